This design comes from an exercise in tuning for small area, a short achievable clock period and few clock cycles on the open sky130 flow, not from production work.
Where RTL was checked, it was by simulation tests only, not by an equivalence proof against the original.
Order is by start time. A run may have started before the one above it ended, and the first run may already hold edits.
Some runs may be left out. An edit can pass the tests and still lose a function that they never use.
Function not checked in runs 2 to 4, 10 to 15, 18, 30, 34 to 36, 40, 43 to 45, 47 to 51, 56 to 59, 62 to 65 and 67: the RTL went through the layout flow alone.
Power is estimated from default activity; no workload was simulated.

**run.sh**
```bash
#!/bin/bash
# synth_recipe.tcl (not shown) runs the flow's synth.tcl, then flattens the netlist and writes it again
# the make line also repeats each setting of config.mk as NAME=value (left out here)
make -C /OpenROAD-flow-scripts/flow DESIGN_CONFIG=/design/flow/config.mk WORK_HOME=/design/flow/orfs CLKGATE_MAP_FILE= SYNTH_SCRIPT=/design/flow/synth_recipe.tcl finish
```
**config.mk**
```make
export PLATFORM = sky130hd
export DESIGN_NAME = cpuCore
export DESIGN_NICKNAME = cpuCore
export VERILOG_FILES = /design/flow/design.v
export SDC_FILE = /design/flow/constraint.sdc
export NUM_CORES = 4
export LEC_CHECK = 0
export CAP_MARGIN = 20
export CORE_AREA = 5.06 5.44 215.41 214.88
export DIE_AREA = 0 0 220.41 220.32
export SLEW_MARGIN = 20
```
**constraint.sdc**
```tcl
create_clock -name core_clock -period 5.0 [get_ports {CLK}]
set_input_delay 1.0000 -clock core_clock [delete_from_list [all_inputs] [get_ports {CLK}]]
set_output_delay 1.0000 -clock core_clock [all_outputs]
set_load 0.01 [all_outputs]
```
**design.v**
```verilog
`timescale 1ns/1ps
module cpuCore (
  input  logic        CLK,
  input  logic        RST,
  input  logic        en,
  input  logic        start,
  output logic [7:0]  instAddr,
  input  logic [15:0] inst,
  output logic [7:0]  dataAddr,
  output logic        dataWe,
  output logic [15:0] dataOut,
  input  logic [15:0] dataIn,
  output logic        running
);
  localparam logic [4:0] OP_HALT = 5'b00001, OP_LOAD = 5'b00010, OP_STORE = 5'b00011,
    OP_ADD = 5'b10000, OP_ADDI = 5'b10001, OP_SUB = 5'b10011, OP_SUBI = 5'b10100,
    OP_INC = 5'b10110, OP_LDIL = 5'b10111, OP_LDIH = 5'b11000, OP_XOR = 5'b11001,
    OP_AND = 5'b11010, OP_OR = 5'b11011;
  function automatic logic writesOf(input logic [4:0] op);
    writesOf = (op == OP_LOAD) || (op[4] && op != 5'b10010 && op != 5'b10101);
  endfunction
  logic        runQ, haltedQ, resumed;
  logic [7:0]  pc;
  logic [15:0] regs [8];
  logic [7:0]  valid;   
  logic [15:0] opA, opB;
  logic [4:0]  eOp;
  logic [2:0]  eDest;
  logic [3:0]  eOff;
  logic        eWrites, eHalt, eStore, eSub;
  logic [15:0] sum, shl, shr, res;
  logic [4:0]  fOp;
  logic [2:0]  raA, raB;
  logic [7:0]  fImm;
  logic [15:0] rA, rB, vA, vB, nB;
  logic        fwdOn;
  assign instAddr = pc;
  assign fOp  = inst[15:11];
  assign fImm = inst[7:0];
  assign raA  = (fOp == OP_ADDI || fOp == OP_SUBI) ? inst[10:8] : inst[6:4];
  assign raB  = (fOp == OP_STORE) ? inst[10:8] : inst[2:0];
  assign rA   = valid[raA] ? regs[raA] : 16'h0000;
  assign rB   = valid[raB] ? regs[raB] : 16'h0000;
  assign fwdOn = runQ && eWrites;
  assign vA = (fwdOn && eDest == raA) ? res : rA;
  assign vB = (fwdOn && eDest == raB) ? res : rB;
  always_comb begin
    case (fOp)
      OP_ADDI, OP_SUBI, OP_LDIL: nB = {8'h00, fImm};
      OP_LDIH:                   nB = {fImm, 8'h00};
      OP_INC:                    nB = 16'd1;
      default:                   nB = vB;
    endcase
  end
  always_ff @(posedge CLK) begin
    opA   <= vA;
    opB   <= nB;
    eOp   <= fOp;
    eDest <= inst[10:8];
    eOff  <= inst[3:0];
  end
  assign eWrites = writesOf(eOp);
  assign eHalt   = (eOp == OP_HALT);
  assign eStore  = (eOp == OP_STORE);
  assign eSub    = (eOp == OP_SUB) || (eOp == OP_SUBI);
  assign sum = opA + (eSub ? ~opB : opB) + {15'd0, eSub};
  assign shl = opA << opB[3:0];
  assign shr = 16'($signed({eOp[0] & opA[15], opA}) >>> opB[3:0]);
  always_comb begin
    case (eOp)
      OP_LOAD:                  res = dataIn;
      OP_LDIL, OP_LDIH:         res = opB;
      OP_XOR:                   res = opA ^ opB;
      OP_AND:                   res = opA & opB;
      OP_OR:                    res = opA | opB;
      5'b11100, 5'b11101:       res = shl;
      5'b11110, 5'b11111:       res = shr;
      default:                  res = sum;
    endcase
  end
  always_ff @(posedge CLK) begin
    if (runQ && eWrites) begin
      regs[eDest] <= res;
    end
  end
  always_ff @(posedge CLK or posedge RST) begin
    if (RST) begin
      valid <= '0;
    end else if (runQ && eWrites) begin
      valid[eDest] <= 1'b1;
    end
  end
  assign dataAddr = opA[7:0] + {4'h0, eOff};
  assign dataOut  = opB;
  assign dataWe   = runQ && eStore;
  assign running = runQ && !(eHalt && !resumed);
  always_ff @(posedge CLK or posedge RST) begin
    if (RST) begin
      runQ    <= 1'b0;
      haltedQ <= 1'b0;
      resumed <= 1'b0;
      pc      <= '0;
    end else begin
      resumed <= 1'b0;
      if (runQ) begin
        if (eHalt) begin
          runQ    <= 1'b0;
          haltedQ <= 1'b1;
        end else if (!en) begin
          runQ <= 1'b0;   
        end else begin
          pc <= pc + 8'd1;
        end
      end else if (en && start && !haltedQ) begin
        runQ    <= 1'b1;
        resumed <= 1'b1;
        pc      <= pc + 8'd1;
      end
    end
  end
endmodule
```
==> run summary, run 1 <==
Status
The run finished with no timing, DRC or antenna violations.

Power
Of the total power, registers draw 0.420. The switching component of the power is 1.79 mW. The worst vdd rail ir drop is 0.272 mV. The combinational share of power is 0.321. The clock power share is 0.260.

The leakage dissipation is 5.27 nW. The switching share of power is 0.352. The internal power consumption is 3.29 mW. Dividing total power by cell area gives a power density of 355 mW/mm2.

Clocking
After clock tree synthesis, the flow added hold-fix buffers numbering 0. The H-tree was split into 4 levels. The clock tree root buffer cell is clkbuf_16. The clock passes through at most 2 buffers. Buffers added to address setup during post-CTS repair amount to 0.

The later pin in the worst-skew pair is clocked with a latency of 0.44 ns. In this run, post-CTS repair resized a total of 0 instances. TritonCTS built the clock tree. Clock-pin slew was measured on the worst setup and hold paths at 0.07 ns. The number of buffers added by the clock tree synthesis step is 17. For this design, the sink count on the clock tree is 191.

Place
The final weighted congestion in routability-driven placement is 0.916. The number of buffer cells added on primary ports is 69. The HPWL after detailed placement is 28500 um. After detailed placement, the total cell area comes to 0.0137 mm2.

Timing
The clock period minus final worst setup slack is 4.30 ns. The final clock skew is 0.0114 ns. In the finished design, the share of the clock period the worst path needs comes to 0.861.

Measured against its own limit, the worst slew margin works out to 0.273. Setup repair after global routing left no endpoint under its margin. Hold timing on the final database bottoms out at a slack of 0.487 ns. For the pin with the worst max-slew slack, the measured transition is 1.09 ns. The final-report max-slew violation count is 0. The final-report hold violation count is 0. The total of endpoints with negative setup slack in the final report is 0.

The total negative slack for setup checks is 0 ns. The highest clock rate is 232 MHz.

Synth
The share of the yosys chip area belonging to registers is 0.420. The number of enable flip-flop cells after synthesis is 128. In the synthesized netlist the dominant register cell turns out to be edfxtp_1. Counting distinct cell types in the post-synthesis netlist gives 81. In the synthesized netlist, the number of instances is 1325.

When the netlist entered floorplanning its net count stood at 1420. Each instance of the synthesized netlist takes up on average 9.35 um2. The mapped cell area is 0.0124 mm2.

For this run, the number of Yosys warnings is 1. The synthesized flop and latch total is 191. After synthesis, the share of flip-flops with an asynchronous set or reset is 0.0995.

Global route
The first-pass GRT wire length is 61500 um. For this run the aggregate overflow at the end of global routing stands at 0. Entering global routing, the biggest net connects 53 pins. The via count of the first global-routing pass came to 10400.

The initial antenna violation count is 0. The global router's overall resource usage is 0.163.

Min path
The worst hold path terminates at resumed$_DFF_PP0_. The worst min-delay path startpoint is haltedQ$_DFFE_PP0P_. Along the worst hold path, the cell count comes to 1. The worst hold path class is register to register.

Route
Dividing the detail-routed wire length by the instance count gives 20.5 um. The remaining number of nets flagged by the antenna check after routing is 0. The total via count after detailed routing is 10600. After detailed routing, the number of remaining DRC violations is 0.

The number of DRC violations after detailed-routing iteration 0 is 969. Wires add up to 40200 um. The number of iterations in the first detailed-routing pass is 8. In the routed layout, each cell is associated on average with a via count of 5.43.

Floorplan
The die is 220 um wide. The floorplan step defined a die boundary enclosing 0.0486 mm2. The effective utilization at floorplan is 0.281. After floorplanning, the core was sized to cover 0.0440 mm2. The floorplan has 77 rows.

The number of top-level pins is 70. The floorplan step set the die height to 220 um.

Finish
After the last flow step, the layout net total stands at 1452. The fraction of layout instances using a drive strength above 1 is 0.0942. The number of antenna diodes in the final layout is 0. The area growth from synthesis to layout is 15.5%.

The final standard cell area without fillers is 0.0143 mm2.

Critical path
The worst setup path is captured at a register. The worst register-to-register path has a setup slack of 0.70 ns. The critical register-to-register path endpoint is regs[4][14]$_DFFE_PP_. Data arrives at the worst endpoint at 4.40 ns. The worst setup path is launched from a register. The number of cells on the worst reg-to-reg path is 12. The setup path with the least slack is of type register to register. The required arrival time at the worst endpoint is 5.10 ns.

The worst register-to-register path begins at eOp[2]$_DFF_P_. Of all nets on the critical path, the largest fanout is 13.

Run
Across the run, the number of max-cap violations was 0.
layer usage:
layer | up-vias | GRT usage | routed length [um]
met4 | 0 | 0.0626 | 1380
met3 | 100 | 0.0311 | 3030
li1 | 4910 | - | -
met5 | - | 0 | 0
met2 | 476 | 0.272 | 19400
met1 | 5154 | 0.210 | 16400
metrics by stage:
| stage | cells | total power [mW] | setup slack (ns) | utilization |
|---|---|---|---|---|
| detailed placement | 1930 | 3.76 | 0.664 | 0.312 |
| finish | 1961 | 5.08 | 0.695 | 0.325 |
| global placement | 1930 | 3.73 | 0.750 | 0.312 |
| global route | 1961 | 5.33 | 0.395 | 0.325 |
| CTS | 1961 | 5.08 | 0.837 | 0.325 |
| floorplan | 1325 | 3.12 | 1.11 | - |
synth_stat cells, types with 8 or more instances:
master,instances,area [um2]
a211oi_1,8,60.1
a21o_1,11,82.6
a21oi_1,63,315
a221o_1,16,160
a22oi_1,20,150
a311oi_1,20,175
a31o_2,8,70.1
a31oi_1,23,144
and3_1,22,138
buf_1,9,33.8
buf_2,30,150
clkbuf_1,50,188
dfrtp_1,19,475
dfxtp_1,44,881
edfxtp_1,128,3840
ha_1,57,713
inv_1,46,173
mux2_2,12,135
mux2i_1,34,340
mux4_2,20,450
nand2_1,276,1040
nand2b_1,11,68.8
nand3_1,102,510
nand4_1,8,50.1
nor2_1,57,214
nor3_1,17,85.1
o2111ai_1,10,87.6
o211ai_1,8,60.1
o21ai_0,34,170
o2bb2ai_1,14,123
xnor2_1,40,350
power groups by stage:
stage	Sequential [mW]	Combinational, mW	Clock, mW
final	2.13	1.63	1.32
after CTS	2.12	1.61	1.34
after floorplan	2.07	1.05	0
after global routing	2.15	1.77	1.41
after global placement	2.16	1.58	0
after detailed placement	2.16	1.61	0
worst max-delay path, stage by stage (launching register included):
cell,delay (ns)
dfxtp_1,0.55
nor3b_1,0.37
o21ai_2,0.14
buf_4,0.23
xnor2_1,0.25
ha_1,0.31
o21ai_0,0.08
a21oi_1,0.07
o41ai_1,0.42
o21ai_1,0.26
a311oi_1,0.38
xor2_1,0.13
a22oi_1,0.77
placed cells by master (no fill, tap or decap), drive strengths merged, types with 37 or more instances in the layout:
cell type      count
nand2            276
a21oi             63
o21ai             41
inv               51
ha                57
buf               40
nor2              58
dfxtp             44
nand3            102
mux2i             37
edfxtp           128
xnor2             40
clkdlybuf4s50     69
kinds of logic after synthesis:
logic type,after synthesis,synth area share
AO/OA/AOI/OAI,291,0.167
XOR/XNOR,47,0.0332
adder cells (fa/ha/maj),59,0.0608
buffers and inverters,144,0.0506
flip-flops,191,0.420
multiplexers,71,0.0809
AND/OR/NAND/NOR,522,0.188
worst max path at each step:
stage                         from                     to  slack [ns]  cells past startpoint
floorplan           eOp[1]$_DFF_P_        opB[14]$_DFF_P_        1.11                     14
global placement          inst[13]        opA[13]$_DFF_P_        0.75                     10
detailed placement        inst[13]        opA[10]$_DFF_P_        0.66                     10
CTS                 eOp[2]$_DFF_P_  regs[4][14]$_DFFE_PP_        0.84                     12
global route        eOp[2]$_DFF_P_        opB[14]$_DFF_P_        0.39                     13
finish              eOp[2]$_DFF_P_  regs[4][14]$_DFFE_PP_        0.70                     12
state kept, by name, indices dropped and copies added, names as in the netlist:
name     count
opB         16
pc           8
eOff         4
valid        8
runQ         1
opA         16
regs       128
haltedQ      1
resumed      1
eOp          5
eDest        3
layout make-up:
class	count	area, um2
Clock buffer	21	462
Clock inverter	10	103
Fill cell	4514	29700
Inverter	48	180
Multi-Input combinational cell	990	6620
Sequential cell	191	5200
Tap cell	592	741
Timing Repair Buffer	109	1000
Testbench counts, summed over its fixed seeds: cycles 9,192.
==> run 2, diff against run 1 <==
--- a/design.v
+++ b/design.v
@@ -39,8 +39,14 @@
   assign fImm = inst[7:0];
   assign raA  = (fOp == OP_ADDI || fOp == OP_SUBI) ? inst[10:8] : inst[6:4];
   assign raB  = (fOp == OP_STORE) ? inst[10:8] : inst[2:0];
-  assign rA   = valid[raA] ? regs[raA] : 16'h0000;
-  assign rB   = valid[raB] ? regs[raB] : 16'h0000;
+  always_comb begin
+    rA = '0;
+    rB = '0;
+    for (int i = 0; i < 8; i++) begin
+      rA = rA | ({16{valid[i] && raA == 3'(i)}} & regs[i]);
+      rB = rB | ({16{valid[i] && raB == 3'(i)}} & regs[i]);
+    end
+  end
   assign fwdOn = runQ && eWrites;
   assign vA = (fwdOn && eDest == raA) ? res : rA;
   assign vB = (fwdOn && eDest == raB) ? res : rB;
--- a/config.mk
+++ b/config.mk
@@ -8,4 +8,5 @@
 export CAP_MARGIN = 20
 export CORE_AREA = 5.06 5.44 215.41 214.88
 export DIE_AREA = 0 0 220.41 220.32
+export SETUP_SLACK_MARGIN = 1.5
 export SLEW_MARGIN = 20
==> run summary, run 2 <==
Timing
The total of endpoints with negative setup slack in the final report is 0. The final-report hold violation count is 0. The final-report max-slew violation count is 0. The clock period could shrink to 3.43 ns.

The worst pin sits at a relative slew slack of 0.374. The total negative slack for setup checks is 0 ns. Of the available clock period, the critical path in the final layout requires 0.685.

Critical path
Measured in cells, the most critical reg-to-reg path has a length of 12. The startpoint of the worst register-to-register path is eOp[1]$_DFF_P_. The worst reg-to-reg setup slack is 1.58 ns. The worst setup path is captured at a register.

By startpoint and endpoint, the worst setup path is classified as primary input to register. Of all nets on the critical path, the largest fanout is 16. The critical register-to-register path endpoint is opB[15]$_DFF_P_. At the worst endpoint, the required time is 5.33 ns. The category of the worst setup path launch point is a primary input.

Global route
Across every metal layer, demand over resource in global routing totals 0.177. The maximum number of pins on one net before global-route repair is 32. The first-pass GRT wire length is 65500 um. For this run the aggregate overflow at the end of global routing stands at 0.

For this run, global-route usage on met3 was measured as 0.0316. The global routing usage on met2 is 0.297. The via count of the first global-routing pass came to 10500.

Synth
The largest area contributor in the synthesized netlist is edfxtp_1. The most common cell in the netlist is edfxtp_1. After technology mapping, the gate count stands at 1147. For this run, the leading register cell type out of synthesis is edfxtp_1. The share of synthesized area in the top cell type comes to 0.314.

The mean area per synthesized cell is 10.7 um2. For this run, the number of Yosys warnings is 1. The synthesized flop and latch total is 191. The XOR/XNOR share of the synthesized area is 0.0300. The share of the yosys chip area belonging to registers is 0.425. The mapped cell area is 0.0122 mm2. The number of nets handed over by synthesis was 1242.

Of the total synthesized cell area, the portion taken by full adders, half adders and majority gates is 0.0616. The post-synthesis cell type count is 101. The multiplexer area fraction after synthesis is 0.0796.

Run
Max-cap violations in this run came to 0.

Place
After detailed placement, the design holds a cell count of 1771. The wire-length estimate of the detail-placed layout is 30900 um. Once placement finished, the instance area stood at 0.0137 mm2. The congestion estimate from routability-driven global placement came to 0.950.

Finish
The fill cell total of the finished layout is 4486. The total inserted antenna cells is 0. The area taken by flip-flops and latches is 0.00523 mm2. Of the cells placed in the final design, the portion with a size suffix greater than 1 is 0.169. The library cell used most frequently in the layout, excluding fill and tap cells, is edfxtp_1. Once layout is complete, the cells apart from fillers number 1825.

In the final layout, the multi-input gates occupy 0.00676 mm2. Once layout is complete, the utilization of the core stands at 0.334.

Route
After detailed routing, the wire length on met1 is 17700 um. The via-per-instance ratio is 5.85. Across all layers, the routed design uses 10700 vias. In this run, the number of DRC markers left after iteration 0 of detailed routing was 1246. In this run the top signal layer used is met4. The average wire per cell in the routed design is 24.2 um.

Clocking
The number of buffers on the longest clock path is 2. The source-to-sink clock delay at the later pin of the worst-skew pair is 0.46 ns. The clock tree root buffer cell is clkbuf_16. The clock-pin transition on the worst setup and hold timing paths is 0.07 ns.

Floorplan
The die height is 220 um. The die width is 220 um. For this configuration, the core starts out at a cell density of 0.278. Row generation in the floorplan step produced 77 rows.

The die footprint is 0.0486 mm2. The number of top-level pins is 70.

Power
VDD sags by at most 0.268 mV. The total power per unit cell area is 377 mW/mm2. The leakage dissipation is 5.18 nW.

Status
The run finished with no timing, DRC or antenna violations.
## run 2: cell types whose count changed after synthesis, moves of 14 or more
| cell | change |
|---|---|
| a22oi_1 | +83 |
| nand3_1 | -72 |
| a31oi_1 | -20 |
| nand4_1 | +20 |
| a311oi_1 | -14 |
| nand2_1 | -211 |
| a21oi_1 | -30 |
## run 2: stage by stage
| stage | power (mW) | hold slack, ns | worst slack (ns) |
|---|---|---|---|
| floorplan | 3.34 | 0.423 | 1.54 |
| global placement | 4.04 | 0.448 | 0.503 |
| detailed placement | 4.07 | 0.452 | 0.573 |
| CTS | 5.47 | 0.466 | 1.50 |
| global route | 5.80 | 0.484 | 1.44 |
| finish | 5.54 | 0.461 | 1.57 |
## run 2: power breakdown
part,internal [mW],total [mW],switching [mW]
combinational,0.835,1.96,1.12
clock,0.690,1.33,0.642
sequential,1.96,2.25,0.288
total,3.49,5.54,2.05
## run 2: cell type report
type | count | area share
clock buffer | 20 | 0.0311
clock inverter | 12 | 0.00791
inverter | 53 | 0.0135
multi-input combinational | 825 | 0.459
sequential | 191 | 0.356
tap | 592 | 0.0504
timing repair buffer | 132 | 0.0821
## run 2: worst max-delay path, stage by stage
cell,delay [ns]
dlygate4sd2_1,0.59
xor2_1,0.38
and3_2,0.39
nor2_4,0.10
and3_2,0.41
a221oi_2,0.42
nand4b_1,0.26
o41a_1,0.18
## run 2: what timing repair did
action | 4_1_cts | 5_1_grt
pin swaps | 7 | 11
gates resized for setup | 55 | 33
cloned | 0 | 1
setup buffers | 10 | 11
endpoints found under the setup margin | 124 | 97
## run 2: cells by family after synthesis
family / after synthesis
buffers and inverters: 131
XOR/XNOR: 41
AND/OR/NAND/NOR: 309
flip-flops: 191
adder cells (fa/ha/maj): 59
AO/OA/AOI/OAI: 345
multiplexers: 71
==> run 3, diff against run 2 <==
==> config.mk (replaced) <==
export PLATFORM = sky130hd
export DESIGN_NAME = cpuCore
export DESIGN_NICKNAME = cpuCore
export VERILOG_FILES = /design/flow/design.v
export SDC_FILE = /design/flow/constraint.sdc
export NUM_CORES = 4
export LEC_CHECK = 0
export ABC_CLOCK_PERIOD_IN_PS = 3000
export CAP_MARGIN = 20
export CORE_MARGIN = 2
export CORE_UTILIZATION = 50
export SETUP_SLACK_MARGIN = 1.5
export SLEW_MARGIN = 20
==> run summary, run 3 <==
Finish
Compared with the post-synthesis result, the final layout area differs by 20.9%. The top cell types in the final layout, fill and taps aside, are 128 x edfxtp_1, 103 x a22oi_1, 65 x nand2_1. The number of inverters outside the clock class in the layout is 53.

The repair_antennas step left the layout with diodes totalling 0. The area of the multi-input gates is 0.00694 mm2. The fill cell total of the finished layout is 1962.

The count of multi-input gates is 825. The dominant kind of cell by area is multi-input gates. Excluding fillers, the count of instances in the completed layout stands at 1570.

The register bank with the most flops is regs. With fillers left out, the area of the finished cells amounts to 0.0148 mm2. The fraction of layout instances using a drive strength above 1 is 0.189. Across the whole layout, storage elements account for 0.00522 mm2.

The clock tree cell share of total cell area is 0.0440. The utilization of the core after routing is 0.612. Counting plain and timing-repair buffers in the layout gives 145. The final-layout clock buffer total is 17. The design has 191 sequential cells.

Synth
By area the synthesized netlist is led by edfxtp_1 31%, dfxtp_1 7.2%, a22oi_1 6.3%. The top-area cell type share of the netlist area is 0.314. In this run, synthesis produced a sequential element count of 191. For this run, the leading register cell type out of synthesis is edfxtp_1.

The synthesized netlist contains 101 unique library cells. The post-synthesis net count is 1242. In this run the cell area of the synthesized design comes to 0.0122 mm2. The cell count after synthesis came out at 1147. The synthesized design spends more area on one cell type than any other, namely edfxtp_1. The share of the Yosys chip area taken by registers is 0.425. The proportion of synthesized flip-flops having asynchronous set or reset is 0.0995.

In the post-synthesis netlist, the cell with the most instances is edfxtp_1.

Timing
Setup repair after global routing could not meet its margin everywhere. The highest clock rate is 284 MHz. The final-report hold violation count is 0.

The clock period minus final worst setup slack is 3.52 ns. For the pin with the worst max-slew slack, the measured transition is 0.931 ns. Clock skew on the completed layout was measured at 0.0163 ns.

Critical path
The worst setup path is of the primary input to register kind. The critical path starts at inst[15].

Floorplan
In this run the core area contains 57 standard-cell rows. The effective utilization at floorplan is 0.506. The die height is 160 um.

The die footprint is 0.0257 mm2. The area of the core region is 0.0242 mm2.

Min path
The tightest min-delay check is of the register to register type. In this run the most critical hold path is launched from haltedQ$_DFFE_PP0P_.

Power
The switching component of the power is 2.14 mW. For the clock group, total power comes out at 1.45 mW. In this run, power in flip-flops and latches comes to 2.24 mW. Across the VDD grid, the largest voltage drop is 0.242 mV. The total power per unit cell area is 391 mW/mm2.

The clock power share is 0.250. Of the total power, combinational logic draws 0.363. The power drawn by the combinational cells is 2.10 mW. The post-route total power is 5.79 mW.

Global route
For this run the aggregate overflow at the end of global routing stands at 0. The via count of the first global-routing pass is 10400. The initial antenna violation count is 0. Entering global routing, the biggest net connects 41 pins.

Clocking
The TritonCTS clock tree is done. The number of buffers on the longest clock path is 2. The H-tree depth reported by CTS is 4. The number of buffers added by the clock tree synthesis step is 17. The number of buffers added to fix hold violations after cts is 0.

Place
At the placement stage, the worst setup path has a slack of 0.770 ns. The cell area reported after detailed placement is 0.0134 mm2. The HPWL after detailed placement is 29000 um.

Route
After detailed routing, the average wire length per cell comes to 26.7 um. The count of nets left with antenna violations once routing finished came out at 0. For this run, the detailed router's first-pass iteration total came to 6.

Run
The tool flagged a number of max-cap violations equal to 0.

Status
The run finished with no timing, DRC or antenna violations.
## run 3: cell types whose count changed in the layout (fill, tap and decap cells not counted), sizes merged, moves of 2 or more
| cell | previous run | this run |
|---|---|---|
| clkdlybuf4s50 | 60 | 63 |
| clkbuf | 22 | 17 |
| inv | 61 | 59 |
| dlymetal6s2s | 2 | 5 |
| dlygate4sd2 | 6 | 1 |
| clkinv | 4 | 7 |
| buf | 61 | 76 |
## run 3: final timing paths
check                                       end  cells past startpoint  slack [ns]
max                             opA[12]$_DFF_P_                      8        1.48
min                           resumed$_DFF_PP0_                      1        0.46
max reg2reg                     opB[14]$_DFF_P_                     17        1.51
min reg2reg                   resumed$_DFF_PP0_                      1        0.46
max in group asynchronous  valid[5]$_DFFE_PP0P_                      2        3.38
min in group asynchronous     resumed$_DFF_PP0_                      2        1.05
## run 3: layer usage
layer | routed length [um] | share of wire | GRT usage
met1 | 16600 | 0.40 | 0.416
met2 | 20200 | 0.48 | 0.548
met3 | 3470 | 0.083 | 0.0496
met4 | 1650 | 0.039 | 0.120
met5 | 0 | 0 | 0
## run 3: worst max-delay path: stages
cell	delay, ns
clkdlybuf4s50_1	0.65
or3b_1	0.53
or3_4	0.41
a211oi_4	0.51
buf_4	0.31
a22oi_1	0.11
nand4_1	0.19
mux2_4	0.17
## run 3: kinds of logic (layout without fill, tap and decap cells)
group	after synthesis	count (layout)	synth area share
fa+ha+maj	59	59	0.0616
buf+inv	131	230	0.0451
xor+xnor	41	41	0.0300
compound gates	345	345	0.221
mux	71	71	0.0796
flops	191	191	0.425
simple gates	309	309	0.138
## run 3: timing repair
action                                  CTS  global route
endpoints found under the setup margin  100            99
gates resized for setup                  43            67
pin swaps                                13            16
gates cloned                              0             2
setup buffers                            16            13
==> run 4, diff against run 3 <==
--- a/design.v
+++ b/design.v
@@ -16,24 +16,21 @@
     OP_ADD = 5'b10000, OP_ADDI = 5'b10001, OP_SUB = 5'b10011, OP_SUBI = 5'b10100,
     OP_INC = 5'b10110, OP_LDIL = 5'b10111, OP_LDIH = 5'b11000, OP_XOR = 5'b11001,
     OP_AND = 5'b11010, OP_OR = 5'b11011;
-  function automatic logic writesOf(input logic [4:0] op);
-    writesOf = (op == OP_LOAD) || (op[4] && op != 5'b10010 && op != 5'b10101);
-  endfunction
   logic        runQ, haltedQ, resumed;
   logic [7:0]  pc;
   logic [15:0] regs [8];
   logic [7:0]  valid;   
   logic [15:0] opA, opB;
-  logic [4:0]  eOp;
   logic [2:0]  eDest;
   logic [3:0]  eOff;
-  logic        eWrites, eHalt, eStore, eSub;
+  logic        eWrites, eHalt, eStore, eSub, eSra;
+  logic        eSelSum, eSelXor, eSelAnd, eSelOr, eSelShl, eSelShr, eSelPass, eSelLoad;
   logic [15:0] sum, shl, shr, res;
   logic [4:0]  fOp;
   logic [2:0]  raA, raB;
   logic [7:0]  fImm;
   logic [15:0] rA, rB, vA, vB, nB;
-  logic        fwdOn;
+  logic        fwdOn, fWrites;
   assign instAddr = pc;
   assign fOp  = inst[15:11];
   assign fImm = inst[7:0];
@@ -58,32 +55,38 @@
       default:                   nB = vB;
     endcase
   end
+  assign fWrites = (fOp == OP_LOAD) || (fOp[4] && fOp != 5'b10010 && fOp != 5'b10101);
   always_ff @(posedge CLK) begin
-    opA   <= vA;
-    opB   <= nB;
-    eOp   <= fOp;
-    eDest <= inst[10:8];
-    eOff  <= inst[3:0];
+    opA      <= vA;
+    opB      <= nB;
+    eDest    <= inst[10:8];
+    eOff     <= inst[3:0];
+    eWrites  <= fWrites;
+    eHalt    <= (fOp == OP_HALT);
+    eStore   <= (fOp == OP_STORE);
+    eSub     <= (fOp == OP_SUB) || (fOp == OP_SUBI);
+    eSra     <= fOp[0];
+    eSelSum  <= (fOp == OP_ADD) || (fOp == OP_ADDI) || (fOp == OP_SUB) ||
+                (fOp == OP_SUBI) || (fOp == OP_INC);
+    eSelXor  <= (fOp == OP_XOR);
+    eSelAnd  <= (fOp == OP_AND);
+    eSelOr   <= (fOp == OP_OR);
+    eSelShl  <= (fOp[4:1] == 4'b1110);
+    eSelShr  <= (fOp[4:1] == 4'b1111);
+    eSelPass <= (fOp == OP_LDIL) || (fOp == OP_LDIH);
+    eSelLoad <= (fOp == OP_LOAD);
   end
-  assign eWrites = writesOf(eOp);
-  assign eHalt   = (eOp == OP_HALT);
-  assign eStore  = (eOp == OP_STORE);
-  assign eSub    = (eOp == OP_SUB) || (eOp == OP_SUBI);
-  assign sum = opA + (eSub ? ~opB : opB) + {15'd0, eSub};
+  assign sum = opA + (opB ^ {16{eSub}}) + {15'd0, eSub};
   assign shl = opA << opB[3:0];
-  assign shr = 16'($signed({eOp[0] & opA[15], opA}) >>> opB[3:0]);
-  always_comb begin
-    case (eOp)
-      OP_LOAD:                  res = dataIn;
-      OP_LDIL, OP_LDIH:         res = opB;
-      OP_XOR:                   res = opA ^ opB;
-      OP_AND:                   res = opA & opB;
-      OP_OR:                    res = opA | opB;
-      5'b11100, 5'b11101:       res = shl;
-      5'b11110, 5'b11111:       res = shr;
-      default:                  res = sum;
-    endcase
-  end
+  assign shr = 16'($signed({eSra & opA[15], opA}) >>> opB[3:0]);
+  assign res = ({16{eSelSum}}  & sum) |
+               ({16{eSelXor}}  & (opA ^ opB)) |
+               ({16{eSelAnd}}  & (opA & opB)) |
+               ({16{eSelOr}}   & (opA | opB)) |
+               ({16{eSelShl}}  & shl) |
+               ({16{eSelShr}}  & shr) |
+               ({16{eSelPass}} & opB) |
+               ({16{eSelLoad}} & dataIn);
   always_ff @(posedge CLK) begin
     if (runQ && eWrites) begin
       regs[eDest] <= res;
==> config.mk (replaced) <==
export PLATFORM = sky130hd
export DESIGN_NAME = cpuCore
export DESIGN_NICKNAME = cpuCore
export VERILOG_FILES = /design/flow/design.v
export SDC_FILE = /design/flow/constraint.sdc
export NUM_CORES = 4
export LEC_CHECK = 0
export CAP_MARGIN = 20
export CORE_AREA = 5.06 5.44 215.41 214.88
export DIE_AREA = 0 0 220.41 220.32
export SETUP_SLACK_MARGIN = 2.0
export SLEW_MARGIN = 20
==> run summary, run 4 <==
Status
The flow ran to the end and the layout has no timing, DRC or antenna violations.

Clocking
CTS built an H-tree with a depth of 4. The TritonCTS clock tree is done. The number of buffers added to fix hold violations after cts is 0.

Clock tree synthesis found a total of 199 sinks. The clock tree root buffer cell is clkbuf_16. Counting along the longest clock path gives a buffer depth of 2. After clock tree synthesis, the clock-pin slew on the worst setup and hold paths is 0.08 ns. Buffers inserted during clock tree synthesis total 17.

Floorplan
During I/O placement, the number of pins put on the boundary was 70. The die covers 0.0486 mm2. After floorplanning, the core was sized to cover 0.0440 mm2.

Synth
The top-area cell type share of the netlist area is 0.316. The post-synthesis cell count is 1149. The number of nets in the synthesized netlist is 1246. The synthesized design contains 128 enable-type register cells. The mapped cell area is 0.0122 mm2.

The count of yosys warnings during synthesis is 1. After synthesis the netlist holds a flip-flop and latch count of 199. The post-synthesis cell type count is 84. By instance count, the leading cell after synthesis is edfxtp_1. The mean area per synthesized cell is 10.6 um2.

The most used flip-flop cell after synthesis is edfxtp_1. The share of the yosys chip area belonging to registers is 0.441. After synthesis, the most frequently instantiated cells are 128 x edfxtp_1, 109 x a22oi_1, 76 x nor2_1.

Critical path
The worst reg-to-reg setup slack is 2.04 ns. For the worst setup path, the data required time is 4.00 ns. The count of buffering cells on the critical path with inverters included is 2. In this run the worst setup path begins at opA[0]$_DFF_P_. STA classifies the critical path endpoint as an output pin. The critical setup path kind is register to output pin. The critical register-to-register path endpoint is regs[6][12]$_DFFE_PP_. On the worst path, the slowest cell contributes a delay of 0.39 ns. The startpoint of the worst register-to-register path is eSub$_DFF_P_.

Finish
The number of nets at the end of the flow is 1335. The utilization of the core after routing is 0.340. The register bank with the most flops is regs. The leading cell type in the layout, fill and taps excluded is edfxtp_1.

The top cell types in the final layout, fill and taps aside, are 128 x edfxtp_1, 109 x a22oi_1, 73 x nor2_1. The total inserted antenna cells is 0. Of the cells placed in the final design, the portion with a size suffix greater than 1 is 0.203. The register with the most flip-flops in the layout has 128 of them.

Timing
Setup repair after global routing could not meet its margin everywhere. For the pin with the worst max-slew slack, the measured transition is 0.962 ns. The final-report hold violation count is 0. The final-report max-slew violation count is 0.

The highest clock rate is 315 MHz. Setup slack on the critical path of the routed design comes to 1.83 ns. Final hold analysis gives a worst-case slack of 0.468 ns. Headroom to the max-slew limit came out at 0.358. The post-route clock period utilization is 0.634. Setup violations remaining at the end of the flow were counted as 0. The final clock skew is 0.0132 ns.

Min path
The worst min-delay path startpoint is haltedQ$_DFFE_PP0P_. The endpoint with the worst hold slack is resumed$_DFF_PP0_. The worst hold path depth is 1.

Route
The routed layout has 10900 vias. The number of DRC violations after detailed-routing iteration 0 is 1452. The via-per-instance ratio is 5.93. Once detail routing completed, the nets flagged for antenna violations numbered 0. The remaining routing DRC violations is 0.

Global route
The global router's overall resource usage is 0.178. The initial antenna violation count is 0. The first global-routing pass estimated 65500 um of wire. The maximum number of pins on one net before global-route repair is 39.

Power
The leakage dissipation is 5.40 nW. The post-route total power is 5.54 mW. The worst vdd rail ir drop is 0.263 mV. Power spread over the standard cell area amounts to 370 mW/mm2.

Place
The congestion estimate from routability-driven global placement came to 0.905. The number of buffer cells added on primary ports is 69.
## run 4: cell types whose count changed after synthesis, sizes merged, moves of 7 or more
cell	change
xnor2	-16
buf	-7
mux2i	-19
clkbuf	+17
nand2b	+7
nor2	+14
xor2	+22
a41oi	+11
a31oi	+8
dfxtp	+8
a21o	+7
nand4	-10
## run 4: cell families (layout without fill, tap and decap cells)
logic type / count (synthesis) / in the layout / synth area share
buffers and inverters: 142 / 240 / 0.0480
muxes: 54 / 54 / 0.0721
adders and majority gates: 61 / 61 / 0.0640
xor gates and xnor gates: 47 / 47 / 0.0339
and+or+nand+nor: 282 / 285 / 0.118
DFF: 199 / 199 / 0.441
AOI/OAI and AO/OA: 364 / 365 / 0.223
## run 4: metal layers
| metal | track usage | wire length [um] | vias up |
|---|---|---|---|
| met4 | 0.0884 | 2290 | 0 |
| met2 | 0.293 | 21100 | 771 |
| met3 | 0.0389 | 4650 | 164 |
| li1 | - | - | 4664 |
| met5 | 0 | 0 | - |
| met1 | 0.221 | 17000 | 5326 |
## run 4: timing repair
item | CTS | global route
endpoints found under the setup margin | 151 | 81
resized for setup | 108 | 62
setup buffers | 19 | 28
pin swaps | 16 | 21
cloned | 4 | 2
## run 4: final cells by class
class	count	area, um2	area share
multi-input combinational	812	6650	0.445
sequential	199	5390	0.360
timing repair buffer	153	1380	0.0921
tap	592	741	0.0495
clock buffer	17	425	0.0284
inverter	54	210	0.0141
clock inverter	15	158	0.0105
timing repair inverter	1	5.00	0.000335
## run 4: through the flow
step,cells,cell area (um2)
after floorplan,1149,12200
after global placement,1758,13600
after detailed placement,1758,13600
after CTS,1813,14500
after global routing,1843,15000
final,1843,15000
## run 4: power by group
group          internal (mW)  leakage [nW]  switching [mW]
registers               1.95          1.85           0.299
logic                  0.872          3.26            1.05
clock network          0.712         0.288           0.668
==> run 5, diff against run 4 <==
--- a/design.v
+++ b/design.v
@@ -25,7 +25,7 @@
   logic [3:0]  eOff;
   logic        eWrites, eHalt, eStore, eSub, eSra;
   logic        eSelSum, eSelXor, eSelAnd, eSelOr, eSelShl, eSelShr, eSelPass, eSelLoad;
-  logic [15:0] sum, shl, shr, res;
+  logic [15:0] sum, shIn, shl, shr, res;
   logic [4:0]  fOp;
   logic [2:0]  raA, raB;
   logic [7:0]  fImm;
@@ -65,7 +65,7 @@
     eHalt    <= (fOp == OP_HALT);
     eStore   <= (fOp == OP_STORE);
     eSub     <= (fOp == OP_SUB) || (fOp == OP_SUBI);
-    eSra     <= fOp[0];
+    eSra     <= fOp[0] && fOp[4:1] == 4'b1111;
     eSelSum  <= (fOp == OP_ADD) || (fOp == OP_ADDI) || (fOp == OP_SUB) ||
                 (fOp == OP_SUBI) || (fOp == OP_INC);
     eSelXor  <= (fOp == OP_XOR);
@@ -77,8 +77,15 @@
     eSelLoad <= (fOp == OP_LOAD);
   end
   assign sum = opA + (opB ^ {16{eSub}}) + {15'd0, eSub};
-  assign shl = opA << opB[3:0];
-  assign shr = 16'($signed({eSra & opA[15], opA}) >>> opB[3:0]);
+  always_comb begin
+    for (int i = 0; i < 16; i++) begin
+      shIn[i] = eSelShl ? opA[15-i] : opA[i];
+    end
+    shr = 16'($signed({eSra & opA[15], shIn}) >>> opB[3:0]);
+    for (int i = 0; i < 16; i++) begin
+      shl[i] = shr[15-i];
+    end
+  end
   assign res = ({16{eSelSum}}  & sum) |
                ({16{eSelXor}}  & (opA ^ opB)) |
                ({16{eSelAnd}}  & (opA & opB)) |
--- a/config.mk
+++ b/config.mk
@@ -8,5 +8,5 @@
 export CAP_MARGIN = 20
 export CORE_AREA = 5.06 5.44 215.41 214.88
 export DIE_AREA = 0 0 220.41 220.32
-export SETUP_SLACK_MARGIN = 2.0
+export SETUP_SLACK_MARGIN = 2.5
 export SLEW_MARGIN = 20
==> run summary, run 5 <==
Floorplan
The floorplan step defined a core boundary enclosing 0.0440 mm2. The die height is 220 um. The number of top-level pins is 70. The initial utilization of the core area, before any placement, comes to 0.268.

Critical path
The depth of the most critical reg-to-reg path is 7. The critical path in this run is classified as register to output pin. The critical path crosses 7 cells after its start point. The maximum fanout along the worst path is 3. The master of the slowest instance on the critical path is dfxtp_4.

Together, buffers and inverters on the worst path number 1. For this run, the slowest stage of the critical path takes 0.38 ns. The worst setup path is launched from a register. The data arrival time at the worst-slack endpoint is 2.09 ns.

The worst setup path is captured at an output pin.

Clocking
The clock tree root buffer cell is clkbuf_16. Clock-pin slew was measured on the worst setup and hold paths at 0.08 ns. For the worst-skew pair, the clock arrives at the later sink with an insertion delay of 0.45 ns. The clock drives 199 sinks.

The TritonCTS clock tree is done. The H-tree was split into 4 levels.

Route
The number of DRC violations after detailed-routing iteration 0 is 1538. The routed design uses 5440 um of met3 wire. After detailed routing, the average wire length per cell comes to 25.3 um.

For this block, wires on met1 add up to 17400 um. After detailed routing, the total wire length is 48200 um. Signal routing reaches up to met4.

Detailed routing inserted a total of 11200 vias. The detailed-routed wire length on met2 is 22500 um. Using the TritonRoute via totals, the vias-per-cell ratio works out to 5.89. The first detailed-routing pass took 7 iterations.

Finish
The area growth from synthesis to layout is 40.1%. The largest registers in the layout are regs (128), opA (16), opB (16). The leading cell type in the layout, fill and taps excluded is edfxtp_1. The register bank with the most flops is regs. The number of flip-flops in the largest register is 128.

Counting the fill cells in the layout gives 4151. The fraction of layout instances using a drive strength above 1 is 0.344. Measured on the finished design, the core utilization comes to 0.376.

Synth
The most common cell in the netlist is edfxtp_1. Measured against the total synthesized area, the mux share comes to 0.0681. The share of the yosys chip area belonging to registers is 0.454. The largest area contributor in the synthesized netlist is edfxtp_1. By area, the combinational part of the netlist is dominated by compound AO/OA/AOI/OAI gates. Of the total synthesized cell area, the portion taken by AND, OR, NAND and NOR gates is 0.116.

Among all flip-flop cells after synthesis, the most frequent one is edfxtp_1. Of the post-synthesis cell area, the dominant cell type holds 0.325. Each instance of the synthesized netlist takes up on average 10.7 um2. The fraction of the mapped netlist area in compound gates is 0.217. Of all flip-flops after synthesis, the portion carrying an async set or reset was 0.0955. Counting flops with a built-in enable in the synthesized netlist gives 128. Counting every instance in the synthesized netlist gives 1102.

Global route
The met1 track utilization from global routing is 0.239. The residual overflow from global routing is 0. The via count of the first global-routing pass came to 10700. For this run, the total global-route usage over all layers was measured as 0.187.

After global routing, the most crowded layer is met2. The initial antenna violation count was 0. In the global route stage, met3 resource usage came out at 0.0365.

The maximum number of pins on one net before global-route repair is 26.

Timing
Measured against its own limit, the worst slew margin works out to 0.306. The clock period minus final worst setup slack is 3.09 ns. Clock skew on the completed layout was measured at 0.0245 ns.

The setup slack after layout is 1.91 ns. After routing, the total negative slack on setup checks comes to 0 ns. The final-report hold violation count was 0. Timing would allow up to 324 MHz.

Run
Max-cap violations in this run came to 0.

Place
Including well taps, the total number of placed cells is 1718.

Status
The flow ran to the end and the layout has no timing, DRC or antenna violations.

Power
The post-route total power is 5.73 mW. The worst vdd rail ir drop is 0.271 mV.
==> run 5: cell count changes after synthesis, moves of 7 or more <==
| cell | before | now |
|---|---|---|
| a41oi_1 | 11 | 0 |
| nor2_1 | 76 | 55 |
| nand2_1 | 66 | 81 |
| mux2i_1 | 16 | 23 |
| a221oi_1 | 17 | 29 |
| a22oi_1 | 109 | 85 |
| nand2b_1 | 14 | 7 |
| nand4_1 | 18 | 29 |
| buf_2 | 16 | 5 |
| a22o_1 | 14 | 25 |
==> run 5: report_power, final <==
| part | internal [mW] | switching (mW) |
|---|---|---|
| clock | 0.699 | 0.732 |
| combinational | 0.984 | 1.10 |
| sequential | 1.93 | 0.287 |
==> run 5: worst paths after layout <==
check | endpoint | startpoint | slack [ns]
worst max-delay path | dataAddr[7] | opA[1]$_DFF_P_ | 1.91
min in group asynchronous | valid[6]$_DFFE_PP0P_ | RST | 0.99
worst min-delay path | resumed$_DFF_PP0_ | haltedQ$_DFFE_PP0P_ | 0.46
worst max register to register | opB[14]$_DFF_P_ | opA[5]$_DFF_P_ | 1.97
worst min register to register | resumed$_DFF_PP0_ | haltedQ$_DFFE_PP0P_ | 0.46
max in group asynchronous | runQ$_DFF_PP0_ | RST | 3.47
==> run 5: final cells by class <==
cell class / count / area (um2) / share of cell area
timing repair buffer: 245 / 2460 / 0.149
inverter: 57 / 219 / 0.0132
tap: 592 / 741 / 0.0448
clock buffer: 17 / 425 / 0.0257
sequential: 199 / 5420 / 0.327
multi-input combinational: 776 / 7080 / 0.428
clock inverter: 15 / 201 / 0.0122
==> run 5: timing repair <==
action	4_1_cts	5_1_grt
gates resized for setup	286	97
gates cloned	9	2
endpoints found under the hold margin	0	0
pin swaps	83	57
setup buffers	95	45
endpoints found under the setup margin	189	170
Testbench counts for the RTL of run 5, summed over its fixed seeds: cycles 9,192.
==> run 6, diff against run 5 <==
--- a/config.mk
+++ b/config.mk
@@ -8,5 +8,5 @@
 export CAP_MARGIN = 20
 export CORE_AREA = 5.06 5.44 215.41 214.88
 export DIE_AREA = 0 0 220.41 220.32
-export SETUP_SLACK_MARGIN = 2.5
+export SETUP_SLACK_MARGIN = 3.0
 export SLEW_MARGIN = 20
==> run summary, run 6 <==
Floorplan
The number of top-level pins is 70. The die width is 220 um. The die footprint is 0.0486 mm2. The effective utilization at floorplan is 0.268.

Power
IR analysis of the VDD net gives a maximum drop of 0.248 mV. The leakage dissipation is 6.45 nW. The completed layout was analyzed and its total power is 5.84 mW.

Critical path
The startpoint of the worst register-to-register path is opA[1]$_DFF_P_. Data on the critical path is required at its endpoint by 4.00 ns. The category of the worst setup path launch point is a register. The critical path endpoint is dataAddr[6].

The critical register-to-register path endpoint is opA[11]$_DFF_P_. The capturing element type of the critical path is an output pin. Data arrives at the worst endpoint at 2.17 ns. The timing startpoint of the critical path is opA[0]$_DFF_P_.

In this run the worst path has a maximum fanout of 2.

Global route
The via count of the first global-routing pass is 10900. Entering global routing, the biggest net connects 26 pins. For this run, the total global-route usage over all layers was measured as 0.188.

The first global-routing pass estimated 68600 um of wire.

Finish
In the layout the commonest cells are 133 x buf_4, 128 x edfxtp_1, 82 x a22oi_1. The largest registers in the layout are regs (128), opA (16), opB (16). The utilization of the core after routing is 0.384. The leading cell type in the layout, fill and taps excluded is buf_4.

The fraction of layout instances using a drive strength above 1 is 0.388. The area growth from synthesis to layout is 43.0%. The total inserted antenna cells is 0. The register with the most flip-flops in the layout has 128 of them. Counting the fill cells in the layout gives 4149. The final standard cell area without fillers is 0.0169 mm2. The register bank with the most flops is regs.

Min path
The startpoint identified for the worst hold timing path is eHalt$_DFF_P_. The path class of the tightest hold or removal check is register to register. Counting instances, the worst hold path has a depth of 1.

The path with the worst hold slack has its endpoint at haltedQ$_DFFE_PP0P_.

Route
Wires add up to 48000 um. The via-per-instance ratio is 5.76. The remaining routing DRC violations is 0.

The average wire per cell in the routed design is 24.8 um. The number of DRC violations after detailed-routing iteration 0 is 1583. The detail route stage leaves a number of antenna-violating nets equal to 0.

Place
The placed instances occupy a cell area of 0.0135 mm2. Detailed placement finished with a half-perimeter wire length of 29200 um. Port buffering added 69 buffers.

Synth
For this run, the number of Yosys warnings is 1. edfxtp_1 is the most common cell in the netlist. The post-synthesis cell count is 1102. The synthesized flop and latch total is 199.

The average instance in the mapped netlist occupies 10.7 um2. The mapped cell area is 0.0118 mm2. Of the post-synthesis cell area, the dominant cell type holds 0.325. In the synthesized netlist, the cells that appear most often are 128 x edfxtp_1, 85 x a22oi_1, 81 x nand2_1. The share of the yosys chip area belonging to registers is 0.454. The synthesized design contains 128 enable-type register cells.

The largest area contributor in the synthesized netlist is edfxtp_1. Synthesis instantiated 81 different standard cells from the library.

Timing
The clock period minus final worst setup slack is 3.17 ns. Setup total negative slack on the finished layout was measured at 0 ns. The final-report hold violation count was 0. For the pin with the worst max-slew slack, the measured transition is 1.02 ns. The worst hold margin is 0.466 ns. The highest clock rate is 316 MHz. The total of endpoints with negative setup slack in the final report is 0. Setup repair after global routing could not meet its margin everywhere.

The final-report max-slew violation count is 0.

Status
The run finished with no timing, DRC or antenna violations.

Clocking
For the worst-skew pair, the clock arrives at the later sink with an insertion delay of 0.46 ns. The number of buffers added to fix hold violations after cts is 0. The cell sitting at the root of the clock tree is a clkbuf_16. After clock tree synthesis, the clock-pin slew on the worst setup and hold paths is 0.08 ns. The clock sink total is 199.
run 6: cell counts after synthesis:
No cell type changed its count.
run 6: worst max-delay path, stage by stage (launching register included):
cell	delay, ns
dfxtp_4	0.38
ha_4	0.14
inv_2	0.04
fa_2	0.36
nor2b_2	0.13
o21ai_2	0.09
nand2b_4	0.13
nand3_4	0.09
xnor2_2	0.20
buf_2	0.16
run 6: routing by layer:
| metal | up-vias | global-route usage | wire [um] |
|---|---|---|---|
| met5 | - | 0 | 0 |
| met1 | 5457 | 0.233 | 17900 |
| met3 | 161 | 0.0491 | 5610 |
| li1 | 4801 | - | - |
| met2 | 757 | 0.313 | 22300 |
| met4 | 0 | 0.0784 | 2230 |
run 6: kinds of logic (layout without fill, tap and decap cells):
kind of cell	count (synthesis)	after routing	share of synthesized area
XOR/XNOR	48	48	0.0356
multiplexers	55	55	0.0681
buffers and inverters	132	369	0.0447
flip-flops	199	199	0.454
AND/OR/NAND/NOR	268	273	0.116
AO/OA/AOI/OAI	340	343	0.217
adder cells (fa/ha/maj)	60	60	0.0648
run 6: final cells by class:
type                    instances  area, um2  share of cell area
repair buffers                280       2770               0.164
clock inverters                15        171              0.0101
multi-input cells             779       7110               0.421
inverters                      57        218              0.0129
flip-flops and latches        199       5460               0.323
well taps                     592        741              0.0438
clock buffers                  17        425              0.0252
run 6: what timing repair did:
item                                    in CTS  in global routing
resized for setup                          476                 53
cloned                                       8                  3
hold endpoints to repair                     0                  0
setup buffers                              149                 29
pin swaps                                   79                 36
endpoints found under the setup margin     249                263
run 6: power breakdown:
part           switching [mW]  internal, mW  leakage (nW)
Combinational            1.17          1.10          4.29
Clock                   0.704         0.679         0.294
Sequential              0.254          1.94          1.86
==> run 7, diff against run 6 <==
==> flow/run.sh (new file) <==
#!/bin/bash
# Standard layout, with the port buffers made of sky130_fd_sc_hd__buf_2
# instead of the delay buffer buffer_ports picks by default.
set -euo pipefail
export BUFFER_PORTS_ARGS="-buffer_cell sky130_fd_sc_hd__buf_2"
bash standard.sh > standard.log 2>&1
==> standard.sh (new file) <==
#!/bin/bash
# synth_recipe.tcl (not shown) runs the flow's synth.tcl, then flattens the netlist and writes it again
# the make line also repeats each setting of config.mk as NAME=value (left out here)
make -C /OpenROAD-flow-scripts/flow DESIGN_CONFIG=/design/flow/config.mk WORK_HOME=/design/flow/orfs CLKGATE_MAP_FILE= SYNTH_SCRIPT=/design/flow/synth_recipe.tcl "${@:-finish}"
--- a/config.mk
+++ b/config.mk
@@ -8,5 +8,5 @@
 export CAP_MARGIN = 20
 export CORE_AREA = 5.06 5.44 215.41 214.88
 export DIE_AREA = 0 0 220.41 220.32
-export SETUP_SLACK_MARGIN = 3.0
+export SETUP_SLACK_MARGIN = 2.5
 export SLEW_MARGIN = 20
removed: run.sh
==> run summary, run 7 <==
Floorplan
The floorplan step set the die width to 220 um. The die footprint is 0.0486 mm2. The number of top-level pins is 70. For this configuration, the core starts out at a cell density of 0.268.

After floorplanning, the core was sized to cover 0.0440 mm2.

Synth
The netlist uses 81 different library cells. The post-synthesis cell count is 1102. Ranked by instance count, the synthesized netlist is headed by 128 x edfxtp_1, 85 x a22oi_1, 81 x nand2_1. The most common cell in the netlist is edfxtp_1. The mean area per synthesized cell is 10.7 um2. The synthesized design spends more area on one cell type than any other, namely edfxtp_1.

Of the post-synthesis cell area, the dominant cell type holds 0.325. In the synthesized netlist the dominant register cell turns out to be edfxtp_1. Counting every net in the synthesized netlist gives 1198.

The count of yosys warnings during synthesis is 1. Yosys mapped a number of flops with a built-in enable equal to 128. Yosys attributes the largest share of cell area to edfxtp_1 33%, dfxtp_1 8.8%, ha_1 6.1%.

Timing
Setup repair after global routing could not meet its margin everywhere. The final-report max-slew violation count is 0. The clock period minus final worst setup slack is 3.07 ns. Dividing the final minimum period by the clock period gives 0.613. Measured against its own limit, the worst slew margin works out to 0.222. The final-report hold violation count is 0. For the final routed database, the setup TNS stands at 0 ns.

Global route
The initial antenna violation count is 1. In the global route stage, overall resource usage came out at 0.187. Entering global routing, the biggest net connects 26 pins.

The first-pass GRT wire length is 68600 um. The residual overflow from global routing is 0.

Critical path
The worst setup path is launched from a register. The depth of the most critical reg-to-reg path is 8. For this run, the slowest stage of the critical path takes 0.42 ns. In this run the critical register-to-register path is captured at opA[11]$_DFF_P_. The maximum fanout along the worst path is 2.

The capturing element type of the critical path is an output pin. The worst reg-to-reg setup slack is 1.96 ns. The required arrival time at the worst endpoint is 4.00 ns.

Finish
The number of nets at the end of the flow is 1395. The library cells used most frequently in the layout, excluding fill and tap cells, are 128 x edfxtp_1, 100 x buf_4, 81 x a22oi_1. The register bank with the most flops is regs. Leaving out fill and tap cells, the most frequent cell in the layout is edfxtp_1. Once layout is complete, the utilization of the core stands at 0.370. The final cell count without fillers is 1905.

The final standard cell area without fillers is 0.0163 mm2.

Route
The remaining number of nets flagged by the antenna check after routing is 0. After the first detailed-routing iteration, the DRC count stood at 1554. The remaining routing DRC violations is 0. Summing over every cut layer, the via total after detailed routing is 11400. The routed wire length is 49000 um.

Min path
The startpoint identified for the worst hold timing path is haltedQ$_DFFE_PP0P_. Along the worst hold path, the cell count comes to 1. The worst hold path class is register to register.

Clocking
The clock sink total is 199. In this run the clock root is driven by a clkbuf_16. TritonCTS built the clock tree. The number of buffers added by the clock tree synthesis step is 17. CTS built an H-tree with a depth of 4. The clock-pin transition on the worst setup and hold timing paths is 0.07 ns. The number of buffers added to fix hold violations after cts is 0.

Power
Of the total power, the share spent switching nets is 0.371. Of the total power, the clock network draws 0.236. The worst vdd rail ir drop is 0.259 mV. The biggest slice of the total power is consumed by sequential cells. In this run the power density over the cells is 351 mW/mm2. The register share of total power is 0.388. The clock network consumes a total of 1.35 mW.

Run
Max-cap violations in this run came to 0.

Status
The flow ran to the end and the layout has no timing, DRC or antenna violations.

Place
OpenSTA, run right after detailed placement, puts the worst setup slack at 0.968 ns. Once detailed placement completed, the half-perimeter wirelength came to 29100 um. The final weighted congestion in routability-driven placement is 0.966.
[run 7: area by class of cell]
cell class                 count  area [um2]
timing repair buffer         244        2180
clock inverter                15         146
clock buffer                  17         425
inverter                      57         228
antenna                        1        2.50
multi-input combinational    780        7150
fill                        4217       27700
tap                          592         741
sequential                   199        5420
[run 7: how the worst max path moves through the flow]
stage / slack [ns] / to / startpoint / depth (start not counted)
floorplan: 1.76 / opB[15]$_DFF_P_ / inst[13] / 9
global placement: 1.06 / opB[14]$_DFF_P_ / inst[13] / 7
detailed placement: 0.97 / opA[1]$_DFF_P_ / inst[13] / 8
CTS: 1.92 / dataAddr[6] / opA[0]$_DFF_P_ / 9
global route: 1.84 / dataAddr[6] / opA[1]$_DFF_P_ / 8
finish: 1.93 / dataAddr[6] / opA[0]$_DFF_P_ / 9
[run 7: per-layer routing]
layer	track usage	vias up	share of wire
li1	-	4722	-
met2	0.310	844	0.46
met4	0.0761	0	0.050
met5	0	-	0
met1	0.243	5601	0.38
met3	0.0332	185	0.11
[run 7: repair_timing]
item	CTS	global route
endpoints found under the setup margin	167	167
gates resized for setup	207	95
setup buffers	100	44
pin swaps	84	64
cloned	10	6
[run 7: critical path, delay by kind of cell, from the launching register on]
kind | cells | cell delay, ns
fa+ha+maj | 2 | 0.48
flops | 1 | 0.42
compound gates | 1 | 0.07
simple gates | 3 | 0.34
buf+inv | 2 | 0.17
xor+xnor | 1 | 0.14
[run 7: kinds of logic after synthesis]
kind of cell	after synthesis	synth area share
mux	55	0.0681
fa+ha+maj	60	0.0648
compound gates	340	0.217
xor+xnor	48	0.0356
buf+inv	132	0.0447
simple gates	268	0.116
flops	199	0.454
==> run 8, diff against run 7 <==
==> run.sh (new file) <==
#!/bin/bash
# synth_recipe.tcl (not shown) runs the flow's synth.tcl, then flattens the netlist and writes it again
# the make line also repeats each setting of config.mk as NAME=value (left out here)
make -C /OpenROAD-flow-scripts/flow DESIGN_CONFIG=/design/flow/config.mk WORK_HOME=/design/flow/orfs CLKGATE_MAP_FILE= SYNTH_SCRIPT=/design/flow/synth_recipe.tcl finish
--- a/config.mk
+++ b/config.mk
@@ -8,5 +8,5 @@
 export CAP_MARGIN = 20
 export CORE_AREA = 5.06 5.44 215.41 214.88
 export DIE_AREA = 0 0 220.41 220.32
-export SETUP_SLACK_MARGIN = 2.5
+export SETUP_SLACK_MARGIN = 2.0
 export SLEW_MARGIN = 20
removed: flow/run.sh
removed: standard.sh
==> run summary, run 8 <==
Finish
The sequential cells in the finished layout cover a total of 0.00539 mm2. The final standard cell area without fillers is 0.0147 mm2. The number of antenna diodes in the final layout is 0.

The register with the most flip-flops in the layout has 128 of them. The multi-input combinational cells in the finished layout cover a total of 0.00629 mm2. Of the cells placed in the final design, the portion with a size suffix greater than 1 is 0.210. The count of cells in the finished layout, fillers not included, comes to 1811. The register bank with the most flops is regs. In the final layout, the registers with the most flip-flops are regs (128), opA (16), opB (16). The leading cell type in the layout, fill and taps excluded is edfxtp_1. For this run, the post-layout net count is 1302.

Clocking
The clock sink total is 199. TritonCTS built the clock tree. The number of buffers added by the clock tree synthesis step is 17. At the later pin of the worst-skew pair, clock insertion delay measures 0.45 ns. The clock-pin transition on the worst setup and hold timing paths is 0.08 ns. The number of buffers on the longest clock path is 2.

Power
The analysis attributes to cell leakage a power of 5.45 nW. Internal power comes to 3.41 mW. Power comes to 5.26 mW.

In this run the power density over the cells is 358 mW/mm2. The register share of total power is 0.415. The worst vdd rail ir drop is 0.245 mV. Per report_power, the top consumer among the power groups is sequential cells.

For this design the total switching power over the nets is 1.85 mW.

Timing
The final-report hold violation count is 0. The worst pin sits at a relative slew slack of 0.418. The post-route clock period utilization is 0.615. The setup slack after layout is 1.92 ns. The final-report max-slew violation count is 0. The clock period minus final worst setup slack is 3.08 ns. On the final layout, the worst clock skew is 0.0133 ns. Setup repair after global routing could not meet its margin everywhere.

Critical path
The critical setup path kind is register to output pin. The capturing element type of the critical path is an output pin. Of all nets on the critical path, the largest fanout is 3. In this run the critical register-to-register path is captured at opB[14]$_DFF_P_. In this run the critical register-to-register path is launched from eSelShl$_DFF_P_.

Route
The number of DRC violations after detailed-routing iteration 0 is 1118. After detailed routing, the average wire length per cell comes to 23.4 um. The routed wire length is 42400 um. The remaining routing DRC violations is 0. The routed layout has 10300 vias.

Global route
The initial antenna violation count was 0. For this run the aggregate overflow at the end of global routing stands at 0. The via count of the first global-routing pass is 10100. The global router's overall resource usage is 0.170.

Synth
The synthesized flop and latch total is 199. The XOR/XNOR share of the synthesized area is 0.0356. The synthesized netlist occupies a cell area of 0.0118 mm2. After synthesis, the cell types taking the most area are edfxtp_1 33%, dfxtp_1 8.8%, ha_1 6.1%. The mean area per synthesized cell is 10.7 um2.

The biggest area contributor in the post-synthesis netlist is edfxtp_1. The commonest cells after synthesis are 128 x edfxtp_1, 85 x a22oi_1, 81 x nand2_1. The fraction of the mapped netlist area in compound gates is 0.217. Of the total synthesized cell area, the portion taken by AND, OR, NAND and NOR gates is 0.116. The post-synthesis cell count is 1102. The most common cell in the netlist is edfxtp_1. For this run, the number of Yosys warnings is 1. Counting flops with an async set or reset pin after synthesis yields a share of 0.0955.

Run
The count of max-cap constraint violations is 0.

Floorplan
The number of top-level pins is 70. In this run the horizontal extent of the chip is 220 um. The floorplan has 77 rows. The floorplan step defined a core boundary enclosing 0.0440 mm2.

Place
Once placement finished, the instance area stood at 0.0133 mm2. The setup slack after placement is 0.704 ns. In this run, placement finished with an instance count of 1724.

The final weighted congestion in routability-driven placement is 0.940.

Min path
Counting instances, the worst hold path has a depth of 1.

Status
The flow ran to the end and the layout has no timing, DRC or antenna violations.
[run 8: cell counts after synthesis]
No cell type changed its count.
[run 8: worst max-delay path by stage]
stage                            to  cells past startpoint           start
floorplan           opB[15]$_DFF_P_                      9        inst[13]
global placement    opB[14]$_DFF_P_                      8        inst[13]
detailed placement  opB[14]$_DFF_P_                      8        inst[13]
CTS                 opB[14]$_DFF_P_                      8  opB[0]$_DFF_P_
global route            dataAddr[6]                      8  opA[1]$_DFF_P_
finish                  dataAddr[6]                      8  opA[1]$_DFF_P_
[run 8: cell families (layout without fill, tap and decap cells)]
family	Yosys count	count (layout)
buffers and inverters	132	249
adder cells (fa/ha/maj)	60	60
flip-flops	199	199
AO/OA/AOI/OAI	340	340
multiplexers	55	55
AND/OR/NAND/NOR	268	268
XOR/XNOR	48	48
[run 8: layer usage]
metal  share of wire  up-vias  GRT usage
li1                -     4504          -
met1            0.40     5077      0.222
met2            0.47      573      0.276
met3           0.087      106     0.0327
met4           0.036        0     0.0724
met5               0        -          0
[run 8: what timing repair did]
item / 4_1_cts / 5_1_grt
hold buffers: 0 / 0
pin swaps: 18 / 29
gates cloned: 1 / 1
gates resized for setup: 100 / 76
setup buffers: 28 / 25
setup endpoints to repair: 152 / 84
[run 8: area by class of cell]
class	instances	share of cell area
clock inverter	15	0.0118
timing repair buffer	160	0.0991
inverter	57	0.0151
tap	592	0.0504
sequential	199	0.367
multi-input combinational	771	0.428
clock buffer	17	0.0289
[run 8: critical path, cell delays in order, from the launching register on]
cell and delay [ns]:
dfxtp_4 0.40, clkinvlp_4 0.13, fa_2 0.40, nor2b_1 0.12, o21ai_1 0.07, nand2b_1 0.11, nand3_1 0.10, xnor2_1 0.15
buf_2 0.16
==> run 9, diff against run 8 <==
--- a/config.mk
+++ b/config.mk
@@ -10,3 +10,4 @@
 export DIE_AREA = 0 0 220.41 220.32
 export SETUP_SLACK_MARGIN = 2.0
 export SLEW_MARGIN = 20
+export TNS_END_PERCENT = 5
==> run summary, run 9 <==
Synth
The post-synthesis net count is 1198. Of the post-synthesis cell area, the dominant cell type holds 0.325. After synthesis the cells add up to 0.0118 mm2. The synthesized design spends more area on one cell type than any other, namely edfxtp_1. Counting flops with a built-in enable in the synthesized netlist gives 128.

The synthesized netlist contains 81 unique library cells. Counting flops with an async set or reset pin after synthesis yields a share of 0.0955. The post-synthesis cell count is 1102.

The count of yosys warnings during synthesis is 1. By area the synthesized netlist is led by edfxtp_1 33%, dfxtp_1 8.8%, ha_1 6.1%. In this run, synthesis produced a sequential element count of 199.

Timing
The clock period minus final worst setup slack is 3.15 ns. The headroom to the max-slew limit is 0.459. The final clock skew is 0.0170 ns. Hold is met by 0.452 ns.

Route
For this block, wires on met1 add up to 16900 um. The routed wire length is 42000 um. The number of DRC violations after detailed-routing iteration 0 is 1173. The met3 routed wirelength is 3440 um. The total via count after detailed routing is 10100. The average wire per cell in the routed design is 23.6 um. The detail route stage leaves a number of antenna-violating nets equal to 0.

Floorplan
The area of the core region is 0.0440 mm2. The die height is 220 um. The die footprint is 0.0486 mm2. The effective utilization at floorplan is 0.268. The total number of placement rows is 77.

Min path
The worst hold path class is register to register.

Critical path
The category of the worst setup path launch point is a register. The master of the slowest instance on the critical path is fa_2. In this design, the stage delay of the slowest critical-path cell is 0.42 ns. For the worst setup path, the data required time is 4.00 ns. The worst reg-to-reg setup slack is 1.87 ns. STA puts the critical path data arrival time at 2.15 ns.

The critical setup path kind is register to output pin. The capturing element type of the critical path is an output pin. Traced cell by cell, the critical path runs through clkinvlp_4 > fa_2 > nor2b_1 > o21ai_1 > nand2b_1 > nand3_1 > xnor2_1 > buf_2. The number of buffers and inverters on the critical path is 2.

On the critical path the largest part of the delay comes from adder cells.

Power
The share of total power dissipated in the clock network is 0.270. Total power for the finished layout comes to 5.19 mW. The switching share of power is 0.352. The register share of total power is 0.421.

The switching component of the power is 1.83 mW. IR analysis of the VDD net gives a maximum drop of 0.247 mV. For this design the static power due to leakage is 5.26 nW.

Global route
The first global-routing pass estimated 61700 um of wire. Entering global routing, the biggest net connects 26 pins. The busiest metal layer after global routing is met2. The initial antenna violation count is 0. The met1 track utilization from global routing is 0.219.

In the global route stage, met3 resource usage came out at 0.0280. Across every metal layer, demand over resource in global routing totals 0.167. For met2 alone, demand over resource in global routing was 0.282.

Place
Once placement completed, the tool counted placed cells totaling 1725. The number of buffer cells added on primary ports is 69. The HPWL after detailed placement is 29100 um.

The cell area reported after detailed placement is 0.0133 mm2. Prior to clock tree synthesis, the placed netlist has a worst setup slack of 0.802 ns.

Clocking
The H-tree depth reported by CTS is 4. CTS saw 199 sinks. No sink is reached through more buffers than the 2 on the longest clock path. The number of buffers added by the clock tree synthesis step is 17.

The source-to-sink clock delay at the later pin of the worst-skew pair is 0.44 ns.

Status
The flow ran to the end and the layout has no timing, DRC or antenna violations.

Finish
The leading cell type in the layout, fill and taps excluded is edfxtp_1. The number of nets at the end of the flow is 1273. Counting flops per register, the top entry is regs. The filler cells instantiated in the layout total 4424.

The number of flip-flops in the largest register is 128. The total inserted antenna cells is 0.
run 9: power by group through the flow:
stage	registers, mW	clock network (mW)	logic, mW
final	2.19	1.40	1.60
after global placement	2.21	0	1.46
after global routing	2.20	1.47	1.73
after floorplan	2.10	0	0.948
after detailed placement	2.21	0	1.47
after CTS	2.17	1.41	1.56
run 9: cells by family (layout without fill, tap and decap cells):
group           count (synthesis)  in the layout  synth area share
xor+xnor                       48             48            0.0356
simple gates                  268            268             0.116
compound gates                340            340             0.217
mux                            55             55            0.0681
fa+ha+maj                      60             60            0.0648
buf+inv                       132            220            0.0447
flops                         199            199             0.454
run 9: path summary, 6_finish.rpt:
path	to	depth (start not counted)	from
worst max-delay path	dataAddr[6]	8	opA[1]$_DFF_P_
worst min-delay path	resumed$_DFF_PP0_	1	haltedQ$_DFFE_PP0P_
worst max register to register	opB[14]$_DFF_P_	8	eSelShl$_DFF_P_
worst min register to register	resumed$_DFF_PP0_	1	haltedQ$_DFFE_PP0P_
max in group asynchronous	runQ$_DFF_PP0_	2	RST
min in group asynchronous	valid[5]$_DFFE_PP0P_	2	RST
run 9: cell type report:
class / instances / area, um2 / area share
timing repair buffer: 131 / 1170 / 0.0820
sequential: 199 / 5390 / 0.377
inverter: 57 / 218 / 0.0152
clock inverter: 14 / 178 / 0.0124
multi-input combinational: 771 / 6160 / 0.431
tap: 592 / 741 / 0.0518
clock buffer: 18 / 429 / 0.0300
run 9: worst register-to-register path: cells and delay by family (launching register included):
kind,cells,cell delay (ns)
buf+inv,1,0.21
simple gates,1,0.52
mux,3,0.77
flops,1,0.44
compound gates,3,1.09
run 9: repair_timing:
action                     4_1_cts  5_1_grt
setup buffers                   16        9
pin swaps                       13        5
gates cloned                     0        0
resized for setup               82       28
setup endpoints to repair      168      113
==> run 10, diff against run 9 <==
--- a/design.v
+++ b/design.v
@@ -24,7 +24,9 @@
   logic [2:0]  eDest;
   logic [3:0]  eOff;
   logic        eWrites, eHalt, eStore, eSub, eSra;
-  logic        eSelSum, eSelXor, eSelAnd, eSelOr, eSelShl, eSelShr, eSelPass, eSelLoad;
+  logic        eSelSum, eSelLog, eSelShl, eSelShr, eSelLoad;
+  logic [3:0]  eTt, fTt;
+  logic [15:0] logicOut;
   logic [15:0] sum, shIn, shl, shr, res;
   logic [4:0]  fOp;
   logic [2:0]  raA, raB;
@@ -55,6 +57,14 @@
       default:                   nB = vB;
     endcase
   end
+  always_comb begin
+    case (fOp)
+      OP_XOR:  fTt = 4'b0110;
+      OP_AND:  fTt = 4'b1000;
+      OP_OR:   fTt = 4'b1110;
+      default: fTt = 4'b1010;
+    endcase
+  end
   assign fWrites = (fOp == OP_LOAD) || (fOp[4] && fOp != 5'b10010 && fOp != 5'b10101);
   always_ff @(posedge CLK) begin
     opA      <= vA;
@@ -68,12 +78,11 @@
     eSra     <= fOp[0] && fOp[4:1] == 4'b1111;
     eSelSum  <= (fOp == OP_ADD) || (fOp == OP_ADDI) || (fOp == OP_SUB) ||
                 (fOp == OP_SUBI) || (fOp == OP_INC);
-    eSelXor  <= (fOp == OP_XOR);
-    eSelAnd  <= (fOp == OP_AND);
-    eSelOr   <= (fOp == OP_OR);
+    eSelLog  <= (fOp == OP_XOR) || (fOp == OP_AND) || (fOp == OP_OR) ||
+                (fOp == OP_LDIL) || (fOp == OP_LDIH);
+    eTt      <= fTt;
     eSelShl  <= (fOp[4:1] == 4'b1110);
     eSelShr  <= (fOp[4:1] == 4'b1111);
-    eSelPass <= (fOp == OP_LDIL) || (fOp == OP_LDIH);
     eSelLoad <= (fOp == OP_LOAD);
   end
   assign sum = opA + (opB ^ {16{eSub}}) + {15'd0, eSub};
@@ -86,13 +95,15 @@
       shl[i] = shr[15-i];
     end
   end
+  always_comb begin
+    for (int i = 0; i < 16; i++) begin
+      logicOut[i] = eTt[{opA[i], opB[i]}];
+    end
+  end
   assign res = ({16{eSelSum}}  & sum) |
-               ({16{eSelXor}}  & (opA ^ opB)) |
-               ({16{eSelAnd}}  & (opA & opB)) |
-               ({16{eSelOr}}   & (opA | opB)) |
+               ({16{eSelLog}}  & logicOut) |
                ({16{eSelShl}}  & shl) |
                ({16{eSelShr}}  & shr) |
-               ({16{eSelPass}} & opB) |
                ({16{eSelLoad}} & dataIn);
   always_ff @(posedge CLK) begin
     if (runQ && eWrites) begin
==> run summary, run 10 <==
Place
Routability-driven placement finished with a final weighted congestion of 0.934. The HPWL after detailed placement is 29000 um. The number of buffer cells added on primary ports is 69.

Clocking
The number of hold buffers added after CTS was 0. The H-tree was split into 4 levels. The TritonCTS clock tree is done.

The number of buffers on the longest clock path is 2. Clock tree synthesis inserted a total of 17 buffers. The clock tree root buffer cell is clkbuf_16. The source-to-sink clock delay at the later pin of the worst-skew pair is 0.44 ns.

Critical path
The critical setup path kind is register to register. STA classifies the critical path endpoint as a register. The delay of the slowest cell on the worst path is 0.55 ns.

The critical path's top delay family is multiplexers. The category of the worst setup path launch point is a register. Together, buffers and inverters on the worst path number 4. By instance count, the cell type seen most on the critical path is buf_6. The largest individual stage delay along the critical path comes from the cell mux4_2.

The required arrival time at the worst endpoint is 5.20 ns.

Power
The power drawn by the combinational cells is 1.59 mW. The total power per unit cell area is 361 mW/mm2. Cell internal power was estimated by the tool at 3.30 mW. The analysis attributes to cell leakage a power of 4.99 nW. The share of total power dissipated in the clock network is 0.258. The worst vdd rail ir drop is 0.260 mV.

In this run the power spent charging and discharging nets is 1.78 mW. The total sequential power is 2.18 mW.

Timing
Measured against its own limit, the worst slew margin works out to 0.425. The final clock skew is 0.00946 ns. The setup slack after layout is 1.77 ns. Dividing the final minimum period by the clock period gives 0.647. The total of endpoints with negative setup slack in the final report is 0.

Subtracting the final worst setup slack from the clock period gives 3.23 ns. Setup repair after global routing could not meet its margin everywhere. For the final routed database, the setup TNS stands at 0 ns.

Route
The average wire per cell in the routed design is 23.7 um. The number of iterations in the first detailed-routing pass is 7. The routed wire length is 41800 um.

The remaining routing DRC violations is 0. Detailed routing inserted a total of 10100 vias. In this run the remaining antenna-violating nets after routing total 0.

Global route
The via count of the first global-routing pass is 9641. The maximum number of pins on one net before global-route repair is 26. The initial antenna violation count is 0.

Synth
Of all cell types, the one taking the most synthesized area is edfxtp_1. The mapped netlist covers 0.0116 mm2. By area, the combinational part of the netlist is dominated by compound AO/OA/AOI/OAI gates.

The top-area cell type share of the netlist area is 0.332. In this run the mean area of a mapped cell was 10.7 um2. For this run, the leading register cell type out of synthesis is edfxtp_1. After synthesis, the cell types taking the most area are edfxtp_1 33%, dfxtp_1 9.0%, a22oi_1 6.2%. Synthesis inferred 199 register bits. The synthesized-area fraction occupied by adder cells is 0.0326.

The commonest cells after synthesis are 128 x edfxtp_1, 101 x nand2_1, 95 x a22oi_1. Synthesis produced 1080 cells. The simple-gate area share of the yosys netlist is 0.134. Measured against the total synthesized area, the mux share comes to 0.0796. The count of yosys warnings during synthesis is 1.

Status
The run finished with no timing, DRC or antenna violations.

Floorplan
The die footprint is 0.0486 mm2. The total area inside the core boundary comes to 0.0440 mm2. In this run the count of I/O pins placed on the die edge is 70. The initial utilization of the core area, before any placement, comes to 0.263. The die is 220 um wide.

Finish
The register with the most flip-flops in the layout has 128 of them. For this run, the share of the core covered by cells in the final layout is 0.319. In the final layout, the registers with the most flip-flops are regs (128), opA (16), opB (16). Leaving out fill and tap cells, the most frequent cell in the layout is edfxtp_1. In the layout the commonest cells are 128 x edfxtp_1, 100 x nand2_1, 95 x a22oi_1.

Run
The count of max-cap constraint violations is 0.

Min path
The worst hold path class is register to register.
[run 10: cell type report]
cell class                 count  area (um2)
clock buffer                  17         425
clock inverter                15         134
fill                        4474       30000
inverter                      31         121
multi-input combinational    778        6030
sequential                   199        5380
tap                          592         741
timing repair buffer         131        1230
[run 10: what timing repair did]
| action | CTS | global route |
|---|---|---|
| pin swaps | 15 | 9 |
| setup endpoints to repair | 167 | 134 |
| cloned | 0 | 0 |
| gates resized for setup | 95 | 23 |
| setup buffers | 18 | 4 |
[run 10: metrics by stage]
| step | power, mW | area [um2] |
|---|---|---|
| floorplan | 3.06 | 11600 |
| global placement | 3.66 | 13000 |
| detailed placement | 3.67 | 13000 |
| CTS | 5.03 | 13900 |
| global route | 5.30 | 14100 |
| finish | 5.08 | 14100 |
[run 10: path summary, 6_finish.rpt]
check | from | end | slack (ns) | cells past startpoint
max in group asynchronous | RST | valid[1]$_DFFE_PP0P_ | 3.54 | 2
worst min register to register | haltedQ$_DFFE_PP0P_ | resumed$_DFF_PP0_ | 0.44 | 1
worst min-delay path | haltedQ$_DFFE_PP0P_ | resumed$_DFF_PP0_ | 0.44 | 1
worst max-delay path | opA[0]$_DFF_P_ | regs[5][7]$_DFFE_PP_ | 1.77 | 9
min in group asynchronous | RST | pc[1]$_DFFE_PP0P_ | 0.98 | 2
worst max register to register | opA[0]$_DFF_P_ | regs[5][7]$_DFFE_PP_ | 1.77 | 9
[run 10: routing by layer]
metal  vias up  global-route usage  wire length, um
li1       4411                   -                -
met1      4939               0.213            16300
met2       640               0.283            20000
met3       110              0.0343             3990
met4         0              0.0605             1480
met5         -                   0                0
==> run 11, diff against run 10 <==
--- a/design.v
+++ b/design.v
@@ -31,32 +31,34 @@
   logic [4:0]  fOp;
   logic [2:0]  raA, raB;
   logic [7:0]  fImm;
-  logic [15:0] rA, rB, vA, vB, nB;
-  logic        fwdOn, fWrites;
+  logic [15:0] rA, rB, vA, nB, immVal;
+  logic        fwdOn, fwdA, fwdB, immB, fWrites;
   assign instAddr = pc;
   assign fOp  = inst[15:11];
   assign fImm = inst[7:0];
   assign raA  = (fOp == OP_ADDI || fOp == OP_SUBI) ? inst[10:8] : inst[6:4];
   assign raB  = (fOp == OP_STORE) ? inst[10:8] : inst[2:0];
+  assign fwdOn = runQ && eWrites;
+  assign fwdA  = fwdOn && eDest == raA;
+  assign fwdB  = fwdOn && eDest == raB && !immB;
+  always_comb begin
+    case (fOp)
+      OP_ADDI, OP_SUBI, OP_LDIL: begin immB = 1'b1; immVal = {8'h00, fImm}; end
+      OP_LDIH:                   begin immB = 1'b1; immVal = {fImm, 8'h00}; end
+      OP_INC:                    begin immB = 1'b1; immVal = 16'd1; end
+      default:                   begin immB = 1'b0; immVal = 16'd0; end
+    endcase
+  end
   always_comb begin
     rA = '0;
     rB = '0;
     for (int i = 0; i < 8; i++) begin
-      rA = rA | ({16{valid[i] && raA == 3'(i)}} & regs[i]);
-      rB = rB | ({16{valid[i] && raB == 3'(i)}} & regs[i]);
+      rA = rA | ({16{valid[i] && raA == 3'(i) && !fwdA}} & regs[i]);
+      rB = rB | ({16{valid[i] && raB == 3'(i) && !fwdB && !immB}} & regs[i]);
     end
   end
-  assign fwdOn = runQ && eWrites;
-  assign vA = (fwdOn && eDest == raA) ? res : rA;
-  assign vB = (fwdOn && eDest == raB) ? res : rB;
-  always_comb begin
-    case (fOp)
-      OP_ADDI, OP_SUBI, OP_LDIL: nB = {8'h00, fImm};
-      OP_LDIH:                   nB = {fImm, 8'h00};
-      OP_INC:                    nB = 16'd1;
-      default:                   nB = vB;
-    endcase
-  end
+  assign vA = rA | ({16{fwdA}} & res);
+  assign nB = rB | immVal | ({16{fwdB}} & res);
   always_comb begin
     case (fOp)
       OP_XOR:  fTt = 4'b0110;
==> run summary, run 11 <==
Status
The flow ran to the end and the layout has no timing, DRC or antenna violations.

Synth
The largest area contributor in the synthesized netlist is edfxtp_1. The fraction of the mapped netlist area in compound gates is 0.226. The synthesized-area fraction occupied by adder cells is 0.0281. The share of the yosys chip area belonging to registers is 0.463. Synthesis handed over a netlist of 1098 instances. The cell area that synthesis handed to floorplanning was 0.0116 mm2. The count of yosys warnings during synthesis is 1. After synthesis, the share of flip-flops with an asynchronous set or reset is 0.0955.

After synthesis, the mean cell area works out to 10.6 um2. The dominant register cell in the synthesized netlist is edfxtp_1. The multiplexer area fraction after synthesis is 0.0643. The synthesized flop and latch total is 199. The number of different library cells used by synthesis comes to 94. Of the total synthesized cell area, the portion taken by XOR and XNOR cells is 0.0325. The most common cell in the netlist is nand2_1.

Clocking
The number of buffers added to fix hold violations after cts is 0. The source-to-sink clock delay at the later pin of the worst-skew pair is 0.44 ns. Clock tree synthesis inserted a total of 17 buffers.

Power
The worst vdd rail ir drop is 0.224 mV. The switching component of the power is 1.75 mW. Overall power consumption after layout is estimated at 5.05 mW. The share of total power dissipated in sequential elements is 0.426. The share of total power dissipated in the clock network is 0.271. The internal power consumption is 3.30 mW. The clock network power is 1.37 mW. Of the total power, combinational logic draws 0.302. Power attributed to sequential cells is 2.15 mW. Power spread over the standard cell area amounts to 348 mW/mm2. Of the total power, the share spent switching nets is 0.347.

Finish
More flip-flops sit in one register than any other, and that register is regs. Of the cells placed in the final design, the portion with a size suffix greater than 1 is 0.218. The largest registers in the layout are regs (128), opA (16), opB (16). The utilization of the core after routing is 0.329.

The finished layout holds 1824 standard cells, fillers aside. The number of flip-flops in the largest register is 128.

Global route
The global router's overall resource usage is 0.170. The busiest metal layer after global routing is met2. The initial antenna violation count came to 0. The met3 track demand over resource in global routing is 0.0312. The via count of the first global-routing pass is 10100.

Critical path
The delay of the slowest cell on the worst path is 0.94 ns. The category of the worst setup path launch point is a register. Together, buffers and inverters on the worst path number 1. Walking the worst path, the cells encountered are clkinv_1 > nor3_1 > a211oi_1 > o221ai_1 > a211o_1 > a222oi_1 > and3_1 > nand3_1. On the critical path, the stage with the largest delay is an instance of dfxtp_1. In this design, the largest share of critical-path delay is due to flip-flops. For the worst setup path, the data arrival time is 3.65 ns.

The worst reg-to-reg setup slack is 1.73 ns. STA puts the critical path data required time at 5.38 ns.

Timing
The tightest hold path in the finished design has a slack of 0.471 ns. In this run the tightest slew margin relative to its limit is 0.285. The total negative slack for setup checks is 0 ns. The final-report hold violation count is 0. Setup violations remaining at the end of the flow were counted as 0. The highest clock rate is 306 MHz. The setup slack after layout is 1.73 ns. The slew at the pin closest to its max-slew limit is 1.07 ns.

Min path
The worst hold path class is register to register.

Floorplan
The die footprint is 0.0486 mm2. In this run the horizontal extent of the chip is 220 um. The effective utilization at floorplan is 0.263.

The total number of placement rows is 77. The die is 220 um tall.

Place
The cell area reported after detailed placement is 0.0130 mm2.

Route
After detailed routing, the met2 layer carries 19900 um of wire. The remaining routing DRC violations is 0. Dividing the detail-routed via count by the number of cells gives 5.79. Detailed routing placed a total of 4310 um of wire on met3. The average wire per cell in the routed design is 23.6 um.

For this block, wires on met1 add up to 16700 um.
## run 11: changes by cell type after synthesis, moves of 8 or more
cell	change
a221oi_1	+14
o21a_1	-8
a21oi_1	+8
and4_1	-8
buf_2	+11
nand2_1	+30
o21ai_0	+12
a222oi_1	+9
clkbuf_1	-10
mux2_2	-10
a22oi_1	-42
a22o_1	+8
## run 11: logic make-up after synthesis
group           after synthesis
compound gates              346
xor+xnor                     43
fa+ha+maj                    25
buf+inv                     104
flops                       199
mux                          55
simple gates                326
## run 11: area by class of cell
| type | count | area [um2] |
|---|---|---|
| clock buffer | 18 | 429 |
| clock inverter | 14 | 163 |
| fill | 4438 | 29500 |
| inverter | 32 | 129 |
| multi-input combinational | 797 | 6090 |
| sequential | 199 | 5380 |
| tap | 592 | 741 |
| timing repair buffer | 172 | 1550 |
## run 11: path summary, 6_finish.rpt
check / startpoint / depth (start not counted) / end
max in group asynchronous: RST / 2 / pc[5]$_DFFE_PP0P_
worst min-delay path: haltedQ$_DFFE_PP0P_ / 1 / resumed$_DFF_PP0_
min in group asynchronous: RST / 2 / valid[6]$_DFFE_PP0P_
worst max-delay path: eSelSum$_DFF_P_ / 8 / opB[5]$_DFF_P_
worst max register to register: eSelSum$_DFF_P_ / 8 / opB[5]$_DFF_P_
worst min register to register: haltedQ$_DFFE_PP0P_ / 1 / resumed$_DFF_PP0_
## run 11: worst register-to-register path, stage by stage (launching register included)
cell,delay [ns]
dfxtp_1,0.94
clkinv_1,0.70
nor3_1,0.42
a211oi_1,0.11
o221ai_1,0.10
a211o_1,0.42
a222oi_1,0.20
and3_1,0.24
nand3_1,0.09
## run 11: repair_timing
action                                  in CTS  in global routing
setup buffers                               34                 30
endpoints found under the setup margin     143                135
hold endpoints to repair                     0                  0
gates resized for setup                     68                 56
pin swaps                                   22                 28
cloned                                       2                  0
==> run 12, diff against run 11 <==
--- a/design.v
+++ b/design.v
@@ -23,42 +23,43 @@
   logic [15:0] opA, opB;
   logic [2:0]  eDest;
   logic [3:0]  eOff;
-  logic        eWrites, eHalt, eStore, eSub, eSra;
+  logic        eWrites, eHalt, eStore, eInvB, eCin, eSra;
   logic        eSelSum, eSelLog, eSelShl, eSelShr, eSelLoad;
   logic [3:0]  eTt, fTt;
   logic [15:0] logicOut;
   logic [15:0] sum, shIn, shl, shr, res;
   logic [4:0]  fOp;
-  logic [2:0]  raA, raB;
   logic [7:0]  fImm;
-  logic [15:0] rA, rB, vA, nB, immVal;
-  logic        fwdOn, fwdA, fwdB, immB, fWrites;
+  logic [15:0] rA, rB, vA, nB, immValA, immValB;
+  logic        fwdOn, fwdA, fwdB, immA, immB, bUsesD, fWrites;
   assign instAddr = pc;
   assign fOp  = inst[15:11];
   assign fImm = inst[7:0];
-  assign raA  = (fOp == OP_ADDI || fOp == OP_SUBI) ? inst[10:8] : inst[6:4];
-  assign raB  = (fOp == OP_STORE) ? inst[10:8] : inst[2:0];
-  assign fwdOn = runQ && eWrites;
-  assign fwdA  = fwdOn && eDest == raA;
-  assign fwdB  = fwdOn && eDest == raB && !immB;
+  assign bUsesD = (fOp == OP_STORE) || (fOp == OP_ADDI) || (fOp == OP_SUBI);
+  assign immA   = (fOp == OP_ADDI) || (fOp == OP_SUBI);
+  assign immValA = (fOp == OP_SUBI) ? {8'hFF, ~fImm} : {8'h00, fImm};
   always_comb begin
     case (fOp)
-      OP_ADDI, OP_SUBI, OP_LDIL: begin immB = 1'b1; immVal = {8'h00, fImm}; end
-      OP_LDIH:                   begin immB = 1'b1; immVal = {fImm, 8'h00}; end
-      OP_INC:                    begin immB = 1'b1; immVal = 16'd1; end
-      default:                   begin immB = 1'b0; immVal = 16'd0; end
+      OP_LDIL: begin immB = 1'b1; immValB = {8'h00, fImm}; end
+      OP_LDIH: begin immB = 1'b1; immValB = {fImm, 8'h00}; end
+      OP_INC:  begin immB = 1'b1; immValB = 16'd1; end
+      default: begin immB = 1'b0; immValB = 16'd0; end
     endcase
   end
+  assign fwdOn = runQ && eWrites;
+  assign fwdA  = fwdOn && eDest == inst[6:4] && !immA;
+  assign fwdB  = fwdOn && (bUsesD ? eDest == inst[10:8] : eDest == inst[2:0]) && !immB;
   always_comb begin
     rA = '0;
     rB = '0;
     for (int i = 0; i < 8; i++) begin
-      rA = rA | ({16{valid[i] && raA == 3'(i) && !fwdA}} & regs[i]);
-      rB = rB | ({16{valid[i] && raB == 3'(i) && !fwdB && !immB}} & regs[i]);
+      rA = rA | ({16{valid[i] && inst[6:4] == 3'(i) && !fwdA && !immA}} & regs[i]);
+      rB = rB | ({16{valid[i] && (bUsesD ? inst[10:8] == 3'(i) : inst[2:0] == 3'(i)) &&
+                     !fwdB && !immB}} & regs[i]);
     end
   end
-  assign vA = rA | ({16{fwdA}} & res);
-  assign nB = rB | immVal | ({16{fwdB}} & res);
+  assign vA = rA | ({16{immA}} & immValA) | ({16{fwdA}} & res);
+  assign nB = rB | immValB | ({16{fwdB}} & res);
   always_comb begin
     case (fOp)
       OP_XOR:  fTt = 4'b0110;
@@ -76,7 +77,8 @@
     eWrites  <= fWrites;
     eHalt    <= (fOp == OP_HALT);
     eStore   <= (fOp == OP_STORE);
-    eSub     <= (fOp == OP_SUB) || (fOp == OP_SUBI);
+    eInvB    <= (fOp == OP_SUB);
+    eCin     <= (fOp == OP_SUB) || (fOp == OP_SUBI);
     eSra     <= fOp[0] && fOp[4:1] == 4'b1111;
     eSelSum  <= (fOp == OP_ADD) || (fOp == OP_ADDI) || (fOp == OP_SUB) ||
                 (fOp == OP_SUBI) || (fOp == OP_INC);
@@ -87,7 +89,7 @@
     eSelShr  <= (fOp[4:1] == 4'b1111);
     eSelLoad <= (fOp == OP_LOAD);
   end
-  assign sum = opA + (opB ^ {16{eSub}}) + {15'd0, eSub};
+  assign sum = opA + (opB ^ {16{eInvB}}) + {15'd0, eCin};
   always_comb begin
     for (int i = 0; i < 16; i++) begin
       shIn[i] = eSelShl ? opA[15-i] : opA[i];
==> run summary, run 12 <==
Route
The routed layout has 10100 vias. For this run, design rule violations remaining after detail routing come to 0. The uppermost layer routed is met4. The routed metal-1 wire length is 17100 um. The routed wire length is 42900 um. The first detailed-routing pass ran for 8 iterations.

After the first detailed-routing iteration, the DRC count stood at 1442. Dividing the detail-routed via count by the number of cells gives 5.74. The detail route stage leaves a number of antenna-violating nets equal to 0. Summed over all nets, wire length on met3 after detailed routing comes to 3620 um.

Synth
By area the synthesized netlist is led by edfxtp_1 34%, dfxtp_1 9.4%, dfrtp_1 4.2%. The mean area per synthesized cell is 10.8 um2. The XOR/XNOR share of the synthesized area is 0.0325. The most common cell in the netlist is edfxtp_1. The cell count after synthesis came out at 1045. The fraction of the mapped netlist area in compound gates is 0.206. In the synthesized netlist the dominant register cell turns out to be edfxtp_1. The share of the yosys chip area belonging to registers is 0.476. In the synthesized netlist, the cells that appear most often are 128 x edfxtp_1, 75 x nand2_1, 55 x clkbuf_1. The count of yosys warnings during synthesis is 1. The post-synthesis cell type count is 77.

The largest area contributor in the synthesized netlist is edfxtp_1.

Global route
The layer flagged by global routing as most heavily used is met2. The residual overflow from global routing is 0. The met3 track demand over resource in global routing is 0.0332.

Entering global routing, the biggest net connects 26 pins. The global routing usage on met2 is 0.282. The first global-routing pass estimated 62800 um of wire. The via count of the first global-routing pass came to 9802.

The met1 track utilization from global routing is 0.220.

Timing
The final-report hold violation count came to 0. Setup repair after global routing could not meet its margin everywhere. The headroom to the max-slew limit is 0.272. The highest clock rate is 320 MHz. The total negative slack for setup checks is 0 ns.

Of the available clock period, the critical path in the final layout requires 0.625.

Clocking
For this design, the CTS-stage hold fixing added 0 buffers. Clock-pin slew was measured on the worst setup and hold paths at 0.08 ns. Clock tree synthesis found a total of 200 sinks. The root buffer cell chosen for the clock tree is clkbuf_16.

Finish
The register with the most flip-flops in the layout has 128 of them. Of the cells placed in the final design, the portion with a size suffix greater than 1 is 0.228. The area growth from synthesis to layout is 27.6%. The final standard cell area without fillers is 0.0144 mm2. The leading cell type in the layout, fill and taps excluded is edfxtp_1. The register bank with the most flops is regs. The total inserted antenna cells is 0.

Critical path
The signal on the critical path passes through clkdlybuf4s50_1 > buf_4 > clkinvlp_4 > nor4b_1 > o21ai_1 > a211oi_4 > buf_4 > buf_4 > a222oi_1 > nand3_1. Tracing the worst setup path back leads to its startpoint at inst[1]. On the worst path, the slowest cell contributes a delay of 0.47 ns. The critical path is of the primary input to register type. The worst reg-to-reg setup slack is 1.89 ns. The startpoint of the worst register-to-register path is opB[0]$_DFF_P_. The data arrival time at the worst-slack endpoint is 3.51 ns.

The required arrival time at the worst endpoint is 5.39 ns. The critical path contains buffers and inverters numbering 5 combined. The most numerous cell type found on the critical path is buf_4. The category of the worst setup path launch point is a primary input. Measured in cells, the most critical reg-to-reg path has a length of 8.

Status
The flow ran to the end and the layout has no timing, DRC or antenna violations.

Power
Summing internal, switching and leakage power gives 5.15 mW. The leakage dissipation is 5.24 nW.

Floorplan
The die height is 220 um. In this run the core area contains 77 standard-cell rows. The area of the core region is 0.0440 mm2. In this run the count of I/O pins placed on the die edge is 70.

Place
The placed instances occupy a cell area of 0.0129 mm2. Detailed placement finished with a half-perimeter wire length of 29800 um. The final weighted congestion in routability-driven placement is 0.938.

Run
The count of max-cap constraint violations is 0.

Min path
In this run the worst hold path is classified as register to register.
run 12: cell type report:
class	count	area, um2
Multi-Input combinational cell	734	5980
Clock inverter	15	190
Sequential cell	200	5400
Timing Repair Buffer	166	1550
Inverter	38	150
Fill cell	4386	29600
Clock buffer	17	425
Tap cell	592	741
run 12: cell families after synthesis:
group / count (synthesis)
simple gates: 296
buf+inv: 114
fa+ha+maj: 25
flops: 200
mux: 71
compound gates: 297
xor+xnor: 42
run 12: worst min path at each step:
stage | startpoint | cells past startpoint | slack (ns) | to
2_1_floorplan | haltedQ$_DFFE_PP0P_ | 1 | 0.42 | resumed$_DFF_PP0_
3_3_place_gp | haltedQ$_DFFE_PP0P_ | 1 | 0.44 | resumed$_DFF_PP0_
3_5_place_dp | haltedQ$_DFFE_PP0P_ | 1 | 0.45 | resumed$_DFF_PP0_
4_1_cts | haltedQ$_DFFE_PP0P_ | 1 | 0.47 | resumed$_DFF_PP0_
5_1_grt | haltedQ$_DFFE_PP0P_ | 1 | 0.49 | haltedQ$_DFFE_PP0P_
6_report | haltedQ$_DFFE_PP0P_ | 1 | 0.47 | haltedQ$_DFFE_PP0P_
run 12: metrics by stage:
stage               std cells  hold WS [ns]  worst slack, ns
floorplan                1045         0.423             1.63
global route             1762         0.488             1.78
detailed placement       1678         0.448            0.469
global placement         1678         0.440            0.566
CTS                      1749         0.467             1.83
finish                   1762         0.467             1.88
run 12: power breakdown:
group	leakage [nW]	switching [mW]	internal (mW)	total (mW)
registers	1.86	0.241	1.93	2.18
clock network	0.295	0.706	0.686	1.39
logic	3.09	0.870	0.708	1.58
total	5.24	1.82	3.33	5.15
run 12: timing repair:
action / CTS / global route
cloned: 4 / 1
setup buffers: 35 / 12
pin swaps: 28 / 31
resized for setup: 116 / 48
endpoints found under the setup margin: 167 / 102
==> run 13, diff against run 12 <==
--- a/design.v
+++ b/design.v
@@ -27,7 +27,9 @@
   logic        eSelSum, eSelLog, eSelShl, eSelShr, eSelLoad;
   logic [3:0]  eTt, fTt;
   logic [15:0] logicOut;
-  logic [15:0] sum, shIn, shl, shr, res;
+  logic [15:0] sum, shIn, shl, shr, res, addB, pg, gg, pp;
+  logic [4:0]  addrLo;
+  logic [3:0]  addrHiInc;
   logic [4:0]  fOp;
   logic [7:0]  fImm;
   logic [15:0] rA, rB, vA, nB, immValA, immValB;
@@ -89,7 +91,22 @@
     eSelShr  <= (fOp[4:1] == 4'b1111);
     eSelLoad <= (fOp == OP_LOAD);
   end
-  assign sum = opA + (opB ^ {16{eInvB}}) + {15'd0, eCin};
+  always_comb begin
+    addB = opB ^ {16{eInvB}};
+    pg = opA ^ addB;
+    gg = opA & addB;
+    gg[0] = gg[0] | (pg[0] & eCin);
+    pp = pg;
+    for (int l = 0; l < 4; l++) begin
+      for (int i = 0; i < 16; i++) begin
+        if (i[l]) begin
+          gg[i] = gg[i] | (pp[i] & gg[((i >> l) << l) - 1]);
+          pp[i] = pp[i] & pp[((i >> l) << l) - 1];
+        end
+      end
+    end
+    sum = pg ^ {gg[14:0], eCin};
+  end
   always_comb begin
     for (int i = 0; i < 16; i++) begin
       shIn[i] = eSelShl ? opA[15-i] : opA[i];
@@ -121,7 +138,9 @@
       valid[eDest] <= 1'b1;
     end
   end
-  assign dataAddr = opA[7:0] + {4'h0, eOff};
+  assign addrLo   = {1'b0, opA[3:0]} + {1'b0, eOff};
+  assign addrHiInc = opA[7:4] + 4'd1;
+  assign dataAddr = {addrLo[4] ? addrHiInc : opA[7:4], addrLo[3:0]};
   assign dataOut  = opB;
   assign dataWe   = runQ && eStore;
   assign running = runQ && !(eHalt && !resumed);
==> run summary, run 13 <==
Power
Of the total power, the share spent switching nets is 0.348. The internal power consumption is 3.45 mW. Power attributed to combinational cells is 1.67 mW. The share of total power dissipated in sequential elements is 0.413. Of the total power, the clock network draws 0.270. For the sequential group, total power comes out at 2.18 mW. The combinational share of power is 0.317. The leakage dissipation is 5.48 nW.

Route
Dividing the detail-routed via count by the number of cells gives 5.83. The routed wire length is 45400 um. Summing over every cut layer, the via total after detailed routing is 10600. The detail route stage leaves a number of antenna-violating nets equal to 0.

Finish
From synthesis to final layout, the design area changed by 30.7%. The largest registers in the layout are regs (128), opA (16), opB (16). The number of flip-flops in the largest register is 128. The leading cell type in the layout, fill and taps excluded is edfxtp_1. Leaving out fill and tap cells, the most frequent cells in the layout are 128 x edfxtp_1, 108 x buf_4, 105 x nand2_1.

The fraction of layout instances using a drive strength above 1 is 0.263. For this run, the post-layout net count is 1284. regs holds more flip-flops than any other register. After filler insertion, the fill cell instance count of the layout stands at 4349.

The total inserted antenna cells is 0.

Clocking
The number of buffers added to fix hold violations after cts is 0. The clock tree root buffer cell is clkbuf_16. The clock sink total is 200. The number of buffers added by the clock tree synthesis step is 17. The H-tree was split into 4 levels.

The TritonCTS clock tree is done.

Synth
The number of enable flip-flop cells after synthesis is 128. For this run, the leading register cell type out of synthesis is edfxtp_1. The post-synthesis net count is 1134. The largest area contributor in the synthesized netlist is edfxtp_1. In the synthesized netlist, the cells that appear most often are 128 x edfxtp_1, 106 x nand2_1, 55 x nor2_1.

The most common cell in the netlist is edfxtp_1. The proportion of synthesized flip-flops having asynchronous set or reset is 0.0950. The synthesized flop and latch total is 200.

Counting distinct cell types in the post-synthesis netlist gives 78. The mapped cell area is 0.0115 mm2. By area the synthesized netlist is led by edfxtp_1 33%, dfxtp_1 9.2%, dfrtp_1 4.1%.

Critical path
The master of the slowest instance on the critical path is a211o_2. The worst setup path is captured at a register. By startpoint and endpoint, the worst setup path is classified as register to register.

The critical path contains buffers and inverters numbering 2 combined. The critical register-to-register path endpoint is opB[2]$_DFF_P_. In this run the register-to-register setup slack is 1.54 ns. The signal on the critical path passes through xnor2_2 > fa_2 > inv_2 > fa_2 > buf_4 > fa_2 > a22o_1 > a21o_1 > a211o_2 > and3_1 > a221o_1 > or3_1. The depth of the most critical reg-to-reg path is 12. The delay of the slowest cell on the worst path is 0.42 ns. The required arrival time at the worst endpoint is 5.31 ns. The maximum fanout along the worst path is 10. The startpoint identified for the worst register-to-register timing path is eInvB$_DFF_P_. Data on the critical path arrives at its endpoint at 3.77 ns. The worst setup path is launched from a register. The critical path endpoint is opB[2]$_DFF_P_. The timing startpoint of the critical path is eInvB$_DFF_P_. Counting buffers and inverters, the worst setup path is 12 cells deep. The most frequent cell on the critical path is fa_2.

Floorplan
The number of top-level pins is 70. The initialized floorplan defines 77 standard-cell rows. The area of the core region is 0.0440 mm2.

Place
At the end of routability-driven placement, the weighted congestion stood at 0.993. The HPWL after detailed placement is 30400 um. The number of buffer cells added on primary ports is 69.

Min path
The worst hold path begins at haltedQ$_DFFE_PP0P_. The worst hold path class is register to register.

Timing
The clock period minus final worst setup slack is 3.46 ns. Setup repair after global routing could not meet its margin everywhere. The final-report max-slew violation count is 0.

Run
The tool flagged a number of max-cap violations equal to 0.

Status
The run finished with no timing, DRC or antenna violations.

Global route
The first-pass GRT wire length is 65600 um.
[run 13: cell types whose count changed in the layout (fill, tap and decap cells not counted), moves of 8 or more]
cell	before	now
nor2b_1	10	2
buf_4	81	108
mux2i_1	37	26
a22oi_1	19	11
o21ai_0	33	23
a2111oi_0	1	14
a221oi_1	40	18
nor3b_1	3	24
nand2_1	74	105
[run 13: cell families after synthesis]
| kind of cell | after synthesis | share of synthesized area |
|---|---|---|
| compound gates | 262 | 0.180 |
| xor+xnor | 41 | 0.0312 |
| simple gates | 356 | 0.161 |
| flops | 200 | 0.467 |
| buf+inv | 112 | 0.0397 |
| mux | 71 | 0.0865 |
| fa+ha+maj | 28 | 0.0343 |
[run 13: final cells by class]
type | count | area (um2) | share of cell area
Inverter | 38 | 144 | 0.00956
Multi-Input combinational cell | 758 | 6240 | 0.415
Sequential cell | 200 | 5410 | 0.359
Timing Repair Buffer | 205 | 1910 | 0.127
Clock buffer | 20 | 479 | 0.0318
Clock inverter | 12 | 129 | 0.00856
Tap cell | 592 | 741 | 0.0492
[run 13: metal layers]
metal,up-vias,wire length (um),share of wire,GRT usage
met5,-,0,0,0
met4,0,2470,0.054,0.0905
met2,789,20900,0.46,0.288
met1,5178,17500,0.38,0.233
li1,4501,-,-,-
met3,168,4620,0.10,0.0352
[run 13: stage by stage]
stage / area, um2 / utilization / worst slack, ns / power, mW / hold slack [ns]
after floorplan: 11600 / - / 1.56 / 3.05 / 0.423
after global placement: 13200 / 0.299 / 0.586 / 3.63 / 0.445
after detailed placement: 13200 / 0.299 / 0.423 / 3.65 / 0.446
after CTS: 14700 / 0.334 / 1.50 / 5.19 / 0.464
after global routing: 15000 / 0.342 / 1.50 / 5.47 / 0.478
final: 15000 / 0.342 / 1.54 / 5.28 / 0.464
==> run 14, diff against run 13 <==
--- a/design.v
+++ b/design.v
@@ -27,9 +27,7 @@
   logic        eSelSum, eSelLog, eSelShl, eSelShr, eSelLoad;
   logic [3:0]  eTt, fTt;
   logic [15:0] logicOut;
-  logic [15:0] sum, shIn, shl, shr, res, addB, pg, gg, pp;
-  logic [4:0]  addrLo;
-  logic [3:0]  addrHiInc;
+  logic [15:0] sum, shIn, shl, shr, res;
   logic [4:0]  fOp;
   logic [7:0]  fImm;
   logic [15:0] rA, rB, vA, nB, immValA, immValB;
@@ -91,22 +89,7 @@
     eSelShr  <= (fOp[4:1] == 4'b1111);
     eSelLoad <= (fOp == OP_LOAD);
   end
-  always_comb begin
-    addB = opB ^ {16{eInvB}};
-    pg = opA ^ addB;
-    gg = opA & addB;
-    gg[0] = gg[0] | (pg[0] & eCin);
-    pp = pg;
-    for (int l = 0; l < 4; l++) begin
-      for (int i = 0; i < 16; i++) begin
-        if (i[l]) begin
-          gg[i] = gg[i] | (pp[i] & gg[((i >> l) << l) - 1]);
-          pp[i] = pp[i] & pp[((i >> l) << l) - 1];
-        end
-      end
-    end
-    sum = pg ^ {gg[14:0], eCin};
-  end
+  assign sum = opA + (opB ^ {16{eInvB}}) + {15'd0, eCin};
   always_comb begin
     for (int i = 0; i < 16; i++) begin
       shIn[i] = eSelShl ? opA[15-i] : opA[i];
@@ -138,9 +121,7 @@
       valid[eDest] <= 1'b1;
     end
   end
-  assign addrLo   = {1'b0, opA[3:0]} + {1'b0, eOff};
-  assign addrHiInc = opA[7:4] + 4'd1;
-  assign dataAddr = {addrLo[4] ? addrHiInc : opA[7:4], addrLo[3:0]};
+  assign dataAddr = opA[7:0] + {4'h0, eOff};
   assign dataOut  = opB;
   assign dataWe   = runQ && eStore;
   assign running = runQ && !(eHalt && !resumed);
==> flow/run.sh (new file) <==
#!/bin/bash
# Standard layout with two changes: port buffers are sky130_fd_sc_hd__buf_4
# instead of the delay buffer buffer_ports picks by default, and adders are
# left to ABC instead of being mapped to ripple chains of fa/ha cells.
set -euo pipefail
export BUFFER_PORTS_ARGS="-buffer_cell sky130_fd_sc_hd__buf_4"
export ADDER_MAP_FILE=
bash standard.sh > standard.log 2>&1
==> standard.sh (new file) <==
#!/bin/bash
# synth_recipe.tcl (not shown) runs the flow's synth.tcl, then flattens the netlist and writes it again
# the make line also repeats each setting of config.mk as NAME=value (left out here)
make -C /OpenROAD-flow-scripts/flow DESIGN_CONFIG=/design/flow/config.mk WORK_HOME=/design/flow/orfs CLKGATE_MAP_FILE= SYNTH_SCRIPT=/design/flow/synth_recipe.tcl "${@:-finish}"
removed: run.sh
==> run summary, run 14 <==
Finish
Leaving out fill and tap cells, the most frequent cell in the layout is buf_4. The library cells used most frequently in the layout, excluding fill and tap cells, are 136 x buf_4, 128 x edfxtp_1, 114 x nand2_1. The register with the most flip-flops in the final layout is regs. The utilization of the core after routing is 0.327.

The number of flip-flops in the largest register is 128. 0 antenna diodes ended up in the layout. In the final design database the tool counted 1267 nets. The register share of the cell area is 0.377. The final-layout clock buffer total is 17. By area, the class that comes first in the final layout consists of multi-input gates. In the final layout, the share of cells above drive strength 1 is 0.260. The number of flip-flops and latches is 200. The clock tree cell share of total cell area is 0.0387.

In the final layout, flip-flops and latches occupy 0.00542 mm2.

Global route
The residual overflow from global routing is 0. The maximum number of pins on one net before global-route repair is 29. The global router's overall resource usage is 0.162. The via count of the first global-routing pass was 9949.

Route
The average wire per cell in the routed design is 22.3 um. The first detailed-routing pass ran for 10 iterations. In the routed layout, each cell is associated on average with a via count of 5.57.

The detail route stage leaves a number of antenna-violating nets equal to 0.

Critical path
Data arrives at the worst endpoint at 3.47 ns. STA classifies the critical path endpoint as a register. In this run the register-to-register setup slack is 1.82 ns. The depth of the most critical reg-to-reg path is 15. The critical path is of the primary input to register type.

The endpoint identified for the worst register-to-register timing path is regs[2][12]$_DFFE_PP_. The maximum fanout along the worst path is 17. The master of the slowest instance on the critical path is and4_1. The most frequent cell on the critical path is nand3_1.

The signal on the critical path passes through buf_4 > nor2b_1 > nand3_2 > nand3_1 > a21oi_1 > and4_1 > a222oi_1 > nand3_1 > a211oi_2 > o221ai_1. In this run the critical register-to-register path is launched from opB[1]$_DFF_P_. The worst setup path is launched from a primary input. Tracing the worst setup path back leads to its startpoint at inst[13]. On the critical path the largest part of the delay comes from simple AND/OR/NAND/NOR gates. STA puts the critical path data required time at 5.29 ns.

Synth
The post-synthesis net count is 1199. Averaged over all synthesized cells, the footprint is 10.1 um2. Counting every instance in the synthesized netlist gives 1163. For this run, the register share of the synthesized area comes to 0.459.

The number of enable flip-flop cells after synthesis is 128. The synthesized-area fraction occupied by adder cells is 0.0113. The synthesized netlist occupies a cell area of 0.0117 mm2.

The fraction of the mapped netlist area in compound gates is 0.217. The most common cell in the netlist is edfxtp_1.

Floorplan
The effective utilization at floorplan is 0.266. In this run the core area contains 77 standard-cell rows. The die footprint is 0.0486 mm2. The die width is 220 um. The number of top-level pins is 70. The floorplan step defined a core boundary enclosing 0.0440 mm2. The die is 220 um tall.

Status
The flow ran to the end and the layout has no timing, DRC or antenna violations.

Clocking
CTS saw 200 sinks. TritonCTS built the clock tree. The H-tree depth reported by CTS is 4.

Buffers inserted during clock tree synthesis total 17. After clock tree synthesis, the clock-pin slew on the worst setup and hold paths is 0.07 ns. The number of buffers on the longest clock path is 2.

At the later pin of the worst-skew pair, clock insertion delay measures 0.44 ns.

Timing
Setup violations remaining at the end of the flow were counted as 0. Setup repair after global routing could not meet its margin everywhere. Headroom to the max-slew limit came out at 0.354.

The final clock skew is 0.00963 ns. For the pin with the worst max-slew slack, the measured transition is 0.969 ns. Of the available clock period, the critical path in the final layout requires 0.636. Based on the critical path, the design can be clocked at up to 314 MHz.

Min path
In this run the worst hold path is classified as register to register.

Place
At the end of routability-driven placement, the weighted congestion stood at 0.935. The wire-length estimate of the detail-placed layout is 28300 um.
## run 14: cell types whose count changed in the layout (fill, tap and decap cells not counted), sizes merged, moves of 15 or more
| cell | before | now |
|---|---|---|
| clkdlybuf4s50 | 52 | 0 |
| o21ai | 29 | 65 |
| a22oi | 12 | 44 |
| xnor2 | 19 | 50 |
| nor3b | 26 | 2 |
| ha | 22 | 0 |
| nand3 | 38 | 54 |
| nor3 | 36 | 20 |
| a2111oi | 20 | 5 |
| and3 | 5 | 20 |
## run 14: layer usage
metal	wire [um]	vias up	track usage
met3	3440	113	0.0272
met2	19500	568	0.272
li1	-	4606	-
met4	1460	0	0.0643
met5	0	-	0
met1	16500	4946	0.209
## run 14: power breakdown
part	total [mW]	internal (mW)	switching [mW]
combinational	1.57	0.698	0.876
clock	1.29	0.656	0.633
sequential	2.15	1.91	0.235
total	5.01	3.27	1.74
## run 14: metrics by stage
stage	area (um2)	hold WS, ns	power (mW)	setup slack, ns	cells
6_report	14400	0.462	5.01	1.82	1836
5_1_grt	14400	0.489	5.23	1.73	1836
4_1_cts	14000	0.464	4.94	1.82	1814
3_5_place_dp	12800	0.455	3.51	0.925	1757
3_3_place_gp	12800	0.442	3.49	0.958	1757
2_1_floorplan	11800	0.435	3.04	1.70	1163
## run 14: how the worst min path moves through the flow
stage	depth (start not counted)	endpoint	slack (ns)
floorplan	1	resumed$_DFF_PP0_	0.44
global placement	1	resumed$_DFF_PP0_	0.44
detailed placement	1	resumed$_DFF_PP0_	0.45
CTS	1	resumed$_DFF_PP0_	0.46
global route	1	resumed$_DFF_PP0_	0.49
finish	1	resumed$_DFF_PP0_	0.46
## run 14: what timing repair did
item / CTS / global route
setup buffers: 23 / 21
cloned: 2 / 1
pin swaps: 17 / 37
endpoints found under the setup margin: 133 / 124
gates resized for setup: 88 / 56
==> run 15, diff against run 14 <==
--- a/design.v
+++ b/design.v
@@ -27,7 +27,9 @@
   logic        eSelSum, eSelLog, eSelShl, eSelShr, eSelLoad;
   logic [3:0]  eTt, fTt;
   logic [15:0] logicOut;
-  logic [15:0] sum, shIn, shl, shr, res;
+  logic [15:0] sum, shIn, shl, shr, res, addB, pg, gg, pp;
+  logic [4:0]  addrLo;
+  logic [3:0]  addrHiInc;
   logic [4:0]  fOp;
   logic [7:0]  fImm;
   logic [15:0] rA, rB, vA, nB, immValA, immValB;
@@ -89,7 +91,22 @@
     eSelShr  <= (fOp[4:1] == 4'b1111);
     eSelLoad <= (fOp == OP_LOAD);
   end
-  assign sum = opA + (opB ^ {16{eInvB}}) + {15'd0, eCin};
+  always_comb begin
+    addB = opB ^ {16{eInvB}};
+    pg = opA ^ addB;
+    gg = opA & addB;
+    gg[0] = gg[0] | (pg[0] & eCin);
+    pp = pg;
+    for (int l = 0; l < 4; l++) begin
+      for (int i = 0; i < 16; i++) begin
+        if (i[l]) begin
+          gg[i] = gg[i] | (pp[i] & gg[((i >> l) << l) - 1]);
+          pp[i] = pp[i] & pp[((i >> l) << l) - 1];
+        end
+      end
+    end
+    sum = pg ^ {gg[14:0], eCin};
+  end
   always_comb begin
     for (int i = 0; i < 16; i++) begin
       shIn[i] = eSelShl ? opA[15-i] : opA[i];
@@ -121,7 +138,9 @@
       valid[eDest] <= 1'b1;
     end
   end
-  assign dataAddr = opA[7:0] + {4'h0, eOff};
+  assign addrLo   = {1'b0, opA[3:0]} + {1'b0, eOff};
+  assign addrHiInc = opA[7:4] + 4'd1;
+  assign dataAddr = {addrLo[4] ? addrHiInc : opA[7:4], addrLo[3:0]};
   assign dataOut  = opB;
   assign dataWe   = runQ && eStore;
   assign running = runQ && !(eHalt && !resumed);
==> run summary, run 15 <==
Min path
The worst hold path class is register to register. The worst hold path depth is 1. The worst hold path terminates at resumed$_DFF_PP0_.

Place
The HPWL after detailed placement is 27600 um. The post-placement cell count is 1721. Buffers placed on the I/O ports in this run total 69.

The cell area reported after detailed placement is 0.0126 mm2. The final weighted congestion in routability-driven placement is 0.910. The setup slack after placement is 0.863 ns.

Critical path
Traced cell by cell, the critical path runs through buf_4 > nand2_1 > nor2_1 > nand2_1 > nand3_1 > a21oi_1 > and3_1 > a22o_1 > a221oi_1 > and3_1 > o21ai_0. Of all nets on the critical path, the largest fanout is 16. The required arrival time at the worst endpoint is 5.33 ns.

The depth of the most critical reg-to-reg path is 14. The worst setup path is launched from a primary input. The count of buffering cells on the critical path with inverters included is 1. The critical path's top delay family is simple AND/OR/NAND/NOR gates. The startpoint of the worst register-to-register path is opB[1]$_DFF_P_. The worst reg-to-reg setup slack is 1.78 ns. The worst register-to-register path ends at opB[7]$_DFF_P_.

The total stage count of the critical path is 11.

Route
The routed layout has 10700 vias. Once detail routing completed, the nets flagged for antenna violations numbered 0. The number of DRC violations after detailed-routing iteration 0 is 2261. The remaining routing DRC violations is 0.

Dividing the detail-routed wire length by the instance count gives 23.5 um.

Finish
The leading cell type in the layout, fill and taps excluded is buf_4. The finished layout holds 1819 standard cells, fillers aside. The layout has 4442 filler cells.

The final standard cell area without fillers is 0.0142 mm2. Summing all multi-input logic gate instances after layout gives 0.00589 mm2. Relative to the synthesized area, the layout overhead comes to 23.9%.

At the end of the flow the core is filled with cells to 0.322. The total inserted antenna cells is 0. The net count of the finished layout is 1250. The number of flip-flops in the largest register is 128.

Synth
The share of the yosys chip area belonging to registers is 0.470. The most common cell in the netlist is edfxtp_1. The fraction of the mapped netlist area in compound gates is 0.212. Of the post-synthesis cell area, the part taken by muxes is 0.0634. The count of yosys warnings during synthesis is 1. Of the total synthesized cell area, the portion taken by XOR and XNOR cells is 0.0475.

The synthesized-area fraction occupied by adder cells is 0.00536. After synthesis, the netlist uses 70 different library cells. Yosys mapped a number of flops with a built-in enable equal to 128.

Timing
The smallest clock period supported by the final layout is computed as 3.31 ns. The final clock skew is 0.0101 ns. The worst hold margin is 0.471 ns.

The highest clock rate is 302 MHz. The final-report max-slew violation count is 0. The worst pin sits at a relative slew slack of 0.295. The total negative slack for setup checks is 0 ns.

The slew at the pin closest to its max-slew limit is 1.06 ns.

Floorplan
The number of top-level pins is 70. The die height is 220 um. For this configuration, the core starts out at a cell density of 0.260. In this run the standard cell core region covers 0.0440 mm2. In this run the core area contains 77 standard-cell rows. In this run the horizontal extent of the chip is 220 um.

Clocking
The source-to-sink clock delay at the later pin of the worst-skew pair is 0.45 ns. In this run, CTS created clock tree buffers numbering 17. Clock-pin slew was measured on the worst setup and hold paths at 0.08 ns.

The clock sink total is 200. The number of buffers on the longest clock path is 2. The clock tree root buffer cell is clkbuf_16.

Power
Summing internal, switching and leakage power gives 5.09 mW. The analysis attributes to cell leakage a power of 5.16 nW.

Status
The flow ran to the end and the layout has no timing, DRC or antenna violations.

Global route
The maximum number of pins on one net before global-route repair is 43. The initial antenna violation count is 0. The first-pass GRT wire length is 62200 um.

Run
The count of max-cap constraint violations is 0.
[run 15: cell count changes in the layout (fill, tap and decap cells not counted), moves of 6 or more]
cell / before / now
a22o_1: 18 / 26
a22oi_1: 40 / 23
maj3_1: 10 / 2
mux2i_1: 30 / 23
nand2_1: 114 / 108
o31ai_1: 0 / 6
or3_1: 4 / 10
xnor2_1: 47 / 38
[run 15: worst max-delay path by stage]
| stage | from | endpoint |
|---|---|---|
| floorplan | inst[15] | opB[10]$_DFF_P_ |
| global placement | inst[12] | opB[1]$_DFF_P_ |
| detailed placement | inst[11] | opB[1]$_DFF_P_ |
| CTS | opA[0]$_DFF_P_ | dataAddr[4] |
| global route | inst[12] | opB[1]$_DFF_P_ |
| finish | inst[13] | opA[2]$_DFF_P_ |
[run 15: layout make-up]
class,count,area share
multi-input combinational,800,0.415
sequential,200,0.383
timing repair buffer,162,0.0990
tap,592,0.0522
clock buffer,19,0.0335
inverter,32,0.00900
clock inverter,13,0.00829
timing repair inverter,1,0.000353
[run 15: timing repair]
| action | in CTS | in global routing |
|---|---|---|
| setup endpoints to repair | 166 | 157 |
| gates cloned | 4 | 2 |
| pin swaps | 28 | 15 |
| setup buffers | 47 | 13 |
| gates resized for setup | 96 | 26 |
[run 15: logic make-up after synthesis]
| logic type | count (synthesis) |
|---|---|
| simple gates | 355 |
| fa+ha+maj | 6 |
| mux | 52 |
| flops | 200 |
| buf+inv | 139 |
| xor+xnor | 62 |
| compound gates | 324 |
[run 15: metal layers]
layer  track usage  routed length [um]  up-vias
met5             0                   0        -
met4        0.0778                1920        0
met3        0.0331                4840      174
met2         0.274               19700      862
met1         0.216               16300     5155
li1              -                   -     4544
[run 15: power by group]
group	total [mW]	switching, mW	internal [mW]
combinational	1.55	0.854	0.699
clock	1.38	0.662	0.720
sequential	2.16	0.239	1.92
==> run 16, diff against run 15 <==
--- a/design.v
+++ b/design.v
@@ -27,13 +27,12 @@
   logic        eSelSum, eSelLog, eSelShl, eSelShr, eSelLoad;
   logic [3:0]  eTt, fTt;
   logic [15:0] logicOut;
-  logic [15:0] sum, shIn, shl, shr, res, addB, pg, gg, pp;
-  logic [4:0]  addrLo;
-  logic [3:0]  addrHiInc;
+  logic [15:0] sum, shIn, shl, shr, res;
   logic [4:0]  fOp;
   logic [7:0]  fImm;
   logic [15:0] rA, rB, vA, nB, immValA, immValB;
-  logic        fwdOn, fwdA, fwdB, immA, immB, bUsesD, fWrites;
+  logic [7:0]  eWriting, usable, matchA, matchB;
+  logic        fwdA, fwdB, immA, immB, bUsesD, fWrites;
   assign instAddr = pc;
   assign fOp  = inst[15:11];
   assign fImm = inst[7:0];
@@ -48,16 +47,22 @@
       default: begin immB = 1'b0; immValB = 16'd0; end
     endcase
   end
-  assign fwdOn = runQ && eWrites;
-  assign fwdA  = fwdOn && eDest == inst[6:4] && !immA;
-  assign fwdB  = fwdOn && (bUsesD ? eDest == inst[10:8] : eDest == inst[2:0]) && !immB;
+  always_comb begin
+    for (int i = 0; i < 8; i++) begin
+      eWriting[i] = runQ && eWrites && eDest == 3'(i);
+      usable[i]   = valid[i] && !eWriting[i];
+      matchA[i]   = inst[6:4] == 3'(i);
+      matchB[i]   = bUsesD ? inst[10:8] == 3'(i) : inst[2:0] == 3'(i);
+    end
+  end
+  assign fwdA = |(matchA & eWriting) && !immA;
+  assign fwdB = |(matchB & eWriting) && !immB;
   always_comb begin
     rA = '0;
     rB = '0;
     for (int i = 0; i < 8; i++) begin
-      rA = rA | ({16{valid[i] && inst[6:4] == 3'(i) && !fwdA && !immA}} & regs[i]);
-      rB = rB | ({16{valid[i] && (bUsesD ? inst[10:8] == 3'(i) : inst[2:0] == 3'(i)) &&
-                     !fwdB && !immB}} & regs[i]);
+      rA = rA | ({16{matchA[i] && usable[i] && !immA}} & regs[i]);
+      rB = rB | ({16{matchB[i] && usable[i] && !immB}} & regs[i]);
     end
   end
   assign vA = rA | ({16{immA}} & immValA) | ({16{fwdA}} & res);
@@ -91,22 +96,7 @@
     eSelShr  <= (fOp[4:1] == 4'b1111);
     eSelLoad <= (fOp == OP_LOAD);
   end
-  always_comb begin
-    addB = opB ^ {16{eInvB}};
-    pg = opA ^ addB;
-    gg = opA & addB;
-    gg[0] = gg[0] | (pg[0] & eCin);
-    pp = pg;
-    for (int l = 0; l < 4; l++) begin
-      for (int i = 0; i < 16; i++) begin
-        if (i[l]) begin
-          gg[i] = gg[i] | (pp[i] & gg[((i >> l) << l) - 1]);
-          pp[i] = pp[i] & pp[((i >> l) << l) - 1];
-        end
-      end
-    end
-    sum = pg ^ {gg[14:0], eCin};
-  end
+  assign sum = opA + (opB ^ {16{eInvB}}) + {15'd0, eCin};
   always_comb begin
     for (int i = 0; i < 16; i++) begin
       shIn[i] = eSelShl ? opA[15-i] : opA[i];
@@ -138,9 +128,7 @@
       valid[eDest] <= 1'b1;
     end
   end
-  assign addrLo   = {1'b0, opA[3:0]} + {1'b0, eOff};
-  assign addrHiInc = opA[7:4] + 4'd1;
-  assign dataAddr = {addrLo[4] ? addrHiInc : opA[7:4], addrLo[3:0]};
+  assign dataAddr = opA[7:0] + {4'h0, eOff};
   assign dataOut  = opB;
   assign dataWe   = runQ && eStore;
   assign running = runQ && !(eHalt && !resumed);
--- a/config.mk
+++ b/config.mk
@@ -10,4 +10,3 @@
 export DIE_AREA = 0 0 220.41 220.32
 export SETUP_SLACK_MARGIN = 2.0
 export SLEW_MARGIN = 20
-export TNS_END_PERCENT = 5
==> run summary, run 16 <==
Clocking
The H-tree depth reported by CTS is 4. The clock tree root buffer cell is clkbuf_16. In this run, CTS created clock tree buffers numbering 17. Clock-pin slew was measured on the worst setup and hold paths at 0.07 ns.

Global route
The via count of the first global-routing pass came to 10500. Summed over all layers, the global routing overflow is 0. In the global route stage, overall resource usage came out at 0.172. The initial antenna violation count was 1.

Timing
The final clock skew is 0.00933 ns. Setup slack closes at 1.81 ns. Setup violations remaining at the end of the flow were counted as 0. Setup repair after global routing could not meet its margin everywhere. The final-report hold violation count is 0.

The worst pin sits at a relative slew slack of 0.275. The post-route clock period utilization is 0.638.

Critical path
Walking the worst path, the cells encountered are a31oi_4 > a21oi_2 > maj3_2 > o21a_1 > a21oi_2 > nor2_2 > buf_4 > xnor2_2 > buf_4. The kind of cell with the highest combined delay along the critical path is compound AO/OA/AOI/OAI gates. The category of the worst setup path launch point is a register. The worst setup path is of the register to output pin kind. Together, buffers and inverters on the worst path number 2. The delay of the slowest cell on the worst path is 0.37 ns.

For the worst setup path, the data required time is 4.00 ns. The maximum fanout along the worst path is 3. The worst setup path is captured at an output pin. In this run the register-to-register setup slack is 2.02 ns.

Synth
After synthesis, the most frequently instantiated cells are 128 x edfxtp_1, 112 x nand2_1, 56 x clkbuf_1. The post-synthesis net count is 1238. The proportion of synthesized flip-flops having asynchronous set or reset is 0.0950. Synthesis handed over a netlist of 1202 instances. The number of enable flip-flop cells after synthesis is 128.

The post-synthesis cell type count is 88. The dominant register cell in the synthesized netlist is edfxtp_1. The mapped cell area is 0.0122 mm2. The count of yosys warnings during synthesis is 1. The most common cell in the netlist is edfxtp_1.

Place
The HPWL after detailed placement is 29100 um. The setup slack after placement is 1.05 ns. Including well taps, the total number of placed cells is 1796. The number of buffer cells added on primary ports is 69.

Finish
The area growth from synthesis to layout is 23.4%. The number of flip-flops in the largest register is 128. The total inserted antenna cells is 0. The multi-input combinational cells in the finished layout cover a total of 0.00658 mm2. The final layout contains 1334 nets. In the final layout, the registers with the most flip-flops are regs (128), opA (16), opB (16). The top cell types in the final layout, fill and taps aside, are 149 x buf_4, 128 x edfxtp_1, 103 x nand2_1. The fill cell total of the finished layout is 4396. The fraction of layout instances using a drive strength above 1 is 0.270. The area taken by flip-flops and latches is 0.00544 mm2. After routing the design area is 0.0150 mm2. The final cell count without fillers is 1903.

Floorplan
The die width is 220 um. The die height is 220 um.

Power
The worst vdd rail ir drop is 0.159 mV. For this design the ratio of total power to cell area is 352 mW/mm2. After layout, the design draws a total of 5.30 mW. The leakage dissipation is 5.36 nW.

Route
The routed wire length is 43900 um. After detailed routing, the number of remaining DRC violations is 0. The number of DRC violations after detailed-routing iteration 0 is 1792.

The pre-antenna-repair detailed-routing pass consisted of 9 iterations. The routed design uses 20900 um of met2 wire. The detailed router placed 11100 vias in this run. After detailed routing, the average wire length per cell comes to 23.0 um.

In the routed layout, each cell is associated on average with a via count of 5.83. The remaining number of nets flagged by the antenna check after routing is 0. After detailed routing, the met3 layer carries 4050 um of wire.

After detailed routing, the wire length on met1 is 17100 um.

Run
The count of max-cap constraint violations is 0.

Status
The flow ran to the end and the layout has no timing, DRC or antenna violations.

Min path
The path class of the tightest hold or removal check is register to register.
[run 16: layout make-up]
type                            instances  area share
Clock buffer                           19      0.0288
Clock inverter                         13     0.00741
Inverter                               49      0.0129
Multi-Input combinational cell        853       0.437
Sequential cell                       200       0.362
Tap cell                              592      0.0493
Timing Repair Buffer                  176       0.102
Timing Repair inverter                  1    0.000333
[run 16: kinds of logic after synthesis]
family / share of synthesized area
multiplexers: 0.0681
AND/OR/NAND/NOR: 0.162
flip-flops: 0.442
AO/OA/AOI/OAI: 0.215
adder cells (fa/ha/maj): 0.0123
XOR/XNOR: 0.0473
buffers and inverters: 0.0534
[run 16: power breakdown]
group          switching [mW]  internal [mW]  total (mW)
registers               0.279           1.93        2.21
logic                    1.01          0.790        1.80
clock network           0.632          0.653        1.29
total                    1.92           3.38        5.30
[run 16: path summary, 6_finish.rpt]
kind / startpoint / to / cells past startpoint
worst max register to register: opB[11]$_DFF_P_ / regs[4][14]$_DFFE_PP_ / 10
max in group asynchronous: RST / valid[1]$_DFFE_PP0P_ / 2
worst max-delay path: eOff[0]$_DFF_P_ / dataAddr[5] / 9
worst min-delay path: valid[1]$_DFFE_PP0P_ / valid[1]$_DFFE_PP0P_ / 1
worst min register to register: valid[1]$_DFFE_PP0P_ / valid[1]$_DFFE_PP0P_ / 1
min in group asynchronous: RST / pc[6]$_DFFE_PP0P_ / 2
[run 16: layer usage]
layer / GRT usage / up-vias
met2: 0.283 / 720
met3: 0.0304 / 135
li1: - / 4843
met4: 0.0759 / 2
met1: 0.223 / 5397
met5: 0 / -
[run 16: what timing repair did]
item	CTS	global route
setup endpoints to repair	157	105
cloned	2	1
resized for setup	79	71
pin swaps	17	32
setup buffers	38	34
hold buffers	0	0
endpoints found under the hold margin	0	0
Testbench counts for the RTL of run 16, summed over its fixed seeds: cycles 9,192.
==> run 17, diff against run 16 <==
==> run.sh (new file) <==
#!/bin/bash
# synth_recipe.tcl (not shown) runs the flow's synth.tcl, then flattens the netlist and writes it again
# the make line also repeats each setting of config.mk as NAME=value (left out here)
make -C /OpenROAD-flow-scripts/flow DESIGN_CONFIG=/design/flow/config.mk WORK_HOME=/design/flow/orfs CLKGATE_MAP_FILE= SYNTH_SCRIPT=/design/flow/synth_recipe.tcl finish
--- a/config.mk
+++ b/config.mk
@@ -10,3 +10,4 @@
 export DIE_AREA = 0 0 220.41 220.32
 export SETUP_SLACK_MARGIN = 2.0
 export SLEW_MARGIN = 20
+export TNS_END_PERCENT = 5
removed: flow/run.sh
removed: standard.sh
==> run summary, run 17 <==
Finish
The number of antenna diodes in the final layout is 0. Compared with the post-synthesis result, the final layout area differs by 22.3%. The register with the most flip-flops in the layout has 128 of them. The largest registers in the layout are regs (128), opA (16), opB (16).

The utilization of the core after routing is 0.313. The fraction of layout instances using a drive strength above 1 is 0.178. Counting flops per register, the top entry is regs. The area of the multi-input gates is 0.00577 mm2.

Power
The group that draws the most power in this run is sequential cells. In this run the static leakage power is 5.03 nW. The clock power share is 0.262. The total power per unit cell area is 361 mW/mm2.

The worst-case IR drop observed on VDD is 0.257 mV. Summed over all combinational cells, the power is 1.50 mW. Summed over all sequential cells, the power is 2.17 mW. Per report_power, the Clock row totals 1.31 mW.

The register share of total power is 0.436.

Synth
The cell area that synthesis handed to floorplanning was 0.0113 mm2. The top-area cell type share of the netlist area is 0.341. The number of enable flip-flop cells after synthesis is 128. The most common cell in the synthesized netlist is edfxtp_1. The post-synthesis cell count is 1032. The simple-gate area share of the yosys netlist is 0.131. edfxtp_1 takes more of the synthesized area than any other cell.

The count of yosys warnings during synthesis is 1. The synthesized-area fraction occupied by adder cells is 0.0331. The dominant register cell in the synthesized netlist is edfxtp_1. The post-synthesis net count is 1096. After synthesis the netlist holds a flip-flop and latch count of 200.

Yosys attributes the largest share of cell area to edfxtp_1 34%, dfxtp_1 9.4%, a22oi_1 4.5%. By area, the combinational part of the netlist is dominated by compound AO/OA/AOI/OAI gates.

Route
The total via count after detailed routing is 9654. After detailed routing, the number of vias per cell comes to 5.64. The first TritonRoute pass finished after 9 iterations. After detailed routing, the total wire length is 39600 um.

The detail route stage leaves a number of antenna-violating nets equal to 0.

Critical path
Data on the critical path is required at its endpoint by 5.14 ns. The worst setup path is captured at a register. The critical path contains buffers and inverters numbering 2 combined. The worst register-to-register path has a setup slack of 1.80 ns. Along the worst path, the maximum fanout reaches 8.

The timing startpoint of the critical path is opA[1]$_DFF_P_. The critical path's top delay family is compound AO/OA/AOI/OAI gates. The data arrival time at the worst-slack endpoint is 3.34 ns. The slowest stage of the critical path belongs to the cell mux4_2.

Place
Once detailed placement completed, the half-perimeter wirelength came to 27000 um. At the placement stage, the worst setup path has a slack of 0.417 ns. The final weighted congestion in routability-driven placement is 0.907. The cell area reported after detailed placement is 0.0128 mm2.

Buffers placed on the I/O ports in this run total 69.

Clocking
The number of buffers added to fix hold violations after cts is 0. The number of post-CTS setup repair buffers is 19. The H-tree was split into 4 levels.

The clock drives 200 sinks. In this run, CTS created clock tree buffers numbering 17. TritonCTS built the clock tree.

The clock-pin transition on the worst setup and hold timing paths is 0.07 ns. The source-to-sink clock delay at the later pin of the worst-skew pair is 0.44 ns.

Floorplan
The die footprint is 0.0486 mm2. The total number of placement rows is 77. In this run the standard cell core region covers 0.0440 mm2. The floorplan step set the die height to 220 um. The die width is 220 um.

Timing
The final-report max-slew violation count is 0. The clock period minus final worst setup slack is 3.20 ns. Setup repair after global routing could not meet its margin everywhere.

The total of endpoints with negative setup slack in the final report is 0. The setup slack after layout is 1.80 ns. The final clock skew is 0.0104 ns.

Status
The flow ran to the end and the layout has no timing, DRC or antenna violations.

Min path
The startpoint identified for the worst hold timing path is haltedQ$_DFFE_PP0P_.
run 17: cell types whose count changed after synthesis, moves of 13 or more:
cell | previous run | this run
a21oi_1 | 45 | 32
a222oi_1 | 50 | 29
a22oi_1 | 42 | 67
clkbuf_1 | 56 | 40
ha_1 | 0 | 25
inv_1 | 48 | 31
maj3_1 | 15 | 0
mux2_2 | 11 | 24
nand3_1 | 54 | 22
nor2b_1 | 23 | 7
nor3_1 | 35 | 19
xnor2_1 | 47 | 17
run 17: kinds of logic (layout without fill, tap and decap cells):
| family | count (synthesis) | count (layout) |
|---|---|---|
| buf+inv | 97 | 186 |
| compound gates | 315 | 315 |
| xor+xnor | 43 | 43 |
| mux | 61 | 61 |
| simple gates | 288 | 288 |
| flops | 200 | 200 |
| fa+ha+maj | 28 | 28 |
run 17: area by class of cell:
type,instances,area share
multi-input combinational,735,0.419
tap,592,0.0537
clock buffer,20,0.0317
sequential,200,0.392
inverter,31,0.00889
clock inverter,12,0.00880
timing repair buffer,123,0.0863
run 17: final timing paths:
kind,to,cells past startpoint
max,regs[0][15]$_DFFE_PP_,8
max in group asynchronous,valid[3]$_DFFE_PP0P_,2
min,resumed$_DFF_PP0_,1
max reg2reg,regs[0][15]$_DFFE_PP_,8
min in group asynchronous,pc[0]$_DFFE_PP0P_,2
min reg2reg,resumed$_DFF_PP0_,1
run 17: metal layers:
metal	part of all wire	global-route usage	up-vias	wire [um]
met5	0	0	-	0
met4	0.041	0.0603	0	1620
met3	0.10	0.0283	118	4090
met2	0.46	0.255	624	18400
met1	0.39	0.212	4695	15500
li1	-	-	4217	-
run 17: worst reg2reg max path: cells and delay by family (launching register included):
kind	cells	cell delay (ns)
muxes	2	0.86
DFF	1	0.37
and+or+nand+nor	1	0.14
AOI/OAI and AO/OA	3	1.16
buffers and inverters	2	0.40
==> run 18, diff against run 17 <==
--- a/design.v
+++ b/design.v
@@ -27,7 +27,7 @@
   logic        eSelSum, eSelLog, eSelShl, eSelShr, eSelLoad;
   logic [3:0]  eTt, fTt;
   logic [15:0] logicOut;
-  logic [15:0] sum, shIn, shl, shr, res;
+  logic [15:0] sum, shl, shr, res;
   logic [4:0]  fOp;
   logic [7:0]  fImm;
   logic [15:0] rA, rB, vA, nB, immValA, immValB;
@@ -97,15 +97,8 @@
     eSelLoad <= (fOp == OP_LOAD);
   end
   assign sum = opA + (opB ^ {16{eInvB}}) + {15'd0, eCin};
-  always_comb begin
-    for (int i = 0; i < 16; i++) begin
-      shIn[i] = eSelShl ? opA[15-i] : opA[i];
-    end
-    shr = 16'($signed({eSra & opA[15], shIn}) >>> opB[3:0]);
-    for (int i = 0; i < 16; i++) begin
-      shl[i] = shr[15-i];
-    end
-  end
+  assign shl = opA << opB[3:0];
+  assign shr = 16'($signed({eSra & opA[15], opA}) >>> opB[3:0]);
   always_comb begin
     for (int i = 0; i < 16; i++) begin
       logicOut[i] = eTt[{opA[i], opB[i]}];
==> run summary, run 18 <==
Global route
The maximum number of pins on one net before global-route repair is 43. The layer flagged by global routing as most heavily used is met2. Across every metal layer, demand over resource in global routing totals 0.157. The initial antenna violation count is 0. The first-pass GRT wire length is 58100 um. The residual overflow from global routing is 0.

Finish
In the final layout, the registers with the most flip-flops are regs (128), opA (16), opB (16). Ranked by flip-flop count, first place goes to regs. Excluding fillers, the count of instances in the completed layout stands at 1722. The total inserted antenna cells is 0. The fill cell total of the finished layout is 4439. In the layout the commonest cells are 128 x edfxtp_1, 80 x nand2_1, 59 x clkdlybuf4s50_1. The number of nets at the end of the flow is 1181. The finished cells cover 0.0138 mm2.

Min path
The min-delay analysis places its worst path in the category register to register. The worst hold path depth is 1.

Route
The detailed-routed wire length on met2 is 18000 um. The total via count after detailed routing is 9595. In the detailed route, the total length drawn on met3 is 3390 um. The uppermost layer routed is met4. The first detailed-routing pass ran for 9 iterations. The remaining number of nets flagged by the antenna check after routing is 0.

The via-per-instance ratio is 5.57. The routed metal-1 wire length is 15500 um. After detailed routing, the total wire length is 38600 um.

Synth
The mean area per synthesized cell is 11.0 um2. In the synthesized netlist, the cells that appear most often are 128 x edfxtp_1, 80 x nand2_1, 53 x dfxtp_1, 53 x nor2_1, 52 x a21oi_1. The post-synthesis cell type count is 76. For this run, the register share of the synthesized area comes to 0.473. The dominant register cell in the synthesized netlist is edfxtp_1. The synthesized flop and latch total is 200. When the netlist entered floorplanning its net count stood at 1100.

By area the synthesized netlist is led by edfxtp_1 34%, dfxtp_1 9.3%, mux2i_1 4.3%. The count of yosys warnings during synthesis is 1. Yosys mapped a number of flops with a built-in enable equal to 128.

Timing
The final-report max-slew violation count is 0. Based on the critical path, the design can be clocked at up to 312 MHz. Measured against its own limit, the worst slew margin works out to 0.299.

The final-report hold violation count is 0. The slew at the pin closest to its max-slew limit is 1.05 ns. Adding up every negative setup slack in the final design gives 0 ns.

The final clock skew is 0.0120 ns.

Run
The count of max-cap constraint violations is 0.

Critical path
The data arrival time at the worst-slack endpoint is 3.55 ns. The worst register-to-register path has a depth of 12. The most critical setup path has its startpoint at eInvB$_DFF_P_.

On the worst path, the slowest cell contributes a delay of 0.43 ns. The critical path contains buffers and inverters numbering 2 combined. The worst setup path is captured at a register. The kind of cell with the highest combined delay along the critical path is compound AO/OA/AOI/OAI gates. The category of the worst setup path launch point is a register. Counting buffers and inverters, the worst setup path is 12 cells deep. The most frequent cell on the critical path is fa_2. In this run the worst path has a maximum fanout of 4.

The master of the slowest instance on the critical path is a311o_2.

Place
The post-placement cell count is 1672. Once placement finished, the instance area stood at 0.0129 mm2. Input and output buffers added on the ports amount to 69. At the end of routability-driven placement, the weighted congestion stood at 0.905.

Floorplan
The die width is 220 um. The die covers 0.0486 mm2. For this design the top-level I/O count stands at 70.

Clocking
The number of buffers added by the clock tree synthesis step is 17. The number of post-CTS setup repair buffers is 15. The clock sink total is 200. After clock tree synthesis, the clock-pin slew on the worst setup and hold paths is 0.08 ns. The source-to-sink clock delay at the later pin of the worst-skew pair is 0.45 ns.

The number of buffers on the longest clock path is 2.

Status
The flow ran to the end and the layout has no timing, DRC or antenna violations.

Power
The post-route total power is 5.20 mW. Summed over all cells, the static leakage comes to 4.97 nW.
[run 18: changes by cell type after synthesis, moves of 9 or more]
cell	previous run	this run
mux2i_1	19	49
o2111ai_1	15	3
a21o_1	22	37
inv_1	31	22
a21oi_1	32	52
a22oi_1	67	49
a222oi_1	29	43
nand2_1	101	80
[run 18: where the power goes]
part / internal (mW) / switching, mW / total [mW]
registers: 1.94 / 0.203 / 2.14
logic: 0.748 / 0.933 / 1.68
clock network: 0.710 / 0.667 / 1.38
[run 18: cell type report]
class                   instances  area, um2  share of cell area
multi-input cells             750       5810               0.421
flip-flops and latches        200       5400               0.391
repair buffers                125       1170              0.0851
well taps                     592        741              0.0537
clock buffers                  18        429              0.0311
clock inverters                14        159              0.0115
inverters                      23       86.3             0.00626
[run 18: logic make-up (layout without fill, tap and decap cells)]
family,Yosys count,after routing,synth area share
buffers and inverters,87,180,0.0321
AOI/OAI and AO/OA,329,330,0.213
DFF,200,200,0.473
xor gates and xnor gates,39,39,0.0301
adders and majority gates,28,28,0.0328
and+or+nand+nor,264,264,0.125
muxes,89,89,0.0929
[run 18: worst min-delay path by stage]
stage                         startpoint                    to
floorplan           valid[3]$_DFFE_PP0P_  valid[3]$_DFFE_PP0P_
global placement    valid[5]$_DFFE_PP0P_  valid[5]$_DFFE_PP0P_
detailed placement   haltedQ$_DFFE_PP0P_     resumed$_DFF_PP0_
CTS                  haltedQ$_DFFE_PP0P_     resumed$_DFF_PP0_
global route         haltedQ$_DFFE_PP0P_     resumed$_DFF_PP0_
finish               haltedQ$_DFFE_PP0P_     resumed$_DFF_PP0_
[run 18: per-stage QoR]
step | setup WS (ns) | utilization
final | 1.80 | 0.313
after global routing | 1.71 | 0.313
after CTS | 1.77 | 0.312
after detailed placement | 0.811 | 0.294
after global placement | 0.880 | 0.294
after floorplan | 1.89 | -
==> run 19, diff against run 18 <==
--- a/design.v
+++ b/design.v
@@ -27,7 +27,7 @@
   logic        eSelSum, eSelLog, eSelShl, eSelShr, eSelLoad;
   logic [3:0]  eTt, fTt;
   logic [15:0] logicOut;
-  logic [15:0] sum, shl, shr, res;
+  logic [15:0] sum, shIn, shl, shr, res;
   logic [4:0]  fOp;
   logic [7:0]  fImm;
   logic [15:0] rA, rB, vA, nB, immValA, immValB;
@@ -97,8 +97,15 @@
     eSelLoad <= (fOp == OP_LOAD);
   end
   assign sum = opA + (opB ^ {16{eInvB}}) + {15'd0, eCin};
-  assign shl = opA << opB[3:0];
-  assign shr = 16'($signed({eSra & opA[15], opA}) >>> opB[3:0]);
+  always_comb begin
+    for (int i = 0; i < 16; i++) begin
+      shIn[i] = eSelShl ? opA[15-i] : opA[i];
+    end
+    shr = 16'($signed({eSra & opA[15], shIn}) >>> opB[3:0]);
+    for (int i = 0; i < 16; i++) begin
+      shl[i] = shr[15-i];
+    end
+  end
   always_comb begin
     for (int i = 0; i < 16; i++) begin
       logicOut[i] = eTt[{opA[i], opB[i]}];
--- a/config.mk
+++ b/config.mk
@@ -8,6 +8,6 @@
 export CAP_MARGIN = 20
 export CORE_AREA = 5.06 5.44 215.41 214.88
 export DIE_AREA = 0 0 220.41 220.32
-export SETUP_SLACK_MARGIN = 2.0
+export SETUP_SLACK_MARGIN = 2.2
 export SLEW_MARGIN = 20
 export TNS_END_PERCENT = 5
==> run summary, run 19 <==
Critical path
On the critical path the largest part of the delay comes from compound AO/OA/AOI/OAI gates. The worst register-to-register path begins at opA[1]$_DFF_P_. The largest individual stage delay along the critical path comes from the cell mux4_2.

The maximum fanout along the worst path is 8. The required arrival time at the worst endpoint is 5.15 ns. The data arrival time at the worst-slack endpoint is 3.32 ns.

The signal on the critical path passes through buf_4 > mux4_2 > mux2_2 > a22o_1 > o31ai_1 > nand2_1 > a211oi_2 > inv_1. The critical setup path kind is register to register. The category of the worst setup path launch point is a register.

Finish
The area growth from synthesis to layout is 23.8%. The top cell types in the final layout, fill and taps aside, are 128 x edfxtp_1, 99 x nand2_1, 67 x a22oi_1. The register bank with the most flops is regs. After the flow finishes, the layout carries non-filler instances totaling 1730. The repair_antennas step left the layout with diodes totalling 0. In the final layout, the registers with the most flip-flops are regs (128), opA (16), opB (16). After the last flow step, the layout net total stands at 1189.

The final standard cell area without fillers is 0.0140 mm2. The fraction of layout instances using a drive strength above 1 is 0.203.

Synth
Sorting the synthesized cells by how often they occur yields 128 x edfxtp_1, 101 x nand2_1, 67 x a22oi_1. After synthesis, the cell types taking the most area are edfxtp_1 34%, dfxtp_1 9.4%, a22oi_1 4.5%. The share of synthesized area in the top cell type comes to 0.341. Synthesis produced 1032 cells. The most common cell in the netlist is edfxtp_1. Of the synthesized area, sequential elements account for 0.477. The mapped cell area is 0.0113 mm2. Of all flip-flops after synthesis, the portion carrying an async set or reset was 0.0950. The count of yosys warnings during synthesis is 1. The largest area contributor in the synthesized netlist is edfxtp_1.

Floorplan
During I/O placement, the number of pins put on the boundary was 70. The die height is 220 um. The initialized floorplan defines 77 standard-cell rows. The die covers 0.0486 mm2. The initial utilization of the core area, before any placement, comes to 0.256.

Clocking
The clock reaches the later pin of the worst-skew pair after 0.44 ns. The longest clock path from root to sink contains 2 buffers. The post-cts resize count is 106. The TritonCTS clock tree is done. For this design, the sink count on the clock tree is 200.

The clock-pin transition on the worst setup and hold timing paths is 0.07 ns. The H-tree generated during clock tree synthesis spans 4 levels. The clock tree root buffer cell is clkbuf_16.

For this design, the CTS-stage hold fixing added 0 buffers.

Status
The flow ran to the end and the layout has no timing, DRC or antenna violations.

Global route
The via count of the first global-routing pass is 9443. The maximum number of pins on one net before global-route repair is 20. The first global-routing pass estimated 59400 um of wire. The residual overflow from global routing is 0.

The met3 track demand over resource in global routing is 0.0306. For this run, global-route usage on met1 was measured as 0.211. The global router's overall resource usage is 0.161.

Route
The uppermost layer routed is met4. The detail route stage leaves a number of antenna-violating nets equal to 0. The detailed-routed wire length on met2 is 19000 um. The total via count after detailed routing is 9774. After detailed routing, the average wire length per cell comes to 23.3 um. The met3 routed wirelength is 3640 um.

After detailed routing, the wire length on met1 is 16100 um.

Timing
The final-report hold violation count is 0. In the final timing run, aggregate negative setup slack is 0 ns. The worst pin sits at a relative slew slack of 0.233.

The final clock skew is 0.00884 ns. Setup repair after global routing could not meet its margin everywhere. The post-route clock period utilization is 0.636. The worst path in the final design needs a cycle of 3.18 ns, including I/O delays and setup. At the pin with the least slew margin, the transition time is 1.15 ns. The final-report max-slew violation count is 0.

Power
Across the VDD grid, the largest voltage drop is 0.262 mV. The total power per unit cell area is 359 mW/mm2.

Min path
The worst hold path begins at valid[7]$_DFFE_PP0P_.

Place
The HPWL after detailed placement is 27000 um. The setup slack after placement is 0.417 ns.
run 19: changes by cell type after synthesis, sizes merged, moves of 10 or more:
cell | previous run | this run
mux2i | 50 | 20
a21oi | 52 | 32
nand2 | 82 | 101
a22oi | 49 | 67
a21o | 37 | 22
a222oi | 43 | 29
o2111ai | 3 | 15
a221oi | 22 | 32
o21ai | 56 | 46
run 19: report_power, final:
group | total, mW | internal (mW) | switching (mW)
logic | 1.54 | 0.686 | 0.851
registers | 2.17 | 1.93 | 0.237
clock network | 1.31 | 0.696 | 0.614
run 19: final cells by class:
cell class              instances  area, um2  share of cell area
flip-flops and latches        200       5400               0.387
clock inverters                12        121             0.00870
clock buffers                  20        437              0.0313
inverters                      31        125             0.00897
multi-input cells             735       5810               0.416
well taps                     592        741              0.0531
repair buffers                140       1320              0.0945
run 19: worst paths after layout:
| kind | end | slack, ns | depth (start not counted) |
|---|---|---|---|
| setup / recovery | regs[0][15]$_DFFE_PP_ | 1.82 | 8 |
| hold / removal | valid[7]$_DFFE_PP0P_ | 0.47 | 1 |
| setup reg to reg | regs[0][15]$_DFFE_PP_ | 1.82 | 8 |
| hold reg to reg | valid[7]$_DFFE_PP0P_ | 0.47 | 1 |
| max in group asynchronous | valid[3]$_DFFE_PP0P_ | 3.57 | 2 |
| min in group asynchronous | pc[0]$_DFFE_PP0P_ | 0.98 | 2 |
run 19: cells by family (layout without fill, tap and decap cells):
logic type                 after synthesis  after routing  share of synthesized area
AOI/OAI and AO/OA                      315            315                      0.213
and+or+nand+nor                        288            288                      0.131
DFF                                    200            200                      0.477
buffers and inverters                   97            203                     0.0366
muxes                                   61             61                     0.0757
xor gates and xnor gates                43             43                     0.0334
adders and majority gates               28             28                     0.0331
Testbench counts for the RTL of run 19, summed over its fixed seeds: cycles 9,192.
==> run 20, diff against run 19 <==
--- a/config.mk
+++ b/config.mk
@@ -8,6 +8,7 @@
 export CAP_MARGIN = 20
 export CORE_AREA = 5.06 5.44 215.41 214.88
 export DIE_AREA = 0 0 220.41 220.32
-export SETUP_SLACK_MARGIN = 2.2
+export PLACE_DENSITY = 0.8
+export SETUP_SLACK_MARGIN = 2.0
 export SLEW_MARGIN = 20
 export TNS_END_PERCENT = 5
==> run summary, run 20 <==
Power
Of the total power, registers draw 0.439. Combinational cells consume a total of 1.51 mW. The worst vdd rail ir drop is 0.244 mV.

Of the total power, the clock network draws 0.254. The switching share of power is 0.344. For this design the static power due to leakage is 4.96 nW. The share of total power dissipated in combinational logic is 0.307.

The switching component of the power is 1.70 mW. The internal portion of the total power is 3.23 mW.

Global route
The global router's overall resource usage is 0.153. The via count of the first global-routing pass is 9672. The maximum number of pins on one net before global-route repair is 36. The first-pass GRT wire length is 57700 um. The initial antenna violation count is 0.

Critical path
The data arrival time at the worst-slack endpoint is 3.60 ns. The worst setup path is captured at a register. The maximum fanout along the worst path is 10.

The required arrival time at the worst endpoint is 5.22 ns.

Finish
The plain and repair buffers instantiated in the layout total 115. The final standard cell area without fillers is 0.0136 mm2. The net count of the finished layout is 1164. Leaving out fill and tap cells, the most frequent cells in the layout are 128 x edfxtp_1, 101 x nand2_1, 67 x a22oi_1. The fraction of final cell area spent on clock buffers and inverters in this run is 0.0388. In the final layout, the share of cells above drive strength 1 is 0.164. The register share of the cell area is 0.397. The register bank with the most flops is regs. The area of the multi-input gates is 0.00572 mm2.

After the flow finishes, the layout carries non-filler instances totaling 1705. The leading cell type in the layout, fill and taps excluded is edfxtp_1.

Floorplan
The die is 220 um wide. From bottom edge to top edge, the die measures 220 um. The number of top-level pins is 70.

Clocking
The H-tree was split into 4 levels. The number of buffers added to fix hold violations after cts is 0. For the worst-skew pair, the clock arrives at the later sink with an insertion delay of 0.44 ns. The post-cts resize count is 57. The number of buffers on the longest clock path is 2.

Run
The count of max-cap constraint violations is 0.

Synth
The simple-gate area share of the yosys netlist is 0.131. The portion of synthesized area spent on multiplexers is 0.0757. The cell area that synthesis handed to floorplanning was 0.0113 mm2. The mean area per synthesized cell is 10.9 um2. For this run, the register share of the synthesized area comes to 0.477. The proportion of synthesized flip-flops having asynchronous set or reset is 0.0950.

The synthesized-area fraction occupied by adder cells is 0.0331. By area the synthesized netlist is led by edfxtp_1 34%, dfxtp_1 9.4%, a22oi_1 4.5%. The number of nets in the synthesized netlist is 1096.

For this run, the number of Yosys warnings is 1. The main combinational cell family by area after synthesis is compound AO/OA/AOI/OAI gates. The fraction of the mapped netlist area in compound gates came to 0.213. By instance count, the leading cell after synthesis is edfxtp_1. Yosys mapped the design onto 74 distinct sky130hd cell types. The synthesized design contains 128 enable-type register cells.

Route
Dividing the detail-routed wire length by the instance count gives 22.6 um. The total via count after detailed routing is 9807. The number of iterations in the first detailed-routing pass is 14. Dividing the detail-routed via count by the number of cells gives 5.75.

Timing
The final-report max-slew violation count is 0. The headroom to the max-slew limit is 0.173. In the finished design, the share of the clock period the worst path needs comes to 0.677.

The setup slack after layout is 1.62 ns. The total negative slack for setup checks is 0 ns. Setup repair after global routing could not meet its margin everywhere. The final clock skew is 0.0165 ns.

The highest clock rate is 296 MHz.

Place
The post-placement cell count is 1653. The HPWL after detailed placement is 26800 um. In this run the cell area measured after placement is 0.0127 mm2. At the placement stage, the worst setup path has a slack of 0.661 ns.

Min path
The worst hold path belongs to the class register to register.

Status
The run finished with no timing, DRC or antenna violations.
## run 20: through the flow
| step | utilization | total power [mW] | hold WS [ns] |
|---|---|---|---|
| global placement | 0.289 | 3.54 | 0.444 |
| floorplan | - | 3.03 | 0.422 |
| finish | 0.309 | 4.93 | 0.462 |
| global route | 0.309 | 5.12 | 0.479 |
| CTS | 0.306 | 4.86 | 0.463 |
| detailed placement | 0.289 | 3.59 | 0.447 |
## run 20: per-layer routing
metal  global-route usage  vias up  wire, um
li1                     -     4196         -
met1                0.182     4619     13400
met2                0.256      804     18200
met3               0.0322      188      4350
met4               0.0899        0      2630
met5                    0        -         0
## run 20: final timing paths
path                                 startpoint              endpoint  slack [ns]  depth (start not counted)
min in group asynchronous                   RST     pc[0]$_DFFE_PP0P_        1.00                          2
setup / recovery                        inst[4]       opA[12]$_DFF_P_        1.62                          7
hold reg to reg            valid[7]$_DFFE_PP0P_  valid[7]$_DFFE_PP0P_        0.46                          1
setup reg to reg                  eInvB$_DFF_P_       opA[12]$_DFF_P_        1.70                         14
hold / removal             valid[7]$_DFFE_PP0P_  valid[7]$_DFFE_PP0P_        0.46                          1
max in group asynchronous                   RST  valid[5]$_DFFE_PP0P_        3.51                          2
## run 20: cell families (layout without fill, tap and decap cells)
family / Yosys count / count (layout)
AOI/OAI and AO/OA: 315 / 315
and+or+nand+nor: 288 / 288
DFF: 200 / 200
buffers and inverters: 97 / 178
muxes: 61 / 61
xor gates and xnor gates: 43 / 43
adders and majority gates: 28 / 28
## run 20: critical path: stages
cell             delay [ns]
clkdlybuf4s50_1        0.73
nand3_1                0.22
o21ai_0                0.09
nand3_1                0.10
a21oi_1                0.10
o21ai_1                0.99
o2111ai_1              0.36
==> run 21, diff against run 20 <==
--- a/config.mk
+++ b/config.mk
@@ -7,8 +7,8 @@
 export LEC_CHECK = 0
 export CAP_MARGIN = 20
 export CORE_AREA = 5.06 5.44 215.41 214.88
+export CTS_BUF_LIST = sky130_fd_sc_hd__clkbuf_4 sky130_fd_sc_hd__clkbuf_8
 export DIE_AREA = 0 0 220.41 220.32
-export PLACE_DENSITY = 0.8
 export SETUP_SLACK_MARGIN = 2.0
 export SLEW_MARGIN = 20
 export TNS_END_PERCENT = 5
==> run summary, run 21 <==
Timing
The final-report max-slew violation count came to 0. The total of endpoints with negative setup slack in the final report is 0. The headroom to the max-slew limit is 0.252.

Setup repair after global routing could not meet its margin everywhere. For the pin with the worst max-slew slack, the measured transition is 1.12 ns. The total negative slack for setup checks is 0 ns. The final clock skew is 0.0141 ns.

Clocking
The source-to-sink clock delay at the later pin of the worst-skew pair is 0.47 ns. The tree built by TritonCTS fans out to 200 sinks. The clock-pin transition on the worst setup and hold timing paths is 0.10 ns. The H-tree generated during clock tree synthesis spans 4 levels.

Synth
Synthesis instantiated 74 different standard cells from the library. Yosys instantiated no cell more often than edfxtp_1. The number of enable flip-flop cells after synthesis is 128. The synthesized netlist occupies a cell area of 0.0113 mm2. The synthesized flop and latch total is 200. The top-area cell type share of the netlist area is 0.341. After synthesis, the share of flip-flops with an asynchronous set or reset is 0.0950. The mean area per synthesized cell is 10.9 um2. By count the netlist is led by 128 x edfxtp_1, 101 x nand2_1, 67 x a22oi_1. For this run, the number of Yosys warnings is 1.

The post-synthesis net count is 1096.

Finish
Once layout is complete, the utilization of the core stands at 0.308. The leading cell type in the layout, fill and taps excluded is edfxtp_1. The final standard cell area without fillers is 0.0136 mm2. The area growth from synthesis to layout is 20.3%. Leaving out fill and tap cells, the most frequent cells in the layout are 128 x edfxtp_1, 101 x nand2_1, 67 x a22oi_1. After filler insertion, the fill cell instance count of the layout stands at 4461. For this run, the post-layout net count is 1173. The area taken by flip-flops and latches is 0.00540 mm2. In the final layout, the registers with the most flip-flops are regs (128), opA (16), opB (16). Counting flops per register, the top entry is regs.

Critical path
In this run the worst setup path terminates at regs[3][15]$_DFFE_PP_. The capturing element type of the critical path is a register. The count of buffering cells on the critical path with inverters included is 2.

The startpoint of the worst register-to-register path is opA[1]$_DFF_P_. The maximum fanout along the worst path is 8. Traced cell by cell, the critical path runs through buf_4 > mux4_2 > mux2_2 > a22o_1 > o31ai_1 > nand2_1 > a211oi_2 > inv_1. On the critical path, the stage with the largest delay is an instance of mux4_2. The worst reg-to-reg setup slack is 1.80 ns. The required arrival time at the worst endpoint is 5.19 ns.

The worst setup path is launched from a register. The data arrival time at the worst-slack endpoint is 3.38 ns. Counting buffers and inverters, the worst setup path is 8 cells deep. The timing startpoint of the critical path is opA[1]$_DFF_P_.

Power
The clock power share is 0.212. Dividing total power by cell area gives a power density of 343 mW/mm2. Of the total power, combinational logic draws 0.322. The internal portion of the total power is 3.01 mW. Of the total power, the share spent switching nets is 0.352. The leakage dissipation is 4.96 nW. In this run, power in combinational logic comes to 1.50 mW. The total sequential power is 2.17 mW. The switching component of the power is 1.64 mW.

Place
The HPWL after detailed placement is 27000 um. After detailed placement, the design holds a cell count of 1657. The cell area reported after detailed placement is 0.0128 mm2. The setup slack after placement is 0.417 ns.

Global route
The first-pass GRT wire length is 58200 um. The via count of the first global-routing pass is 9340. The initial antenna violation count is 1.

Floorplan
For this configuration, the core starts out at a cell density of 0.256. The core region is 0.0440 mm2.

Route
The remaining routing DRC violations is 0. In the routed layout, each cell is associated on average with a via count of 5.60. The number of iterations in the first detailed-routing pass is 8. The average wire per cell in the routed design is 22.9 um.

The routed wire length is 39300 um.

Run
The count of max-cap constraint violations is 0.

Min path
The worst hold path class is register to register.

Status
The flow ran to the end and the layout has no timing, DRC or antenna violations.
-- run 21: cell counts after synthesis --
No cell type changed its count.
-- run 21: cell families after synthesis --
logic type | count (synthesis) | synth area share
multiplexers | 61 | 0.0757
AND/OR/NAND/NOR | 288 | 0.131
XOR/XNOR | 43 | 0.0334
AO/OA/AOI/OAI | 315 | 0.213
adder cells (fa/ha/maj) | 28 | 0.0331
buffers and inverters | 97 | 0.0366
flip-flops | 200 | 0.477
-- run 21: worst min-delay path by stage --
stage	from	endpoint	slack, ns	cells past startpoint
4_1_cts	haltedQ$_DFFE_PP0P_	resumed$_DFF_PP0_	0.47	1
6_report	valid[7]$_DFFE_PP0P_	valid[7]$_DFFE_PP0P_	0.47	1
2_1_floorplan	valid[7]$_DFFE_PP0P_	valid[7]$_DFFE_PP0P_	0.42	1
5_1_grt	haltedQ$_DFFE_PP0P_	resumed$_DFF_PP0_	0.49	1
3_3_place_gp	haltedQ$_DFFE_PP0P_	resumed$_DFF_PP0_	0.45	1
3_5_place_dp	haltedQ$_DFFE_PP0P_	resumed$_DFF_PP0_	0.45	1
-- run 21: what timing repair did --
action / in CTS / in global routing
gates resized for setup: 62 / 13
setup buffers: 21 / 3
pin swaps: 11 / 4
setup endpoints to repair: 167 / 141
hold buffers: 0 / 0
cloned: 1 / 0
-- run 21: per-layer routing --
metal,part of all wire,wire length [um],global-route usage
met1,0.40,15600,0.210
met2,0.47,18400,0.252
met3,0.098,3870,0.0260
met4,0.037,1440,0.0686
met5,0,0,0
-- run 21: area by class of cell --
cell class / count / share of cell area
tap: 592 / 0.0546
sequential: 200 / 0.399
clock inverter: 12 / 0.00895
inverter: 31 / 0.00923
clock buffer: 20 / 0.0189
antenna: 2 / 0.000369
multi-input combinational: 735 / 0.422
timing repair buffer: 124 / 0.0869
==> run 22, diff against run 21 <==
==> flow/run.sh (new file) <==
#!/bin/bash
# Standard layout, with the port buffers made of sky130_fd_sc_hd__buf_1
# instead of the delay buffer buffer_ports picks by default.
set -euo pipefail
export BUFFER_PORTS_ARGS="-buffer_cell sky130_fd_sc_hd__buf_1"
bash standard.sh > standard.log 2>&1
==> standard.sh (new file) <==
#!/bin/bash
# synth_recipe.tcl (not shown) runs the flow's synth.tcl, then flattens the netlist and writes it again
# the make line also repeats each setting of config.mk as NAME=value (left out here)
make -C /OpenROAD-flow-scripts/flow DESIGN_CONFIG=/design/flow/config.mk WORK_HOME=/design/flow/orfs CLKGATE_MAP_FILE= SYNTH_SCRIPT=/design/flow/synth_recipe.tcl "${@:-finish}"
--- a/config.mk
+++ b/config.mk
@@ -7,7 +7,6 @@
 export LEC_CHECK = 0
 export CAP_MARGIN = 20
 export CORE_AREA = 5.06 5.44 215.41 214.88
-export CTS_BUF_LIST = sky130_fd_sc_hd__clkbuf_4 sky130_fd_sc_hd__clkbuf_8
 export DIE_AREA = 0 0 220.41 220.32
 export SETUP_SLACK_MARGIN = 2.0
 export SLEW_MARGIN = 20
removed: run.sh
==> run summary, run 22 <==
Status
The flow ran to the end and the layout has no timing, DRC or antenna violations.

Min path
The endpoint with the worst hold slack is valid[7]$_DFFE_PP0P_. The worst hold path depth is 1. In this run the worst hold path is classified as register to register.

Synth
After synthesis, the cell types taking the most area are edfxtp_1 34%, dfxtp_1 9.4%, a22oi_1 4.5%. For this run, asynchronously set or reset flops after synthesis account for 0.0950. The count of yosys warnings during synthesis is 1. Of the post-synthesis cell area, the dominant cell type holds 0.341.

Of the total synthesized cell area, the portion taken by AND, OR, NAND and NOR gates is 0.131. Of the total synthesized cell area, the portion taken by full adders, half adders and majority gates is 0.0331. When the netlist entered floorplanning its net count stood at 1096.

After synthesis, the netlist uses 74 different library cells. The synthesized design contains 128 enable-type register cells. The mapped cell area is 0.0113 mm2. The XOR/XNOR share of the synthesized area is 0.0334. For this run, the leading register cell type out of synthesis is edfxtp_1.

The commonest cells after synthesis are 128 x edfxtp_1, 101 x nand2_1, 67 x a22oi_1. Of the synthesized area, sequential elements account for 0.477.

Critical path
Grouping stages by cell kind, the critical path spends the most delay in multiplexers. The critical register-to-register path endpoint is regs[6][1]$_DFFE_PP_. The slowest stage of the critical path belongs to the cell mux4_1. Setup slack on the worst reg-to-reg path comes out at 1.82 ns.

The data arrival time at the worst-slack endpoint is 3.19 ns. Of all nets on the critical path, the largest fanout is 10. For the worst setup path, the data required time is 5.01 ns. The startpoint of the worst register-to-register path is opB[0]$_DFF_P_.

Walking the worst path, the cells encountered are buf_4 > mux4_1 > mux2_2 > mux2_2 > a221o_1 > nand2_1 > nand3_1. STA classifies the critical path startpoint as a register. Among the stages of the critical path, the cell type that occurs most often is mux2_2.

Power
The total sequential power is 2.14 mW. The share of total power dissipated in combinational logic is 0.291. The power drawn by the combinational cells is 1.45 mW. The total power per unit cell area is 373 mW/mm2. The register share of total power is 0.430. The switching component of the power is 1.71 mW. The leakage dissipation is 4.91 nW. Of the total power, the share spent switching nets is 0.345. The dominant power group is sequential cells. The worst vdd rail ir drop is 0.257 mV. The clock network power is 1.39 mW.

Of the total power, the clock network draws 0.279.

Clocking
The number of buffers added to fix hold violations after cts is 0. The clock sink total is 200. In this run the number of H-tree levels came out at 4.

Clock-pin slew was measured on the worst setup and hold paths at 0.07 ns. The clock reaches the later pin of the worst-skew pair after 0.44 ns. The clock tree root buffer cell is clkbuf_16.

Counting the buffers created by CTS gives 17. The number of buffers on the longest clock path is 2.

Timing
The clock period minus final worst setup slack is 3.18 ns. Setup violations remaining at the end of the flow were counted as 0. The post-route clock period utilization is 0.635. Static timing analysis puts the maximum clock frequency at 315 MHz. At the pin with the least slew margin, the transition time is 1.11 ns. The tightest hold path in the finished design has a slack of 0.455 ns. Setup repair after global routing could not meet its margin everywhere.

Global route
The via count of the first global-routing pass is 9394. The initial antenna violation count is 1.

Run
The count of max-cap constraint violations is 0.

Floorplan
The floorplan step defined a core boundary enclosing 0.0440 mm2. The number of top-level pins is 70. The die height is 220 um. The die footprint is 0.0486 mm2.

Place
The number of buffer cells added on primary ports is 69. Summed over all nets, the half-perimeter wirelength after detailed placement is 27200 um.

Finish
Counting flops per register, the top entry is regs. The final layout contains 1176 nets. In the layout the commonest cells are 128 x edfxtp_1, 101 x nand2_1, 67 x a22oi_1.

Route
The total via count after detailed routing is 9614. The number of DRC violations after detailed-routing iteration 0 is 1193. The routed wire length is 39800 um.
## run 22: metrics by stage
| stage | utilization | total power [mW] | instance area, um2 | std cells | setup WS, ns |
|---|---|---|---|---|---|
| floorplan | - | 3.03 | 11400 | 1032 | 1.98 |
| global placement | 0.280 | 3.48 | 12300 | 1657 | 0.981 |
| detailed placement | 0.280 | 3.50 | 12300 | 1657 | 0.856 |
| CTS | 0.300 | 4.94 | 13200 | 1710 | 1.84 |
| global route | 0.303 | 5.18 | 13300 | 1718 | 1.75 |
| finish | 0.303 | 4.97 | 13300 | 1718 | 1.82 |
## run 22: layer usage
metal	part of all wire	GRT usage	vias up	routed length [um]
met1	0.40	0.213	4734	16000
met5	0	0	-	0
met2	0.47	0.259	559	18700
li1	-	-	4218	-
met3	0.084	0.0216	103	3320
met4	0.044	0.0747	0	1760
## run 22: cell type report
| type | instances | area, um2 |
|---|---|---|
| Fill cell | 4447 | 30700 |
| Multi-Input combinational cell | 735 | 5740 |
| Sequential cell | 200 | 5400 |
| Timing Repair Buffer | 127 | 743 |
| Tap cell | 592 | 741 |
| Clock buffer | 18 | 429 |
| Clock inverter | 14 | 171 |
| Inverter | 31 | 116 |
| Antenna cell | 1 | 2.50 |
## run 22: worst max path at each step
stage,from,endpoint,depth (start not counted)
finish,opB[0]$_DFF_P_,regs[6][1]$_DFFE_PP_,7
global route,eInvB$_DFF_P_,regs[4][14]$_DFFE_PP_,13
CTS,eInvB$_DFF_P_,regs[0][12]$_DFFE_PP_,13
detailed placement,inst[13],opB[5]$_DFF_P_,8
global placement,inst[13],opB[5]$_DFF_P_,8
floorplan,inst[14],opB[5]$_DFF_P_,11
## run 22: what timing repair did
action,in CTS,in global routing
setup buffers,21,7
endpoints found under the setup margin,164,121
pin swaps,14,10
gates resized for setup,39,18
==> run 23, diff against run 22 <==
==> flow/run.sh (replaced) <==
#!/bin/bash
# Standard layout, with adders left to ABC instead of being mapped to
# ripple chains of fa/ha cells.
set -euo pipefail
export ADDER_MAP_FILE=
bash standard.sh > standard.log 2>&1
--- a/config.mk
+++ b/config.mk
@@ -7,6 +7,7 @@
 export LEC_CHECK = 0
 export CAP_MARGIN = 20
 export CORE_AREA = 5.06 5.44 215.41 214.88
+export CTS_BUF_LIST = sky130_fd_sc_hd__clkbuf_4 sky130_fd_sc_hd__clkbuf_8
 export DIE_AREA = 0 0 220.41 220.32
 export SETUP_SLACK_MARGIN = 2.0
 export SLEW_MARGIN = 20
==> run summary, run 23 <==
Finish
The repair_antennas step left the layout with diodes totalling 0. The largest registers in the layout are regs (128), opA (16), opB (16). Measured on the finished design, the core utilization comes to 0.328. The leading cell type in the layout, fill and taps excluded is edfxtp_1. In the layout the commonest cells are 128 x edfxtp_1, 111 x nand2_1, 60 x buf_4. The register with the most flip-flops in the layout has 128 of them. Of the cells placed in the final design, the portion with a size suffix greater than 1 is 0.172. The register bank with the most flops is regs.

Global route
The initial antenna violation count is 1. The maximum number of pins on one net before global-route repair is 32. The residual overflow from global routing is 0.

Critical path
The delay of the slowest cell on the worst path is 0.41 ns. The category of the worst setup path launch point is a register. The capturing element type of the critical path is an output pin. The required arrival time at the worst endpoint is 4.00 ns. The master of the slowest instance on the critical path is dfxtp_4. The critical path's top delay family is flip-flops.

Along the worst path, the maximum fanout reaches 5. The critical setup path kind is register to output pin. Walking the worst path, the cells encountered are inv_2 > a21oi_4 > maj3_2 > o21a_1 > a21oi_2 > nor2_2 > buf_4 > nand3_2 > xnor2_2 > buf_2. Data on the critical path arrives at its endpoint at 2.32 ns.

Clocking
Post-CTS repair changed the size of 73 cells. The clock tree root buffer cell is clkbuf_8. After clock tree synthesis, the clock-pin slew on the worst setup and hold paths is 0.11 ns. TritonCTS created 17 clock buffers. Clock tree synthesis found a total of 200 sinks.

The number of hold buffers added after CTS was 0. Once the clock tree was built, the setup fixing pass inserted 32 buffers.

Timing
The final-report max-slew violation count came to 0. Derived from the worst setup path, the maximum achievable clock frequency is 301 MHz. Final hold analysis gives a worst-case slack of 0.477 ns. Once routing completed, OpenROAD measured the worst setup slack at 1.68 ns. The clock period minus final worst setup slack is 3.32 ns.

In the finished design, the share of the clock period the worst path needs comes to 0.664. Setup total negative slack on the finished layout was measured at 0 ns. Setup violations remaining at the end of the flow were counted as 0.

Power
The switching component of the power is 1.87 mW. The register share of total power is 0.444. Of the total power, the clock network draws 0.206. The largest part of the power goes to sequential cells. The internal power consumption is 3.07 mW.

The post-route total power is 4.94 mW. Power attributed to combinational cells is 1.73 mW. The analysis attributes to cell leakage a power of 4.96 nW. The total sequential power is 2.20 mW. In this run, power in the clock network comes to 1.02 mW. The switching share of power is 0.378.

Route
Detailed routing inserted a total of 10900 vias. After detailed routing, the number of vias per cell comes to 5.86. After detailed routing, the average wire length per cell comes to 23.4 um.

The detailed router finished its first iteration with 1295 violations.

Synth
When the netlist entered floorplanning its net count stood at 1238. The share of the yosys chip area belonging to registers is 0.442. The count of yosys warnings during synthesis is 1. After synthesis, the share of flip-flops with an asynchronous set or reset is 0.0950. The most common cell in the netlist is edfxtp_1. After synthesis, the cell types taking the most area are edfxtp_1 32%, dfxtp_1 8.7%, a222oi_1 4.1%. The mapped netlist covers 0.0122 mm2.

The biggest area contributor in the post-synthesis netlist is edfxtp_1. After technology mapping, the gate count stands at 1202. The top-area cell type share of the netlist area is 0.315. The post-synthesis cell type count is 88. The mean area per synthesized cell is 10.1 um2.

Run
The count of max-cap constraint violations is 0.

Floorplan
The floorplan step set the die width to 220 um. The area of the core region is 0.0440 mm2. The effective utilization at floorplan is 0.277. The die covers 0.0486 mm2. The number of top-level pins is 70.

Place
Before CTS, the worst setup slack after placement is 0.390 ns.

Status
The run finished with no timing, DRC or antenna violations.
run 23: kinds of logic (layout without fill, tap and decap cells):
group | count (synthesis) | count (layout) | share of synthesized area
compound gates | 342 | 342 | 0.215
xor+xnor | 65 | 65 | 0.0473
fa+ha+maj | 15 | 15 | 0.0123
buf+inv | 149 | 221 | 0.0534
flops | 200 | 200 | 0.442
mux | 57 | 57 | 0.0681
simple gates | 374 | 375 | 0.162
run 23: layout make-up:
cell class / instances / area, um2
Inverter: 49 / 188
Fill cell: 4441 / 29600
Tap cell: 592 / 741
Multi-Input combinational cell: 854 / 6410
Clock inverter: 15 / 151
Timing Repair Buffer: 140 / 1290
Sequential cell: 200 / 5410
Clock buffer: 17 / 234
run 23: worst paths after layout:
check,slack [ns],start,depth (start not counted),to
max,1.68,opA[1]$_DFF_P_,10,dataAddr[7]
min,0.48,haltedQ$_DFFE_PP0P_,1,resumed$_DFF_PP0_
max reg2reg,1.74,opA[6]$_DFF_P_,9,opA[14]$_DFF_P_
min reg2reg,0.48,haltedQ$_DFFE_PP0P_,1,resumed$_DFF_PP0_
max in group asynchronous,3.64,RST,2,runQ$_DFF_PP0_
min in group asynchronous,0.91,RST,2,resumed$_DFF_PP0_
run 23: stage by stage:
stage                     cells  area, um2
final                      1867      14400
after global routing       1867      14400
after CTS                  1863      14300
after detailed placement   1798      13500
after global placement     1798      13500
after floorplan            1202      12200
run 23: per-layer routing:
| layer | wire length [um] | track usage | vias up |
|---|---|---|---|
| met5 | 0 | 0 | - |
| met2 | 20800 | 0.294 | 693 |
| met3 | 4230 | 0.0374 | 144 |
| li1 | - | - | 4774 |
| met4 | 1710 | 0.0753 | 0 |
| met1 | 16900 | 0.220 | 5329 |
==> run 24, diff against run 23 <==
==> flow/run.sh (replaced) <==
#!/bin/bash
# Standard layout, with the port buffers made of sky130_fd_sc_hd__buf_1
# instead of the delay buffer buffer_ports picks by default.
set -euo pipefail
export BUFFER_PORTS_ARGS="-buffer_cell sky130_fd_sc_hd__buf_1"
bash standard.sh > standard.log 2>&1
--- a/config.mk
+++ b/config.mk
@@ -5,10 +5,10 @@
 export SDC_FILE = /design/flow/constraint.sdc
 export NUM_CORES = 4
 export LEC_CHECK = 0
-export CAP_MARGIN = 20
+export CAP_MARGIN = 5
 export CORE_AREA = 5.06 5.44 215.41 214.88
 export CTS_BUF_LIST = sky130_fd_sc_hd__clkbuf_4 sky130_fd_sc_hd__clkbuf_8
 export DIE_AREA = 0 0 220.41 220.32
 export SETUP_SLACK_MARGIN = 2.0
-export SLEW_MARGIN = 20
+export SLEW_MARGIN = 5
 export TNS_END_PERCENT = 5
==> run summary, run 24 <==
Power
The worst vdd rail ir drop is 0.175 mV. The register share of total power is 0.458. The share of total power dissipated in combinational logic is 0.315.

Of the total power, the share spent switching nets is 0.360. The switching component of the power is 1.68 mW.

Timing
The clock period minus final worst setup slack is 3.16 ns. Static timing analysis puts the maximum clock frequency at 317 MHz. The final-report hold violation count came to 0. Setup repair after global routing could not meet its margin everywhere. The total negative slack for setup checks is 0 ns. Setup slack closes at 1.84 ns. The post-route clock period utilization is 0.631. The total of endpoints with negative setup slack in the final report is 0.

Global route
Across every metal layer, demand over resource in global routing totals 0.160. The first-pass GRT wire length is 59200 um. The via count of the first global-routing pass is 9399. Entering global routing, the biggest net connects 20 pins. The initial antenna violation count is 1.

Critical path
The critical path starts at opB[0]$_DFF_P_. In this run the critical register-to-register path is launched from opB[0]$_DFF_P_. Data on the critical path is required at its endpoint by 5.06 ns. The critical path is of the register to register type. The critical path endpoint is regs[1][1]$_DFFE_PP_. The worst reg-to-reg setup slack is 1.84 ns. Along the worst path, the maximum fanout reaches 10.

Finish
In the final design database the tool counted 1175 nets. The largest registers in the layout are regs (128), opA (16), opB (16). The area taken by flip-flops and latches is 0.00541 mm2.

The number of flip-flops in the largest register is 128. The register bank with the most flops is regs. In the final layout, the share of cells above drive strength 1 is 0.187. The library cell used most frequently in the layout, excluding fill and tap cells, is edfxtp_1.

Relative to the synthesized area, the layout overhead comes to 17.3%. The final cell count without fillers is 1717.

Synth
After synthesis, the largest family of logic cells by area is compound AO/OA/AOI/OAI gates. In this run, synthesis produced a sequential element count of 200. The share of the Yosys chip area taken by registers is 0.477. The mapped cell area is 0.0113 mm2. By instance count, the leading cell after synthesis is edfxtp_1. The XOR/XNOR share of the synthesized area is 0.0334. For this run, the number of Yosys warnings is 1. Of the total synthesized cell area, the portion taken by AND, OR, NAND and NOR gates is 0.131. After synthesis, the cell types taking the most area are edfxtp_1 34%, dfxtp_1 9.4%, a22oi_1 4.5%. The synthesized-area fraction occupied by adder cells is 0.0331. The commonest cells after synthesis are 128 x edfxtp_1, 101 x nand2_1, 67 x a22oi_1. The mean area per synthesized cell is 10.9 um2.

The number of enable flip-flop cells after synthesis is 128. The portion of synthesized area spent on multiplexers is 0.0757. When the netlist entered floorplanning its net count stood at 1096. Summed over all instances, the cell type with the most area after synthesis is edfxtp_1.

Floorplan
The area of the core region is 0.0440 mm2. The die height is 220 um. The total number of placement rows is 77.

70 I/O pins were placed.

Clocking
Clock tree synthesis inserted a total of 17 buffers. For this design, the CTS-stage hold fixing added 0 buffers. Clock latency on the worst-skew pair, taken at its later pin, is 0.48 ns. TritonCTS built the clock tree. The clock sink total is 200.

The root buffer cell chosen for the clock tree is clkbuf_8. CTS built an H-tree with a depth of 4. The number of buffers on the longest clock path is 2.

Place
The count of buffers added on input and output ports is 69. Detailed placement finished with a half-perimeter wire length of 27200 um. The post-placement cell count is 1657. The setup slack after placement is 0.856 ns.

The final weighted congestion in routability-driven placement is 0.915.

Min path
The worst hold path depth is 1. The worst min-delay path startpoint is valid[7]$_DFFE_PP0P_.

Status
The run finished with no timing, DRC or antenna violations.

Route
Wire segments on met2 add up to 18900 um in the final route.
==> run 24: through the flow <==
stage,power [mW],hold WS [ns],cell area [um2],utilization
after floorplan,3.03,0.422,11400,-
after global placement,3.48,0.443,12300,0.280
after detailed placement,3.50,0.440,12300,0.280
after CTS,4.62,0.467,13100,0.297
after global routing,4.87,0.486,13200,0.300
final,4.66,0.461,13200,0.300
==> run 24: area by class of cell <==
cell class,count,area share
Timing Repair Buffer,126,0.0582
Multi-Input combinational cell,735,0.436
Tap cell,592,0.0560
Antenna cell,1,0.000189
Clock inverter,14,0.0130
Sequential cell,200,0.409
Inverter,31,0.00909
Clock buffer,18,0.0183
==> run 24: per-layer routing <==
| metal | vias up | GRT usage |
|---|---|---|
| met5 | - | 0 |
| met4 | 0 | 0.0720 |
| met3 | 113 | 0.0235 |
| met2 | 593 | 0.262 |
| met1 | 4695 | 0.212 |
| li1 | 4216 | - |
==> run 24: kinds of logic (layout without fill, tap and decap cells) <==
logic type	Yosys count	count (layout)
fa+ha+maj	28	28
xor+xnor	43	43
buf+inv	97	189
other cells	0	1
flops	200	200
compound gates	315	315
mux	61	61
simple gates	288	288
==> run 24: critical path, stage by stage, from the launching register on <==
cell and delay [ns]:
dfxtp_4 0.44, buf_4 0.18, mux4_1 0.58, mux2_2 0.31
mux2_2 0.30, a221o_1 0.45, nand2_1 0.10, nand3_1 0.38
==> run 24: power by group through the flow <==
stage | sequential (mW) | clock, mW | combinational (mW)
after floorplan | 2.09 | 0 | 0.938
after global routing | 2.15 | 1.14 | 1.58
after CTS | 2.13 | 1.08 | 1.41
after global placement | 2.18 | 0 | 1.30
after detailed placement | 2.18 | 0 | 1.31
final | 2.14 | 1.06 | 1.47
==> run 25, diff against run 24 <==
--- a/config.mk
+++ b/config.mk
@@ -5,10 +5,11 @@
 export SDC_FILE = /design/flow/constraint.sdc
 export NUM_CORES = 4
 export LEC_CHECK = 0
-export CAP_MARGIN = 5
+export ABC_AREA = 1
+export CAP_MARGIN = 20
 export CORE_AREA = 5.06 5.44 215.41 214.88
 export CTS_BUF_LIST = sky130_fd_sc_hd__clkbuf_4 sky130_fd_sc_hd__clkbuf_8
 export DIE_AREA = 0 0 220.41 220.32
 export SETUP_SLACK_MARGIN = 2.0
-export SLEW_MARGIN = 5
+export SLEW_MARGIN = 20
 export TNS_END_PERCENT = 5
==> run summary, run 25 <==
Route
The remaining number of nets flagged by the antenna check after routing is 0. After detailed routing, the average wire length per cell comes to 20.6 um. The first detailed-routing pass ran for 6 iterations. The routed metal-1 wire length is 19100 um. In the detailed route, the total length drawn on met3 is 3850 um. The total via count after detailed routing is 12200. Routed signal wires occupy layers up through met4.

Finish
The clock tree cell share of total cell area is 0.0312. The final standard cell area without fillers is 0.0141 mm2. Multi-input logic gates represent a cell area share of 0.443.

The repair_antennas step left the layout with diodes totalling 1. For this run, the number of standard cells in the final layout without fillers is 2316. The final-layout clock buffer total is 17.

The fraction of final cell area spent on non-clock buffers in this run is 0.0411. The number of inverters outside the clock class in the layout is 183. The non-clock buffer count in the final layout is 110. The sequential cells in the finished layout cover a total of 0.00540 mm2.

The largest registers in the layout are regs (128), opA (16), opB (16). Counting the fill cells in the layout gives 4688. The area of the multi-input gates is 0.00625 mm2. The area growth from synthesis to layout is 12.4%.

The number of nets at the end of the flow is 1774. In the layout the commonest cells are 479 x nand2_1, 176 x nand3_1, 171 x inv_1.

Timing
The clock period minus final worst setup slack is 3.07 ns. Setup repair after global routing could not meet its margin everywhere. The headroom to the max-slew limit is 0.241. Across all setup checks in the final design, the least slack found is 1.93 ns. The slew at the pin closest to its max-slew limit is 1.14 ns. The total negative slack for setup checks is 0 ns. The worst hold margin is 0.478 ns.

Setup violations remaining at the end of the flow were counted as 0. The clock arrives with 0.0208 ns of skew.

Critical path
The setup path with the least slack is of type primary input to register. The critical register-to-register path endpoint is opB[4]$_DFF_P_. The required arrival time at the worst endpoint is 5.43 ns. The critical path ends at opB[4]$_DFF_P_. The category of the worst setup path launch point is a primary input. The timing startpoint of the critical path is inst[11]. The worst register-to-register path begins at opB[3]$_DFF_P_. Data arrives at the worst endpoint at 3.50 ns.

Synth
For this run, the number of Yosys warnings is 1. The dominant register cell in the synthesized netlist is edfxtp_1. The top-area cell type share of the netlist area is 0.307. The post-synthesis cell count is 1648.

Each instance of the synthesized netlist takes up on average 7.61 um2. The number of nets handed over by synthesis was 1712. The synthesized netlist occupies a cell area of 0.0125 mm2.

The share of the Yosys chip area taken by registers is 0.429.

Power
The share of total power dissipated in the clock network is 0.225. The internal portion of the total power is 2.94 mW. The worst vdd rail ir drop is 0.163 mV.

Of the total power, the share spent switching nets is 0.416. For this design the total switching power over the nets is 2.09 mW.

Floorplan
The die covers 0.0486 mm2. The inserted tap cell count is 592. The floorplan step defined a core boundary enclosing 0.0440 mm2. For this design the top-level I/O count stands at 70. The die height is 220 um.

Global route
The maximum number of pins on one net before global-route repair is 52. Across every metal layer, demand over resource in global routing totals 0.193. The via count of the first global-routing pass is 11800. The residual overflow from global routing is 0.

Clocking
In this run the deepest clock path goes through 2 buffers. In this run the clock root is driven by a clkbuf_8. The H-tree depth reported by CTS is 4.

Place
The final weighted congestion in routability-driven placement is 0.931. The cell area reported after detailed placement is 0.0135 mm2. The HPWL after detailed placement is 33400 um.

Run
The tool flagged a number of max-cap violations equal to 0.

Status
The flow ran to the end and the layout has no timing, DRC or antenna violations.

Min path
The worst hold path depth is 2.
-- run 25: cell types whose count changed in the layout (fill, tap and decap cells not counted), sizes merged, moves of 15 or more --
cell	change
nor2	+87
a21oi	+15
a21o	-22
a22oi	-61
nand4	+129
nand2b	-15
mux2	-25
nand2	+388
a221oi	-31
mux2i	-20
a222oi	-29
inv	+147
mux4	-15
nand3	+173
-- run 25: power groups by stage --
stage,Combinational [mW],Sequential (mW),Clock [mW]
3_3_place_gp,1.63,2.19,0
5_1_grt,1.90,2.18,1.21
6_report,1.73,2.16,1.13
3_5_place_dp,1.65,2.20,0
2_1_floorplan,1.09,2.11,0
4_1_cts,1.69,2.16,1.15
-- run 25: what timing repair did --
action | CTS | global route
setup buffers | 9 | 4
resized for setup | 21 | 8
setup endpoints to repair | 154 | 158
cloned | 0 | 0
pin swaps | 7 | 4
-- run 25: logic make-up (layout without fill, tap and decap cells) --
family / Yosys count / after routing / share of synthesized area
XOR/XNOR: 30 / 30 / 0.0210
buffers and inverters: 250 / 325 / 0.0805
adder cells (fa/ha/maj): 28 / 28 / 0.0297
flip-flops: 200 / 200 / 0.429
other: 0 / 1 / 0
AO/OA/AOI/OAI: 135 / 135 / 0.0640
AND/OR/NAND/NOR: 1004 / 1004 / 0.375
multiplexers: 1 / 1 / 0.000898
-- run 25: layer usage --
metal,track usage,up-vias
li1,-,5720
met4,0.0826,0
met5,0,-
met3,0.0360,144
met1,0.242,5717
met2,0.326,655
-- run 25: worst max-delay path, cell delays in order --
cell	delay, ns
buf_1	0.25
inv_2	0.09
nor2_4	0.15
nand3_4	0.24
nand3_4	0.20
nand2_1	0.08
nand2_2	0.11
buf_4	0.53
nand4_1	0.16
nand2_1	0.11
nor2_2	0.06
nand2_4	0.25
nand3_1	0.11
nand2_1	0.11
==> run 26, diff against run 25 <==
--- a/config.mk
+++ b/config.mk
@@ -5,11 +5,10 @@
 export SDC_FILE = /design/flow/constraint.sdc
 export NUM_CORES = 4
 export LEC_CHECK = 0
-export ABC_AREA = 1
 export CAP_MARGIN = 20
 export CORE_AREA = 5.06 5.44 215.41 214.88
 export CTS_BUF_LIST = sky130_fd_sc_hd__clkbuf_4 sky130_fd_sc_hd__clkbuf_8
 export DIE_AREA = 0 0 220.41 220.32
-export SETUP_SLACK_MARGIN = 2.0
+export SETUP_SLACK_MARGIN = 1.8
 export SLEW_MARGIN = 20
 export TNS_END_PERCENT = 5
==> run summary, run 26 <==
Critical path
The timing startpoint of the critical path is opA[4]$_DFF_P_. The startpoint identified for the worst register-to-register timing path is opA[4]$_DFF_P_. Measured in cells, the most critical reg-to-reg path has a length of 7. STA classifies the critical path startpoint as a register.

The delay of the slowest cell on the worst path is 0.57 ns. The critical path's top delay family is compound AO/OA/AOI/OAI gates. The slowest stage of the critical path belongs to the cell mux4_2. For the worst setup path, the data required time is 5.19 ns. In this run the worst path has a maximum fanout of 11.

The total stage count of the critical path is 7. The critical register-to-register path endpoint is regs[0][13]$_DFFE_PP_.

Global route
In the global route stage, overall resource usage came out at 0.161. Summed over all layers, the global routing overflow is 0. The first global-routing pass estimated 59400 um of wire. Entering global routing, the biggest net connects 20 pins. The via count of the first global-routing pass came to 9293.

Route
Across all layers, the routed design uses 9622 vias. The number of DRC violations after detailed-routing iteration 0 is 1217. The routed wire length is 40500 um. Using the TritonRoute via totals, the vias-per-cell ratio works out to 5.60. Dividing the detail-routed wire length by the instance count gives 23.6 um.

Timing
On the final layout, the worst clock skew is 0.0177 ns. The highest clock rate is 306 MHz. The total negative slack for setup checks is 0 ns. The post-route clock period utilization is 0.654. The final-report max-slew violation count is 0. Counting I/O delays and the setup requirement, the final critical path takes 3.27 ns. The headroom to the max-slew limit is 0.201. Setup violations remaining at the end of the flow were counted as 0.

Synth
The proportion of synthesized flip-flops having asynchronous set or reset is 0.0950. In this run, synthesis produced a sequential element count of 200. Counting every instance in the synthesized netlist gives 1032. The most common cell in the netlist is edfxtp_1. The dominant register cell in the synthesized netlist is edfxtp_1. Counting flops with a built-in enable in the synthesized netlist gives 128. The cell area that synthesis handed to floorplanning was 0.0113 mm2. The largest area contributor in the synthesized netlist is edfxtp_1. The number of nets in the synthesized netlist is 1096. The mean area per synthesized cell is 10.9 um2.

After synthesis, the cell types taking the most area are edfxtp_1 34%, dfxtp_1 9.4%, a22oi_1 4.5%.

Finish
The area growth from synthesis to layout is 16.8%. In the layout the commonest cells are 128 x edfxtp_1, 100 x nand2_1, 67 x a22oi_1. The register with the most flip-flops in the final layout is regs. The fill cell total of the finished layout is 4528. The largest registers in the layout are regs (128), opA (16), opB (16).

The number of flip-flops in the largest register is 128. The area taken by flip-flops and latches is 0.00540 mm2. In the final layout, the multi-input gates occupy 0.00574 mm2.

Power
For this design the static power due to leakage is 4.83 nW. Combinational cells consume a total of 1.45 mW. Overall power consumption after layout is estimated at 4.70 mW. Summed over all nets, the switching power comes to 1.68 mW. The combinational share of power is 0.309. The clock power share is 0.234. The internal power consumption is 3.02 mW. Dividing total power by cell area gives a power density of 357 mW/mm2.

Clocking
The source-to-sink clock delay at the later pin of the worst-skew pair is 0.48 ns. The H-tree depth reported by CTS is 4. Buffers inserted to repair hold after CTS numbered 0. The TritonCTS clock tree is done. CTS saw 200 sinks.

In this run, CTS created clock tree buffers numbering 17. CTS placed an instance of clkbuf_8 at the clock tree root.

Floorplan
The initialized floorplan defines 77 standard-cell rows. The initial utilization of the core area, before any placement, comes to 0.256. The die footprint is 0.0486 mm2.

The region available for standard cell placement spans 0.0440 mm2.

Place
Port buffering added 69 buffers.

Status
The flow ran to the end and the layout has no timing, DRC or antenna violations.

Min path
Along the worst hold path, the cell count comes to 1. The worst min-delay path startpoint is valid[7]$_DFFE_PP0P_.
==> run 26: repair_timing <==
action                     in CTS  in global routing
pin swaps                       7                 10
resized for setup              30                 28
gates cloned                    0                  0
setup endpoints to repair     149                121
setup buffers                  12                 12
==> run 26: logic make-up (layout without fill, tap and decap cells) <==
kind of cell	Yosys count	in the layout	synth area share
compound gates	315	315	0.213
simple gates	288	288	0.131
flops	200	200	0.477
buf+inv	97	191	0.0366
mux	61	61	0.0757
xor+xnor	43	43	0.0334
fa+ha+maj	28	28	0.0331
==> run 26: worst max-delay path by stage <==
| stage | to |
|---|---|
| 2_1_floorplan | regs[0][10]$_DFFE_PP_ |
| 3_3_place_gp | opB[4]$_DFF_P_ |
| 3_5_place_dp | opB[0]$_DFF_P_ |
| 4_1_cts | opB[3]$_DFF_P_ |
| 5_1_grt | dataAddr[5] |
| 6_report | regs[0][13]$_DFFE_PP_ |
==> run 26: routing by layer <==
layer,routed length (um),track usage,vias up
met5,0,0,-
met1,16000,0.210,4671
li1,-,-,4215
met2,18800,0.260,624
met4,1530,0.0657,0
met3,4260,0.0360,112
==> run 26: through the flow <==
step           setup slack [ns]  utilization  hold WS, ns  area, um2  instances
6_report                   1.73        0.299        0.460      13200       1718
5_1_grt                    1.68        0.299        0.487      13200       1718
4_1_cts                    1.70        0.294        0.462      13000       1706
3_5_place_dp              0.830        0.280        0.443      12300       1662
3_3_place_gp              0.909        0.280        0.443      12300       1661
2_1_floorplan              1.82            -        0.422      11300       1032
==> run 26: layout make-up <==
cell class                 count  share of cell area
timing repair buffer         128              0.0569
clock inverter                13              0.0128
tap                          592              0.0563
multi-input combinational    735               0.436
clock buffer                  19              0.0189
sequential                   200               0.410
inverter                      31             0.00884
==> run 27, diff against run 26 <==
--- a/config.mk
+++ b/config.mk
@@ -9,6 +9,6 @@
 export CORE_AREA = 5.06 5.44 215.41 214.88
 export CTS_BUF_LIST = sky130_fd_sc_hd__clkbuf_4 sky130_fd_sc_hd__clkbuf_8
 export DIE_AREA = 0 0 220.41 220.32
-export SETUP_SLACK_MARGIN = 1.8
+export SETUP_SLACK_MARGIN = 2.0
 export SLEW_MARGIN = 20
-export TNS_END_PERCENT = 5
+export TNS_END_PERCENT = 0
==> run summary, run 27 <==
Clocking
The post-cts resize count is 22. The clock-pin transition on the worst setup and hold timing paths is 0.10 ns. The H-tree was split into 4 levels. The number of post-CTS setup repair buffers is 13. The number of buffers on the longest clock path is 2. The number of hold buffers added after CTS was 0. The TritonCTS clock tree is done.

Synth
After synthesis, the netlist uses 74 different library cells. Ranked by total cell area, the synthesized netlist is headed by edfxtp_1 34%, dfxtp_1 9.4%, a22oi_1 4.5%. Synthesis produced a netlist with a net count of 1096.

Counting flops with a built-in enable in the synthesized netlist gives 128. The synthesized flop and latch total is 200. The dominant register cell in the synthesized netlist is edfxtp_1. The top-area cell type share of the netlist area is 0.341.

Sorting the synthesized cells by how often they occur yields 128 x edfxtp_1, 101 x nand2_1, 67 x a22oi_1. The cell count after synthesis came out at 1032. The share of the yosys chip area belonging to registers is 0.477. Counting flops with an async set or reset pin after synthesis yields a share of 0.0950.

Place
The final weighted congestion in routability-driven placement is 0.907. At the placement stage, the worst setup path has a slack of 0.905 ns. In this run the tool buffered the top-level ports with 69 buffer cells. The cell area reported after detailed placement is 0.0123 mm2.

Timing
For the final database, setup skew stands at 0.0183 ns. In the post-route analysis, the smallest setup slack over all paths is 1.70 ns. Setup repair after global routing could not meet its margin everywhere.

Headroom to the max-slew limit came out at 0.223. Of the available clock period, the critical path in the final layout requires 0.661. The final-report max-slew violation count was 0.

The final-report hold violation count is 0. The total negative slack for setup checks is 0 ns. The slew at the pin closest to its max-slew limit is 1.16 ns.

Finish
The library cell used most frequently in the layout, excluding fill and tap cells, is edfxtp_1. Ranked by flip-flop count, first place goes to regs. In the final layout, the registers with the most flip-flops are regs (128), opA (16), opB (16). After routing the design area is 0.0130 mm2.

In the layout the commonest cells are 128 x edfxtp_1, 101 x nand2_1, 68 x buf_1. The utilization of the core after routing is 0.294. The final cell count without fillers is 1707.

Power
The clock power share is 0.221. The register share of total power is 0.473. In this run the static leakage power is 4.71 nW. Dividing total power by cell area gives a power density of 350 mW/mm2. The internal power of the cells totals 2.89 mW. The post-route total power is 4.54 mW. IR analysis of the VDD net gives a maximum drop of 0.194 mV. Per report_power, the top consumer among the power groups is sequential cells.

In this run, power in the clock network comes to 1.00 mW.

Floorplan
From bottom edge to top edge, the die measures 220 um. After floorplanning, the core was sized to cover 0.0440 mm2. The effective utilization at floorplan is 0.256.

Critical path
STA classifies the critical path startpoint as a register. The worst setup path is captured at a register. In this design, the stage delay of the slowest critical-path cell is 0.37 ns. By startpoint and endpoint, the worst setup path is classified as register to register. Of all nets on the critical path, the largest fanout is 8.

Route
Dividing the detail-routed wire length by the instance count gives 23.3 um. The number of iterations in the first detailed-routing pass is 7. The remaining routing DRC violations is 0.

The routed metal-1 wire length is 16100 um. The routed design has 39800 um of wire. Summed over all nets, wire length on met3 after detailed routing comes to 3450 um. In this run, the number of DRC markers left after iteration 0 of detailed routing was 1118.

The detail route stage leaves a number of antenna-violating nets equal to 0. The highest layer touched by signal routing is met4.

Global route
In the global route stage, met3 resource usage came out at 0.0265. Entering global routing, the biggest net connects 20 pins. The residual overflow from global routing is 0. The via count of the first global-routing pass is 9226. In the global route stage, overall resource usage came out at 0.159. The initial antenna violation count came to 1.

Status
The run finished with no timing, DRC or antenna violations.
run 27: final cells by class:
| type | instances | area [um2] | area share |
|---|---|---|---|
| multi-input combinational | 735 | 5660 | 0.437 |
| tap | 592 | 741 | 0.0572 |
| sequential | 200 | 5400 | 0.417 |
| inverter | 31 | 116 | 0.00898 |
| timing repair buffer | 116 | 658 | 0.0508 |
| antenna | 1 | 2.50 | 0.000193 |
| clock inverter | 14 | 140 | 0.0108 |
| clock buffer | 18 | 241 | 0.0186 |
run 27: worst paths after layout:
path,from,to,slack (ns),cells past startpoint
setup / recovery,eInvB$_DFF_P_,regs[5][10]$_DFFE_PP_,1.70,15
hold / removal,valid[7]$_DFFE_PP0P_,valid[7]$_DFFE_PP0P_,0.46,1
setup reg to reg,eInvB$_DFF_P_,regs[5][10]$_DFFE_PP_,1.70,15
hold reg to reg,valid[7]$_DFFE_PP0P_,valid[7]$_DFFE_PP0P_,0.46,1
max in group asynchronous,RST,pc[2]$_DFFE_PP0P_,3.92,2
min in group asynchronous,RST,pc[5]$_DFFE_PP0P_,0.60,2
run 27: critical path: cells and delay by family, from the launching register on:
| kind | cells | cell delay, ns |
|---|---|---|
| adders and majority gates | 2 | 0.60 |
| xor gates and xnor gates | 2 | 0.34 |
| buffers and inverters | 6 | 0.79 |
| DFF | 1 | 0.34 |
| AOI/OAI and AO/OA | 5 | 0.94 |
run 27: cells by family after synthesis:
| group | share of synthesized area |
|---|---|
| XOR/XNOR | 0.0334 |
| adder cells (fa/ha/maj) | 0.0331 |
| AO/OA/AOI/OAI | 0.213 |
| multiplexers | 0.0757 |
| buffers and inverters | 0.0366 |
| AND/OR/NAND/NOR | 0.131 |
| flip-flops | 0.477 |
==> run 28, diff against run 27 <==
--- a/config.mk
+++ b/config.mk
@@ -9,6 +9,7 @@
 export CORE_AREA = 5.06 5.44 215.41 214.88
 export CTS_BUF_LIST = sky130_fd_sc_hd__clkbuf_4 sky130_fd_sc_hd__clkbuf_8
 export DIE_AREA = 0 0 220.41 220.32
+export GPL_TIMING_DRIVEN = 0
 export SETUP_SLACK_MARGIN = 2.0
 export SLEW_MARGIN = 20
-export TNS_END_PERCENT = 0
+export TNS_END_PERCENT = 5
==> run summary, run 28 <==
Status
The run finished with no timing, DRC or antenna violations.

Timing
The worst hold margin is 0.463 ns. The slew at the pin closest to its max-slew limit is 1.06 ns. The worst path meets setup with 1.53 ns of slack. The total negative slack for setup checks is 0 ns.

Of the available clock period, the critical path in the final layout requires 0.693. Setup violations remaining at the end of the flow were counted as 0. The headroom to the max-slew limit is 0.290.

The highest clock rate is 288 MHz. The final clock skew is 0.0214 ns. The clock period minus final worst setup slack is 3.47 ns.

Critical path
STA puts the critical path data arrival time at 3.89 ns. Measured in cells, the most critical reg-to-reg path has a length of 14. STA classifies the critical path endpoint as a register. The critical setup path kind is primary input to register.

Synth
The post-synthesis cell count is 1032. Averaged over all synthesized cells, the footprint is 10.9 um2. The XOR/XNOR share of the synthesized area is 0.0334.

The mapped cell area is 0.0113 mm2. The synthesized flop and latch total is 200. The main combinational cell family by area after synthesis is compound AO/OA/AOI/OAI gates. The simple-gate area share of the yosys netlist is 0.131. The most used flip-flop cell after synthesis is edfxtp_1. The fraction of the mapped netlist area in compound gates is 0.213. The most common cell in the netlist is edfxtp_1.

The proportion of synthesized flip-flops having asynchronous set or reset is 0.0950. Counting distinct cell types in the post-synthesis netlist gives 74. Counting every net in the synthesized netlist gives 1096. The share of synthesized area in the top cell type comes to 0.341.

Route
For this block, the routed nets add up to 41000 um of wire. Dividing the detail-routed wire length by the instance count gives 23.3 um. The remaining number of nets flagged by the antenna check after routing is 0. For this block, the initial DRC count from the detailed router was 1504. The final route contains 9755 vias.

The remaining routing DRC violations is 0. In this run the top signal layer used is met4. The number of iterations in the first detailed-routing pass is 9. The via-per-instance ratio is 5.54.

Min path
Along the worst hold path, the cell count comes to 1.

Global route
The residual overflow from global routing is 0. The first-pass GRT wire length is 60600 um. The via count of the first global-routing pass came to 9414. The initial antenna violation count is 2.

Entering global routing, the biggest net connects 21 pins. In the global route stage, met1 resource usage came out at 0.209.

Finish
The final standard cell area without fillers is 0.0134 mm2. For this run, the post-layout net count is 1219. Once layout is complete, the utilization of the core stands at 0.304. The largest registers in the layout are regs (128), opA (16), opB (16). The area growth from synthesis to layout is 18.9%.

The count of cells in the finished layout, fillers not included, comes to 1762. Ranked by flip-flop count, first place goes to regs. The leading cell type in the layout, fill and taps excluded is edfxtp_1.

Clocking
Buffers inserted during clock tree synthesis total 17. TritonCTS built the clock tree. After clock tree synthesis, the setup repair step added 17 buffers. The H-tree generated during clock tree synthesis spans 4 levels.

The tree is rooted in a clkbuf_8. In this run, post-CTS repair resized a total of 25 instances. The clock-pin transition on the worst setup and hold timing paths is 0.11 ns. At the later pin of the worst-skew pair, clock insertion delay measures 0.49 ns.

Place
The post-placement cell count is 1704. At the placement stage, the worst setup path has a slack of 0.751 ns. After detailed placement, the total cell area comes to 0.0126 mm2. Port buffering added 67 buffers.

Floorplan
The floorplan step set the die height to 220 um. The die footprint is 0.0486 mm2. In this run the horizontal extent of the chip is 220 um. The area of the core region is 0.0440 mm2.

Power
In this run the static leakage power is 4.85 nW. The post-route total power is 4.68 mW.
==> run 28: cell counts after synthesis <==
Identical to the previous run, type by type.
==> run 28: cells by family after synthesis <==
family          after synthesis
compound gates              315
simple gates                288
flops                       200
buf+inv                      97
mux                          61
xor+xnor                     43
fa+ha+maj                    28
==> run 28: worst max-delay path: stages <==
cell	delay (ns)
buf_1	0.10
buf_2	0.22
xor2_1	0.17
a22o_1	0.16
buf_6	0.13
buf_6	0.15
mux2i_1	0.31
nor4b_4	0.74
buf_2	0.46
a22oi_1	0.12
nand4_1	0.18
a21o_1	0.13
==> run 28: final cells by class <==
type / instances / area (um2) / share of cell area
well taps: 592 / 741 / 0.0553
multi-input cells: 735 / 5780 / 0.432
plain buffers: 66 / 399 / 0.0298
flip-flops and latches: 200 / 5400 / 0.403
repair buffers: 104 / 569 / 0.0425
clock inverters: 15 / 150 / 0.0112
diodes: 2 / 5.00 / 0.000373
inverters: 31 / 120 / 0.00896
clock buffers: 17 / 234 / 0.0175
==> run 28: report_power, final <==
part | internal, mW | switching [mW] | total (mW)
logic | 0.612 | 0.947 | 1.56
registers | 1.93 | 0.176 | 2.11
clock network | 0.374 | 0.643 | 1.02
total | 2.92 | 1.77 | 4.68
==> run 28: path summary, 6_finish.rpt <==
kind,start,end
worst max-delay path,inst[15],opB[1]$_DFF_P_
worst min register to register,haltedQ$_DFFE_PP0P_,resumed$_DFF_PP0_
max in group asynchronous,RST,haltedQ$_DFFE_PP0P_
min in group asynchronous,RST,pc[3]$_DFFE_PP0P_
worst min-delay path,haltedQ$_DFFE_PP0P_,resumed$_DFF_PP0_
worst max register to register,opB[0]$_DFF_P_,regs[4][14]$_DFFE_PP_
==> run 29, diff against run 28 <==
--- a/config.mk
+++ b/config.mk
@@ -9,7 +9,6 @@
 export CORE_AREA = 5.06 5.44 215.41 214.88
 export CTS_BUF_LIST = sky130_fd_sc_hd__clkbuf_4 sky130_fd_sc_hd__clkbuf_8
 export DIE_AREA = 0 0 220.41 220.32
-export GPL_TIMING_DRIVEN = 0
 export SETUP_SLACK_MARGIN = 2.0
 export SLEW_MARGIN = 20
 export TNS_END_PERCENT = 5
==> run summary, run 29 <==
Route
The uppermost layer routed is met4. In the routed design, unresolved DRC markers number 0. The detailed-routed wire length on met2 is 18900 um. In the detailed route, the total length drawn on met3 is 3380 um. The average wire per cell in the routed design is 23.4 um. After detailed routing, the number of vias per cell comes to 5.60. For this block, the initial DRC count from the detailed router was 1137.

Wires add up to 40100 um. The remaining number of nets flagged by the antenna check after routing is 0. For this block, wires on met1 add up to 16300 um. The total via count after detailed routing is 9617.

Finish
Summing all multi-input logic gate instances after layout gives 0.00577 mm2. Counting the fill cells in the layout gives 4477. At the end of the flow, the number of nets in the layout was 1175. The number of flip-flops in the largest register is 128. The fraction of layout instances using a drive strength above 1 is 0.187. Once layout is complete, the utilization of the core stands at 0.300. Summing all flip-flop and latch instances after layout gives 0.00541 mm2.

The register bank with the most flops is regs. From synthesis to final layout, the design area changed by 17.3%. Leaving out fill and tap cells, the most frequent cell in the layout is edfxtp_1.

Timing
Summed over all failing endpoints, the final setup total negative slack is 0 ns. Setup slack closes at 1.84 ns. Setup repair after global routing could not meet its margin everywhere.

The clock arrives with 0.0135 ns of skew. The worst hold margin is 0.461 ns. The post-route clock period utilization is 0.631.

The worst pin sits at a relative slew slack of 0.140. For the finished layout, the period the worst path requires is 3.16 ns. The slew at the pin closest to its max-slew limit is 1.28 ns.

The final-report max-slew violation count came to 0.

Clocking
For the worst-skew pair, the clock arrives at the later sink with an insertion delay of 0.48 ns. The clock tree synthesis step divided the H-tree into 4 levels. Counting every sink on the clock net gives 200. The number of buffers added by the clock tree synthesis step is 17. The cell sitting at the root of the clock tree is a clkbuf_8.

The longest clock path from root to sink contains 2 buffers.

Synth
The most common cell in the netlist is edfxtp_1. Of the total synthesized cell area, the portion taken by full adders, half adders and majority gates is 0.0331. The XOR/XNOR share of the synthesized area is 0.0334. After synthesis, the share of flip-flops with an asynchronous set or reset is 0.0950. The commonest cells after synthesis are 128 x edfxtp_1, 101 x nand2_1, 67 x a22oi_1. The multiplexer area fraction after synthesis is 0.0757.

The top-area cell type share of the netlist area is 0.341. The post-synthesis cell type count is 74. The mapped cell area is 0.0113 mm2. The simple-gate area share of the yosys netlist is 0.131.

Of all cell types, the one taking the most synthesized area is edfxtp_1. The main combinational cell family by area after synthesis is compound AO/OA/AOI/OAI gates. A synthesized cell averages 10.9 um2. The dominant register cell in the synthesized netlist is edfxtp_1.

Critical path
Among cell families on the critical path, the largest total delay comes from multiplexers. Of all nets on the critical path, the largest fanout is 10. The critical setup path kind is register to register. The required arrival time at the worst endpoint is 5.06 ns. The count of buffering cells on the critical path with inverters included is 1.

The worst register-to-register path begins at opB[0]$_DFF_P_. The worst setup path is captured at a register. The most frequent cell on the critical path is mux2_2.

Place
The HPWL after detailed placement is 27200 um. The count of buffers added on input and output ports is 69.

Floorplan
The initial utilization of the core area, before any placement, comes to 0.256. The die footprint is 0.0486 mm2. Measured along the y axis, the die boundary spans 220 um. The area of the core region is 0.0440 mm2.

Global route
The total overflow left after global routing is 0. For this run, the total global-route usage over all layers was measured as 0.160. The initial antenna violation count was 1.

Status
The run finished with no timing, DRC or antenna violations.

Run
Max-cap violations in this run came to 0.

Min path
The worst min-delay path startpoint is valid[7]$_DFFE_PP0P_.
## run 29: cell counts after synthesis
Identical to the previous run, type by type.
## run 29: what timing repair did
| action | CTS | global route |
|---|---|---|
| gates resized for setup | 40 | 27 |
| endpoints found under the hold margin | 0 | 0 |
| endpoints found under the setup margin | 167 | 122 |
| cloned | 0 | 0 |
| pin swaps | 11 | 13 |
| setup buffers | 21 | 6 |
## run 29: area by class of cell
type,count,share of cell area
diodes,1,0.000189
clock buffers,18,0.0183
clock inverters,14,0.0130
inverters,31,0.00909
multi-input cells,735,0.436
flip-flops and latches,200,0.409
well taps,592,0.0560
repair buffers,126,0.0582
## run 29: metrics by stage
| step | cell area, um2 | total power [mW] | std cells |
|---|---|---|---|
| 2_1_floorplan | 11400 | 3.03 | 1032 |
| 5_1_grt | 13200 | 4.87 | 1717 |
| 6_report | 13200 | 4.66 | 1717 |
| 3_5_place_dp | 12300 | 3.50 | 1657 |
| 4_1_cts | 13100 | 4.62 | 1710 |
| 3_3_place_gp | 12300 | 3.48 | 1657 |
## run 29: path summary, 6_finish.rpt
path                                        end  slack [ns]  cells past startpoint
hold / removal             valid[7]$_DFFE_PP0P_        0.46                      1
hold reg to reg            valid[7]$_DFFE_PP0P_        0.46                      1
max in group asynchronous  valid[3]$_DFFE_PP0P_        3.92                      2
setup reg to reg           regs[1][1]$_DFFE_PP_        1.84                      7
min in group asynchronous        runQ$_DFF_PP0_        0.61                      2
setup / recovery           regs[1][1]$_DFFE_PP_        1.84                      7
## run 29: power by group
part           leakage [nW]  total [mW]  internal (mW)  switching [mW]
clock                 0.209        1.06          0.465           0.592
combinational          2.75        1.47          0.590           0.880
sequential             1.86        2.14           1.93           0.206
total                  4.82        4.66           2.99            1.68
==> run 30, diff against run 29 <==
--- a/design.v
+++ b/design.v
@@ -21,6 +21,7 @@
   logic [15:0] regs [8];
   logic [7:0]  valid;   
   logic [15:0] opA, opB;
+  logic [3:0]  eShamt;
   logic [2:0]  eDest;
   logic [3:0]  eOff;
   logic        eWrites, eHalt, eStore, eInvB, eCin, eSra;
@@ -79,6 +80,7 @@
   always_ff @(posedge CLK) begin
     opA      <= vA;
     opB      <= nB;
+    eShamt   <= nB[3:0] & {4{fOp[4:2] == 3'b111}};   
     eDest    <= inst[10:8];
     eOff     <= inst[3:0];
     eWrites  <= fWrites;
@@ -101,7 +103,7 @@
     for (int i = 0; i < 16; i++) begin
       shIn[i] = eSelShl ? opA[15-i] : opA[i];
     end
-    shr = 16'($signed({eSra & opA[15], shIn}) >>> opB[3:0]);
+    shr = 16'($signed({eSra & opA[15], shIn}) >>> eShamt);
     for (int i = 0; i < 16; i++) begin
       shl[i] = shr[15-i];
     end
==> run summary, run 30 <==
Clocking
The clock tree root buffer cell is clkbuf_8. TritonCTS built the clock tree. The number of buffers on the longest clock path is 3. After clock tree synthesis, the flow added hold-fix buffers numbering 0.

Route
The average wire per cell in the routed design is 24.1 um. The routed wire length is 42400 um. Dividing the detail-routed via count by the number of cells gives 5.85. The detailed-routed wire length on met2 is 19700 um.

The pre-antenna-repair detailed-routing pass consisted of 6 iterations. The remaining routing DRC violations is 0. The first routing iteration left 1266 violations. The met3 routed wirelength is 4740 um.

Floorplan
For this configuration, the core starts out at a cell density of 0.266. The die height is 220 um. The area of the core region is 0.0440 mm2. The total number of placement rows is 77. The number of top-level pins is 70.

Synth
The dominant register cell in the synthesized netlist is edfxtp_1. In the synthesized netlist, the cells that appear most often are 128 x edfxtp_1, 96 x nand2_1, 57 x dfxtp_1. Counting flops and latches in the post-synthesis netlist gives 204. In the post-synthesis netlist, the biggest area contributors are edfxtp_1 33%, dfxtp_1 9.8%, mux4_2 4.2%. The number of enable flip-flop cells after synthesis is 128. The synthesized netlist contains 85 unique library cells.

For this run, the number of Yosys warnings is 1. In the synthesized netlist the async set-or-reset flop fraction comes to 0.0931. Of the synthesized area, sequential elements account for 0.467. Each instance of the synthesized netlist takes up on average 11.1 um2.

Counting every net in the synthesized netlist gives 1120.

Global route
In the global route stage, overall resource usage came out at 0.165. The busiest metal layer after global routing is met2. Entering global routing, the biggest net connects 25 pins.

The via count of the first global-routing pass is 9687. The initial antenna violation count is 4. For met2 alone, demand over resource in global routing was 0.263.

Timing
The final-report hold violation count came to 0. Setup violations remaining at the end of the flow were counted as 0. The post-route clock period utilization is 0.638.

The final-report max-slew violation count is 0. The total negative slack for setup checks is 0 ns. Across all hold checks on the routed design, the worst slack comes to 0.454 ns.

Measured against its own limit, the worst slew margin works out to 0.359. The highest clock rate is 314 MHz. After layout, the worst setup slack is 1.81 ns. Setup repair after global routing could not meet its margin everywhere.

Critical path
The data arrival time at the worst-slack endpoint is 2.19 ns. The critical path contains buffers and inverters numbering 2 combined. The critical setup path kind is register to output pin. STA classifies the critical path endpoint as an output pin. Setup slack on the worst reg-to-reg path comes out at 1.83 ns.

For this run, the slowest stage of the critical path takes 0.41 ns. At the worst endpoint, the required time is 4.00 ns. The critical path's top delay family is adder cells. STA classifies the critical path startpoint as a register. Of all nets on the critical path, the largest fanout is 3.

Power
The leakage dissipation is 4.91 nW. Total power for the finished layout comes to 5.21 mW. Power spread over the standard cell area amounts to 373 mW/mm2.

Finish
The area taken by flip-flops and latches is 0.00549 mm2. The repair_antennas step left the layout with diodes totalling 0. Leaving out fill and tap cells, the most frequent cells in the layout are 128 x edfxtp_1, 96 x nand2_1, 60 x buf_1.

The final standard cell area without fillers is 0.0140 mm2. The finished layout holds 1756 standard cells, fillers aside. The layout has 4451 filler cells. In the final layout, the share of cells above drive strength 1 is 0.209. The multi-input combinational cells in the finished layout cover a total of 0.00619 mm2. The largest registers in the layout are regs (128), opA (16), opB (16).

Place
The cell area reported after detailed placement is 0.0128 mm2. In this run, placement finished with an instance count of 1678. Prior to clock tree synthesis, the placed netlist has a worst setup slack of 1.04 ns.

Run
The tool flagged a number of max-cap violations equal to 0.

Status
The flow ran to the end and the layout has no timing, DRC or antenna violations.
run 30: final cells by class:
cell class,instances,share of cell area
inverters,28,0.00780
clock buffers,48,0.0419
well taps,592,0.0530
multi-input cells,754,0.443
clock inverters,12,0.0132
flip-flops and latches,204,0.393
repair buffers,118,0.0482
run 30: worst paths after layout:
kind	cells past startpoint	endpoint	from
worst max-delay path	8	dataAddr[6]	opA[1]$_DFF_P_
worst min-delay path	1	resumed$_DFF_PP0_	haltedQ$_DFFE_PP0P_
worst max register to register	14	opA[12]$_DFF_P_	opA[0]$_DFF_P_
worst min register to register	1	resumed$_DFF_PP0_	haltedQ$_DFFE_PP0P_
max in group asynchronous	2	valid[6]$_DFFE_PP0P_	RST
min in group asynchronous	2	pc[3]$_DFFE_PP0P_	RST
run 30: power breakdown:
part	switching, mW	leakage, nW	internal (mW)
sequential	0.227	1.89	1.97
combinational	0.799	2.62	0.542
clock	0.663	0.401	1.02
run 30: worst reg2reg max path, cell delays in order (launching register included):
cell and delay (ns):
dfxtp_4 0.35, buf_4 0.15, inv_1 0.12, fa_1 0.21, inv_1 0.06, fa_2 0.40, a211oi_2 0.31, o21ai_0 0.18
a41oi_2 0.25, nand2b_4 0.18, mux2i_1 0.23, a211oi_2 0.09, buf_4 0.17, buf_4 0.14, o2111ai_2 0.24
run 30: cells by family (layout without fill, tap and decap cells):
kind of cell | count (synthesis) | after routing | synth area share
AO/OA/AOI/OAI | 309 | 310 | 0.210
buffers and inverters | 99 | 206 | 0.0370
multiplexers | 76 | 76 | 0.0915
XOR/XNOR | 41 | 41 | 0.0307
flip-flops | 204 | 204 | 0.467
AND/OR/NAND/NOR | 299 | 299 | 0.133
adder cells (fa/ha/maj) | 28 | 28 | 0.0319
==> run 31, diff against run 30 <==
--- a/design.v
+++ b/design.v
@@ -21,7 +21,6 @@
   logic [15:0] regs [8];
   logic [7:0]  valid;   
   logic [15:0] opA, opB;
-  logic [3:0]  eShamt;
   logic [2:0]  eDest;
   logic [3:0]  eOff;
   logic        eWrites, eHalt, eStore, eInvB, eCin, eSra;
@@ -80,7 +79,6 @@
   always_ff @(posedge CLK) begin
     opA      <= vA;
     opB      <= nB;
-    eShamt   <= nB[3:0] & {4{fOp[4:2] == 3'b111}};   
     eDest    <= inst[10:8];
     eOff     <= inst[3:0];
     eWrites  <= fWrites;
@@ -103,7 +101,7 @@
     for (int i = 0; i < 16; i++) begin
       shIn[i] = eSelShl ? opA[15-i] : opA[i];
     end
-    shr = 16'($signed({eSra & opA[15], shIn}) >>> eShamt);
+    shr = 16'($signed({eSra & opA[15], shIn}) >>> opB[3:0]);
     for (int i = 0; i < 16; i++) begin
       shl[i] = shr[15-i];
     end
--- a/config.mk
+++ b/config.mk
@@ -8,6 +8,8 @@
 export CAP_MARGIN = 20
 export CORE_AREA = 5.06 5.44 215.41 214.88
 export CTS_BUF_LIST = sky130_fd_sc_hd__clkbuf_4 sky130_fd_sc_hd__clkbuf_8
+export CTS_CLUSTER_DIAMETER = 80
+export CTS_CLUSTER_SIZE = 25
 export DIE_AREA = 0 0 220.41 220.32
 export SETUP_SLACK_MARGIN = 2.0
 export SLEW_MARGIN = 20
==> run summary, run 31 <==
Critical path
Tracing the worst setup path back leads to its startpoint at opB[0]$_DFF_P_. The startpoint identified for the worst register-to-register timing path is opB[0]$_DFF_P_. The worst reg-to-reg setup slack is 1.84 ns. For this design, the slowest cell found on the critical path is mux4_1.

Data on the critical path is required at its endpoint by 5.06 ns. The delay of the slowest cell on the worst path is 0.58 ns. The most frequent cell on the critical path is mux2_2. STA puts the critical path data arrival time at 3.22 ns.

Grouping stages by cell kind, the critical path spends the most delay in multiplexers. The capturing element type of the critical path is a register. Traced cell by cell, the critical path runs through buf_4 > mux4_1 > mux2_2 > mux2_2 > a221o_1 > nand2_1 > nand3_1.

Timing
Setup repair after global routing could not meet its margin everywhere. The post-route clock period utilization is 0.631. The total negative slack for setup checks is 0 ns. Static timing analysis puts the maximum clock frequency at 317 MHz. The final clock skew is 0.0135 ns. The slew at the pin closest to its max-slew limit is 1.28 ns.

Clocking
The clock passes through at most 2 buffers. The H-tree was split into 4 levels. The number of buffers added to fix hold violations after cts is 0. The clock drives 200 sinks.

The TritonCTS clock tree is done. Buffers inserted during clock tree synthesis total 17. The source-to-sink clock delay at the later pin of the worst-skew pair is 0.48 ns. The clock tree root buffer cell is clkbuf_8.

Global route
The initial antenna violation count is 1. In the global route stage, met2 resource usage came out at 0.262. The via count of the first global-routing pass is 9399. For met1 alone, demand over resource in global routing was 0.212. The total overflow left after global routing is 0. Across every metal layer, demand over resource in global routing totals 0.160.

The maximum number of pins on one net before global-route repair is 20. The busiest metal layer after global routing is met2.

Route
The average wire per cell in the routed design is 23.4 um. The number of iterations in the first detailed-routing pass is 6. Detailed routing placed a total of 18900 um of wire on met2. The number of DRC violations after detailed-routing iteration 0 is 1137. After detailed routing, the total wire length is 40100 um. The routed metal-1 wire length is 16300 um. The remaining number of nets flagged by the antenna check after routing is 0. The routed layout has 9617 vias. The via-per-instance ratio is 5.60. In the routed design, unresolved DRC markers number 0.

The met3 routed wirelength is 3380 um.

Synth
The post-synthesis cell type count is 74. After technology mapping, the gate count stands at 1032. The number of enable flip-flop cells after synthesis is 128. The synthesized design contains 200 register bits. Each instance of the synthesized netlist takes up on average 10.9 um2. The share of the Yosys chip area taken by registers is 0.477. The mapped cell area is 0.0113 mm2. The most common cell in the netlist is edfxtp_1. For this run, the number of Yosys warnings is 1. edfxtp_1 takes more of the synthesized area than any other cell.

Floorplan
The floorplan step set the die height to 220 um. 70 I/O pins were placed. The effective utilization at floorplan is 0.256.

The total number of placement rows is 77. The core region is 0.0440 mm2. The die width is 220 um. The die footprint is 0.0486 mm2.

Finish
The register with the most flip-flops in the layout has 128 of them. Leaving out fill and tap cells, the most frequent cell in the layout is edfxtp_1. In the layout the commonest cells are 128 x edfxtp_1, 101 x nand2_1, 67 x a22oi_1. In the final layout, the registers with the most flip-flops are regs (128), opA (16), opB (16).

More flip-flops sit in one register than any other, and that register is regs.

Status
The flow ran to the end and the layout has no timing, DRC or antenna violations.

Min path
The worst min-delay path startpoint is valid[7]$_DFFE_PP0P_. The path class of the tightest hold or removal check is register to register.

Place
The HPWL after detailed placement is 27200 um.

Power
The total power per unit cell area is 353 mW/mm2.
## run 31: through the flow
stage,util,setup WS (ns),instances,instance area (um2)
finish,0.300,1.84,1717,13200
global route,0.300,1.74,1717,13200
CTS,0.297,1.82,1710,13100
detailed placement,0.280,0.856,1657,12300
global placement,0.280,0.981,1657,12300
floorplan,-,1.98,1032,11400
## run 31: timing repair
item	in CTS	in global routing
pin swaps	11	13
setup endpoints to repair	167	122
resized for setup	40	27
setup buffers	21	6
endpoints found under the hold margin	0	0
## run 31: report_power, final
group / internal [mW] / switching [mW] / total, mW / leakage, nW
sequential: 1.93 / 0.206 / 2.14 / 1.86
clock: 0.465 / 0.592 / 1.06 / 0.209
combinational: 0.590 / 0.880 / 1.47 / 2.75
total: 2.99 / 1.68 / 4.66 / 4.82
## run 31: area by class of cell
type / count / area (um2) / share of cell area
multi-input combinational: 735 / 5770 / 0.436
timing repair buffer: 126 / 769 / 0.0582
tap: 592 / 741 / 0.0560
sequential: 200 / 5410 / 0.409
antenna: 1 / 2.50 / 0.000189
clock buffer: 18 / 241 / 0.0183
inverter: 31 / 120 / 0.00909
clock inverter: 14 / 171 / 0.0130
## run 31: cell families after synthesis
logic type	synth area share
AO/OA/AOI/OAI	0.213
XOR/XNOR	0.0334
adder cells (fa/ha/maj)	0.0331
buffers and inverters	0.0366
flip-flops	0.477
multiplexers	0.0757
AND/OR/NAND/NOR	0.131
## run 31: path summary, 6_finish.rpt
path,depth (start not counted),end
setup / recovery,7,regs[1][1]$_DFFE_PP_
max in group asynchronous,2,valid[3]$_DFFE_PP0P_
hold reg to reg,1,valid[7]$_DFFE_PP0P_
min in group asynchronous,2,runQ$_DFF_PP0_
setup reg to reg,7,regs[1][1]$_DFFE_PP_
hold / removal,1,valid[7]$_DFFE_PP0P_
Testbench counts for the RTL of run 31, summed over its fixed seeds: cycles 9,192.
==> run 32, diff against run 31 <==
--- a/config.mk
+++ b/config.mk
@@ -8,9 +8,7 @@
 export CAP_MARGIN = 20
 export CORE_AREA = 5.06 5.44 215.41 214.88
 export CTS_BUF_LIST = sky130_fd_sc_hd__clkbuf_4 sky130_fd_sc_hd__clkbuf_8
-export CTS_CLUSTER_DIAMETER = 80
-export CTS_CLUSTER_SIZE = 25
 export DIE_AREA = 0 0 220.41 220.32
 export SETUP_SLACK_MARGIN = 2.0
 export SLEW_MARGIN = 20
-export TNS_END_PERCENT = 5
+export TNS_END_PERCENT = 50
==> run summary, run 32 <==
Status
The flow ran to the end and the layout has no timing, DRC or antenna violations.

Clocking
TritonCTS built the clock tree. The number of buffers added to fix hold violations after cts is 0. The clock tree root buffer cell is clkbuf_8. The number of buffers on the longest clock path is 2.

Clock-pin slew was measured on the worst setup and hold paths at 0.11 ns. For the worst-skew pair, the clock arrives at the later sink with an insertion delay of 0.48 ns. TritonCTS created 17 clock buffers. The H-tree depth reported by CTS is 4.

Power
In this run the static leakage power is 4.79 nW. The total power per unit cell area is 351 mW/mm2. The clock network power is 1.03 mW. The switching share of power is 0.367. The power drawn by the combinational cells is 1.45 mW. The clock power share is 0.221. The internal power of the cells totals 2.94 mW. VDD sags by at most 0.180 mV.

For this design the total switching power over the nets is 1.71 mW.

Floorplan
After floorplanning, the core was sized to cover 0.0440 mm2. The die width is 220 um. The die footprint is 0.0486 mm2.

The floorplan step set the die height to 220 um. The effective utilization at floorplan is 0.256. In this run the count of I/O pins placed on the die edge is 70.

Finish
The final layout contains 1173 nets. The total inserted antenna cells is 0. Counting flops per register, the top entry is regs. The fill cell total of the finished layout is 4472.

Synth
The synthesized flop and latch total is 200. Of the total synthesized cell area, the portion taken by XOR and XNOR cells is 0.0334. The top-area cell type share of the netlist area is 0.341. Ranked by total cell area, the synthesized netlist is headed by edfxtp_1 34%, dfxtp_1 9.4%, a22oi_1 4.5%.

By count the netlist is led by 128 x edfxtp_1, 101 x nand2_1, 67 x a22oi_1. The most common cell in the netlist is edfxtp_1. The main combinational cell family by area after synthesis is compound AO/OA/AOI/OAI gates. The portion of synthesized area spent on multiplexers is 0.0757. The count of yosys warnings during synthesis is 1. The post-synthesis cell type count is 74. For this run, the register share of the synthesized area comes to 0.477.

After technology mapping, the gate count stands at 1032. Among all flip-flop cells after synthesis, the most frequent one is edfxtp_1. Counting flops with a built-in enable in the synthesized netlist gives 128. The largest area contributor in the synthesized netlist is edfxtp_1.

Critical path
By startpoint and endpoint, the worst setup path is classified as register to register. The critical register-to-register path endpoint is regs[0][14]$_DFFE_PP_. The maximum fanout along the worst path is 8. STA classifies the critical path endpoint as a register.

The worst setup path is launched from a register.

Route
Once detail routing completed, the nets flagged for antenna violations numbered 0. The remaining routing DRC violations is 0. The total via count after detailed routing is 9705. After detailed routing, the average wire length per cell comes to 23.1 um. Using the TritonRoute via totals, the vias-per-cell ratio works out to 5.66.

Timing
Setup repair after global routing could not meet its margin everywhere. The headroom to the max-slew limit is 0.250. The clock period minus final worst setup slack is 3.16 ns. The final-report max-slew violation count was 0.

In the finished design, the share of the clock period the worst path needs comes to 0.632. The final-report hold violation count was 0. The total of endpoints with negative setup slack in the final report is 0.

Min path
The path with the worst hold slack has its endpoint at valid[7]$_DFFE_PP0P_.

Place
The final weighted congestion in routability-driven placement is 0.918. Input and output buffers added on the ports amount to 69. The post-placement cell count is 1650. The wire-length estimate of the detail-placed layout is 27100 um.

Global route
The first-pass GRT wire length is 58500 um. For this run the aggregate overflow at the end of global routing stands at 0. In the global route stage, overall resource usage came out at 0.158. The via count of the first global-routing pass came to 9493.

The maximum number of pins on one net before global-route repair is 20.

Run
The count of max-cap constraint violations is 0.
## run 32: critical path: cells and delay by family, from the launching register on
family | cells | cell delay (ns)
adder cells (fa/ha/maj) | 2 | 0.58
flip-flops | 1 | 0.35
XOR/XNOR | 2 | 0.35
AO/OA/AOI/OAI | 5 | 1.10
buffers and inverters | 4 | 0.51
## run 32: area by class of cell
cell class                      instances  area (um2)  area share
Clock buffer                           17         234      0.0177
Inverter                               31         128     0.00965
Multi-Input combinational cell        735        5830       0.441
Timing Repair Buffer                  124         732      0.0553
Tap cell                              592         741      0.0560
Sequential cell                       200        5410       0.409
Clock inverter                         15         156      0.0118
## run 32: through the flow
step	hold slack (ns)	setup WS [ns]	area [um2]	power (mW)	util
after global routing	0.497	1.72	13200	4.85	0.301
final	0.463	1.84	13200	4.65	0.301
after global placement	0.443	1.07	12300	3.47	0.279
after detailed placement	0.443	0.866	12300	3.49	0.279
after floorplan	0.422	1.98	11400	3.03	-
after CTS	0.471	1.79	13100	4.59	0.297
## run 32: how the worst max path moves through the flow
stage / start / to / slack [ns] / depth (start not counted)
finish: eInvB$_DFF_P_ / regs[0][14]$_DFFE_PP_ / 1.84 / 13
global route: eInvB$_DFF_P_ / regs[0][14]$_DFFE_PP_ / 1.72 / 13
CTS: opA[1]$_DFF_P_ / dataAddr[7] / 1.79 / 7
detailed placement: inst[13] / opB[5]$_DFF_P_ / 0.87 / 8
global placement: inst[13] / opB[5]$_DFF_P_ / 1.07 / 8
floorplan: inst[14] / opB[5]$_DFF_P_ / 1.98 / 11
## run 32: timing repair
action,in CTS,in global routing
pin swaps,25,15
setup buffers,22,10
endpoints found under the setup margin,167,94
gates resized for setup,57,31
## run 32: layer usage
metal	GRT usage	wire, um
met1	0.207	15700
met2	0.255	18700
met3	0.0283	3540
met4	0.0720	1560
met5	0	0
==> run 33, diff against run 32 <==
--- a/config.mk
+++ b/config.mk
@@ -11,4 +11,3 @@
 export DIE_AREA = 0 0 220.41 220.32
 export SETUP_SLACK_MARGIN = 2.0
 export SLEW_MARGIN = 20
-export TNS_END_PERCENT = 50
==> run summary, run 33 <==
Finish
The total inserted antenna cells is 0. The fraction of layout instances using a drive strength above 1 is 0.202. The area growth from synthesis to layout is 18.0%. The clock tree cell share of total cell area is 0.0293. The register bank with the most flops is regs.

The register share of the cell area is 0.407. The area of the multi-input gates is 0.00587 mm2. The layout has 17 clock buffers. There are 200 flip-flops and latches. Multi-input logic gates represent a cell area share of 0.441. The top cell types in the final layout, fill and taps aside, are 128 x edfxtp_1, 101 x nand2_1, 67 x a22oi_1. After routing the design area is 0.0133 mm2. Ranked by total area, the top cell class in this layout is multi-input gates. The utilization of the core after routing is 0.302. The layout has 31 inverters outside the clock class. The fraction of area in non-clock buffers is 0.0574.

Status
The run finished with no timing, DRC or antenna violations.

Synth
Counting every instance in the synthesized netlist gives 1032. The number of nets handed over by synthesis was 1096. After synthesis, the most frequently instantiated cells are 128 x edfxtp_1, 101 x nand2_1, 67 x a22oi_1. The biggest area contributor in the post-synthesis netlist is edfxtp_1. Of the post-synthesis cell area, the dominant cell type holds 0.341. Yosys mapped a number of flops with a built-in enable equal to 128. The mapped cell area is 0.0113 mm2. In this run, synthesis produced a sequential element count of 200.

Critical path
The critical setup path kind is register to register. The delay of the slowest cell on the worst path is 0.44 ns. The category of the worst setup path launch point is a register. The depth of the most critical reg-to-reg path is 13.

The maximum fanout along the worst path is 8. The worst register-to-register path begins at eInvB$_DFF_P_. The critical path's top delay family is compound AO/OA/AOI/OAI gates.

The count of buffering cells on the critical path with inverters included is 4. The master of the slowest instance on the critical path is a221oi_4. The setup check on the worst reg-to-reg path leaves a slack of 1.88 ns.

Timing
Derived from the worst setup path, the maximum achievable clock frequency is 320 MHz. The clock period minus final worst setup slack is 3.12 ns. The total negative slack for setup checks is 0 ns. The slew at the pin closest to its max-slew limit is 1.12 ns. Setup repair after global routing could not meet its margin everywhere. The headroom to the max-slew limit is 0.255. The worst hold margin is 0.466 ns.

The post-route clock period utilization is 0.624.

Place
The HPWL after detailed placement is 27100 um. Buffers placed on the I/O ports in this run total 69. The setup slack after placement is 0.866 ns. The final weighted congestion in routability-driven placement is 0.918.

The cell area reported after detailed placement is 0.0123 mm2.

Clocking
For this design, the CTS-stage hold fixing added 0 buffers. Clock tree synthesis inserted a total of 17 buffers. Clock-pin slew was measured on the worst setup and hold paths at 0.11 ns. The later pin in the worst-skew pair is clocked with a latency of 0.48 ns. The clock tree root buffer cell is clkbuf_8. The longest clock path from root to sink contains 2 buffers.

In this run the post-CTS setup repair buffer count came out at 23. CTS built an H-tree with a depth of 4.

Global route
The first-pass GRT wire length is 58600 um. The via count of the first global-routing pass is 9512. The global router's overall resource usage is 0.158. The maximum number of pins on one net before global-route repair is 20.

Route
The number of DRC violations after detailed-routing iteration 0 is 1367. The average wire per cell in the routed design is 23.1 um. After detailed routing, the total wire length is 39600 um.

Floorplan
The die height is 220 um. The die covers 0.0486 mm2. For this configuration, the core starts out at a cell density of 0.256.

Power
Summed over all cells, the static leakage comes to 4.81 nW. After layout, the design draws a total of 4.66 mW. The worst-case IR drop observed on VDD is 0.180 mV.

Min path
In this run the most critical hold path is launched from valid[7]$_DFFE_PP0P_. The worst hold path depth is 1.
run 33: cell counts after synthesis:
Identical to the previous run, type by type.
run 33: worst max path at each step:
stage | from | to | slack (ns) | cells after the start
final | eInvB$_DFF_P_ | regs[0][14]$_DFFE_PP_ | 1.88 | 13
after global routing | eInvB$_DFF_P_ | regs[0][14]$_DFFE_PP_ | 1.72 | 13
after CTS | opA[0]$_DFF_P_ | dataAddr[6] | 1.85 | 9
after detailed placement | inst[13] | opB[5]$_DFF_P_ | 0.87 | 8
after global placement | inst[13] | opB[5]$_DFF_P_ | 1.07 | 8
after floorplan | inst[14] | opB[5]$_DFF_P_ | 1.98 | 11
run 33: cell families (layout without fill, tap and decap cells):
group,Yosys count,count (layout),synth area share
flip-flops,200,200,0.477
multiplexers,61,61,0.0757
buffers and inverters,97,189,0.0366
adder cells (fa/ha/maj),28,28,0.0331
XOR/XNOR,43,43,0.0334
AND/OR/NAND/NOR,288,288,0.131
AO/OA/AOI/OAI,315,315,0.213
run 33: per-layer routing:
metal,global-route usage,routed length [um]
met2,0.256,18800
met3,0.0283,3760
met4,0.0720,1560
met1,0.207,15500
met5,0,0
run 33: worst reg2reg max path, stage by stage, from the launching register on:
cell      delay, ns
dfxtp_2        0.34
buf_12         0.13
xnor2_4        0.15
fa_2           0.24
inv_2          0.04
fa_2           0.35
a21oi_2        0.16
o211ai_1       0.16
o41ai_2        0.22
buf_4          0.20
a31oi_4        0.09
xor2_1         0.20
a221oi_4       0.44
inv_2          0.14
run 33: power by group:
group	total, mW	switching [mW]	leakage [nW]	internal, mW
Sequential	2.17	0.237	1.86	1.93
Clock	1.02	0.606	0.197	0.416
Combinational	1.47	0.864	2.76	0.601
Total	4.66	1.71	4.81	2.95
==> run 34, diff against run 33 <==
--- a/design.v
+++ b/design.v
@@ -24,8 +24,7 @@
   logic [2:0]  eDest;
   logic [3:0]  eOff;
   logic        eWrites, eHalt, eStore, eInvB, eCin, eSra;
-  logic        eSelSum, eSelLog, eSelShl, eSelShr, eSelLoad;
-  logic [3:0]  eTt, fTt;
+  logic        eSelSum, eLogDiff, eLogBoth, eSelShl, eSelShr, eSelLoad;
   logic [15:0] logicOut;
   logic [15:0] sum, shIn, shl, shr, res;
   logic [4:0]  fOp;
@@ -37,8 +36,14 @@
   assign fOp  = inst[15:11];
   assign fImm = inst[7:0];
   assign bUsesD = (fOp == OP_STORE) || (fOp == OP_ADDI) || (fOp == OP_SUBI);
-  assign immA   = (fOp == OP_ADDI) || (fOp == OP_SUBI);
-  assign immValA = (fOp == OP_SUBI) ? {8'hFF, ~fImm} : {8'h00, fImm};
+  assign immA   = (fOp == OP_ADDI) || (fOp == OP_SUBI) || (fOp == OP_LDIL) || (fOp == OP_LDIH);
+  always_comb begin
+    case (fOp)
+      OP_ADDI: immValA = {8'h00, fImm};
+      OP_SUBI: immValA = {8'hFF, ~fImm};
+      default: immValA = 16'h0000;
+    endcase
+  end
   always_comb begin
     case (fOp)
       OP_LDIL: begin immB = 1'b1; immValB = {8'h00, fImm}; end
@@ -67,14 +72,6 @@
   end
   assign vA = rA | ({16{immA}} & immValA) | ({16{fwdA}} & res);
   assign nB = rB | immValB | ({16{fwdB}} & res);
-  always_comb begin
-    case (fOp)
-      OP_XOR:  fTt = 4'b0110;
-      OP_AND:  fTt = 4'b1000;
-      OP_OR:   fTt = 4'b1110;
-      default: fTt = 4'b1010;
-    endcase
-  end
   assign fWrites = (fOp == OP_LOAD) || (fOp[4] && fOp != 5'b10010 && fOp != 5'b10101);
   always_ff @(posedge CLK) begin
     opA      <= vA;
@@ -88,10 +85,9 @@
     eCin     <= (fOp == OP_SUB) || (fOp == OP_SUBI);
     eSra     <= fOp[0] && fOp[4:1] == 4'b1111;
     eSelSum  <= (fOp == OP_ADD) || (fOp == OP_ADDI) || (fOp == OP_SUB) ||
-                (fOp == OP_SUBI) || (fOp == OP_INC);
-    eSelLog  <= (fOp == OP_XOR) || (fOp == OP_AND) || (fOp == OP_OR) ||
-                (fOp == OP_LDIL) || (fOp == OP_LDIH);
-    eTt      <= fTt;
+                (fOp == OP_SUBI) || (fOp == OP_INC) || (fOp == OP_LDIL) || (fOp == OP_LDIH);
+    eLogDiff <= (fOp == OP_XOR) || (fOp == OP_OR);
+    eLogBoth <= (fOp == OP_AND) || (fOp == OP_OR);
     eSelShl  <= (fOp[4:1] == 4'b1110);
     eSelShr  <= (fOp[4:1] == 4'b1111);
     eSelLoad <= (fOp == OP_LOAD);
@@ -106,13 +102,9 @@
       shl[i] = shr[15-i];
     end
   end
-  always_comb begin
-    for (int i = 0; i < 16; i++) begin
-      logicOut[i] = eTt[{opA[i], opB[i]}];
-    end
-  end
+  assign logicOut = ((opA ^ opB) & {16{eLogDiff}}) | ((opA & opB) & {16{eLogBoth}});
   assign res = ({16{eSelSum}}  & sum) |
-               ({16{eSelLog}}  & logicOut) |
+               logicOut |
                ({16{eSelShl}}  & shl) |
                ({16{eSelShr}}  & shr) |
                ({16{eSelLoad}} & dataIn);
--- a/config.mk
+++ b/config.mk
@@ -11,3 +11,4 @@
 export DIE_AREA = 0 0 220.41 220.32
 export SETUP_SLACK_MARGIN = 2.0
 export SLEW_MARGIN = 20
+export TNS_END_PERCENT = 20
==> run summary, run 34 <==
Global route
The first global-routing pass estimated 57600 um of wire. The via count of the first global-routing pass came to 9293. The global routing usage on met2 is 0.258. The global router's overall resource usage is 0.156.

After global routing the overflow that remains totals 0.

Power
The design draws 4.63 mW. The internal power of the cells totals 2.93 mW. Of the total power, registers draw 0.461. The switching component of the power is 1.70 mW. The total power per unit cell area is 356 mW/mm2.

Timing
The final clock skew is 0.0157 ns. The post-route clock period utilization is 0.633. Setup violations remaining at the end of the flow were counted as 0.

The worst pin sits at a relative slew slack of 0.295. The final-report hold violation count came to 0. The worst hold margin is 0.450 ns.

Critical path
The required arrival time at the worst endpoint is 5.22 ns. The most frequent cell on the critical path is fa_2. The critical path endpoint is regs[3][10]$_DFFE_PP_. The worst reg-to-reg setup slack is 1.84 ns.

The depth of the most critical reg-to-reg path is 12. In this run the number of cells on the critical path is 12. The critical register-to-register path endpoint is regs[3][10]$_DFFE_PP_. In this design, the stage delay of the slowest critical-path cell is 0.37 ns.

Floorplan
The effective utilization at floorplan is 0.252. The number of top-level pins is 70. The total number of placement rows is 77. The die covers 0.0486 mm2.

Finish
The total inserted antenna cells is 0. In the layout the commonest cells are 128 x edfxtp_1, 85 x nand2_1, 83 x a22oi_1. Measured on the final layout, buffering overhead outside the clock network stands at 0.0619. The area taken by flip-flops and latches is 0.00536 mm2. Of the total standard cell area in the layout, the sequential portion is 0.413. The number of flip-flops and latches is 198. Fill cells in the final layout number 4543.

The clock tree cell share of total cell area is 0.0298. In the final design, more cell area goes to multi-input gates than to any other class. After layout, the inverter instance count without clock inverters stands at 28. In the final layout, the multi-input gates occupy 0.00559 mm2.

The finished cells cover 0.0130 mm2. Multi-input logic gates represent a cell area share of 0.430. The number of flip-flops in the largest register is 128.

Min path
In this run the worst hold path is classified as register to register.

Route
After detailed routing, the number of vias per cell comes to 5.61. The routed design uses 3440 um of met3 wire. The routed layout has 9420 vias.

The count of nets left with antenna violations once routing finished came out at 0. Routed signal wires occupy layers up through met5.

Synth
The most common cell in the netlist is edfxtp_1. The simple-gate area share of the yosys netlist is 0.116. For this run, the number of Yosys warnings is 1. The post-synthesis cell count is 979.

Of the total synthesized cell area, the portion taken by XOR and XNOR cells is 0.0339. The fraction of the mapped netlist area in compound gates is 0.207. The number of enable flip-flop cells after synthesis is 128. The commonest cells after synthesis are 128 x edfxtp_1, 85 x nand2_1, 83 x a22oi_1. The top-area cell type share of the netlist area is 0.346.

The mapped cell area is 0.0111 mm2. The largest area contributor in the synthesized netlist is edfxtp_1.

Clocking
The clock net in this run drives a total of 198 sinks. Hold repair after CTS inserted 0 buffers. The clock tree root buffer cell is clkbuf_8. Buffers added to address setup during post-CTS repair amount to 25.

Once the clock tree was built, the resizer swapped 53 gates to a different size. The later pin in the worst-skew pair is clocked with a latency of 0.46 ns. The H-tree was split into 4 levels. Clock-pin slew was measured on the worst setup and hold paths at 0.10 ns.

Status
The run finished with no timing, DRC or antenna violations.

Place
The number of buffer cells added on primary ports is 69. Once detailed placement completed, the half-perimeter wirelength came to 26300 um. The placed instances occupy a cell area of 0.0122 mm2.
run 34: cell types whose count changed in the layout (fill, tap and decap cells not counted), sizes merged, moves of 11 or more:
| cell | before | now |
|---|---|---|
| ha | 25 | 41 |
| a22o | 14 | 1 |
| mux2 | 26 | 12 |
| a222oi | 29 | 46 |
| a211o | 8 | 19 |
| a22oi | 67 | 83 |
| nand2 | 101 | 85 |
| a221oi | 32 | 5 |
run 34: worst min-delay path by stage:
stage,start,slack [ns],depth (start not counted),end
after floorplan,valid[1]$_DFFE_PP0P_,0.42,1,valid[1]$_DFFE_PP0P_
after global placement,valid[5]$_DFFE_PP0P_,0.44,1,valid[5]$_DFFE_PP0P_
after detailed placement,haltedQ$_DFFE_PP0P_,0.44,1,resumed$_DFF_PP0_
after CTS,haltedQ$_DFFE_PP0P_,0.45,1,resumed$_DFF_PP0_
after global routing,haltedQ$_DFFE_PP0P_,0.50,1,resumed$_DFF_PP0_
final,haltedQ$_DFFE_PP0P_,0.45,1,resumed$_DFF_PP0_
run 34: metrics by stage:
step | setup slack, ns | utilization | cells
2_1_floorplan | 1.88 | - | 979
3_3_place_gp | 1.02 | 0.277 | 1618
3_5_place_dp | 0.910 | 0.277 | 1618
4_1_cts | 1.81 | 0.295 | 1676
5_1_grt | 1.65 | 0.295 | 1678
6_report | 1.84 | 0.295 | 1678
run 34: power groups by stage:
| stage | registers [mW] | logic [mW] | clock network (mW) |
|---|---|---|---|
| after global routing | 2.14 | 1.63 | 1.09 |
| after floorplan | 2.09 | 0.940 | 0 |
| after detailed placement | 2.18 | 1.34 | 0 |
| after CTS | 2.12 | 1.47 | 1.02 |
| after global placement | 2.17 | 1.33 | 0 |
| final | 2.13 | 1.50 | 0.995 |
==> run 35, diff against run 34 <==
--- a/config.mk
+++ b/config.mk
@@ -11,4 +11,4 @@
 export DIE_AREA = 0 0 220.41 220.32
 export SETUP_SLACK_MARGIN = 2.0
 export SLEW_MARGIN = 20
-export TNS_END_PERCENT = 20
+export TNS_END_PERCENT = 5
==> run summary, run 35 <==
Finish
In the final layout, the registers with the most flip-flops are regs (128), opA (16), opB (16). The number of flip-flops in the largest register is 128. The final standard cell area without fillers is 0.0128 mm2. In the layout the commonest cells are 128 x edfxtp_1, 85 x nand2_1, 83 x a22oi_1.

The number of nets at the end of the flow is 1140. The area of the multi-input gates is 0.00554 mm2. The non-clock inverters instantiated in the layout total 28. The fraction of final cell area spent on non-clock buffers in this run is 0.0521.

The final cell count without fillers is 1665. Of the total standard cell area in the layout, the multi-input combinational portion is 0.432. Counting the fill cells in the layout gives 4503.

In the final layout, flip-flops and latches occupy 0.00536 mm2.

Clocking
The clock sink total is 198. TritonCTS built the clock tree. The number of buffers added by the clock tree synthesis step is 17. The later pin in the worst-skew pair is clocked with a latency of 0.49 ns. The number of buffers on the longest clock path is 2. The cell sitting at the root of the clock tree is a clkbuf_8.

Synth
The XOR/XNOR share of the synthesized area is 0.0339. The synthesized flop and latch total is 198. Of the total synthesized cell area, the portion taken by full adders, half adders and majority gates is 0.0515. The number of enable flip-flop cells after synthesis is 128.

Of the post-synthesis cell area, the dominant cell type holds 0.346. The count of yosys warnings during synthesis is 1. Of the synthesized area, sequential elements account for 0.480. Of all cell types, the one taking the most synthesized area is edfxtp_1. The post-synthesis cell type count is 75. Sorting the synthesized cells by area gives the leading types as edfxtp_1 35%, dfxtp_1 9.2%, a22oi_1 5.6%. The multiplexer area fraction after synthesis is 0.0672.

The post-synthesis net count is 1059.

Floorplan
Pin placement for this block handled 70 I/O pins. In this run the core area contains 77 standard-cell rows. The area of the core region is 0.0440 mm2. The die covers 0.0486 mm2. Measured along the x axis, the die boundary spans 220 um.

Timing
The final-report hold violation count came to 0. In this run the tightest slew margin relative to its limit is 0.307. Setup violations remaining at the end of the flow were counted as 0. The total negative slack for setup checks is 0 ns. Setup slack on the critical path of the routed design comes to 1.75 ns.

The worst path needs 3.25 ns of the cycle, external delays included. The slew at the pin closest to its max-slew limit is 1.04 ns.

Critical path
The critical path is of the register to register type. Of all nets on the critical path, the largest fanout is 5. The required arrival time at the worst endpoint is 5.25 ns. The slowest stage of the critical path is the dfxtp_4 cell. Data on the critical path arrives at its endpoint at 3.50 ns. The delay of the slowest cell on the worst path is 0.41 ns. The number of buffers and inverters on the critical path is 2. The most frequent cell on the critical path is fa_2.

Status
The run finished with no timing, DRC or antenna violations.

Global route
After global routing the overflow that remains totals 0. The via count of the first global-routing pass was 9103. In the global route stage, met1 resource usage came out at 0.197. Across every metal layer, demand over resource in global routing totals 0.155.

The first global-routing pass estimated 56800 um of wire. The initial antenna violation count is 1. The global routing stage identified its most utilized layer as met2.

Route
Across all layers, the routed design uses 9320 vias. The routed wire length is 38700 um. The met3 routed wirelength is 3680 um. The average wire per cell in the routed design is 23.3 um. The first detailed-routing pass took 6 iterations. In this run the remaining antenna-violating nets after routing total 0. The routed metal-1 wire length is 14900 um.

Min path
The worst hold path belongs to the class register to register.

Run
Across the run, the number of max-cap violations was 0.

Place
The HPWL after detailed placement is 26500 um. The post-placement cell count is 1616. At the end of routability-driven placement, the weighted congestion stood at 0.972. The setup slack after placement is 0.840 ns.
-- run 35: cell counts after synthesis --
Identical to the previous run, type by type.
-- run 35: kinds of logic (layout without fill, tap and decap cells) --
kind of cell | after synthesis | in the layout
xor+xnor | 43 | 43
buf+inv | 87 | 181
simple gates | 251 | 251
flops | 198 | 198
compound gates | 306 | 306
mux | 50 | 50
fa+ha+maj | 44 | 44
-- run 35: report_power, final --
part	leakage [nW]	switching (mW)	internal, mW
combinational	2.78	0.876	0.575
sequential	1.84	0.204	1.93
clock	0.202	0.570	0.485
-- run 35: final timing paths --
path | cells after the start | start | slack (ns) | to
setup / recovery | 12 | eInvB$_DFF_P_ | 1.75 | regs[0][10]$_DFFE_PP_
hold / removal | 1 | valid[1]$_DFFE_PP0P_ | 0.46 | valid[1]$_DFFE_PP0P_
setup reg to reg | 12 | eInvB$_DFF_P_ | 1.75 | regs[0][10]$_DFFE_PP_
hold reg to reg | 1 | valid[1]$_DFFE_PP0P_ | 0.46 | valid[1]$_DFFE_PP0P_
max in group asynchronous | 2 | RST | 3.95 | runQ$_DFF_PP0_
min in group asynchronous | 2 | RST | 0.59 | resumed$_DFF_PP0_
-- run 35: through the flow --
| stage | utilization | hold WS, ns | total power, mW |
|---|---|---|---|
| after global placement | 0.276 | 0.438 | 3.50 |
| after detailed placement | 0.276 | 0.442 | 3.51 |
| after global routing | 0.291 | 0.486 | 4.85 |
| final | 0.291 | 0.462 | 4.64 |
| after floorplan | - | 0.422 | 3.02 |
| after CTS | 0.289 | 0.464 | 4.60 |
-- run 35: timing repair --
item | CTS | global route
pin swaps | 14 | 13
setup endpoints to repair | 167 | 148
setup buffers | 11 | 6
hold buffers | 0 | 0
gates resized for setup | 32 | 13
==> run 36, diff against run 35 <==
--- a/config.mk
+++ b/config.mk
@@ -5,10 +5,11 @@
 export SDC_FILE = /design/flow/constraint.sdc
 export NUM_CORES = 4
 export LEC_CHECK = 0
+export ABC_CLOCK_PERIOD_IN_PS = 3500
 export CAP_MARGIN = 20
 export CORE_AREA = 5.06 5.44 215.41 214.88
 export CTS_BUF_LIST = sky130_fd_sc_hd__clkbuf_4 sky130_fd_sc_hd__clkbuf_8
 export DIE_AREA = 0 0 220.41 220.32
 export SETUP_SLACK_MARGIN = 2.0
 export SLEW_MARGIN = 20
-export TNS_END_PERCENT = 5
+export TNS_END_PERCENT = 20
==> run summary, run 36 <==
Critical path
The maximum fanout along the worst path is 5. The delay of the slowest cell on the worst path is 0.37 ns. The data arrival time at the worst-slack endpoint is 3.38 ns. The worst setup path is captured at a register. By startpoint and endpoint, the worst setup path is classified as register to register. The required arrival time at the worst endpoint is 5.22 ns. The depth of the most critical reg-to-reg path is 12.

Power
The internal power consumption is 2.93 mW. The clock network consumes a total of 995 uW. The register share of total power is 0.461.

The total power per unit cell area is 356 mW/mm2. IR analysis of the VDD net gives a maximum drop of 0.147 mV. Of the total power, the share spent switching nets is 0.368.

The share of total power dissipated in the clock network is 0.215. In this run, power in flip-flops and latches comes to 2.13 mW. The analysis attributes to net switching a power of 1.70 mW.

Finish
The number of flip-flops in the largest register is 128. The count of multi-input gates is 695. The final-layout clock buffer total is 17. The area of the multi-input gates is 0.00559 mm2. The fraction of layout instances using a drive strength above 1 is 0.184. The area growth from synthesis to layout is 16.9%. After the last flow step, the layout net total stands at 1153. The leading cell type in the layout, fill and taps excluded is edfxtp_1.

In the finished design the tool counted flip-flops and latches totalling 198. The clock tree cell share of total cell area is 0.0298. The register share of the cell area is 0.413.

The library cells used most frequently in the layout, excluding fill and tap cells, are 128 x edfxtp_1, 85 x nand2_1, 83 x a22oi_1. Multi-input logic gates represent a cell area share of 0.430. The area taken by flip-flops and latches is 0.00536 mm2.

The register bank with the most flops is regs. After layout, the inverter instance count without clock inverters stands at 28.

Clocking
The clock sink total is 198. CTS placed an instance of clkbuf_8 at the clock tree root. The number of buffers added by the clock tree synthesis step is 17. In this run, post-CTS repair resized a total of 53 instances. TritonCTS built the clock tree.

Floorplan
The die height is 220 um. The die width is 220 um. After floorplanning, the core was sized to cover 0.0440 mm2.

Across the placement rows, the number of tap cells is 592.

Route
The routed wire length is 38800 um. The number of iterations in the first detailed-routing pass is 9. The via-per-instance ratio is 5.61.

Synth
The largest area contributor in the synthesized netlist is edfxtp_1. Of the post-synthesis cell area, the dominant cell type holds 0.346. For this run, the number of Yosys warnings is 1. Sorting the synthesized cells by area gives the leading types as edfxtp_1 35%, dfxtp_1 9.2%, a22oi_1 5.6%.

The main combinational cell family by area after synthesis is compound AO/OA/AOI/OAI gates. In this run the cell area of the synthesized design comes to 0.0111 mm2. The share of the Yosys chip area taken by registers is 0.480.

The number of enable flip-flop cells after synthesis is 128. The dominant register cell in the synthesized netlist is edfxtp_1.

Timing
The highest clock rate is 316 MHz. The headroom to the max-slew limit is 0.295. The post-route clock period utilization is 0.633. On the final layout, the worst clock skew is 0.0157 ns. Setup repair after global routing could not meet its margin everywhere.

Counting I/O delays and the setup requirement, the final critical path takes 3.16 ns. After routing, the total negative slack on setup checks comes to 0 ns. Setup violations remaining at the end of the flow were counted as 0. The slew at the pin closest to its max-slew limit is 1.05 ns.

Status
The run finished with no timing, DRC or antenna violations.

Global route
The maximum number of pins on one net before global-route repair is 21. The via count of the first global-routing pass is 9293. Summed over all layers, the global routing overflow is 0.

Min path
The worst hold path depth is 1. The endpoint with the worst hold slack is resumed$_DFF_PP0_.

Run
Across the run, the number of max-cap violations was 0.

Place
The number of buffer cells added on primary ports is 69. Counting tap cells, the placed design contains a total of 1618 instances.
==> run 36: changes by cell type in the layout (fill, tap and decap cells not counted), moves of 3 or more <==
cell     delta
buf_4       +8
inv_8       +5
buf_1       -4
buf_2       +4
buf_12      +3
o21ai_1     -3
==> run 36: how the worst max path moves through the flow <==
stage,from,slack (ns),endpoint,cells past startpoint
floorplan,inst[13],1.88,opB[14]$_DFF_P_,11
CTS,opB[0]$_DFF_P_,1.81,opB[10]$_DFF_P_,12
global route,eInvB$_DFF_P_,1.65,opB[10]$_DFF_P_,12
finish,opB[0]$_DFF_P_,1.84,regs[3][10]$_DFFE_PP_,12
global placement,inst[11],1.02,opB[9]$_DFF_P_,10
detailed placement,inst[11],0.91,opB[9]$_DFF_P_,10
==> run 36: worst max-delay path, delay by kind of cell (launching register included) <==
family,cells,cell delay [ns]
simple gates,2,0.44
fa+ha+maj,2,0.69
buf+inv,2,0.27
flops,1,0.37
compound gates,5,0.99
xor+xnor,1,0.17
==> run 36: metrics by stage <==
stage | utilization | hold slack [ns] | instance area [um2] | setup WS, ns
final | 0.295 | 0.450 | 13000 | 1.84
after global routing | 0.295 | 0.495 | 13000 | 1.65
after CTS | 0.295 | 0.451 | 13000 | 1.81
after detailed placement | 0.277 | 0.437 | 12200 | 0.910
after global placement | 0.277 | 0.438 | 12200 | 1.02
after floorplan | - | 0.422 | 11300 | 1.88
==> run 36: kinds of logic (layout without fill, tap and decap cells) <==
family	count (synthesis)	after routing
compound gates	306	306
xor+xnor	43	43
fa+ha+maj	44	44
buf+inv	87	193
flops	198	198
mux	50	50
simple gates	251	252
==> run 36: per-layer routing <==
layer,vias to the layer above,GRT usage,routed length [um]
met5,-,0,13
met4,2,0.0682,1760
met3,133,0.0280,3440
met2,588,0.258,18300
met1,4616,0.200,15300
li1,4081,-,-
==> run 37, diff against run 36 <==
==> design.v: back to that of run 16 <==
--- a/config.mk
+++ b/config.mk
@@ -5,7 +5,6 @@
 export SDC_FILE = /design/flow/constraint.sdc
 export NUM_CORES = 4
 export LEC_CHECK = 0
-export ABC_CLOCK_PERIOD_IN_PS = 3500
 export CAP_MARGIN = 20
 export CORE_AREA = 5.06 5.44 215.41 214.88
 export CTS_BUF_LIST = sky130_fd_sc_hd__clkbuf_4 sky130_fd_sc_hd__clkbuf_8
==> run summary, run 37 <==
Status
The flow ran to the end and the layout has no timing, DRC or antenna violations.

Place
Once placement finished, the instance area stood at 0.0123 mm2. The final weighted congestion in routability-driven placement is 0.905.

Synth
Ranked by total cell area, the synthesized netlist is headed by edfxtp_1 34%, dfxtp_1 9.4%, a22oi_1 4.5%. Counting flops with a built-in enable in the synthesized netlist gives 128. Synthesis instantiated 74 different standard cells from the library. The largest area contributor in the synthesized netlist is edfxtp_1. Ranked by instance count, the synthesized netlist is headed by 128 x edfxtp_1, 101 x nand2_1, 67 x a22oi_1. The mapped cell area is 0.0113 mm2. For this run, the register share of the synthesized area comes to 0.477. Synthesis inferred 200 register bits. After synthesis, the share of flip-flops with an asynchronous set or reset is 0.0950. edfxtp_1 is the most common cell in the netlist.

Critical path
The critical path goes through buf_6 > mux4_2 > mux2_2 > a2111oi_2 > o21ai_2 > a32o_1 > nor3b_4 > o2111ai_1. In this run the worst path has a maximum fanout of 10. The timing startpoint of the critical path is opB[0]$_DFF_P_.

The critical setup path kind is register to register. STA puts the critical path data required time at 5.28 ns. Broken down by cell family, the worst path's largest delay share belongs to compound AO/OA/AOI/OAI gates. The critical path endpoint is opA[13]$_DFF_P_.

The worst reg-to-reg setup slack is 1.89 ns. The count of buffering cells on the critical path with inverters included is 1. The startpoint of the worst register-to-register path is opB[0]$_DFF_P_. The master of the slowest instance on the critical path is mux4_2. STA classifies the critical path startpoint as a register.

The worst setup path is captured at a register. The delay of the slowest cell on the worst path is 0.54 ns.

Floorplan
70 I/O pins were placed. The die footprint is 0.0486 mm2. For this configuration, the core starts out at a cell density of 0.256. The die width is 220 um. The initialized floorplan defines 77 standard-cell rows. The core region is 0.0440 mm2.

Route
The detailed router put a total of 16100 um of wire on met1. The via-per-instance ratio is 5.60. The routed design uses 3510 um of met3 wire. Wires add up to 39700 um. The total via count after detailed routing is 9611. The first detailed-routing pass ran for 8 iterations.

For this block, the initial DRC count from the detailed router was 1291. Dividing the detail-routed wire length by the instance count gives 23.1 um.

Clocking
For the worst-skew pair, the clock arrives at the later sink with an insertion delay of 0.48 ns. The clock tree root buffer cell is clkbuf_8. In this run the deepest clock path goes through 2 buffers. The clock net in this run drives a total of 200 sinks. After clock tree synthesis, the clock-pin slew on the worst setup and hold paths is 0.11 ns.

Timing
The post-route clock period utilization is 0.623. Setup violations remaining at the end of the flow were counted as 0. The final-report hold violation count is 0.

The final clock skew is 0.0223 ns. Setup repair after global routing could not meet its margin everywhere. Once routing completed, OpenROAD measured the worst setup slack at 1.89 ns. For the finished layout, the period the worst path requires is 3.11 ns.

Global route
Entering global routing, the biggest net connects 20 pins. For this run, global-route usage on met2 was measured as 0.258. The busiest metal layer after global routing is met2.

The residual overflow from global routing is 0. The initial antenna violation count is 0. The met3 track demand over resource in global routing is 0.0272.

Finish
The utilization of the core after routing is 0.299. The final layout contains 1174 nets. The final cell count without fillers is 1716. The finished cells cover 0.0132 mm2.

The largest registers in the layout are regs (128), opA (16), opB (16). The layout has 4487 filler cells. The register bank with the most flops is regs. The library cells used most frequently in the layout, excluding fill and tap cells, are 128 x edfxtp_1, 101 x nand2_1, 67 x a22oi_1. The leading cell type in the layout, fill and taps excluded is edfxtp_1.

Min path
The worst hold path begins at eHalt$_DFF_P_.

Power
The worst vdd rail ir drop is 0.161 mV. The leakage dissipation is 4.78 nW.
[run 37: changes by cell type after synthesis, moves of 16 or more]
cell      before  now
a22oi_1       83   67
a221oi_1       5   30
ha_1          41   25
clkbuf_1      24   40
nand2_1       85  101
a222oi_1      46   29
[run 37: layout make-up]
| type | instances | area, um2 | share of cell area |
|---|---|---|---|
| clock buffers | 18 | 248 | 0.0188 |
| flip-flops and latches | 200 | 5410 | 0.410 |
| clock inverters | 14 | 168 | 0.0127 |
| multi-input cells | 735 | 5750 | 0.436 |
| diodes | 1 | 2.50 | 0.000190 |
| well taps | 592 | 741 | 0.0562 |
| repair buffers | 125 | 744 | 0.0565 |
| inverters | 31 | 120 | 0.00912 |
[run 37: cells by family (layout without fill, tap and decap cells)]
group / Yosys count / in the layout / share of synthesized area
compound gates: 315 / 315 / 0.213
xor+xnor: 43 / 43 / 0.0334
fa+ha+maj: 28 / 28 / 0.0331
buf+inv: 97 / 188 / 0.0366
flops: 200 / 200 / 0.477
mux: 61 / 61 / 0.0757
other cells: 0 / 1 / 0
simple gates: 288 / 288 / 0.131
[run 37: where the power goes]
part	switching (mW)	total, mW	internal [mW]
logic	0.860	1.43	0.573
clock network	0.594	1.07	0.471
registers	0.215	2.15	1.93
[run 37: worst register-to-register path: cells and delay by family, from the launching register on]
| kind | cells | cell delay (ns) |
|---|---|---|
| muxes | 2 | 0.87 |
| DFF | 1 | 0.41 |
| and+or+nand+nor | 1 | 0.38 |
| AOI/OAI and AO/OA | 4 | 1.09 |
| buffers and inverters | 1 | 0.18 |
[run 37: repair_timing]
action,4_1_cts,5_1_grt
endpoints found under the setup margin,167,72
hold buffers,0,0
gates cloned,0,0
setup buffers,21,6
gates resized for setup,38,20
pin swaps,15,16
Testbench counts for the RTL of run 37, summed over its fixed seeds: cycles 9,192.
==> run 38, diff against run 37 <==
--- a/config.mk
+++ b/config.mk
@@ -6,9 +6,9 @@
 export NUM_CORES = 4
 export LEC_CHECK = 0
 export CAP_MARGIN = 20
-export CORE_AREA = 5.06 5.44 215.41 214.88
+export CORE_MARGIN = 2
+export CORE_UTILIZATION = 45
 export CTS_BUF_LIST = sky130_fd_sc_hd__clkbuf_4 sky130_fd_sc_hd__clkbuf_8
-export DIE_AREA = 0 0 220.41 220.32
 export SETUP_SLACK_MARGIN = 2.0
 export SLEW_MARGIN = 20
 export TNS_END_PERCENT = 20
==> run summary, run 38 <==
Critical path
The data arrival time at the worst-slack endpoint is 3.38 ns. The maximum fanout along the worst path is 8. The category of the worst setup path launch point is a register. The worst setup path is of the register to register kind.

Global route
The initial antenna violation count is 0. Entering global routing, the biggest net connects 27 pins.

Power
For this design the total switching power over the nets is 1.73 mW. Internal power comes to 2.89 mW. After layout, the design draws a total of 4.61 mW. The total sequential power is 2.17 mW. IR analysis of the VDD net gives a maximum drop of 0.182 mV.

Synth
The synthesized design contains 128 enable-type register cells. The top-area cell type share of the netlist area is 0.341. The proportion of synthesized flip-flops having asynchronous set or reset is 0.0950. Of the synthesized area, sequential elements account for 0.477.

After synthesis the cells add up to 0.0113 mm2. By count the netlist is led by 128 x edfxtp_1, 101 x nand2_1, 67 x a22oi_1. By area the synthesized netlist is led by edfxtp_1 34%, dfxtp_1 9.4%, a22oi_1 4.5%.

In this run, synthesis produced a sequential element count of 200. The post-synthesis cell type count is 74. The count of yosys warnings during synthesis is 1.

The largest area contributor in the synthesized netlist is edfxtp_1. In the synthesized netlist the dominant register cell turns out to be edfxtp_1. Synthesis handed over a netlist of 1032 instances.

Finish
Of the cells placed in the final design, the portion with a size suffix greater than 1 is 0.181. The register bank with the most flops is regs. Of the total standard cell area in the layout, the multi-input combinational portion is 0.450. The non-clock buffer count in the final layout is 115. Non-clock inverters in the final layout number 31. The utilization of the core after routing is 0.522. 0 antenna diodes ended up in the layout. The register share of the cell area is 0.424. The final-layout clock buffer total is 17. The largest registers in the layout are regs (128), opA (16), opB (16). The final cell count without fillers is 1437. In the layout the commonest cells are 128 x edfxtp_1, 100 x nand2_1, 67 x a22oi_1. The dominant kind of cell by area is multi-input gates. Of all the cell area in the finished design, non-clock buffers hold 0.0518. The count of multi-input gates is 735. Leaving out fill and tap cells, the most frequent cell in the layout is edfxtp_1.

The fill cell total of the finished layout is 2176. The area taken by flip-flops and latches is 0.00541 mm2.

Timing
After layout, the minimum clock period comes to 3.17 ns. Timing would allow up to 315 MHz. Dividing the final minimum period by the clock period gives 0.635. The final clock skew is 0.0193 ns. Setup slack on the critical path of the routed design comes to 1.83 ns.

The worst hold margin is 0.474 ns. The final-report hold violation count is 0. In the final timing run, aggregate negative setup slack is 0 ns. The headroom to the max-slew limit is 0.206.

Floorplan
The die covers 0.0263 mm2. The effective utilization at floorplan is 0.461. The number of top-level pins is 70. From left edge to right edge, the die measures 162 um. The total number of placement rows is 57.

Route
The detail route stage leaves a number of antenna-violating nets equal to 0. The number of DRC violations after detailed-routing iteration 0 is 1749. The average wire per cell in the routed design is 26.1 um. After detailed routing, the number of vias per cell comes to 6.63. Summing over every cut layer, the via total after detailed routing is 9523.

Place
The HPWL after detailed placement is 25300 um. The cell area reported after detailed placement is 0.0120 mm2.

Clocking
The number of buffers on the longest clock path is 2. TritonCTS built the clock tree. The H-tree depth reported by CTS is 4. The clock-pin transition on the worst setup and hold timing paths is 0.11 ns. At the later pin of the worst-skew pair, clock insertion delay measures 0.47 ns. The clock sink total is 200.

Run
The count of max-cap constraint violations is 0.

Status
The flow ran to the end and the layout has no timing, DRC or antenna violations.
[run 38: cell counts after synthesis]
No cell type changed its count.
[run 38: critical path, cell delays in order, from the launching register on]
cell and delay, ns:
dfxtp_2 0.34, buf_12 0.13, buf_4 0.17, xor2_1 0.18, ha_1 0.43, nand3_1 0.12
o211ai_1 0.28, o41ai_2 0.09, buf_4 0.16, a221oi_2 0.24, xor2_1 0.15, a221oi_4 0.47
inv_2 0.13
[run 38: path summary, 6_finish.rpt]
kind                                 startpoint                    end  slack, ns  cells past startpoint
max reg2reg                       eInvB$_DFF_P_  regs[2][12]$_DFFE_PP_       1.83                     12
min                        valid[1]$_DFFE_PP0P_   valid[1]$_DFFE_PP0P_       0.47                      1
min in group asynchronous                   RST      pc[3]$_DFFE_PP0P_       0.62                      2
max                               eInvB$_DFF_P_  regs[2][12]$_DFFE_PP_       1.83                     12
min reg2reg                valid[1]$_DFFE_PP0P_   valid[1]$_DFFE_PP0P_       0.47                      1
max in group asynchronous                   RST   valid[1]$_DFFE_PP0P_       3.88                      2
[run 38: kinds of logic after synthesis]
family,count (synthesis),synth area share
AOI/OAI and AO/OA,315,0.213
and+or+nand+nor,288,0.131
DFF,200,0.477
buffers and inverters,97,0.0366
muxes,61,0.0757
xor gates and xnor gates,43,0.0334
adders and majority gates,28,0.0331
[run 38: timing repair]
item / CTS / global route
gates resized for setup: 43 / 21
endpoints found under the setup margin: 157 / 106
hold endpoints to repair: 0 / 0
setup buffers: 17 / 3
pin swaps: 14 / 9
[run 38: metal layers]
| metal | track usage | wire (um) |
|---|---|---|
| met1 | 0.379 | 15300 |
| met2 | 0.458 | 17600 |
| met3 | 0.0472 | 3210 |
| met4 | 0.120 | 1480 |
| met5 | 0 | 0 |
==> run 39, diff against run 38 <==
--- a/config.mk
+++ b/config.mk
@@ -7,7 +7,7 @@
 export LEC_CHECK = 0
 export CAP_MARGIN = 20
 export CORE_MARGIN = 2
-export CORE_UTILIZATION = 45
+export CORE_UTILIZATION = 55
 export CTS_BUF_LIST = sky130_fd_sc_hd__clkbuf_4 sky130_fd_sc_hd__clkbuf_8
 export SETUP_SLACK_MARGIN = 2.0
 export SLEW_MARGIN = 20
==> run summary, run 39 <==
Status
The run finished with no timing, DRC or antenna violations.

Finish
The area growth from synthesis to layout is 14.6%. In the final layout, the share of cells above drive strength 1 is 0.201. The number of flip-flops in the largest register is 128. The number of nets at the end of the flow is 1179.

Floorplan
The die footprint is 0.0217 mm2. 70 I/O pins were placed. The die height is 147 um. The die width is 147 um. In this run the core area contains 52 standard-cell rows.

Power
Internal power comes to 2.95 mW. The register share of total power is 0.463. The clock power share is 0.221. The share of total power dissipated in combinational logic is 0.316. The clock network power is 1.03 mW. The leakage dissipation is 4.84 nW. The total power per unit cell area is 360 mW/mm2. Per report_power, the top consumer among the power groups is sequential cells. The switching share of power is 0.365.

Synth
In the post-synthesis netlist, the biggest area contributors are edfxtp_1 34%, dfxtp_1 9.4%, a22oi_1 4.5%. Summing every instance area after synthesis gives 0.0113 mm2. The post-synthesis net count is 1096. The proportion of synthesized flip-flops having asynchronous set or reset is 0.0950.

Of the post-synthesis cell area, the part taken by muxes is 0.0757. The simple-gate area share of the yosys netlist is 0.131. Of the total synthesized cell area, the portion taken by full adders, half adders and majority gates is 0.0331. After synthesis, the largest family of logic cells by area is compound AO/OA/AOI/OAI gates. The largest area contributor in the synthesized netlist is edfxtp_1. Counting every instance in the synthesized netlist gives 1032.

Timing
The post-route clock period utilization is 0.624. The final-report max-slew violation count was 0. The headroom to the max-slew limit is 0.276. The total negative slack for setup checks is 0 ns. Static timing analysis puts the maximum clock frequency at 321 MHz. The final clock skew is 0.0151 ns. Setup violations remaining at the end of the flow were counted as 0.

Route
The total via count after detailed routing is 9686. The detailed-routed wire length on met2 is 17300 um. Summed over all nets, wire length on met3 after detailed routing comes to 3680 um. Signal routing reaches up to met4. The remaining number of nets flagged by the antenna check after routing is 0. The routed metal-1 wire length is 14900 um. Wires add up to 37700 um.

Critical path
The critical path in this run is classified as register to output pin. The maximum fanout along the worst path is 8. On the worst path, the slowest cell contributes a delay of 0.39 ns. STA puts the critical path data required time at 4.00 ns. The worst setup path is launched from a register. The number of cells on the worst reg-to-reg path is 14. The critical register-to-register path endpoint is opA[12]$_DFF_P_.

For the worst setup path, the data arrival time is 2.12 ns. The master of the slowest instance on the critical path is dfxtp_4. Together, buffers and inverters on the worst path number 1.

The worst setup path is captured at an output pin.

Clocking
After clock tree synthesis, the clock-pin slew on the worst setup and hold paths is 0.10 ns. At the later pin of the worst-skew pair, clock insertion delay measures 0.48 ns. The tree is rooted in a clkbuf_8. The number of buffers added to fix hold violations after cts is 0. CTS built an H-tree with a depth of 4.

The TritonCTS clock tree is done. The clock sink total is 200.

Min path
The endpoint with the worst hold slack is resumed$_DFF_PP0_. The startpoint identified for the worst hold timing path is haltedQ$_DFFE_PP0P_.

Place
The number of buffer cells added on primary ports is 69. The congestion estimate from routability-driven global placement came to 0.970. Detailed placement finished with a half-perimeter wire length of 24600 um.

Global route
The initial antenna violation count was 0. In the global route stage, met2 resource usage came out at 0.546. The met1 track utilization from global routing is 0.466. In the global route stage, met3 resource usage came out at 0.0705.

The global router's overall resource usage is 0.347.
==> run 39: cell counts after synthesis <==
Identical to the previous run, type by type.
==> run 39: worst max-delay path by stage <==
stage | from | end | slack [ns] | cells past startpoint
finish | opA[1]$_DFF_P_ | dataAddr[7] | 1.88 | 7
global route | opA[0]$_DFF_P_ | dataAddr[6] | 1.73 | 9
global placement | inst[13] | opB[2]$_DFF_P_ | 0.99 | 9
CTS | eInvB$_DFF_P_ | regs[0][12]$_DFFE_PP_ | 1.85 | 13
floorplan | inst[14] | opB[5]$_DFF_P_ | 1.98 | 11
detailed placement | inst[13] | opB[2]$_DFF_P_ | 0.87 | 9
==> run 39: repair_timing <==
| item | in CTS | in global routing |
|---|---|---|
| endpoints found under the setup margin | 157 | 144 |
| pin swaps | 15 | 19 |
| cloned | 1 | 0 |
| setup buffers | 17 | 17 |
| gates resized for setup | 42 | 40 |
==> run 39: cells by family (layout without fill, tap and decap cells) <==
logic type                 count (synthesis)  after routing
muxes                                     61             61
xor gates and xnor gates                  43             43
AOI/OAI and AO/OA                        315            316
buffers and inverters                     97            192
DFF                                      200            200
adders and majority gates                 28             28
and+or+nand+nor                          288            288
==> run 39: stage by stage <==
step	std cells	cell area [um2]	hold slack [ns]	power, mW	worst slack (ns)
global placement	1330	11900	0.432	3.47	0.990
CTS	1381	12700	0.454	4.54	1.85
floorplan	1032	11400	0.422	3.03	1.98
global route	1398	12900	0.485	4.84	1.73
detailed placement	1331	11900	0.438	3.48	0.869
finish	1398	12900	0.450	4.65	1.88
==> run 39: area by class of cell <==
type | count | area (um2)
clock inverters | 14 | 168
flip-flops and latches | 200 | 5410
multi-input cells | 736 | 5870
repair buffers | 129 | 772
fillers | 1654 | 7250
inverters | 31 | 123
clock buffers | 18 | 241
well taps | 270 | 338
==> run 40, diff against run 39 <==
==> design.v: back to that of run 34 <==
--- a/config.mk
+++ b/config.mk
@@ -6,9 +6,9 @@
 export NUM_CORES = 4
 export LEC_CHECK = 0
 export CAP_MARGIN = 20
-export CORE_MARGIN = 2
-export CORE_UTILIZATION = 55
+export CORE_AREA = 5.06 5.44 215.41 214.88
 export CTS_BUF_LIST = sky130_fd_sc_hd__clkbuf_4 sky130_fd_sc_hd__clkbuf_8
-export SETUP_SLACK_MARGIN = 2.0
+export DIE_AREA = 0 0 220.41 220.32
+export SETUP_SLACK_MARGIN = 2.1
 export SLEW_MARGIN = 20
 export TNS_END_PERCENT = 20
==> run summary, run 40 <==
Status
The run finished with no timing, DRC or antenna violations.

Floorplan
For this configuration, the core starts out at a cell density of 0.252. The floorplan has 77 rows. 70 I/O pins were placed. From bottom edge to top edge, the die measures 220 um.

Route
The number of iterations in the first detailed-routing pass is 10. The routed metal-1 wire length is 15000 um. Dividing the detail-routed wire length by the instance count gives 23.2 um. Wire segments on met2 add up to 18900 um in the final route. Using the TritonRoute via totals, the vias-per-cell ratio works out to 5.65. The remaining number of nets flagged by the antenna check after routing is 0. The detailed router placed 9525 vias in this run. The number of DRC violations after detailed-routing iteration 0 is 2018.

The uppermost layer routed is met5.

Clocking
CTS saw 198 sinks. At the later pin of the worst-skew pair, clock insertion delay measures 0.49 ns. The clock-pin transition on the worst setup and hold timing paths is 0.10 ns. Clock tree synthesis inserted a total of 17 buffers.

Finish
The leading cell type in the layout, fill and taps excluded is edfxtp_1. Compared with the post-synthesis result, the final layout area differs by 19.1%. Ranked by flip-flop count, first place goes to regs. After routing the design area is 0.0132 mm2. The final cell count without fillers is 1685. The number of nets at the end of the flow is 1160. The largest registers in the layout are regs (128), opA (16), opB (16). Once layout is complete, the utilization of the core stands at 0.301. The fraction of layout instances using a drive strength above 1 is 0.200. The total inserted antenna cells is 0.

Power
The completed layout was analyzed and its total power is 4.73 mW. Power spread over the standard cell area amounts to 357 mW/mm2. The worst vdd rail ir drop is 0.182 mV.

Timing
In the final timing run, aggregate negative setup slack is 0 ns. The final clock skew is 0.0183 ns. The final-report hold violation count is 0. Hold is met by 0.453 ns.

The headroom to the max-slew limit is 0.256. The final-report max-slew violation count is 0. The worst path meets setup with 1.80 ns of slack. The post-route clock period utilization is 0.639. Setup repair after global routing could not meet its margin everywhere.

Synth
The mapped netlist covers 0.0111 mm2. The synthesized-area fraction occupied by adder cells is 0.0515. The largest area contributor in the synthesized netlist is edfxtp_1. The count of yosys warnings during synthesis is 1. The synthesized design contains 128 enable-type register cells. The post-synthesis cell type count is 75. The proportion of synthesized flip-flops having asynchronous set or reset is 0.0960. The fraction of the mapped netlist area in compound gates is 0.207. The share of synthesized area in the top cell type comes to 0.346. After synthesis, the share of cell area in mux cells is 0.0672.

Critical path
The worst register-to-register path begins at eInvB$_DFF_P_. Of all nets on the critical path, the largest fanout is 7. The required arrival time at the worst endpoint is 5.24 ns. The critical setup path kind is register to register. The critical register-to-register path endpoint is regs[2][12]$_DFFE_PP_. The category of the worst setup path launch point is a register. The capturing element type of the critical path is a register.

Place
OpenSTA, run right after detailed placement, puts the worst setup slack at 0.540 ns. At the end of routability-driven placement, the weighted congestion stood at 0.954. The number of buffer cells added on primary ports is 69.

Global route
Global routing finished with a remaining overflow of 0. For met2 alone, demand over resource in global routing was 0.267. The first-pass GRT wire length is 58700 um. For this run, global-route usage on met3 was measured as 0.0334.

The maximum number of pins on one net before global-route repair is 20. The via count of the first global-routing pass is 9381.

Min path
The worst hold path depth is 1. The worst hold path class is register to register. The worst hold path begins at haltedQ$_DFFE_PP0P_. The endpoint with the worst hold slack is resumed$_DFF_PP0_.

Run
The count of max-cap constraint violations is 0.
run 40: cell families (layout without fill, tap and decap cells):
family / Yosys count / in the layout
muxes: 50 / 50
adders and majority gates: 44 / 44
and+or+nand+nor: 251 / 252
buffers and inverters: 87 / 200
AOI/OAI and AO/OA: 306 / 306
xor gates and xnor gates: 43 / 43
DFF: 198 / 198
run 40: area by class of cell:
type	instances	area (um2)
Clock buffer	17	234
Inverter	28	106
Multi-Input combinational cell	695	5720
Fill cell	4495	30800
Sequential cell	198	5370
Clock inverter	15	165
Timing Repair Buffer	140	910
Tap cell	592	741
run 40: worst max-delay path by stage:
stage                              from               endpoint  slack, ns  cells past startpoint
after floorplan                inst[13]        opB[14]$_DFF_P_       1.88                     11
after global placement         inst[12]         opB[7]$_DFF_P_       0.69                      9
after detailed placement       inst[11]         opB[1]$_DFF_P_       0.54                      9
after CTS                 eInvB$_DFF_P_        opA[10]$_DFF_P_       1.68                     12
after global routing      eInvB$_DFF_P_  regs[2][12]$_DFFE_PP_       1.71                     12
final                     eInvB$_DFF_P_  regs[2][12]$_DFFE_PP_       1.80                     12
run 40: what timing repair did:
item / 4_1_cts / 5_1_grt
cloned: 1 / 0
pin swaps: 27 / 11
setup buffers: 32 / 5
setup endpoints to repair: 167 / 149
hold buffers: 0 / 0
resized for setup: 66 / 19
run 40: critical path, stage by stage (launching register included):
cell	delay, ns
dfxtp_4	0.37
xnor2_2	0.16
fa_2	0.29
inv_2	0.05
fa_2	0.41
a211oi_4	0.24
o21bai_2	0.12
a21oi_2	0.21
buf_4	0.16
o21ai_2	0.07
a41o_1	0.26
a221o_2	0.44
buf_12	0.17
run 40: where the power goes:
group          total, mW  internal, mW  switching, mW
Sequential          2.13          1.93          0.199
Clock               1.05         0.456          0.590
Combinational       1.55         0.642          0.909
Total               4.73          3.03           1.70
==> run 41, diff against run 40 <==
==> design.v: back to that of run 16 <==
==> run summary, run 41 <==
Floorplan
The initialized floorplan defines 77 standard-cell rows. The floorplan step set the die width to 220 um. Across the placement rows, the number of tap cells is 592.

The floorplan step set the die height to 220 um. For this configuration, the core starts out at a cell density of 0.256. The area of the core region is 0.0440 mm2. The number of top-level pins is 70. The die footprint is 0.0486 mm2.

Finish
The sequential cells in the finished layout cover a total of 0.00540 mm2. At the end of the flow the core is filled with cells to 0.299. The non-clock inverters instantiated in the layout total 31.

The filler cells instantiated in the layout total 4497. The count of multi-input gates is 736. The area of the multi-input gates is 0.00576 mm2.

Among all cell classes, the greatest summed area belongs to multi-input gates. Registers represent a cell area share of 0.411. The fraction of standard cell area in multi-input logic is 0.438.

Of all the cell area in the finished design, the clock network holds 0.0300. The library cell used most frequently in the layout, excluding fill and tap cells, is edfxtp_1. The top cell types in the final layout, fill and taps aside, are 128 x edfxtp_1, 101 x nand2_1, 67 x a22oi_1.

The repair_antennas step left the layout with diodes totalling 1. The final standard cell area without fillers is 0.0132 mm2. After the flow finishes, the layout carries non-filler instances totaling 1716. Counting the clock-network buffers in the layout gives 19. The register with the most flip-flops in the final layout is regs.

Clocking
Counting along the longest clock path gives a buffer depth of 2. For this design, the CTS-stage hold fixing added 0 buffers. The clock sink total is 200. Clock tree synthesis inserted a total of 17 buffers.

TritonCTS built the clock tree. The clock tree root buffer cell is clkbuf_8.

Route
The via-per-instance ratio is 5.64. The total via count after detailed routing is 9673. The number of iterations in the first detailed-routing pass is 7. In this run the remaining antenna-violating nets after routing total 0. The remaining routing DRC violations is 0.

Run
Across the run, the number of max-cap violations was 0.

Timing
The worst hold margin is 0.464 ns. The highest clock rate is 310 MHz. After routing, the total negative slack on setup checks comes to 0 ns. Of the available clock period, the critical path in the final layout requires 0.645.

Setup repair after global routing could not meet its margin everywhere. The clock period minus final worst setup slack is 3.23 ns. The final-report max-slew violation count is 0.

Global route
Entering global routing, the biggest net connects 21 pins. The global router's overall resource usage is 0.159. The via count of the first global-routing pass is 9372. The first global-routing pass estimated 58900 um of wire. The initial antenna violation count is 2.

Place
The HPWL after detailed placement is 27400 um. The number of buffer cells added on primary ports is 69. The post-placement cell count is 1655. The cell area reported after detailed placement is 0.0123 mm2. The setup slack after placement is 0.915 ns.

Status
The run finished with no timing, DRC or antenna violations.

Critical path
The category of the worst setup path launch point is a register. The count of buffering cells on the critical path with inverters included is 4. The critical setup path kind is register to register. The critical path goes through buf_12 > xnor2_4 > fa_2 > inv_2 > fa_2 > a21oi_2 > o211ai_1 > o41ai_2 > buf_4 > a21boi_1 > xor2_1 > a221oi_4 > buf_6 > o2111ai_1. The critical path's top delay family is compound AO/OA/AOI/OAI gates. The master of the slowest instance on the critical path is fa_2.

Synth
The count of yosys warnings during synthesis is 1. Counting flops and latches in the post-synthesis netlist gives 200. Counting flops with an async set or reset pin after synthesis yields a share of 0.0950. After synthesis, the cell types taking the most area are edfxtp_1 34%, dfxtp_1 9.4%, a22oi_1 4.5%. For this run, the register share of the synthesized area comes to 0.477. The top-area cell type share of the netlist area is 0.341.

In this run the cell area of the synthesized design comes to 0.0113 mm2.

Power
The completed layout was analyzed and its total power is 4.61 mW. Power spread over the standard cell area amounts to 350 mW/mm2.

Min path
The min-delay analysis places its worst path in the category register to register.
[run 41: cell count changes in the layout (fill, tap and decap cells not counted), moves of 14 or more]
cell,change
a221oi_1,+23
a222oi_1,-17
a22oi_1,-16
nand2_1,+16
ha_1,-15
mux2_2,+14
[run 41: where the power goes]
group          switching, mW  internal [mW]
clock network          0.590          0.431
registers              0.225           1.93
logic                  0.857          0.574
[run 41: worst paths after layout]
kind                                startpoint                   end  slack (ns)  cells after the start
setup / recovery                 eInvB$_DFF_P_       opA[10]$_DFF_P_        1.77                     14
hold / removal             haltedQ$_DFFE_PP0P_     resumed$_DFF_PP0_        0.46                      1
setup reg to reg                 eInvB$_DFF_P_       opA[10]$_DFF_P_        1.77                     14
hold reg to reg            haltedQ$_DFFE_PP0P_     resumed$_DFF_PP0_        0.46                      1
max in group asynchronous                  RST  valid[5]$_DFFE_PP0P_        3.90                      2
min in group asynchronous                  RST   haltedQ$_DFFE_PP0P_        0.62                      2
[run 41: repair_timing]
item / 4_1_cts / 5_1_grt
setup endpoints to repair: 167 / 140
pin swaps: 21 / 12
cloned: 1 / 0
setup buffers: 23 / 4
resized for setup: 55 / 9
[run 41: logic make-up after synthesis]
group / count (synthesis) / share of synthesized area
muxes: 61 / 0.0757
DFF: 200 / 0.477
xor gates and xnor gates: 43 / 0.0334
AOI/OAI and AO/OA: 315 / 0.213
adders and majority gates: 28 / 0.0331
buffers and inverters: 97 / 0.0366
and+or+nand+nor: 288 / 0.131
[run 41: metal layers]
metal / up-vias / routed length, um / track usage
met5: - / 0 / 0
met4: 0 / 1460 / 0.0630
met3: 98 / 3890 / 0.0254
met2: 632 / 18500 / 0.260
met1: 4727 / 15800 / 0.212
li1: 4216 / - / -
Testbench counts for the RTL of run 41, summed over its fixed seeds: cycles 9,192.
==> run 42, diff against run 41 <==
--- a/config.mk
+++ b/config.mk
@@ -9,6 +9,7 @@
 export CORE_AREA = 5.06 5.44 215.41 214.88
 export CTS_BUF_LIST = sky130_fd_sc_hd__clkbuf_4 sky130_fd_sc_hd__clkbuf_8
 export DIE_AREA = 0 0 220.41 220.32
-export SETUP_SLACK_MARGIN = 2.1
+export GPL_ROUTABILITY_DRIVEN = 0
+export SETUP_SLACK_MARGIN = 2.0
 export SLEW_MARGIN = 20
 export TNS_END_PERCENT = 20
==> run summary, run 42 <==
Status
The run finished with no timing, DRC or antenna violations.

Synth
The mean area per synthesized cell is 10.9 um2. The post-synthesis net count is 1096. Synthesis produced a netlist whose cell count is 1032. Counting instances in the post-synthesis netlist gives the leading cell types as 128 x edfxtp_1, 101 x nand2_1, 67 x a22oi_1. Measured against the total synthesized area, the mux share comes to 0.0757. The mapped cell area is 0.0113 mm2.

The synthesized flop and latch total is 200. The simple-gate area share of the yosys netlist is 0.131. The proportion of synthesized flip-flops having asynchronous set or reset is 0.0950. By instance count, the leading cell after synthesis is edfxtp_1. The count of yosys warnings during synthesis is 1. The largest area contributor in the synthesized netlist is edfxtp_1. The main combinational cell family by area after synthesis is compound AO/OA/AOI/OAI gates. In the synthesized netlist the dominant register cell turns out to be edfxtp_1.

Route
After detailed routing, the wire length on met1 is 15700 um. The met3 routed wirelength is 3840 um. After the first detailed-routing iteration, the DRC count stood at 1262. The remaining routing DRC violations is 0. The number of iterations in the first detailed-routing pass is 9. Wire segments on met2 add up to 18200 um in the final route. The highest metal layer carrying signal wires in the routed design is met4. Dividing the detail-routed wire length by the instance count gives 22.9 um. The remaining number of nets flagged by the antenna check after routing is 0. The via-per-instance ratio is 5.60.

Clocking
The source-to-sink clock delay at the later pin of the worst-skew pair is 0.49 ns. The root buffer cell chosen for the clock tree is clkbuf_8. CTS saw 200 sinks. The number of buffers added by the clock tree synthesis step is 17. The number of buffers added to fix hold violations after cts is 0. No sink is reached through more buffers than the 2 on the longest clock path.

Global route
For this run the aggregate overflow at the end of global routing stands at 0. The busiest metal layer after global routing is met2. For met2 alone, demand over resource in global routing was 0.258. The initial antenna violation count came to 0.

Power
For this design the ratio of total power to cell area is 350 mW/mm2. The clock power share is 0.223. The switching component of the power is 1.67 mW.

Floorplan
The die footprint is 0.0486 mm2. For this configuration, the core starts out at a cell density of 0.256. In this run the horizontal extent of the chip is 220 um. The number of top-level pins is 70.

In this run the standard cell core region covers 0.0440 mm2.

Timing
The headroom to the max-slew limit is 0.219. The slew at the pin closest to its max-slew limit is 1.16 ns. The total negative slack for setup checks is 0 ns.

Dividing the final minimum period by the clock period gives 0.651. The highest clock rate is 307 MHz. Setup violations remaining at the end of the flow were counted as 0.

Min path
The worst hold path depth is 1. The worst hold path class is register to register. The endpoint with the worst hold slack is resumed$_DFF_PP0_.

Critical path
The maximum fanout along the worst path is 8. The count of buffering cells on the critical path with inverters included is 5. Counting cells, the worst reg-to-reg path comes to 14. The master of the slowest instance on the critical path is fa_2. The required arrival time at the worst endpoint is 5.21 ns. The delay of the slowest cell on the worst path is 0.35 ns.

The critical path's top delay family is compound AO/OA/AOI/OAI gates. The worst reg-to-reg setup slack is 1.74 ns. The capturing element type of the critical path is a register.

STA classifies the critical path startpoint as a register.

Finish
The total inserted antenna cells is 0. The largest registers in the layout are regs (128), opA (16), opB (16). The register bank with the most flops is regs. The fraction of layout instances using a drive strength above 1 is 0.180.

The number of nets at the end of the flow is 1178. From synthesis to final layout, the design area changed by 16.2%. The register with the most flip-flops in the layout has 128 of them.

Place
Counting tap cells, the placed design contains a total of 1654 instances.

Run
Across the run, the number of max-cap violations was 0.
run 42: cell counts after synthesis:
Identical to the previous run, type by type.
run 42: area by class of cell:
cell class	count	area (um2)	area share
Timing Repair Buffer	129	736	0.0562
Sequential cell	200	5410	0.413
Inverter	31	124	0.00946
Multi-Input combinational cell	735	5710	0.436
Clock inverter	14	135	0.0103
Tap cell	592	741	0.0565
Clock buffer	18	248	0.0189
run 42: worst max-delay path by stage:
stage	endpoint	startpoint	depth (start not counted)	slack, ns
6_report	regs[0][12]$_DFFE_PP_	eInvB$_DFF_P_	14	1.74
5_1_grt	regs[0][12]$_DFFE_PP_	eInvB$_DFF_P_	14	1.62
4_1_cts	dataAddr[7]	opA[1]$_DFF_P_	7	1.80
3_5_place_dp	opB[5]$_DFF_P_	inst[13]	8	0.86
3_3_place_gp	opB[5]$_DFF_P_	inst[13]	8	1.0
2_1_floorplan	opB[5]$_DFF_P_	inst[14]	11	1.98
run 42: power groups by stage:
stage                     clock (mW)  combinational, mW  sequential [mW]
final                           1.02               1.41             2.16
after global routing            1.10               1.52             2.17
after CTS                       1.04               1.38             2.15
after detailed placement           0               1.29             2.20
after global placement             0               1.27             2.19
after floorplan                    0              0.938             2.09
run 42: stage by stage:
step / total power [mW] / util / cell area, um2 / hold WS (ns) / setup WS, ns
finish: 4.59 / 0.298 / 13100 / 0.472 / 1.74
global route: 4.79 / 0.298 / 13100 / 0.495 / 1.62
CTS: 4.57 / 0.297 / 13100 / 0.469 / 1.80
detailed placement: 3.49 / 0.280 / 12300 / 0.446 / 0.862
global placement: 3.46 / 0.280 / 12300 / 0.444 / 0.996
floorplan: 3.03 / - / 11400 / 0.422 / 1.98
run 42: timing repair:
item                       CTS  global route
pin swaps                   18             2
setup buffers               33             0
gates resized for setup     45             2
setup endpoints to repair  167           122
==> run 43, diff against run 42 <==
==> design.v: back to that of run 34 <==
--- a/config.mk
+++ b/config.mk
@@ -9,7 +9,6 @@
 export CORE_AREA = 5.06 5.44 215.41 214.88
 export CTS_BUF_LIST = sky130_fd_sc_hd__clkbuf_4 sky130_fd_sc_hd__clkbuf_8
 export DIE_AREA = 0 0 220.41 220.32
-export GPL_ROUTABILITY_DRIVEN = 0
 export SETUP_SLACK_MARGIN = 2.0
 export SLEW_MARGIN = 20
-export TNS_END_PERCENT = 20
+export TNS_END_PERCENT = 10
==> run summary, run 43 <==
Finish
Among all cell classes, the greatest summed area belongs to multi-input gates. Compared with the post-synthesis result, the final layout area differs by 17.3%. The register with the most flip-flops in the layout has 128 of them.

Registers represent a cell area share of 0.411. The final-layout clock buffer total is 17. Multi-input logic gates represent a cell area share of 0.431. The leading cell type in the layout, fill and taps excluded is edfxtp_1. The fill cell total of the finished layout is 4499. The number of inverters outside the clock class in the layout is 28. The fraction of final cell area spent on non-clock buffers in this run is 0.0634.

In the final layout, the registers with the most flip-flops are regs (128), opA (16), opB (16). In the final design database the tool counted 1150 nets. The utilization of the core after routing is 0.296.

Power
The total sequential power is 2.14 mW. The power drawn by the combinational cells is 1.49 mW. The design draws 4.61 mW.

Summed over the clock group, the power is 978 uW.

Floorplan
The flow inserted 592 tap cells. The floorplan has 77 rows. Measured along the x axis, the die boundary spans 220 um. The initial utilization of the core area, before any placement, comes to 0.252. 70 I/O pins were placed.

The area of the core region is 0.0440 mm2. The die covers 0.0486 mm2.

Critical path
The critical setup path kind is register to register. The category of the worst setup path launch point is a register. The maximum fanout along the worst path is 5. Walking the worst path, the cells encountered are buf_4 > inv_1 > fa_2 > inv_2 > fa_2 > a211oi_2 > o21bai_1 > a21oi_2 > or4b_4 > o21ai_2 > a222oi_1 > nand3_2 > buf_12 > buf_16.

The depth of the most critical reg-to-reg path is 14. The required arrival time at the worst endpoint is 5.26 ns. The critical register-to-register path endpoint is regs[3][10]$_DFFE_PP_. For this design, the slowest cell found on the critical path is a222oi_1. For this run, the slowest stage of the critical path takes 0.40 ns. The number of buffers and inverters on the critical path is 5. STA classifies the critical path endpoint as a register.

Timing
The total of endpoints with negative setup slack in the final report is 0. The final-report hold violation count is 0. The final-report max-slew violation count is 0.

Place
OpenSTA, run right after detailed placement, puts the worst setup slack at 0.868 ns. The cell area reported after detailed placement is 0.0122 mm2. The number of buffer cells added on primary ports is 69. After legalization and detailed placement, the total HPWL measured 26600 um. At the end of routability-driven placement, the weighted congestion stood at 0.934.

Synth
The dominant register cell in the synthesized netlist is edfxtp_1. Summed over all instances, the cell type with the most area after synthesis is edfxtp_1. Of all flip-flops after synthesis, the portion carrying an async set or reset was 0.0960. The mapped cell area is 0.0111 mm2. Sorting the synthesized cells by area gives the leading types as edfxtp_1 35%, dfxtp_1 9.2%, a22oi_1 5.6%. The top-area cell type share of the netlist area is 0.346.

edfxtp_1 is the most common cell in the netlist. Of the synthesized area, sequential elements account for 0.480. The mean area per synthesized cell is 11.4 um2. The commonest cells after synthesis are 128 x edfxtp_1, 85 x nand2_1, 83 x a22oi_1.

The count of yosys warnings during synthesis is 1.

Route
The number of iterations in the first detailed-routing pass is 10. After detailed routing, the average wire length per cell comes to 23.2 um. Summed over all layers, the routed wires come to 38800 um. After the first detailed-routing iteration, the DRC count stood at 1416.

Clocking
The clock-pin transition on the worst setup and hold timing paths is 0.10 ns. TritonCTS built the clock tree. The clock tree root buffer cell is clkbuf_8. The H-tree depth reported by CTS is 4.

Status
The run finished with no timing, DRC or antenna violations.

Run
The count of max-cap constraint violations is 0.

Global route
The via count of the first global-routing pass is 9194. The first global-routing pass estimated 58000 um of wire. Across every metal layer, demand over resource in global routing totals 0.158. The initial antenna violation count is 1. Summed over all layers, the global routing overflow is 0. Entering global routing, the biggest net connects 20 pins.

Min path
The worst min-delay path startpoint is haltedQ$_DFFE_PP0P_.
## run 43: cell types whose count changed after synthesis, sizes merged, moves of 6 or more
cell     before  now
o2111ai      15    5
nand3        22   28
a211o         8   19
mux2         26   12
a222oi       29   46
a22o         14    1
ha           25   41
a22oi        67   83
nor2b         7   13
a221oi       32    5
nand2       101   85
## run 43: repair_timing
| item | in CTS | in global routing |
|---|---|---|
| gates cloned | 1 | 1 |
| setup buffers | 19 | 5 |
| resized for setup | 51 | 20 |
| hold buffers | 0 | 0 |
| endpoints found under the setup margin | 166 | 85 |
| pin swaps | 14 | 11 |
## run 43: worst max-delay path by stage
| stage | startpoint | to | depth (start not counted) |
|---|---|---|---|
| after floorplan | inst[13] | opB[14]$_DFF_P_ | 11 |
| after CTS | opA[0]$_DFF_P_ | dataAddr[6] | 9 |
| after detailed placement | inst[11] | opB[9]$_DFF_P_ | 10 |
| after global placement | inst[11] | opB[14]$_DFF_P_ | 9 |
| after global routing | opA[0]$_DFF_P_ | regs[6][10]$_DFFE_PP_ | 14 |
| final | opA[0]$_DFF_P_ | regs[3][10]$_DFFE_PP_ | 14 |
## run 43: per-layer routing
metal	track usage	share of wire	vias up
met5	0	0.00034	-
met4	0.0678	0.045	2
met3	0.0341	0.094	120
met2	0.263	0.48	593
met1	0.198	0.38	4569
li1	-	-	4065
## run 43: logic make-up (layout without fill, tap and decap cells)
family / Yosys count / in the layout / synth area share
xor+xnor: 43 / 43 / 0.0339
mux: 50 / 50 / 0.0672
fa+ha+maj: 44 / 44 / 0.0515
compound gates: 306 / 306 / 0.207
buf+inv: 87 / 190 / 0.0436
simple gates: 251 / 252 / 0.116
flops: 198 / 198 / 0.480
==> run 44, diff against run 43 <==
--- a/config.mk
+++ b/config.mk
@@ -11,4 +11,4 @@
 export DIE_AREA = 0 0 220.41 220.32
 export SETUP_SLACK_MARGIN = 2.0
 export SLEW_MARGIN = 20
-export TNS_END_PERCENT = 10
+export TNS_END_PERCENT = 30
==> run summary, run 44 <==
Power
Of the total power, the share spent switching nets is 0.368. For the combinational group, total power comes out at 1.52 mW. VDD sags by at most 0.147 mV.

The dominant power group is sequential cells. The clock network consumes a total of 997 uW. The register share of total power is 0.459.

Sequential cells consume a total of 2.13 mW.

Finish
0 antenna diodes ended up in the layout. Leaving out fill and tap cells, the most frequent cell in the layout is edfxtp_1. The number of flip-flops in the largest register is 128.

The fraction of layout instances using a drive strength above 1 is 0.187. Leaving out fill and tap cells, the most frequent cells in the layout are 128 x edfxtp_1, 85 x nand2_1, 83 x a22oi_1. The final cell count without fillers is 1680.

Once layout is complete, the utilization of the core stands at 0.296. In the final layout, the registers with the most flip-flops are regs (128), opA (16), opB (16). With fillers left out, the area of the finished cells amounts to 0.0130 mm2.

Clocking
The TritonCTS clock tree is done. The source-to-sink clock delay at the later pin of the worst-skew pair is 0.46 ns. The clock sink total is 198. CTS built an H-tree with a depth of 4. The number of buffers added to fix hold violations after cts is 0. The number of post-CTS setup repair buffers is 26. The clock tree root buffer cell is clkbuf_8. After clock tree synthesis, the clock-pin slew on the worst setup and hold paths is 0.10 ns. Post-CTS repair changed the size of 54 cells.

Global route
The initial antenna violation count was 1. Entering global routing, the biggest net connects 21 pins. The global routing usage on met2 is 0.259. The busiest metal layer after global routing is met2.

Timing
The highest clock rate is 318 MHz. In the finished design, the share of the clock period the worst path needs comes to 0.630. Hold is met by 0.450 ns.

The worst pin sits at a relative slew slack of 0.291. The final-report hold violation count is 0. The total of endpoints with negative setup slack in the final report is 0. Once routing completed, OpenROAD measured the worst setup slack at 1.85 ns. The clock period minus final worst setup slack is 3.15 ns. For the final routed database, the setup TNS stands at 0 ns.

Floorplan
The number of top-level pins is 70. The die width is 220 um. The die footprint is 0.0486 mm2. The area of the core region is 0.0440 mm2.

Synth
In this run the cell area of the synthesized design comes to 0.0111 mm2. The share of synthesized area in the top cell type comes to 0.346. The commonest cells after synthesis are 128 x edfxtp_1, 85 x nand2_1, 83 x a22oi_1. The post-synthesis cell type count is 75.

The post-synthesis cell count is 979. The largest area contributor in the synthesized netlist is edfxtp_1.

Critical path
For this run, the slowest stage of the critical path takes 0.37 ns. The category of the worst setup path launch point is a register. Traced cell by cell, the critical path runs through xnor2_2 > fa_2 > inv_2 > fa_2 > a211oi_2 > o21bai_1 > a21oi_2 > or4b_4 > o21ai_2 > a222oi_1 > nand3_2 > buf_6. The required arrival time at the worst endpoint is 5.22 ns.

The maximum fanout along the worst path is 5. The master of the slowest instance on the critical path is dfxtp_4.

Route
After detailed routing, the average wire length per cell comes to 23.1 um. The number of iterations in the first detailed-routing pass is 6. After the first detailed-routing iteration, the DRC count stood at 1710. Once detail routing completed, the nets flagged for antenna violations numbered 0. The detailed-routed wire length on met2 is 18300 um. The routed wire length is 38700 um. The detailed router placed 9427 vias in this run. The routed metal-1 wire length is 14800 um. In the routed design, unresolved DRC markers number 0.

Min path
The worst hold path class is register to register.

Place
Once placement finished, the instance area stood at 0.0122 mm2. At the end of routability-driven placement, the weighted congestion stood at 0.946. The setup slack after placement is 0.910 ns. After legalization and detailed placement, the total HPWL measured 26300 um. The post-placement cell count is 1618.

Run
Max-cap violations in this run came to 0.

Status
The run finished with no timing, DRC or antenna violations.
## run 44: path summary, 6_finish.rpt
check,startpoint,to,slack (ns),depth (start not counted)
max,opB[0]$_DFF_P_,regs[3][10]$_DFFE_PP_,1.85,12
min,haltedQ$_DFFE_PP0P_,resumed$_DFF_PP0_,0.45,1
max reg2reg,opB[0]$_DFF_P_,regs[3][10]$_DFFE_PP_,1.85,12
min reg2reg,haltedQ$_DFFE_PP0P_,resumed$_DFF_PP0_,0.45,1
max in group asynchronous,RST,resumed$_DFF_PP0_,3.95,2
min in group asynchronous,RST,pc[5]$_DFFE_PP0P_,0.60,2
## run 44: cell families (layout without fill, tap and decap cells)
| kind of cell | after synthesis | in the layout | share of synthesized area |
|---|---|---|---|
| AOI/OAI and AO/OA | 306 | 306 | 0.207 |
| xor gates and xnor gates | 43 | 43 | 0.0339 |
| adders and majority gates | 44 | 44 | 0.0515 |
| buffers and inverters | 87 | 195 | 0.0436 |
| DFF | 198 | 198 | 0.480 |
| muxes | 50 | 50 | 0.0672 |
| and+or+nand+nor | 251 | 252 | 0.116 |
## run 44: cell type report
class                           instances  area, um2  area share
Timing Repair Buffer                  135        823      0.0632
Inverter                               28        106     0.00816
Sequential cell                       198       5360       0.412
Clock buffer                           17        234      0.0180
Tap cell                              592        741      0.0568
Multi-Input combinational cell        695       5610       0.430
Clock inverter                         15        154      0.0118
## run 44: critical path: cells and delay by family, from the launching register on
| kind | cells | cell delay [ns] |
|---|---|---|
| flip-flops | 1 | 0.37 |
| AO/OA/AOI/OAI | 5 | 0.98 |
| buffers and inverters | 2 | 0.27 |
| XOR/XNOR | 1 | 0.17 |
| AND/OR/NAND/NOR | 2 | 0.44 |
| adder cells (fa/ha/maj) | 2 | 0.69 |
==> run 45, diff against run 44 <==
==> flow/run.sh (replaced) <==
#!/bin/bash
# Standard layout with two changes: port buffers are sky130_fd_sc_hd__buf_1
# instead of the delay buffer buffer_ports picks by default, and adders are
# left to ABC instead of being mapped to ripple chains of fa/ha cells.
set -euo pipefail
export BUFFER_PORTS_ARGS="-buffer_cell sky130_fd_sc_hd__buf_1"
export ADDER_MAP_FILE=
bash standard.sh > standard.log 2>&1
--- a/config.mk
+++ b/config.mk
@@ -11,4 +11,4 @@
 export DIE_AREA = 0 0 220.41 220.32
 export SETUP_SLACK_MARGIN = 2.0
 export SLEW_MARGIN = 20
-export TNS_END_PERCENT = 30
+export TNS_END_PERCENT = 20
==> run summary, run 45 <==
Route
The detailed-routed wire length on met2 is 20200 um. The first routing iteration left 1801 violations. The routed wire length is 43500 um.

After detailed routing, the number of remaining DRC violations is 0. The total via count after detailed routing is 11000. The uppermost layer routed is met4. The number of iterations in the first detailed-routing pass is 9.

Global route
The global routing usage on met2 is 0.276. The met1 track utilization from global routing is 0.228. met2 is the most crowded layer. The first-pass GRT wire length is 64500 um.

In the global route stage, met3 resource usage came out at 0.0327.

Synth
The number of enable flip-flop cells after synthesis is 128. The share of the yosys chip area belonging to registers is 0.434. Of the total synthesized cell area, the portion taken by XOR and XNOR cells is 0.0549. The synthesized-area fraction occupied by adder cells is 0.00742. For this run, the number of Yosys warnings is 1. The post-synthesis cell type count is 99. Yosys attributes the largest share of cell area to edfxtp_1 31%, dfxtp_1 8.3%, dfrtp_1 3.9%. The commonest cells after synthesis are 128 x edfxtp_1, 82 x nand2_1, 80 x a21oi_1. After synthesis the cells add up to 0.0123 mm2.

The multiplexer area fraction after synthesis is 0.0808. The largest area contributor in the synthesized netlist is edfxtp_1. The proportion of synthesized flip-flops having asynchronous set or reset is 0.0960. The synthesized flop and latch total is 198. The fraction of the mapped netlist area in compound gates is 0.233. The most common cell in the netlist is edfxtp_1.

Critical path
The count of buffering cells on the critical path with inverters included is 1. The category of the worst setup path launch point is a register. Walking the worst path, the cells encountered are a31oi_4 > nor2_4 > maj3_2 > o21a_1 > a21oi_4 > nor2_4 > nand3_2 > xnor2_2 > buf_2.

On the worst path, the slowest cell contributes a delay of 0.37 ns. The largest individual stage delay along the critical path comes from the cell dfxtp_4.

Timing
The total of endpoints with negative setup slack in the final report is 0. The total negative slack for setup checks is 0 ns. The slew at the pin closest to its max-slew limit is 1.18 ns. The final-report max-slew violation count is 0.

The clock period minus final worst setup slack is 3.20 ns. Timing would allow up to 312 MHz. The final clock skew is 0.0167 ns. The post-route clock period utilization is 0.641. The final-report hold violation count is 0.

Finish
The finished cells cover 0.0148 mm2. In the final layout, the share of cells above drive strength 1 is 0.225. At the end of the flow, the number of nets in the layout was 1301.

The total inserted antenna cells is 0. The area growth from synthesis to layout is 20.2%. The utilization of the core after routing is 0.336. The area taken by flip-flops and latches is 0.00539 mm2. The area of the multi-input gates is 0.00693 mm2.

Counting flops per register, the top entry is regs. The number of flip-flops in the largest register is 128. The leading cell type in the layout, fill and taps excluded is edfxtp_1.

Floorplan
The die width is 220 um. The floorplan has 77 rows. The effective utilization at floorplan is 0.280.

The die footprint is 0.0486 mm2.

Power
Across the VDD grid, the largest voltage drop is 0.202 mV. The post-route total power is 5.17 mW. The analysis attributes to cell leakage a power of 4.95 nW.

Clocking
The number of buffers on the longest clock path is 2. Clock latency on the worst-skew pair, taken at its later pin, is 0.48 ns. Post-CTS repair changed the size of 72 cells. The TritonCTS clock tree is done.

After clock tree synthesis, the clock-pin slew on the worst setup and hold paths is 0.10 ns. The clock tree root buffer cell is clkbuf_8. Counting every sink on the clock net gives 198.

Once the clock tree was built, the setup fixing pass inserted 25 buffers.

Status
The flow ran to the end and the layout has no timing, DRC or antenna violations.

Place
Including well taps, the total number of placed cells is 1785. The HPWL after detailed placement is 29200 um.

Min path
The worst hold path class is register to register.
-- run 45: cell count changes in the layout (fill, tap and decap cells not counted), moves of 17 or more --
cell	previous run	this run
a21oi_1	32	73
a22oi_1	83	43
a22o_1	1	20
a221oi_1	5	38
buf_4	57	74
ha_1	38	0
xnor2_1	19	48
-- run 45: worst paths after layout --
check	end	slack, ns	from	depth (start not counted)
setup / recovery	dataAddr[7]	1.80	eOff[0]$_DFF_P_	9
hold / removal	valid[4]$_DFFE_PP0P_	0.47	valid[4]$_DFFE_PP0P_	1
setup reg to reg	regs[7][12]$_DFFE_PP_	1.88	opA[3]$_DFF_P_	9
hold reg to reg	valid[4]$_DFFE_PP0P_	0.47	valid[4]$_DFFE_PP0P_	1
max in group asynchronous	valid[3]$_DFFE_PP0P_	3.89	RST	2
min in group asynchronous	pc[6]$_DFFE_PP0P_	0.63	RST	2
-- run 45: power breakdown --
part | internal, mW | total (mW) | switching, mW | leakage (nW)
clock network | 0.616 | 1.20 | 0.579 | 0.233
logic | 0.737 | 1.77 | 1.04 | 2.87
registers | 1.94 | 2.20 | 0.258 | 1.84
-- run 45: layout make-up --
cell class | instances | share of cell area
Multi-Input combinational cell | 856 | 0.469
Sequential cell | 198 | 0.364
Timing Repair Buffer | 159 | 0.0772
Tap cell | 592 | 0.0501
Clock buffer | 19 | 0.0168
Clock inverter | 13 | 0.0148
Inverter | 33 | 0.00862
-- run 45: stage by stage --
stage | hold WS (ns) | setup slack (ns)
2_1_floorplan | 0.432 | 1.86
3_3_place_gp | 0.451 | 0.968
3_5_place_dp | 0.452 | 0.857
4_1_cts | 0.480 | 1.76
5_1_grt | 0.502 | 1.69
6_report | 0.475 | 1.80
==> run 46, diff against run 45 <==
==> design.v: back to that of run 16 <==
==> flow/run.sh (replaced) <==
#!/bin/bash
# Standard layout, with the port buffers made of sky130_fd_sc_hd__buf_1
# instead of the delay buffer buffer_ports picks by default.
set -euo pipefail
export BUFFER_PORTS_ARGS="-buffer_cell sky130_fd_sc_hd__buf_1"
bash standard.sh > standard.log 2>&1
--- a/config.mk
+++ b/config.mk
@@ -9,6 +9,7 @@
 export CORE_AREA = 5.06 5.44 215.41 214.88
 export CTS_BUF_LIST = sky130_fd_sc_hd__clkbuf_4 sky130_fd_sc_hd__clkbuf_8
 export DIE_AREA = 0 0 220.41 220.32
+export PLACE_DENSITY = 0.55
 export SETUP_SLACK_MARGIN = 2.0
 export SLEW_MARGIN = 20
 export TNS_END_PERCENT = 20
==> run summary, run 46 <==
Status
The flow ran to the end and the layout has no timing, DRC or antenna violations.

Place
At the placement stage, the worst setup path has a slack of 0.785 ns. The number of buffer cells added on primary ports is 69.

Min path
The worst hold path depth is 1. The worst min-delay path startpoint is haltedQ$_DFFE_PP0P_. The endpoint with the worst hold slack is resumed$_DFF_PP0_.

Finish
The total inserted antenna cells is 1. The final-layout clock buffer total is 17. The fraction of final cell area spent on non-clock buffers in this run is 0.0609. The dominant kind of cell by area is multi-input gates. The fraction of layout instances using a drive strength above 1 is 0.192. Of all the cell area in the finished design, the clock network holds 0.0315. The count of multi-input gates is 735. In the layout the commonest cells are 128 x edfxtp_1, 101 x nand2_1, 67 x a22oi_1. The design has 200 sequential cells. The utilization of the core after routing is 0.303. Of the total standard cell area in the layout, the sequential portion is 0.406. The number of nets at the end of the flow is 1178. The area of the multi-input gates is 0.00583 mm2. Leaving out fill and tap cells, the most frequent cell in the layout is edfxtp_1. The register bank with the most flops is regs. In the final layout, flip-flops and latches occupy 0.00541 mm2. The number of flip-flops in the largest register is 128. After layout, the buffer instance count without clock buffers stands at 129.

Timing
After routing, the total negative slack on setup checks comes to 0 ns. The final clock skew is 0.0181 ns. For the pin with the worst max-slew slack, the measured transition is 1.17 ns. The post-route clock period utilization is 0.632. Hold timing on the final database bottoms out at a slack of 0.459 ns. The final-report max-slew violation count is 0.

Clocking
The source-to-sink clock delay at the later pin of the worst-skew pair is 0.49 ns. After clock tree synthesis, the flow added hold-fix buffers numbering 0. TritonCTS built the clock tree. In this run the clock root is driven by a clkbuf_8. Clock-pin slew was measured on the worst setup and hold paths at 0.11 ns.

No sink is reached through more buffers than the 2 on the longest clock path.

Route
The number of iterations in the first detailed-routing pass is 6. The via-per-instance ratio is 5.56. The routed wire length is 40700 um. The total via count after detailed routing is 9559. The average wire per cell in the routed design is 23.7 um.

Synth
In this run, distinct cell masters in the synthesized netlist total 74. The dominant register cell in the synthesized netlist is edfxtp_1. Of the total synthesized cell area, the portion taken by XOR and XNOR cells is 0.0334. By area the synthesized netlist is led by edfxtp_1 34%, dfxtp_1 9.4%, a22oi_1 4.5%.

For this run, the number of Yosys warnings is 1. The share of synthesized area in the top cell type comes to 0.341. Counting every net in the synthesized netlist gives 1096.

The proportion of synthesized flip-flops having asynchronous set or reset is 0.0950. By area, the combinational part of the netlist is dominated by compound AO/OA/AOI/OAI gates. The fraction of the mapped netlist area in compound gates was 0.213. Counting flops with a built-in enable in the synthesized netlist gives 128. In the synthesized netlist, the number of instances is 1032. The synthesized-area fraction occupied by adder cells is 0.0331.

Floorplan
The total number of placement rows is 77. The die footprint is 0.0486 mm2. The die width is 220 um. The area of the core region is 0.0440 mm2. During I/O placement, the number of pins put on the boundary was 70. In this run the vertical extent of the chip is 220 um. The inserted tap cell count is 592.

Critical path
STA classifies the critical path startpoint as a register. The maximum fanout along the worst path is 3. The startpoint of the worst register-to-register path is eInvB$_DFF_P_. The critical path endpoint is opA[10]$_DFF_P_. Counting cells, the worst reg-to-reg path comes to 13.

Global route
The via count of the first global-routing pass is 9402. The global router's overall resource usage is 0.164. The initial antenna violation count was 1.

Power
The design draws 4.68 mW. The worst vdd rail ir drop is 0.169 mV.
## run 46: cell types whose count changed after synthesis, moves of 17 or more
cell	before	now
a21oi_1	80	32
a22oi_1	43	67
ha_1	0	25
mux2i_1	36	19
nand2_1	82	101
nand3_1	42	22
xnor2_1	54	17
## run 46: cell families (layout without fill, tap and decap cells)
| family | after synthesis | after routing |
|---|---|---|
| other | 0 | 1 |
| AND/OR/NAND/NOR | 288 | 288 |
| buffers and inverters | 97 | 192 |
| XOR/XNOR | 43 | 43 |
| AO/OA/AOI/OAI | 315 | 315 |
| multiplexers | 61 | 61 |
| adder cells (fa/ha/maj) | 28 | 28 |
| flip-flops | 200 | 200 |
## run 46: worst max-delay path, cell delays in order (launching register included)
cell and delay [ns]:
dfxtp_2 0.34, buf_12 0.14, xnor2_4 0.15, fa_2 0.23, inv_2 0.04, fa_2 0.35, a21oi_2 0.15, o211ai_1 0.15
o41ai_2 0.23, buf_4 0.20, a21boi_2 0.07, xor2_2 0.17, a221oi_4 0.48, o2111ai_1 0.27
## run 46: report_power, final
part	switching [mW]	internal [mW]	total, mW
Sequential	0.223	1.93	2.16
Clock	0.660	0.391	1.05
Combinational	0.885	0.592	1.48
Total	1.77	2.91	4.68
## run 46: layer usage
layer,vias to the layer above,part of all wire,wire [um],GRT usage
li1,4222,-,-,-
met1,4682,0.41,16800,0.223
met2,556,0.47,19100,0.265
met3,99,0.082,3350,0.0267
met4,0,0.038,1540,0.0622
met5,-,0,0,0
## run 46: timing repair
item                                    4_1_cts  5_1_grt
gates resized for setup                      51       12
gates cloned                                  0        0
endpoints found under the setup margin      167      115
pin swaps                                    18       13
setup buffers                                23       13
Testbench counts for the RTL of run 46, summed over its fixed seeds: cycles 9,192.
==> run 47, diff against run 46 <==
==> design.v: back to that of run 34 <==
--- a/config.mk
+++ b/config.mk
@@ -9,7 +9,7 @@
 export CORE_AREA = 5.06 5.44 215.41 214.88
 export CTS_BUF_LIST = sky130_fd_sc_hd__clkbuf_4 sky130_fd_sc_hd__clkbuf_8
 export DIE_AREA = 0 0 220.41 220.32
-export PLACE_DENSITY = 0.55
+export PLACE_DENSITY = 0.65
 export SETUP_SLACK_MARGIN = 2.0
 export SLEW_MARGIN = 20
 export TNS_END_PERCENT = 20
==> run summary, run 47 <==
Timing
The final-report max-slew violation count is 0. The total negative slack for setup checks is 0 ns. For the pin with the worst max-slew slack, the measured transition is 1.04 ns.

The headroom to the max-slew limit is 0.304. The final-report hold violation count is 0. Based on the critical path, the design can be clocked at up to 291 MHz. In the finished design, the share of the clock period the worst path needs comes to 0.687. Setup repair after global routing could not meet its margin everywhere. The total of endpoints with negative setup slack in the final report is 0.

Subtracting the final worst setup slack from the clock period gives 3.44 ns. Between clock sinks in the finished design, the worst skew comes to 0.0187 ns.

Synth
The top-area cell type share of the netlist area is 0.346. The number of enable flip-flop cells after synthesis is 128. For this run, the number of Yosys warnings is 1. The post-synthesis net count is 1059. The dominant register cell in the synthesized netlist is edfxtp_1.

The mean area per synthesized cell is 11.4 um2. Among all cell types in the netlist, the one instantiated most often is edfxtp_1. Synthesis inferred 198 register bits. In the synthesized netlist, the number of instances is 979. The share of the yosys chip area belonging to registers is 0.480. In the post-synthesis netlist, the biggest area contributors are edfxtp_1 35%, dfxtp_1 9.2%, a22oi_1 5.6%.

Finish
The library cells used most frequently in the layout, excluding fill and tap cells, are 128 x edfxtp_1, 85 x nand2_1, 83 x a22oi_1. The area growth from synthesis to layout is 18.4%. The fraction of layout instances using a drive strength above 1 is 0.197. The fraction of standard cell area in multi-input logic is 0.429. The layout has 4482 filler cells. The utilization of the core after routing is 0.299.

The final-layout clock buffer total is 22. The leading cell type in the layout, fill and taps excluded is edfxtp_1. The non-clock buffer count in the final layout is 141. The register with the most flip-flops in the layout has 128 of them.

The biggest slice of the area belongs to multi-input gates. For this run, the post-layout net count is 1161. The fraction of area in non-clock buffers is 0.0693.

Floorplan
The number of top-level pins is 70. The area of the core region is 0.0440 mm2. Row generation in the floorplan step produced 77 rows. For this configuration, the core starts out at a cell density of 0.252. The die covers 0.0486 mm2.

Place
Including well taps, the total number of placed cells is 1616. Timing analysis after detailed placement gives a worst setup slack of 1.10 ns. The HPWL after detailed placement is 26200 um.

Clocking
In this run the deepest clock path goes through 2 buffers. The cell sitting at the root of the clock tree is a clkbuf_8. The source-to-sink clock delay at the later pin of the worst-skew pair is 0.49 ns. After clock tree synthesis, the clock-pin slew on the worst setup and hold paths is 0.10 ns.

The number of buffers added by the clock tree synthesis step is 17. The clock sink total is 198. The H-tree depth reported by CTS is 4.

Status
The flow ran to the end and the layout has no timing, DRC or antenna violations.

Critical path
Data on the critical path arrives at its endpoint at 3.82 ns. The delay of the slowest cell on the worst path is 0.66 ns. Along the worst path, the maximum fanout reaches 5. The count of buffering cells on the critical path with inverters included is 1.

The master of the slowest instance on the critical path is a222oi_1. Grouping stages by cell kind, the critical path spends the most delay in compound AO/OA/AOI/OAI gates. The capturing element type of the critical path is a register.

Run
The tool flagged a number of max-cap violations equal to 0.

Power
For this design the ratio of total power to cell area is 358 mW/mm2. In this run the static leakage power is 4.99 nW. The post-route total power is 4.71 mW.

Route
The routed wire length is 39600 um. The average wire per cell in the routed design is 23.5 um. The first TritonRoute pass finished after 6 iterations.

The detailed router finished its first iteration with 1630 violations.

Global route
The via count of the first global-routing pass is 9304. The initial antenna violation count is 1. Entering global routing, the biggest net connects 24 pins. The first global-routing pass estimated 57600 um of wire.

Min path
Counting instances, the worst hold path has a depth of 1.
-- run 47: cell families after synthesis --
group                      Yosys count  share of synthesized area
DFF                                198                      0.480
AOI/OAI and AO/OA                  306                      0.207
xor gates and xnor gates            43                     0.0339
buffers and inverters               87                     0.0436
adders and majority gates           44                     0.0515
muxes                               50                     0.0672
and+or+nand+nor                    251                      0.116
-- run 47: stage by stage --
stage,cell area (um2),hold WS (ns)
2_1_floorplan,11300,0.422
3_3_place_gp,12200,0.441
3_5_place_dp,12200,0.439
4_1_cts,12800,0.462
5_1_grt,13200,0.503
6_report,13200,0.459
-- run 47: worst paths after layout --
path,start,end,slack (ns)
max,eInvB$_DFF_P_,opA[10]$_DFF_P_,1.56
min,valid[5]$_DFFE_PP0P_,valid[5]$_DFFE_PP0P_,0.46
max reg2reg,eInvB$_DFF_P_,opA[10]$_DFF_P_,1.56
min reg2reg,valid[5]$_DFFE_PP0P_,valid[5]$_DFFE_PP0P_,0.46
max in group asynchronous,RST,valid[3]$_DFFE_PP0P_,3.96
min in group asynchronous,RST,valid[6]$_DFFE_PP0P_,0.59
-- run 47: routing by layer --
| layer | global-route usage | share of wire | vias up |
|---|---|---|---|
| met5 | 0 | 0.00040 | - |
| met3 | 0.0354 | 0.11 | 163 |
| met2 | 0.251 | 0.46 | 673 |
| met4 | 0.0799 | 0.054 | 2 |
| li1 | - | - | 4084 |
| met1 | 0.197 | 0.38 | 4676 |
-- run 47: power by group --
part	switching, mW	total, mW	leakage (nW)	internal (mW)
Sequential	0.206	2.14	1.84	1.93
Combinational	0.909	1.53	2.95	0.625
Clock	0.556	1.03	0.203	0.476
-- run 47: timing repair --
item | CTS | global route
pin swaps | 18 | 17
setup endpoints to repair | 142 | 149
cloned | 0 | 3
gates resized for setup | 42 | 40
setup buffers | 19 | 16
hold buffers | 0 | 0
==> run 48, diff against run 47 <==
--- a/design.v
+++ b/design.v
@@ -26,7 +26,9 @@
   logic        eWrites, eHalt, eStore, eInvB, eCin, eSra;
   logic        eSelSum, eLogDiff, eLogBoth, eSelShl, eSelShr, eSelLoad;
   logic [15:0] logicOut;
-  logic [15:0] sum, shIn, shl, shr, res;
+  logic [15:0] sum, shIn, shl, shr, res, addB, pg, gg, pp;
+  logic [3:0]  ap, ag;
+  logic [4:0]  ac;
   logic [4:0]  fOp;
   logic [7:0]  fImm;
   logic [15:0] rA, rB, vA, nB, immValA, immValB;
@@ -92,7 +94,22 @@
     eSelShr  <= (fOp[4:1] == 4'b1111);
     eSelLoad <= (fOp == OP_LOAD);
   end
-  assign sum = opA + (opB ^ {16{eInvB}}) + {15'd0, eCin};
+  always_comb begin
+    addB = opB ^ {16{eInvB}};
+    pg = opA ^ addB;
+    gg = opA & addB;
+    gg[0] = gg[0] | (pg[0] & eCin);
+    pp = pg;
+    for (int l = 0; l < 4; l++) begin
+      for (int i = 0; i < 16; i++) begin
+        if (i[l]) begin
+          gg[i] = gg[i] | (pp[i] & gg[((i >> l) << l) - 1]);
+          pp[i] = pp[i] & pp[((i >> l) << l) - 1];
+        end
+      end
+    end
+    sum = pg ^ {gg[14:0], eCin};
+  end
   always_comb begin
     for (int i = 0; i < 16; i++) begin
       shIn[i] = eSelShl ? opA[15-i] : opA[i];
@@ -120,7 +137,19 @@
       valid[eDest] <= 1'b1;
     end
   end
-  assign dataAddr = opA[7:0] + {4'h0, eOff};
+  always_comb begin
+    ap = opA[3:0] ^ eOff;
+    ag = opA[3:0] & eOff;
+    ac[0] = 1'b0;
+    ac[1] = ag[0];
+    ac[2] = ag[1] | (ap[1] & ag[0]);
+    ac[3] = ag[2] | (ap[2] & ag[1]) | (ap[2] & ap[1] & ag[0]);
+    ac[4] = ag[3] | (ap[3] & ag[2]) | (ap[3] & ap[2] & ag[1]) | (ap[3] & ap[2] & ap[1] & ag[0]);
+    for (int j = 0; j < 4; j++) begin
+      dataAddr[j]     = ap[j] ^ ac[j];
+      dataAddr[4 + j] = opA[4 + j] ^ (ac[4] & (&(opA[4 +: 4] | ~((4'd1 << j) - 4'd1))));
+    end
+  end
   assign dataOut  = opB;
   assign dataWe   = runQ && eStore;
   assign running = runQ && !(eHalt && !resumed);
--- a/config.mk
+++ b/config.mk
@@ -9,7 +9,6 @@
 export CORE_AREA = 5.06 5.44 215.41 214.88
 export CTS_BUF_LIST = sky130_fd_sc_hd__clkbuf_4 sky130_fd_sc_hd__clkbuf_8
 export DIE_AREA = 0 0 220.41 220.32
-export PLACE_DENSITY = 0.65
 export SETUP_SLACK_MARGIN = 2.0
 export SLEW_MARGIN = 20
 export TNS_END_PERCENT = 20
==> run summary, run 48 <==
Route
The pre-antenna-repair detailed-routing pass consisted of 9 iterations. The average wire per cell in the routed design is 23.1 um. For this block, the via count after detailed routing is 9051. Once detail routing completed, the nets flagged for antenna violations numbered 0.

The detailed router finished its first iteration with 1395 violations.

Critical path
The master of the slowest instance on the critical path is fa_2. In this run the number of cells on the critical path is 13. The timing startpoint of the critical path is opB[0]$_DFF_P_. The delay of the slowest cell on the worst path is 0.40 ns. In this run the critical register-to-register path is captured at regs[7][8]$_DFFE_PP_. The critical setup path kind is register to register. The count of buffering cells on the critical path with inverters included is 3. The data arrival time at the worst-slack endpoint is 3.51 ns. Of all nets on the critical path, the largest fanout is 6.

The cell family contributing the most delay on the critical path is adder cells.

Synth
The largest total area in the synthesized netlist belongs to edfxtp_1. The count of yosys warnings during synthesis is 1. The post-synthesis cell type count is 84. The most common cell in the netlist is edfxtp_1. The post-synthesis net count is 1001.

Counting flops with an async set or reset pin after synthesis yields a share of 0.0960. Synthesis inferred 198 register bits. The mean area per synthesized cell is 11.9 um2.

Counting flops with a built-in enable in the synthesized netlist gives 128. The share of the yosys chip area belonging to registers is 0.487.

Power
Of the total power, the clock network draws 0.226. The total power per unit cell area is 355 mW/mm2. The largest share of the power goes to sequential cells. The worst vdd rail ir drop is 0.189 mV.

The analysis attributes to cell leakage a power of 4.94 nW. The analysis attributes to net switching a power of 1.61 mW. Of the total power, combinational logic draws 0.319. The total sequential power is 2.12 mW. The internal power consumption is 3.05 mW. The register share of total power is 0.455.

Min path
The worst min-delay path startpoint is haltedQ$_DFFE_PP0P_. Counting instances, the worst hold path has a depth of 1. The worst hold path terminates at resumed$_DFF_PP0_.

Clocking
The TritonCTS clock tree is done. Clock-pin slew was measured on the worst setup and hold paths at 0.10 ns. The number of buffers added to fix hold violations after cts is 0. CTS placed an instance of clkbuf_8 at the clock tree root. The number of buffers on the longest clock path is 2.

The H-tree depth reported by CTS is 4. The clock net in this run drives a total of 198 sinks.

Global route
For this run, global-route usage on met1 was measured as 0.188. The via count of the first global-routing pass is 8985. The met3 track demand over resource in global routing is 0.0319.

The residual overflow from global routing is 0. The first global-routing pass estimated 55000 um of wire. For this run, global-route usage on met2 was measured as 0.248.

Floorplan
The total number of placement rows is 77. The effective utilization at floorplan is 0.249. The area of the core region is 0.0440 mm2.

The number of top-level pins is 70.

Timing
Of the available clock period, the critical path in the final layout requires 0.654. At the pin with the least slew margin, the transition time is 0.994 ns. The smallest clock period supported by the final layout is computed as 3.27 ns. Setup repair after global routing could not meet its margin everywhere. For the final database, setup skew stands at 0.0155 ns. The highest clock rate is 306 MHz. Once routing completed, OpenROAD measured the worst setup slack at 1.73 ns.

The final-report max-slew violation count is 0.

Run
The count of max-cap constraint violations is 0.

Status
The flow ran to the end and the layout has no timing, DRC or antenna violations.

Place
The final weighted congestion in routability-driven placement is 0.889. The cell area reported after detailed placement is 0.0120 mm2. The post-placement cell count is 1555.

Finish
The final standard cell area without fillers is 0.0131 mm2. The total inserted antenna cells is 0. In the layout the commonest cells are 128 x edfxtp_1, 64 x buf_1, 58 x buf_4.
run 48: cell count changes after synthesis, moves of 11 or more:
cell	before	now
o21ai_0	41	24
nand2_1	85	49
a22o_1	1	20
nor2_1	49	38
a22oi_1	83	57
a221oi_1	5	16
clkbuf_8	11	0
run 48: cells by family (layout without fill, tap and decap cells):
kind of cell,Yosys count,in the layout,synth area share
fa+ha+maj,47,47,0.0577
flops,198,198,0.487
compound gates,284,284,0.209
mux,50,50,0.0699
buf+inv,94,210,0.0384
simple gates,203,203,0.105
xor+xnor,42,42,0.0335
run 48: routing by layer:
| metal | up-vias | share of wire | wire length (um) |
|---|---|---|---|
| li1 | 3903 | - | - |
| met4 | 0 | 0.036 | 1340 |
| met3 | 105 | 0.085 | 3210 |
| met1 | 4476 | 0.40 | 15100 |
| met5 | - | 0 | 0 |
| met2 | 567 | 0.48 | 18000 |
run 48: timing repair:
item                                    CTS  global route
cloned                                    1             1
gates resized for setup                  33            52
endpoints found under the setup margin  165           164
pin swaps                                16            30
endpoints found under the hold margin     0             0
setup buffers                            12            25
run 48: worst reg2reg max path: stages, from the launching register on:
cell and delay, ns:
dfxtp_4 0.36, buf_12 0.13, xnor2_4 0.12, fa_2 0.21, inv_2 0.04, fa_2 0.36
a211oi_2 0.25, o211ai_1 0.19, and2_1 0.20, fa_2 0.40, a22o_1 0.22, a221oi_2 0.20
nand3_2 0.19, buf_6 0.18
run 48: layout make-up:
cell class / count / area [um2]
clock buffers: 20 / 256
repair buffers: 140 / 928
clock inverters: 12 / 150
multi-input cells: 626 / 5540
well taps: 592 / 741
inverters: 38 / 151
flip-flops and latches: 198 / 5360
fillers: 4455 / 30900
==> run 49, diff against run 48 <==
==> flow/run.sh (replaced) <==
#!/bin/bash
# Standard layout with two changes: port buffers are sky130_fd_sc_hd__buf_1
# instead of the delay buffer buffer_ports picks by default, and adders are
# left to ABC instead of being mapped to ripple chains of fa/ha cells.
set -euo pipefail
export BUFFER_PORTS_ARGS="-buffer_cell sky130_fd_sc_hd__buf_1"
export ADDER_MAP_FILE=
bash standard.sh > standard.log 2>&1
==> run summary, run 49 <==
Status
The flow ran to the end and the layout has no timing, DRC or antenna violations.

Critical path
The startpoint identified for the worst register-to-register timing path is opA[0]$_DFF_P_. The category of the worst setup path launch point is a register. Of all nets on the critical path, the largest fanout is 4. The kind of cell with the highest combined delay along the critical path is adder cells.

Counting stages on the worst path, the most repeated cell is maj3_2. The depth of the most critical reg-to-reg path is 12. The count of buffering cells on the critical path with inverters included is 1. STA classifies the critical path endpoint as an output pin. In this run the critical register-to-register path is captured at regs[3][9]$_DFFE_PP_. The slowest stage of the critical path belongs to the cell dfxtp_4. The data arrival time at the worst-slack endpoint is 2.28 ns.

Traced cell by cell, the critical path runs through a31oi_4 > a21oi_2 > maj3_2 > maj3_2 > and2_4 > nand2_1 > xnor2_1 > buf_2.

Clocking
The clock passes through at most 2 buffers. At the later pin of the worst-skew pair, clock insertion delay measures 0.48 ns. The number of buffers added to fix hold violations after cts is 0.

TritonCTS built the clock tree. In this run the number of H-tree levels came out at 4.

Synth
The post-synthesis net count is 1150. Dividing the synthesized area by the synthesized cell count gives 10.2 um2. The synthesized flop and latch total is 198.

By instance count, the leading cell after synthesis is edfxtp_1. Of the total synthesized cell area, the portion taken by AND, OR, NAND and NOR gates is 0.129. The share of synthesized area in the top cell type comes to 0.338. The multiplexer area fraction after synthesis is 0.0661. The main combinational cell family by area after synthesis is compound AO/OA/AOI/OAI gates. Yosys attributes the largest share of cell area to edfxtp_1 34%, dfxtp_1 9.0%, dfrtp_1 4.2%.

Counting every instance in the synthesized netlist gives 1114. The proportion of synthesized flip-flops having asynchronous set or reset is 0.0960. The synthesized design contains 128 enable-type register cells. The share of the yosys chip area belonging to registers is 0.469. The post-synthesis cell type count is 82.

Global route
Across every metal layer, demand over resource in global routing totals 0.160. The via count of the first global-routing pass was 9577. Global routing finished with a remaining overflow of 0. Entering global routing, the biggest net connects 32 pins. The initial antenna violation count came to 1.

Min path
The endpoint with the worst hold slack is resumed$_DFF_PP0_. The worst hold path class is register to register. The worst min-delay path startpoint is haltedQ$_DFFE_PP0P_.

Timing
Of the available clock period, the critical path in the final layout requires 0.656. After routing, the total negative slack on setup checks comes to 0 ns. Between clock sinks in the finished design, the worst skew comes to 0.0185 ns. The total of endpoints with negative setup slack in the final report is 0. After layout, the minimum clock period comes to 3.28 ns. The final-report max-slew violation count is 0. The final-report hold violation count is 0.

Setup repair after global routing could not meet its margin everywhere.

Route
The routed design has 40800 um of wire. The total via count after detailed routing is 10200. Dividing the detail-routed wire length by the instance count gives 22.6 um.

The remaining routing DRC violations is 0. After detailed routing, the number of vias per cell comes to 5.62.

Floorplan
The die is 220 um wide. 70 I/O pins were placed. The die height is 220 um.

Run
The count of max-cap constraint violations is 0.

Finish
Leaving out fill and tap cells, the most frequent cell in the layout is edfxtp_1. The number of nets at the end of the flow is 1237. The area of the multi-input gates is 0.00612 mm2. The area growth from synthesis to layout is 22.0%.

The largest registers in the layout are regs (128), opA (16), opB (16). Of the cells placed in the final design, the portion with a size suffix greater than 1 is 0.237.

Power
Across the VDD grid, the largest voltage drop is 0.201 mV. The total power per unit cell area is 351 mW/mm2. The post-route total power is 4.87 mW. The switching share of power is 0.362.

The internal power consumption is 3.11 mW. The switching component of the power is 1.76 mW.

Place
The final weighted congestion in routability-driven placement is 0.910. The HPWL after detailed placement is 26500 um.
==> run 49: metrics by stage <==
stage / cells / setup slack, ns / util / cell area (um2) / hold slack [ns]
floorplan: 1114 / 1.86 / - / 11500 / 0.432
global placement: 1722 / 0.979 / 0.282 / 12400 / 0.447
detailed placement: 1722 / 0.871 / 0.282 / 12400 / 0.452
CTS: 1774 / 1.70 / 0.300 / 13200 / 0.472
global route: 1806 / 1.62 / 0.315 / 13900 / 0.500
finish: 1807 / 1.72 / 0.315 / 13900 / 0.471
==> run 49: area by class of cell <==
class                      instances  area share
timing repair buffer             154      0.0739
tap                              592      0.0534
clock inverter                    14      0.0134
inverter                          42      0.0119
antenna                            1    0.000180
sequential                       198       0.389
clock buffer                      18      0.0174
multi-input combinational        788       0.441
==> run 49: repair_timing <==
| item | 4_1_cts | 5_1_grt |
|---|---|---|
| pin swaps | 15 | 30 |
| setup buffers | 20 | 28 |
| endpoints found under the hold margin | 0 | 0 |
| gates resized for setup | 61 | 98 |
| cloned | 0 | 4 |
| setup endpoints to repair | 166 | 141 |
==> run 49: power by group through the flow <==
| stage | Sequential (mW) | Combinational [mW] | Clock [mW] |
|---|---|---|---|
| floorplan | 2.07 | 1.01 | 0 |
| global placement | 2.19 | 1.32 | 0 |
| detailed placement | 2.20 | 1.34 | 0 |
| CTS | 2.17 | 1.43 | 1.12 |
| global route | 2.20 | 1.70 | 1.19 |
| finish | 2.18 | 1.59 | 1.10 |
==> run 49: per-layer routing <==
| layer | vias to the layer above | global-route usage | routed length [um] |
|---|---|---|---|
| li1 | 4483 | - | - |
| met1 | 4999 | 0.207 | 16200 |
| met2 | 565 | 0.266 | 19600 |
| met3 | 105 | 0.0305 | 3670 |
| met4 | 0 | 0.0624 | 1300 |
| met5 | - | 0 | 0 |
==> run 50, diff against run 49 <==
==> design.v: back to that of run 18 <==
==> flow/run.sh (replaced) <==
#!/bin/bash
# Standard layout, with the port buffers made of sky130_fd_sc_hd__buf_1
# instead of the delay buffer buffer_ports picks by default.
set -euo pipefail
export BUFFER_PORTS_ARGS="-buffer_cell sky130_fd_sc_hd__buf_1"
bash standard.sh > standard.log 2>&1
==> run summary, run 50 <==
Critical path
On the critical path, the stage with the largest delay is an instance of a311o_2. Data on the critical path is required at its endpoint by 5.39 ns. The critical path's top delay family is compound AO/OA/AOI/OAI gates. The setup path with the least slack is of type register to register. The maximum fanout along the worst path is 5. Data arrives at the worst endpoint at 3.52 ns. The category of the worst setup path launch point is a register. The worst setup path is captured at a register. The count of buffering cells on the critical path with inverters included is 2. The most frequent cell on the critical path is fa_2. The critical path goes through buf_12 > xnor2_4 > fa_2 > inv_2 > fa_2 > a211oi_2 > nor2_2 > o31ai_4 > a31oi_2 > o2111a_2 > a311o_2 > a211o_1.

Synth
A synthesized cell averages 11.0 um2. The share of synthesized area in the top cell type comes to 0.338. The share of the yosys chip area belonging to registers is 0.473.

The fraction of the mapped netlist area in compound gates is 0.213. The largest total area in the synthesized netlist belongs to edfxtp_1. After synthesis, the netlist uses 76 different library cells. Counting flops with a built-in enable in the synthesized netlist gives 128.

The count of yosys warnings during synthesis is 1. By count the netlist is led by 128 x edfxtp_1, 80 x nand2_1, 53 x dfxtp_1, 53 x nor2_1, 52 x a21oi_1. In this run the cell area of the synthesized design comes to 0.0114 mm2. Of the total synthesized cell area, the portion taken by XOR and XNOR cells is 0.0301. By area the synthesized netlist is led by edfxtp_1 34%, dfxtp_1 9.3%, mux2i_1 4.3%. The dominant register cell in the synthesized netlist is edfxtp_1.

Of the post-synthesis cell area, the part taken by muxes is 0.0929. The simple-gate area share of the yosys netlist is 0.125. The post-synthesis net count is 1100. The most common cell in the netlist is edfxtp_1.

Power
VDD sags by at most 0.188 mV. The total power per unit cell area is 355 mW/mm2. For this design the static power due to leakage is 4.80 nW.

Status
The run finished with no timing, DRC or antenna violations.

Finish
The finished layout holds 1739 standard cells, fillers aside. The fill cell total of the finished layout is 4478. After routing the design area is 0.0135 mm2. The largest registers in the layout are regs (128), opA (16), opB (16). The number of flip-flops in the largest register is 128. The area growth from synthesis to layout is 18.7%. In the final layout, the share of cells above drive strength 1 is 0.203.

Global route
The first global-routing pass estimated 58900 um of wire. The residual overflow from global routing is 0. The initial antenna violation count is 1. In the global route stage, overall resource usage came out at 0.159. Entering global routing, the biggest net connects 43 pins.

Route
The via-per-instance ratio is 5.63. The remaining routing DRC violations is 0. The total via count after detailed routing is 9784. Wires add up to 39700 um.

In this run the remaining antenna-violating nets after routing total 0. For this run, the detailed router's first-pass iteration total came to 9. For this block, the initial DRC count from the detailed router was 1597.

Clocking
The clock drives 200 sinks. For the worst-skew pair, the clock arrives at the later sink with an insertion delay of 0.49 ns. The H-tree was split into 4 levels.

For this design, the CTS-stage hold fixing added 0 buffers. After clock tree synthesis, the clock-pin slew on the worst setup and hold paths is 0.11 ns. TritonCTS built the clock tree.

Timing
Counting I/O delays and the setup requirement, the final critical path takes 3.12 ns. Once routing completed, OpenROAD measured the worst setup slack at 1.88 ns. Setup repair after global routing could not meet its margin everywhere.

The final-report hold violation count is 0. For the pin with the worst max-slew slack, the measured transition is 1.12 ns. Final hold analysis gives a worst-case slack of 0.464 ns. Based on the critical path, the design can be clocked at up to 320 MHz.

Floorplan
The effective utilization at floorplan is 0.258. The number of top-level pins is 70. The die height is 220 um.

Place
The congestion estimate from routability-driven global placement came to 0.945. The post-placement cell count is 1666. The HPWL after detailed placement is 25900 um.

Min path
The worst hold path belongs to the class register to register.
==> run 50: routing by layer <==
layer | vias to the layer above | global-route usage | share of wire
met5 | - | 0 | 0
met4 | 0 | 0.0726 | 0.045
met3 | 131 | 0.0348 | 0.10
met2 | 605 | 0.253 | 0.46
met1 | 4750 | 0.207 | 0.40
li1 | 4298 | - | -
==> run 50: kinds of logic after synthesis <==
logic type	Yosys count
compound gates	329
xor+xnor	39
fa+ha+maj	28
buf+inv	87
flops	200
mux	89
simple gates	264
==> run 50: worst paths after layout <==
kind,from,endpoint,slack (ns),depth (start not counted)
hold reg to reg,haltedQ$_DFFE_PP0P_,resumed$_DFF_PP0_,0.46,1
setup / recovery,eInvB$_DFF_P_,opB[14]$_DFF_P_,1.88,12
max in group asynchronous,RST,pc[3]$_DFFE_PP0P_,3.90,2
min in group asynchronous,RST,valid[5]$_DFFE_PP0P_,0.62,2
hold / removal,haltedQ$_DFFE_PP0P_,resumed$_DFF_PP0_,0.46,1
setup reg to reg,eInvB$_DFF_P_,opB[14]$_DFF_P_,1.88,12
==> run 50: where the power goes <==
group          switching, mW  internal, mW  total (mW)
registers              0.208          1.94        2.15
clock network          0.601         0.379       0.980
logic                  0.968         0.690        1.66
==> run 50: cell type report <==
| cell class | instances | area share |
|---|---|---|
| Antenna cell | 1 | 0.000186 |
| Clock buffer | 20 | 0.0190 |
| Clock inverter | 12 | 0.00853 |
| Inverter | 23 | 0.00640 |
| Multi-Input combinational cell | 750 | 0.440 |
| Sequential cell | 200 | 0.400 |
| Tap cell | 592 | 0.0549 |
| Timing Repair Buffer | 141 | 0.0708 |
==> run 50: what timing repair did <==
item,CTS,global route
gates resized for setup,33,38
cloned,1,1
pin swaps,14,20
setup endpoints to repair,126,116
setup buffers,21,17
==> run 51, diff against run 50 <==
--- a/design.v
+++ b/design.v
@@ -24,10 +24,9 @@
   logic [2:0]  eDest;
   logic [3:0]  eOff;
   logic        eWrites, eHalt, eStore, eInvB, eCin, eSra;
-  logic        eSelSum, eSelLog, eSelShl, eSelShr, eSelLoad;
-  logic [3:0]  eTt, fTt;
+  logic        eSelSum, eLogDiff, eLogBoth, eSelShl, eSelShr, eSelLoad;
   logic [15:0] logicOut;
-  logic [15:0] sum, shl, shr, res;
+  logic [15:0] sum, shIn, shl, shr, res;
   logic [4:0]  fOp;
   logic [7:0]  fImm;
   logic [15:0] rA, rB, vA, nB, immValA, immValB;
@@ -37,13 +36,19 @@
   assign fOp  = inst[15:11];
   assign fImm = inst[7:0];
   assign bUsesD = (fOp == OP_STORE) || (fOp == OP_ADDI) || (fOp == OP_SUBI);
-  assign immA   = (fOp == OP_ADDI) || (fOp == OP_SUBI);
-  assign immValA = (fOp == OP_SUBI) ? {8'hFF, ~fImm} : {8'h00, fImm};
+  assign immA   = (fOp == OP_ADDI) || (fOp == OP_SUBI) || (fOp == OP_LDIL) || (fOp == OP_LDIH);
+  always_comb begin
+    case (fOp)
+      OP_ADDI: immValA = {8'h00, fImm};
+      OP_SUBI: immValA = {8'hFF, ~fImm};
+      default: immValA = 16'h0000;
+    endcase
+  end
   always_comb begin
     case (fOp)
       OP_LDIL: begin immB = 1'b1; immValB = {8'h00, fImm}; end
       OP_LDIH: begin immB = 1'b1; immValB = {fImm, 8'h00}; end
-      OP_INC:  begin immB = 1'b1; immValB = 16'd1; end
+      OP_INC:  begin immB = 1'b1; immValB = 16'd0; end   
       default: begin immB = 1'b0; immValB = 16'd0; end
     endcase
   end
@@ -67,14 +72,6 @@
   end
   assign vA = rA | ({16{immA}} & immValA) | ({16{fwdA}} & res);
   assign nB = rB | immValB | ({16{fwdB}} & res);
-  always_comb begin
-    case (fOp)
-      OP_XOR:  fTt = 4'b0110;
-      OP_AND:  fTt = 4'b1000;
-      OP_OR:   fTt = 4'b1110;
-      default: fTt = 4'b1010;
-    endcase
-  end
   assign fWrites = (fOp == OP_LOAD) || (fOp[4] && fOp != 5'b10010 && fOp != 5'b10101);
   always_ff @(posedge CLK) begin
     opA      <= vA;
@@ -85,27 +82,29 @@
     eHalt    <= (fOp == OP_HALT);
     eStore   <= (fOp == OP_STORE);
     eInvB    <= (fOp == OP_SUB);
-    eCin     <= (fOp == OP_SUB) || (fOp == OP_SUBI);
+    eCin     <= (fOp == OP_SUB) || (fOp == OP_SUBI) || (fOp == OP_INC);
     eSra     <= fOp[0] && fOp[4:1] == 4'b1111;
     eSelSum  <= (fOp == OP_ADD) || (fOp == OP_ADDI) || (fOp == OP_SUB) ||
-                (fOp == OP_SUBI) || (fOp == OP_INC);
-    eSelLog  <= (fOp == OP_XOR) || (fOp == OP_AND) || (fOp == OP_OR) ||
-                (fOp == OP_LDIL) || (fOp == OP_LDIH);
-    eTt      <= fTt;
+                (fOp == OP_SUBI) || (fOp == OP_INC) || (fOp == OP_LDIL) || (fOp == OP_LDIH);
+    eLogDiff <= (fOp == OP_XOR) || (fOp == OP_OR);
+    eLogBoth <= (fOp == OP_AND) || (fOp == OP_OR);
     eSelShl  <= (fOp[4:1] == 4'b1110);
     eSelShr  <= (fOp[4:1] == 4'b1111);
     eSelLoad <= (fOp == OP_LOAD);
   end
   assign sum = opA + (opB ^ {16{eInvB}}) + {15'd0, eCin};
-  assign shl = opA << opB[3:0];
-  assign shr = 16'($signed({eSra & opA[15], opA}) >>> opB[3:0]);
   always_comb begin
     for (int i = 0; i < 16; i++) begin
-      logicOut[i] = eTt[{opA[i], opB[i]}];
+      shIn[i] = eSelShl ? opA[15-i] : opA[i];
+    end
+    shr = 16'($signed({eSra & opA[15], shIn}) >>> opB[3:0]);
+    for (int i = 0; i < 16; i++) begin
+      shl[i] = shr[15-i];
     end
   end
+  assign logicOut = ((opA ^ opB) & {16{eLogDiff}}) | ((opA & opB) & {16{eLogBoth}});
   assign res = ({16{eSelSum}}  & sum) |
-               ({16{eSelLog}}  & logicOut) |
+               logicOut |
                ({16{eSelShl}}  & shl) |
                ({16{eSelShr}}  & shr) |
                ({16{eSelLoad}} & dataIn);
==> run summary, run 51 <==
Finish
After routing the design area is 0.0133 mm2. The library cells used most frequently in the layout, excluding fill and tap cells, are 128 x edfxtp_1, 59 x buf_1, 53 x nand2_1, 53 x buf_4, 43 x dfxtp_1. In the final layout, the share of cells above drive strength 1 is 0.212.

The leading cell type in the layout, fill and taps excluded is edfxtp_1. The register share of the cell area is 0.403. The final-layout clock buffer total is 20.

The area growth from synthesis to layout is 17.9%. The plain and repair buffers instantiated in the layout total 130. The number of inverters outside the clock class in the layout is 43. Once layout is complete, the utilization of the core stands at 0.302. The number of flip-flops in the largest register is 128. Multi-input logic gates represent a cell area share of 0.436. The fill cell total of the finished layout is 4484. The area taken by flip-flops and latches is 0.00536 mm2.

Route
The detail route stage leaves a number of antenna-violating nets equal to 0. The remaining routing DRC violations is 0. After the first detailed-routing iteration, the DRC count stood at 1332. The via-per-instance ratio is 5.68.

The first TritonRoute pass finished after 10 iterations. The final route contains 9491 vias. The average wire per cell in the routed design is 23.5 um.

Place
The HPWL after detailed placement is 26300 um. Routability-driven placement finished with a final weighted congestion of 0.928. At the placement stage, the worst setup path has a slack of 1.05 ns.

Power
After layout, the design draws a total of 4.86 mW. The total power per unit cell area is 366 mW/mm2. The leakage dissipation is 4.83 nW.

Clocking
The number of buffers on the longest clock path is 2. The clock tree root buffer cell is clkbuf_8. TritonCTS built the clock tree.

Once the clock tree was built, the resizer swapped 36 gates to a different size. The clock-pin transition on the worst setup and hold timing paths is 0.10 ns. The later pin in the worst-skew pair is clocked with a latency of 0.49 ns.

Synth
Sorting the synthesized cells by how often they occur yields 128 x edfxtp_1, 54 x nand2_1, 51 x dfxtp_1. The number of nets in the synthesized netlist is 1056. By area the synthesized netlist is led by edfxtp_1 34%, dfxtp_1 9.0%, ha_1 4.7%. The largest area contributor in the synthesized netlist is edfxtp_1. In the synthesized netlist the async set-or-reset flop fraction comes to 0.0960. The post-synthesis cell count is 975. The post-synthesis cell type count is 84.

Timing
For the pin with the worst max-slew slack, the measured transition is 1.12 ns. The highest clock rate is 321 MHz. The total negative slack for setup checks is 0 ns.

Across the routed clock network, the largest skew measured is 0.0199 ns. The post-route clock period utilization is 0.623. Setup slack on the critical path of the routed design comes to 1.88 ns. After layout, the minimum clock period comes to 3.12 ns. Setup repair after global routing could not meet its margin everywhere.

Critical path
For the worst setup path, the data arrival time is 2.12 ns. The kind of cell with the highest combined delay along the critical path is adder cells. At the worst endpoint, the required time is 4.00 ns. The maximum fanout along the worst path is 6. The worst reg-to-reg setup slack is 1.92 ns. The worst setup path is of the register to output pin kind.

The critical register-to-register path endpoint is opA[14]$_DFF_P_. The largest single stage delay on the critical path is 0.41 ns. The worst register-to-register path begins at eInvB$_DFF_P_.

The capturing element type of the critical path is an output pin.

Floorplan
The floorplan step set the die width to 220 um. The die is 220 um tall. Across the placement rows, the number of tap cells is 592. Row generation in the floorplan step produced 77 rows. The die footprint is 0.0486 mm2. The initial utilization of the core area, before any placement, comes to 0.256.

Run
The count of max-cap constraint violations is 0.

Min path
The worst min-delay path startpoint is valid[5]$_DFFE_PP0P_. Counting instances, the worst hold path has a depth of 1. The worst hold path class is register to register. The endpoint with the worst hold slack is valid[5]$_DFFE_PP0P_.

Global route
Across every metal layer, demand over resource in global routing totals 0.155.

Status
The flow ran to the end and the layout has no timing, DRC or antenna violations.
run 51: cell count changes after synthesis, sizes merged, moves of 17 or more:
cell / previous run / this run
a221oi: 22 / 40
a21o: 37 / 17
mux2: 29 / 12
nand2: 82 / 54
o21ai: 56 / 23
ha: 25 / 42
o2111ai: 3 / 27
inv: 23 / 43
mux2i: 50 / 23
run 51: worst max path at each step:
stage / start / to / slack, ns / cells after the start
2_1_floorplan: opB[0]$_DFF_P_ / regs[0][14]$_DFFE_PP_ / 1.62 / 14
5_1_grt: opA[0]$_DFF_P_ / dataAddr[6] / 1.73 / 9
3_3_place_gp: inst[14] / opB[0]$_DFF_P_ / 1.15 / 9
3_5_place_dp: inst[14] / opB[15]$_DFF_P_ / 1.05 / 9
6_report: opA[0]$_DFF_P_ / dataAddr[6] / 1.88 / 9
4_1_cts: opA[0]$_DFF_P_ / dataAddr[6] / 1.85 / 9
run 51: cell families (layout without fill, tap and decap cells):
family | Yosys count | after routing | share of synthesized area
buffers and inverters | 104 | 205 | 0.0386
DFF | 198 | 198 | 0.473
AOI/OAI and AO/OA | 316 | 316 | 0.232
and+or+nand+nor | 219 | 219 | 0.108
adders and majority gates | 45 | 45 | 0.0519
other | 0 | 2 | 0
xor gates and xnor gates | 44 | 44 | 0.0342
muxes | 49 | 49 | 0.0621
run 51: power breakdown:
part	total (mW)	switching (mW)	leakage (nW)	internal, mW
Combinational	1.61	0.959	2.77	0.647
Clock	1.08	0.593	0.219	0.490
Sequential	2.17	0.228	1.84	1.94
run 51: metal layers:
| layer | share of wire | track usage | up-vias |
|---|---|---|---|
| li1 | - | - | 4133 |
| met1 | 0.38 | 0.196 | 4605 |
| met2 | 0.48 | 0.257 | 645 |
| met3 | 0.099 | 0.0328 | 108 |
| met4 | 0.042 | 0.0705 | 0 |
| met5 | 0 | 0 | - |
==> run 52, diff against run 51 <==
==> design.v: back to that of run 16 <==
--- a/config.mk
+++ b/config.mk
@@ -11,4 +11,4 @@
 export DIE_AREA = 0 0 220.41 220.32
 export SETUP_SLACK_MARGIN = 2.0
 export SLEW_MARGIN = 20
-export TNS_END_PERCENT = 20
+export TNS_END_PERCENT = 15
==> run summary, run 52 <==
Global route
The initial antenna violation count came to 1. The global router's overall resource usage is 0.162. The met3 track demand over resource in global routing is 0.0302.

The first global-routing pass estimated 59200 um of wire. The via count of the first global-routing pass is 9448. Global routing finished with a remaining overflow of 0. In the global route stage, met2 resource usage came out at 0.263. In the global route stage, met1 resource usage came out at 0.217.

Timing
The setup slack after layout is 1.81 ns. The final-report hold violation count was 0. The final-report max-slew violation count is 0. The slew at the pin closest to its max-slew limit is 1.08 ns.

In the finished design, the share of the clock period the worst path needs comes to 0.637. The total of endpoints with negative setup slack in the final report is 0. In this run the tightest slew margin relative to its limit is 0.279. The highest clock rate is 314 MHz.

Clocking
TritonCTS built the clock tree. The source-to-sink clock delay at the later pin of the worst-skew pair is 0.49 ns. After clock tree synthesis, the clock-pin slew on the worst setup and hold paths is 0.11 ns.

The number of buffers added by the clock tree synthesis step is 17. The tree is rooted in a clkbuf_8. The number of buffers on the longest clock path is 2. The clock sink total is 200. The number of buffers added to fix hold violations after cts is 0.

Synth
The mean area per synthesized cell is 10.9 um2. The post-synthesis net count is 1096. The synthesized design contains 200 register bits.

Among all flip-flop cells after synthesis, the most frequent one is edfxtp_1. The mapped cell area is 0.0113 mm2. For this run, the number of Yosys warnings is 1. By area, the combinational part of the netlist is dominated by compound AO/OA/AOI/OAI gates. The share of synthesized area in the top cell type comes to 0.341. In the synthesized netlist, the cells that appear most often are 128 x edfxtp_1, 101 x nand2_1, 67 x a22oi_1.

The post-synthesis cell type count is 74.

Status
The run finished with no timing, DRC or antenna violations.

Place
The setup slack after placement is 0.749 ns. The HPWL after detailed placement is 27100 um. The final weighted congestion in routability-driven placement is 0.942. Port buffering added 69 buffers.

Critical path
The worst setup path is launched from a register. The count of buffering cells on the critical path with inverters included is 2. For this run, the slowest stage of the critical path takes 0.46 ns. Counting cells, the worst reg-to-reg path comes to 12. Along the worst path, the maximum fanout reaches 3. For the worst setup path, the data arrival time is 3.49 ns. The worst reg-to-reg setup slack is 1.81 ns. STA classifies the critical path endpoint as a register. Data on the critical path is required at its endpoint by 5.31 ns.

Power
Dividing total power by cell area gives a power density of 354 mW/mm2. IR analysis of the VDD net gives a maximum drop of 0.181 mV. For the clock group, total power comes out at 1.09 mW. The share of total power dissipated in sequential elements is 0.457.

The power drawn by the combinational cells is 1.45 mW.

Floorplan
The total number of placement rows is 77. The die footprint is 0.0486 mm2. From bottom edge to top edge, the die measures 220 um.

Run
The count of max-cap constraint violations is 0.

Min path
The worst hold path belongs to the class register to register.

Finish
Of the cells placed in the final design, the portion with a size suffix greater than 1 is 0.192. The largest registers in the layout are regs (128), opA (16), opB (16). The area of the multi-input gates is 0.00583 mm2. The net count of the finished layout is 1178. Leaving out fill and tap cells, the most frequent cells in the layout are 128 x edfxtp_1, 101 x nand2_1, 67 x a22oi_1. The register bank with the most flops is regs.

Route
The routed metal-1 wire length is 16300 um. For this block, the initial DRC count from the detailed router was 1403. The via-per-instance ratio is 5.62. For this run, design rule violations remaining after detail routing come to 0. The total via count after detailed routing is 9668.

The detailed-routed wire length on met2 is 19200 um. The routed wire length is 40200 um.
-- run 52: changes by cell type in the layout (fill, tap and decap cells not counted), moves of 15 or more --
cell	previous run	this run
o21ai_0	20	41
a22oi_1	36	67
nand2_1	53	101
ha_1	41	22
nor2_1	37	52
a22o_1	30	13
-- run 52: cells by family after synthesis --
group,Yosys count
compound gates,315
xor+xnor,43
fa+ha+maj,28
buf+inv,97
flops,200
mux,61
simple gates,288
-- run 52: cell type report --
cell class	count	area share
clock inverters	12	0.0117
clock buffers	20	0.0198
repair buffers	128	0.0569
multi-input cells	736	0.439
flip-flops and latches	200	0.407
inverters	31	0.00961
well taps	592	0.0558
diodes	1	0.000188
-- run 52: worst min path at each step --
stage / cells after the start / to / from
finish: 1 / valid[7]$_DFFE_PP0P_ / valid[7]$_DFFE_PP0P_
global route: 1 / valid[7]$_DFFE_PP0P_ / valid[7]$_DFFE_PP0P_
CTS: 1 / resumed$_DFF_PP0_ / haltedQ$_DFFE_PP0P_
detailed placement: 1 / valid[7]$_DFFE_PP0P_ / valid[7]$_DFFE_PP0P_
global placement: 1 / valid[7]$_DFFE_PP0P_ / valid[7]$_DFFE_PP0P_
floorplan: 1 / valid[7]$_DFFE_PP0P_ / valid[7]$_DFFE_PP0P_
-- run 52: metrics by stage --
stage	util	total power, mW	instance area, um2	instances	hold slack (ns)
floorplan	-	3.03	11400	1032	0.422
global placement	0.280	3.48	12300	1657	0.443
detailed placement	0.280	3.49	12300	1657	0.442
CTS	0.298	4.64	13100	1711	0.466
global route	0.302	4.91	13300	1719	0.500
finish	0.302	4.70	13300	1720	0.461
-- run 52: what timing repair did --
action | CTS | global route
resized for setup | 51 | 22
pin swaps | 10 | 9
setup buffers | 21 | 7
hold endpoints to repair | 0 | 0
gates cloned | 1 | 0
endpoints found under the setup margin | 167 | 121
Testbench counts for the RTL of run 52, summed over its fixed seeds: cycles 9,192.
==> run 53, diff against run 52 <==
--- a/config.mk
+++ b/config.mk
@@ -11,4 +11,4 @@
 export DIE_AREA = 0 0 220.41 220.32
 export SETUP_SLACK_MARGIN = 2.0
 export SLEW_MARGIN = 20
-export TNS_END_PERCENT = 15
+export TNS_END_PERCENT = 25
==> run summary, run 53 <==
Power
In this run, power in combinational logic comes to 1.44 mW. In this run the power spent charging and discharging nets is 1.68 mW. The total sequential power is 2.15 mW. The clock power share is 0.229. The switching share of power is 0.360. The dominant power group is sequential cells.

The combinational share of power is 0.310. The clock network power is 1.07 mW.

Floorplan
The initialized floorplan defines 77 standard-cell rows. The number of top-level pins is 70.

Synth
Of the total synthesized cell area, the portion taken by AND, OR, NAND and NOR gates is 0.131. The fraction of the mapped netlist area in compound gates is 0.213. By area, the combinational part of the netlist is dominated by compound AO/OA/AOI/OAI gates. edfxtp_1 is the most common cell in the netlist. In this run the mean area of a mapped cell was 10.9 um2. Yosys attributes the largest share of cell area to edfxtp_1 34%, dfxtp_1 9.4%, a22oi_1 4.5%. The most used flip-flop cell after synthesis is edfxtp_1.

Counting every net in the synthesized netlist gives 1096. The synthesized flop and latch total is 200. The share of the yosys chip area belonging to registers is 0.477. The synthesized-area fraction occupied by adder cells is 0.0331. edfxtp_1 takes more of the synthesized area than any other cell. The proportion of synthesized flip-flops having asynchronous set or reset is 0.0950. Measured against the total synthesized area, the mux share comes to 0.0757. The post-synthesis cell count is 1032.

Status
The flow ran to the end and the layout has no timing, DRC or antenna violations.

Route
After detailed routing, the average wire length per cell comes to 23.0 um. Using the TritonRoute via totals, the vias-per-cell ratio works out to 5.60. Across all layers, the routed design uses 9598 vias. For this block, wires on met1 add up to 15900 um.

The number of iterations in the first detailed-routing pass is 6. The count of nets left with antenna violations once routing finished came out at 0. The routed design uses 18200 um of met2 wire. In the routed design, unresolved DRC markers number 0. The final layout contains routed wiring with a total length of 39400 um.

Min path
The tightest min-delay check is of the register to register type.

Finish
0 antenna diodes ended up in the layout. The fill cell total of the finished layout is 4481. In the final layout, the share of cells above drive strength 1 is 0.186.

For this run, the share of the core covered by cells in the final layout is 0.300. In the final layout, the registers with the most flip-flops are regs (128), opA (16), opB (16). The register with the most flip-flops in the layout has 128 of them. The number of nets at the end of the flow is 1174. The final standard cell area without fillers is 0.0132 mm2.

Timing
The clock period minus final worst setup slack is 3.18 ns. The post-route clock period utilization is 0.635. The final-report max-slew violation count is 0.

Setup repair after global routing could not meet its margin everywhere. The headroom to the max-slew limit is 0.226. For the pin with the worst max-slew slack, the measured transition is 1.16 ns. For the final routed database, the setup TNS stands at 0 ns.

Timing would allow up to 315 MHz.

Run
The count of max-cap constraint violations is 0.

Critical path
The data arrival time at the worst-slack endpoint is 3.48 ns. The delay of the slowest cell on the worst path is 0.45 ns. STA classifies the critical path startpoint as a register. Walking the worst path, the cells encountered are xnor2_4 > fa_2 > inv_2 > fa_2 > a21oi_2 > o211ai_1 > o41ai_2 > buf_4 > a31oi_1 > xor2_1 > a221oi_4 > o2111ai_1.

The worst setup path is captured at a register. The worst reg-to-reg setup slack is 1.82 ns.

Clocking
The clock sink total is 200. The H-tree depth reported by CTS is 4. The number of clock buffers added by TritonCTS is 17.

The source-to-sink clock delay at the later pin of the worst-skew pair is 0.48 ns. After clock tree synthesis, the clock-pin slew on the worst setup and hold paths is 0.11 ns.

Global route
In the global route stage, overall resource usage came out at 0.159. Global routing finished with a remaining overflow of 0. The first-pass GRT wire length is 58900 um. Entering global routing, the biggest net connects 20 pins.

Place
The final weighted congestion in routability-driven placement is 0.905. Summed over all nets, the half-perimeter wirelength after detailed placement is 27300 um. The number of buffer cells added on primary ports is 69.
[run 53: final timing paths]
kind                                             end  depth (start not counted)      startpoint
worst max register to register       opA[14]$_DFF_P_                         12  opB[0]$_DFF_P_
worst min-delay path             haltedQ$_DFFE_PP0P_                          1   eHalt$_DFF_P_
worst min register to register   haltedQ$_DFFE_PP0P_                          1   eHalt$_DFF_P_
max in group asynchronous       valid[7]$_DFFE_PP0P_                          2             RST
min in group asynchronous          pc[1]$_DFFE_PP0P_                          2             RST
worst max-delay path                 opA[14]$_DFF_P_                         12  opB[0]$_DFF_P_
[run 53: cell type report]
| class | instances | area [um2] | share of cell area |
|---|---|---|---|
| multi-input combinational | 735 | 5780 | 0.438 |
| sequential | 200 | 5410 | 0.410 |
| timing repair buffer | 125 | 744 | 0.0564 |
| tap | 592 | 741 | 0.0561 |
| clock buffer | 18 | 248 | 0.0188 |
| clock inverter | 14 | 168 | 0.0127 |
| inverter | 31 | 116 | 0.00881 |
[run 53: repair_timing]
action	4_1_cts	5_1_grt
setup buffers	21	6
hold buffers	0	0
gates resized for setup	41	21
pin swaps	15	19
setup endpoints to repair	167	72
[run 53: per-layer routing]
metal / global-route usage / vias to the layer above
li1: - / 4210
met5: 0 / -
met3: 0.0272 / 92
met2: 0.258 / 595
met1: 0.209 / 4701
met4: 0.0701 / 0
[run 53: through the flow]
stage	total power, mW	std cells	setup WS, ns	hold slack, ns
finish	4.65	1715	1.82	0.468
global route	4.86	1715	1.72	0.476
CTS	4.61	1709	1.76	0.466
detailed placement	3.49	1656	0.788	0.442
global placement	3.48	1656	0.891	0.443
floorplan	3.03	1032	1.98	0.422
==> run 54, diff against run 53 <==
--- a/config.mk
+++ b/config.mk
@@ -9,6 +9,6 @@
 export CORE_AREA = 5.06 5.44 215.41 214.88
 export CTS_BUF_LIST = sky130_fd_sc_hd__clkbuf_4 sky130_fd_sc_hd__clkbuf_8
 export DIE_AREA = 0 0 220.41 220.32
-export SETUP_SLACK_MARGIN = 2.0
+export SETUP_SLACK_MARGIN = 2.05
 export SLEW_MARGIN = 20
-export TNS_END_PERCENT = 25
+export TNS_END_PERCENT = 20
==> run summary, run 54 <==
Critical path
Of all nets on the critical path, the largest fanout is 9. The critical path goes through inv_1 > ha_1 > ha_1 > nand2_1 > mux2i_1 > nand2b_1 > a21oi_1 > o21ai_1 > o2111ai_1. The critical register-to-register path endpoint is opA[13]$_DFF_P_.

The capturing element type of the critical path is a register. The master of the slowest instance on the critical path is o21ai_1. Data on the critical path arrives at its endpoint at 3.46 ns. The most frequent cell on the critical path is ha_1. The startpoint of the worst register-to-register path is eDest[0]$_DFF_P_. The depth of the most critical reg-to-reg path is 9.

The timing startpoint of the critical path is eDest[0]$_DFF_P_.

Synth
The top-area cell type share of the netlist area is 0.341. The count of yosys warnings during synthesis is 1. The dominant register cell in the synthesized netlist is edfxtp_1. The biggest area contributor in the post-synthesis netlist is edfxtp_1. Ranked by total cell area, the synthesized netlist is headed by edfxtp_1 34%, dfxtp_1 9.4%, a22oi_1 4.5%. The most common cell in the netlist is edfxtp_1. After synthesis, the share of flip-flops with an asynchronous set or reset is 0.0950.

Route
Summed over all layers, the routed wires come to 40400 um. For this block, wires on met1 add up to 16200 um. The final route contains 9734 vias. In this run the remaining antenna-violating nets after routing total 0. The number of iterations in the first detailed-routing pass is 8. Dividing the detail-routed wire length by the instance count gives 23.5 um. The met3 routed wirelength is 4070 um. After detailed routing, no signal wire sits above met4.

Global route
The global router's overall resource usage is 0.160. Entering global routing, the biggest net connects 20 pins. The residual overflow from global routing is 0.

The via count of the first global-routing pass came to 9338. The initial antenna violation count was 0.

Power
The share of total power dissipated in sequential elements is 0.466. The clock network power is 977 uW. The share of total power dissipated in combinational logic is 0.322. Sequential cells consume a total of 2.15 mW. The dominant power group is sequential cells. The clock power share is 0.212. VDD sags by at most 0.180 mV.

Summed over all cells, the static leakage comes to 4.85 nW. Of the total power, the share spent switching nets is 0.368.

Finish
Once layout is complete, the cells apart from fillers number 1723. The register with the most flip-flops in the layout has 128 of them. The number of antenna diodes in the final layout is 0. The fraction of layout instances using a drive strength above 1 is 0.202. The number of nets at the end of the flow is 1182. The register with the most flip-flops in the final layout is regs. After filler insertion, the fill cell instance count of the layout stands at 4484.

Timing
At the pin with the least slew margin, the transition time is 1.46 ns. The headroom to the max-slew limit is 0.0204. The final clock skew is 0.0164 ns. Hold timing on the final database bottoms out at a slack of 0.468 ns.

Setup violations remaining at the end of the flow were counted as 0. The post-route clock period utilization is 0.634. Setup repair after global routing could not meet its margin everywhere.

The highest clock rate is 316 MHz. The final-report hold violation count is 0. Setup total negative slack on the finished layout was measured at 0 ns.

The final-report max-slew violation count is 0. For the finished layout, the period the worst path requires is 3.17 ns.

Clocking
The clock sink total is 200. CTS placed an instance of clkbuf_8 at the clock tree root. Clock-pin slew was measured on the worst setup and hold paths at 0.11 ns. The H-tree depth reported by CTS is 4. The number of buffers on the longest clock path is 2.

Status
The run finished with no timing, DRC or antenna violations.

Floorplan
In this run the count of I/O pins placed on the die edge is 70. The total number of placement rows is 77.

Place
The final weighted congestion in routability-driven placement is 0.906. The number of buffer cells added on primary ports is 69.

Min path
The path class of the tightest hold or removal check is register to register. The worst min-delay path startpoint is valid[3]$_DFFE_PP0P_. The worst hold path depth is 1.
run 54: layer usage:
layer | global-route usage | up-vias
met4 | 0.0601 | 0
li1 | - | 4227
met5 | 0 | -
met2 | 0.260 | 638
met3 | 0.0290 | 127
met1 | 0.214 | 4742
run 54: worst max-delay path by stage:
stage / slack, ns / cells past startpoint / end
4_1_cts: 1.85 / 8 / opB[6]$_DFF_P_
5_1_grt: 1.78 / 7 / dataAddr[7]
3_5_place_dp: 0.95 / 8 / opB[9]$_DFF_P_
6_report: 1.83 / 9 / opA[13]$_DFF_P_
3_3_place_gp: 1.08 / 7 / opB[6]$_DFF_P_
2_1_floorplan: 1.98 / 11 / opB[5]$_DFF_P_
run 54: what timing repair did:
item                                    in CTS  in global routing
endpoints found under the setup margin     167                116
gates cloned                                 0                  1
setup buffers                               19                 18
hold buffers                                 0                  0
pin swaps                                   12                 20
resized for setup                           47                 36
run 54: cell type report:
class / count / area, um2 / area share
Sequential cell: 200 / 5410 / 0.406
Inverter: 31 / 123 / 0.00920
Timing Repair Buffer: 132 / 822 / 0.0616
Multi-Input combinational cell: 736 / 5850 / 0.439
Clock buffer: 20 / 269 / 0.0202
Clock inverter: 12 / 118 / 0.00882
Tap cell: 592 / 741 / 0.0556
run 54: kinds of logic after synthesis:
logic type	after synthesis	share of synthesized area
flops	200	0.477
mux	61	0.0757
fa+ha+maj	28	0.0331
simple gates	288	0.131
xor+xnor	43	0.0334
compound gates	315	0.213
buf+inv	97	0.0366
run 54: worst max-delay path: cells and delay by family, from the launching register on:
kind	cells	cell delay, ns
buffers and inverters	1	0.17
adder cells (fa/ha/maj)	2	0.49
flip-flops	1	0.52
AO/OA/AOI/OAI	3	1.54
multiplexers	1	0.07
AND/OR/NAND/NOR	2	0.19
==> run 55, diff against run 54 <==
--- a/config.mk
+++ b/config.mk
@@ -9,6 +9,6 @@
 export CORE_AREA = 5.06 5.44 215.41 214.88
 export CTS_BUF_LIST = sky130_fd_sc_hd__clkbuf_4 sky130_fd_sc_hd__clkbuf_8
 export DIE_AREA = 0 0 220.41 220.32
-export SETUP_SLACK_MARGIN = 2.05
+export SETUP_SLACK_MARGIN = 1.95
 export SLEW_MARGIN = 20
 export TNS_END_PERCENT = 20
==> run summary, run 55 <==
Critical path
The startpoint of the worst register-to-register path is eInvB$_DFF_P_. The category of the worst setup path launch point is a register. The critical register-to-register path endpoint is opA[14]$_DFF_P_. The worst register-to-register path has a depth of 13. The timing startpoint of the critical path is eInvB$_DFF_P_.

Data on the critical path arrives at its endpoint at 3.52 ns. Along the worst path, the maximum fanout reaches 3. The capturing element type of the critical path is a register.

Timing
Based on the critical path, the design can be clocked at up to 310 MHz. After routing, the total negative slack on setup checks comes to 0 ns. The worst pin sits at a relative slew slack of 0.264. The clock period minus final worst setup slack is 3.22 ns. Setup repair after global routing could not meet its margin everywhere. At the pin with the least slew margin, the transition time is 1.10 ns. The final clock skew is 0.0153 ns. The final-report max-slew violation count was 0.

Clocking
In this run the deepest clock path goes through 2 buffers. The source-to-sink clock delay at the later pin of the worst-skew pair is 0.48 ns. The H-tree generated during clock tree synthesis spans 4 levels.

The TritonCTS clock tree is done.

Global route
For met3 alone, demand over resource in global routing was 0.0254. Entering global routing, the biggest net connects 20 pins. The initial antenna violation count is 1. Across every metal layer, demand over resource in global routing totals 0.162. The met1 track utilization from global routing is 0.211. For this run the aggregate overflow at the end of global routing stands at 0. The via count of the first global-routing pass came to 9444. For met2 alone, demand over resource in global routing was 0.266. met2 is the most crowded layer.

Run
The count of max-cap constraint violations is 0.

Synth
The share of synthesized area in the top cell type comes to 0.341. The cell count after synthesis came out at 1032. The share of the yosys chip area belonging to registers is 0.477. The most common cell in the netlist is edfxtp_1. The number of nets handed over by synthesis was 1096. For this run, asynchronously set or reset flops after synthesis account for 0.0950.

Of the total synthesized cell area, the portion taken by AND, OR, NAND and NOR gates is 0.131. Of the total synthesized cell area, the portion taken by XOR and XNOR cells is 0.0334. The largest area contributor in the synthesized netlist is edfxtp_1. The number of enable flip-flop cells after synthesis is 128.

Min path
The worst hold path depth is 1. The worst min-delay path startpoint is haltedQ$_DFFE_PP0P_.

Power
Across the VDD grid, the largest voltage drop is 0.179 mV. In this run the static leakage power is 4.83 nW. Dividing total power by cell area gives a power density of 348 mW/mm2.

Place
At the placement stage, the worst setup path has a slack of 0.815 ns. The wire-length estimate of the detail-placed layout is 27700 um. During placement, the flow inserted port buffers numbering 69. At the end of routability-driven placement, the weighted congestion stood at 0.963.

Finish
The register with the most flip-flops in the layout has 128 of them. The area taken by flip-flops and latches is 0.00540 mm2. The register bank with the most flops is regs. The fraction of layout instances using a drive strength above 1 is 0.191. Fill cells in the final layout number 4498. The leading cell type in the layout, fill and taps excluded is edfxtp_1. In the final layout, the registers with the most flip-flops are regs (128), opA (16), opB (16). The multi-input combinational cells in the finished layout cover a total of 0.00574 mm2.

Route
The first routing iteration left 1330 violations. The final layout contains routed wiring with a total length of 40100 um. Detailed routing placed a total of 19100 um of wire on met2.

The detailed router put a total of 16100 um of wire on met1. In the routed layout, each cell is associated on average with a via count of 5.59. The remaining number of nets flagged by the antenna check after routing is 0.

Summing over every cut layer, the via total after detailed routing is 9671.

Floorplan
The die height is 220 um. The region available for standard cell placement spans 0.0440 mm2. The die covers 0.0486 mm2. The number of top-level pins is 70.

The die width is 220 um. The floorplan has 77 rows.

Status
The flow ran to the end and the layout has no timing, DRC or antenna violations.
run 55: cell types whose count changed in the layout (fill, tap and decap cells not counted), moves of 4 or more:
cell / change
buf_4: +12
clkinv_4: -4
dfxtp_1: +4
nor3_2: +4
nor3_4: -4
run 55: critical path: stages, from the launching register on:
cell and delay, ns:
dfxtp_2 0.34, buf_12 0.13, xnor2_4 0.13, fa_2 0.25, inv_2 0.05, fa_2 0.40, a21oi_2 0.19, o211ai_1 0.15
o41ai_2 0.23, buf_4 0.19, a31oi_4 0.10, xor2_2 0.18, a221oi_4 0.44, o2111ai_2 0.26
run 55: area by class of cell:
type / instances / area share
diodes: 1 / 0.000189
clock buffers: 19 / 0.0198
clock inverters: 13 / 0.00796
inverters: 31 / 0.00881
multi-input cells: 735 / 0.435
flip-flops and latches: 200 / 0.409
well taps: 592 / 0.0561
repair buffers: 139 / 0.0636
run 55: through the flow:
| stage | cells | util | hold slack (ns) | cell area [um2] | total power, mW |
|---|---|---|---|---|---|
| 2_1_floorplan | 1032 | - | 0.422 | 11400 | 3.02 |
| 3_3_place_gp | 1660 | 0.280 | 0.447 | 12300 | 3.48 |
| 3_5_place_dp | 1660 | 0.280 | 0.448 | 12300 | 3.50 |
| 4_1_cts | 1716 | 0.297 | 0.456 | 13100 | 4.55 |
| 5_1_grt | 1730 | 0.300 | 0.477 | 13200 | 4.82 |
| 6_report | 1730 | 0.300 | 0.461 | 13200 | 4.59 |
run 55: power by group:
part | switching, mW | internal (mW)
Combinational | 0.887 | 0.588
Sequential | 0.204 | 1.93
Clock | 0.600 | 0.385
Total | 1.69 | 2.90
run 55: repair_timing:
item                       4_1_cts  5_1_grt
gates cloned                     0        0
gates resized for setup         44       11
setup buffers                   24       12
pin swaps                       20        3
setup endpoints to repair      158      123
==> run 56, diff against run 55 <==
==> design.v: back to that of run 51 <==
--- a/config.mk
+++ b/config.mk
@@ -9,6 +9,6 @@
 export CORE_AREA = 5.06 5.44 215.41 214.88
 export CTS_BUF_LIST = sky130_fd_sc_hd__clkbuf_4 sky130_fd_sc_hd__clkbuf_8
 export DIE_AREA = 0 0 220.41 220.32
-export SETUP_SLACK_MARGIN = 1.95
+export SETUP_SLACK_MARGIN = 2.0
 export SLEW_MARGIN = 20
-export TNS_END_PERCENT = 20
+export TNS_END_PERCENT = 10
==> run summary, run 56 <==
Status
The flow ran to the end and the layout has no timing, DRC or antenna violations.

Timing
The final-report max-slew violation count is 0. In the finished design, the share of the clock period the worst path needs comes to 0.640. The headroom to the max-slew limit is 0.205. The worst hold margin is 0.468 ns. The final-report hold violation count was 0. After routing, the total negative slack on setup checks comes to 0 ns.

The routed design could run at a clock period as short as 3.20 ns.

Power
For this design the ratio of total power to cell area is 368 mW/mm2. The leakage dissipation is 4.80 nW. The worst vdd rail ir drop is 0.136 mV.

Floorplan
The die is 220 um tall. The floorplan has 77 rows. The die footprint is 0.0486 mm2.

The die width is 220 um. After floorplanning, the core was sized to cover 0.0440 mm2. Pin placement for this block handled 70 I/O pins.

Finish
The number of nets at the end of the flow is 1140. Fill cells in the final layout number 4484. The number of flip-flops in the largest register is 128. In the final layout, the share of cells above drive strength 1 is 0.194. In the final layout, the multi-input gates occupy 0.00572 mm2. The total inserted antenna cells is 0. In the final layout, the registers with the most flip-flops are regs (128), opA (16), opB (16).

Synth
The synthesized flop and latch total is 198. Counting every instance in the synthesized netlist gives 975. The number of enable flip-flop cells after synthesis is 128. The synthesized netlist occupies a cell area of 0.0113 mm2.

The most used flip-flop cell after synthesis is edfxtp_1. After synthesis, the mean cell area works out to 11.6 um2. After synthesis, the cell types taking the most area are edfxtp_1 34%, dfxtp_1 9.0%, ha_1 4.7%. Synthesis produced a netlist with a net count of 1056. The proportion of synthesized flip-flops having asynchronous set or reset is 0.0960. The count of yosys warnings during synthesis is 1.

Min path
The endpoint with the worst hold slack is resumed$_DFF_PP0_. The worst hold path class is register to register. The worst min-delay path startpoint is haltedQ$_DFFE_PP0P_.

The worst hold path depth is 1.

Place
The final weighted congestion in routability-driven placement is 0.936. Detailed placement finished with a half-perimeter wire length of 26800 um. In this run the tool buffered the top-level ports with 69 buffer cells.

Clocking
The clock-pin transition on the worst setup and hold timing paths is 0.12 ns. The number of buffers added to fix hold violations after cts is 0. Clock tree synthesis inserted a total of 17 buffers. The TritonCTS clock tree is done. Once the clock tree was built, the setup fixing pass inserted 21 buffers. The clock tree root buffer cell is clkbuf_8. The post-cts resize count is 34.

The source-to-sink clock delay at the later pin of the worst-skew pair is 0.49 ns. The H-tree was split into 4 levels.

Critical path
The data arrival time at the worst-slack endpoint is 3.51 ns. The critical path's top delay family is buffers and inverters. The startpoint identified for the worst register-to-register timing path is eInvB$_DFF_P_. The depth of the most critical reg-to-reg path is 14. The worst setup path is captured at a register. The critical path endpoint is opA[9]$_DFF_P_. The count of buffering cells on the critical path with inverters included is 3. In this design, the stage delay of the slowest critical-path cell is 0.65 ns. The required arrival time at the worst endpoint is 5.31 ns. The most critical setup path has its startpoint at inst[4]. The critical setup path kind is primary input to register.

Route
The total via count after detailed routing is 9457. Dividing the detail-routed wire length by the instance count gives 23.8 um. The routed wire length is 39700 um. The first detailed-routing pass ran for 8 iterations. In the routed layout, each cell is associated on average with a via count of 5.68.

Global route
The via count of the first global-routing pass is 9428. The initial antenna violation count is 0. The first-pass GRT wire length is 58600 um.

For this run, the total global-route usage over all layers was measured as 0.159.

Run
Max-cap violations in this run came to 0.
[run 56: cell count changes after synthesis, sizes merged, moves of 7 or more]
cell     delta
nor4        +8
o211ai      +7
ha         +17
a22o       +16
inv        +12
nand4      -12
nand2      -47
a221oi      +8
o2111ai    +12
mux2       -14
a22oi      -30
nor2       -14
a222oi     +12
o21ai      -23
[run 56: layout make-up]
class | instances | share of cell area
inverters | 43 | 0.0128
clock inverters | 15 | 0.0150
clock buffers | 17 | 0.0178
repair buffers | 126 | 0.0581
well taps | 592 | 0.0562
multi-input cells | 673 | 0.434
flip-flops and latches | 198 | 0.407
[run 56: stage by stage]
stage / std cells / utilization / power [mW] / cell area (um2) / worst slack, ns
floorplan: 975 / - / 3.14 / 11300 / 1.62
global placement: 1607 / 0.280 / 3.63 / 12300 / 1.07
detailed placement: 1607 / 0.280 / 3.65 / 12300 / 0.973
CTS: 1660 / 0.297 / 4.80 / 13100 / 1.83
global route: 1664 / 0.299 / 5.08 / 13200 / 1.70
finish: 1664 / 0.299 / 4.85 / 13200 / 1.80
[run 56: per-layer routing]
layer	vias to the layer above	part of all wire	GRT usage
met4	0	0.035	0.0647
met2	607	0.48	0.266
li1	4122	-	-
met5	-	0	0
met3	98	0.10	0.0394
met1	4630	0.38	0.197
[run 56: kinds of logic (layout without fill, tap and decap cells)]
family | count (synthesis) | after routing | share of synthesized area
AND/OR/NAND/NOR | 219 | 219 | 0.108
adder cells (fa/ha/maj) | 45 | 45 | 0.0519
multiplexers | 49 | 49 | 0.0621
flip-flops | 198 | 198 | 0.473
buffers and inverters | 104 | 201 | 0.0386
XOR/XNOR | 44 | 44 | 0.0342
AO/OA/AOI/OAI | 316 | 316 | 0.232
[run 56: report_power, final]
group	internal (mW)	switching, mW
Clock	0.433	0.651
Sequential	1.95	0.229
Combinational	0.632	0.957
==> run 57, diff against run 56 <==
--- a/config.mk
+++ b/config.mk
@@ -6,9 +6,9 @@
 export NUM_CORES = 4
 export LEC_CHECK = 0
 export CAP_MARGIN = 20
-export CORE_AREA = 5.06 5.44 215.41 214.88
+export CORE_MARGIN = 2
+export CORE_UTILIZATION = 55
 export CTS_BUF_LIST = sky130_fd_sc_hd__clkbuf_4 sky130_fd_sc_hd__clkbuf_8
-export DIE_AREA = 0 0 220.41 220.32
 export SETUP_SLACK_MARGIN = 2.0
 export SLEW_MARGIN = 20
-export TNS_END_PERCENT = 10
+export TNS_END_PERCENT = 20
==> run summary, run 57 <==
Clocking
The number of buffers added by the clock tree synthesis step is 17. The root buffer cell chosen for the clock tree is clkbuf_8. The TritonCTS clock tree is done. After clock tree synthesis, the clock-pin slew on the worst setup and hold paths is 0.11 ns. The clock sink total is 198.

Hold repair after CTS inserted 0 buffers. The number of post-CTS setup repair buffers is 14. CTS built an H-tree with a depth of 4.

Timing
On the final layout, the worst clock skew is 0.0107 ns. For the pin with the worst max-slew slack, the measured transition is 1.17 ns. The post-route clock period utilization is 0.647. The setup slack after layout is 1.76 ns.

The total of endpoints with negative setup slack in the final report is 0. The worst hold margin is 0.472 ns. Setup repair after global routing could not meet its margin everywhere. The final-report hold violation count is 0.

Route
The average wire per cell in the routed design is 28.7 um. The routed metal-1 wire length is 14300 um. The uppermost layer routed is met4.

The routed wire length is 38500 um. The count of nets left with antenna violations once routing finished came out at 0. The routed layout has 9655 vias.

The remaining routing DRC violations is 0. After detailed routing, the number of vias per cell comes to 7.22. The met3 routed wirelength is 4110 um.

Detailed routing placed a total of 18300 um of wire on met2.

Run
The tool flagged a number of max-cap violations equal to 0.

Critical path
The critical register-to-register path endpoint is regs[7][14]$_DFFE_PP_. For the worst flop-to-flop path, the logic depth is 13. STA classifies the critical path endpoint as a register. The critical path ends at regs[7][14]$_DFFE_PP_. STA puts the critical path data required time at 5.22 ns.

The worst reg-to-reg setup slack is 1.76 ns. The maximum fanout along the worst path is 8.

Finish
The final standard cell area without fillers is 0.0127 mm2. The repair_antennas step left the layout with diodes totalling 0. Leaving out fill and tap cells, the most frequent cell in the layout is edfxtp_1. From synthesis to final layout, the design area changed by 12.7%.

The final cell count without fillers is 1338. The largest registers in the layout are regs (128), opA (16), opB (16).

Synth
The synthesized flop and latch total is 198. The fraction of the mapped netlist area in compound gates came to 0.232. Of the synthesized area, sequential elements account for 0.473. After synthesis, the cell types taking the most area are edfxtp_1 34%, dfxtp_1 9.0%, ha_1 4.7%. The synthesized design contains 128 enable-type register cells. The proportion of synthesized flip-flops having asynchronous set or reset is 0.0960. The number of nets in the synthesized netlist is 1056. For this run, the number of Yosys warnings is 1. The share of synthesized area in the top cell type comes to 0.341. The dominant register cell in the synthesized netlist is edfxtp_1. Summing every instance area after synthesis gives 0.0113 mm2. Synthesis instantiated 84 different standard cells from the library. The most common cell in the netlist is edfxtp_1. Of the total synthesized cell area, the portion taken by XOR and XNOR cells is 0.0342.

Global route
The first-pass GRT wire length is 57100 um. The via count of the first global-routing pass came to 9532. The global router's overall resource usage is 0.354. The met3 track demand over resource in global routing is 0.0820.

Floorplan
The number of top-level pins is 70. The total number of placement rows is 52. For this configuration, the core starts out at a cell density of 0.559. From left edge to right edge, the die measures 147 um.

Place
Summed over all nets, the half-perimeter wirelength after detailed placement is 25000 um. In this run the tool buffered the top-level ports with 69 buffer cells. At the placement stage, the worst setup path has a slack of 1.06 ns.

Power
The total power per unit cell area is 377 mW/mm2. Across the VDD grid, the largest voltage drop is 0.249 mV. The leakage dissipation is 4.77 nW. After layout, the design draws a total of 4.79 mW.

Min path
The worst hold path depth is 1.

Status
The flow ran to the end and the layout has no timing, DRC or antenna violations.
run 57: area by class of cell:
class | instances | area, um2
timing repair buffer | 122 | 749
tap | 270 | 338
clock inverter | 14 | 140
clock buffer | 18 | 241
sequential | 198 | 5360
fill | 1573 | 7450
multi-input combinational | 673 | 5720
inverter | 43 | 166
run 57: worst max-delay path: stages, from the launching register on:
cell and delay [ns]:
dfxtp_2 0.35, buf_12 0.14, xnor2_4 0.15, fa_2 0.22, inv_2 0.04, fa_2 0.36, a21o_1 0.21, a221oi_4 0.36
o311ai_4 0.13, o41ai_2 0.26, mux2i_1 0.14, a221oi_2 0.28, buf_4 0.19, inv_1 0.13
run 57: how the worst min path moves through the flow:
stage                           end            startpoint  slack, ns
2_1_floorplan  valid[5]$_DFFE_PP0P_  valid[5]$_DFFE_PP0P_       0.42
3_3_place_gp      resumed$_DFF_PP0_   haltedQ$_DFFE_PP0P_       0.43
3_5_place_dp      resumed$_DFF_PP0_   haltedQ$_DFFE_PP0P_       0.45
4_1_cts           resumed$_DFF_PP0_   haltedQ$_DFFE_PP0P_       0.47
5_1_grt           resumed$_DFF_PP0_   haltedQ$_DFFE_PP0P_       0.51
6_report          resumed$_DFF_PP0_   haltedQ$_DFFE_PP0P_       0.47
run 57: kinds of logic (layout without fill, tap and decap cells):
family	after synthesis	count (layout)
AOI/OAI and AO/OA	316	316
and+or+nand+nor	219	219
DFF	198	198
buffers and inverters	104	197
muxes	49	49
adders and majority gates	45	45
xor gates and xnor gates	44	44
run 57: where the power goes:
group	total (mW)	internal, mW	switching (mW)
Combinational	1.60	0.626	0.971
Clock	0.994	0.377	0.617
Sequential	2.20	1.95	0.258
Total	4.79	2.95	1.85
==> run 58, diff against run 57 <==
--- a/design.v
+++ b/design.v
@@ -48,7 +48,7 @@
     case (fOp)
       OP_LDIL: begin immB = 1'b1; immValB = {8'h00, fImm}; end
       OP_LDIH: begin immB = 1'b1; immValB = {fImm, 8'h00}; end
-      OP_INC:  begin immB = 1'b1; immValB = 16'd0; end   
+      OP_INC:  begin immB = 1'b1; immValB = 16'd1; end
       default: begin immB = 1'b0; immValB = 16'd0; end
     endcase
   end
@@ -82,7 +82,7 @@
     eHalt    <= (fOp == OP_HALT);
     eStore   <= (fOp == OP_STORE);
     eInvB    <= (fOp == OP_SUB);
-    eCin     <= (fOp == OP_SUB) || (fOp == OP_SUBI) || (fOp == OP_INC);
+    eCin     <= (fOp == OP_SUB) || (fOp == OP_SUBI);
     eSra     <= fOp[0] && fOp[4:1] == 4'b1111;
     eSelSum  <= (fOp == OP_ADD) || (fOp == OP_ADDI) || (fOp == OP_SUB) ||
                 (fOp == OP_SUBI) || (fOp == OP_INC) || (fOp == OP_LDIL) || (fOp == OP_LDIH);
==> run summary, run 58 <==
Synth
The synthesized-area fraction occupied by adder cells is 0.0515. Counting flops and latches in the post-synthesis netlist gives 198. Summed over all instances, the cell type with the most area after synthesis is edfxtp_1.

Counting instances in the post-synthesis netlist gives the leading cell types as 128 x edfxtp_1, 85 x nand2_1, 83 x a22oi_1. The most used flip-flop cell after synthesis is edfxtp_1. For this run, the number of Yosys warnings is 1. The most common cell in the netlist is edfxtp_1.

The simple-gate area share of the yosys netlist is 0.116. Of the post-synthesis cell area, the dominant cell type holds 0.346. The main combinational cell family by area after synthesis is compound AO/OA/AOI/OAI gates. The proportion of synthesized flip-flops having asynchronous set or reset is 0.0960. Of the total synthesized cell area, the portion taken by XOR and XNOR cells is 0.0339. The synthesized design contains 128 enable-type register cells.

Clocking
The clock tree synthesis step divided the H-tree into 4 levels. Clock latency on the worst-skew pair, taken at its later pin, is 0.48 ns. The number of hold buffers added after CTS was 0.

The number of clock buffers added by TritonCTS is 17. In this run the deepest clock path goes through 2 buffers. After clock tree synthesis, the clock-pin slew on the worst setup and hold paths is 0.12 ns.

Global route
Entering global routing, the biggest net connects 23 pins. The initial antenna violation count is 0. For this run, global-route usage on met1 was measured as 0.464. The busiest metal layer after global routing is met2. In the global route stage, met2 resource usage came out at 0.572.

For met3 alone, demand over resource in global routing was 0.0759. The via count of the first global-routing pass is 9327.

Finish
The largest registers in the layout are regs (128), opA (16), opB (16). The total inserted antenna cells is 0. Leaving out fill and tap cells, the most frequent cell in the layout is edfxtp_1.

The register bank with the most flops is regs. The register with the most flip-flops in the layout has 128 of them. The area growth from synthesis to layout is 12.8%.

Critical path
The critical setup path kind is register to register. The delay of the slowest cell on the worst path is 0.51 ns. Data on the critical path is required at its endpoint by 5.23 ns. The category of the worst setup path launch point is a register.

The most numerous cell type found on the critical path is fa_2. The critical path contains buffers and inverters numbering 2 combined. Walking the worst path, the cells encountered are xnor2_2 > fa_2 > inv_2 > fa_2 > a211oi_2 > o21bai_1 > a21oi_2 > or4b_4 > o21ai_2 > a222oi_1 > nand3_2 > buf_6.

Route
In the detailed route, the total length drawn on met2 is 17600 um. The remaining number of nets flagged by the antenna check after routing is 0. Summed over all nets, wire length on met3 after detailed routing comes to 4220 um. In the final routing, the length of wire on met1 measures 14700 um. After detailed routing, the average wire length per cell comes to 28.2 um. The total via count after detailed routing is 9445.

In the routed layout, each cell is associated on average with a via count of 7.03. The routed wire length is 37800 um. The first detailed-routing pass ran for 8 iterations.

Place
The setup slack after placement is 0.896 ns. Routability-driven placement finished with a final weighted congestion of 0.946. The HPWL after detailed placement is 25000 um. The number of buffer cells added on primary ports is 69.

Status
The run finished with no timing, DRC or antenna violations.

Timing
The final clock skew is 0.0217 ns. The clock period could shrink to 3.25 ns. The highest clock rate is 307 MHz.

Setup repair after global routing could not meet its margin everywhere. Headroom to the max-slew limit came out at 0.166. The final-report hold violation count came to 0. The total negative slack for setup checks is 0 ns.

Power
For this design the total switching power over the nets is 1.71 mW. The switching share of power is 0.364. IR analysis of the VDD net gives a maximum drop of 0.255 mV. The clock power share is 0.233. Summed over all cells, the static leakage comes to 4.86 nW. The share of total power dissipated in combinational logic is 0.313.

Floorplan
The die height is 146 um. The die width is 146 um. The die footprint is 0.0214 mm2.

The total number of placement rows is 52.

Run
The count of max-cap constraint violations is 0.
-- run 58: logic make-up (layout without fill, tap and decap cells) --
kind of cell	count (synthesis)	in the layout
compound gates	306	306
mux	50	50
fa+ha+maj	44	44
buf+inv	87	180
simple gates	251	252
flops	198	198
xor+xnor	43	43
-- run 58: worst paths after layout --
| path | startpoint | end | slack (ns) | depth (start not counted) |
|---|---|---|---|---|
| min in group asynchronous | RST | resumed$_DFF_PP0_ | 0.62 | 2 |
| min | haltedQ$_DFFE_PP0P_ | resumed$_DFF_PP0_ | 0.46 | 1 |
| max reg2reg | eInvB$_DFF_P_ | regs[6][10]$_DFFE_PP_ | 1.75 | 12 |
| max | eInvB$_DFF_P_ | regs[6][10]$_DFFE_PP_ | 1.75 | 12 |
| max in group asynchronous | RST | valid[7]$_DFFE_PP0P_ | 3.90 | 2 |
| min reg2reg | haltedQ$_DFFE_PP0P_ | resumed$_DFF_PP0_ | 0.46 | 1 |
-- run 58: final cells by class --
class                           count  area, um2
Clock buffer                       17        234
Clock inverter                     15        205
Fill cell                        1596       7500
Inverter                           28        105
Multi-Input combinational cell    695       5610
Sequential cell                   198       5370
Tap cell                          270        338
Timing Repair Buffer              120        679
-- run 58: per-stage QoR --
step,instance area [um2],total power [mW],instances,util
6_report,12500,4.71,1343,0.626
5_1_grt,12500,4.91,1343,0.626
4_1_cts,12500,4.65,1340,0.622
3_5_place_dp,11700,3.50,1292,0.585
3_3_place_gp,11700,3.46,1292,0.585
2_1_floorplan,11300,3.03,979,-
-- run 58: power groups by stage --
stage                     Clock [mW]  Sequential, mW  Combinational, mW
after floorplan                    0            2.09              0.940
after global placement             0            2.17               1.29
after detailed placement           0            2.17               1.32
after CTS                       1.11            2.12               1.42
after global routing            1.18            2.14               1.59
final                           1.10            2.14               1.47
==> run 59, diff against run 58 <==
--- a/design.v
+++ b/design.v
@@ -48,7 +48,7 @@
     case (fOp)
       OP_LDIL: begin immB = 1'b1; immValB = {8'h00, fImm}; end
       OP_LDIH: begin immB = 1'b1; immValB = {fImm, 8'h00}; end
-      OP_INC:  begin immB = 1'b1; immValB = 16'd1; end
+      OP_INC:  begin immB = 1'b1; immValB = 16'd0; end   
       default: begin immB = 1'b0; immValB = 16'd0; end
     endcase
   end
@@ -82,7 +82,7 @@
     eHalt    <= (fOp == OP_HALT);
     eStore   <= (fOp == OP_STORE);
     eInvB    <= (fOp == OP_SUB);
-    eCin     <= (fOp == OP_SUB) || (fOp == OP_SUBI);
+    eCin     <= (fOp == OP_SUB) || (fOp == OP_SUBI) || (fOp == OP_INC);
     eSra     <= fOp[0] && fOp[4:1] == 4'b1111;
     eSelSum  <= (fOp == OP_ADD) || (fOp == OP_ADDI) || (fOp == OP_SUB) ||
                 (fOp == OP_SUBI) || (fOp == OP_INC) || (fOp == OP_LDIL) || (fOp == OP_LDIH);
--- a/config.mk
+++ b/config.mk
@@ -6,9 +6,9 @@
 export NUM_CORES = 4
 export LEC_CHECK = 0
 export CAP_MARGIN = 20
-export CORE_MARGIN = 2
-export CORE_UTILIZATION = 55
+export CORE_AREA = 5.06 5.44 215.41 214.88
 export CTS_BUF_LIST = sky130_fd_sc_hd__clkbuf_4 sky130_fd_sc_hd__clkbuf_8
-export SETUP_SLACK_MARGIN = 2.0
+export DIE_AREA = 0 0 220.41 220.32
+export SETUP_SLACK_MARGIN = 2.1
 export SLEW_MARGIN = 20
 export TNS_END_PERCENT = 20
==> run summary, run 59 <==
Status
The flow ran to the end and the layout has no timing, DRC or antenna violations.

Place
The cell area reported after detailed placement is 0.0124 mm2. The setup slack after placement is 1.00 ns. The final weighted congestion in routability-driven placement is 0.920. The HPWL after detailed placement is 26500 um.

Finish
Ranked by flip-flop count, first place goes to regs. Measured on the finished design, the core utilization comes to 0.304. The library cells used most frequently in the layout, excluding fill and tap cells, are 128 x edfxtp_1, 61 x buf_1, 58 x buf_4. The filler cells instantiated in the layout total 4460. The multi-input combinational cells in the finished layout cover a total of 0.00582 mm2. Registers take 0.00536 mm2. In the final layout, the registers with the most flip-flops are regs (128), opA (16), opB (16).

0 antenna diodes ended up in the layout. The number of flip-flops in the largest register is 128. After the last flow step, the layout net total stands at 1149. The final standard cell area without fillers is 0.0134 mm2.

Run
The count of max-cap constraint violations is 0.

Global route
The total overflow left after global routing is 0. The maximum number of pins on one net before global-route repair is 23. Across every metal layer, demand over resource in global routing totals 0.159.

Timing
Once routing completed, OpenROAD measured the worst setup slack at 1.86 ns. The worst hold margin is 0.466 ns. The clock period minus final worst setup slack is 3.14 ns.

Headroom to the max-slew limit came out at 0.266. At the pin with the least slew margin, the transition time is 1.10 ns. The final-report max-slew violation count was 0. Setup violations remaining at the end of the flow were counted as 0. The highest clock rate is 319 MHz. Setup repair after global routing could not meet its margin everywhere. After routing, the total negative slack on setup checks comes to 0 ns.

Route
The detailed router placed 9477 vias in this run. After detailed routing, the total wire length is 39400 um. The via-per-instance ratio is 5.66.

Before antenna repair, the detailed router went through 9 iterations. The remaining routing DRC violations is 0. The average wire per cell in the routed design is 23.6 um.

Synth
The largest area contributor in the synthesized netlist is edfxtp_1. After synthesis, the most frequently instantiated cells are 128 x edfxtp_1, 54 x nand2_1, 51 x dfxtp_1. The synthesized netlist occupies a cell area of 0.0113 mm2. The count of yosys warnings during synthesis is 1. Synthesis instantiated 84 different standard cells from the library. The share of synthesized area in the top cell type comes to 0.341. The proportion of synthesized flip-flops having asynchronous set or reset is 0.0960. The mean area per synthesized cell is 11.6 um2. Synthesis inferred 198 register bits. For this run, the register share of the synthesized area comes to 0.473.

Ranked by total cell area, the synthesized netlist is headed by edfxtp_1 34%, dfxtp_1 9.0%, ha_1 4.7%. The post-synthesis net count is 1056.

Power
VDD sags by at most 0.179 mV. For this design the static power due to leakage is 4.87 nW. The completed layout was analyzed and its total power is 4.94 mW.

Clocking
After clock tree synthesis, the clock-pin slew on the worst setup and hold paths is 0.11 ns. The clock drives 198 sinks. CTS placed an instance of clkbuf_8 at the clock tree root. TritonCTS built the clock tree.

Critical path
The timing startpoint of the critical path is eInvB$_DFF_P_. Along the worst path, the maximum fanout reaches 2. The critical path is of the register to register type. The required arrival time at the worst endpoint is 5.34 ns.

The critical register-to-register path endpoint is opA[14]$_DFF_P_. Data arrives at the worst endpoint at 3.48 ns. The master of the slowest instance on the critical path is dfxtp_2. The depth of the most critical reg-to-reg path is 14.

Across all register-to-register paths, the minimum setup slack is 1.86 ns. The critical path endpoint is opA[14]$_DFF_P_.

Floorplan
The total number of placement rows is 77. From bottom edge to top edge, the die measures 220 um. The die width is 220 um.

Min path
The endpoint with the worst hold slack is valid[3]$_DFFE_PP0P_. The worst hold path class is register to register. The startpoint identified for the worst hold timing path is valid[3]$_DFFE_PP0P_.
-- run 59: cell count changes after synthesis, sizes merged, moves of 8 or more --
cell	change
a211o	-17
a221oi	+35
a22o	+29
a22oi	-46
and3	+9
inv	+17
nand2	-31
nor2	-11
nor4	+8
o2111ai	+22
o21ai	-18
-- run 59: cell families after synthesis --
family                     synth area share
xor gates and xnor gates             0.0342
and+or+nand+nor                       0.108
adders and majority gates            0.0519
muxes                                0.0621
buffers and inverters                0.0386
DFF                                   0.473
AOI/OAI and AO/OA                     0.232
-- run 59: report_power, final --
group          internal (mW)  switching [mW]  total [mW]
registers               1.95           0.231        2.18
logic                  0.659           0.974        1.63
clock network          0.517           0.617        1.13
-- run 59: area by class of cell --
class / instances / area share
clock buffer: 17 / 0.0175
clock inverter: 15 / 0.0156
inverter: 43 / 0.0123
multi-input combinational: 673 / 0.435
sequential: 198 / 0.401
tap: 592 / 0.0554
timing repair buffer: 135 / 0.0626
-- run 59: repair_timing --
action                                  CTS  global route
resized for setup                        46            37
endpoints found under the setup margin  167           149
gates cloned                              0             1
pin swaps                                17            13
setup buffers                            21             8
-- run 59: critical path: cells and delay by family, from the launching register on --
family / cells / cell delay (ns)
multiplexers: 1 / 0.15
flip-flops: 1 / 0.36
adder cells (fa/ha/maj): 2 / 0.58
buffers and inverters: 4 / 0.49
AO/OA/AOI/OAI: 6 / 1.23
XOR/XNOR: 1 / 0.17
-- run 59: metal layers --
layer / part of all wire / GRT usage / vias to the layer above
met5: 0 / 0 / -
met4: 0.043 / 0.0770 / 0
met3: 0.082 / 0.0254 / 105
met2: 0.48 / 0.262 / 548
met1: 0.40 / 0.203 / 4680
li1: - / - / 4144
==> run 60, diff against run 59 <==
==> design.v: back to that of run 16 <==
--- a/config.mk
+++ b/config.mk
@@ -7,8 +7,8 @@
 export LEC_CHECK = 0
 export CAP_MARGIN = 20
 export CORE_AREA = 5.06 5.44 215.41 214.88
-export CTS_BUF_LIST = sky130_fd_sc_hd__clkbuf_4 sky130_fd_sc_hd__clkbuf_8
+export CTS_BUF_LIST = sky130_fd_sc_hd__clkbuf_16
 export DIE_AREA = 0 0 220.41 220.32
-export SETUP_SLACK_MARGIN = 2.1
+export SETUP_SLACK_MARGIN = 2.0
 export SLEW_MARGIN = 20
 export TNS_END_PERCENT = 20
==> run summary, run 60 <==
Floorplan
The floorplan step defined a die boundary enclosing 0.0486 mm2. The die height is 220 um. The die is 220 um wide. During tapcell insertion the tool placed 592 well taps. After floorplanning, the core was divided into 77 placement rows. The area of the core region is 0.0440 mm2.

Synth
The post-synthesis cell type count is 74. The mapped cell area is 0.0113 mm2. A synthesized cell averages 10.9 um2. The post-synthesis cell count is 1032. The commonest cells after synthesis are 128 x edfxtp_1, 101 x nand2_1, 67 x a22oi_1. After synthesis, the cell types taking the most area are edfxtp_1 34%, dfxtp_1 9.4%, a22oi_1 4.5%.

Of all cell types, the one taking the most synthesized area is edfxtp_1. The post-synthesis net count is 1096. Of the synthesized area, sequential elements account for 0.477.

Route
The met3 routed wirelength is 3660 um. After detailed routing, the wire length on met1 is 15800 um. The detailed-routed wire length on met2 is 18300 um.

For this run, design rule violations remaining after detail routing come to 0. The detail route stage leaves a number of antenna-violating nets equal to 0. The final layout contains routed wiring with a total length of 39500 um. The number of iterations in the first detailed-routing pass is 8. The average wire per cell in the routed design is 23.0 um.

Timing
Setup violations remaining at the end of the flow were counted as 0. Setup repair after global routing could not meet its margin everywhere. The clock period minus final worst setup slack is 3.08 ns. The worst hold margin is 0.459 ns. The final-report hold violation count is 0.

Timing would allow up to 325 MHz. The final-report max-slew violation count is 0. The setup slack after layout is 1.92 ns.

Power
The combinational share of power is 0.293. The leakage dissipation is 4.90 nW. The worst vdd rail ir drop is 0.218 mV. Cell internal power was estimated by the tool at 3.22 mW.

For this design the ratio of total power to cell area is 368 mW/mm2. The register share of total power is 0.434.

Finish
The count of multi-input gates is 735. Excluding fillers, the count of instances in the completed layout stands at 1716. The number of flip-flops and latches is 200.

In the final layout, the registers with the most flip-flops are regs (128), opA (16), opB (16). The area of the multi-input gates is 0.00579 mm2. Measured on the final layout, the clock distribution area share stands at 0.0437.

The dominant kind of cell by area is multi-input gates. The layout has 19 clock buffers. Registers represent a cell area share of 0.403. The number of nets at the end of the flow is 1175.

The layout has 31 inverters outside the clock class. Across the whole layout, storage elements account for 0.00541 mm2. The number of flip-flops in the largest register is 128.

After routing the design area is 0.0134 mm2.

Critical path
The signal on the critical path passes through buf_6 > mux4_2 > mux2_2 > a2111oi_2 > o21ai_2 > a32o_1 > nor3b_4 > o2111ai_1. The critical path is of the register to register type. The maximum fanout along the worst path is 10. The critical path's top delay family is compound AO/OA/AOI/OAI gates. The master of the slowest instance on the critical path is mux4_2. STA classifies the critical path startpoint as a register.

The count of buffering cells on the critical path with inverters included is 1.

Global route
The first-pass GRT wire length is 58900 um. The total overflow left after global routing is 0. Entering global routing, the biggest net connects 20 pins. The initial antenna violation count is 0. For this run, global-route usage on met1 was measured as 0.210. For met2 alone, demand over resource in global routing was 0.257.

Clocking
At the later pin of the worst-skew pair, clock insertion delay measures 0.44 ns. Counting along the longest clock path gives a buffer depth of 2. The clock-pin transition on the worst setup and hold timing paths is 0.08 ns. TritonCTS built the clock tree.

Status
The flow ran to the end and the layout has no timing, DRC or antenna violations.

Place
At the end of routability-driven placement, the weighted congestion stood at 0.905. The cell area reported after detailed placement is 0.0123 mm2.
-- run 60: changes by cell type after synthesis, moves of 12 or more --
| cell | previous run | this run |
|---|---|---|
| o21ai_0 | 22 | 45 |
| mux2_2 | 11 | 24 |
| a222oi_1 | 41 | 29 |
| ha_1 | 42 | 25 |
| a22o_1 | 30 | 14 |
| nand2_1 | 54 | 101 |
| nor2_1 | 37 | 52 |
| nand4_1 | 6 | 18 |
| a22oi_1 | 37 | 67 |
-- run 60: what timing repair did --
item,CTS,global route
setup endpoints to repair,167,76
pin swaps,12,15
gates resized for setup,30,40
hold buffers,0,0
setup buffers,20,8
-- run 60: power groups by stage --
stage	clock [mW]	combinational, mW	sequential, mW
after floorplan	0	0.938	2.09
after global placement	0	1.29	2.19
after detailed placement	0	1.30	2.19
after CTS	1.37	1.38	2.14
after global routing	1.44	1.56	2.16
final	1.35	1.45	2.15
-- run 60: final timing paths --
check / start / endpoint / slack, ns / cells past startpoint
worst max-delay path: opB[0]$_DFF_P_ / opA[13]$_DFF_P_ / 1.92 / 8
worst min register to register: eHalt$_DFF_P_ / haltedQ$_DFFE_PP0P_ / 0.46 / 1
worst min-delay path: eHalt$_DFF_P_ / haltedQ$_DFFE_PP0P_ / 0.46 / 1
worst max register to register: opB[0]$_DFF_P_ / opA[13]$_DFF_P_ / 1.92 / 8
min in group asynchronous: RST / haltedQ$_DFFE_PP0P_ / 0.66 / 2
max in group asynchronous: RST / valid[7]$_DFFE_PP0P_ / 3.86 / 2
-- run 60: logic make-up after synthesis --
logic type,synth area share
buf+inv,0.0366
flops,0.477
fa+ha+maj,0.0331
simple gates,0.131
xor+xnor,0.0334
mux,0.0757
compound gates,0.213
Testbench counts for the RTL of run 60, summed over its fixed seeds: cycles 9,192.
==> run 61, diff against run 60 <==
--- a/config.mk
+++ b/config.mk
@@ -7,7 +7,7 @@
 export LEC_CHECK = 0
 export CAP_MARGIN = 20
 export CORE_AREA = 5.06 5.44 215.41 214.88
-export CTS_BUF_LIST = sky130_fd_sc_hd__clkbuf_16
+export CTS_BUF_LIST = sky130_fd_sc_hd__clkbuf_8 sky130_fd_sc_hd__clkbuf_16
 export DIE_AREA = 0 0 220.41 220.32
 export SETUP_SLACK_MARGIN = 2.0
 export SLEW_MARGIN = 20
==> run summary, run 61 <==
Synth
Of the total synthesized cell area, the portion taken by XOR and XNOR cells is 0.0334. Ranked by total cell area, the synthesized netlist is headed by edfxtp_1 34%, dfxtp_1 9.4%, a22oi_1 4.5%. The post-synthesis cell type count is 74. The number of nets in the synthesized netlist is 1096. The top-area cell type share of the netlist area is 0.341. The mean area per synthesized cell is 10.9 um2. Of the total synthesized cell area, the portion taken by full adders, half adders and majority gates is 0.0331. The fraction of the mapped netlist area in compound gates is 0.213.

The largest area contributor in the synthesized netlist is edfxtp_1. The synthesized design contains 200 register bits. In the synthesized netlist, the number of instances is 1032. Summing every instance area after synthesis gives 0.0113 mm2. By area, the combinational part of the netlist is dominated by compound AO/OA/AOI/OAI gates.

The dominant register cell in the synthesized netlist is edfxtp_1. Of the total synthesized cell area, the portion taken by AND, OR, NAND and NOR gates is 0.131. The portion of synthesized area spent on multiplexers is 0.0757. The proportion of synthesized flip-flops having asynchronous set or reset is 0.0950.

Timing
Setup total negative slack on the finished layout was measured at 0 ns. The post-route clock period utilization is 0.614. The final-report hold violation count is 0. The final-report max-slew violation count came to 0.

The final clock skew is 0.0130 ns. The headroom to the max-slew limit is 0.211. Setup violations remaining at the end of the flow were counted as 0. The highest clock rate is 326 MHz. The clock period minus final worst setup slack is 3.07 ns.

The slew at the pin closest to its max-slew limit is 1.18 ns.

Power
VDD sags by at most 0.219 mV. Summed over all cells, the static leakage comes to 4.90 nW. Overall power consumption after layout is estimated at 4.96 mW.

Clocking
The number of buffers on the longest clock path is 2. The source-to-sink clock delay at the later pin of the worst-skew pair is 0.44 ns. The clock-pin transition on the worst setup and hold timing paths is 0.08 ns. The H-tree depth reported by CTS is 4.

Route
The via-per-instance ratio is 5.57. The number of DRC violations after detailed-routing iteration 0 is 1305. The total via count after detailed routing is 9556.

After detailed routing, the average wire length per cell comes to 23.2 um. Once detail routing completed, the nets flagged for antenna violations numbered 0. The first TritonRoute pass finished after 7 iterations.

Critical path
In this run the worst path has a maximum fanout of 2. In this run the critical register-to-register path is launched from opB[0]$_DFF_P_. At the worst endpoint, the required time is 4.00 ns. The timing startpoint of the critical path is opA[0]$_DFF_P_. The capturing element type of the critical path is an output pin. The critical setup path kind is register to output pin.

Floorplan
The die width is 220 um. The floorplan step set the die height to 220 um. Pin placement for this block handled 70 I/O pins. The die footprint is 0.0486 mm2. The initial utilization of the core area, before any placement, comes to 0.256. The area of the core region is 0.0440 mm2.

Finish
The fraction of layout instances using a drive strength above 1 is 0.191. The utilization of the core after routing is 0.305. For this run, the post-layout net count is 1175. The leading cell type in the layout, fill and taps excluded is edfxtp_1. The final cell count without fillers is 1716. The area growth from synthesis to layout is 19.1%. The number of flip-flops in the largest register is 128.

Place
In this run, placement finished with an instance count of 1656. The HPWL after detailed placement is 27300 um. Prior to clock tree synthesis, the placed netlist has a worst setup slack of 0.788 ns. During placement, the flow inserted port buffers numbering 69.

Global route
The initial antenna violation count was 0. Across every metal layer, demand over resource in global routing totals 0.160. The maximum number of pins on one net before global-route repair is 20. The via count of the first global-routing pass is 9389.

Min path
The worst hold path class is register to register. Counting instances, the worst hold path has a depth of 1.

Status
The flow ran to the end and the layout has no timing, DRC or antenna violations.

Run
Across the run, the number of max-cap violations was 0.
==> run 61: worst paths after layout <==
check,endpoint,slack [ns]
setup / recovery,dataAddr[6],1.93
hold / removal,haltedQ$_DFFE_PP0P_,0.46
setup reg to reg,opA[13]$_DFF_P_,1.93
hold reg to reg,haltedQ$_DFFE_PP0P_,0.46
max in group asynchronous,valid[7]$_DFFE_PP0P_,3.85
min in group asynchronous,haltedQ$_DFFE_PP0P_,0.66
==> run 61: timing repair <==
action,CTS,global route
setup endpoints to repair,167,76
hold buffers,0,0
pin swaps,12,15
gates resized for setup,30,40
setup buffers,20,8
==> run 61: layer usage <==
metal  vias to the layer above  GRT usage  wire length (um)
met5                         -          0                 0
met4                         0     0.0659              1640
met3                       110     0.0324              3670
met2                       578      0.257             18500
met1                      4655      0.210             16000
li1                       4213          -                 -
==> run 61: area by class of cell <==
type                    instances  area, um2
fillers                      4471      30600
multi-input cells             735       5790
flip-flops and latches        200       5410
repair buffers                126        766
well taps                     592        741
clock buffers                  20        489
inverters                      31        120
clock inverters                12        108
==> run 61: power breakdown <==
| group | leakage [nW] | internal (mW) | switching, mW |
|---|---|---|---|
| clock network | 0.292 | 0.724 | 0.640 |
| registers | 1.86 | 1.93 | 0.215 |
| logic | 2.75 | 0.582 | 0.868 |
| total | 4.90 | 3.24 | 1.72 |
==> run 61: critical path, cell delays in order (launching register included) <==
cell and delay [ns]:
dfxtp_4 0.38, ha_4 0.13, inv_2 0.03, fa_2 0.35
nor2b_1 0.12, o21ai_1 0.08, nand2b_1 0.10, nand3_1 0.10
xnor2_1 0.17, buf_2 0.15
==> run 62, diff against run 61 <==
==> design.v: back to that of run 51 <==
==> run summary, run 62 <==
Clocking
For this design, the CTS-stage hold fixing added 0 buffers. The number of post-CTS setup repair buffers is 17. Counting along the longest clock path gives a buffer depth of 2. The clock-pin transition on the worst setup and hold timing paths is 0.08 ns. Clock latency on the worst-skew pair, taken at its later pin, is 0.44 ns.

The post-cts resize count is 28. The clock tree root buffer cell is clkbuf_16.

Critical path
In this run the worst path has a maximum fanout of 10. The worst setup path is launched from a register. On the worst path, the slowest cell contributes a delay of 0.40 ns. The startpoint identified for the worst register-to-register timing path is opA[0]$_DFF_P_.

The required arrival time at the worst endpoint is 4.00 ns. The slowest stage of the critical path belongs to the cell dfxtp_4. Among cell families on the critical path, the largest total delay comes from compound AO/OA/AOI/OAI gates.

Power
For the sequential group, total power comes out at 2.18 mW. The internal power consumption is 3.34 mW. The dominant power group is sequential cells. The analysis attributes to cell leakage a power of 4.92 nW.

The clock network power is 1.37 mW. The total power per unit cell area is 383 mW/mm2. The worst vdd rail ir drop is 0.270 mV.

The share of total power dissipated in combinational logic is 0.317. Power attributed to combinational cells is 1.65 mW.

Place
At the placement stage, the worst setup path has a slack of 1.05 ns. Summed over all nets, the half-perimeter wirelength after detailed placement is 26300 um. After detailed placement, the total cell area comes to 0.0123 mm2. The final weighted congestion in routability-driven placement is 0.928.

Route
The detailed router put a total of 15000 um of wire on met1. For this block, the via count after detailed routing is 9546. The detailed router used layers up to and including met5. The number of iterations in the first detailed-routing pass is 7. The detailed-routed wire length on met2 is 18900 um. The remaining routing DRC violations is 0.

The remaining number of nets flagged by the antenna check after routing is 0. Dividing the detail-routed via count by the number of cells gives 5.71. The average wire per cell in the routed design is 23.5 um.

Status
The run finished with no timing, DRC or antenna violations.

Global route
Entering global routing, the biggest net connects 23 pins. The global router's overall resource usage is 0.155. The first-pass GRT wire length is 57200 um. The via count of the first global-routing pass came to 9249. The residual overflow from global routing is 0. The initial antenna violation count is 1.

Synth
The dominant register cell in the synthesized netlist is edfxtp_1. The post-synthesis net count is 1056. The main combinational cell family by area after synthesis is compound AO/OA/AOI/OAI gates. The commonest cells after synthesis are 128 x edfxtp_1, 54 x nand2_1, 51 x dfxtp_1. Synthesis inferred 198 register bits.

The multiplexer area fraction after synthesis is 0.0621. edfxtp_1 takes more of the synthesized area than any other cell. The mean area per synthesized cell is 11.6 um2.

The share of synthesized area in the top cell type comes to 0.341. The proportion of synthesized flip-flops having asynchronous set or reset is 0.0960. The cell area that synthesis handed to floorplanning was 0.0113 mm2. The synthesized netlist contains 84 unique library cells.

Finish
The finished layout holds 1672 standard cells, fillers aside. The largest registers in the layout are regs (128), opA (16), opB (16). The register with the most flip-flops in the layout has 128 of them.

Summing all non-filler instances in the final layout gives an area of 0.0136 mm2. The utilization of the core after routing is 0.308.

Run
The count of max-cap constraint violations is 0.

Timing
The total of endpoints with negative setup slack in the final report is 0. Setup repair after global routing could not meet its margin everywhere. In the final timing run, aggregate negative setup slack is 0 ns. The slew at the pin closest to its max-slew limit is 1.11 ns.

The final-report hold violation count is 0. The clock arrives with 0.00898 ns of skew.

Min path
The worst hold path begins at valid[5]$_DFFE_PP0P_. The worst hold path class is register to register.

Floorplan
For this configuration, the core starts out at a cell density of 0.256. The die footprint is 0.0486 mm2.
## run 62: changes by cell type after synthesis, moves of 11 or more
cell | previous run | this run
nand2_1 | 101 | 54
a22oi_1 | 67 | 37
o21ai_0 | 45 | 22
ha_1 | 25 | 42
a22o_1 | 14 | 30
nor2_1 | 52 | 37
mux2_2 | 24 | 11
a222oi_1 | 29 | 41
nand4_1 | 18 | 6
inv_1 | 31 | 42
## run 62: area by class of cell
cell class / count / area (um2)
clock buffers: 20 / 489
clock inverters: 12 / 105
fillers: 4454 / 30500
inverters: 43 / 161
multi-input cells: 674 / 5870
flip-flops and latches: 198 / 5360
well taps: 592 / 741
repair buffers: 133 / 847
## run 62: kinds of logic (layout without fill, tap and decap cells)
group | after synthesis | in the layout
compound gates | 316 | 317
xor+xnor | 44 | 44
fa+ha+maj | 45 | 45
buf+inv | 104 | 208
flops | 198 | 198
mux | 49 | 49
simple gates | 219 | 219
## run 62: worst reg2reg max path, cell delays in order (launching register included)
cell and delay (ns):
dfxtp_4 0.37, buf_4 0.14, inv_2 0.05, fa_2 0.21
inv_2 0.04, fa_2 0.35, a21o_1 0.21, a221oi_4 0.30
buf_6 0.17, o221ai_1 0.13, xnor2_1 0.15, a22oi_1 0.21
and3_2 0.32, o2111ai_1 0.23
## run 62: metal layers
metal,GRT usage,vias up
met4,0.0730,2
met3,0.0331,117
met1,0.195,4674
met2,0.256,604
met5,0,-
li1,-,4149
## run 62: worst paths after layout
check,end,slack [ns],cells after the start
min in group asynchronous,valid[2]$_DFFE_PP0P_,0.66,2
max in group asynchronous,valid[6]$_DFFE_PP0P_,3.86,2
hold reg to reg,valid[5]$_DFFE_PP0P_,0.46,1
setup reg to reg,opA[10]$_DFF_P_,1.94,13
setup / recovery,dataAddr[7],1.91,7
hold / removal,valid[5]$_DFFE_PP0P_,0.46,1
==> run 63, diff against run 62 <==
--- a/design.v
+++ b/design.v
@@ -48,7 +48,7 @@
     case (fOp)
       OP_LDIL: begin immB = 1'b1; immValB = {8'h00, fImm}; end
       OP_LDIH: begin immB = 1'b1; immValB = {fImm, 8'h00}; end
-      OP_INC:  begin immB = 1'b1; immValB = 16'd0; end   
+      OP_INC:  begin immB = 1'b1; immValB = 16'd1; end
       default: begin immB = 1'b0; immValB = 16'd0; end
     endcase
   end
@@ -82,7 +82,7 @@
     eHalt    <= (fOp == OP_HALT);
     eStore   <= (fOp == OP_STORE);
     eInvB    <= (fOp == OP_SUB);
-    eCin     <= (fOp == OP_SUB) || (fOp == OP_SUBI) || (fOp == OP_INC);
+    eCin     <= (fOp == OP_SUB) || (fOp == OP_SUBI);
     eSra     <= fOp[0] && fOp[4:1] == 4'b1111;
     eSelSum  <= (fOp == OP_ADD) || (fOp == OP_ADDI) || (fOp == OP_SUB) ||
                 (fOp == OP_SUBI) || (fOp == OP_INC) || (fOp == OP_LDIL) || (fOp == OP_LDIH);
==> run summary, run 63 <==
Clocking
The clock sink total is 198. The H-tree was split into 4 levels. After clock tree synthesis, the repair step resized 42 gates.

In this run, post-CTS hold repair placed 0 buffers. The number of post-CTS setup repair buffers is 22. TritonCTS built the clock tree.

Power
The share of total power dissipated in combinational logic is 0.301. In this run the static leakage power is 4.99 nW. The power drawn by the combinational cells is 1.49 mW. IR analysis of the VDD net gives a maximum drop of 0.184 mV. Of the total power, registers draw 0.430. The dominant power group is sequential cells.

The clock power share is 0.269. The switching component of the power is 1.74 mW. The switching share of power is 0.351. The completed layout was analyzed and its total power is 4.95 mW.

Global route
The residual overflow from global routing is 0. The met3 track demand over resource in global routing is 0.0296. The global router's overall resource usage is 0.156. The busiest metal layer after global routing is met2. The first global-routing pass estimated 57400 um of wire. The initial antenna violation count is 1. The met1 track utilization from global routing is 0.198.

Floorplan
The die footprint is 0.0486 mm2. The area of the core region is 0.0440 mm2. The die height is 220 um. The floorplan step set the die width to 220 um. For this configuration, the core starts out at a cell density of 0.252.

Place
The number of buffer cells added on primary ports is 69. The setup slack after placement is 0.910 ns.

Run
The count of max-cap constraint violations is 0.

Critical path
The data arrival time at the worst-slack endpoint is 3.49 ns. The maximum fanout along the worst path is 5. The worst reg-to-reg setup slack is 1.83 ns.

The capturing element type of the critical path is a register. The critical path in this run is classified as register to register.

Synth
The number of enable flip-flop cells after synthesis is 128. In the synthesized netlist the async set-or-reset flop fraction comes to 0.0960. After synthesis the netlist holds a flip-flop and latch count of 198.

The post-synthesis net count is 1059. The share of the yosys chip area belonging to registers is 0.480. The largest area contributor in the synthesized netlist is edfxtp_1. The synthesized netlist contains 75 unique library cells.

The commonest cells after synthesis are 128 x edfxtp_1, 85 x nand2_1, 83 x a22oi_1. The most common cell in the netlist is edfxtp_1. The count of yosys warnings during synthesis is 1.

Route
The routed metal-1 wire length is 15200 um. Summed over all nets, wire length on met2 after detailed routing comes to 18300 um. Summing over every cut layer, the via total after detailed routing is 9368.

The remaining number of nets flagged by the antenna check after routing is 0. The via-per-instance ratio is 5.58. Before antenna repair, the detailed router went through 7 iterations.

The met3 routed wirelength is 3420 um. The average wire per cell in the routed design is 23.1 um.

Finish
The largest registers in the layout are regs (128), opA (16), opB (16). The register with the most flip-flops in the layout has 128 of them. Excluding fillers, the count of instances in the completed layout stands at 1678. The total inserted antenna cells is 0.

The utilization of the core after routing is 0.300. In the final design database the tool counted 1153 nets. regs holds more flip-flops than any other register. The top cell types in the final layout, fill and taps aside, are 128 x edfxtp_1, 85 x nand2_1, 83 x a22oi_1.

Timing
Setup repair after global routing could not meet its margin everywhere. The final-report max-slew violation count is 0. The setup slack after layout is 1.83 ns. The highest clock rate is 316 MHz. In the finished design, the share of the clock period the worst path needs comes to 0.634.

On the final layout, the worst hold slack is 0.446 ns. The clock arrives with 0.0111 ns of skew. The clock period minus final worst setup slack is 3.17 ns.

Status
The run finished with no timing, DRC or antenna violations.
## run 63: cell types whose count changed after synthesis, moves of 11 or more
cell	change
nand2_1	+31
clkbuf_1	-12
clkbuf_8	+11
a22o_1	-29
a22oi_1	+46
a221oi_1	-33
o21ai_0	+19
inv_1	-16
nor2_1	+12
a211o_1	+17
o2111ai_1	-12
## run 63: worst max-delay path, stage by stage (launching register included)
cell and delay [ns]:
dfxtp_4 0.36, xnor2_2 0.17, fa_2 0.31, inv_2 0.06
fa_2 0.36, a211oi_2 0.21, o21bai_1 0.12, a21oi_2 0.26
or4b_4 0.18, o21ai_2 0.05, a222oi_1 0.36, nand3_2 0.26
a211o_1 0.36
## run 63: layout make-up
class / instances / area [um2]
timing repair buffer: 133 / 803
sequential: 198 / 5360
tap: 592 / 741
clock buffer: 17 / 425
inverter: 28 / 106
multi-input combinational: 695 / 5600
clock inverter: 15 / 154
fill: 4527 / 30800
## run 63: path summary, 6_finish.rpt
check	start	to	cells past startpoint
min in group asynchronous	RST	pc[5]$_DFFE_PP0P_	2
hold / removal	haltedQ$_DFFE_PP0P_	resumed$_DFF_PP0_	1
setup / recovery	opB[0]$_DFF_P_	opB[10]$_DFF_P_	12
hold reg to reg	haltedQ$_DFFE_PP0P_	resumed$_DFF_PP0_	1
setup reg to reg	opB[0]$_DFF_P_	opB[10]$_DFF_P_	12
max in group asynchronous	RST	resumed$_DFF_PP0_	2
## run 63: logic make-up (layout without fill, tap and decap cells)
family                   after synthesis  in the layout  share of synthesized area
AO/OA/AOI/OAI                        306            306                      0.207
XOR/XNOR                              43             43                     0.0339
adder cells (fa/ha/maj)               44             44                     0.0515
buffers and inverters                 87            193                     0.0436
flip-flops                           198            198                      0.480
multiplexers                          50             50                     0.0672
AND/OR/NAND/NOR                      251            252                      0.116
==> run 64, diff against run 63 <==
--- a/design.v
+++ b/design.v
@@ -48,7 +48,7 @@
     case (fOp)
       OP_LDIL: begin immB = 1'b1; immValB = {8'h00, fImm}; end
       OP_LDIH: begin immB = 1'b1; immValB = {fImm, 8'h00}; end
-      OP_INC:  begin immB = 1'b1; immValB = 16'd1; end
+      OP_INC:  begin immB = 1'b1; immValB = 16'd0; end   
       default: begin immB = 1'b0; immValB = 16'd0; end
     endcase
   end
@@ -82,7 +82,7 @@
     eHalt    <= (fOp == OP_HALT);
     eStore   <= (fOp == OP_STORE);
     eInvB    <= (fOp == OP_SUB);
-    eCin     <= (fOp == OP_SUB) || (fOp == OP_SUBI);
+    eCin     <= (fOp == OP_SUB) || (fOp == OP_SUBI) || (fOp == OP_INC);
     eSra     <= fOp[0] && fOp[4:1] == 4'b1111;
     eSelSum  <= (fOp == OP_ADD) || (fOp == OP_ADDI) || (fOp == OP_SUB) ||
                 (fOp == OP_SUBI) || (fOp == OP_INC) || (fOp == OP_LDIL) || (fOp == OP_LDIH);
--- a/config.mk
+++ b/config.mk
@@ -7,8 +7,8 @@
 export LEC_CHECK = 0
 export CAP_MARGIN = 20
 export CORE_AREA = 5.06 5.44 215.41 214.88
-export CTS_BUF_LIST = sky130_fd_sc_hd__clkbuf_8 sky130_fd_sc_hd__clkbuf_16
+export CTS_BUF_LIST = sky130_fd_sc_hd__clkbuf_4 sky130_fd_sc_hd__clkbuf_8
 export DIE_AREA = 0 0 220.41 220.32
 export SETUP_SLACK_MARGIN = 2.0
 export SLEW_MARGIN = 20
-export TNS_END_PERCENT = 20
+export TNS_END_PERCENT = 25
==> run summary, run 64 <==
Place
The HPWL after detailed placement is 26700 um. The setup slack after placement is 1.02 ns.

Global route
The met1 track utilization from global routing is 0.199. The global routing usage on met2 is 0.260. For met3 alone, demand over resource in global routing was 0.0308.

The first-pass GRT wire length is 58200 um. Entering global routing, the biggest net connects 30 pins. The via count of the first global-routing pass is 9304. The global routing stage identified its most utilized layer as met2.

In the global route stage, overall resource usage came out at 0.158.

Floorplan
The area of the core region is 0.0440 mm2. The total number of placement rows is 77. The effective utilization at floorplan is 0.256.

The number of top-level pins is 70. The die width is 220 um. The die covers 0.0486 mm2. The die height is 220 um.

Synth
Ranked by total cell area, the synthesized netlist is headed by edfxtp_1 34%, dfxtp_1 9.0%, ha_1 4.7%. The mean area per synthesized cell is 11.6 um2. The post-synthesis cell type count is 84. The post-synthesis cell count is 975. The fraction of the mapped netlist area in compound gates is 0.232.

Counting every net in the synthesized netlist gives 1056. For this run, the number of Yosys warnings is 1. The largest total area in the synthesized netlist belongs to edfxtp_1. The top-area cell type share of the netlist area is 0.341. Of the total synthesized cell area, the portion taken by XOR and XNOR cells is 0.0342.

Of the post-synthesis cell area, the part taken by muxes is 0.0621. The proportion of synthesized flip-flops having asynchronous set or reset is 0.0960. Of the total synthesized cell area, the portion taken by AND, OR, NAND and NOR gates is 0.108.

Of the total synthesized cell area, the portion taken by full adders, half adders and majority gates is 0.0519.

Route
The uppermost layer routed is met4. The average wire per cell in the routed design is 23.4 um. The met3 routed wirelength is 3360 um. The total via count after detailed routing is 9499. The number of DRC violations after detailed-routing iteration 0 is 1314. The via-per-instance ratio is 5.67. The number of iterations in the first detailed-routing pass is 8. The remaining number of nets flagged by the antenna check after routing is 0.

The remaining routing DRC violations is 0.

Finish
Measured on the finished design, the core utilization comes to 0.301. The area growth from synthesis to layout is 17.3%. The final standard cell area without fillers is 0.0132 mm2. In the layout the commonest cells are 128 x edfxtp_1, 63 x buf_1, 57 x buf_4. In the final layout, the registers with the most flip-flops are regs (128), opA (16), opB (16). After filler insertion, the fill cell instance count of the layout stands at 4494.

The library cell used most frequently in the layout, excluding fill and tap cells, is edfxtp_1. The register with the most flip-flops in the layout has 128 of them. After the flow finishes, the layout carries non-filler instances totaling 1675. The register bank with the most flops is regs.

Clocking
TritonCTS created 17 clock buffers. The number of buffers added to fix hold violations after cts is 0. In this run the post-CTS setup repair buffer count came out at 27. The H-tree depth reported by CTS is 4. No sink is reached through more buffers than the 2 on the longest clock path.

Timing
Timing would allow up to 312 MHz. Measured against its own limit, the worst slew margin works out to 0.265. The clock period minus final worst setup slack is 3.20 ns. Setup repair after global routing could not meet its margin everywhere. The setup slack after layout is 1.80 ns. The worst hold margin is 0.456 ns. The final-report max-slew violation count is 0.

Power
For this design the static power due to leakage is 4.79 nW. Total power for the finished layout comes to 4.79 mW. Dividing total power by cell area gives a power density of 362 mW/mm2.

Critical path
The worst setup path is captured at a register. The critical path in this run is classified as register to register. Of all nets on the critical path, the largest fanout is 2. For the worst setup path, the data arrival time is 3.56 ns.

Status
The run finished with no timing, DRC or antenna violations.

Run
Max-cap violations in this run came to 0.
run 64: worst max-delay path, cell delays in order, from the launching register on:
cell	delay, ns
dfxtp_4	0.38
xnor2_2	0.15
fa_2	0.24
inv_2	0.05
fa_2	0.39
a21o_1	0.22
a221oi_4	0.28
buf_4	0.18
o311ai_4	0.11
o41ai_2	0.25
mux2i_1	0.14
a221oi_2	0.28
buf_4	0.19
buf_6	0.11
o2111ai_2	0.09
run 64: logic make-up after synthesis:
kind of cell | Yosys count
AO/OA/AOI/OAI | 316
AND/OR/NAND/NOR | 219
flip-flops | 198
buffers and inverters | 104
multiplexers | 49
adder cells (fa/ha/maj) | 45
XOR/XNOR | 44
run 64: final timing paths:
check	to	slack [ns]	depth (start not counted)	from
setup / recovery	opB[14]$_DFF_P_	1.80	14	opB[0]$_DFF_P_
hold / removal	resumed$_DFF_PP0_	0.46	1	haltedQ$_DFFE_PP0P_
setup reg to reg	opB[14]$_DFF_P_	1.80	14	opB[0]$_DFF_P_
hold reg to reg	resumed$_DFF_PP0_	0.46	1	haltedQ$_DFFE_PP0P_
max in group asynchronous	resumed$_DFF_PP0_	3.91	2	RST
min in group asynchronous	pc[3]$_DFFE_PP0P_	0.60	2	RST
run 64: layout make-up:
type | count | area [um2] | area share
clock inverter | 13 | 116 | 0.00879
tap | 592 | 741 | 0.0560
sequential | 198 | 5360 | 0.405
multi-input combinational | 673 | 5750 | 0.435
clock buffer | 19 | 255 | 0.0193
inverter | 43 | 170 | 0.0129
timing repair buffer | 137 | 835 | 0.0631
run 64: power breakdown:
group          internal [mW]  switching, mW  total [mW]
Clock                  0.378          0.604       0.982
Sequential              1.95          0.228        2.17
Combinational          0.666          0.968        1.63
==> run 65, diff against run 64 <==
--- a/config.mk
+++ b/config.mk
@@ -11,4 +11,4 @@
 export DIE_AREA = 0 0 220.41 220.32
 export SETUP_SLACK_MARGIN = 2.0
 export SLEW_MARGIN = 20
-export TNS_END_PERCENT = 25
+export TNS_END_PERCENT = 15
==> run summary, run 65 <==
Route
In this run the remaining antenna-violating nets after routing total 0. The remaining routing DRC violations is 0. The routed metal-1 wire length is 15000 um. Wire segments on met2 add up to 18600 um in the final route.

Timing
Headroom to the max-slew limit came out at 0.284. In the finished design, the share of the clock period the worst path needs comes to 0.632. Setup repair after global routing could not meet its margin everywhere. At the pin with the least slew margin, the transition time is 1.07 ns. The clock period minus final worst setup slack is 3.16 ns. The total of endpoints with negative setup slack in the final report is 0. The final clock skew is 0.0186 ns.

The final-report max-slew violation count is 0.

Synth
In this run the mean area of a mapped cell was 11.6 um2. edfxtp_1 takes more of the synthesized area than any other cell. Synthesis inferred 198 register bits. The share of the yosys chip area belonging to registers is 0.473.

The post-synthesis net count is 1056. edfxtp_1 is the most common cell in the netlist. The count of yosys warnings during synthesis is 1.

The post-synthesis cell count is 975. For this run, the leading register cell type out of synthesis is edfxtp_1.

Critical path
The worst setup path is launched from a register. The critical path goes through buf_4 > mux4_2 > mux2_2 > mux2_2 > a22oi_1 > nand2_1 > a221oi_4 > inv_1. For the worst setup path, the data arrival time is 3.35 ns. The critical path in this run is classified as register to register. The most critical setup path has its startpoint at opB[0]$_DFF_P_. The maximum fanout along the worst path is 10. The startpoint of the worst register-to-register path is opB[0]$_DFF_P_.

The capturing element type of the critical path is a register. Among the stages of the critical path, the cell type that occurs most often is mux2_2. On the worst path, the slowest cell contributes a delay of 0.57 ns.

The critical path's top delay family is multiplexers. The required arrival time at the worst endpoint is 5.19 ns.

Global route
Entering global routing, the biggest net connects 23 pins. Across every metal layer, demand over resource in global routing totals 0.155. In the global route stage, met1 resource usage came out at 0.195.

The busiest metal layer after global routing is met2.

Floorplan
From bottom edge to top edge, the die measures 220 um. The total number of placement rows is 77. The area of the core region is 0.0440 mm2. The inserted tap cell count is 592. The die covers 0.0486 mm2.

Clocking
Clock tree synthesis found a total of 198 sinks. For the worst-skew pair, the clock arrives at the later sink with an insertion delay of 0.49 ns. CTS placed an instance of clkbuf_8 at the clock tree root. Buffers inserted to repair hold after CTS numbered 0.

The H-tree was split into 4 levels. The TritonCTS clock tree is done.

Finish
The non-clock buffer count in the final layout is 130. In the final layout, the share of cells above drive strength 1 is 0.208. The final standard cell area without fillers is 0.0133 mm2. The sequential cells in the finished layout cover a total of 0.00536 mm2.

The area growth from synthesis to layout is 17.6%. The number of nets at the end of the flow is 1144. The final cell count without fillers is 1670.

In the final design, more cell area goes to multi-input gates than to any other class. Of the total standard cell area in the layout, the multi-input combinational portion is 0.435. The largest registers in the layout are regs (128), opA (16), opB (16).

The area of the multi-input gates is 0.00577 mm2. In the layout the commonest cells are 128 x edfxtp_1, 60 x buf_1, 54 x nand2_1. The leading cell type in the layout, fill and taps excluded is edfxtp_1. The number of antenna diodes in the final layout is 2. Measured on the finished design, the core utilization comes to 0.301.

Status
The flow ran to the end and the layout has no timing, DRC or antenna violations.

Min path
The tightest min-delay check is of the register to register type. The worst min-delay path startpoint is valid[5]$_DFFE_PP0P_.

Run
Across the run, the number of max-cap violations was 0.

Power
The post-route total power is 4.85 mW.

Place
Once placement completed, the tool counted placed cells totaling 1609. The HPWL after detailed placement is 26300 um. The final weighted congestion in routability-driven placement is 0.928.
[run 65: cell counts after synthesis]
No cell type changed its count.
[run 65: path summary, 6_finish.rpt]
path                                        end  slack [ns]  cells after the start
setup reg to reg           regs[7][1]$_DFFE_PP_        1.84                      8
hold / removal             valid[5]$_DFFE_PP0P_        0.46                      1
hold reg to reg            valid[5]$_DFFE_PP0P_        0.46                      1
min in group asynchronous  valid[2]$_DFFE_PP0P_        0.61                      2
setup / recovery           regs[7][1]$_DFFE_PP_        1.84                      8
max in group asynchronous  valid[6]$_DFFE_PP0P_        3.91                      2
[run 65: repair_timing]
| item | in CTS | in global routing |
|---|---|---|
| setup endpoints to repair | 167 | 141 |
| cloned | 0 | 1 |
| setup buffers | 19 | 7 |
| pin swaps | 11 | 8 |
| gates resized for setup | 34 | 38 |
[run 65: report_power, final]
| group | leakage, nW | internal, mW | total (mW) | switching, mW |
|---|---|---|---|---|
| combinational | 2.76 | 0.641 | 1.60 | 0.956 |
| clock | 0.219 | 0.490 | 1.09 | 0.595 |
| sequential | 1.84 | 1.94 | 2.17 | 0.224 |
| total | 4.82 | 3.08 | 4.85 | 1.78 |
[run 65: cell families (layout without fill, tap and decap cells)]
logic type | after synthesis | after routing | synth area share
AND/OR/NAND/NOR | 219 | 219 | 0.108
multiplexers | 49 | 49 | 0.0621
buffers and inverters | 104 | 205 | 0.0386
AO/OA/AOI/OAI | 316 | 316 | 0.232
flip-flops | 198 | 198 | 0.473
XOR/XNOR | 44 | 44 | 0.0342
other | 0 | 2 | 0
adder cells (fa/ha/maj) | 45 | 45 | 0.0519
==> run 66, diff against run 65 <==
==> design.v: back to that of run 16 <==
--- a/config.mk
+++ b/config.mk
@@ -6,9 +6,9 @@
 export NUM_CORES = 4
 export LEC_CHECK = 0
 export CAP_MARGIN = 20
-export CORE_AREA = 5.06 5.44 215.41 214.88
+export CORE_MARGIN = 2
+export CORE_UTILIZATION = 50
 export CTS_BUF_LIST = sky130_fd_sc_hd__clkbuf_4 sky130_fd_sc_hd__clkbuf_8
-export DIE_AREA = 0 0 220.41 220.32
 export SETUP_SLACK_MARGIN = 2.0
 export SLEW_MARGIN = 20
-export TNS_END_PERCENT = 15
+export TNS_END_PERCENT = 20
==> run summary, run 66 <==
Route
The detail route stage leaves a number of antenna-violating nets equal to 0. The routed layout has 9540 vias. The uppermost layer routed is met4. In the final routing, the length of wire on met1 measures 15200 um.

For this run, the detailed router's first-pass iteration total came to 8. The via-per-instance ratio is 6.84. The remaining routing DRC violations is 0. For this block, the routed nets add up to 37700 um of wire.

Power
Dividing total power by cell area gives a power density of 355 mW/mm2. The share of total power dissipated in sequential elements is 0.479. In this run, power in flip-flops and latches comes to 2.17 mW. Across the VDD grid, the largest voltage drop is 0.172 mV. The biggest slice of the total power is consumed by sequential cells. The share of total power dissipated in the clock network is 0.209. The combinational share of power is 0.313. Per report_power, the Clock row totals 946 uW. The power drawn by the combinational cells is 1.42 mW. The leakage dissipation is 4.75 nW. In this run the power spent charging and discharging nets is 1.68 mW.

Synth
The share of the yosys chip area belonging to registers is 0.477. Synthesis handed over a netlist of 1032 instances. The average instance in the mapped netlist occupies 10.9 um2. The most common cell in the synthesized netlist is edfxtp_1.

The synthesized netlist occupies a cell area of 0.0113 mm2. edfxtp_1 takes more of the synthesized area than any other cell. After synthesis, the cell types taking the most area are edfxtp_1 34%, dfxtp_1 9.4%, a22oi_1 4.5%. Counting flops and latches in the post-synthesis netlist gives 200. The share of synthesized area in the top cell type comes to 0.341.

Place
The cell area reported after detailed placement is 0.0119 mm2. The congestion estimate from routability-driven global placement came to 0.962. The number of buffer cells added on primary ports is 69. The setup slack after placement is 0.803 ns.

Finish
In the final layout, the registers with the most flip-flops are regs (128), opA (16), opB (16). regs holds more flip-flops than any other register. The area growth from synthesis to layout is 13.6%.

The total inserted antenna cells is 0. The fill cell total of the finished layout is 1880. Once layout is complete, the cells apart from fillers number 1395. The fraction of layout instances using a drive strength above 1 is 0.181. Summing all non-filler instances in the final layout gives an area of 0.0128 mm2. The utilization of the core after routing is 0.583.

Clocking
Clock latency on the worst-skew pair, taken at its later pin, is 0.48 ns. The clock sink total is 200. TritonCTS built the clock tree.

The number of buffers on the longest clock path is 2. Clock tree synthesis selected as its root buffer the cell clkbuf_8. Clock-pin slew was measured on the worst setup and hold paths at 0.10 ns. In this run, post-CTS hold repair placed 0 buffers.

Floorplan
The die footprint is 0.0238 mm2. The die is 154 um wide. For this configuration, the core starts out at a cell density of 0.513. The floorplan step set the die height to 154 um. The total number of placement rows is 54.

Global route
The maximum number of pins on one net before global-route repair is 20. The first global-routing pass estimated 55800 um of wire. The met3 track demand over resource in global routing is 0.0620. The initial antenna violation count is 0. The met1 track utilization from global routing is 0.429. The via count of the first global-routing pass was 9059. The global routing usage on met2 is 0.485. The residual overflow from global routing is 0.

Timing
The highest clock rate is 317 MHz. The final-report max-slew violation count is 0. In the final timing run, aggregate negative setup slack is 0 ns. Setup violations remaining at the end of the flow were counted as 0. Setup repair after global routing could not meet its margin everywhere.

Critical path
The required arrival time at the worst endpoint is 5.20 ns. The worst setup path is captured at a register. The critical setup path kind is register to register.

Min path
The worst hold path class is register to register.

Status
The run finished with no timing, DRC or antenna violations.
==> run 66: timing repair <==
action                                  CTS  global route
endpoints found under the setup margin  158           122
cloned                                    1             0
setup buffers                            15             8
resized for setup                        47            26
pin swaps                                15            14
==> run 66: path summary, 6_finish.rpt <==
kind | startpoint | to | slack, ns | cells after the start
worst max-delay path | eInvB$_DFF_P_ | regs[0][10]$_DFFE_PP_ | 1.85 | 13
worst min-delay path | haltedQ$_DFFE_PP0P_ | resumed$_DFF_PP0_ | 0.46 | 1
worst max register to register | eInvB$_DFF_P_ | regs[0][10]$_DFFE_PP_ | 1.85 | 13
worst min register to register | haltedQ$_DFFE_PP0P_ | resumed$_DFF_PP0_ | 0.46 | 1
max in group asynchronous | RST | valid[7]$_DFFE_PP0P_ | 3.96 | 2
min in group asynchronous | RST | resumed$_DFF_PP0_ | 0.59 | 2
==> run 66: final cells by class <==
class	instances	area [um2]	share of cell area
clock buffer	18	241	0.0189
clock inverter	14	115	0.00899
inverter	31	121	0.00948
multi-input combinational	736	5880	0.459
sequential	200	5410	0.423
tap	280	350	0.0274
timing repair buffer	116	683	0.0534
==> run 66: worst max-delay path, stage by stage (launching register included) <==
cell and delay, ns:
dfxtp_2 0.34, buf_12 0.13, xnor2_4 0.16, fa_2 0.26, inv_2 0.04, fa_2 0.37
a21oi_2 0.17, o211ai_1 0.15, o41ai_2 0.21, buf_4 0.18, a21boi_1 0.07, xor2_1 0.16
a221oi_2 0.41, inv_1 0.22
==> run 66: kinds of logic (layout without fill, tap and decap cells) <==
logic type,after synthesis,count (layout),share of synthesized area
flops,200,200,0.477
buf+inv,97,179,0.0366
simple gates,288,288,0.131
fa+ha+maj,28,28,0.0331
compound gates,315,316,0.213
xor+xnor,43,43,0.0334
mux,61,61,0.0757
Testbench counts for the RTL of run 66, summed over its fixed seeds: cycles 9,192.
==> run 67, diff against run 66 <==
==> design.v: back to that of run 51 <==
==> run summary, run 67 <==
Route
The detailed router finished its first iteration with 1352 violations. Wires add up to 37100 um. The remaining routing DRC violations is 0.

The detailed-routed wire length on met2 is 16800 um. After detailed routing, the average wire length per cell comes to 27.3 um. The count of nets left with antenna violations once routing finished came out at 0. The via-per-instance ratio is 6.99. The uppermost layer routed is met4. The routed layout has 9484 vias.

Finish
The multi-input combinational cells in the finished layout cover a total of 0.00582 mm2. The register share of the cell area is 0.416. Counting flops per register, the top entry is regs.

The largest registers in the layout are regs (128), opA (16), opB (16). Leaving out fill and tap cells, the most frequent cells in the layout are 128 x edfxtp_1, 61 x buf_1, 53 x nand2_1. The dominant kind of cell by area is multi-input gates. The layout has 43 inverters outside the clock class. The final layout contains 1145 nets.

The fraction of layout instances using a drive strength above 1 is 0.209.

Synth
The synthesized flop and latch total is 198. The dominant register cell in the synthesized netlist is edfxtp_1. The synthesized netlist occupies a cell area of 0.0113 mm2. Of the synthesized area, sequential elements account for 0.473.

The portion of synthesized area spent on multiplexers is 0.0621. Yosys mapped a number of flops with a built-in enable equal to 128. In the synthesized netlist, the cells that appear most often are 128 x edfxtp_1, 54 x nand2_1, 51 x dfxtp_1.

By area, the combinational part of the netlist is dominated by compound AO/OA/AOI/OAI gates. Of the total synthesized cell area, the portion taken by full adders, half adders and majority gates is 0.0519. The proportion of synthesized flip-flops having asynchronous set or reset is 0.0960. Of the total synthesized cell area, the portion taken by XOR and XNOR cells is 0.0342. The cell count after synthesis came out at 975.

By area the synthesized netlist is led by edfxtp_1 34%, dfxtp_1 9.0%, ha_1 4.7%.

Timing
Setup repair after global routing could not meet its margin everywhere. The clock arrives with 0.0167 ns of skew. The final-report max-slew violation count is 0.

Measured against its own limit, the worst slew margin works out to 0.250. For the final routed database, the setup TNS stands at 0 ns. The slew at the pin closest to its max-slew limit is 1.12 ns.

The clock period minus final worst setup slack is 3.18 ns. In the finished design, the share of the clock period the worst path needs comes to 0.636.

Clocking
The number of buffers added by the clock tree synthesis step is 17. In this run the clock root is driven by a clkbuf_8. Counting every sink on the clock net gives 198.

The clock passes through at most 2 buffers.

Floorplan
The floorplan step defined a core boundary enclosing 0.0220 mm2. The die width is 154 um. Row generation in the floorplan step produced 54 rows. The number of top-level pins is 70.

Place
The setup slack after placement is 0.893 ns. In this run the cell area measured after placement is 0.0120 mm2. The number of buffer cells added on primary ports is 69.

Global route
The global router's overall resource usage is 0.311. The via count of the first global-routing pass is 8988. The global routing usage on met2 is 0.487.

The initial antenna violation count is 0. Summed over all layers, the global routing overflow is 0. The first-pass GRT wire length is 55100 um.

Power
The completed layout was analyzed and its total power is 4.81 mW. Of the total power, the share spent switching nets is 0.374. Power attributed to the clock group is 1.02 mW. In this run the static leakage power is 4.79 nW. The share of total power dissipated in sequential elements is 0.452. The clock power share is 0.211. Of all power groups, the one with the highest power is sequential cells.

Critical path
The capturing element type of the critical path is a register. Measured in cells, the most critical reg-to-reg path has a length of 14. The critical setup path kind is register to register. The required arrival time at the worst endpoint is 5.35 ns. Among cell families on the critical path, the largest total delay comes from compound AO/OA/AOI/OAI gates.

The largest single stage delay on the critical path is 0.38 ns. The most frequent cell on the critical path is buf_4.

Status
The run finished with no timing, DRC or antenna violations.
[run 67: cell types whose count changed after synthesis, moves of 11 or more]
cell and change:
inv_1 +11, a222oi_1 +12, ha_1 +17, nor2_1 -15, a22o_1 +16, mux2_2 -13
a22oi_1 -30, nand4_1 -12, o21ai_0 -23, nand2_1 -47
[run 67: repair_timing]
item / 4_1_cts / 5_1_grt
setup endpoints to repair: 166 / 140
gates cloned: 0 / 1
setup buffers: 18 / 12
pin swaps: 16 / 22
hold endpoints to repair: 0 / 0
gates resized for setup: 37 / 34
[run 67: through the flow]
step,util,std cells
6_report,0.588,1357
3_3_place_gp,0.544,1294
2_1_floorplan,-,975
3_5_place_dp,0.544,1294
4_1_cts,0.576,1344
5_1_grt,0.588,1357
[run 67: path summary, 6_finish.rpt]
kind                                             end  slack, ns                 start
worst max-delay path                 opB[12]$_DFF_P_       1.82         eInvB$_DFF_P_
worst min-delay path            valid[5]$_DFFE_PP0P_       0.46  valid[5]$_DFFE_PP0P_
worst max register to register       opB[12]$_DFF_P_       1.82         eInvB$_DFF_P_
worst min register to register  valid[5]$_DFFE_PP0P_       0.46  valid[5]$_DFFE_PP0P_
max in group asynchronous       valid[3]$_DFFE_PP0P_       3.96                   RST
min in group asynchronous          pc[7]$_DFFE_PP0P_       0.59                   RST
[run 67: worst reg2reg max path, cell delays in order, from the launching register on]
cell,delay (ns)
dfxtp_4,0.38
xnor2_2,0.16
fa_2,0.23
inv_2,0.04
fa_2,0.35
a21o_1,0.21
a221oi_4,0.30
o311ai_2,0.13
buf_4,0.15
o31ai_1,0.29
xnor2_1,0.15
a221oi_2,0.25
buf_4,0.19
buf_4,0.11
o2111ai_2,0.11

==> separate check: timing with driven ports <==
How much do the figures lean on ideal ports? The routed layouts below were timed once more, with nothing changed but the port constraints.
Step 1 assumes that a clkbuf_16 drives the clock port and a buf_2 every other input.
Step 2 moves the port delays by t, midway between the first and last clock arrival at a register: inputs arrive t later, outputs are due t later. That takes back most of the time a late clock gives input paths.
Three values: ideal, step 1, step 2; two values: the first two.
run	t, ns	setup slack, ns	hold slack, ns	slew at the worst register clock pin (ns)	cell pins on the clock port's net
run 1	0.491	0.695 / 0.695 / 0.613	0.487 / 0.487 / 0.487	0.07 / 0.07	1
run 2	0.493	1.575 / 1.579 / 1.111	0.461 / 0.461 / 0.461	0.09 / 0.09	1
run 3	0.477	1.480 / 1.508 / 1.031	0.455 / 0.455 / 0.455	0.09 / 0.09	1
run 4	0.499	1.829 / 1.775 / 1.508	0.468 / 0.468 / 0.468	0.08 / 0.08	1
run 5	0.491	1.912 / 1.860 / 1.537	0.461 / 0.461 / 0.461	0.09 / 0.09	1
run 6	0.501	1.830 / 1.779 / 1.610	0.466 / 0.466 / 0.466	0.08 / 0.08	1
run 7	0.485	1.933 / 1.881 / 1.555	0.456 / 0.456 / 0.456	0.08 / 0.08	1
run 8	0.491	1.925 / 1.872 / 1.461	0.457 / 0.457 / 0.457	0.08 / 0.08	1
run 9	0.480	1.847 / 1.793 / 1.483	0.452 / 0.452 / 0.452	0.08 / 0.08	1
run 10	0.493	1.765 / 1.765 / 1.327	0.443 / 0.443 / 0.443	0.08 / 0.08	1
run 11	0.486	1.730 / 1.730 / 1.381	0.471 / 0.471 / 0.471	0.08 / 0.08	1
run 12	0.492	1.875 / 1.864 / 1.407	0.467 / 0.467 / 0.467	0.08 / 0.08	1
run 13	0.490	1.540 / 1.540 / 1.244	0.464 / 0.464 / 0.464	0.09 / 0.09	1
run 14	0.486	1.819 / 1.819 / 1.353	0.462 / 0.462 / 0.462	0.08 / 0.08	1
run 15	0.497	1.691 / 1.679 / 1.216	0.471 / 0.471 / 0.471	0.08 / 0.08	1
run 16	0.487	1.810 / 1.756 / 1.524	0.469 / 0.469 / 0.469	0.07 / 0.07	1
run 17	0.479	1.795 / 1.770 / 1.364	0.469 / 0.469 / 0.469	0.07 / 0.07	1
run 18	0.497	1.796 / 1.779 / 1.334	0.443 / 0.443 / 0.443	0.08 / 0.08	1
run 19	0.481	1.822 / 1.822 / 1.369	0.468 / 0.468 / 0.468	0.07 / 0.07	1
run 20	0.478	1.616 / 1.635 / 1.157	0.462 / 0.462 / 0.462	0.08 / 0.08	1
run 21	0.511	1.805 / 1.804 / 1.367	0.473 / 0.473 / 0.473	0.10 / 0.10	1
run 22	0.488	1.824 / 1.808 / 1.554	0.455 / 0.455 / 0.455	0.07 / 0.07	1
run 23	0.532	1.682 / 1.634 / 1.236	0.477 / 0.477 / 0.477	0.11 / 0.11	1
run 24	0.518	1.844 / 1.844 / 1.478	0.461 / 0.461 / 0.461	0.11 / 0.11	1
run 25	0.534	1.931 / 1.905 / 1.410	0.478 / 0.478 / 0.478	0.12 / 0.12	1
run 26	0.514	1.728 / 1.728 / 1.334	0.460 / 0.460 / 0.460	0.11 / 0.11	1
run 27	0.512	1.696 / 1.696 / 1.236	0.463 / 0.463 / 0.463	0.11 / 0.11	1
run 28	0.528	1.533 / 1.542 / 1.014	0.463 / 0.463 / 0.463	0.12 / 0.12	1
run 29	0.518	1.844 / 1.844 / 1.478	0.461 / 0.461 / 0.461	0.11 / 0.11	1
run 30	0.559	1.811 / 1.769 / 1.493	0.454 / 0.454 / 0.454	0.07 / 0.07	1
run 31	0.518	1.844 / 1.844 / 1.478	0.461 / 0.461 / 0.461	0.11 / 0.11	1
run 32	0.518	1.842 / 1.842 / 1.540	0.463 / 0.463 / 0.463	0.12 / 0.12	1
run 33	0.511	1.878 / 1.837 / 1.562	0.466 / 0.466 / 0.466	0.11 / 0.11	1
run 34	0.502	1.837 / 1.807 / 1.441	0.450 / 0.450 / 0.450	0.11 / 0.11	1
run 35	0.527	1.750 / 1.743 / 1.305	0.462 / 0.462 / 0.462	0.10 / 0.10	1
run 36	0.502	1.837 / 1.807 / 1.441	0.450 / 0.450 / 0.450	0.11 / 0.11	1
run 37	0.516	1.886 / 1.844 / 1.526	0.466 / 0.466 / 0.466	0.11 / 0.11	1
run 38	0.509	1.827 / 1.803 / 1.502	0.474 / 0.474 / 0.474	0.12 / 0.12	1
run 39	0.516	1.882 / 1.843 / 1.551	0.450 / 0.450 / 0.450	0.11 / 0.11	1
run 40	0.528	1.804 / 1.804 / 1.507	0.453 / 0.453 / 0.453	0.11 / 0.11	1
run 41	0.522	1.775 / 1.775 / 1.285	0.464 / 0.464 / 0.464	0.11 / 0.11	1
run 42	0.523	1.743 / 1.743 / 1.423	0.472 / 0.472 / 0.472	0.11 / 0.11	1
run 43	0.536	1.824 / 1.824 / 1.462	0.449 / 0.449 / 0.449	0.12 / 0.12	1
run 44	0.499	1.852 / 1.807 / 1.427	0.450 / 0.450 / 0.450	0.11 / 0.11	1
run 45	0.520	1.796 / 1.745 / 1.309	0.475 / 0.475 / 0.475	0.11 / 0.11	1
run 46	0.533	1.838 / 1.838 / 1.417	0.459 / 0.459 / 0.459	0.12 / 0.12	1
run 47	0.530	1.563 / 1.563 / 1.452	0.459 / 0.459 / 0.459	0.10 / 0.10	1
run 48	0.528	1.732 / 1.691 / 1.492	0.461 / 0.461 / 0.461	0.11 / 0.11	1
run 49	0.522	1.718 / 1.671 / 1.497	0.471 / 0.471 / 0.471	0.11 / 0.11	1
run 50	0.536	1.876 / 1.852 / 1.563	0.464 / 0.464 / 0.464	0.11 / 0.11	1
run 51	0.531	1.884 / 1.832 / 1.428	0.461 / 0.461 / 0.461	0.11 / 0.11	1
run 52	0.514	1.813 / 1.813 / 1.443	0.461 / 0.461 / 0.461	0.12 / 0.12	1
run 53	0.520	1.823 / 1.823 / 1.531	0.468 / 0.468 / 0.468	0.11 / 0.11	1
run 54	0.519	1.832 / 1.831 / 1.420	0.468 / 0.468 / 0.468	0.11 / 0.11	1
run 55	0.525	1.779 / 1.779 / 1.404	0.461 / 0.461 / 0.461	0.11 / 0.11	1
run 56	0.524	1.799 / 1.815 / 1.294	0.468 / 0.468 / 0.468	0.12 / 0.12	1
run 57	0.516	1.764 / 1.764 / 1.426	0.472 / 0.472 / 0.472	0.11 / 0.11	1
run 58	0.510	1.746 / 1.746 / 1.458	0.465 / 0.465 / 0.465	0.12 / 0.12	1
run 59	0.530	1.865 / 1.824 / 1.552	0.466 / 0.466 / 0.466	0.11 / 0.11	1
run 60	0.480	1.925 / 1.889 / 1.550	0.459 / 0.459 / 0.459	0.08 / 0.08	1
run 61	0.482	1.932 / 1.886 / 1.537	0.458 / 0.458 / 0.458	0.08 / 0.08	1
run 62	0.486	1.913 / 1.861 / 1.529	0.456 / 0.456 / 0.456	0.08 / 0.08	1
run 63	0.484	1.832 / 1.832 / 1.457	0.446 / 0.446 / 0.446	0.08 / 0.08	1
run 64	0.526	1.800 / 1.800 / 1.338	0.456 / 0.456 / 0.456	0.11 / 0.11	1
run 65	0.532	1.841 / 1.830 / 1.432	0.461 / 0.461 / 0.461	0.11 / 0.11	1
run 66	0.509	1.846 / 1.846 / 1.476	0.459 / 0.459 / 0.459	0.11 / 0.11	1
run 67	0.512	1.822 / 1.822 / 1.428	0.463 / 0.463 / 0.463	0.11 / 0.11	1
After both steps setup and hold are still met in every run listed. For run 25, which loses most, drivers alone change the setup slack by -0.026 ns; drivers and shift together by -0.521 ns.
